Source: an optimization exercise on an open RTL-to-GDS flow (aim: small area and a short achievable clock period). Production flows keep margins and buffers that such runs may drop.
At most, simulation tests tie the RTL to the original design; equivalence was not proved.
Order is by start time. A run may have started before the one above it ended, and the first run may already hold edits.
Not every run is shown, and edits may drop behaviour that the tests do not exercise.
For runs 4 to 6, 11, 24, 25, 27 and 30, only the layout was checked, not whether the RTL still works.
Power and IR drop assume default switching activity.

### flow/design.v
package mc_pkg;
	parameter int DATA_W = 32;
	parameter int MAX_CS = 8;
	parameter logic [2:0] REG_SEL_VAL = 3'h3;
	parameter logic [4:0] REG_IDX_CSR = 5'd0;
	parameter logic [4:0] REG_IDX_MASK = 5'd2;
	parameter logic [4:0] REG_IDX_CS_BASE = 5'd4;
	parameter logic [2:0] MEM_TYPE_SDRAM = 3'h0;
	parameter logic [DATA_W-1:0] TMS_RESET = '1;
	parameter logic [10:0] MASK_RESET = 11'h7ff;
	typedef struct packed {
		logic cyc;
		logic stb;
		logic we;
		logic [31:0] addr;
		logic [DATA_W-1:0] data;
	} bus_req_t;
	typedef struct packed {
		logic [7:0] rsvd_hi;
		logic [7:0] sel_base;
		logic [6:0] rsvd_mid;
		logic wp;
		logic [3:0] rsvd_lo;
		logic [2:0] mem_type;
		logic en;
	} csc_t;
	typedef struct packed {
		logic [7:0] rfr_ps_val;
		logic [12:0] rsvd_hi;
		logic [2:0] ref_int;
		logic [4:0] rsvd_lo;
		logic fs;
		logic vpen;
		logic sts;
	} csr_t;
	typedef struct packed {
		logic we;
		logic [4:0] idx;
		logic [DATA_W-1:0] data;
	} reg_wr_t;
endpackage
`timescale 1ns/10ps
module mc_reg_bus #(
	parameter int NUM_CS = 4
) (
	input  logic clk,
	input  logic rst,
	input  mc_pkg::bus_req_t bus_req_i,
	input  logic mc_sts_i,
	input  logic [NUM_CS-1:0][mc_pkg::DATA_W-1:0] csc_i,
	input  logic [NUM_CS-1:0][mc_pkg::DATA_W-1:0] tms_i,
	output logic ack_o,
	output logic [mc_pkg::DATA_W-1:0] rd_data_o,
	output mc_pkg::reg_wr_t reg_wr_o,
	output logic [10:0] csc_mask_o,
	output logic [2:0] ref_int_o,
	output logic [7:0] rfr_ps_val_o,
	output logic mc_vpen_o,
	output logic fs_o
);
	logic reg_sel;
	logic wr_we_q;
	logic [4:0] wr_idx_q;
	logic [4:0] rd_idx;
	logic [10:0] mask_q;
	mc_pkg::csr_t csr_q;
	mc_pkg::csr_t csr_wr;
	assign reg_sel = bus_req_i.cyc & bus_req_i.stb &
		(bus_req_i.addr[31:29] == mc_pkg::REG_SEL_VAL);
	always_ff @(posedge clk or posedge rst)
	begin
		if (rst)
		begin
			ack_o <= 1'b0;
			wr_we_q <= 1'b0;
		end
		else
		begin
			ack_o <= reg_sel & ~ack_o;
			wr_we_q <= reg_sel & bus_req_i.we & ~ack_o;
		end
	end
	always_ff @(posedge clk)
	begin
		wr_idx_q <= bus_req_i.addr[6:2];
	end
	assign reg_wr_o.we = wr_we_q;
	assign reg_wr_o.idx = wr_idx_q;
	assign reg_wr_o.data = bus_req_i.data;
	assign csr_wr = reg_wr_o.data;
	always_ff @(posedge clk or posedge rst)
	begin
		if (rst)
		begin
			csr_q <= '0;
			mask_q <= mc_pkg::MASK_RESET;
		end
		else
		begin
			csr_q.sts <= mc_sts_i;
			if (reg_wr_o.we && reg_wr_o.idx == mc_pkg::REG_IDX_CSR)
			begin
				csr_q.rfr_ps_val <= csr_wr.rfr_ps_val;
				csr_q.ref_int <= csr_wr.ref_int;
				csr_q.fs <= csr_wr.fs;
				csr_q.vpen <= csr_wr.vpen;
			end
			if (reg_wr_o.we && reg_wr_o.idx == mc_pkg::REG_IDX_MASK)
				mask_q <= reg_wr_o.data[10:0];
		end
	end
	assign csc_mask_o = mask_q;
	assign ref_int_o = csr_q.ref_int;
	assign rfr_ps_val_o = csr_q.rfr_ps_val;
	assign mc_vpen_o = csr_q.vpen;
	assign fs_o = csr_q.fs;
	assign rd_idx = bus_req_i.addr[6:2];
	always_comb
	begin
		rd_data_o = '0;
		if (rd_idx == mc_pkg::REG_IDX_CSR)
			rd_data_o = csr_q;
		if (rd_idx == mc_pkg::REG_IDX_MASK)
			rd_data_o = {{(mc_pkg::DATA_W - 11){1'b0}}, mask_q};
		for (int i = 0; i < NUM_CS; i++)
		begin
			if (rd_idx == 5'(mc_pkg::REG_IDX_CS_BASE + 2 * i))
				rd_data_o = csc_i[i];
			if (rd_idx == 5'(mc_pkg::REG_IDX_CS_BASE + 2 * i + 1))
				rd_data_o = tms_i[i];
		end
	end
endmodule
`timescale 1ns/10ps
module mc_cs_regs #(
	parameter int NUM_CS = 4,
	parameter int CS_IDX = 0
) (
	input  logic clk,
	input  logic rst,
	input  mc_pkg::bus_req_t bus_req_i,
	input  mc_pkg::reg_wr_t reg_wr_i,
	input  logic [10:0] csc_mask_i,
	input  logic [NUM_CS-1:0] init_ack_i,
	input  logic [NUM_CS-1:0] lmr_ack_i,
	output logic [mc_pkg::DATA_W-1:0] csc_o,
	output logic [mc_pkg::DATA_W-1:0] tms_o,
	output logic match_o,
	output logic wp_err_o,
	output logic need_rfr_o,
	output logic init_pending_o,
	output logic lmr_pending_o
);
	localparam logic [4:0] CSC_IDX = 5'(mc_pkg::REG_IDX_CS_BASE + 2 * CS_IDX);
	localparam logic [4:0] TMS_IDX = CSC_IDX + 5'd1;
	mc_pkg::csc_t csc_q;
	mc_pkg::csc_t csc_wr;
	logic csc_we;
	logic tms_we;
	assign csc_wr = reg_wr_i.data;
	assign csc_we = reg_wr_i.we && reg_wr_i.idx == CSC_IDX;
	assign tms_we = reg_wr_i.we && reg_wr_i.idx == TMS_IDX;
	always_ff @(posedge clk or posedge rst)
	begin
		if (rst)
		begin
			csc_q <= '0;
			tms_o <= mc_pkg::TMS_RESET;
			init_pending_o <= 1'b0;
			lmr_pending_o <= 1'b0;
		end
		else
		begin
			if (csc_we)
				csc_q <= csc_wr;
			if (tms_we)
				tms_o <= reg_wr_i.data;
			if (init_ack_i[CS_IDX])
				init_pending_o <= 1'b0;
			if (csc_we && csc_wr.en && csc_wr.mem_type == mc_pkg::MEM_TYPE_SDRAM)
				init_pending_o <= 1'b1;
			if (lmr_ack_i[CS_IDX])
				lmr_pending_o <= 1'b0;
			if (tms_we && need_rfr_o)
				lmr_pending_o <= 1'b1;
		end
	end
	assign csc_o = csc_q;
	assign match_o = csc_q.en &&
		(((csc_q.sel_base ^ bus_req_i.addr[28:21]) & csc_mask_i[7:0]) == 8'h00);
	assign wp_err_o = match_o & bus_req_i.we & csc_q.wp;
	assign need_rfr_o = csc_q.en && csc_q.mem_type == mc_pkg::MEM_TYPE_SDRAM;
endmodule
`timescale 1ns/10ps
module mc_cs_decode #(
	parameter int NUM_CS = 4
) (
	input  logic clk,
	input  logic rst,
	input  mc_pkg::bus_req_t bus_req_i,
	input  logic cs_le_i,
	input  logic [NUM_CS-1:0] match_i,
	input  logic [NUM_CS-1:0] wp_i,
	input  logic [NUM_CS-1:0][mc_pkg::DATA_W-1:0] csc_i,
	input  logic [NUM_CS-1:0][mc_pkg::DATA_W-1:0] tms_i,
	output logic [mc_pkg::MAX_CS-1:0] cs_o,
	output logic wp_err_o,
	output logic [mc_pkg::DATA_W-1:0] csc_sel_o,
	output logic [mc_pkg::DATA_W-1:0] tms_sel_o
);
	logic load;
	logic [mc_pkg::MAX_CS-1:0] cs_d;
	logic [mc_pkg::DATA_W-1:0] csc_d;
	logic [mc_pkg::DATA_W-1:0] tms_d;
	assign load = cs_le_i & bus_req_i.cyc & bus_req_i.stb;
	always_comb
	begin
		cs_d = '0;
		cs_d[NUM_CS-1:0] = match_i;
		csc_d = csc_i[NUM_CS-1];
		tms_d = tms_i[NUM_CS-1];
		for (int i = NUM_CS - 1; i >= 0; i--)
		begin
			if (match_i[i])
			begin
				csc_d = csc_i[i];
				tms_d = tms_i[i];
			end
		end
	end
	always_ff @(posedge clk or posedge rst)
	begin
		if (rst)
		begin
			cs_o <= '0;
			wp_err_o <= 1'b0;
			csc_sel_o <= '0;
			tms_sel_o <= mc_pkg::TMS_RESET;
		end
		else if (load)
		begin
			cs_o <= cs_d;
			wp_err_o <= |wp_i;
			csc_sel_o <= csc_d;
			tms_sel_o <= tms_d;
		end
		else if (!bus_req_i.cyc)
			wp_err_o <= 1'b0;
	end
endmodule
`timescale 1ns/10ps
module mc_spec_req_fsm #(
	parameter int NUM_CS = 4
) (
	input  logic clk,
	input  logic rst,
	input  logic [NUM_CS-1:0] init_pending_i,
	input  logic [NUM_CS-1:0] lmr_pending_i,
	input  logic init_ack_i,
	input  logic lmr_ack_i,
	output logic init_req_o,
	output logic lmr_req_o,
	output logic [mc_pkg::MAX_CS-1:0] spec_req_cs_o,
	output logic [NUM_CS-1:0] init_done_o,
	output logic [NUM_CS-1:0] lmr_done_o
);
	typedef enum logic [1:0] {IDLE, INIT, LMR} state_t;
	state_t state_q;
	logic init_ack_q;
	logic lmr_ack_q;
	logic init_ack_fe;
	logic lmr_ack_fe;
	logic done_busy;
	logic [NUM_CS-1:0] init_first;
	logic [NUM_CS-1:0] lmr_first;
	logic [NUM_CS-1:0] grant_q;
	assign init_ack_fe = init_ack_q & ~init_ack_i;
	assign lmr_ack_fe = lmr_ack_q & ~lmr_ack_i;
	assign init_first = init_pending_i & (~init_pending_i + 1'b1);
	assign lmr_first = lmr_pending_i & (~lmr_pending_i + 1'b1);
	assign done_busy = (|init_done_o) | (|lmr_done_o);
	always_ff @(posedge clk or posedge rst)
	begin
		if (rst)
		begin
			state_q <= IDLE;
			grant_q <= '0;
			init_ack_q <= 1'b0;
			lmr_ack_q <= 1'b0;
			init_req_o <= 1'b0;
			lmr_req_o <= 1'b0;
			init_done_o <= '0;
			lmr_done_o <= '0;
		end
		else
		begin
			init_ack_q <= init_ack_i;
			lmr_ack_q <= lmr_ack_i;
			init_done_o <= '0;
			lmr_done_o <= '0;
			case (state_q)
				IDLE:
				begin
					if (!done_busy && |init_pending_i)
					begin
						state_q <= INIT;
						grant_q <= init_first;
						init_req_o <= 1'b1;
					end
					else if (!done_busy && |lmr_pending_i)
					begin
						state_q <= LMR;
						grant_q <= lmr_first;
						lmr_req_o <= 1'b1;
					end
				end
				INIT:
				begin
					if (init_ack_fe)
					begin
						state_q <= IDLE;
						init_req_o <= 1'b0;
						init_done_o <= grant_q;
						grant_q <= '0;
					end
				end
				LMR:
				begin
					if (lmr_ack_fe)
					begin
						state_q <= IDLE;
						lmr_req_o <= 1'b0;
						lmr_done_o <= grant_q;
						grant_q <= '0;
					end
				end
				default:
					state_q <= IDLE;
			endcase
		end
	end
	always_comb
	begin
		spec_req_cs_o = '0;
		spec_req_cs_o[NUM_CS-1:0] = grant_q;
	end
endmodule
`timescale 1ns/10ps
module mc_rf_top #(
	parameter int NUM_CS = 8
) (
	input  logic clk,
	input  logic rst,
	input  logic bus_cyc_i,
	input  logic bus_stb_i,
	input  logic bus_we_i,
	input  logic [31:0] bus_addr_i,
	input  logic [mc_pkg::DATA_W-1:0] bus_data_i,
	input  logic mc_sts_i,
	input  logic cs_le_i,
	input  logic init_ack_i,
	input  logic lmr_ack_i,
	output logic ack_o,
	output logic [mc_pkg::DATA_W-1:0] rd_data_o,
	output logic wp_err_o,
	output logic [mc_pkg::MAX_CS-1:0] cs_o,
	output logic [mc_pkg::DATA_W-1:0] csc_sel_o,
	output logic [mc_pkg::DATA_W-1:0] tms_sel_o,
	output logic [mc_pkg::MAX_CS-1:0] cs_need_rfr_o,
	output logic [2:0] ref_int_o,
	output logic [7:0] rfr_ps_val_o,
	output logic mc_vpen_o,
	output logic fs_o,
	output logic init_req_o,
	output logic lmr_req_o,
	output logic [mc_pkg::MAX_CS-1:0] spec_req_cs_o
);
	mc_pkg::bus_req_t bus_req_i;
	mc_pkg::reg_wr_t reg_wr;
	logic [10:0] csc_mask;
	logic [NUM_CS-1:0][mc_pkg::DATA_W-1:0] csc;
	logic [NUM_CS-1:0][mc_pkg::DATA_W-1:0] tms;
	logic [NUM_CS-1:0] match;
	logic [NUM_CS-1:0] wp;
	logic [NUM_CS-1:0] init_pending;
	logic [NUM_CS-1:0] lmr_pending;
	logic [NUM_CS-1:0] init_done;
	logic [NUM_CS-1:0] lmr_done;
	assign bus_req_i.cyc = bus_cyc_i;
	assign bus_req_i.stb = bus_stb_i;
	assign bus_req_i.we = bus_we_i;
	assign bus_req_i.addr = bus_addr_i;
	assign bus_req_i.data = bus_data_i;
	mc_reg_bus #(.NUM_CS(NUM_CS)) u_reg_bus (
		.clk(clk),
		.rst(rst),
		.bus_req_i(bus_req_i),
		.mc_sts_i(mc_sts_i),
		.csc_i(csc),
		.tms_i(tms),
		.ack_o(ack_o),
		.rd_data_o(rd_data_o),
		.reg_wr_o(reg_wr),
		.csc_mask_o(csc_mask),
		.ref_int_o(ref_int_o),
		.rfr_ps_val_o(rfr_ps_val_o),
		.mc_vpen_o(mc_vpen_o),
		.fs_o(fs_o)
	);
	for (genvar i = 0; i < mc_pkg::MAX_CS; i++)
	begin : g_cs
		if (i < NUM_CS)
		begin : g_slot
			mc_cs_regs #(.NUM_CS(NUM_CS), .CS_IDX(i)) u_cs_regs (
				.clk(clk),
				.rst(rst),
				.bus_req_i(bus_req_i),
				.reg_wr_i(reg_wr),
				.csc_mask_i(csc_mask),
				.init_ack_i(init_done),
				.lmr_ack_i(lmr_done),
				.csc_o(csc[i]),
				.tms_o(tms[i]),
				.match_o(match[i]),
				.wp_err_o(wp[i]),
				.need_rfr_o(cs_need_rfr_o[i]),
				.init_pending_o(init_pending[i]),
				.lmr_pending_o(lmr_pending[i])
			);
		end
		else
		begin : g_absent
			assign cs_need_rfr_o[i] = 1'b0;
		end
	end
	mc_cs_decode #(.NUM_CS(NUM_CS)) u_cs_decode (
		.clk(clk),
		.rst(rst),
		.bus_req_i(bus_req_i),
		.cs_le_i(cs_le_i),
		.match_i(match),
		.wp_i(wp),
		.csc_i(csc),
		.tms_i(tms),
		.cs_o(cs_o),
		.wp_err_o(wp_err_o),
		.csc_sel_o(csc_sel_o),
		.tms_sel_o(tms_sel_o)
	);
	mc_spec_req_fsm #(.NUM_CS(NUM_CS)) u_spec_req_fsm (
		.clk(clk),
		.rst(rst),
		.init_pending_i(init_pending),
		.lmr_pending_i(lmr_pending),
		.init_ack_i(init_ack_i),
		.lmr_ack_i(lmr_ack_i),
		.init_req_o(init_req_o),
		.lmr_req_o(lmr_req_o),
		.spec_req_cs_o(spec_req_cs_o),
		.init_done_o(init_done),
		.lmr_done_o(lmr_done)
	);
endmodule
### flow/run.sh
#!/bin/bash
# synth_recipe.tcl (not shown) runs the flow's synth.tcl, then flattens the netlist and writes it again
# the make line also repeats each setting of config.mk as NAME=value (left out here)
make -C /OpenROAD-flow-scripts/flow DESIGN_CONFIG=/design/flow/config.mk WORK_HOME=/design/flow/orfs CLKGATE_MAP_FILE= SYNTH_SCRIPT=/design/flow/synth_recipe.tcl finish
### flow/config.mk
export PLATFORM = sky130hd
export DESIGN_NAME = mc_rf_top
export DESIGN_NICKNAME = mc_rf_top
export VERILOG_FILES = /design/flow/design.v
export SDC_FILE = /design/flow/constraint.sdc
export NUM_CORES = 4
export LEC_CHECK = 0
export CAP_MARGIN = 20
export CORE_MARGIN = 2
export CORE_UTILIZATION = 40
export SLEW_MARGIN = 20
### flow/constraint.sdc
create_clock -name core_clock -period 7.0 [get_ports {clk}]
set_input_delay 1.4000 -clock core_clock [delete_from_list [all_inputs] [get_ports {clk}]]
set_output_delay 1.4000 -clock core_clock [all_outputs]
set_load 0.01 [all_outputs]
==> results of run 1 <==
## per-stage QoR
step / instance area (um^2) / cells / power, uW / setup slack [ns] / hold slack [ns]
6_report: 41100 / 4516 / 9870 / 0.543 / 0.436
5_1_grt: 41100 / 4512 / 10200 / 0.377 / 0.455
4_1_cts: 41000 / 4509 / 9860 / 0.597 / 0.438
3_5_place_dp: 38600 / 4368 / 5910 / 0.607 / 0.431
3_3_place_gp: 38600 / 4368 / 5890 / 0.625 / 0.428
2_1_floorplan: 35400 / 3196 / 5170 / -3.15 / 0.425
## registers in the layout, summed over array words and instances (netlist names)
| name | cells |
|---|---|
| u_spec_req_fsm.lmr_req_o | 1 |
| g_cs.g_slot.u_cs_regs.tms_o | 256 |
| u_spec_req_fsm.init_done_o | 8 |
| u_spec_req_fsm.grant_q | 8 |
| u_cs_decode.tms_sel_o | 32 |
| g_cs.g_slot.u_cs_regs.init_pending_o | 8 |
| u_reg_bus.csr_q | 14 |
| u_reg_bus.wr_idx_q | 5 |
| u_reg_bus.mask_q | 11 |
| u_reg_bus.ack_o | 1 |
| g_cs.g_slot.u_cs_regs.lmr_pending_o | 8 |
| u_spec_req_fsm.init_req_o | 1 |
| u_spec_req_fsm.lmr_done_o | 8 |
| u_reg_bus.wr_we_q | 1 |
| u_spec_req_fsm.lmr_ack_q | 1 |
| u_cs_decode.wp_err_o | 1 |
| u_spec_req_fsm.init_ack_q | 1 |
| u_cs_decode.csc_sel_o | 32 |
| u_cs_decode.cs_o | 8 |
| g_cs.g_slot.u_cs_regs.csc_q | 256 |
| u_spec_req_fsm.state_q | 2 |
## per-layer routing
metal	vias to the layer above	global-route usage, %
li1	12100	-
met1	15200	43.0
met2	1851	47.7
met3	474	9.61
met4	6	16.7
met5	-	0
## cell usage in the layout (no fill, tap or decap), types with 64 or more instances in the layout
cell type	count
mux2_2	543
dfrtp_1	359
dfstp_2	299
nor2_1	197
clkdlybuf4s50_1	189
o21ai_0	188
a21oi_1	159
nand2_1	116
buf_4	112
nor3_1	85
mux2i_1	83
clkbuf_16	77
xor2_1	64
## critical path: stages
cell             delay [ns]
clkdlybuf4s50_1        0.50
buf_12                 0.21
nand2b_1               0.31
nor2_2                 0.66
a22o_1                 0.25
a21oi_1                0.08
a2111oi_0              0.72
o21ai_0                0.34
clkdlybuf4s50_1        0.55
## logic make-up after synthesis
group,count (synthesis),share of synthesized area (%)
flip-flops,663,47.8
AND/OR/NAND/NOR,605,8.29
XOR/XNOR,64,1.58
AO/OA/AOI/OAI,872,17.2
buffers and inverters,347,4.42
multiplexers,641,20.6
adder cells (fa/ha/maj),4,0.141
## layout make-up
| cell class | count | share of cell area, % |
|---|---|---|
| Clock buffer | 123 | 5.48 |
| Antenna cell | 6 | 0.0366 |
| Inverter | 39 | 0.366 |
| Clock inverter | 18 | 0.433 |
| Tap cell | 1165 | 3.55 |
| Timing Repair Buffer | 316 | 7.31 |
| Multi-Input combinational cell | 2186 | 41.6 |
| Sequential cell | 663 | 41.3 |
## power by group through the flow
stage               Combinational (uW)  Clock (uW)  Sequential [uW]
floorplan                          812           0             4350
global placement                  1470           0             4420
detailed placement                1480           0             4420
CTS                               1490        4010             4360
global route                      1600        4180             4390
finish                            1510        3980             4370
## final timing paths
kind / start / endpoint / slack, ns / depth (start not counted)
max: bus_addr_i[5] / rd_data_o[12] / 0.54 / 9
min: u_reg_bus.ack_o / u_reg_bus.ack_o / 0.44 / 1
max reg2reg: u_reg_bus.mask_q[6] / u_cs_decode.csc_sel_o[3] / 3.16 / 8
min reg2reg: u_reg_bus.ack_o / u_reg_bus.ack_o / 0.44 / 1
max in group asynchronous: rst / g_cs[6].g_slot.u_cs_regs.csc_q[19] / 4.05 / 3
min in group asynchronous: rst / g_cs[7].g_slot.u_cs_regs.csc_q[28] / 1.28 / 2
==> impl_metrics.ini, run 1 <==
[drt]
met3WireLength_um = 16200
vias = 29600
wl_per_cell_um = 33.0
drt-vias-per-instance = 6.56
drt_iter0_drc = 3751
drc = 0
ant_nets = 0
top_layer = met5
firstDrtPassIters = 9
met1_length_um = 59700
wl_um = 149000
route.met2.wl_um = 64500

[global_routing]
overflow = 0
grt_pass1_vias = 29100
grt_start_max_net_pins = 174
grt_first_pass_wirelength_um = 213000
antenna_found_initial = 9
track_usage_pct = 32.4

[die]
die_h_um = 302
core_area_mm2 = 0.0881
die_w_um = 302
ios = 210
initial_utilization_pct = 40.2
rows = 109
die_area_mm2 = 0.0910

[logic_synthesis]
netlist_area_mm2 = 0.0354
synth_cells = 3196
yosys.area.top_type = dfrtp_1
synth_area_leaders = dfrtp_1, dfstp_2, mux2_2
yosysSeqAreaShare_pct = 47.8
synth_edf_count = 0
ys_async_sr_fraction_pct = 99.2
avgSynthCellArea_um2 = 11.1
ys_seq_elements = 663
synthFlopType = dfrtp_1
yosysUniqueCellTypes = 84
synth.most_common_cell = mux2_2
yosysTopAreaCellShare_pct = 25.4
synth_common_cells = mux2_2, dfrtp_1, dfstp_2
syn_nets = 3273
ys_warn_count = 11

[cts]
clk_path_buf_depth = 3
cts_buffers = 77
cts_setup_buffers = 0
h-tree-depth = 3
root_buffer = clkbuf_16
cts_tree = done
clock_latency_ns = 0.65
ctsHoldBuffers = 0
cts.sinks = 663
path_clk_slew_ns = 0.06
cts_resized = 0

[timing]
fin_crit_ns = 6.46
hold_violations = 0
finalCritPeriodShare_pct = 92.2
finalSetupViolCount = 0
maxSlewHeadroom_pct = 14.7
maxSlewViolCount = 0
setup-tns-final_ns = 0
tightest_slew_ns = 1.27
rsz0062_at_grt = no
clock_skew_ns = 0.0319
fmax_ghz = 0.155

[worst_setup_path]
cp-end-kind = output pin
worstSetupPathType = primary input to output pin
required_ns = 5.60
cp-start-kind = primary input
critPathMaxFanout = 28
arrival_ns = 5.06

[run_status]
status = timing/DRC/antenna clean

[cells_and_area]
fin_nets = 3360
area_growth_pct = 15.9
drive_above_1_share_pct = 34.8
fillers = 8266
final-seq-area_mm2 = 0.0169
final_core_util_pct = 46.6
multiInputGateArea_mm2 = 0.0171

[pwr]
seqPwrFrac_pct = 44.3
clock_power_share_pct = 40.4
p_per_area_mw_per_mm2 = 240
swShare_pct = 28.6
p_comb_share_pct = 15.3
intPower_uw = 7050
ir_worst_vdd_mv = 0.202
power.switching_uw = 2820
cellLeakagePower_uw = 0.0166

[place]
portBuffers = 193
hpwlAfterDp_um = 92300
gp_congestion = 0.978

[worst_hold_path]
hold_path.class = flip-flop to flip-flop

[job]
max_cap_violations = 0
==> run 2: changes to the inputs <==
==> flow/design.v (replaced) <==
package mc_pkg;
	parameter int DATA_W = 32;
	parameter int MAX_CS = 8;
	parameter logic [2:0] REG_SEL_VAL = 3'h3;
	parameter logic [4:0] REG_IDX_CSR = 5'd0;
	parameter logic [4:0] REG_IDX_MASK = 5'd2;
	parameter logic [4:0] REG_IDX_CS_BASE = 5'd4;
	parameter logic [2:0] MEM_TYPE_SDRAM = 3'h0;
	parameter logic [DATA_W-1:0] TMS_RESET = '1;
	parameter logic [10:0] MASK_RESET = 11'h7ff;
	typedef struct packed {
		logic cyc;
		logic stb;
		logic we;
		logic [31:0] addr;
		logic [DATA_W-1:0] data;
	} bus_req_t;
	typedef struct packed {
		logic [7:0] rsvd_hi;
		logic [7:0] sel_base;
		logic [6:0] rsvd_mid;
		logic wp;
		logic [3:0] rsvd_lo;
		logic [2:0] mem_type;
		logic en;
	} csc_t;
	typedef struct packed {
		logic [7:0] rfr_ps_val;
		logic [12:0] rsvd_hi;
		logic [2:0] ref_int;
		logic [4:0] rsvd_lo;
		logic fs;
		logic vpen;
		logic sts;
	} csr_t;
	typedef struct packed {
		logic we;
		logic [4:0] idx;
		logic [DATA_W-1:0] data;
	} reg_wr_t;
endpackage
`timescale 1ns/10ps
module mc_rf_top #(
	parameter int NUM_CS = 8
) (
	input  logic clk,
	input  logic rst,
	input  logic bus_cyc_i,
	input  logic bus_stb_i,
	input  logic bus_we_i,
	input  logic [31:0] bus_addr_i,
	input  logic [mc_pkg::DATA_W-1:0] bus_data_i,
	input  logic mc_sts_i,
	input  logic cs_le_i,
	input  logic init_ack_i,
	input  logic lmr_ack_i,
	output logic ack_o,
	output logic [mc_pkg::DATA_W-1:0] rd_data_o,
	output logic wp_err_o,
	output logic [mc_pkg::MAX_CS-1:0] cs_o,
	output logic [mc_pkg::DATA_W-1:0] csc_sel_o,
	output logic [mc_pkg::DATA_W-1:0] tms_sel_o,
	output logic [mc_pkg::MAX_CS-1:0] cs_need_rfr_o,
	output logic [2:0] ref_int_o,
	output logic [7:0] rfr_ps_val_o,
	output logic mc_vpen_o,
	output logic fs_o,
	output logic init_req_o,
	output logic lmr_req_o,
	output logic [mc_pkg::MAX_CS-1:0] spec_req_cs_o
);
	localparam int N = NUM_CS;
	localparam int W = mc_pkg::DATA_W;
	logic reg_sel;
	logic wr_we_q;
	logic [4:0] wr_idx_q;
	assign reg_sel = bus_cyc_i & bus_stb_i & (bus_addr_i[31:29] == mc_pkg::REG_SEL_VAL);
	always_ff @(posedge clk or posedge rst)
	begin
		if (rst)
		begin
			ack_o <= 1'b0;
			wr_we_q <= 1'b0;
		end
		else
		begin
			ack_o <= reg_sel & ~ack_o;
			wr_we_q <= reg_sel & bus_we_i & ~ack_o;
		end
	end
	always_ff @(posedge clk)
		wr_idx_q <= bus_addr_i[6:2];
	logic csr_we, mask_we;
	logic [N-1:0] csc_we, tms_we;
	assign csr_we = wr_we_q & (wr_idx_q == mc_pkg::REG_IDX_CSR);
	assign mask_we = wr_we_q & (wr_idx_q == mc_pkg::REG_IDX_MASK);
	for (genvar i = 0; i < N; i++)
	begin : g_we
		assign csc_we[i] = wr_we_q & (wr_idx_q == 5'(mc_pkg::REG_IDX_CS_BASE + 2 * i));
		assign tms_we[i] = wr_we_q & (wr_idx_q == 5'(mc_pkg::REG_IDX_CS_BASE + 2 * i + 1));
	end
	logic sts_q;
	logic [7:0] rfr_ps_val_q;
	logic [2:0] ref_int_q;
	logic fs_q, vpen_q;
	logic [10:0] mask_q;
	always_ff @(posedge clk or posedge rst)
	begin
		if (rst)
		begin
			sts_q <= 1'b0;
			rfr_ps_val_q <= '0;
			ref_int_q <= '0;
			fs_q <= 1'b0;
			vpen_q <= 1'b0;
			mask_q <= mc_pkg::MASK_RESET;
		end
		else
		begin
			sts_q <= mc_sts_i;
			if (csr_we)
			begin
				rfr_ps_val_q <= bus_data_i[31:24];
				ref_int_q <= bus_data_i[10:8];
				fs_q <= bus_data_i[2];
				vpen_q <= bus_data_i[1];
			end
			if (mask_we)
				mask_q <= bus_data_i[10:0];
		end
	end
	assign ref_int_o = ref_int_q;
	assign rfr_ps_val_o = rfr_ps_val_q;
	assign mc_vpen_o = vpen_q;
	assign fs_o = fs_q;
	logic [N-1:0][W-1:0] csc_q;
	logic [N-1:0][W-1:0] tms_q;
	logic [N-1:0] csc_v;
	logic [N-1:0] tms_v;
	always_ff @(posedge clk)
	begin
		for (int i = 0; i < N; i++)
		begin
			if (csc_we[i])
				csc_q[i] <= bus_data_i;
			if (tms_we[i])
				tms_q[i] <= bus_data_i;
		end
	end
	always_ff @(posedge clk or posedge rst)
	begin
		if (rst)
		begin
			csc_v <= '0;
			tms_v <= '0;
		end
		else
		begin
			csc_v <= csc_v | csc_we;
			tms_v <= tms_v | tms_we;
		end
	end
	logic [N-1:0] en;
	logic [N-1:0] need_rfr;
	logic [N-1:0] wp_bit;
	logic [N-1:0] match;
	for (genvar i = 0; i < N; i++)
	begin : g_slot
		assign en[i] = csc_v[i] & csc_q[i][0];
		assign need_rfr[i] = en[i] & (csc_q[i][3:1] == mc_pkg::MEM_TYPE_SDRAM);
		assign wp_bit[i] = csc_q[i][8];
		assign match[i] = en[i] &
			(((csc_q[i][23:16] ^ bus_addr_i[28:21]) & mask_q[7:0]) == 8'h00);
	end
	always_comb
	begin
		cs_need_rfr_o = '0;
		cs_need_rfr_o[N-1:0] = need_rfr;
	end
	logic [N-1:0] init_pending;
	logic [N-1:0] lmr_pending;
	logic [N-1:0] init_done;
	logic [N-1:0] lmr_done;
	always_ff @(posedge clk or posedge rst)
	begin
		if (rst)
		begin
			init_pending <= '0;
			lmr_pending <= '0;
		end
		else
		begin
			for (int i = 0; i < N; i++)
			begin
				if (init_done[i])
					init_pending[i] <= 1'b0;
				if (csc_we[i] && bus_data_i[0] && bus_data_i[3:1] == mc_pkg::MEM_TYPE_SDRAM)
					init_pending[i] <= 1'b1;
				if (lmr_done[i])
					lmr_pending[i] <= 1'b0;
				if (tms_we[i] && need_rfr[i])
					lmr_pending[i] <= 1'b1;
			end
		end
	end
	logic load;
	logic [N-1:0] sel;
	logic [N-1:0] lower;
	logic tms_fill;
	logic [W-1:0] csc_d;
	logic [W-1:0] tms_d;
	assign load = cs_le_i & bus_cyc_i & bus_stb_i;
	always_comb
	begin
		lower[0] = 1'b0;
		for (int i = 1; i < N; i++)
			lower[i] = lower[i-1] | match[i-1];
		for (int i = 0; i < N - 1; i++)
			sel[i] = match[i] & ~lower[i];
		sel[N-1] = ~lower[N-1];
	end
	always_comb
	begin
		csc_d = '0;
		tms_d = '0;
		tms_fill = 1'b0;
		for (int i = 0; i < N; i++)
		begin
			if (i == N - 1)
				csc_d = csc_d | ({W{sel[i] & csc_v[i]}} & csc_q[i]);
			else
				csc_d = csc_d | ({W{sel[i]}} & csc_q[i]);
			tms_d = tms_d | ({W{sel[i]}} & tms_q[i]);
			tms_fill = tms_fill | (sel[i] & ~tms_v[i]);
		end
		tms_d = tms_d | {W{tms_fill}};
	end
	always_ff @(posedge clk or posedge rst)
	begin
		if (rst)
		begin
			cs_o <= '0;
			wp_err_o <= 1'b0;
			csc_sel_o <= '0;
			tms_sel_o <= mc_pkg::TMS_RESET;
		end
		else if (load)
		begin
			cs_o <= '0;
			cs_o[N-1:0] <= match;
			wp_err_o <= |(match & wp_bit) & bus_we_i;
			csc_sel_o <= csc_d;
			tms_sel_o <= tms_d;
		end
		else if (!bus_cyc_i)
			wp_err_o <= 1'b0;
	end
	logic [W-1:0] rd_d;
	always_comb
	begin
		rd_d = '0;
		if (bus_addr_i[6:2] == mc_pkg::REG_IDX_CSR)
			rd_d = {rfr_ps_val_q, 13'b0, ref_int_q, 5'b0, fs_q, vpen_q, mc_sts_i};
		if (bus_addr_i[6:2] == mc_pkg::REG_IDX_MASK)
			rd_d = {{(W - 11){1'b0}}, mask_q};
		for (int i = 0; i < N; i++)
		begin
			if (bus_addr_i[6:2] == 5'(mc_pkg::REG_IDX_CS_BASE + 2 * i))
				rd_d = csc_q[i] & {W{csc_v[i]}};
			if (bus_addr_i[6:2] == 5'(mc_pkg::REG_IDX_CS_BASE + 2 * i + 1))
				rd_d = tms_q[i] | {W{~tms_v[i]}};
		end
	end
	always_ff @(posedge clk)
		rd_data_o <= rd_d;
	logic init_ack_q, lmr_ack_q;
	logic init_done_q, lmr_done_q;
	logic [N-1:0] grant_q;
	logic [N-1:0] grant_last_q;
	logic [N-1:0] init_first, lmr_first;
	logic done_busy;
	assign init_first = init_pending & (~init_pending + 1'b1);
	assign lmr_first = lmr_pending & (~lmr_pending + 1'b1);
	assign done_busy = init_done_q | lmr_done_q;
	always_ff @(posedge clk or posedge rst)
	begin
		if (rst)
		begin
			grant_q <= '0;
			init_ack_q <= 1'b0;
			lmr_ack_q <= 1'b0;
			init_req_o <= 1'b0;
			lmr_req_o <= 1'b0;
			init_done_q <= 1'b0;
			lmr_done_q <= 1'b0;
		end
		else
		begin
			init_ack_q <= init_ack_i;
			lmr_ack_q <= lmr_ack_i;
			init_done_q <= 1'b0;
			lmr_done_q <= 1'b0;
			if (init_req_o)
			begin
				if (init_ack_q & ~init_ack_i)
				begin
					init_req_o <= 1'b0;
					init_done_q <= 1'b1;
					grant_q <= '0;
				end
			end
			else if (lmr_req_o)
			begin
				if (lmr_ack_q & ~lmr_ack_i)
				begin
					lmr_req_o <= 1'b0;
					lmr_done_q <= 1'b1;
					grant_q <= '0;
				end
			end
			else if (!done_busy && |init_pending)
			begin
				init_req_o <= 1'b1;
				grant_q <= init_first;
			end
			else if (!done_busy && |lmr_pending)
			begin
				lmr_req_o <= 1'b1;
				grant_q <= lmr_first;
			end
		end
	end
	always_ff @(posedge clk)
		grant_last_q <= grant_q;
	assign init_done = {N{init_done_q}} & grant_last_q;
	assign lmr_done = {N{lmr_done_q}} & grant_last_q;
	always_comb
	begin
		spec_req_cs_o = '0;
		spec_req_cs_o[N-1:0] = grant_q;
	end
endmodule
==> run 2 against run 1 <==
- still clean on timing, DRC and antenna
- total power fell by 3.9%
- synthesized cell count fell by 17%
- first-iteration DRC count rose by 6.1%
- synthesized area fell by 10%
- non-clock buffer count fell by 50
- sequential share of layout area rose by 12 points
- critical path type is now primary input to flip-flop
==> impl_metrics.ini, run 2 <==
[cts]
path_clk_slew_ns = 0.06
clk_path_buf_depth = 3
cts_setup_buffers = 0
cts.sinks = 702
h-tree-depth = 3
cts_buffers = 78
cts_resized = 0
ctsHoldBuffers = 0
clock_latency_ns = 0.65
root_buffer = clkbuf_16
cts_tree = done

[logic_synthesis]
synthMuxAreaShare_pct = 2.21
synth.most_common_cell = edfxtp_1
syn_nets = 2712
synth_xor_area_share_pct = 1.79
synthAdderAreaFrac_pct = 0
ys_warn_count = 1
synth_compound_area_share_pct = 19.8
ys_async_sr_fraction_pct = 20.7
synth_common_cells = edfxtp_1, a21oi_1, nand2_1
synth_edf_count = 512
avgSynthCellArea_um2 = 12.0
yosysTopAreaCellShare_pct = 48.4
ys_seq_elements = 702
synthSimpleGateAreaFrac_pct = 10.2
synthFlopType = edfxtp_1
netlist_area_mm2 = 0.0317
synth_area_leaders = edfxtp_1, dfrtp_1, dfstp_2
yosysUniqueCellTypes = 73
synth_cells = 2639
synth_comb_area_leader = compound AO/OA/AOI/OAI gates
yosys.area.top_type = edfxtp_1
yosysSeqAreaShare_pct = 62.9

[cells_and_area]
area_growth_pct = 17.8
final_common_cell = edfxtp_1
largestRegisters = csc_q x256, tms_q x256
layout_common_cells = edfxtp_1, a21oi_1, nand2_1, clkdlybuf4s50_1, o21ai_0
fin_nets = 2845
drive_above_1_share_pct = 13.7

[pwr]
seqPwrFrac_pct = 49.2
ir_worst_vdd_mv = 0.181
power.switching_uw = 2220
intPower_uw = 7260
clock_power_share_pct = 43.6
swShare_pct = 23.4
p_per_area_mw_per_mm2 = 254
cellLeakagePower_uw = 0.0125
p_comb_share_pct = 7.2

[die]
ios = 210
die_area_mm2 = 0.0816
core_area_mm2 = 0.0787
die_h_um = 286
die_w_um = 286
initial_utilization_pct = 40.3
rows = 103

[timing]
finalSetupViolCount = 0
fin_crit_ns = 5.20
finalHoldWorstSlack_ns = 0.402
hold_violations = 0
rsz0062_at_grt = no
finalCritPeriodShare_pct = 74.3
maxSlewViolCount = 0
setup-tns-final_ns = 0
tightest_slew_ns = 1.25
fmax_ghz = 0.192
maxSlewHeadroom_pct = 16.6
clock_skew_ns = 0.0279

[global_routing]
grt_start_max_net_pins = 78
antenna_found_initial = 9
grt_first_pass_wirelength_um = 184000
overflow = 0
track_usage_pct = 31.5
grt_pass1_vias = 25500

[worst_setup_path]
worstSetupEndpoint = rd_data_o[3]
r2r-start = csc_q[23]
r2r-end = tms_sel_o[5]
arrival_ns = 5.63
critPathMaxFanout = 19
crit_start = bus_addr_i[3]
required_ns = 7.42
rrSetupSlack_ns = 3.04
rr_worst_depth = 8
cp-end-kind = flip-flop
worstSetupPathType = primary input to flip-flop
critPathSlowestCell = clkdlybuf4s50_1
cp-start-kind = primary input
slowest_delay_ns = 1.08
crit_chain = clkdlybuf4s50_1 > nand2_1 > nor2b_1 > buf_4 > nand2_1 > buf_4 > o211ai_1 > a21oi_1 > a211oi_1 > o31ai_1

[run_status]
status = timing/DRC/antenna clean

[drt]
wl_um = 131000
ant_nets = 0
wl_per_cell_um = 33.7
drt_iter0_drc = 3979
drc = 0
vias = 25900
drt-vias-per-instance = 6.66
firstDrtPassIters = 6

[place]
portBuffers = 193
hpwlAfterDp_um = 80000
gp_congestion = 0.943

[worst_hold_path]
hold_path.class = flip-flop to flip-flop

[job]
max_cap_violations = 0
[run 2: cell count changes after synthesis, sizes merged, moves of 60 or more]
cell / change
dfrtp: -257
edfxtp: +512
mux2: -486
a211oi: -60
dfstp: -256
a21oi: +66
nand2: +77
mux2i: -77
buf: -69
[run 2: worst max-delay path, delay by kind of cell]
family	cells	cell delay, ns
buffers and inverters	3	1.84
and+or+nand+nor	3	0.92
AOI/OAI and AO/OA	4	1.44
[run 2: power by group through the flow]
stage | logic [uW] | clock network, uW | registers [uW]
after global routing | 730 | 4330 | 4680
after floorplan | 290 | 0 | 4730
after CTS | 679 | 4170 | 4660
final | 683 | 4130 | 4670
after detailed placement | 676 | 0 | 4750
after global placement | 667 | 0 | 4750
[run 2: logic make-up (layout without fill, tap and decap cells)]
kind of cell	after synthesis	in the layout
and+or+nand+nor	673	673
AOI/OAI and AO/OA	908	908
other	0	5
muxes	63	63
buffers and inverters	229	427
xor gates and xnor gates	64	64
DFF	702	702
[run 2: worst min path at each step]
stage               startpoint         endpoint  slack, ns  depth (start not counted)
floorplan           grant_q[3]  grant_last_q[3]       0.42                          0
global placement    grant_q[1]  grant_last_q[1]       0.39                          0
detailed placement  grant_q[4]  grant_last_q[4]       0.38                          0
CTS                 grant_q[4]  grant_last_q[4]       0.40                          0
global route        grant_q[4]  grant_last_q[4]       0.41                          0
finish              grant_q[4]  grant_last_q[4]       0.40                          0
[run 2: area by class of cell]
class / instances / area [um^2]
flip-flops and latches: 702 / 20000
clock inverters: 33 / 320
multi-input cells: 1708 / 11000
clock buffers: 112 / 2240
well taps: 1050 / 1310
diodes: 5 / 12.5
repair buffers: 266 / 2500
inverters: 16 / 65.1
fillers: 6958 / 41400
[run 2: through the flow]
stage / utilization (%) / instances / total power [uW] / setup slack [ns] / instance area [um^2]
after floorplan: - / 2639 / 5020 / 1.78 / 31700
after global placement: 44.2 / 3742 / 5410 / 1.58 / 34800
after detailed placement: 44.2 / 3742 / 5420 / 1.53 / 34800
after CTS: 47.4 / 3887 / 9510 / 2.20 / 37400
after global routing: 47.5 / 3890 / 9740 / 1.87 / 37400
final: 47.5 / 3892 / 9480 / 1.80 / 37400
[run 2: metal layers]
layer / part of all wire [%] / up-vias / track usage [%]
li1: - / 10500 / -
met1: 35 / 12900 / 39.9
met2: 47 / 2019 / 50.8
met3: 12 / 443 / 7.02
met4: 5.7 / 2 / 16.1
met5: 0.0038 / - / 0
==> run 3: changes to the inputs <==
--- a/flow/config.mk
+++ b/flow/config.mk
@@ -8,4 +8,5 @@
 export CAP_MARGIN = 20
 export CORE_MARGIN = 2
 export CORE_UTILIZATION = 40
+export SETUP_SLACK_MARGIN = 4.5
 export SLEW_MARGIN = 20
==> run 3 against run 2 <==
- utilization increased by 9.5 points
- register-to-register slack improved by 0.70 ns
- combinational power grew about 40%
- synthesized cell count unchanged
- clock power is 5% higher
- non-clock buffer count up 381
- largest cell class unchanged
- total power rose by 4.9%
==> impl_metrics.ini, run 3 <==
[run_status]
status = timing/DRC/antenna clean

[worst_setup_path]
arrival_ns = 4.01
crit_chain = buf_12 > xor2_2 > a222oi_1 > buf_4 > and4_4 > buf_12 > nor3b_4 > o31ai_2 > o211ai_1 > nor3_4 > buf_12 > buf_8 > clkbuf_16 > a41oi_2
rrSetupSlack_ns = 3.74
worstSetupPathType = primary input to flip-flop
cp-start-kind = primary input
crit_start = bus_addr_i[27]
crit_top_cell = buf_12
critPathMaxFanout = 7
critPathSlowestCell = a222oi_1
r2r-start = mask_q[6]
cp_num_buf_inv = 6
rr_worst_depth = 11
slowest_delay_ns = 0.34
required_ns = 7.57
cp-end-kind = flip-flop
cp.depth = 14
path_delay_family = buffers and inverters

[logic_synthesis]
synth_compound_area_share_pct = 19.8
synth_cells = 2639
avgSynthCellArea_um2 = 12.0
synth_common_cells = edfxtp_1, a21oi_1, nand2_1
synthAdderAreaFrac_pct = 0
yosysSeqAreaShare_pct = 62.9
syn_nets = 2712
synthMuxAreaShare_pct = 2.21
synth_edf_count = 512
synthFlopType = edfxtp_1
synth_xor_area_share_pct = 1.79
synth_comb_area_leader = compound AO/OA/AOI/OAI gates
yosys.area.top_type = edfxtp_1
yosysUniqueCellTypes = 73
ys_warn_count = 1
synth.most_common_cell = edfxtp_1
synth_area_leaders = edfxtp_1, dfrtp_1, dfstp_2
yosysTopAreaCellShare_pct = 48.4
ys_async_sr_fraction_pct = 20.7
ys_seq_elements = 702
synthSimpleGateAreaFrac_pct = 10.2
netlist_area_mm2 = 0.0317

[die]
die_area_mm2 = 0.0816
ios = 210
die_h_um = 286
initial_utilization_pct = 40.3
core_area_mm2 = 0.0787
die_w_um = 286
rows = 103

[pwr]
total_power_uw = 9950
cellLeakagePower_uw = 0.0162
clock_power_share_pct = 43.4
intPower_uw = 7430
p_per_area_mw_per_mm2 = 222
ir_worst_vdd_mv = 0.221
power.switching_uw = 2520
swShare_pct = 25.3
p_comb_share_pct = 9.6
seqPwrFrac_pct = 47.0

[cells_and_area]
layout_common_cells = edfxtp_1, buf_4, a21oi_1, nand2_1, buf_6
final_common_cell = edfxtp_1
drive_above_1_share_pct = 38.5
area_growth_pct = 41.4
fillers = 6051
fin_nets = 3256
largestRegisters = csc_q x256, tms_q x256

[global_routing]
overflow = 0
antenna_found_initial = 21
grt_first_pass_wirelength_um = 216000
track_usage_pct = 37.8
grt_pass1_vias = 28800
grt_start_max_net_pins = 146

[timing]
finalSetupViolCount = 0
setup-tns-final_ns = 0
fin_crit_ns = 3.43
finalCritPeriodShare_pct = 49.1
finalHoldWorstSlack_ns = 0.465
tightest_slew_ns = 1.20
rsz0062_at_grt = yes
fmax_ghz = 0.291
clock_skew_ns = 0.0480
maxSlewHeadroom_pct = 20.3
hold_violations = 0
maxSlewViolCount = 0

[cts]
path_clk_slew_ns = 0.06
cts_tree = done
cts.sinks = 702
clk_path_buf_depth = 3
clock_latency_ns = 0.69
h-tree-depth = 3
cts_buffers = 80
root_buffer = clkbuf_16

[place]
hpwlAfterDp_um = 78200
gp_congestion = 0.926
portBuffers = 193

[drt]
drt-vias-per-instance = 7.14
ant_nets = 0
drt_iter0_drc = 6356
wl_um = 171000
wl_per_cell_um = 39.5
drc = 0
firstDrtPassIters = 12
vias = 30900

[job]
max_cap_violations = 0

[worst_hold_path]
hold_start = ack_o
worstHoldPathCells = 1
hold_path.class = flip-flop to flip-flop
run 3: final cells by class:
class / instances / area [um^2] / share of cell area [%]
antenna: 19 / 47.5 / 0.106
inverter: 16 / 63.8 / 0.142
timing repair buffer: 647 / 7470 / 16.7
sequential: 702 / 20000 / 44.6
clock buffer: 115 / 2240 / 5.00
multi-input combinational: 1736 / 13300 / 29.7
clock inverter: 34 / 404 / 0.901
tap: 1050 / 1310 / 2.93
run 3: timing repair:
item,CTS,global route
setup buffers,236,109
hold buffers,0,0
gates resized for setup,1191,220
cloned,54,17
setup endpoints to repair,345,360
pin swaps,159,164
run 3: final timing paths:
| check | to |
|---|---|
| min in group asynchronous | cs_o[4] |
| worst min-delay path | ack_o |
| worst min register to register | ack_o |
| worst max register to register | tms_sel_o[12] |
| worst max-delay path | tms_sel_o[12] |
| max in group asynchronous | csc_v[7] |
run 3: metal layers:
metal / part of all wire (%) / wire (um) / vias to the layer above / track usage, %
met5: 0.25 / 422 / - / 0.523
met4: 11 / 18700 / 18 / 29.8
met1: 31 / 53000 / 14800 / 43.2
met2: 41 / 69700 / 3393 / 55.7
li1: - / - / 11400 / -
met3: 17 / 28700 / 1221 / 16.0
run 3: power by group through the flow:
stage	Sequential (uW)	Combinational [uW]	Clock [uW]
after detailed placement	4740	676	0
after global routing	4680	989	4480
after global placement	4740	668	0
final	4680	955	4320
after CTS	4660	841	4280
after floorplan	4730	309	0
run 3: cells by family after synthesis:
kind of cell / count (synthesis)
AOI/OAI and AO/OA: 908
DFF: 702
and+or+nand+nor: 673
buffers and inverters: 229
xor gates and xnor gates: 64
muxes: 63
run 3: per-stage QoR:
step / worst slack, ns / instance area (um^2) / utilization, % / cells
after CTS: 3.75 / 42500 / 54.0 / 4174
after global routing: 3.63 / 44800 / 56.9 / 4305
after global placement: 1.31 / 35100 / 44.5 / 3735
final: 3.57 / 44900 / 57.0 / 4319
after floorplan: 3.47 / 32600 / - / 2639
after detailed placement: 1.26 / 35100 / 44.5 / 3735
==> run 4: changes to the inputs <==
--- a/flow/design.v
+++ b/flow/design.v
@@ -256,20 +256,28 @@
 			wp_err_o <= 1'b0;
 	end
 	logic [W-1:0] rd_d;
+	logic [4:0] rd_idx;
+	logic rd_csr, rd_mask, rd_fill;
+	logic [N-1:0] rd_csc, rd_tms;
+	assign rd_idx = bus_addr_i[6:2];
+	assign rd_csr = rd_idx == mc_pkg::REG_IDX_CSR;
+	assign rd_mask = rd_idx == mc_pkg::REG_IDX_MASK;
+	for (genvar i = 0; i < N; i++)
+	begin : g_rd
+		assign rd_csc[i] = rd_idx == 5'(mc_pkg::REG_IDX_CS_BASE + 2 * i);
+		assign rd_tms[i] = rd_idx == 5'(mc_pkg::REG_IDX_CS_BASE + 2 * i + 1);
+	end
 	always_comb
 	begin
-		rd_d = '0;
-		if (bus_addr_i[6:2] == mc_pkg::REG_IDX_CSR)
-			rd_d = {rfr_ps_val_q, 13'b0, ref_int_q, 5'b0, fs_q, vpen_q, mc_sts_i};
-		if (bus_addr_i[6:2] == mc_pkg::REG_IDX_MASK)
-			rd_d = {{(W - 11){1'b0}}, mask_q};
+		rd_d = ({W{rd_csr}} & {rfr_ps_val_q, 13'b0, ref_int_q, 5'b0, fs_q, vpen_q, mc_sts_i}) |
+			({W{rd_mask}} & {{(W - 11){1'b0}}, mask_q});
+		rd_fill = 1'b0;
 		for (int i = 0; i < N; i++)
 		begin
-			if (bus_addr_i[6:2] == 5'(mc_pkg::REG_IDX_CS_BASE + 2 * i))
-				rd_d = csc_q[i] & {W{csc_v[i]}};
-			if (bus_addr_i[6:2] == 5'(mc_pkg::REG_IDX_CS_BASE + 2 * i + 1))
-				rd_d = tms_q[i] | {W{~tms_v[i]}};
+			rd_d = rd_d | ({W{rd_csc[i] & csc_v[i]}} & csc_q[i]) | ({W{rd_tms[i]}} & tms_q[i]);
+			rd_fill = rd_fill | (rd_tms[i] & ~tms_v[i]);
 		end
+		rd_d = rd_d | {W{rd_fill}};
 	end
 	always_ff @(posedge clk)
 		rd_data_o <= rd_d;
==> flow/flow/run.sh (new file) <==
#!/bin/bash
# Standard ORFS layout, with resizing free to change cell footprints and
# plain buffers on the ports.
set -euo pipefail
bash standard.sh MATCH_CELL_FOOTPRINT=0 "BUFFER_PORTS_ARGS=-buffer_cell sky130_fd_sc_hd__buf_2" finish > standard.log 2>&1
==> flow/standard.sh (new file) <==
#!/bin/bash
# synth_recipe.tcl (not shown) runs the flow's synth.tcl, then flattens the netlist and writes it again
# the make line also repeats each setting of config.mk as NAME=value (left out here)
make -C /OpenROAD-flow-scripts/flow DESIGN_CONFIG=/design/flow/config.mk WORK_HOME=/design/flow/orfs CLKGATE_MAP_FILE= SYNTH_SCRIPT=/design/flow/synth_recipe.tcl "${@:-finish}"
removed: flow/run.sh
==> run 4 against run 3 <==
- critical path depth is 3 lower
- clock power hardly changed
- clock-buffer cell count shrank 17
- cell area is 10% lower
- critical endpoint is now csc_sel_o[16]
- critical path type unchanged
- clock skew fell by 0.021 ns
- total power is 1.6% lower
- highest routed layer unchanged
==> impl_metrics.ini, run 4 <==
[cts]
h-tree-depth = 3
clk_path_buf_depth = 3
clock_latency_ns = 0.65
cts_buffers = 74
path_clk_slew_ns = 0.06
cts_tree = done
root_buffer = clkbuf_16
cts.sinks = 702

[drt]
wl_um = 136000
drt_iter0_drc = 4828
drc = 0
ant_nets = 0
wl_per_cell_um = 37.3
firstDrtPassIters = 10
drt-vias-per-instance = 6.99
vias = 25500

[global_routing]
grt_start_max_net_pins = 146
track_usage_pct = 34.0
overflow = 0
grt_pass1_vias = 24900
grt_first_pass_wirelength_um = 186000
antenna_found_initial = 4

[timing]
hold_violations = 0
fin_crit_ns = 3.21
maxSlewHeadroom_pct = 16.3
maxSlewViolCount = 0
tightest_slew_ns = 1.26
clock_skew_ns = 0.0271
setup-tns-final_ns = 0
rsz0062_at_grt = yes
finalSetupViolCount = 0
finalCritPeriodShare_pct = 45.8
fmax_ghz = 0.312

[logic_synthesis]
synth_cells = 2159
syn_nets = 2232
synth_common_cells = edfxtp_1, nand2_1, nor2_1
yosys.area.top_type = edfxtp_1
yosysTopAreaCellShare_pct = 51.2
synth_area_leaders = edfxtp_1, dfrtp_1, dfstp_2
netlist_area_mm2 = 0.0300
ys_seq_elements = 702
ys_async_sr_fraction_pct = 20.7
synth_edf_count = 512
synthFlopType = edfxtp_1
avgSynthCellArea_um2 = 13.9
yosysSeqAreaShare_pct = 66.5
ys_warn_count = 1
yosysUniqueCellTypes = 69
synth.most_common_cell = edfxtp_1

[place]
portBuffers = 193
placed_area_mm2 = 0.0322
gp_congestion = 0.962
dpl.cell_count = 3211
hpwlAfterDp_um = 68100

[worst_setup_path]
critPathMaxFanout = 8
rr_worst_depth = 10
arrival_ns = 3.75
cp-end-kind = flip-flop
required_ns = 7.54
cp-start-kind = primary input
r2r-start = mask_q[3]
worstSetupPathType = primary input to flip-flop
crit_start = bus_addr_i[25]

[job]
max_cap_violations = 0

[pwr]
cellLeakagePower_uw = 0.0145
p_per_area_mw_per_mm2 = 243
ir_worst_vdd_mv = 0.154

[cells_and_area]
fin_nets = 2688
area_growth_pct = 34.2
instances_no_fill = 3650
drive_above_1_share_pct = 41.5
final_core_util_pct = 54.2
layout_common_cells = edfxtp_1, buf_4, nand2_1, a22oi_1, buf_2
largestRegisters = csc_q x256, tms_q x256
fillers = 5969
finish.instance_area_mm2 = 0.0403
final_common_cell = edfxtp_1

[worst_hold_path]
hold_start = grant_q[2]
worstHoldPathCells = 0
hold_path.class = flip-flop to flip-flop

[die]
initial_utilization_pct = 40.4
die_h_um = 278
die_w_um = 278
rows = 100
ios = 210
core_area_mm2 = 0.0743
die_area_mm2 = 0.0773

[run_status]
status = timing/DRC/antenna clean
[run 4: through the flow]
stage          hold WS (ns)  setup slack, ns  power, uW
3_3_place_gp          0.376             2.07       5260
4_1_cts               0.395             3.85       9680
2_1_floorplan         0.424             3.75       5000
3_5_place_dp          0.381             2.02       5260
6_report              0.397             3.79       9790
5_1_grt               0.408             3.79      10000
[run 4: layout make-up]
class / instances / area (um^2) / share of cell area [%]
clock buffers: 98 / 2100 / 5.20
diodes: 4 / 10.0 / 0.0248
repair buffers: 552 / 5370 / 13.3
inverters: 16 / 71.3 / 0.177
flip-flops and latches: 702 / 20000 / 49.6
clock inverters: 40 / 543 / 1.35
multi-input cells: 1269 / 11000 / 27.4
well taps: 969 / 1210 / 3.01
[run 4: metal layers]
| metal | vias to the layer above | global-route usage, % | part of all wire, % |
|---|---|---|---|
| met5 | - | 0 | 0.095 |
| li1 | 9672 | - | - |
| met4 | 6 | 24.1 | 8.1 |
| met1 | 12700 | 41.9 | 34 |
| met3 | 690 | 10.8 | 15 |
| met2 | 2506 | 50.7 | 43 |
[run 4: final timing paths]
kind | endpoint | slack, ns
max | csc_sel_o[16] | 3.79
max in group asynchronous | csc_sel_o[16] | 5.05
max reg2reg | csc_sel_o[16] | 4.06
min reg2reg | grant_last_q[2] | 0.40
min in group asynchronous | init_pending[6] | 0.84
min | grant_last_q[2] | 0.40
[run 4: power by group]
group          switching, uW  total, uW  internal, uW
Sequential              86.3       4660          4570
Combinational            450        812           362
Clock                   1750       4320          2570
[run 4: kinds of logic (layout without fill, tap and decap cells)]
| family | Yosys count | in the layout | synth area share (%) |
|---|---|---|---|
| flip-flops | 702 | 702 | 66.5 |
| buffers and inverters | 191 | 706 | 3.07 |
| AND/OR/NAND/NOR | 541 | 543 | 8.53 |
| other | 0 | 4 | 0 |
| XOR/XNOR | 64 | 64 | 1.94 |
| multiplexers | 29 | 29 | 1.08 |
| AO/OA/AOI/OAI | 632 | 633 | 18.9 |
[run 4: worst max-delay path, cell delays in order]
cell and delay, ns:
buf_8 0.14, xor2_2 0.30, a22oi_1 0.15, nand2_1 0.19, nor2_4 0.10, or4_4 0.54, nor3_4 0.20, buf_12 0.21
clkbuf_16 0.24, nand2_4 0.06, a41oi_2 0.20
[run 4: timing repair]
item	4_1_cts	5_1_grt
hold buffers	0	0
setup endpoints to repair	323	231
gates cloned	23	3
pin swaps	117	62
gates resized for setup	436	114
setup buffers	203	68
==> run 5: changes to the inputs <==
--- a/flow/config.mk
+++ b/flow/config.mk
@@ -7,6 +7,8 @@
 export LEC_CHECK = 0
 export CAP_MARGIN = 20
 export CORE_MARGIN = 2
-export CORE_UTILIZATION = 40
+export CORE_UTILIZATION = 60
+export CTS_BUF_LIST = sky130_fd_sc_hd__clkbuf_8
+export CTS_CLUSTER_SIZE = 30
 export SETUP_SLACK_MARGIN = 4.5
 export SLEW_MARGIN = 20
==> run 5 against run 4 <==
- still clean on timing, DRC and antenna
- worst hold slack improved by 0.050 ns
- synthesized area unchanged
- setup slack got worse by 0.037 ns
- synthesized cell count unchanged
- critical path type is now flip-flop to output pin
- largest cell class unchanged
==> impl_metrics.ini, run 5 <==
[timing]
hold_violations = 0
fin_crit_ns = 3.25
tightest_slew_ns = 1.10
finalHoldWorstSlack_ns = 0.447
finalCritPeriodShare_pct = 46.4
maxSlewHeadroom_pct = 25.6
rsz0062_at_grt = yes
maxSlewViolCount = 0
fmax_ghz = 0.308
clock_skew_ns = 0.0374
setup-tns-final_ns = 0
finalSetupViolCount = 0

[logic_synthesis]
synth_common_cells = edfxtp_1, nand2_1, nor2_1
yosysSeqAreaShare_pct = 66.5
yosysUniqueCellTypes = 69
ys_warn_count = 1
avgSynthCellArea_um2 = 13.9
synth_edf_count = 512
netlist_area_mm2 = 0.0300
syn_nets = 2232
ys_async_sr_fraction_pct = 20.7
yosys.area.top_type = edfxtp_1
yosysTopAreaCellShare_pct = 51.2
synthFlopType = edfxtp_1
synth.most_common_cell = edfxtp_1
synth_area_leaders = edfxtp_1, dfrtp_1, dfstp_2
ys_seq_elements = 702
synth_cells = 2159

[cts]
root_buffer = clkbuf_8
clock_latency_ns = 0.75
clk_path_buf_depth = 3
cts.sinks = 702
cts_tree = done
cts_buffers = 111
path_clk_slew_ns = 0.06
h-tree-depth = 3
ctsHoldBuffers = 0

[cells_and_area]
largestRegisters = csc_q x256, tms_q x256
final-seq-area_mm2 = 0.0200
multiInputGateArea_mm2 = 0.0108
final_common_cell = edfxtp_1
layout_common_cells = edfxtp_1, buf_4, nand2_1, clkbuf_8, buf_2
drive_above_1_share_pct = 39.4
fillers = 2861
fin_nets = 2671
area_growth_pct = 29.1

[die]
ios = 210
die_h_um = 228
die_area_mm2 = 0.0518
core_area_mm2 = 0.0492
initial_utilization_pct = 61.1
rows = 81
die_w_um = 228

[drt]
ant_nets = 0
drt_iter0_drc = 5390
vias = 25800
wl_um = 129000
drt-vias-per-instance = 7.66
firstDrtPassIters = 10
wl_per_cell_um = 38.3
drc = 0

[global_routing]
track_usage_pct = 47.2
overflow = 0
grt_first_pass_wirelength_um = 174000
grt_pass1_vias = 24400
grt_start_max_net_pins = 146
antenna_found_initial = 11

[place]
hpwlAfterDp_um = 62900
portBuffers = 193
gp_congestion = 0.943

[worst_setup_path]
critPathMaxFanout = 3
cp-end-kind = output pin
arrival_ns = 1.85
worstSetupPathType = flip-flop to output pin
required_ns = 5.60
cp-start-kind = flip-flop

[pwr]
ir_worst_vdd_mv = 0.193
cellLeakagePower_uw = 0.0141
total_power_uw = 8930
p_per_area_mw_per_mm2 = 230

[run_status]
status = timing/DRC/antenna clean

[job]
max_cap_violations = 0

[worst_hold_path]
hold_path.class = flip-flop to flip-flop
## run 5: cells by family after synthesis
kind of cell | Yosys count | synth area share, %
flops | 702 | 66.5
compound gates | 632 | 18.9
simple gates | 541 | 8.53
buf+inv | 191 | 3.07
xor+xnor | 64 | 1.94
mux | 29 | 1.08
## run 5: worst paths after layout
| kind | startpoint | to | slack [ns] | cells past startpoint |
|---|---|---|---|---|
| min reg2reg | ack_o | ack_o | 0.45 | 1 |
| max reg2reg | mask_q[1] | csc_sel_o[10] | 4.03 | 11 |
| min | ack_o | ack_o | 0.45 | 1 |
| max | csc_q[3] | cs_need_rfr_o[0] | 3.75 | 2 |
| min in group asynchronous | rst | rfr_ps_val_q[4] | 0.96 | 3 |
| max in group asynchronous | rst | init_req_o | 5.31 | 3 |
## run 5: stage by stage
step / setup slack (ns) / instances / instance area, um^2 / utilization [%]
floorplan: 3.75 / 2159 / 30500 / -
detailed placement: 1.63 / 2904 / 31800 / 64.8
CTS: 3.74 / 3284 / 37400 / 76.0
finish: 3.75 / 3363 / 38800 / 78.9
global placement: 1.71 / 2904 / 31800 / 64.8
global route: 3.76 / 3361 / 38800 / 78.9
## run 5: timing repair
item	CTS	global route
resized for setup	362	132
gates cloned	16	9
pin swaps	93	59
setup buffers	153	67
setup endpoints to repair	307	313
## run 5: layout make-up
cell class                      instances  share of cell area (%)
Tap cell                              664                    2.14
Antenna cell                            3                  0.0194
Sequential cell                       702                    51.5
Timing Repair Buffer                  495                    12.4
Clock inverter                         81                    1.12
Multi-Input combinational cell       1272                    27.9
Clock buffer                          130                    4.62
Inverter                               16                   0.187
## run 5: routing by layer
metal	vias to the layer above	GRT usage, %	share of wire [%]	wire length, um
li1	9673	-	-	-
met1	12400	58.9	32	41500
met2	2865	67.0	42	53800
met3	806	19.4	18	22700
met4	10	33.2	8.4	10800
met5	-	0	0.050	65
## run 5: worst max-delay path: stages, from the launching register on
cell	delay, ns
edfxtp_1	0.47
nor4_4	0.44
buf_2	0.21
## run 5: power breakdown
| group | switching, uW | total, uW | internal (uW) | leakage (uW) |
|---|---|---|---|---|
| clock | 1690 | 3490 | 1800 | 0.00133 |
| combinational | 437 | 774 | 338 | 0.00597 |
| sequential | 87.7 | 4670 | 4580 | 0.00677 |
| total | 2220 | 8930 | 6720 | 0.0141 |
==> run 6: changes to the inputs <==
--- a/flow/config.mk
+++ b/flow/config.mk
@@ -10,5 +10,5 @@
 export CORE_UTILIZATION = 60
 export CTS_BUF_LIST = sky130_fd_sc_hd__clkbuf_8
 export CTS_CLUSTER_SIZE = 30
-export SETUP_SLACK_MARGIN = 4.5
+export SETUP_SLACK_MARGIN = 4.0
 export SLEW_MARGIN = 20
==> run 6 against run 5 <==
- die area stayed put
- highest routed layer unchanged
- setup slack got worse by 0.0092 ns
- critical path depth up 1
- worst hold slack lost 0.061 ns
- sequential share of layout area increased by 3.8 points
- utilization shrank 5.5 points
- wire length is 6.9% lower
- critical endpoint is now cs_need_rfr_o[1]
==> impl_metrics.ini, run 6 <==
[global_routing]
antenna_found_initial = 7
overflow = 0
track_usage_pct = 45.1
gr-usage-met2_pct = 64.7
grt_first_pass_wirelength_um = 167000
grt_pass1_vias = 23800
use_met1_pct = 57.9
grt-busiest-layer = met2
grt_start_max_net_pins = 146
grt_use_met3_pct = 16.6

[drt]
firstDrtPassIters = 9
drc = 0
wl_um = 120000
drt-vias-per-instance = 7.64
vias = 24700
wl_per_cell_um = 37.1
ant_nets = 0
drt_iter0_drc = 5054

[timing]
maxSlewViolCount = 0
rsz0062_at_grt = yes
finalCritPeriodShare_pct = 46.5
setup-tns-final_ns = 0
finalHoldWorstSlack_ns = 0.386
finalSetupViolCount = 0
maxSlewHeadroom_pct = 19.6
clock_skew_ns = 0.0328
tightest_slew_ns = 1.20
fin_crit_ns = 3.25
fmax_ghz = 0.307
hold_violations = 0

[worst_hold_path]
worstHoldPathCells = 0
hold_path.class = flip-flop to flip-flop

[logic_synthesis]
synth_area_leaders = edfxtp_1, dfrtp_1, dfstp_2
yosysUniqueCellTypes = 69
synth_common_cells = edfxtp_1, nand2_1, nor2_1
synth_edf_count = 512
avgSynthCellArea_um2 = 13.9
yosysTopAreaCellShare_pct = 51.2
ys_warn_count = 1
synthFlopType = edfxtp_1
netlist_area_mm2 = 0.0300
syn_nets = 2232
synth.most_common_cell = edfxtp_1
synth_cells = 2159
yosys.area.top_type = edfxtp_1
yosysSeqAreaShare_pct = 66.5
ys_async_sr_fraction_pct = 20.7
ys_seq_elements = 702

[worst_setup_path]
crit_chain = nand2_4 > nor4_4 > buf_2
critPathMaxFanout = 2
worstSetupPathType = flip-flop to output pin
cp-start-kind = flip-flop
slowest_delay_ns = 0.42
arrival_ns = 1.85
critPathSlowestCell = dfrtp_1
rr_worst_depth = 10
required_ns = 5.60
cp-end-kind = output pin

[cells_and_area]
fin_nets = 2542
area_growth_pct = 20.1
layout_common_cells = edfxtp_1, buf_2, nand2_1, clkbuf_8, a22oi_1
largestRegisters = csc_q x256, tms_q x256
final_common_cell = edfxtp_1
drive_above_1_share_pct = 31.5
finish.instance_area_mm2 = 0.0361

[cts]
cts_buffers = 112
clock_latency_ns = 0.76
path_clk_slew_ns = 0.07
clk_path_buf_depth = 3
cts_tree = done
root_buffer = clkbuf_8
h-tree-depth = 3
cts.sinks = 702

[pwr]
cellLeakagePower_uw = 0.0129
swShare_pct = 24.4
clock_power_share_pct = 40.3
ir_worst_vdd_mv = 0.197
p_comb_share_pct = 6.4
intPower_uw = 6620
power.switching_uw = 2130
seqPwrFrac_pct = 53.3
p_per_area_mw_per_mm2 = 243

[place]
gp_congestion = 0.966
portBuffers = 193
hpwlAfterDp_um = 63000
placed_area_mm2 = 0.0318

[job]
max_cap_violations = 0

[run_status]
status = timing/DRC/antenna clean

[die]
die_area_mm2 = 0.0518
ios = 210
core_area_mm2 = 0.0492
rows = 81
initial_utilization_pct = 61.1
die_w_um = 228
die_h_um = 228
[run 6: cell counts after synthesis]
No cell type changed its count.
[run 6: critical path: cells and delay by family, from the launching register on]
kind                   cells  cell delay (ns)
buffers and inverters      1             0.20
and+or+nand+nor            2             0.49
DFF                        1             0.42
[run 6: layout make-up]
| type | instances | area [um^2] |
|---|---|---|
| fillers | 3186 | 13100 |
| repair buffers | 369 | 2950 |
| clock buffers | 137 | 1890 |
| inverters | 16 | 63.8 |
| flip-flops and latches | 702 | 20000 |
| multi-input cells | 1268 | 9980 |
| diodes | 5 | 12.5 |
| clock inverters | 77 | 390 |
| well taps | 664 | 831 |
[run 6: power groups by stage]
stage / sequential, uW / combinational (uW) / clock [uW]
2_1_floorplan: 4740 / 248 / 0
3_3_place_gp: 4730 / 494 / 0
5_1_grt: 4670 / 596 / 3720
6_report: 4660 / 564 / 3520
3_5_place_dp: 4740 / 500 / 0
4_1_cts: 4660 / 528 / 3510
[run 6: final timing paths]
path | startpoint | to | slack (ns)
hold / removal | grant_q[2] | grant_last_q[2] | 0.39
min in group asynchronous | rst | rfr_ps_val_q[5] | 0.93
setup reg to reg | mask_q[1] | csc_sel_o[1] | 4.17
hold reg to reg | grant_q[2] | grant_last_q[2] | 0.39
setup / recovery | csc_v[1] | cs_need_rfr_o[1] | 3.75
max in group asynchronous | rst | csc_sel_o[11] | 5.34
[run 6: per-stage QoR]
step	util (%)	worst slack (ns)	cells	total power (uW)
2_1_floorplan	-	3.75	2159	4990
3_3_place_gp	64.7	1.85	2909	5230
3_5_place_dp	64.7	1.74	2909	5240
4_1_cts	72.0	3.78	3196	8700
5_1_grt	73.4	3.73	3236	8980
6_report	73.4	3.75	3238	8750
[run 6: cells by family after synthesis]
logic type / Yosys count / synth area share [%]
buf+inv: 191 / 3.07
flops: 702 / 66.5
simple gates: 541 / 8.53
xor+xnor: 64 / 1.94
mux: 29 / 1.08
compound gates: 632 / 18.9
[run 6: what timing repair did]
action,in CTS,in global routing
setup buffers,62,32
gates cloned,11,5
gates resized for setup,135,49
pin swaps,33,23
hold buffers,0,0
endpoints found under the setup margin,113,105
[run 6: per-layer routing]
metal	up-vias	part of all wire [%]
met5	-	0.020
met1	11900	33
met3	758	16
met2	2723	42
met4	4	8.2
li1	9392	-
==> run 7: changes to the inputs <==
--- a/flow/design.v
+++ b/flow/design.v
@@ -167,11 +167,23 @@
 	for (genvar i = 0; i < N; i++)
 	begin : g_slot
 		assign en[i] = csc_v[i] & csc_q[i][0];
-		assign need_rfr[i] = en[i] & (csc_q[i][3:1] == mc_pkg::MEM_TYPE_SDRAM);
 		assign wp_bit[i] = csc_q[i][8];
 		assign match[i] = en[i] &
 			(((csc_q[i][23:16] ^ bus_addr_i[28:21]) & mask_q[7:0]) == 8'h00);
 	end
+	logic [N-1:0] csc_sdram;
+	for (genvar i = 0; i < N; i++)
+	begin : g_need
+		assign csc_sdram[i] = csc_we[i] & bus_data_i[0] &
+			(bus_data_i[3:1] == mc_pkg::MEM_TYPE_SDRAM);
+	end
+	always_ff @(posedge clk or posedge rst)
+	begin
+		if (rst)
+			need_rfr <= '0;
+		else
+			need_rfr <= (need_rfr & ~csc_we) | csc_sdram;
+	end
 	always_comb
 	begin
 		cs_need_rfr_o = '0;
@@ -194,7 +206,7 @@
 			begin
 				if (init_done[i])
 					init_pending[i] <= 1'b0;
-				if (csc_we[i] && bus_data_i[0] && bus_data_i[3:1] == mc_pkg::MEM_TYPE_SDRAM)
+				if (csc_sdram[i])
 					init_pending[i] <= 1'b1;
 				if (lmr_done[i])
 					lmr_pending[i] <= 1'b0;
@@ -235,6 +247,8 @@
 		end
 		tms_d = tms_d | {W{tms_fill}};
 	end
+	logic [W-1:0] tms_sel_n;
+	assign tms_sel_o = ~tms_sel_n;
 	always_ff @(posedge clk or posedge rst)
 	begin
 		if (rst)
@@ -242,7 +256,7 @@
 			cs_o <= '0;
 			wp_err_o <= 1'b0;
 			csc_sel_o <= '0;
-			tms_sel_o <= mc_pkg::TMS_RESET;
+			tms_sel_n <= '0;
 		end
 		else if (load)
 		begin
@@ -250,7 +264,7 @@
 			cs_o[N-1:0] <= match;
 			wp_err_o <= |(match & wp_bit) & bus_we_i;
 			csc_sel_o <= csc_d;
-			tms_sel_o <= tms_d;
+			tms_sel_n <= ~tms_d;
 		end
 		else if (!bus_cyc_i)
 			wp_err_o <= 1'b0;
--- a/flow/config.mk
+++ b/flow/config.mk
@@ -10,5 +10,5 @@
 export CORE_UTILIZATION = 60
 export CTS_BUF_LIST = sky130_fd_sc_hd__clkbuf_8
 export CTS_CLUSTER_SIZE = 30
-export SETUP_SLACK_MARGIN = 4.0
+export SETUP_SLACK_MARGIN = 4.2
 export SLEW_MARGIN = 20
==> run 7 against run 6 <==
- cell area is 0.73% higher
- utilization rose by 0.84 points
- combinational power is 4.6% higher
- largest power group unchanged
- setup slack got worse by 0.043 ns
==> impl_metrics.ini, run 7 <==
[cts]
root_buffer = clkbuf_8
h-tree-depth = 3
clk_path_buf_depth = 3
path_clk_slew_ns = 0.07
clock_latency_ns = 0.76
cts.sinks = 710
cts_tree = done
cts_buffers = 111

[drt]
drt_iter0_drc = 4730
drc = 0
wl_um = 120000
vias = 23900
firstDrtPassIters = 10
ant_nets = 0
drt-vias-per-instance = 7.51
wl_per_cell_um = 37.7

[die]
core_area_mm2 = 0.0490
die_area_mm2 = 0.0514
die_w_um = 227
rows = 81
die_h_um = 227
initial_utilization_pct = 60.8
ios = 210

[worst_setup_path]
critPathMaxFanout = 8
required_ns = 7.69
worstSetupPathType = primary input to flip-flop
cp-end-kind = flip-flop
cp-start-kind = primary input
arrival_ns = 3.99

[cells_and_area]
final_core_util_pct = 74.2
final-seq-area_mm2 = 0.0201
largestRegisters = csc_q x256, tms_q x256
fillers = 3197
instances_no_fill = 3189
area_growth_pct = 22.0
fin_nets = 2499
multiInputGateArea_mm2 = 0.00989
drive_above_1_share_pct = 30.5
final_common_cell = edfxtp_1
layout_common_cells = edfxtp_1, buf_2, dfrtp_1, clkbuf_8, a221oi_1

[job]
max_cap_violations = 0

[logic_synthesis]
synthAdderAreaFrac_pct = 0
yosys.area.top_type = edfxtp_1
yosysSeqAreaShare_pct = 67.5
synthMuxAreaShare_pct = 2.38
netlist_area_mm2 = 0.0298
synth.most_common_cell = edfxtp_1
synth_common_cells = edfxtp_1, dfrtp_1, a221oi_1
synth_cells = 2117
synth_xor_area_share_pct = 1.91
synth_comb_area_leader = compound AO/OA/AOI/OAI gates
synthSimpleGateAreaFrac_pct = 6.44
avgSynthCellArea_um2 = 14.1
ys_warn_count = 1
yosysUniqueCellTypes = 70
synth_edf_count = 512
syn_nets = 2190
ys_async_sr_fraction_pct = 21.5
synthFlopType = edfxtp_1
yosysTopAreaCellShare_pct = 51.6
synth_area_leaders = edfxtp_1, dfrtp_1, a221oi_1
ys_seq_elements = 710
synth_compound_area_share_pct = 18.3

[pwr]
p_comb_share_pct = 6.8
clock_power_share_pct = 39.1
cellLeakagePower_uw = 0.0133
power.switching_uw = 2140
p_per_area_mw_per_mm2 = 239
intPower_uw = 6560
ir_worst_vdd_mv = 0.199
seqPwrFrac_pct = 54.1
swShare_pct = 24.6

[timing]
setup-tns-final_ns = 0
finalSetupViolCount = 0
finalCritPeriodShare_pct = 47.1
fmax_ghz = 0.303
fin_crit_ns = 3.30
rsz0062_at_grt = yes
tightest_slew_ns = 1.04
maxSlewHeadroom_pct = 30.3
hold_violations = 0
maxSlewViolCount = 0
setup_slack_ns = 3.70
finalHoldWorstSlack_ns = 0.391
clock_skew_ns = 0.0192

[global_routing]
grt_pass1_vias = 23100
grt_start_max_net_pins = 154
track_usage_pct = 46.1
grt_first_pass_wirelength_um = 164000
overflow = 0
antenna_found_initial = 4

[place]
hpwlAfterDp_um = 59800
gp_congestion = 0.946
portBuffers = 193
dpl.cell_count = 2872
pre_cts_ws_ns = 1.91

[run_status]
status = timing/DRC/antenna clean

[worst_hold_path]
hold_path.class = flip-flop to flip-flop
run 7: changes by cell type in the layout (fill, tap and decap cells not counted), moves of 32 or more:
| cell | change |
|---|---|
| a21oi_1 | +46 |
| a22oi_1 | -42 |
| a32o_1 | +32 |
| buf_4 | -42 |
| dfrtp_1 | +38 |
| dfstp_2 | -32 |
| inv_1 | +52 |
| mux2_2 | +36 |
| nand2_1 | -116 |
| nor3_1 | -32 |
run 7: through the flow:
| stage | cell area [um^2] | power, uW |
|---|---|---|
| global route | 36300 | 8910 |
| global placement | 31600 | 5270 |
| detailed placement | 31600 | 5280 |
| CTS | 35700 | 8630 |
| finish | 36300 | 8690 |
| floorplan | 30000 | 5040 |
run 7: timing repair:
action | in CTS | in global routing
pin swaps | 85 | 34
hold buffers | 0 | 0
gates resized for setup | 244 | 65
endpoints found under the setup margin | 119 | 106
gates cloned | 22 | 5
setup buffers | 57 | 21
run 7: logic make-up (layout without fill, tap and decap cells):
logic type	count (synthesis)	in the layout
multiplexers	63	63
other	0	1
XOR/XNOR	64	64
AO/OA/AOI/OAI	667	667
AND/OR/NAND/NOR	374	379
flip-flops	710	710
buffers and inverters	239	641
run 7: area by class of cell:
cell class	count	area share, %
repair buffers	352	8.39
flip-flops and latches	710	55.4
clock inverters	89	1.29
diodes	1	0.00689
multi-input cells	1173	27.2
clock buffers	122	4.62
inverters	78	0.826
well taps	664	2.29
run 7: worst paths after layout:
kind | to | start | depth (start not counted) | slack, ns
setup / recovery | tms_sel_n[0] | bus_addr_i[22] | 12 | 3.70
hold / removal | grant_last_q[6] | grant_q[6] | 0 | 0.39
setup reg to reg | tms_sel_n[0] | csc_q[17] | 11 | 3.88
hold reg to reg | grant_last_q[6] | grant_q[6] | 0 | 0.39
max in group asynchronous | cs_o[4] | rst | 3 | 5.29
min in group asynchronous | lmr_pending[7] | rst | 3 | 0.93
run 7: power groups by stage:
stage          logic, uW  clock network, uW  registers (uW)
2_1_floorplan        251                  0            4790
3_3_place_gp         496                  0            4780
3_5_place_dp         503                  0            4780
4_1_cts              549               3390            4700
5_1_grt              627               3570            4710
6_report             590               3400            4700
run 7: worst max-delay path, stage by stage:
cell and delay [ns]:
buf_12 0.11, xor2_4 0.15, a222oi_1 0.42, nand3_2 0.23, nor2_4 0.20, buf_6 0.13, or3_4 0.25, nor2_4 0.08
buf_6 0.15, buf_12 0.15, a222oi_1 0.46, a32o_1 0.24
run 7: layer usage:
| layer | wire (um) | track usage, % |
|---|---|---|
| met1 | 39500 | 58.3 |
| met2 | 51300 | 67.6 |
| met3 | 19200 | 16.4 |
| met4 | 10000 | 30.0 |
| met5 | 34 | 0 |
==> run 8: changes to the inputs <==
==> flow/flow/run.sh (replaced) <==
#!/bin/bash
# Standard ORFS layout (standard synthesis script), with resizing free to
# change cell footprints, plain buffers on the ports, and the slow
# single-size a222oi cell kept out of mapping and resizing.
set -euo pipefail
DU="$(cat flow/dont_use.txt)"
bash standard.sh MATCH_CELL_FOOTPRINT=0 "BUFFER_PORTS_ARGS=-buffer_cell sky130_fd_sc_hd__buf_2" "DONT_USE_CELLS=$DU" finish > standard.log 2>&1
==> flow/flow/dont_use.txt (new file) <==
sky130_fd_sc_hd__probe_p_8 sky130_fd_sc_hd__probec_p_8 sky130_fd_sc_hd__lpflow_bleeder_1 sky130_fd_sc_hd__lpflow_clkbufkapwr_1 sky130_fd_sc_hd__lpflow_clkbufkapwr_16 sky130_fd_sc_hd__lpflow_clkbufkapwr_2 sky130_fd_sc_hd__lpflow_clkbufkapwr_4 sky130_fd_sc_hd__lpflow_clkbufkapwr_8 sky130_fd_sc_hd__lpflow_clkinvkapwr_1 sky130_fd_sc_hd__lpflow_clkinvkapwr_16 sky130_fd_sc_hd__lpflow_clkinvkapwr_2 sky130_fd_sc_hd__lpflow_clkinvkapwr_4 sky130_fd_sc_hd__lpflow_clkinvkapwr_8 sky130_fd_sc_hd__lpflow_decapkapwr_12 sky130_fd_sc_hd__lpflow_decapkapwr_3 sky130_fd_sc_hd__lpflow_decapkapwr_4 sky130_fd_sc_hd__lpflow_decapkapwr_6 sky130_fd_sc_hd__lpflow_decapkapwr_8 sky130_fd_sc_hd__lpflow_inputiso0n_1 sky130_fd_sc_hd__lpflow_inputiso0p_1 sky130_fd_sc_hd__lpflow_inputiso1n_1 sky130_fd_sc_hd__lpflow_inputiso1p_1 sky130_fd_sc_hd__lpflow_inputisolatch_1 sky130_fd_sc_hd__lpflow_isobufsrc_1 sky130_fd_sc_hd__lpflow_isobufsrc_16 sky130_fd_sc_hd__lpflow_isobufsrc_2 sky130_fd_sc_hd__lpflow_isobufsrc_4 sky130_fd_sc_hd__lpflow_isobufsrc_8 sky130_fd_sc_hd__lpflow_isobufsrckapwr_16 sky130_fd_sc_hd__lpflow_lsbuf_lh_hl_isowell_tap_1 sky130_fd_sc_hd__lpflow_lsbuf_lh_hl_isowell_tap_2 sky130_fd_sc_hd__lpflow_lsbuf_lh_hl_isowell_tap_4 sky130_fd_sc_hd__lpflow_lsbuf_lh_isowell_4 sky130_fd_sc_hd__lpflow_lsbuf_lh_isowell_tap_1 sky130_fd_sc_hd__lpflow_lsbuf_lh_isowell_tap_2 sky130_fd_sc_hd__lpflow_lsbuf_lh_isowell_tap_4 sky130_fd_sc_hd__a222oi_1
--- a/flow/config.mk
+++ b/flow/config.mk
@@ -8,7 +8,8 @@
 export CAP_MARGIN = 20
 export CORE_MARGIN = 2
 export CORE_UTILIZATION = 60
-export CTS_BUF_LIST = sky130_fd_sc_hd__clkbuf_8
-export CTS_CLUSTER_SIZE = 30
+export CTS_BUF_LIST = sky130_fd_sc_hd__clkbuf_16
+export CTS_CLUSTER_DIAMETER = 60
+export CTS_CLUSTER_SIZE = 20
 export SETUP_SLACK_MARGIN = 4.2
 export SLEW_MARGIN = 20
==> run 8 against run 7 <==
- first-iteration DRC count decreased by 5.3%
- synthesized cell count increased by 1.2%
- global-route usage up 1.6 points
- critical path type unchanged
==> impl_metrics.ini, run 8 <==
[run_status]
status = timing/DRC/antenna clean

[timing]
fin_crit_ns = 3.35
finalCritPeriodShare_pct = 47.9
finalHoldWorstSlack_ns = 0.393
maxSlewHeadroom_pct = 31.7
tightest_slew_ns = 1.02
fmax_ghz = 0.298
clock_skew_ns = 0.0352
hold_violations = 0
setup-tns-final_ns = 0
finalSetupViolCount = 0
rsz0062_at_grt = yes
maxSlewViolCount = 0

[worst_setup_path]
crit_top_cell = buf_12
slowest_delay_ns = 0.35
rr_worst_depth = 12
crit_chain = buf_12 > xor2_4 > a22oi_2 > nand4_1 > nor2_4 > buf_12 > nor4_4 > buf_4 > a221o_1 > nor3_4 > buf_6 > clkbuf_16 > a32o_1
critPathMaxFanout = 8
arrival_ns = 3.92
cp-start-kind = primary input
required_ns = 7.57
cp-end-kind = flip-flop
critPathSlowestCell = a221o_1
worstSetupPathType = primary input to flip-flop

[place]
gp_congestion = 0.949
dpl.cell_count = 2888
placed_area_mm2 = 0.0315
hpwlAfterDp_um = 56700
portBuffers = 193

[logic_synthesis]
ys_seq_elements = 710
synthAdderAreaFrac_pct = 0
synth_common_cells = edfxtp_1, a22oi_1, dfrtp_1
synth_cells = 2142
netlist_area_mm2 = 0.0298
avgSynthCellArea_um2 = 13.9
synth_comb_area_leader = compound AO/OA/AOI/OAI gates
yosysUniqueCellTypes = 63
ys_async_sr_fraction_pct = 21.5
synth.most_common_cell = edfxtp_1
synth_area_leaders = edfxtp_1, dfrtp_1, a22oi_1
synthSimpleGateAreaFrac_pct = 7.02
ys_warn_count = 1
synth_compound_area_share_pct = 18.2
yosys.area.top_type = edfxtp_1
syn_nets = 2215
synthFlopType = edfxtp_1
synthMuxAreaShare_pct = 2.24
synth_xor_area_share_pct = 1.88
yosysSeqAreaShare_pct = 67.5
synth_edf_count = 512
yosysTopAreaCellShare_pct = 51.6

[global_routing]
overflow = 0
grt_pass1_vias = 22800
grt_first_pass_wirelength_um = 168000
grt_start_max_net_pins = 154
track_usage_pct = 47.7
antenna_found_initial = 4

[cells_and_area]
final_core_util_pct = 72.3
layout_common_cells = edfxtp_1, buf_2, a22oi_1, dfrtp_1
final_common_cell = edfxtp_1
largestRegisters = csc_q x256, tms_q x256
finish.instance_area_mm2 = 0.0355
fillers = 3271
area_growth_pct = 18.9
fin_nets = 2471
instances_no_fill = 3102
drive_above_1_share_pct = 25.7

[drt]
wl_um = 122000
drt_iter0_drc = 4479
ant_nets = 0
vias = 24000
drc = 0
wl_per_cell_um = 39.3
drt-vias-per-instance = 7.73
firstDrtPassIters = 9

[worst_hold_path]
worstHoldPathCells = 0
hold_path.class = flip-flop to flip-flop

[pwr]
cellLeakagePower_uw = 0.0126
p_per_area_mw_per_mm2 = 232
ir_worst_vdd_mv = 0.244

[cts]
cts.sinks = 710
clk_path_buf_depth = 3
clock_latency_ns = 0.65
cts_tree = done
path_clk_slew_ns = 0.08
ctsHoldBuffers = 0
root_buffer = clkbuf_16
h-tree-depth = 2
cts_buffers = 48

[job]
max_cap_violations = 0

[die]
rows = 81
ios = 210
die_w_um = 227
die_h_um = 227
die_area_mm2 = 0.0515
core_area_mm2 = 0.0491
initial_utilization_pct = 60.8
## run 8: path summary, 6_finish.rpt
kind / startpoint / endpoint / slack, ns
setup / recovery: bus_addr_i[21] / tms_sel_n[17] / 3.65
setup reg to reg: mask_q[4] / tms_sel_n[17] / 3.93
max in group asynchronous: rst / need_rfr[5] / 5.19
min in group asynchronous: rst / tms_sel_n[5] / 1.02
hold reg to reg: grant_q[7] / grant_last_q[7] / 0.39
hold / removal: grant_q[7] / grant_last_q[7] / 0.39
## run 8: metrics by stage
step / worst slack [ns] / total power (uW)
2_1_floorplan: 3.63 / 5040
3_3_place_gp: 1.97 / 5280
3_5_place_dp: 1.94 / 5290
4_1_cts: 3.73 / 8160
5_1_grt: 3.68 / 8410
6_report: 3.65 / 8220
## run 8: critical path: cells and delay by family
kind                      cells  cell delay (ns)
AOI/OAI and AO/OA             3             0.67
xor gates and xnor gates      1             0.19
buffers and inverters         5             0.85
and+or+nand+nor               4             0.80
## run 8: logic make-up (layout without fill, tap and decap cells)
logic type             Yosys count  in the layout
buffers and inverters          216            507
XOR/XNOR                        64             64
AO/OA/AOI/OAI                  682            682
AND/OR/NAND/NOR                407            410
multiplexers                    63             63
other                            0              2
flip-flops                     710            710
## run 8: per-layer routing
layer	GRT usage, %	share of wire (%)
met3	17.5	17
met4	33.1	8.8
met5	0.285	0.022
met2	68.3	42
met1	60.7	33
## run 8: what timing repair did
action	4_1_cts	5_1_grt
setup endpoints to repair	120	96
pin swaps	72	28
cloned	28	0
setup buffers	79	17
gates resized for setup	199	37
## run 8: cell type report
| type | count | area [um^2] | area share, % |
|---|---|---|---|
| clock inverters | 39 | 325 | 0.917 |
| well taps | 664 | 831 | 2.34 |
| multi-input cells | 1219 | 9570 | 27.0 |
| diodes | 2 | 5.00 | 0.0141 |
| repair buffers | 370 | 3210 | 9.05 |
| clock buffers | 49 | 1230 | 3.46 |
| flip-flops and latches | 710 | 20100 | 56.7 |
| inverters | 49 | 188 | 0.529 |
## run 8: where the power goes
part / internal, uW / switching, uW / total [uW]
clock network: 1420 / 1510 / 2930
logic: 223 / 371 / 594
registers: 4610 / 86.8 / 4690
==> run 9: changes to the inputs <==
--- a/flow/config.mk
+++ b/flow/config.mk
@@ -8,8 +8,7 @@
 export CAP_MARGIN = 20
 export CORE_MARGIN = 2
 export CORE_UTILIZATION = 60
-export CTS_BUF_LIST = sky130_fd_sc_hd__clkbuf_16
-export CTS_CLUSTER_DIAMETER = 60
-export CTS_CLUSTER_SIZE = 20
+export CTS_BUF_LIST = sky130_fd_sc_hd__clkbuf_8
+export CTS_CLUSTER_SIZE = 30
 export SETUP_SLACK_MARGIN = 4.2
 export SLEW_MARGIN = 20
==> run 9 against run 8 <==
- cell area rose by 2.7%
- still clean on timing, DRC and antenna
- clock skew down 0.0089 ns
- synthesized cell count unchanged
- clock power grew 35%
- fmax is 2.3% higher
- die area did not move
- critical path type unchanged
- register-to-register slack better by 0.05 ns
- sequential share of layout area is 1.5 points lower
- wire length decreased by 1.5%
==> impl_metrics.ini, run 9 <==
[run_status]
status = timing/DRC/antenna clean

[timing]
clock_skew_ns = 0.0264
tightest_slew_ns = 1.03
fmax_ghz = 0.305
fin_crit_ns = 3.28
maxSlewHeadroom_pct = 31.2
finalCritPeriodShare_pct = 46.8
setup-tns-final_ns = 0
maxSlewViolCount = 0
hold_violations = 0
finalHoldWorstSlack_ns = 0.387
rsz0062_at_grt = yes
finalSetupViolCount = 0

[die]
die_area_mm2 = 0.0515
die_w_um = 227
die_h_um = 227
core_area_mm2 = 0.0491
rows = 81
initial_utilization_pct = 60.8
ios = 210

[job]
max_cap_violations = 0

[logic_synthesis]
yosysSeqAreaShare_pct = 67.5
avgSynthCellArea_um2 = 13.9
synth.most_common_cell = edfxtp_1
synth_area_leaders = edfxtp_1, dfrtp_1, a22oi_1
synthFlopType = edfxtp_1
syn_nets = 2215
ys_seq_elements = 710
synth_cells = 2142
yosysTopAreaCellShare_pct = 51.6
yosysUniqueCellTypes = 63
ys_warn_count = 1
synth_edf_count = 512
netlist_area_mm2 = 0.0298
ys_async_sr_fraction_pct = 21.5
synth_common_cells = edfxtp_1, a22oi_1, dfrtp_1
yosys.area.top_type = edfxtp_1

[worst_setup_path]
cp-end-kind = flip-flop
cp-start-kind = primary input
r2r-start = mask_q[4]
arrival_ns = 3.91
required_ns = 7.64
worstSetupPathType = primary input to flip-flop
critPathMaxFanout = 7
crit_start = bus_addr_i[23]

[pwr]
cellLeakagePower_uw = 0.0131
intPower_uw = 7070
swShare_pct = 23.4
clock_power_share_pct = 42.8
total_power_uw = 9240
power.switching_uw = 2160
p_comb_share_pct = 6.3
seqPwrFrac_pct = 50.9
ir_worst_vdd_mv = 0.216
p_per_area_mw_per_mm2 = 253

[global_routing]
track_usage_pct = 46.0
overflow = 0
grt_pass1_vias = 23000
grt_first_pass_wirelength_um = 163000
grt_start_max_net_pins = 154
antenna_found_initial = 5

[drt]
ant_nets = 0
drt-vias-per-instance = 7.49
vias = 24000
drt_iter0_drc = 4086
firstDrtPassIters = 6
wl_per_cell_um = 37.4
drc = 0
wl_um = 120000

[place]
dpl.cell_count = 2888
portBuffers = 193
gp_congestion = 0.949
hpwlAfterDp_um = 56700

[cts]
h-tree-depth = 3
cts.sinks = 710
root_buffer = clkbuf_8
cts_buffers = 112
path_clk_slew_ns = 0.06
cts_tree = done
clk_path_buf_depth = 3
clock_latency_ns = 0.76

[cells_and_area]
drive_above_1_share_pct = 29.5
largestRegisters = csc_q x256, tms_q x256
final_common_cell = edfxtp_1
area_growth_pct = 22.2
layout_common_cells = edfxtp_1, buf_2, dfrtp_1, clkbuf_8, a221oi_1
final_core_util_pct = 74.3
fin_nets = 2516
instances_no_fill = 3209

[worst_hold_path]
hold_start = grant_q[7]
hold_path.class = flip-flop to flip-flop
==> run 9: cell families (layout without fill, tap and decap cells) <==
logic type	after synthesis	after routing	synth area share [%]
multiplexers	63	63	2.24
other	0	2	0
AO/OA/AOI/OAI	682	682	18.2
AND/OR/NAND/NOR	407	410	7.02
XOR/XNOR	64	64	1.88
flip-flops	710	710	67.5
buffers and inverters	216	614	3.16
==> run 9: timing repair <==
| action | in CTS | in global routing |
|---|---|---|
| pin swaps | 88 | 57 |
| setup endpoints to repair | 103 | 118 |
| cloned | 15 | 10 |
| gates resized for setup | 171 | 97 |
| hold buffers | 0 | 0 |
| setup buffers | 57 | 23 |
==> run 9: critical path: stages <==
cell      delay [ns]
buf_12          0.12
xor2_1          0.14
a22o_1          0.25
a221oi_2        0.26
nand4_1         0.20
buf_4           0.19
buf_6           0.11
nand3b_1        0.26
o32ai_4         0.31
nor3_4          0.09
buf_6           0.16
buf_12          0.17
a32o_2          0.25
==> run 9: through the flow <==
| step | setup WS (ns) | area, um^2 |
|---|---|---|
| floorplan | 3.63 | 30000 |
| global placement | 1.97 | 31500 |
| detailed placement | 1.94 | 31500 |
| CTS | 3.90 | 35600 |
| global route | 3.72 | 36400 |
| finish | 3.72 | 36400 |
==> run 9: layout make-up <==
cell class	count	area, um^2
inverters	49	188
diodes	2	5.00
fillers	3193	12600
multi-input cells	1219	9720
well taps	664	831
repair buffers	351	3020
flip-flops and latches	710	20100
clock inverters	75	649
clock buffers	139	1910
==> run 9: per-layer routing <==
| metal | global-route usage, % | up-vias | part of all wire, % |
|---|---|---|---|
| met5 | 0 | - | 0.048 |
| met4 | 30.8 | 6 | 8.4 |
| met3 | 16.7 | 707 | 16 |
| met2 | 66.6 | 2432 | 42 |
| met1 | 58.4 | 11600 | 33 |
| li1 | - | 9246 | - |
==> run 9: path summary, 6_finish.rpt <==
path / to / cells past startpoint / slack [ns]
setup / recovery: tms_sel_n[7] / 13 / 3.72
hold / removal: grant_last_q[7] / 0 / 0.39
setup reg to reg: tms_sel_n[7] / 11 / 3.98
hold reg to reg: grant_last_q[7] / 0 / 0.39
max in group asynchronous: csc_sel_o[18] / 3 / 5.29
min in group asynchronous: tms_sel_n[9] / 3 / 0.94
==> run 9: power groups by stage <==
stage                     sequential, uW  combinational (uW)  clock, uW
after detailed placement            4780                 506          0
after global placement              4780                 499          0
final                               4700                 581       3950
after CTS                           4700                 537       3940
after global routing                4710                 620       4130
after floorplan                     4790                 259          0
==> run 10: changes to the inputs <==
--- a/flow/config.mk
+++ b/flow/config.mk
@@ -10,5 +10,5 @@
 export CORE_UTILIZATION = 60
 export CTS_BUF_LIST = sky130_fd_sc_hd__clkbuf_8
 export CTS_CLUSTER_SIZE = 30
-export SETUP_SLACK_MARGIN = 4.2
+export SETUP_SLACK_MARGIN = 4.4
 export SLEW_MARGIN = 20
==> run 10 against run 9 <==
- the layout now fails its checks (max-capacitance violations, max-slew violations)
- combinational power increased by about 20%
- sequential power about the same
- die area unchanged
- clock skew increased by 0.015 ns
- synthesized cell count unchanged
- clock-buffer cell count decreased by 3
- non-clock buffer count increased by 117
- final cell count increased by 3.9%
- wire length increased by 6.1%
- utilization increased by 2.1 points
- sequential cell count unchanged
- total power decreased by 3.9%
- critical endpoint is now wp_err_o
- highest routed layer unchanged
==> impl_metrics.ini, run 10 <==
[cts]
clk_path_buf_depth = 3
ctsHoldBuffers = 0
path_clk_slew_ns = 0.06
root_buffer = clkbuf_8
cts.sinks = 710
h-tree-depth = 3
cts_tree = done
cts_buffers = 113
clock_latency_ns = 0.76

[timing]
rsz0062_at_grt = yes
setup-tns-final_ns = 0
finalSetupViolCount = 0
tightest_slew_ns = 1.63
maxSlewHeadroom_pct = -9.53
hold_violations = 0
fin_crit_ns = 3.32
fmax_ghz = 0.301
maxSlewViolCount = 3
clock_skew_ns = 0.0414
finalCritPeriodShare_pct = 47.4

[worst_setup_path]
r2r-end = wp_err_o
critPathMaxFanout = 8
rrSetupSlack_ns = 3.94
path_delay_family = compound AO/OA/AOI/OAI gates
required_ns = 7.68
worstSetupPathType = primary input to flip-flop
slowest_delay_ns = 1.27
r2r-start = csc_v[7]
cp_num_buf_inv = 1
cp-start-kind = primary input
critPathSlowestCell = a211oi_1
crit_chain = buf_8 > xor2_1 > a22oi_1 > nand3_1 > a211oi_1 > a32o_1 > o311ai_4 > nand2_1
arrival_ns = 4.00
cp.depth = 8
cp-end-kind = flip-flop
rr_worst_depth = 7

[drt]
vias = 25100
wl_um = 127000
wl_per_cell_um = 38.1
drc = 0
drt_iter0_drc = 4727
ant_nets = 0
firstDrtPassIters = 8
drt-vias-per-instance = 7.52

[logic_synthesis]
netlist_area_mm2 = 0.0298
synth.most_common_cell = edfxtp_1
avgSynthCellArea_um2 = 13.9
yosysSeqAreaShare_pct = 67.5
synth_cells = 2142
ys_async_sr_fraction_pct = 21.5
synth_area_leaders = edfxtp_1, dfrtp_1, a22oi_1
synth_common_cells = edfxtp_1, a22oi_1, dfrtp_1
syn_nets = 2215
yosys.area.top_type = edfxtp_1
yosysTopAreaCellShare_pct = 51.6
ys_seq_elements = 710
synthFlopType = edfxtp_1
ys_warn_count = 1
synth_edf_count = 512
yosysUniqueCellTypes = 63

[worst_hold_path]
worstHoldPathCells = 0
hold-path-endpoint = grant_last_q[3]
hold_path.class = flip-flop to flip-flop
hold_start = grant_q[3]

[die]
core_area_mm2 = 0.0491
die_w_um = 227
rows = 81
die_h_um = 227
die_area_mm2 = 0.0515
initial_utilization_pct = 60.8
ios = 210

[global_routing]
track_usage_pct = 47.9
grt_start_max_net_pins = 154
overflow = 0
grt_first_pass_wirelength_um = 169000
antenna_found_initial = 4
grt_pass1_vias = 23600

[place]
hpwlAfterDp_um = 56000
dpl.cell_count = 2893
gp_congestion = 0.931
portBuffers = 193

[run_status]
status = complete, but fails checks
checkFailReasons = max-capacitance violations, max-slew violations

[pwr]
cellLeakagePower_uw = 0.0138
ir_worst_vdd_mv = 0.225
total_power_uw = 8880
p_per_area_mw_per_mm2 = 237

[job]
max_cap_violations = 1

[cells_and_area]
instances_no_fill = 3335
area_growth_pct = 25.6
final_common_cell = edfxtp_1
layout_common_cells = edfxtp_1, buf_4, a22oi_1, buf_2, dfrtp_1
fin_nets = 2634
largestRegisters = csc_q x256, tms_q x256
drive_above_1_share_pct = 31.6
[run 10: cell counts after synthesis]
No cell type changed its count.
[run 10: layer usage]
metal / global-route usage, % / routed length, um / vias up
met5: 1.33 / 211 / -
met4: 33.5 / 11600 / 8
met3: 18.6 / 21600 / 771
met2: 68.2 / 52200 / 2692
met1: 60.5 / 41500 / 12100
li1: - / - / 9497
[run 10: layout make-up]
class | instances | area (um^2)
Fill cell | 3126 | 11600
Multi-Input combinational cell | 1219 | 9590
Sequential cell | 710 | 20100
Inverter | 49 | 188
Tap cell | 664 | 831
Clock buffer | 136 | 1870
Timing Repair Buffer | 468 | 4470
Antenna cell | 12 | 30.0
Clock inverter | 77 | 344
[run 10: metrics by stage]
step	hold slack [ns]	worst slack, ns	util [%]	cell area (um^2)
final	0.402	3.68	76.4	37500
after global routing	0.419	3.82	76.3	37400
after CTS	0.402	3.92	74.4	36500
after detailed placement	0.378	2.13	64.4	31600
after global placement	0.377	2.10	64.3	31600
after floorplan	0.428	3.67	-	30100
[run 10: worst max-delay path by stage]
stage                    from       endpoint  slack (ns)
2_1_floorplan  bus_addr_i[27]  tms_sel_n[10]        3.67
3_3_place_gp   bus_addr_i[28]  csc_sel_o[23]        2.10
3_5_place_dp   bus_addr_i[22]  csc_sel_o[27]        2.13
4_1_cts        bus_addr_i[23]  tms_sel_n[28]        3.92
5_1_grt        bus_addr_i[28]   tms_sel_n[9]        3.82
6_report       bus_addr_i[28]       wp_err_o        3.68
[run 10: cell families after synthesis]
| logic type | synth area share [%] |
|---|---|
| buffers and inverters | 3.16 |
| muxes | 2.24 |
| and+or+nand+nor | 7.02 |
| xor gates and xnor gates | 1.88 |
| DFF | 67.5 |
| AOI/OAI and AO/OA | 18.2 |
[run 10: timing repair]
| item | CTS | global route |
|---|---|---|
| resized for setup | 250 | 102 |
| endpoints found under the setup margin | 331 | 280 |
| endpoints found under the hold margin | 0 | 0 |
| gates cloned | 32 | 9 |
| setup buffers | 128 | 48 |
| pin swaps | 64 | 56 |
[run 10: report_power, final]
| part | switching, uW | total, uW | internal (uW) |
|---|---|---|---|
| logic | 398 | 700 | 302 |
| registers | 87.8 | 4710 | 4620 |
| clock network | 1680 | 3470 | 1790 |
| total | 2170 | 8880 | 6710 |
==> run 11: changes to the inputs <==
--- a/flow/design.v
+++ b/flow/design.v
@@ -216,36 +216,45 @@
 		end
 	end
 	logic load;
-	logic [N-1:0] sel;
-	logic [N-1:0] lower;
+	logic [N-1:0] dom;
+	logic [N-2:0] sel;
+	logic any_lo;
 	logic tms_fill;
+	logic [W-1:0] csc_lo, tms_lo;
 	logic [W-1:0] csc_d;
 	logic [W-1:0] tms_d;
 	assign load = cs_le_i & bus_cyc_i & bus_stb_i;
+	logic [N-1:0][7:0] base;
+	for (genvar i = 0; i < N; i++)
+	begin : g_base
+		assign base[i] = csc_q[i][23:16];
+	end
 	always_comb
 	begin
-		lower[0] = 1'b0;
-		for (int i = 1; i < N; i++)
-			lower[i] = lower[i-1] | match[i-1];
+		for (int j = 0; j < N; j++)
+		begin
+			dom[j] = 1'b0;
+			for (int i = 0; i < j; i++)
+				dom[j] = dom[j] | (en[i] & (((base[i] ^ base[j]) & mask_q[7:0]) == 8'h00));
+		end
 		for (int i = 0; i < N - 1; i++)
-			sel[i] = match[i] & ~lower[i];
-		sel[N-1] = ~lower[N-1];
+			sel[i] = match[i] & ~dom[i];
+		any_lo = |match[N-2:0];
 	end
 	always_comb
 	begin
-		csc_d = '0;
-		tms_d = '0;
+		csc_lo = '0;
+		tms_lo = '0;
 		tms_fill = 1'b0;
-		for (int i = 0; i < N; i++)
+		for (int i = 0; i < N - 1; i++)
 		begin
-			if (i == N - 1)
-				csc_d = csc_d | ({W{sel[i] & csc_v[i]}} & csc_q[i]);
-			else
-				csc_d = csc_d | ({W{sel[i]}} & csc_q[i]);
-			tms_d = tms_d | ({W{sel[i]}} & tms_q[i]);
+			csc_lo = csc_lo | ({W{sel[i]}} & csc_q[i]);
+			tms_lo = tms_lo | ({W{sel[i]}} & tms_q[i]);
 			tms_fill = tms_fill | (sel[i] & ~tms_v[i]);
 		end
-		tms_d = tms_d | {W{tms_fill}};
+		tms_lo = tms_lo | {W{tms_fill}};
+		csc_d = any_lo ? csc_lo : (csc_q[N-1] & {W{csc_v[N-1]}});
+		tms_d = any_lo ? tms_lo : (tms_q[N-1] | {W{~tms_v[N-1]}});
 	end
 	logic [W-1:0] tms_sel_n;
 	assign tms_sel_o = ~tms_sel_n;
--- a/flow/config.mk
+++ b/flow/config.mk
@@ -8,7 +8,8 @@
 export CAP_MARGIN = 20
 export CORE_MARGIN = 2
 export CORE_UTILIZATION = 60
-export CTS_BUF_LIST = sky130_fd_sc_hd__clkbuf_8
-export CTS_CLUSTER_SIZE = 30
-export SETUP_SLACK_MARGIN = 4.4
+export CTS_BUF_LIST = sky130_fd_sc_hd__clkbuf_16
+export CTS_CLUSTER_DIAMETER = 60
+export CTS_CLUSTER_SIZE = 20
+export SETUP_SLACK_MARGIN = 4.2
 export SLEW_MARGIN = 20
==> run 11 against run 10 <==
- now clean on timing, DRC and antenna
- synthesized area grew 7.6%
- combinational power down 12%
- cell area about the same
- total power shrank 7.4%
- first-iteration DRC count down 6.6%
- critical endpoint is now tms_sel_n[11]
- largest cell class unchanged
- largest power group unchanged
==> impl_metrics.ini, run 11 <==
[global_routing]
overflow = 0
grt_pass1_vias = 24900
track_usage_pct = 46.6
grt_first_pass_wirelength_um = 183000
antenna_found_initial = 4
grt_start_max_net_pins = 154

[cells_and_area]
fillers = 3558
final_common_cell = edfxtp_1
largestRegisters = csc_q x256, tms_q x256
drive_above_1_share_pct = 25.3
layout_common_cells = edfxtp_1, a22oi_1, xor2_1, buf_2, nand2_1
fin_nets = 2730
instances_no_fill = 3386
area_growth_pct = 16.9

[timing]
fin_crit_ns = 3.29
finalCritPeriodShare_pct = 46.9
clock_skew_ns = 0.0331
hold_violations = 0
maxSlewHeadroom_pct = 27.3
setup-tns-final_ns = 0
rsz0062_at_grt = yes
setup_slack_ns = 3.71
maxSlewViolCount = 0
tightest_slew_ns = 1.09
finalSetupViolCount = 0
fmax_ghz = 0.304

[worst_setup_path]
slowest_delay_ns = 0.51
cp-start-kind = primary input
crit_start = bus_addr_i[26]
arrival_ns = 3.82
cp-end-kind = flip-flop
worstSetupPathType = primary input to flip-flop
cp_num_buf_inv = 3
crit_chain = buf_6 > xor2_2 > a22oi_1 > nand3_1 > a211oi_4 > nor4_4 > nand2_2 > nand3_4 > a2111o_2 > buf_12 > buf_12 > o221ai_2
crit_top_cell = buf_12
path_delay_family = compound AO/OA/AOI/OAI gates
required_ns = 7.53
critPathMaxFanout = 8
critPathSlowestCell = a2111o_2
r2r-start = csc_q[112]

[place]
dpl.cell_count = 3147
hpwlAfterDp_um = 65800
pre_cts_ws_ns = 2.01
gp_congestion = 0.999
portBuffers = 193

[logic_synthesis]
synth_edf_count = 512
yosys.area.top_type = edfxtp_1
ys_seq_elements = 710
yosysSeqAreaShare_pct = 62.7
yosysTopAreaCellShare_pct = 47.9
avgSynthCellArea_um2 = 13.2
yosysUniqueCellTypes = 58
syn_nets = 2508
synth_cells = 2435
ys_warn_count = 1
ys_async_sr_fraction_pct = 21.5
synth_area_leaders = edfxtp_1, dfrtp_1, a22oi_1
synth.most_common_cell = edfxtp_1
netlist_area_mm2 = 0.0321
synth_common_cells = edfxtp_1, a22oi_1, xor2_1
synthFlopType = edfxtp_1

[drt]
vias = 26200
firstDrtPassIters = 8
drt-vias-per-instance = 7.74
wl_um = 133000
drt_iter0_drc = 4415
drc = 0
wl_per_cell_um = 39.2
ant_nets = 0

[pwr]
ir_worst_vdd_mv = 0.269
p_per_area_mw_per_mm2 = 219
total_power_uw = 8220
cellLeakagePower_uw = 0.0136

[die]
rows = 84
die_w_um = 235
core_area_mm2 = 0.0528
ios = 210
die_h_um = 235
initial_utilization_pct = 60.8
die_area_mm2 = 0.0553

[cts]
cts_buffers = 46
cts_tree = done
clk_path_buf_depth = 3
clock_latency_ns = 0.65
root_buffer = clkbuf_16
h-tree-depth = 2
ctsHoldBuffers = 0
cts.sinks = 710
path_clk_slew_ns = 0.08

[run_status]
status = timing/DRC/antenna clean

[worst_hold_path]
hold_start = grant_q[2]
hold_path.class = flip-flop to flip-flop

[job]
max_cap_violations = 0
[run 11: cell types whose count changed after synthesis, moves of 30 or more]
cell and delta:
nand2_1 +79, a32o_1 -33, mux2i_1 -33, nor3_1 -30, nor2_1 -64, xor2_1 +168
a31oi_1 +32, o221ai_2 +30, a21oi_1 -35, buf_2 +53, nand3_1 +43, a22oi_1 +107
[run 11: logic make-up after synthesis]
kind of cell / after synthesis / share of synthesized area (%)
AO/OA/AOI/OAI: 753 / 19.4
flip-flops: 710 / 62.7
AND/OR/NAND/NOR: 431 / 6.61
buffers and inverters: 279 / 3.95
XOR/XNOR: 232 / 6.33
multiplexers: 30 / 1.05
[run 11: path summary, 6_finish.rpt]
path                       slack (ns)  cells past startpoint               to
max                              3.71                     12    tms_sel_n[11]
min                              0.38                      0  grant_last_q[2]
max reg2reg                      3.72                     11    tms_sel_n[11]
min reg2reg                      0.38                      0  grant_last_q[2]
max in group asynchronous        5.14                      3    tms_sel_n[24]
min in group asynchronous        1.00                      3          cs_o[6]
[run 11: metrics by stage]
step                util (%)  hold WS (ns)  cell area [um^2]
finish                  71.1         0.385             37500
CTS                     69.5         0.394             36600
floorplan                  -         0.428             32300
detailed placement      63.6         0.382             33600
global route            71.1         0.413             37500
global placement        63.6         0.374             33600
[run 11: repair_timing]
action / 4_1_cts / 5_1_grt
gates cloned: 16 / 4
setup endpoints to repair: 98 / 103
pin swaps: 70 / 59
setup buffers: 81 / 49
resized for setup: 136 / 82
[run 11: cell type report]
| class | count | area (um^2) | share of cell area (%) |
|---|---|---|---|
| Antenna cell | 3 | 7.51 | 0.0200 |
| Tap cell | 688 | 861 | 2.30 |
| Clock inverter | 39 | 335 | 0.894 |
| Multi-Input combinational cell | 1448 | 11400 | 30.4 |
| Inverter | 47 | 180 | 0.480 |
| Clock buffer | 47 | 1180 | 3.14 |
| Timing Repair Buffer | 404 | 3410 | 9.09 |
| Sequential cell | 710 | 20100 | 53.7 |
[run 11: metal layers]
layer  vias to the layer above  share of wire (%)  global-route usage, %
li1                      10100                  -                      -
met1                     12800                 34                   60.8
met2                      2645                 42                   68.0
met3                       696                 16                   14.1
met4                         6                8.2                   30.8
met5                         -              0.029                      0
[run 11: report_power, final]
group / leakage (uW) / internal [uW] / switching (uW)
clock network: 0.000795 / 1400 / 1500
logic: 0.00589 / 227 / 388
registers: 0.00695 / 4610 / 96.5
total: 0.0136 / 6240 / 1980
==> run 12: changes to the inputs <==
--- a/flow/design.v
+++ b/flow/design.v
@@ -216,45 +216,36 @@
 		end
 	end
 	logic load;
-	logic [N-1:0] dom;
-	logic [N-2:0] sel;
-	logic any_lo;
+	logic [N-1:0] sel;
+	logic [N-1:0] lower;
 	logic tms_fill;
-	logic [W-1:0] csc_lo, tms_lo;
 	logic [W-1:0] csc_d;
 	logic [W-1:0] tms_d;
 	assign load = cs_le_i & bus_cyc_i & bus_stb_i;
-	logic [N-1:0][7:0] base;
-	for (genvar i = 0; i < N; i++)
-	begin : g_base
-		assign base[i] = csc_q[i][23:16];
-	end
 	always_comb
 	begin
-		for (int j = 0; j < N; j++)
-		begin
-			dom[j] = 1'b0;
-			for (int i = 0; i < j; i++)
-				dom[j] = dom[j] | (en[i] & (((base[i] ^ base[j]) & mask_q[7:0]) == 8'h00));
-		end
+		lower[0] = 1'b0;
+		for (int i = 1; i < N; i++)
+			lower[i] = lower[i-1] | match[i-1];
 		for (int i = 0; i < N - 1; i++)
-			sel[i] = match[i] & ~dom[i];
-		any_lo = |match[N-2:0];
+			sel[i] = match[i] & ~lower[i];
+		sel[N-1] = ~lower[N-1];
 	end
 	always_comb
 	begin
-		csc_lo = '0;
-		tms_lo = '0;
+		csc_d = '0;
+		tms_d = '0;
 		tms_fill = 1'b0;
-		for (int i = 0; i < N - 1; i++)
+		for (int i = 0; i < N; i++)
 		begin
-			csc_lo = csc_lo | ({W{sel[i]}} & csc_q[i]);
-			tms_lo = tms_lo | ({W{sel[i]}} & tms_q[i]);
+			if (i == N - 1)
+				csc_d = csc_d | ({W{sel[i] & csc_v[i]}} & csc_q[i]);
+			else
+				csc_d = csc_d | ({W{sel[i]}} & csc_q[i]);
+			tms_d = tms_d | ({W{sel[i]}} & tms_q[i]);
 			tms_fill = tms_fill | (sel[i] & ~tms_v[i]);
 		end
-		tms_lo = tms_lo | {W{tms_fill}};
-		csc_d = any_lo ? csc_lo : (csc_q[N-1] & {W{csc_v[N-1]}});
-		tms_d = any_lo ? tms_lo : (tms_q[N-1] | {W{~tms_v[N-1]}});
+		tms_d = tms_d | {W{tms_fill}};
 	end
 	logic [W-1:0] tms_sel_n;
 	assign tms_sel_o = ~tms_sel_n;
--- a/flow/config.mk
+++ b/flow/config.mk
@@ -11,5 +11,5 @@
 export CTS_BUF_LIST = sky130_fd_sc_hd__clkbuf_16
 export CTS_CLUSTER_DIAMETER = 60
 export CTS_CLUSTER_SIZE = 20
-export SETUP_SLACK_MARGIN = 4.2
+export SETUP_SLACK_MARGIN = 3.0
 export SLEW_MARGIN = 20
==> run 12 against run 11 <==
- still clean
- sequential power about the same
- synthesized area decreased by 7.1%
- total power decreased by 0.34%
- via count decreased by 14%
- worst hold slack improved by 0.0068 ns
- utilization decreased by 3.2 points
- clock skew increased by 0.0056 ns
- non-clock buffer count decreased by 143
- clock power increased by 3%
- critical endpoint is now csc_sel_o[10]
==> impl_metrics.ini, run 12 <==
[logic_synthesis]
netlist_area_mm2 = 0.0298
synth_cells = 2142
yosysUniqueCellTypes = 63
synth.most_common_cell = edfxtp_1
yosysTopAreaCellShare_pct = 51.6
yosys.area.top_type = edfxtp_1
synth_edf_count = 512
yosysSeqAreaShare_pct = 67.5
avgSynthCellArea_um2 = 13.9
ys_warn_count = 1
ys_seq_elements = 710
synthFlopType = edfxtp_1
ys_async_sr_fraction_pct = 21.5
synth_common_cells = edfxtp_1, a22oi_1, dfrtp_1
syn_nets = 2215
synth_area_leaders = edfxtp_1, dfrtp_1, a22oi_1

[timing]
finalHoldWorstSlack_ns = 0.392
hold_violations = 0
fin_crit_ns = 3.94
maxSlewHeadroom_pct = 16.0
rsz0062_at_grt = no
finalCritPeriodShare_pct = 56.3
fmax_ghz = 0.254
tightest_slew_ns = 1.26
setup-tns-final_ns = 0
maxSlewViolCount = 0
finalSetupViolCount = 0
clock_skew_ns = 0.0387

[cts]
cts_buffers = 48
path_clk_slew_ns = 0.08
ctsHoldBuffers = 0
cts_tree = done
clock_latency_ns = 0.64
h-tree-depth = 2
root_buffer = clkbuf_16
clk_path_buf_depth = 3
cts.sinks = 710

[global_routing]
antenna_found_initial = 5
grt_start_max_net_pins = 154
overflow = 0
grt_first_pass_wirelength_um = 152000
grt_pass1_vias = 21800
track_usage_pct = 42.0

[drt]
wl_per_cell_um = 36.2
drt-vias-per-instance = 7.57
drc = 0
vias = 22700
wl_um = 108000
drt_iter0_drc = 3765
ant_nets = 0
firstDrtPassIters = 6

[worst_hold_path]
hold_path.class = flip-flop to flip-flop
hold-path-endpoint = grant_last_q[0]
worstHoldPathCells = 0
hold_start = grant_q[0]

[worst_setup_path]
crit_start = bus_addr_i[23]
rrSetupSlack_ns = 3.52
required_ns = 7.49
worstSetupPathType = primary input to flip-flop
cp-end-kind = flip-flop
rr_worst_depth = 8
critPathMaxFanout = 52
r2r-end = tms_sel_n[12]
path_delay_family = compound AO/OA/AOI/OAI gates
r2r-start = mask_q[2]
cp_num_buf_inv = 3
arrival_ns = 4.43
critPathSlowestCell = buf_8
cp-start-kind = primary input
slowest_delay_ns = 0.49
cp.depth = 11
crit_chain = buf_2 > xor2_1 > a22oi_1 > nand4_1 > nor2_4 > buf_8 > nor4_2 > buf_4 > a221o_1 > a211oi_1 > a21oi_1

[pwr]
total_power_uw = 8190
clock_power_share_pct = 36.5
p_comb_share_pct = 6.3
seqPwrFrac_pct = 57.3
cellLeakagePower_uw = 0.0117
ir_worst_vdd_mv = 0.260
p_per_area_mw_per_mm2 = 246
swShare_pct = 23.4
intPower_uw = 6270
power.switching_uw = 1920

[place]
dpl.cell_count = 2889
gp_congestion = 0.936
hpwlAfterDp_um = 56900
portBuffers = 193
placed_area_mm2 = 0.0315

[cells_and_area]
instances_no_fill = 2993
layout_common_cells = edfxtp_1, buf_2, a22oi_1, dfrtp_1, a221oi_1
fin_nets = 2361
finish.instance_area_mm2 = 0.0333
drive_above_1_share_pct = 18.6
final_common_cell = edfxtp_1
area_growth_pct = 11.6
largestRegisters = csc_q x256, tms_q x256

[die]
die_w_um = 227
initial_utilization_pct = 60.8
core_area_mm2 = 0.0491
die_h_um = 227
die_area_mm2 = 0.0515
ios = 210
rows = 81

[job]
max_cap_violations = 0

[run_status]
status = timing/DRC/antenna clean
run 12: cell count changes after synthesis, moves of 35 or more:
cell / change
nor2_1: +64
a22oi_1: -107
nand2_1: -79
a21oi_1: +35
xor2_1: -168
nand3_1: -43
buf_2: -53
run 12: worst max-delay path by stage:
stage | to | slack [ns]
after global routing | csc_sel_o[10] | 3.03
after CTS | tms_sel_n[12] | 2.99
final | csc_sel_o[10] | 3.06
after detailed placement | tms_sel_n[29] | 1.74
after global placement | tms_sel_n[20] | 1.79
after floorplan | need_rfr[4] | 3.34
run 12: area by class of cell:
cell class / instances / area (um^2)
diodes: 1 / 2.50
clock buffers: 49 / 1230
clock inverters: 41 / 380
fillers: 3534 / 15800
inverters: 49 / 188
multi-input cells: 1218 / 8970
flip-flops and latches: 710 / 20100
well taps: 664 / 831
repair buffers: 261 / 1560
run 12: worst register-to-register path, cell delays in order (launching register included):
cell and delay [ns]:
dfstp_2 0.71, a22oi_1 0.18, nand4_1 0.27, nor2_4 0.12
buf_4 0.19, nor4_4 0.35, buf_4 0.95, a221oi_1 0.26
a32o_1 0.33
run 12: kinds of logic (layout without fill, tap and decap cells):
| family | after synthesis | after routing | synth area share [%] |
|---|---|---|---|
| other | 0 | 1 | 0 |
| AO/OA/AOI/OAI | 682 | 682 | 18.2 |
| flip-flops | 710 | 710 | 67.5 |
| AND/OR/NAND/NOR | 407 | 409 | 7.02 |
| buffers and inverters | 216 | 400 | 3.16 |
| multiplexers | 63 | 63 | 2.24 |
| XOR/XNOR | 64 | 64 | 1.88 |
run 12: what timing repair did:
action                                 CTS  global route
setup endpoints to repair               63            40
pin swaps                                3             2
setup buffers                            5             5
cloned                                   2             1
gates resized for setup                  8             6
endpoints found under the hold margin    0             0
run 12: metal layers:
layer / GRT usage (%) / up-vias / share of wire, %
met5: 0 / - / 0.036
met4: 22.9 / 8 / 6.5
met3: 10.4 / 484 / 13
met2: 64.9 / 2072 / 45
met1: 55.1 / 11200 / 35
li1: - / 8889 / -
run 12: per-stage QoR:
stage / util (%) / setup WS [ns]
final: 67.8 / 3.06
after global placement: 64.2 / 1.79
after CTS: 67.7 / 2.99
after global routing: 67.8 / 3.03
after detailed placement: 64.2 / 1.74
after floorplan: - / 3.34
run 12: power by group through the flow:
stage / registers, uW / clock network, uW / logic, uW
floorplan: 4790 / 0 / 251
global placement: 4780 / 0 / 495
detailed placement: 4780 / 0 / 503
CTS: 4690 / 2990 / 506
global route: 4700 / 3140 / 558
finish: 4690 / 2990 / 513
==> run 13: changes to the inputs <==
--- a/flow/config.mk
+++ b/flow/config.mk
@@ -11,5 +11,5 @@
 export CTS_BUF_LIST = sky130_fd_sc_hd__clkbuf_16
 export CTS_CLUSTER_DIAMETER = 60
 export CTS_CLUSTER_SIZE = 20
-export SETUP_SLACK_MARGIN = 3.0
+export SETUP_SLACK_MARGIN = 3.7
 export SLEW_MARGIN = 20
==> run 13 against run 12 <==
- fmax up 18%
- register-to-register slack improved by 0.50 ns
- highest routed layer is now met4
- utilization up 1.5 points
- synthesized area is the same
- sequential share of layout area decreased by 1.3 points
- worst hold slack improved by 0.0091 ns
- total power barely moved
- critical path depth grew 2
==> impl_metrics.ini, run 13 <==
[worst_hold_path]
hold_path.class = flip-flop to flip-flop
hold_start = grant_q[0]

[place]
gp_congestion = 0.921
placed_area_mm2 = 0.0315
hpwlAfterDp_um = 56800
portBuffers = 193

[worst_setup_path]
path_delay_family = compound AO/OA/AOI/OAI gates
slowest_delay_ns = 0.34
required_ns = 7.49
cp-start-kind = primary input
critPathMaxFanout = 27
worstSetupPathType = primary input to flip-flop
r2r-start = csc_q[54]
arrival_ns = 3.84
critPathSlowestCell = a211oi_1
crit_start = bus_addr_i[23]
crit_chain = buf_12 > xor2_1 > a22oi_1 > nand4_1 > nor2_4 > buf_12 > nor4_4 > buf_12 > buf_4 > buf_6 > a22o_1 > a211oi_1 > a21oi_1
cp-end-kind = flip-flop
crit_top_cell = buf_12
cp_num_buf_inv = 5

[cts]
path_clk_slew_ns = 0.08
cts_buffers = 49
cts_tree = done
clock_latency_ns = 0.64
clk_path_buf_depth = 3
root_buffer = clkbuf_16
cts.sinks = 710
ctsHoldBuffers = 0
h-tree-depth = 2

[timing]
fmax_ghz = 0.299
finalCritPeriodShare_pct = 47.9
clock_skew_ns = 0.0298
setup-tns-final_ns = 0
maxSlewHeadroom_pct = 31.3
hold_violations = 0
maxSlewViolCount = 0
tightest_slew_ns = 1.03
fin_crit_ns = 3.35
rsz0062_at_grt = yes
finalHoldWorstSlack_ns = 0.401
finalSetupViolCount = 0

[pwr]
p_per_area_mw_per_mm2 = 241
intPower_uw = 6230
ir_worst_vdd_mv = 0.220
swShare_pct = 23.9
seqPwrFrac_pct = 57.3
power.switching_uw = 1960
clock_power_share_pct = 36.2
cellLeakagePower_uw = 0.0120
total_power_uw = 8190
p_comb_share_pct = 6.5

[die]
rows = 81
initial_utilization_pct = 60.8
die_h_um = 227
die_w_um = 227
die_area_mm2 = 0.0515
ios = 210
core_area_mm2 = 0.0491

[logic_synthesis]
synthFlopType = edfxtp_1
yosys.area.top_type = edfxtp_1
ys_seq_elements = 710
synth_cells = 2142
synth_common_cells = edfxtp_1, a22oi_1, dfrtp_1
syn_nets = 2215
yosysSeqAreaShare_pct = 67.5
netlist_area_mm2 = 0.0298
ys_warn_count = 1
yosysTopAreaCellShare_pct = 51.6
synth.most_common_cell = edfxtp_1
synth_edf_count = 512
synth_area_leaders = edfxtp_1, dfrtp_1, a22oi_1
yosysUniqueCellTypes = 63
avgSynthCellArea_um2 = 13.9
ys_async_sr_fraction_pct = 21.5

[global_routing]
track_usage_pct = 43.5
grt_first_pass_wirelength_um = 156000
grt_start_max_net_pins = 63
overflow = 0
grt_pass1_vias = 22000
antenna_found_initial = 1

[cells_and_area]
drive_above_1_share_pct = 21.1
finish.instance_area_mm2 = 0.0340
largestRegisters = csc_q x256, tms_q x256
layout_common_cells = edfxtp_1, buf_2, a22oi_1, dfrtp_1, a221oi_1
area_growth_pct = 14.0
fin_nets = 2401
final_common_cell = edfxtp_1

[drt]
wl_per_cell_um = 37.2
drt_iter0_drc = 4028
drt-vias-per-instance = 7.61
vias = 23100
ant_nets = 0
drc = 0
wl_um = 113000
firstDrtPassIters = 10

[run_status]
status = timing/DRC/antenna clean

[job]
max_cap_violations = 0
[run 13: cell counts after synthesis]
No cell type changed its count.
[run 13: layout make-up]
| cell class | count | area, um^2 |
|---|---|---|
| sequential | 710 | 20100 |
| fill | 3440 | 15000 |
| multi-input combinational | 1217 | 9090 |
| timing repair buffer | 301 | 2180 |
| clock buffer | 51 | 1280 |
| tap | 664 | 831 |
| clock inverter | 41 | 319 |
| inverter | 49 | 188 |
| antenna | 1 | 2.50 |
[run 13: power groups by stage]
| stage | clock network [uW] | registers [uW] | logic [uW] |
|---|---|---|---|
| floorplan | 0 | 4790 | 252 |
| global route | 3110 | 4700 | 571 |
| global placement | 0 | 4780 | 497 |
| CTS | 2960 | 4690 | 513 |
| detailed placement | 0 | 4780 | 504 |
| finish | 2970 | 4690 | 530 |
[run 13: final timing paths]
| kind | endpoint | slack (ns) | depth (start not counted) |
|---|---|---|---|
| worst max-delay path | csc_sel_o[23] | 3.65 | 13 |
| worst min-delay path | grant_last_q[0] | 0.40 | 0 |
| worst max register to register | csc_sel_o[23] | 4.02 | 12 |
| worst min register to register | grant_last_q[0] | 0.40 | 0 |
| max in group asynchronous | need_rfr[5] | 4.73 | 3 |
| min in group asynchronous | ref_int_q[0] | 0.98 | 2 |
[run 13: timing repair]
action,4_1_cts,5_1_grt
resized for setup,45,42
setup buffers,28,10
endpoints found under the setup margin,82,65
pin swaps,13,20
cloned,8,3
[run 13: cell families (layout without fill, tap and decap cells)]
kind of cell | after synthesis | in the layout | share of synthesized area, %
other cells | 0 | 1 | 0
compound gates | 682 | 682 | 18.2
flops | 710 | 710 | 67.5
mux | 63 | 63 | 2.24
xor+xnor | 64 | 64 | 1.88
buf+inv | 216 | 442 | 3.16
simple gates | 407 | 408 | 7.02
[run 13: routing by layer]
layer	track usage (%)	wire length, um	vias up	share of wire, %
li1	-	-	8962	-
met1	57.3	38900	11200	34
met2	64.9	48600	2307	43
met3	12.4	17300	573	15
met4	25.9	8120	0	7.2
met5	0	0	-	0
[run 13: stage by stage]
stage / worst slack [ns] / utilization, % / instances
floorplan: 3.63 / - / 2142
global placement: 1.88 / 64.3 / 2891
detailed placement: 1.90 / 64.3 / 2892
CTS: 3.71 / 68.7 / 3020
global route: 3.64 / 69.3 / 3034
finish: 3.65 / 69.3 / 3034
==> run 14: changes to the inputs <==
--- a/flow/design.v
+++ b/flow/design.v
@@ -231,40 +231,53 @@
 			sel[i] = match[i] & ~lower[i];
 		sel[N-1] = ~lower[N-1];
 	end
+	logic [N-1:0] sel_ld;
+	logic hold;
+	logic [W-1:0] tms_sel_n;
+	assign tms_sel_o = ~tms_sel_n;
+	assign sel_ld = sel & {N{load}};
+	assign hold = ~load;
 	always_comb
 	begin
-		csc_d = '0;
-		tms_d = '0;
+		csc_d = {W{hold}} & csc_sel_o;
+		tms_d = {W{hold}} & ~tms_sel_n;
 		tms_fill = 1'b0;
 		for (int i = 0; i < N; i++)
 		begin
 			if (i == N - 1)
-				csc_d = csc_d | ({W{sel[i] & csc_v[i]}} & csc_q[i]);
+				csc_d = csc_d | ({W{sel_ld[i] & csc_v[i]}} & csc_q[i]);
 			else
-				csc_d = csc_d | ({W{sel[i]}} & csc_q[i]);
-			tms_d = tms_d | ({W{sel[i]}} & tms_q[i]);
-			tms_fill = tms_fill | (sel[i] & ~tms_v[i]);
+				csc_d = csc_d | ({W{sel_ld[i]}} & csc_q[i]);
+			tms_d = tms_d | ({W{sel_ld[i]}} & tms_q[i]);
+			tms_fill = tms_fill | (sel_ld[i] & ~tms_v[i]);
 		end
 		tms_d = tms_d | {W{tms_fill}};
 	end
-	logic [W-1:0] tms_sel_n;
-	assign tms_sel_o = ~tms_sel_n;
 	always_ff @(posedge clk or posedge rst)
 	begin
 		if (rst)
 		begin
-			cs_o <= '0;
-			wp_err_o <= 1'b0;
 			csc_sel_o <= '0;
 			tms_sel_n <= '0;
 		end
+		else
+		begin
+			csc_sel_o <= csc_d;
+			tms_sel_n <= ~tms_d;
+		end
+	end
+	always_ff @(posedge clk or posedge rst)
+	begin
+		if (rst)
+		begin
+			cs_o <= '0;
+			wp_err_o <= 1'b0;
+		end
 		else if (load)
 		begin
 			cs_o <= '0;
 			cs_o[N-1:0] <= match;
 			wp_err_o <= |(match & wp_bit) & bus_we_i;
-			csc_sel_o <= csc_d;
-			tms_sel_n <= ~tms_d;
 		end
 		else if (!bus_cyc_i)
 			wp_err_o <= 1'b0;
==> run 14 against run 13 <==
- synthesized cell count is 6.3% higher
- non-clock buffer count is 19 lower
- first-iteration DRC count is 7.5% higher
- register-to-register slack better by 0.09 ns
- still clean on timing, DRC and antenna
- critical path depth is 5 lower
- total power is 4.3% higher
- largest power group unchanged
==> impl_metrics.ini, run 14 <==
[cts]
h-tree-depth = 2
cts_tree = done
clk_path_buf_depth = 3
root_buffer = clkbuf_16
path_clk_slew_ns = 0.08
cts.sinks = 710
clock_latency_ns = 0.65
cts_buffers = 49
ctsHoldBuffers = 0

[logic_synthesis]
synth_common_cells = edfxtp_1, a22oi_1, dfrtp_1
synth.most_common_cell = edfxtp_1
netlist_area_mm2 = 0.0305
avgSynthCellArea_um2 = 13.4
synth_area_leaders = edfxtp_1, dfrtp_1, a22oi_1
ys_warn_count = 1
ys_async_sr_fraction_pct = 21.5
syn_nets = 2351
yosys.area.top_type = edfxtp_1
synthFlopType = edfxtp_1
yosysTopAreaCellShare_pct = 50.4
yosysSeqAreaShare_pct = 65.9
synth_edf_count = 512
ys_seq_elements = 710
yosysUniqueCellTypes = 77
synth_cells = 2278

[worst_hold_path]
hold-path-endpoint = grant_last_q[3]
hold_start = grant_q[3]
hold_path.class = flip-flop to flip-flop
worstHoldPathCells = 0

[worst_setup_path]
worstSetupPathType = primary input to flip-flop
cp-end-kind = flip-flop
rrSetupSlack_ns = 4.11
cp-start-kind = primary input
rr_worst_depth = 8
arrival_ns = 3.94
r2r-end = grant_q[2]
critPathMaxFanout = 20
required_ns = 7.57
r2r-start = init_pending[2]

[timing]
clock_skew_ns = 0.0304
tightest_slew_ns = 1.25
maxSlewViolCount = 0
finalHoldWorstSlack_ns = 0.396
setup-tns-final_ns = 0
fin_crit_ns = 3.37
maxSlewHeadroom_pct = 16.9
hold_violations = 0
finalCritPeriodShare_pct = 48.1
rsz0062_at_grt = yes
fmax_ghz = 0.297
finalSetupViolCount = 0

[cells_and_area]
final-seq-area_mm2 = 0.0201
finish.instance_area_mm2 = 0.0343
multiInputGateArea_mm2 = 0.00952
largestRegisters = csc_q x256, tms_q x256
fin_nets = 2510
area_growth_pct = 12.3
layout_common_cells = edfxtp_1, buf_2, a22oi_1, dfrtp_1, nand2_1
fillers = 3619
drive_above_1_share_pct = 20.5
final_common_cell = edfxtp_1

[die]
die_h_um = 229
die_area_mm2 = 0.0527
rows = 82
initial_utilization_pct = 60.8
ios = 210
core_area_mm2 = 0.0502
die_w_um = 229

[pwr]
ir_worst_vdd_mv = 0.238
p_per_area_mw_per_mm2 = 249
total_power_uw = 8540
cellLeakagePower_uw = 0.0123

[drt]
ant_nets = 0
drt_iter0_drc = 4331
vias = 23900
wl_um = 116000
firstDrtPassIters = 6
wl_per_cell_um = 36.9
drt-vias-per-instance = 7.60
drc = 0

[global_routing]
track_usage_pct = 43.4
antenna_found_initial = 7
use_met1_pct = 56.6
grt_pass1_vias = 23100
gr-usage-met2_pct = 64.6
grt_start_max_net_pins = 74
grt_use_met3_pct = 14.6
overflow = 0
grt-busiest-layer = met2
grt_first_pass_wirelength_um = 162000

[place]
hpwlAfterDp_um = 60100
placed_area_mm2 = 0.0320
portBuffers = 193
gp_congestion = 0.887

[run_status]
status = timing/DRC/antenna clean

[job]
max_cap_violations = 0
## run 14: changes by cell type in the layout (fill, tap and decap cells not counted), moves of 19 or more
cell and change:
a21o_1 -28, o21ai_0 +83, a21oi_1 +60, nor2_1 -72, a221oi_1 -36, a32o_1 -33, nand3_1 +22, o2111a_1 +32
nand2_1 +61, a22o_1 -23, mux2i_1 -19, a211oi_1 -28
## run 14: cell type report
| class | count | share of cell area, % |
|---|---|---|
| antenna | 4 | 0.0292 |
| clock buffer | 51 | 3.72 |
| clock inverter | 37 | 1.15 |
| inverter | 63 | 0.701 |
| multi-input combinational | 1331 | 27.8 |
| sequential | 710 | 58.7 |
| tap | 672 | 2.45 |
| timing repair buffer | 282 | 5.45 |
## run 14: where the power goes
part           switching, uW  internal (uW)  total, uW
sequential              93.6           4630       4720
combinational            450            247        697
clock                   1540           1580       3120
## run 14: critical path, stage by stage
cell and delay [ns]:
buf_2 0.15, nor3b_1 0.39, and3_2 0.76, buf_4 0.59, a22o_1 0.25, a221oi_1 0.06, and3_1 0.23, nand4_1 0.10
## run 14: through the flow
step	setup WS, ns	utilization (%)	instances
after floorplan	3.67	-	2278
after global placement	1.82	63.9	3027
after detailed placement	1.69	63.9	3027
after CTS	3.71	67.8	3133
after global routing	3.65	68.3	3147
final	3.63	68.3	3150
## run 14: how the worst max path moves through the flow
stage,from,slack (ns),end
after floorplan,bus_addr_i[24],3.67,csc_sel_o[1]
after global placement,bus_addr_i[27],1.82,tms_sel_n[6]
after detailed placement,bus_addr_i[27],1.69,tms_sel_n[7]
after CTS,bus_addr_i[4],3.71,rd_data_o[5]
after global routing,bus_addr_i[21],3.65,tms_sel_n[24]
final,bus_addr_i[6],3.63,rd_data_o[12]
## run 14: cell families after synthesis
logic type | count (synthesis) | synth area share [%]
simple gates | 450 | 8.03
xor+xnor | 64 | 1.84
flops | 710 | 65.9
compound gates | 769 | 18.8
buf+inv | 241 | 3.82
mux | 44 | 1.56
## run 14: repair_timing
item / 4_1_cts / 5_1_grt
endpoints found under the setup margin: 92 / 72
cloned: 4 / 2
gates resized for setup: 31 / 20
setup buffers: 14 / 11
pin swaps: 7 / 9
## run 14: layer usage
| layer | wire (um) | vias to the layer above |
|---|---|---|
| met5 | 38 | - |
| met4 | 7300 | 6 |
| met3 | 18000 | 565 |
| met2 | 50900 | 2314 |
| met1 | 39900 | 11700 |
| li1 | - | 9369 |
==> run 15: changes to the inputs <==
--- a/flow/design.v
+++ b/flow/design.v
@@ -215,69 +215,73 @@
 			end
 		end
 	end
+	localparam int G = N / 2;
 	logic load;
-	logic [N-1:0] sel;
-	logic [N-1:0] lower;
+	logic [G-1:0] any_g;
+	logic [G-1:0] gsel;
+	logic [G-1:0][W-1:0] csc_p, tms_p;
+	logic [G-1:0] tfill_p;
 	logic tms_fill;
 	logic [W-1:0] csc_d;
 	logic [W-1:0] tms_d;
 	assign load = cs_le_i & bus_cyc_i & bus_stb_i;
+	for (genvar g = 0; g < G; g++)
+	begin : g_pair
+		assign any_g[g] = match[2*g] | match[2*g+1];
+		if (g == G - 1)
+		begin : g_last
+			assign csc_p[g] = match[2*g] ? csc_q[2*g] : (csc_q[2*g+1] & {W{csc_v[2*g+1]}});
+		end
+		else
+		begin : g_mid
+			assign csc_p[g] = match[2*g] ? csc_q[2*g] : csc_q[2*g+1];
+		end
+		assign tms_p[g] = match[2*g] ? tms_q[2*g] : tms_q[2*g+1];
+		assign tfill_p[g] = match[2*g] ? ~tms_v[2*g] : ~tms_v[2*g+1];
+	end
 	always_comb
 	begin
-		lower[0] = 1'b0;
-		for (int i = 1; i < N; i++)
-			lower[i] = lower[i-1] | match[i-1];
-		for (int i = 0; i < N - 1; i++)
-			sel[i] = match[i] & ~lower[i];
-		sel[N-1] = ~lower[N-1];
+		for (int g = 0; g < G - 1; g++)
+		begin
+			gsel[g] = any_g[g];
+			for (int h = 0; h < g; h++)
+				gsel[g] = gsel[g] & ~any_g[h];
+		end
+		gsel[G-1] = 1'b1;
+		for (int h = 0; h < G - 1; h++)
+			gsel[G-1] = gsel[G-1] & ~any_g[h];
 	end
-	logic [N-1:0] sel_ld;
-	logic hold;
-	logic [W-1:0] tms_sel_n;
-	assign tms_sel_o = ~tms_sel_n;
-	assign sel_ld = sel & {N{load}};
-	assign hold = ~load;
 	always_comb
 	begin
-		csc_d = {W{hold}} & csc_sel_o;
-		tms_d = {W{hold}} & ~tms_sel_n;
+		csc_d = '0;
+		tms_d = '0;
 		tms_fill = 1'b0;
-		for (int i = 0; i < N; i++)
+		for (int g = 0; g < G; g++)
 		begin
-			if (i == N - 1)
-				csc_d = csc_d | ({W{sel_ld[i] & csc_v[i]}} & csc_q[i]);
-			else
-				csc_d = csc_d | ({W{sel_ld[i]}} & csc_q[i]);
-			tms_d = tms_d | ({W{sel_ld[i]}} & tms_q[i]);
-			tms_fill = tms_fill | (sel_ld[i] & ~tms_v[i]);
+			csc_d = csc_d | ({W{gsel[g]}} & csc_p[g]);
+			tms_d = tms_d | ({W{gsel[g]}} & tms_p[g]);
+			tms_fill = tms_fill | (gsel[g] & tfill_p[g]);
 		end
 		tms_d = tms_d | {W{tms_fill}};
 	end
-	always_ff @(posedge clk or posedge rst)
-	begin
-		if (rst)
-		begin
-			csc_sel_o <= '0;
-			tms_sel_n <= '0;
-		end
-		else
-		begin
-			csc_sel_o <= csc_d;
-			tms_sel_n <= ~tms_d;
-		end
-	end
+	logic [W-1:0] tms_sel_n;
+	assign tms_sel_o = ~tms_sel_n;
 	always_ff @(posedge clk or posedge rst)
 	begin
 		if (rst)
 		begin
 			cs_o <= '0;
 			wp_err_o <= 1'b0;
+			csc_sel_o <= '0;
+			tms_sel_n <= '0;
 		end
 		else if (load)
 		begin
 			cs_o <= '0;
 			cs_o[N-1:0] <= match;
 			wp_err_o <= |(match & wp_bit) & bus_we_i;
+			csc_sel_o <= csc_d;
+			tms_sel_n <= ~tms_d;
 		end
 		else if (!bus_cyc_i)
 			wp_err_o <= 1'b0;
==> run 15 against run 14 <==
- still clean on timing, DRC and antenna
- via count is 2.6% lower
- first-iteration DRC count down 9.7%
- setup slack better by 0.040 ns
- combinational power fell by 27%
- clock-buffer cell count shrank 2
- synthesized cell count fell by 1.7%
- wire length fell by 1.9%
- clock skew down 0.012 ns
- synthesized area fell by 1.2%
- register-to-register slack worse by 0.21 ns
- final cell count shrank 0.89%
- utilization is 0.71 points higher
- largest cell class unchanged
==> impl_metrics.ini, run 15 <==
[logic_synthesis]
synthSimpleGateAreaFrac_pct = 7.52
avgSynthCellArea_um2 = 13.5
synth.most_common_cell = edfxtp_1
synth_common_cells = edfxtp_1, nand2_1, a22oi_1
synth_compound_area_share_pct = 16.7
yosysSeqAreaShare_pct = 66.7
synth_comb_area_leader = compound AO/OA/AOI/OAI gates
yosysUniqueCellTypes = 57
synth_xor_area_share_pct = 1.86
yosysTopAreaCellShare_pct = 51.0
ys_warn_count = 1
synth_edf_count = 512
synthMuxAreaShare_pct = 4.38
ys_seq_elements = 710
synth_area_leaders = edfxtp_1, dfrtp_1, a22oi_1
syn_nets = 2313
synthFlopType = edfxtp_1
synth_cells = 2240
netlist_area_mm2 = 0.0301
synthAdderAreaFrac_pct = 0
ys_async_sr_fraction_pct = 21.5
yosys.area.top_type = edfxtp_1

[place]
placed_area_mm2 = 0.0320
hpwlAfterDp_um = 59800
gp_congestion = 0.916
portBuffers = 193

[die]
die_w_um = 228
rows = 82
initial_utilization_pct = 60.5
core_area_mm2 = 0.0499
die_h_um = 228
ios = 210
die_area_mm2 = 0.0521

[drt]
firstDrtPassIters = 6
drt-vias-per-instance = 7.47
drt_iter0_drc = 3911
wl_per_cell_um = 36.5
drc = 0
vias = 23300
ant_nets = 0
wl_um = 114000

[cells_and_area]
fin_nets = 2483
final_common_cell = edfxtp_1
final_core_util_pct = 69.0
layout_common_cells = edfxtp_1, nand2_1, buf_2, a22oi_1, dfrtp_1
fillers = 3621
finish.instance_area_mm2 = 0.0344
largestRegisters = csc_q x256, tms_q x256
multiInputGateArea_mm2 = 0.00964
final-seq-area_mm2 = 0.0201
drive_above_1_share_pct = 20.5
area_growth_pct = 14.1

[worst_hold_path]
hold_path.class = flip-flop to flip-flop
worstHoldPathCells = 0

[cts]
cts_buffers = 49
path_clk_slew_ns = 0.09
clk_path_buf_depth = 3
root_buffer = clkbuf_16
clock_latency_ns = 0.63
cts.sinks = 710
h-tree-depth = 2
cts_tree = done

[timing]
clock_skew_ns = 0.0183
finalCritPeriodShare_pct = 47.6
fin_crit_ns = 3.33
setup-tns-final_ns = 0
finalSetupViolCount = 0
fmax_ghz = 0.300
maxSlewViolCount = 0
finalHoldWorstSlack_ns = 0.396
hold_violations = 0
maxSlewHeadroom_pct = 30.5
rsz0062_at_grt = yes
tightest_slew_ns = 1.04

[worst_setup_path]
critPathSlowestCell = o32a_1
rr_worst_depth = 9
slowest_delay_ns = 0.32
worstSetupPathType = primary input to flip-flop
crit_chain = buf_6 > xor2_1 > a22oi_2 > nand4_1 > a211oi_4 > buf_6 > buf_4 > clkbuf_16 > mux2i_1 > o21ai_1 > o32a_1
required_ns = 7.51
cp-end-kind = flip-flop
critPathMaxFanout = 20
arrival_ns = 3.84
cp-start-kind = primary input
crit_top_cell = buf_6

[global_routing]
grt_start_max_net_pins = 154
grt_first_pass_wirelength_um = 160000
track_usage_pct = 43.0
antenna_found_initial = 6
overflow = 0
grt_pass1_vias = 22800

[pwr]
seqPwrFrac_pct = 57.4
total_power_uw = 8180
swShare_pct = 24.1
ir_worst_vdd_mv = 0.248
cellLeakagePower_uw = 0.0120
power.switching_uw = 1970
p_comb_share_pct = 6.2
p_per_area_mw_per_mm2 = 238
clock_power_share_pct = 36.3
intPower_uw = 6210

[job]
max_cap_violations = 0

[run_status]
status = timing/DRC/antenna clean
[run 15: changes by cell type in the layout (fill, tap and decap cells not counted), sizes merged, moves of 18 or more]
cell | previous run | this run
a21oi | 128 | 56
a221o | 47 | 13
a221oi | 102 | 84
inv | 84 | 62
mux2i | 15 | 88
nand2 | 139 | 215
nand3 | 40 | 14
o2111a | 32 | 0
o21ai | 114 | 69
o221ai | 1 | 30
o32a | 0 | 21
o32ai | 2 | 33
[run 15: cell families after synthesis]
family                 Yosys count
buffers and inverters          211
multiplexers                   127
XOR/XNOR                        64
AO/OA/AOI/OAI                  654
flip-flops                     710
AND/OR/NAND/NOR                474
[run 15: power groups by stage]
stage | logic (uW) | clock network [uW] | registers, uW
5_1_grt | 547 | 3130 | 4710
2_1_floorplan | 232 | 0 | 4790
4_1_cts | 496 | 2960 | 4690
3_5_place_dp | 486 | 0 | 4790
3_3_place_gp | 477 | 0 | 4780
6_report | 511 | 2970 | 4700
[run 15: area by class of cell]
class / instances / area share [%]
Clock buffer: 49 / 3.56
Multi-Input combinational cell: 1321 / 28.0
Clock inverter: 40 / 0.993
Sequential cell: 710 / 58.5
Antenna cell: 2 / 0.0145
Tap cell: 672 / 2.44
Inverter: 43 / 0.480
Timing Repair Buffer: 285 / 6.01
[run 15: worst paths after layout]
kind | startpoint | endpoint | slack, ns
min reg2reg | grant_q[1] | grant_last_q[1] | 0.40
max in group asynchronous | rst | rfr_ps_val_q[4] | 5.19
min in group asynchronous | rst | ack_o | 1.10
min | grant_q[1] | grant_last_q[1] | 0.40
max | bus_addr_i[26] | csc_sel_o[7] | 3.67
max reg2reg | csc_v[7] | wp_err_o | 3.90
[run 15: repair_timing]
| item | CTS | global route |
|---|---|---|
| hold buffers | 0 | 0 |
| pin swaps | 15 | 14 |
| endpoints found under the hold margin | 0 | 0 |
| cloned | 10 | 3 |
| endpoints found under the setup margin | 69 | 73 |
| resized for setup | 69 | 27 |
| setup buffers | 18 | 5 |
[run 15: stage by stage]
stage | setup slack (ns) | std cells
final | 3.67 | 3122
after global routing | 3.63 | 3121
after CTS | 3.69 | 3111
after detailed placement | 1.84 | 2994
after global placement | 1.90 | 2994
after floorplan | 3.60 | 2240
[run 15: worst max-delay path: cells and delay by family]
kind / cells / cell delay [ns]
compound gates: 4 / 0.96
xor+xnor: 1 / 0.16
buf+inv: 4 / 0.81
mux: 1 / 0.21
simple gates: 1 / 0.27
[run 15: metal layers]
layer / track usage, % / share of wire (%)
met1: 58.2 / 35
met2: 64.4 / 44
met3: 11.2 / 15
met4: 22.8 / 6.4
met5: 0 / 0.047
==> run 16: changes to the inputs <==
--- a/flow/design.v
+++ b/flow/design.v
@@ -215,52 +215,35 @@
 			end
 		end
 	end
-	localparam int G = N / 2;
 	logic load;
-	logic [G-1:0] any_g;
-	logic [G-1:0] gsel;
-	logic [G-1:0][W-1:0] csc_p, tms_p;
-	logic [G-1:0] tfill_p;
+	logic [N-1:0] sel;
+	logic [N-1:0] lower;
 	logic tms_fill;
 	logic [W-1:0] csc_d;
 	logic [W-1:0] tms_d;
 	assign load = cs_le_i & bus_cyc_i & bus_stb_i;
-	for (genvar g = 0; g < G; g++)
-	begin : g_pair
-		assign any_g[g] = match[2*g] | match[2*g+1];
-		if (g == G - 1)
-		begin : g_last
-			assign csc_p[g] = match[2*g] ? csc_q[2*g] : (csc_q[2*g+1] & {W{csc_v[2*g+1]}});
-		end
-		else
-		begin : g_mid
-			assign csc_p[g] = match[2*g] ? csc_q[2*g] : csc_q[2*g+1];
-		end
-		assign tms_p[g] = match[2*g] ? tms_q[2*g] : tms_q[2*g+1];
-		assign tfill_p[g] = match[2*g] ? ~tms_v[2*g] : ~tms_v[2*g+1];
-	end
 	always_comb
 	begin
-		for (int g = 0; g < G - 1; g++)
-		begin
-			gsel[g] = any_g[g];
-			for (int h = 0; h < g; h++)
-				gsel[g] = gsel[g] & ~any_g[h];
-		end
-		gsel[G-1] = 1'b1;
-		for (int h = 0; h < G - 1; h++)
-			gsel[G-1] = gsel[G-1] & ~any_g[h];
+		lower[0] = 1'b0;
+		for (int i = 1; i < N; i++)
+			lower[i] = lower[i-1] | match[i-1];
+		for (int i = 0; i < N - 1; i++)
+			sel[i] = match[i] & ~lower[i];
+		sel[N-1] = ~lower[N-1];
 	end
 	always_comb
 	begin
 		csc_d = '0;
 		tms_d = '0;
 		tms_fill = 1'b0;
-		for (int g = 0; g < G; g++)
+		for (int i = 0; i < N; i++)
 		begin
-			csc_d = csc_d | ({W{gsel[g]}} & csc_p[g]);
-			tms_d = tms_d | ({W{gsel[g]}} & tms_p[g]);
-			tms_fill = tms_fill | (gsel[g] & tfill_p[g]);
+			if (i == N - 1)
+				csc_d = csc_d | ({W{sel[i] & csc_v[i]}} & csc_q[i]);
+			else
+				csc_d = csc_d | ({W{sel[i]}} & csc_q[i]);
+			tms_d = tms_d | ({W{sel[i]}} & tms_q[i]);
+			tms_fill = tms_fill | (sel[i] & ~tms_v[i]);
 		end
 		tms_d = tms_d | {W{tms_fill}};
 	end
--- a/flow/config.mk
+++ b/flow/config.mk
@@ -11,5 +11,5 @@
 export CTS_BUF_LIST = sky130_fd_sc_hd__clkbuf_16
 export CTS_CLUSTER_DIAMETER = 60
 export CTS_CLUSTER_SIZE = 20
-export SETUP_SLACK_MARGIN = 3.7
+export SETUP_SLACK_MARGIN = 3.9
 export SLEW_MARGIN = 20
==> run 16 against run 15 <==
- final cell count down 1.4%
- worst hold slack got worse by 0.0073 ns
- utilization is 2.4 points higher
- critical path depth rose by 3
- cell area is 1.8% higher
- die area is 1.1% lower
==> impl_metrics.ini, run 16 <==
[pwr]
p_per_area_mw_per_mm2 = 229
ir_worst_vdd_mv = 0.280
p_comb_share_pct = 6.9
seqPwrFrac_pct = 58.6
swShare_pct = 23.9
intPower_uw = 6090
clock_power_share_pct = 34.5
cellLeakagePower_uw = 0.0123
power.switching_uw = 1910

[cts]
cts.sinks = 710
clock_latency_ns = 0.64
root_buffer = clkbuf_16
ctsHoldBuffers = 0
clk_path_buf_depth = 3
cts_buffers = 47
path_clk_slew_ns = 0.08
cts_tree = done
h-tree-depth = 2

[timing]
tightest_slew_ns = 1.04
fmax_ghz = 0.307
finalCritPeriodShare_pct = 46.6
maxSlewViolCount = 0
finalSetupViolCount = 0
setup-tns-final_ns = 0
maxSlewHeadroom_pct = 31.0
clock_skew_ns = 0.0324
rsz0062_at_grt = yes
fin_crit_ns = 3.26
hold_violations = 0
finalHoldWorstSlack_ns = 0.389

[die]
rows = 81
initial_utilization_pct = 60.8
die_w_um = 227
ios = 210
die_h_um = 227
core_area_mm2 = 0.0491
die_area_mm2 = 0.0515

[drt]
wl_um = 116000
vias = 23400
drc = 0
drt_iter0_drc = 4309
wl_per_cell_um = 37.6
drt-vias-per-instance = 7.61
firstDrtPassIters = 5
ant_nets = 0

[worst_setup_path]
cp-start-kind = primary input
worstSetupPathType = primary input to flip-flop
worstSetupEndpoint = csc_sel_o[24]
rr_worst_depth = 12
crit_start = bus_addr_i[23]
critPathMaxFanout = 8
r2r-start = mask_q[4]
cp-end-kind = flip-flop
r2r-end = tms_sel_n[29]
rrSetupSlack_ns = 3.99
required_ns = 7.51
arrival_ns = 3.77

[cells_and_area]
final_common_cell = edfxtp_1
fillers = 3369
layout_common_cells = edfxtp_1, buf_2, dfrtp_1, a221oi_1, a22oi_1
largestRegisters = csc_q x256, tms_q x256
area_growth_pct = 17.4
drive_above_1_share_pct = 25.5
final-seq-area_mm2 = 0.0201
multiInputGateArea_mm2 = 0.00956
fin_nets = 2444

[worst_hold_path]
hold_path.class = flip-flop to flip-flop

[logic_synthesis]
ys_seq_elements = 710
syn_nets = 2215
yosysSeqAreaShare_pct = 67.5
ys_warn_count = 1
synthFlopType = edfxtp_1
ys_async_sr_fraction_pct = 21.5
synth_edf_count = 512
avgSynthCellArea_um2 = 13.9
synth_common_cells = edfxtp_1, a22oi_1, dfrtp_1
yosysUniqueCellTypes = 63
synth.most_common_cell = edfxtp_1
yosys.area.top_type = edfxtp_1
synth_area_leaders = edfxtp_1, dfrtp_1, a22oi_1
netlist_area_mm2 = 0.0298
synth_cells = 2142
yosysTopAreaCellShare_pct = 51.6

[place]
gp_congestion = 0.937
hpwlAfterDp_um = 54900
portBuffers = 193

[global_routing]
overflow = 0
track_usage_pct = 44.5
antenna_found_initial = 5
grt_first_pass_wirelength_um = 158000
grt_pass1_vias = 22300
grt_start_max_net_pins = 154

[job]
max_cap_violations = 0

[run_status]
status = timing/DRC/antenna clean
run 16: cell count changes in the layout (fill, tap and decap cells not counted), sizes merged, moves of 18 or more:
cell,delta
a221oi,+53
nor2,+53
mux2i,-54
o21ai,-45
o32a,-21
nand2,-139
o32ai,-32
o221ai,-30
nor3,+31
a32o,+33
a221o,+18
a21o,+30
buf,+51
a22o,+26
run 16: cell families (layout without fill, tap and decap cells):
family / count (synthesis) / count (layout) / synth area share [%]
AOI/OAI and AO/OA: 682 / 682 / 18.2
xor gates and xnor gates: 64 / 64 / 1.88
buffers and inverters: 216 / 478 / 3.16
DFF: 710 / 710 / 67.5
muxes: 63 / 63 / 2.24
other: 0 / 5 / 0
and+or+nand+nor: 407 / 411 / 7.02
run 16: worst min path at each step:
stage,start,endpoint,slack (ns),depth (start not counted)
final,grant_q[4],grant_last_q[4],0.39,0
after CTS,grant_q[4],grant_last_q[4],0.39,0
after global placement,grant_q[0],grant_last_q[0],0.37,0
after detailed placement,grant_q[7],grant_last_q[7],0.38,0
after floorplan,grant_q[0],grant_last_q[0],0.43,0
after global routing,grant_q[0],grant_last_q[0],0.41,0
run 16: layout make-up:
cell class,count,area share [%]
Sequential cell,710,57.4
Antenna cell,5,0.0357
Inverter,49,0.536
Clock buffer,47,3.36
Clock inverter,39,0.736
Multi-Input combinational cell,1220,27.3
Timing Repair Buffer,343,8.23
Tap cell,664,2.37
run 16: layer usage:
| layer | vias to the layer above | GRT usage (%) | part of all wire (%) |
|---|---|---|---|
| li1 | 9038 | - | - |
| met1 | 11500 | 58.9 | 34 |
| met2 | 2347 | 65.3 | 43 |
| met3 | 567 | 14.0 | 16 |
| met4 | 4 | 26.0 | 6.8 |
| met5 | - | 0 | 0.020 |
run 16: timing repair:
| item | CTS | global route |
|---|---|---|
| setup buffers | 47 | 23 |
| setup endpoints to repair | 82 | 79 |
| gates cloned | 19 | 7 |
| pin swaps | 24 | 73 |
| resized for setup | 109 | 104 |
run 16: metrics by stage:
stage / util [%] / setup WS (ns) / instances / total power [uW] / area, um^2
finish: 71.4 / 3.74 / 3077 / 8010 / 35000
detailed placement: 64.3 / 2.03 / 2890 / 5280 / 31500
global route: 71.4 / 3.74 / 3073 / 8190 / 35000
floorplan: - / 3.63 / 2142 / 5040 / 29900
CTS: 69.6 / 3.85 / 3042 / 7960 / 34100
global placement: 64.3 / 2.11 / 2890 / 5270 / 31500
run 16: worst max-delay path: stages:
cell	delay, ns
buf_12	0.12
xor2_2	0.15
a22oi_2	0.20
nand4_1	0.23
nor2_4	0.27
buf_6	0.13
or3_4	0.20
buf_6	0.14
buf_4	0.11
nor2_4	0.04
buf_12	0.14
buf_8	0.15
a211oi_1	0.38
a21oi_2	0.10
run 16: power groups by stage:
stage          clock network [uW]  logic (uW)  registers, uW
2_1_floorplan                   0         252           4790
4_1_cts                      2750         521           4690
3_5_place_dp                    0         502           4780
3_3_place_gp                    0         495           4780
5_1_grt                      2900         590           4700
6_report                     2770         551           4690
==> run 17: changes to the inputs <==
--- a/flow/config.mk
+++ b/flow/config.mk
@@ -11,5 +11,6 @@
 export CTS_BUF_LIST = sky130_fd_sc_hd__clkbuf_16
 export CTS_CLUSTER_DIAMETER = 60
 export CTS_CLUSTER_SIZE = 20
-export SETUP_SLACK_MARGIN = 3.9
+export PLACE_DENSITY = 0.75
+export SETUP_SLACK_MARGIN = 3.8
 export SLEW_MARGIN = 20
==> run 17 against run 16 <==
- wire length shrank 0.20%
- fmax down 6.7%
- cell area is 0.63% lower
- first-iteration DRC count increased by 23%
- final cell count is 0.16% lower
- clock skew rose by 0.0038 ns
- utilization down 0.45 points
- largest cell class unchanged
- largest power group unchanged
- highest routed layer unchanged
==> impl_metrics.ini, run 17 <==
[worst_setup_path]
worstSetupEndpoint = wp_err_o
slowest_delay_ns = 0.65
cp-start-kind = primary input
r2r-end = wp_err_o
critPathMaxFanout = 12
required_ns = 7.47
cp-end-kind = flip-flop
path_delay_family = compound AO/OA/AOI/OAI gates
cp.depth = 12
critPathSlowestCell = o311ai_2
r2r-start = mask_q[4]
rr_worst_depth = 10
cp_num_buf_inv = 4
rrSetupSlack_ns = 3.92
arrival_ns = 3.96
crit_chain = buf_12 > xor2_1 > nand2_1 > nand3_1 > nor2_4 > clkbuf_16 > buf_4 > buf_4 > a22oi_1 > nand3_1 > o311ai_2 > nand2_1
worstSetupPathType = primary input to flip-flop
crit_start = bus_addr_i[28]

[cells_and_area]
fin_nets = 2438
area_growth_pct = 16.7
final-seq-area_mm2 = 0.0201
final_common_cell = edfxtp_1
layout_common_cells = edfxtp_1, buf_2, a22oi_1, dfrtp_1, a221oi_1
fillers = 3176
largestRegisters = csc_q x256, tms_q x256
drive_above_1_share_pct = 23.7
multiInputGateArea_mm2 = 0.00944
final_core_util_pct = 71.0

[run_status]
status = timing/DRC/antenna clean

[die]
ios = 210
rows = 81
initial_utilization_pct = 60.8
die_h_um = 227
core_area_mm2 = 0.0491
die_area_mm2 = 0.0515
die_w_um = 227

[timing]
clock_skew_ns = 0.0362
tightest_slew_ns = 1.19
maxSlewViolCount = 0
hold_violations = 0
setup-tns-final_ns = 0
fin_crit_ns = 3.49
finalSetupViolCount = 0
rsz0062_at_grt = yes
finalCritPeriodShare_pct = 49.9
maxSlewHeadroom_pct = 20.1
fmax_ghz = 0.286

[global_routing]
antenna_found_initial = 7
grt_start_max_net_pins = 154
grt_first_pass_wirelength_um = 156000
grt_pass1_vias = 22500
overflow = 0
track_usage_pct = 43.2

[logic_synthesis]
synth_edf_count = 512
yosysSeqAreaShare_pct = 67.5
synth_area_leaders = edfxtp_1, dfrtp_1, a22oi_1
ys_async_sr_fraction_pct = 21.5
synth_cells = 2142
synthFlopType = edfxtp_1
ys_warn_count = 1
yosysTopAreaCellShare_pct = 51.6
syn_nets = 2215
ys_seq_elements = 710
netlist_area_mm2 = 0.0298
synth_common_cells = edfxtp_1, a22oi_1, dfrtp_1
avgSynthCellArea_um2 = 13.9
yosysUniqueCellTypes = 63
synth.most_common_cell = edfxtp_1
yosys.area.top_type = edfxtp_1

[cts]
clock_latency_ns = 0.63
ctsHoldBuffers = 0
path_clk_slew_ns = 0.08
cts_tree = done
cts.sinks = 710
h-tree-depth = 2
cts_buffers = 47
clk_path_buf_depth = 3
root_buffer = clkbuf_16

[place]
hpwlAfterDp_um = 54900
portBuffers = 193
gp_congestion = 0.942

[pwr]
cellLeakagePower_uw = 0.0123
p_per_area_mw_per_mm2 = 231
ir_worst_vdd_mv = 0.189

[drt]
drt_iter0_drc = 5292
drt-vias-per-instance = 7.81
vias = 24000
wl_um = 116000
firstDrtPassIters = 7
drc = 0
ant_nets = 0
wl_per_cell_um = 37.6

[job]
max_cap_violations = 0

[worst_hold_path]
hold_path.class = flip-flop to flip-flop
-- run 17: cell counts after synthesis --
Identical to the previous run, type by type.
-- run 17: per-layer routing --
metal	vias up	GRT usage, %	wire length [um]
met4	6	29.6	10600
met3	781	14.5	21400
met5	-	0	43
li1	9047	-	-
met2	2742	61.2	47300
met1	11400	56.8	36200
-- run 17: kinds of logic (layout without fill, tap and decap cells) --
| kind of cell | count (synthesis) | count (layout) | share of synthesized area [%] |
|---|---|---|---|
| DFF | 710 | 710 | 67.5 |
| AOI/OAI and AO/OA | 682 | 682 | 18.2 |
| and+or+nand+nor | 407 | 411 | 7.02 |
| buffers and inverters | 216 | 472 | 3.16 |
| xor gates and xnor gates | 64 | 64 | 1.88 |
| muxes | 63 | 63 | 2.24 |
| other | 0 | 6 | 0 |
-- run 17: stage by stage --
stage	hold slack, ns	setup slack, ns	area, um^2	power (uW)	cells
2_1_floorplan	0.428	3.63	29900	5040	2142
3_3_place_gp	0.374	2.08	31500	5270	2887
3_5_place_dp	0.379	2.03	31500	5280	2887
4_1_cts	0.387	3.76	33900	7980	3035
5_1_grt	0.402	3.50	34800	8220	3068
6_report	0.389	3.51	34800	8050	3072
-- run 17: how the worst min path moves through the flow --
| stage | endpoint | startpoint | cells past startpoint |
|---|---|---|---|
| after floorplan | grant_last_q[0] | grant_q[0] | 0 |
| after global placement | grant_last_q[7] | grant_q[7] | 0 |
| after detailed placement | grant_last_q[7] | grant_q[7] | 0 |
| after CTS | grant_last_q[7] | grant_q[7] | 0 |
| after global routing | grant_last_q[7] | grant_q[7] | 0 |
| final | grant_last_q[7] | grant_q[7] | 0 |
-- run 17: worst reg2reg max path: cells and delay by family (launching register included) --
| family | cells | cell delay [ns] |
|---|---|---|
| flip-flops | 1 | 0.75 |
| buffers and inverters | 3 | 0.58 |
| AND/OR/NAND/NOR | 4 | 0.52 |
| AO/OA/AOI/OAI | 3 | 1.07 |
-- run 17: what timing repair did --
action | 4_1_cts | 5_1_grt
resized for setup | 79 | 107
endpoints found under the setup margin | 79 | 68
setup buffers | 48 | 22
pin swaps | 19 | 46
cloned | 14 | 9
-- run 17: layout make-up --
class,count,area share (%)
antenna,6,0.0431
clock buffer,49,3.52
clock inverter,37,0.658
inverter,49,0.539
multi-input combinational,1220,27.1
sequential,710,57.8
tap,664,2.39
timing repair buffer,337,7.92
-- run 17: report_power, final --
| part | internal (uW) | leakage, uW | switching [uW] | total [uW] |
|---|---|---|---|---|
| registers | 4610 | 0.00694 | 90.1 | 4700 |
| clock network | 1300 | 0.000770 | 1500 | 2800 |
| logic | 197 | 0.00461 | 356 | 554 |
==> run 18: changes to the inputs <==
--- a/flow/config.mk
+++ b/flow/config.mk
@@ -8,9 +8,8 @@
 export CAP_MARGIN = 20
 export CORE_MARGIN = 2
 export CORE_UTILIZATION = 60
-export CTS_BUF_LIST = sky130_fd_sc_hd__clkbuf_16
+export CTS_BUF_LIST = sky130_fd_sc_hd__clkbuf_8
 export CTS_CLUSTER_DIAMETER = 60
-export CTS_CLUSTER_SIZE = 20
-export PLACE_DENSITY = 0.75
-export SETUP_SLACK_MARGIN = 3.8
+export CTS_CLUSTER_SIZE = 14
+export SETUP_SLACK_MARGIN = 3.7
 export SLEW_MARGIN = 20
==> run 18 against run 17 <==
- utilization fell by 3.0 points
- total power fell by 7.8%
- critical path depth unchanged
- worst hold slack improved by 0.0061 ns
- critical path type unchanged
- sequential share of layout area rose by 2.5 points
- clock-buffer cell count up 10
- die area unchanged
- still clean on timing, DRC and antenna
- combinational power shrank 5.1%
- final cell count is 0.78% lower
- sequential cell count stayed put
- via count is 4.1% lower
==> impl_metrics.ini, run 18 <==
[drt]
drt_iter0_drc = 4142
firstDrtPassIters = 6
drc = 0
ant_nets = 0
vias = 23000
wl_per_cell_um = 37.1
wl_um = 113000
drt-vias-per-instance = 7.55

[worst_setup_path]
crit_start = bus_addr_i[23]
arrival_ns = 3.92
critPathMaxFanout = 62
required_ns = 7.59
crit_chain = buf_2 > xor2_1 > a22oi_1 > nand4_1 > nor2_4 > buf_12 > buf_4 > nor4_4 > buf_12 > a22o_1 > a211oi_1 > a21oi_1
slowest_delay_ns = 0.34
cp-start-kind = primary input
path_delay_family = compound AO/OA/AOI/OAI gates
cp-end-kind = flip-flop
crit_top_cell = buf_12
r2r-start = csc_q[50]
worstSetupPathType = primary input to flip-flop
critPathSlowestCell = a22o_1
cp_num_buf_inv = 4

[timing]
fmax_ghz = 0.301
maxSlewViolCount = 0
finalCritPeriodShare_pct = 47.5
setup-tns-final_ns = 0
finalSetupViolCount = 0
fin_crit_ns = 3.33
maxSlewHeadroom_pct = 28.4
hold_violations = 0
tightest_slew_ns = 1.07
clock_skew_ns = 0.0364
rsz0062_at_grt = no

[place]
placed_area_mm2 = 0.0315
hpwlAfterDp_um = 56800
gp_congestion = 0.921
portBuffers = 193

[run_status]
status = timing/DRC/antenna clean

[worst_hold_path]
hold_start = grant_q[0]
hold_path.class = flip-flop to flip-flop

[cells_and_area]
final_common_cell = edfxtp_1
fin_nets = 2404
layout_common_cells = edfxtp_1, buf_2, a22oi_1, dfrtp_1, a221oi_1
drive_above_1_share_pct = 19.7
finish.instance_area_mm2 = 0.0333
largestRegisters = csc_q x256, tms_q x256
area_growth_pct = 11.8

[logic_synthesis]
synthMuxAreaShare_pct = 2.24
synthFlopType = edfxtp_1
netlist_area_mm2 = 0.0298
synth_xor_area_share_pct = 1.88
synth_area_leaders = edfxtp_1, dfrtp_1, a22oi_1
synth_edf_count = 512
synth.most_common_cell = edfxtp_1
synthAdderAreaFrac_pct = 0
ys_async_sr_fraction_pct = 21.5
synthSimpleGateAreaFrac_pct = 7.02
ys_seq_elements = 710
avgSynthCellArea_um2 = 13.9
synth_cells = 2142
yosys.area.top_type = edfxtp_1
synth_compound_area_share_pct = 18.2
synth_common_cells = edfxtp_1, a22oi_1, dfrtp_1
syn_nets = 2215
yosysSeqAreaShare_pct = 67.5
synth_comb_area_leader = compound AO/OA/AOI/OAI gates
yosysTopAreaCellShare_pct = 51.6
ys_warn_count = 1
yosysUniqueCellTypes = 63

[die]
die_area_mm2 = 0.0515
die_h_um = 227
ios = 210
die_w_um = 227
rows = 81
initial_utilization_pct = 60.8
core_area_mm2 = 0.0491

[pwr]
p_per_area_mw_per_mm2 = 223
ir_worst_vdd_mv = 0.211
swShare_pct = 24.4
p_comb_share_pct = 7.1
seqPwrFrac_pct = 63.2
intPower_uw = 5610
power.switching_uw = 1810
clock_power_share_pct = 29.7
cellLeakagePower_uw = 0.0118

[job]
max_cap_violations = 0

[cts]
clock_latency_ns = 0.74
cts_tree = done
cts_buffers = 57
cts.sinks = 710
ctsHoldBuffers = 0
root_buffer = clkbuf_8
path_clk_slew_ns = 0.09
h-tree-depth = 2
clk_path_buf_depth = 3

[global_routing]
grt_first_pass_wirelength_um = 155000
overflow = 0
track_usage_pct = 43.0
antenna_found_initial = 7
grt_start_max_net_pins = 63
grt_pass1_vias = 21900
==> run 18: cell types whose count changed in the layout (fill, tap and decap cells not counted), sizes merged <==
cell | before | now
buf | 323 | 285
inv | 70 | 89
clkinv | 14 | 6
clkbuf | 63 | 70
diode | 6 | 4
nor2 | 130 | 128
bufinv | 0 | 1
or3 | 6 | 5
==> run 18: repair_timing <==
item	CTS	global route
setup endpoints to repair	75	66
setup buffers	18	15
gates resized for setup	28	29
gates cloned	4	7
pin swaps	9	8
==> run 18: layout make-up <==
type                    count  area [um^2]
clock inverters            49          220
fillers                  3512        15700
clock buffers              59          812
inverters                  49          188
repair buffers            296         2120
flip-flops and latches    710        20100
diodes                      4         10.0
multi-input cells        1217         9040
well taps                 664          831
==> run 18: logic make-up after synthesis <==
logic type	count (synthesis)
AOI/OAI and AO/OA	682
xor gates and xnor gates	64
buffers and inverters	216
DFF	710
muxes	63
and+or+nand+nor	407
==> run 18: per-stage QoR <==
stage,instances,setup slack (ns),utilization (%),power [uW],hold WS (ns)
final,3048,3.67,68.0,7420,0.396
after global routing,3045,3.65,67.9,7620,0.417
after CTS,3022,3.67,67.1,7400,0.400
after detailed placement,2892,1.90,64.3,5290,0.379
after global placement,2891,1.88,64.3,5280,0.372
after floorplan,2142,3.63,-,5040,0.428
==> run 18: per-layer routing <==
| layer | wire (um) | global-route usage [%] |
|---|---|---|
| met5 | 97 | 0 |
| met4 | 7450 | 23.8 |
| met3 | 17100 | 11.3 |
| met2 | 48800 | 64.4 |
| met1 | 39500 | 57.8 |
==> run 18: power groups by stage <==
| stage | Clock [uW] | Combinational (uW) | Sequential (uW) |
|---|---|---|---|
| final | 2200 | 526 | 4690 |
| after global routing | 2350 | 567 | 4700 |
| after CTS | 2200 | 510 | 4690 |
| after detailed placement | 0 | 504 | 4780 |
| after global placement | 0 | 497 | 4780 |
| after floorplan | 0 | 252 | 4790 |
==> run 18: path summary, 6_finish.rpt <==
check,endpoint,slack (ns),depth (start not counted)
min in group asynchronous,tms_sel_n[0],0.91,2
min reg2reg,grant_last_q[0],0.40,0
max,csc_sel_o[27],3.67,12
max in group asynchronous,need_rfr[5],4.83,3
min,grant_last_q[0],0.40,0
max reg2reg,csc_sel_o[27],4.02,11
==> run 19: changes to the inputs <==
--- a/flow/config.mk
+++ b/flow/config.mk
@@ -7,7 +7,7 @@
 export LEC_CHECK = 0
 export CAP_MARGIN = 20
 export CORE_MARGIN = 2
-export CORE_UTILIZATION = 60
+export CORE_UTILIZATION = 66
 export CTS_BUF_LIST = sky130_fd_sc_hd__clkbuf_8
 export CTS_CLUSTER_DIAMETER = 60
 export CTS_CLUSTER_SIZE = 14
==> run 19 against run 18 <==
- non-clock buffer count is 11 lower
- combinational power is 1% lower
- sequential share of layout area is 0.33 points higher
- utilization is 6.7 points higher
- total power is 0.88% higher
- critical endpoint is now csc_sel_o[31]
- cell area is 0.54% lower
- via count is 0.97% higher
- critical path depth stayed put
- synthesized cell count stayed put
==> impl_metrics.ini, run 19 <==
[run_status]
status = timing/DRC/antenna clean

[cells_and_area]
largestRegisters = csc_q x256, tms_q x256
final_common_cell = edfxtp_1
final-seq-area_mm2 = 0.0201
instances_no_fill = 2973
area_growth_pct = 11.2
drive_above_1_share_pct = 19.6
layout_common_cells = edfxtp_1, buf_2, a22oi_1, dfrtp_1, a221oi_1
multiInputGateArea_mm2 = 0.00906
fin_nets = 2396
fillers = 2885

[worst_setup_path]
slowest_delay_ns = 0.30
worstSetupPathType = primary input to flip-flop
arrival_ns = 3.95
required_ns = 7.60
rrSetupSlack_ns = 3.87
critPathSlowestCell = a22oi_1
rr_worst_depth = 5
crit_chain = buf_2 > xor2_1 > a22oi_1 > nand4_1 > nor2_4 > clkbuf_16 > nor4_4 > buf_8 > clkbuf_16 > a22o_1 > a211oi_1 > a21oi_1
cp-start-kind = primary input
crit_top_cell = clkbuf_16
critPathMaxFanout = 22
cp-end-kind = flip-flop

[logic_synthesis]
syn_nets = 2215
synth_area_leaders = edfxtp_1, dfrtp_1, a22oi_1
synthMuxAreaShare_pct = 2.24
synth_comb_area_leader = compound AO/OA/AOI/OAI gates
avgSynthCellArea_um2 = 13.9
synth_xor_area_share_pct = 1.88
ys_async_sr_fraction_pct = 21.5
synth_edf_count = 512
synthAdderAreaFrac_pct = 0
yosysTopAreaCellShare_pct = 51.6
synth_common_cells = edfxtp_1, a22oi_1, dfrtp_1
synthSimpleGateAreaFrac_pct = 7.02
synthFlopType = edfxtp_1
yosysSeqAreaShare_pct = 67.5
yosys.area.top_type = edfxtp_1
synth.most_common_cell = edfxtp_1
synth_compound_area_share_pct = 18.2
yosysUniqueCellTypes = 63
netlist_area_mm2 = 0.0298
ys_warn_count = 1
synth_cells = 2142
ys_seq_elements = 710

[drt]
drt_iter0_drc = 4480
drc = 0
drt-vias-per-instance = 7.82
ant_nets = 0
vias = 23200
firstDrtPassIters = 7
wl_um = 110000
wl_per_cell_um = 36.9

[place]
gp_congestion = 0.932
dpl.cell_count = 2820
portBuffers = 193
hpwlAfterDp_um = 53800

[die]
ios = 210
core_area_mm2 = 0.0444
initial_utilization_pct = 67.1
die_area_mm2 = 0.0469
rows = 77
die_w_um = 217
die_h_um = 217

[timing]
finalHoldWorstSlack_ns = 0.397
fmax_ghz = 0.298
clock_skew_ns = 0.0617
finalCritPeriodShare_pct = 47.9
finalSetupViolCount = 0
rsz0062_at_grt = yes
maxSlewViolCount = 0
fin_crit_ns = 3.35
tightest_slew_ns = 1.17
setup-tns-final_ns = 0
hold_violations = 0
maxSlewHeadroom_pct = 21.7

[worst_hold_path]
hold_path.class = flip-flop to flip-flop
worstHoldPathCells = 0

[cts]
cts_tree = done
cts_buffers = 58
h-tree-depth = 2
clk_path_buf_depth = 3
path_clk_slew_ns = 0.09
root_buffer = clkbuf_8
clock_latency_ns = 0.75
ctsHoldBuffers = 0
cts.sinks = 710

[global_routing]
track_usage_pct = 45.7
antenna_found_initial = 12
grt_start_max_net_pins = 154
overflow = 0
grt_pass1_vias = 22400
grt_first_pass_wirelength_um = 152000

[job]
max_cap_violations = 0

[pwr]
cellLeakagePower_uw = 0.0118
total_power_uw = 7490
ir_worst_vdd_mv = 0.179
p_per_area_mw_per_mm2 = 226
==> run 19: cell counts after synthesis <==
No cell type changed its count.
==> run 19: kinds of logic after synthesis <==
| logic type | Yosys count |
|---|---|
| muxes | 63 |
| DFF | 710 |
| AOI/OAI and AO/OA | 682 |
| xor gates and xnor gates | 64 |
| buffers and inverters | 216 |
| and+or+nand+nor | 407 |
==> run 19: timing repair <==
action | 4_1_cts | 5_1_grt
gates resized for setup | 35 | 31
endpoints found under the setup margin | 68 | 63
setup buffers | 15 | 9
hold endpoints to repair | 0 | 0
pin swaps | 8 | 4
cloned | 6 | 5
==> run 19: final timing paths <==
path                                 from               to
setup / recovery           bus_addr_i[23]    csc_sel_o[31]
hold / removal                 grant_q[3]  grant_last_q[3]
setup reg to reg                  wr_we_q       csc_q[215]
hold reg to reg                grant_q[3]  grant_last_q[3]
max in group asynchronous             rst        lmr_ack_q
min in group asynchronous             rst     csc_sel_o[4]
==> run 19: per-layer routing <==
metal  vias up  GRT usage, %  part of all wire [%]
met3       662          14.9                    17
met4        12          30.9                   7.9
met5         -         0.625                 0.068
met1     11100          59.1                    33
li1       8960             -                     -
met2      2490          66.3                    42
==> run 19: metrics by stage <==
step / utilization (%) / instance area [um^2] / worst slack, ns
after global placement: 70.8 / 31400 / 2.07
final: 74.7 / 33200 / 3.65
after global routing: 74.6 / 33100 / 3.66
after detailed placement: 70.8 / 31400 / 2.08
after floorplan: - / 29900 / 3.63
after CTS: 73.9 / 32800 / 3.73
==> run 19: report_power, final <==
part | switching (uW) | total [uW] | internal, uW
sequential | 87.8 | 4690 | 4610
clock | 1400 | 2280 | 879
combinational | 340 | 519 | 179
total | 1820 | 7490 | 5660
==> run 19: worst max-delay path, delay by kind of cell <==
family | cells | cell delay (ns)
AOI/OAI and AO/OA | 4 | 0.94
xor gates and xnor gates | 1 | 0.16
buffers and inverters | 4 | 0.91
and+or+nand+nor | 3 | 0.49
==> run 19: cell type report <==
type                    count  area share [%]
diodes                      8          0.0604
flip-flops and latches    710            60.7
clock buffers              60            2.49
clock inverters            50           0.808
inverters                  49           0.566
repair buffers            285            5.86
well taps                 592            2.23
multi-input cells        1219            27.3
==> run 20: changes to the inputs <==
--- a/flow/config.mk
+++ b/flow/config.mk
@@ -7,9 +7,10 @@
 export LEC_CHECK = 0
 export CAP_MARGIN = 20
 export CORE_MARGIN = 2
-export CORE_UTILIZATION = 66
+export CORE_UTILIZATION = 60
 export CTS_BUF_LIST = sky130_fd_sc_hd__clkbuf_8
 export CTS_CLUSTER_DIAMETER = 60
 export CTS_CLUSTER_SIZE = 14
 export SETUP_SLACK_MARGIN = 3.7
 export SLEW_MARGIN = 20
+export TNS_END_PERCENT = 10
==> run 20 against run 19 <==
- highest routed layer unchanged
- synthesized cell count is the same
- largest cell class unchanged
- sequential share of layout area shrank 0.36 points
- combinational power grew 3%
- cell area grew 0.60%
- critical endpoint is now rd_data_o[2]
- still clean on timing, DRC and antenna
==> impl_metrics.ini, run 20 <==
[drt]
drt_iter0_drc = 4115
vias = 23100
drc = 0
ant_nets = 0
wl_per_cell_um = 37.2
drt-vias-per-instance = 7.56
firstDrtPassIters = 8
wl_um = 114000

[cts]
ctsHoldBuffers = 0
cts_tree = done
root_buffer = clkbuf_8
cts.sinks = 710
h-tree-depth = 2
cts_buffers = 58
path_clk_slew_ns = 0.09
clock_latency_ns = 0.73
clk_path_buf_depth = 3

[cells_and_area]
instances_no_fill = 3053
drive_above_1_share_pct = 20.0
area_growth_pct = 11.8
final_common_cell = edfxtp_1
fin_nets = 2408
layout_common_cells = edfxtp_1, buf_2, a22oi_1, dfrtp_1, a221oi_1
largestRegisters = csc_q x256, tms_q x256

[global_routing]
track_usage_pct = 43.3
overflow = 0
antenna_found_initial = 5
grt_first_pass_wirelength_um = 156000
grt_pass1_vias = 22000
grt_start_max_net_pins = 154

[worst_setup_path]
worstSetupPathType = primary input to flip-flop
critPathMaxFanout = 33
crit_chain = buf_2 > nor3b_1 > and3_1 > buf_4 > a22o_1 > a221oi_2 > and3_4 > nand4_1
cp-start-kind = primary input
slowest_delay_ns = 0.69
required_ns = 7.55
critPathSlowestCell = and3_4
rrSetupSlack_ns = 3.87
cp-end-kind = flip-flop
arrival_ns = 4.16

[place]
hpwlAfterDp_um = 57100
dpl.cell_count = 2890
gp_congestion = 0.917
portBuffers = 193

[logic_synthesis]
ys_warn_count = 1
synth_cells = 2142
yosysUniqueCellTypes = 63
ys_seq_elements = 710
netlist_area_mm2 = 0.0298
synth_edf_count = 512
synth_common_cells = edfxtp_1, a22oi_1, dfrtp_1
yosysTopAreaCellShare_pct = 51.6
synth_area_leaders = edfxtp_1, dfrtp_1, a22oi_1
syn_nets = 2215
ys_async_sr_fraction_pct = 21.5
yosysSeqAreaShare_pct = 67.5
avgSynthCellArea_um2 = 13.9
yosys.area.top_type = edfxtp_1
synthFlopType = edfxtp_1
synth.most_common_cell = edfxtp_1

[timing]
setup-tns-final_ns = 0
finalSetupViolCount = 0
tightest_slew_ns = 1.14
finalHoldWorstSlack_ns = 0.390
fmax_ghz = 0.277
maxSlewHeadroom_pct = 23.5
hold_violations = 0
finalCritPeriodShare_pct = 51.5
maxSlewViolCount = 0
rsz0062_at_grt = yes
fin_crit_ns = 3.61
clock_skew_ns = 0.0345

[die]
initial_utilization_pct = 60.8
ios = 210
die_w_um = 227
die_h_um = 227
rows = 81
core_area_mm2 = 0.0491
die_area_mm2 = 0.0515

[job]
max_cap_violations = 0

[run_status]
status = timing/DRC/antenna clean

[pwr]
cellLeakagePower_uw = 0.0118
ir_worst_vdd_mv = 0.163
p_per_area_mw_per_mm2 = 223

[worst_hold_path]
hold_path.class = flip-flop to flip-flop
==> run 20: cell counts after synthesis <==
Identical to the previous run, type by type.
==> run 20: critical path: cells and delay by family <==
kind            cells  cell delay (ns)
compound gates      2             0.93
simple gates        4             1.29
buf+inv             2             0.48
==> run 20: repair_timing <==
item                                    in CTS  in global routing
cloned                                       7                  6
endpoints found under the setup margin      96                 78
resized for setup                           21                 55
pin swaps                                   10                  9
setup buffers                               16                 20
==> run 20: path summary, 6_finish.rpt <==
path                                    to     startpoint  cells after the start
hold / removal             grant_last_q[3]     grant_q[3]                      0
setup reg to reg             tms_sel_n[31]      mask_q[6]                     11
setup / recovery              rd_data_o[2]  bus_addr_i[4]                      8
min in group asynchronous     tms_sel_n[4]            rst                      3
hold reg to reg            grant_last_q[3]     grant_q[3]                      0
max in group asynchronous    csc_sel_o[23]            rst                      3
==> run 20: final cells by class <==
| type | instances | area (um^2) |
|---|---|---|
| Sequential cell | 710 | 20100 |
| Fill cell | 3605 | 15700 |
| Multi-Input combinational cell | 1222 | 9140 |
| Timing Repair Buffer | 294 | 2030 |
| Tap cell | 664 | 831 |
| Clock buffer | 60 | 826 |
| Clock inverter | 49 | 206 |
| Inverter | 49 | 188 |
| Antenna cell | 5 | 12.5 |
==> run 20: power breakdown <==
group          total (uW)  switching (uW)  leakage [uW]  internal, uW
logic                 535             349       0.00417           186
registers            4690            84.3       0.00694          4610
clock network        2200            1400      0.000677           802
total                7430            1830        0.0118          5600
==> run 20: cell families after synthesis <==
group           synth area share, %
flops                          67.5
compound gates                 18.2
simple gates                   7.02
buf+inv                        3.16
xor+xnor                       1.88
mux                            2.24
==> run 20: stage by stage <==
stage | utilization (%) | total power, uW | instance area [um^2] | setup slack, ns
3_3_place_gp | 64.2 | 5270 | 31500 | 1.59
4_1_cts | 67.0 | 7380 | 32800 | 3.41
3_5_place_dp | 64.2 | 5280 | 31500 | 1.58
5_1_grt | 68.0 | 7630 | 33400 | 3.56
2_1_floorplan | - | 5040 | 29800 | 3.60
6_report | 68.0 | 7430 | 33400 | 3.39
==> run 20: per-layer routing <==
layer	share of wire [%]	track usage [%]	vias to the layer above	wire length, um
li1	-	-	8968	-
met1	34	57.4	11300	38900
met2	44	65.5	2238	49800
met3	15	11.3	537	16900
met4	6.9	24.5	6	7860
met5	0.051	0	-	58
==> run 21: changes to the inputs <==
--- a/flow/config.mk
+++ b/flow/config.mk
@@ -11,6 +11,6 @@
 export CTS_BUF_LIST = sky130_fd_sc_hd__clkbuf_8
 export CTS_CLUSTER_DIAMETER = 60
 export CTS_CLUSTER_SIZE = 14
-export SETUP_SLACK_MARGIN = 3.7
+export SETUP_SLACK_MARGIN = 3.9
 export SLEW_MARGIN = 20
 export TNS_END_PERCENT = 10
==> run 21 against run 20 <==
- still clean on timing, DRC and antenna
- first-iteration DRC count grew 2.3%
- register-to-register slack gained 0.09 ns
- critical path depth is the same
- die area is the same
- fmax grew 7.8%
- utilization grew 1.2 points
- sequential share of layout area shrank 1.0 points
- global-route usage grew 1.4 points
- synthesized area is the same
- via count grew 1.7%
- clock power is essentially flat
==> impl_metrics.ini, run 21 <==
[run_status]
status = timing/DRC/antenna clean

[logic_synthesis]
synth_cells = 2142
avgSynthCellArea_um2 = 13.9
netlist_area_mm2 = 0.0298
syn_nets = 2215
yosysSeqAreaShare_pct = 67.5
synth_edf_count = 512
ys_warn_count = 1
ys_async_sr_fraction_pct = 21.5
yosysUniqueCellTypes = 63
yosys.area.top_type = edfxtp_1
yosysTopAreaCellShare_pct = 51.6
synthFlopType = edfxtp_1
ys_seq_elements = 710
synth_common_cells = edfxtp_1, a22oi_1, dfrtp_1
synth_area_leaders = edfxtp_1, dfrtp_1, a22oi_1
synth.most_common_cell = edfxtp_1

[place]
portBuffers = 193
pre_cts_ws_ns = 1.58
dpl.cell_count = 2890
hpwlAfterDp_um = 57100
gp_congestion = 0.917

[timing]
finalSetupViolCount = 0
rsz0062_at_grt = yes
fmax_ghz = 0.299
clock_skew_ns = 0.0277
maxSlewViolCount = 0
setup_slack_ns = 3.65
tightest_slew_ns = 1.06
finalCritPeriodShare_pct = 47.8
fin_crit_ns = 3.35
setup-tns-final_ns = 0
maxSlewHeadroom_pct = 29.3
hold_violations = 0

[worst_setup_path]
arrival_ns = 3.98
rrSetupSlack_ns = 3.96
crit_start = bus_addr_i[5]
critPathMaxFanout = 24
rr_worst_depth = 9
worstSetupEndpoint = rd_data_o[0]
worstSetupPathType = primary input to flip-flop
cp-start-kind = primary input
required_ns = 7.63
r2r-end = tms_sel_n[17]
cp-end-kind = flip-flop
r2r-start = mask_q[4]

[drt]
firstDrtPassIters = 8
ant_nets = 0
drt_iter0_drc = 4208
wl_um = 115000
drc = 0
vias = 23500
drt-vias-per-instance = 7.63
wl_per_cell_um = 37.5

[die]
die_h_um = 227
die_area_mm2 = 0.0515
die_w_um = 227
ios = 210
core_area_mm2 = 0.0491
initial_utilization_pct = 60.8
rows = 81

[global_routing]
track_usage_pct = 44.7
overflow = 0
antenna_found_initial = 4
grt_first_pass_wirelength_um = 160000
grt_start_max_net_pins = 154
grt_pass1_vias = 22300

[cts]
cts_tree = done
clk_path_buf_depth = 3
ctsHoldBuffers = 0
path_clk_slew_ns = 0.10
root_buffer = clkbuf_8
cts.sinks = 710
cts_buffers = 58
clock_latency_ns = 0.73
h-tree-depth = 2

[cells_and_area]
final_common_cell = edfxtp_1
fin_nets = 2434
largestRegisters = csc_q x256, tms_q x256
final-seq-area_mm2 = 0.0201
fillers = 3515
multiInputGateArea_mm2 = 0.00923
instances_no_fill = 3078
area_growth_pct = 13.7
drive_above_1_share_pct = 21.4
layout_common_cells = edfxtp_1, buf_2, a22oi_1, dfrtp_1, a221oi_1

[pwr]
p_per_area_mw_per_mm2 = 220
total_power_uw = 7450
ir_worst_vdd_mv = 0.162
cellLeakagePower_uw = 0.0120

[worst_hold_path]
hold_path.class = flip-flop to flip-flop

[job]
max_cap_violations = 0
-- run 21: metrics by stage --
| step | cell area (um^2) | hold slack [ns] | utilization, % |
|---|---|---|---|
| floorplan | 29800 | 0.428 | - |
| global placement | 31500 | 0.375 | 64.2 |
| detailed placement | 31500 | 0.380 | 64.2 |
| CTS | 33500 | 0.397 | 68.2 |
| global route | 33900 | 0.408 | 69.1 |
| finish | 33900 | 0.390 | 69.2 |
-- run 21: critical path, cell delays in order --
cell and delay [ns]:
buf_2 0.14, nor3b_1 0.43, and3_1 0.71, buf_4 0.61
a22o_1 0.21, a221oi_1 0.05, and4_1 0.26, nand4_1 0.15
-- run 21: repair_timing --
item,CTS,global route
pin swaps,22,20
resized for setup,76,46
setup endpoints to repair,97,84
setup buffers,40,17
gates cloned,15,3
-- run 21: metal layers --
metal  track usage (%)  part of all wire [%]  vias to the layer above  routed length, um
met1              58.0                    34                    11400              38700
met5                 0                 0.025                        -                 29
met2              66.2                    43                     2431              49700
li1                  -                     -                     9030                  -
met4              27.8                   8.0                        6               9200
met3              13.8                    15                      619              17800
-- run 21: area by class of cell --
| cell class | instances | share of cell area (%) |
|---|---|---|
| diodes | 4 | 0.0295 |
| clock buffers | 60 | 2.43 |
| clock inverters | 49 | 0.609 |
| inverters | 49 | 0.553 |
| multi-input cells | 1222 | 27.2 |
| flip-flops and latches | 710 | 59.3 |
| well taps | 664 | 2.45 |
| repair buffers | 320 | 7.42 |
-- run 21: cell families after synthesis --
logic type,after synthesis,synth area share [%]
XOR/XNOR,64,1.88
AND/OR/NAND/NOR,407,7.02
multiplexers,63,2.24
AO/OA/AOI/OAI,682,18.2
buffers and inverters,216,3.16
flip-flops,710,67.5
-- run 21: power breakdown --
| part | total, uW | switching [uW] | internal (uW) |
|---|---|---|---|
| Clock | 2190 | 1390 | 802 |
| Combinational | 559 | 355 | 204 |
| Sequential | 4690 | 85.3 | 4610 |
| Total | 7450 | 1830 | 5610 |
-- run 21: worst min-delay path by stage --
stage,start,to,slack (ns),cells after the start
after floorplan,grant_q[0],grant_last_q[0],0.43,0
after global placement,grant_q[7],grant_last_q[7],0.38,0
after detailed placement,grant_q[7],grant_last_q[7],0.38,0
after CTS,grant_q[3],grant_last_q[3],0.40,0
after global routing,grant_q[3],grant_last_q[3],0.41,0
final,grant_q[3],grant_last_q[3],0.39,0
==> run 22: changes to the inputs <==
--- a/flow/design.v
+++ b/flow/design.v
@@ -215,35 +215,52 @@
 			end
 		end
 	end
+	localparam int G = N / 2;
 	logic load;
-	logic [N-1:0] sel;
-	logic [N-1:0] lower;
+	logic [G-1:0] any_g;
+	logic [G-1:0] gsel;
+	logic [G-1:0][W-1:0] csc_p, tms_p;
+	logic [G-1:0] tfill_p;
 	logic tms_fill;
 	logic [W-1:0] csc_d;
 	logic [W-1:0] tms_d;
 	assign load = cs_le_i & bus_cyc_i & bus_stb_i;
+	for (genvar g = 0; g < G; g++)
+	begin : g_pair
+		assign any_g[g] = match[2*g] | match[2*g+1];
+		if (g == G - 1)
+		begin : g_last
+			assign csc_p[g] = match[2*g] ? csc_q[2*g] : (csc_q[2*g+1] & {W{csc_v[2*g+1]}});
+		end
+		else
+		begin : g_mid
+			assign csc_p[g] = match[2*g] ? csc_q[2*g] : csc_q[2*g+1];
+		end
+		assign tms_p[g] = match[2*g] ? tms_q[2*g] : tms_q[2*g+1];
+		assign tfill_p[g] = match[2*g] ? ~tms_v[2*g] : ~tms_v[2*g+1];
+	end
 	always_comb
 	begin
-		lower[0] = 1'b0;
-		for (int i = 1; i < N; i++)
-			lower[i] = lower[i-1] | match[i-1];
-		for (int i = 0; i < N - 1; i++)
-			sel[i] = match[i] & ~lower[i];
-		sel[N-1] = ~lower[N-1];
+		for (int g = 0; g < G - 1; g++)
+		begin
+			gsel[g] = any_g[g];
+			for (int h = 0; h < g; h++)
+				gsel[g] = gsel[g] & ~any_g[h];
+		end
+		gsel[G-1] = 1'b1;
+		for (int h = 0; h < G - 1; h++)
+			gsel[G-1] = gsel[G-1] & ~any_g[h];
 	end
 	always_comb
 	begin
 		csc_d = '0;
 		tms_d = '0;
 		tms_fill = 1'b0;
-		for (int i = 0; i < N; i++)
+		for (int g = 0; g < G; g++)
 		begin
-			if (i == N - 1)
-				csc_d = csc_d | ({W{sel[i] & csc_v[i]}} & csc_q[i]);
-			else
-				csc_d = csc_d | ({W{sel[i]}} & csc_q[i]);
-			tms_d = tms_d | ({W{sel[i]}} & tms_q[i]);
-			tms_fill = tms_fill | (sel[i] & ~tms_v[i]);
+			csc_d = csc_d | ({W{gsel[g]}} & csc_p[g]);
+			tms_d = tms_d | ({W{gsel[g]}} & tms_p[g]);
+			tms_fill = tms_fill | (gsel[g] & tfill_p[g]);
 		end
 		tms_d = tms_d | {W{tms_fill}};
 	end
--- a/flow/config.mk
+++ b/flow/config.mk
@@ -11,6 +11,5 @@
 export CTS_BUF_LIST = sky130_fd_sc_hd__clkbuf_8
 export CTS_CLUSTER_DIAMETER = 60
 export CTS_CLUSTER_SIZE = 14
-export SETUP_SLACK_MARGIN = 3.9
+export SETUP_SLACK_MARGIN = 3.7
 export SLEW_MARGIN = 20
-export TNS_END_PERCENT = 10
==> run 22 against run 21 <==
- fmax hardly changed
- still clean
- setup slack better by 0.0010 ns
- total power is 0.24% higher
- largest cell class unchanged
- critical path depth is 2 higher
- clock-buffer cell count is 3 higher
==> impl_metrics.ini, run 22 <==
[global_routing]
antenna_found_initial = 8
track_usage_pct = 42.0
grt_pass1_vias = 22700
grt_first_pass_wirelength_um = 157000
grt_start_max_net_pins = 154
overflow = 0

[cells_and_area]
final_core_util_pct = 67.7
area_growth_pct = 11.9
fin_nets = 2489
drive_above_1_share_pct = 19.7
largestRegisters = csc_q x256, tms_q x256
final_common_cell = edfxtp_1
layout_common_cells = edfxtp_1, nand2_1, buf_2, a22oi_1, dfrtp_1

[drt]
ant_nets = 0
drt_iter0_drc = 3716
wl_per_cell_um = 36.0
vias = 23300
wl_um = 113000
firstDrtPassIters = 6
drt-vias-per-instance = 7.42
drc = 0

[timing]
maxSlewHeadroom_pct = 30.8
fmax_ghz = 0.299
setup-tns-final_ns = 0
rsz0062_at_grt = yes
hold_violations = 0
maxSlewViolCount = 0
finalCritPeriodShare_pct = 47.8
clock_skew_ns = 0.0429
tightest_slew_ns = 1.03
finalSetupViolCount = 0
fin_crit_ns = 3.34

[die]
core_area_mm2 = 0.0499
die_w_um = 228
ios = 210
die_h_um = 228
initial_utilization_pct = 60.5
die_area_mm2 = 0.0521
rows = 82

[logic_synthesis]
synth_cells = 2240
ys_async_sr_fraction_pct = 21.5
avgSynthCellArea_um2 = 13.5
synth_edf_count = 512
yosys.area.top_type = edfxtp_1
synth.most_common_cell = edfxtp_1
synth_area_leaders = edfxtp_1, dfrtp_1, a22oi_1
yosysSeqAreaShare_pct = 66.7
yosysUniqueCellTypes = 57
yosysTopAreaCellShare_pct = 51.0
syn_nets = 2313
ys_warn_count = 1
ys_seq_elements = 710
synth_common_cells = edfxtp_1, nand2_1, a22oi_1
synthFlopType = edfxtp_1
netlist_area_mm2 = 0.0301

[place]
hpwlAfterDp_um = 59800
portBuffers = 193
gp_congestion = 0.916

[worst_setup_path]
worstSetupPathType = primary input to flip-flop
cp-start-kind = primary input
crit_start = bus_addr_i[27]
r2r-start = csc_v[7]
crit_top_cell = a22oi_1
cp-end-kind = flip-flop
crit_chain = buf_2 > xor2_1 > a22oi_1 > nand4_1 > or2_2 > nor2_4 > buf_4 > a22oi_1 > a211oi_1 > o32a_1
required_ns = 7.65
critPathMaxFanout = 17
critPathSlowestCell = or2_2
r2r-end = wp_err_o
arrival_ns = 4.00
worstSetupEndpoint = csc_sel_o[28]
rrSetupSlack_ns = 3.84
rr_worst_depth = 9
slowest_delay_ns = 0.44

[pwr]
cellLeakagePower_uw = 0.0119
ir_worst_vdd_mv = 0.180
p_per_area_mw_per_mm2 = 221

[cts]
h-tree-depth = 2
cts_buffers = 58
root_buffer = clkbuf_8
clock_latency_ns = 0.75
clk_path_buf_depth = 3
cts.sinks = 710
path_clk_slew_ns = 0.09
cts_tree = done
ctsHoldBuffers = 0

[run_status]
status = timing/DRC/antenna clean

[job]
max_cap_violations = 0

[worst_hold_path]
worstHoldPathCells = 0
hold_path.class = flip-flop to flip-flop
hold_start = grant_q[1]
## run 22: worst min path at each step
stage                                 end  slack [ns]
after floorplan           grant_last_q[0]        0.43
after global placement    grant_last_q[5]        0.37
after detailed placement  grant_last_q[3]        0.37
after CTS                 grant_last_q[4]        0.40
after global routing      grant_last_q[4]        0.42
final                     grant_last_q[1]        0.40
## run 22: cell type report
cell class | instances | area [um^2]
Timing Repair Buffer | 283 | 1980
Clock inverter | 47 | 193
Inverter | 43 | 165
Clock buffer | 63 | 867
Antenna cell | 4 | 10.0
Sequential cell | 710 | 20100
Tap cell | 672 | 841
Multi-Input combinational cell | 1320 | 9570
Fill cell | 3745 | 16100
## run 22: per-layer routing
| layer | GRT usage [%] | routed length (um) | up-vias | share of wire [%] |
|---|---|---|---|---|
| met5 | 0 | 95 | - | 0.084 |
| met2 | 63.4 | 49600 | 2185 | 44 |
| met4 | 21.3 | 7120 | 14 | 6.3 |
| met1 | 56.9 | 38900 | 11400 | 34 |
| li1 | - | - | 9195 | - |
| met3 | 11.1 | 17200 | 516 | 15 |
## run 22: kinds of logic after synthesis
group / synth area share, %
AO/OA/AOI/OAI: 16.7
XOR/XNOR: 1.86
buffers and inverters: 2.79
flip-flops: 66.7
multiplexers: 4.38
AND/OR/NAND/NOR: 7.52
## run 22: critical path: cells and delay by family
| kind | cells | cell delay [ns] |
|---|---|---|
| XOR/XNOR | 1 | 0.19 |
| AO/OA/AOI/OAI | 4 | 0.90 |
| buffers and inverters | 2 | 0.58 |
| AND/OR/NAND/NOR | 3 | 0.90 |
## run 22: report_power, final
group | switching, uW | internal, uW
Sequential | 92.2 | 4610
Clock | 1430 | 835
Combinational | 332 | 171
## run 22: repair_timing
item	4_1_cts	5_1_grt
setup endpoints to repair	66	63
resized for setup	39	25
pin swaps	7	8
gates cloned	3	8
setup buffers	11	11
## run 22: per-stage QoR
step,instances,hold WS [ns],area [um^2],power (uW),setup WS [ns]
2_1_floorplan,2240,0.428,30300,5020,3.60
3_3_place_gp,2994,0.370,32000,5260,1.90
3_5_place_dp,2994,0.374,32000,5270,1.84
4_1_cts,3118,0.402,33400,7430,3.69
5_1_grt,3139,0.416,33700,7660,3.64
6_report,3142,0.397,33700,7460,3.66
==> run 23: changes to the inputs <==
==> flow/design.v: back to that of run 14 <==
==> run 23 against run 22 <==
- fmax up 0.39%
- synthesized cell count up 1.7%
- via count up 3.1%
- global-route usage up 1.2 points
- critical path depth up 1
- wire length up 2.9%
- sequential share of layout area up 0.39 points
- die area up 1.2%
- clock skew up 0.0080 ns
- register-to-register slack better by 0.14 ns
==> impl_metrics.ini, run 23 <==
[drt]
met3WireLength_um = 18300
top_layer = met5
route.met2.wl_um = 50900
wl_per_cell_um = 36.7
drc = 0
met1_length_um = 39900
wl_um = 116000
firstDrtPassIters = 8
vias = 24000
drt-vias-per-instance = 7.58
ant_nets = 0
drt_iter0_drc = 4146

[logic_synthesis]
synthFlopType = edfxtp_1
ys_seq_elements = 710
yosysSeqAreaShare_pct = 65.9
ys_warn_count = 1
synth.most_common_cell = edfxtp_1
yosysTopAreaCellShare_pct = 50.4
syn_nets = 2351
avgSynthCellArea_um2 = 13.4
ys_async_sr_fraction_pct = 21.5
netlist_area_mm2 = 0.0305
synth_common_cells = edfxtp_1, a22oi_1, dfrtp_1
yosysUniqueCellTypes = 77
synth_area_leaders = edfxtp_1, dfrtp_1, a22oi_1
yosys.area.top_type = edfxtp_1
synth_cells = 2278
synth_edf_count = 512

[cts]
cts.sinks = 710
root_buffer = clkbuf_8
clk_path_buf_depth = 3
clock_latency_ns = 0.75
ctsHoldBuffers = 0
cts_buffers = 58
path_clk_slew_ns = 0.09
h-tree-depth = 2
cts_tree = done

[job]
max_cap_violations = 0

[timing]
finalCritPeriodShare_pct = 47.6
clock_skew_ns = 0.0508
setup-tns-final_ns = 0
tightest_slew_ns = 1.23
hold_violations = 0
finalSetupViolCount = 0
fmax_ghz = 0.300
fin_crit_ns = 3.33
maxSlewHeadroom_pct = 18.2
rsz0062_at_grt = yes
maxSlewViolCount = 0

[worst_setup_path]
crit_start = bus_addr_i[23]
rr_worst_depth = 9
r2r-end = tms_sel_n[14]
critPathMaxFanout = 21
cp_num_buf_inv = 3
critPathSlowestCell = or2_1
arrival_ns = 3.99
cp-start-kind = primary input
path_delay_family = compound AO/OA/AOI/OAI gates
r2r-start = mask_q[6]
crit_chain = buf_2 > xor2_1 > a22oi_1 > nand4_1 > or2_1 > nand2_1 > o221ai_1 > a221oi_4 > buf_12 > buf_12 > o2111a_1
slowest_delay_ns = 0.41
worstSetupPathType = primary input to flip-flop
rrSetupSlack_ns = 3.98
required_ns = 7.66
cp-end-kind = flip-flop
crit_top_cell = buf_12

[global_routing]
overflow = 0
track_usage_pct = 43.2
grt_start_max_net_pins = 74
grt_first_pass_wirelength_um = 162000
antenna_found_initial = 10
grt_pass1_vias = 23200

[cells_and_area]
final_common_cell = edfxtp_1
fin_nets = 2515
multiInputGateArea_mm2 = 0.00950
fillers = 3731
area_growth_pct = 9.89
final-seq-area_mm2 = 0.0201
layout_common_cells = edfxtp_1, buf_2, a22oi_1, dfrtp_1, nand2_1
largestRegisters = csc_q x256, tms_q x256
final_core_util_pct = 66.8
drive_above_1_share_pct = 19.8

[place]
gp_congestion = 0.887
hpwlAfterDp_um = 60100
portBuffers = 193

[die]
core_area_mm2 = 0.0502
rows = 82
die_area_mm2 = 0.0527
initial_utilization_pct = 60.8
die_w_um = 229
die_h_um = 229
ios = 210

[worst_hold_path]
hold_path.class = flip-flop to flip-flop
worstHoldPathCells = 0
hold_start = grant_q[3]
hold-path-endpoint = grant_last_q[3]

[pwr]
p_per_area_mw_per_mm2 = 229
cellLeakagePower_uw = 0.0121
ir_worst_vdd_mv = 0.216
total_power_uw = 7680

[run_status]
status = timing/DRC/antenna clean
==> run 23: changes by cell type after synthesis, sizes merged, moves of 20 or more <==
cell	previous run	this run
a21oi	56	128
mux2i	88	15
o2111a	0	32
nand2	215	139
a221o	13	47
inv	43	63
o32a	21	0
o32ai	33	2
o21ai	69	114
o221ai	30	1
nand3	14	40
==> run 23: worst max path at each step <==
stage	to	slack (ns)	cells after the start
floorplan	csc_sel_o[1]	3.67	11
global placement	tms_sel_n[6]	1.82	10
detailed placement	tms_sel_n[7]	1.69	10
CTS	tms_sel_n[2]	3.73	11
global route	tms_sel_n[23]	3.68	11
finish	tms_sel_n[14]	3.67	11
==> run 23: per-stage QoR <==
stage | setup slack, ns | std cells | cell area [um^2] | hold WS [ns]
floorplan | 3.67 | 2278 | 30500 | 0.429
global placement | 1.82 | 3027 | 32000 | 0.374
detailed placement | 1.69 | 3027 | 32000 | 0.386
CTS | 3.73 | 3153 | 33300 | 0.409
global route | 3.68 | 3165 | 33500 | 0.417
finish | 3.67 | 3167 | 33500 | 0.401
==> run 23: cell families (layout without fill, tap and decap cells) <==
| kind of cell | after synthesis | in the layout | share of synthesized area (%) |
|---|---|---|---|
| AND/OR/NAND/NOR | 450 | 454 | 8.03 |
| XOR/XNOR | 64 | 64 | 1.84 |
| multiplexers | 44 | 44 | 1.56 |
| AO/OA/AOI/OAI | 769 | 769 | 18.8 |
| buffers and inverters | 241 | 451 | 3.82 |
| flip-flops | 710 | 710 | 65.9 |
| other | 0 | 3 | 0 |
==> run 23: layout make-up <==
class,instances,share of cell area [%]
repair buffers,278,5.23
well taps,672,2.51
flip-flops and latches,710,60.0
multi-input cells,1331,28.3
clock buffers,60,2.46
clock inverters,50,0.713
diodes,3,0.0224
inverters,63,0.717
==> run 23: timing repair <==
item | CTS | global route
gates cloned | 3 | 1
setup endpoints to repair | 81 | 67
pin swaps | 4 | 4
gates resized for setup | 18 | 16
setup buffers | 13 | 10
==> run 23: report_power, final <==
| group | internal [uW] | leakage, uW | total, uW | switching [uW] |
|---|---|---|---|---|
| Sequential | 4630 | 0.00691 | 4720 | 93.4 |
| Combinational | 242 | 0.00451 | 690 | 448 |
| Clock | 842 | 0.000690 | 2270 | 1420 |
==> run 23: layer usage <==
metal  GRT usage (%)  up-vias
met4            22.9        6
met2            64.7     2398
met1            56.6    11700
li1                -     9375
met3            13.7      530
met5           0.643        -
==> run 24: changes to the inputs <==
--- a/flow/design.v
+++ b/flow/design.v
@@ -231,25 +231,19 @@
 			sel[i] = match[i] & ~lower[i];
 		sel[N-1] = ~lower[N-1];
 	end
-	logic [N-1:0] sel_ld;
-	logic hold;
-	logic [W-1:0] tms_sel_n;
-	assign tms_sel_o = ~tms_sel_n;
-	assign sel_ld = sel & {N{load}};
-	assign hold = ~load;
 	always_comb
 	begin
-		csc_d = {W{hold}} & csc_sel_o;
-		tms_d = {W{hold}} & ~tms_sel_n;
+		csc_d = '0;
+		tms_d = '0;
 		tms_fill = 1'b0;
 		for (int i = 0; i < N; i++)
 		begin
 			if (i == N - 1)
-				csc_d = csc_d | ({W{sel_ld[i] & csc_v[i]}} & csc_q[i]);
+				csc_d = csc_d | ({W{sel[i] & csc_v[i]}} & csc_q[i]);
 			else
-				csc_d = csc_d | ({W{sel_ld[i]}} & csc_q[i]);
-			tms_d = tms_d | ({W{sel_ld[i]}} & tms_q[i]);
-			tms_fill = tms_fill | (sel_ld[i] & ~tms_v[i]);
+				csc_d = csc_d | ({W{sel[i]}} & csc_q[i]);
+			tms_d = tms_d | ({W{sel[i]}} & tms_q[i]);
+			tms_fill = tms_fill | (sel[i] & ~tms_v[i]);
 		end
 		tms_d = tms_d | {W{tms_fill}};
 	end
@@ -257,27 +251,18 @@
 	begin
 		if (rst)
 		begin
-			csc_sel_o <= '0;
-			tms_sel_n <= '0;
-		end
-		else
-		begin
-			csc_sel_o <= csc_d;
-			tms_sel_n <= ~tms_d;
-		end
-	end
-	always_ff @(posedge clk or posedge rst)
-	begin
-		if (rst)
-		begin
 			cs_o <= '0;
 			wp_err_o <= 1'b0;
+			csc_sel_o <= '0;
+			tms_sel_o <= mc_pkg::TMS_RESET;
 		end
 		else if (load)
 		begin
 			cs_o <= '0;
 			cs_o[N-1:0] <= match;
 			wp_err_o <= |(match & wp_bit) & bus_we_i;
+			csc_sel_o <= csc_d;
+			tms_sel_o <= tms_d;
 		end
 		else if (!bus_cyc_i)
 			wp_err_o <= 1'b0;
@@ -311,7 +296,6 @@
 	logic init_ack_q, lmr_ack_q;
 	logic init_done_q, lmr_done_q;
 	logic [N-1:0] grant_q;
-	logic [N-1:0] grant_last_q;
 	logic [N-1:0] init_first, lmr_first;
 	logic done_busy;
 	assign init_first = init_pending & (~init_pending + 1'b1);
@@ -341,7 +325,6 @@
 				begin
 					init_req_o <= 1'b0;
 					init_done_q <= 1'b1;
-					grant_q <= '0;
 				end
 			end
 			else if (lmr_req_o)
@@ -350,7 +333,6 @@
 				begin
 					lmr_req_o <= 1'b0;
 					lmr_done_q <= 1'b1;
-					grant_q <= '0;
 				end
 			end
 			else if (!done_busy && |init_pending)
@@ -365,13 +347,11 @@
 			end
 		end
 	end
-	always_ff @(posedge clk)
-		grant_last_q <= grant_q;
-	assign init_done = {N{init_done_q}} & grant_last_q;
-	assign lmr_done = {N{lmr_done_q}} & grant_last_q;
+	assign init_done = {N{init_done_q}} & grant_q;
+	assign lmr_done = {N{lmr_done_q}} & grant_q;
 	always_comb
 	begin
 		spec_req_cs_o = '0;
-		spec_req_cs_o[N-1:0] = grant_q;
+		spec_req_cs_o[N-1:0] = grant_q & {N{init_req_o | lmr_req_o}};
 	end
 endmodule
==> flow/flow/run.sh (replaced) <==
#!/bin/bash
# Standard ORFS layout (standard synthesis script), with resizing free to
# change cell footprints, plain buffers on the ports, and the slow
# single-size a222oi cell kept out of mapping and resizing.
set -euo pipefail
DU="$(cat flow/dont_use.txt)"
bash standard.sh MATCH_CELL_FOOTPRINT=0 "BUFFER_PORTS_ARGS=-buffer_cell sky130_fd_sc_hd__buf_1" "DONT_USE_CELLS=$DU" finish > standard.log 2>&1
==> run 24 against run 23 <==
- now fails the layout checks on max-capacitance violations
- setup slack worse by 0.13 ns
- sequential power down 1%
- worst hold slack better by 0.044 ns
- critical path depth down 5
- via count down 2.4%
- utilization up 1.1 points
- clock skew down 0.027 ns
- first-iteration DRC count up 7.5%
- sequential share of layout area up 0.22 points
- total power down 3.7%
- wire length down 1.3%
- critical endpoint is now rd_data_o[15]
- largest power group unchanged
==> impl_metrics.ini, run 24 <==
[run_status]
status = complete, but fails checks
checkFailReasons = max-capacitance violations

[cts]
clock_latency_ns = 0.72
cts_tree = done
cts_buffers = 58
root_buffer = clkbuf_8
h-tree-depth = 2
cts.sinks = 702
path_clk_slew_ns = 0.09
clk_path_buf_depth = 3

[drt]
vias = 23400
wl_per_cell_um = 36.8
firstDrtPassIters = 7
drt_iter0_drc = 4456
ant_nets = 0
drt-vias-per-instance = 7.51
wl_um = 115000
drc = 0

[pwr]
ir_worst_vdd_mv = 0.189
p_per_area_mw_per_mm2 = 223
cellLeakagePower_uw = 0.0112

[worst_setup_path]
critPathMaxFanout = 12
arrival_ns = 4.09
worstSetupPathType = primary input to flip-flop
rrSetupSlack_ns = 3.88
slowest_delay_ns = 1.27
r2r-start = mask_q[4]
cp-end-kind = flip-flop
cp-start-kind = primary input
crit_start = bus_addr_i[6]
required_ns = 7.63
crit_chain = buf_1 > nor3b_2 > nor2b_2 > a22o_1 > a221oi_1 > nand4_1
critPathSlowestCell = nor2b_2

[die]
die_h_um = 226
ios = 210
core_area_mm2 = 0.0488
die_area_mm2 = 0.0512
die_w_um = 226
rows = 81
initial_utilization_pct = 60.7

[logic_synthesis]
synth.most_common_cell = edfxtp_1
yosysTopAreaCellShare_pct = 51.9
synth_common_cells = edfxtp_1, nand2_1, nor2_1
yosysSeqAreaShare_pct = 67.5
synth_cells = 2214
ys_seq_elements = 702
ys_async_sr_fraction_pct = 21.8
ys_warn_count = 1
synthFlopType = edfxtp_1
syn_nets = 2287
netlist_area_mm2 = 0.0296
synth_edf_count = 512
synth_area_leaders = edfxtp_1, dfrtp_1, a221oi_1
avgSynthCellArea_um2 = 13.4
yosys.area.top_type = edfxtp_1
yosysUniqueCellTypes = 63

[global_routing]
grt_start_max_net_pins = 154
track_usage_pct = 44.3
antenna_found_initial = 4
overflow = 0
grt_pass1_vias = 22500
grt_first_pass_wirelength_um = 158000

[timing]
maxSlewHeadroom_pct = 0.467
tightest_slew_ns = 1.49
hold_violations = 0
clock_skew_ns = 0.0236
maxSlewViolCount = 0
fin_crit_ns = 3.46
finalSetupViolCount = 0
setup-tns-final_ns = 0
rsz0062_at_grt = yes
fmax_ghz = 0.289
finalHoldWorstSlack_ns = 0.445
finalCritPeriodShare_pct = 49.5

[place]
gp_congestion = 0.938
hpwlAfterDp_um = 60100
portBuffers = 193

[worst_hold_path]
hold_path.class = flip-flop to flip-flop
hold_start = ack_o

[cells_and_area]
final_common_cell = edfxtp_1
largestRegisters = csc_q x256, tms_q x256
area_growth_pct = 12.0
fillers = 3602
layout_common_cells = edfxtp_1, buf_1, nand2_1, a22oi_1, nor2_1
fin_nets = 2478
drive_above_1_share_pct = 15.9

[job]
max_cap_violations = 1
==> run 24: worst paths after layout <==
check                           endpoint  cells after the start
max                        rd_data_o[15]                      6
min                                ack_o                      1
max reg2reg                tms_sel_o[21]                     12
min reg2reg                        ack_o                      1
max in group asynchronous  csc_sel_o[31]                      3
min in group asynchronous   csc_sel_o[6]                      3
==> run 24: worst max-delay path: cells and delay by family <==
kind / cells / cell delay (ns)
and+or+nand+nor: 3 / 2.03
AOI/OAI and AO/OA: 2 / 0.35
buffers and inverters: 1 / 0.30
==> run 24: layout make-up <==
cell class,count,area [um^2],area share (%)
Antenna cell,4,10.0,0.0301
Clock buffer,60,826,2.49
Clock inverter,49,211,0.637
Inverter,15,60.1,0.181
Multi-Input combinational cell,1326,9420,28.4
Sequential cell,702,20000,60.2
Tap cell,664,831,2.50
Timing Repair Buffer,302,1850,5.57
==> run 24: routing by layer <==
layer  up-vias  track usage (%)  wire, um
met1     11200             57.7     38200
met5         -           0.0978         0
li1       9169                -         -
met2      2409             65.4     48500
met3       635             12.5     18300
met4         0             28.8      9740
==> run 24: stage by stage <==
step                      utilization, %  area [um^2]  instances  setup slack [ns]  power, uW
after floorplan                        -        29800       2214              3.57       5020
after global placement              63.8        31200       2954              1.86       5240
after detailed placement            63.9        31200       2955              1.84       5250
after CTS                           67.0        32700       3095              3.70       7370
after global routing                68.0        33200       3120              3.59       7590
final                               68.0        33200       3122              3.54       7390
==> run 24: cells by family (layout without fill, tap and decap cells) <==
group / count (synthesis) / after routing / share of synthesized area (%)
other cells: 0 / 4 / 0
flops: 702 / 702 / 67.5
mux: 30 / 30 / 1.14
compound gates: 686 / 686 / 18.2
simple gates: 541 / 546 / 8.61
buf+inv: 191 / 426 / 2.71
xor+xnor: 64 / 64 / 1.92
==> run 24: what timing repair did <==
action | in CTS | in global routing
endpoints found under the setup margin | 97 | 81
hold buffers | 0 | 0
setup buffers | 23 | 18
cloned | 8 | 5
pin swaps | 10 | 29
resized for setup | 55 | 61
==> run 24: report_power, final <==
group | leakage (uW) | internal, uW | total (uW) | switching (uW)
registers | 0.00677 | 4560 | 4650 | 89.6
clock network | 0.000682 | 805 | 2190 | 1380
logic | 0.00377 | 174 | 548 | 375
total | 0.0112 | 5540 | 7390 | 1850
==> run 25: changes to the inputs <==
==> flow/flow/run.sh (replaced) <==
#!/bin/bash
# Standard ORFS layout (standard synthesis script), with resizing free to
# change cell footprints, plain buffers on the ports, and the slow
# single-size a222oi cell kept out of mapping and resizing.
set -euo pipefail
DU="$(cat flow/dont_use.txt)"
bash standard.sh MATCH_CELL_FOOTPRINT=0 "BUFFER_PORTS_ARGS=-buffer_cell sky130_fd_sc_hd__buf_2" "DONT_USE_CELLS=$DU" finish > standard.log 2>&1
==> run 25 against run 24 <==
- the run now finishes clean
- critical path type unchanged
- synthesized area unchanged
- die area unchanged
- sequential share of layout area rose by 0.052 points
- clock skew is 0.011 ns higher
- highest routed layer is now met5
- first-iteration DRC count down 3.2%
- sequential power barely moved
==> impl_metrics.ini, run 25 <==
[pwr]
p_comb_share_pct = 7.6
intPower_uw = 5650
power.switching_uw = 1840
p_per_area_mw_per_mm2 = 226
swShare_pct = 24.6
clock_power_share_pct = 30.3
seqPwrFrac_pct = 62.1
cellLeakagePower_uw = 0.0116
ir_worst_vdd_mv = 0.233

[logic_synthesis]
synth.most_common_cell = edfxtp_1
synth_cells = 2214
ys_seq_elements = 702
synth_edf_count = 512
yosys.area.top_type = edfxtp_1
yosysUniqueCellTypes = 63
synthFlopType = edfxtp_1
yosysSeqAreaShare_pct = 67.5
syn_nets = 2287
yosysTopAreaCellShare_pct = 51.9
synth_common_cells = edfxtp_1, nand2_1, nor2_1
ys_async_sr_fraction_pct = 21.8
netlist_area_mm2 = 0.0296
ys_warn_count = 1
synth_area_leaders = edfxtp_1, dfrtp_1, a221oi_1
avgSynthCellArea_um2 = 13.4

[die]
die_h_um = 226
die_w_um = 226
rows = 81
ios = 210
die_area_mm2 = 0.0512
core_area_mm2 = 0.0488
initial_utilization_pct = 60.7

[drt]
ant_nets = 0
vias = 23500
wl_per_cell_um = 37.4
drt_iter0_drc = 4312
wl_um = 116000
firstDrtPassIters = 7
drc = 0
drt-vias-per-instance = 7.56

[timing]
setup_slack_ns = 3.64
setup-tns-final_ns = 0
maxSlewViolCount = 0
fmax_ghz = 0.298
finalCritPeriodShare_pct = 48.0
tightest_slew_ns = 1.20
hold_violations = 0
finalHoldWorstSlack_ns = 0.442
finalSetupViolCount = 0
maxSlewHeadroom_pct = 19.7
clock_skew_ns = 0.0345
rsz0062_at_grt = yes
fin_crit_ns = 3.36

[cells_and_area]
fillers = 3601
largestRegisters = csc_q x256, tms_q x256
fin_nets = 2465
layout_common_cells = edfxtp_1, buf_2, nand2_1, a22oi_1, nor2_1
finish.instance_area_mm2 = 0.0332
drive_above_1_share_pct = 22.4
area_growth_pct = 11.9
instances_no_fill = 3107
final-seq-area_mm2 = 0.0200
final_common_cell = edfxtp_1
multiInputGateArea_mm2 = 0.00926

[place]
dpl.cell_count = 2953
hpwlAfterDp_um = 60600
pre_cts_ws_ns = 1.77
placed_area_mm2 = 0.0314
gp_congestion = 0.956
portBuffers = 193

[worst_hold_path]
hold_path.class = flip-flop to flip-flop
worstHoldPathCells = 1

[global_routing]
antenna_found_initial = 7
overflow = 0
grt_start_max_net_pins = 154
grt_first_pass_wirelength_um = 159000
track_usage_pct = 44.7
grt_pass1_vias = 22400

[worst_setup_path]
required_ns = 7.53
critPathMaxFanout = 21
worstSetupEndpoint = rd_data_o[10]
crit_chain = buf_2 > nor3b_2 > and3_4 > buf_4 > a22o_1 > a221o_1 > nor3_2 > clkbuf_8 > nand4_1
r2r-end = tms_sel_o[19]
rr_worst_depth = 11
arrival_ns = 3.89
worstSetupPathType = primary input to flip-flop
cp-start-kind = primary input
slowest_delay_ns = 0.37
r2r-start = mask_q[4]
rrSetupSlack_ns = 3.92
cp-end-kind = flip-flop
crit_start = bus_addr_i[5]
critPathSlowestCell = clkbuf_8

[cts]
root_buffer = clkbuf_8
h-tree-depth = 2
clk_path_buf_depth = 3
clock_latency_ns = 0.74
cts.sinks = 702
cts_buffers = 57
cts_tree = done
path_clk_slew_ns = 0.09

[job]
max_cap_violations = 0

[run_status]
status = timing/DRC/antenna clean
-- run 25: cell counts after synthesis --
Identical to the previous run, type by type.
-- run 25: critical path, delay by kind of cell --
family                 cells  cell delay [ns]
buffers and inverters      3             0.87
AOI/OAI and AO/OA          2             0.50
and+or+nand+nor            4             1.09
-- run 25: logic make-up after synthesis --
| family | synth area share [%] |
|---|---|
| xor+xnor | 1.92 |
| flops | 67.5 |
| simple gates | 8.61 |
| buf+inv | 2.71 |
| compound gates | 18.2 |
| mux | 1.14 |
-- run 25: power groups by stage --
stage                     Combinational, uW  Sequential, uW  Clock [uW]
final                                   571            4650        2270
after global routing                    610            4660        2430
after CTS                               554            4650        2270
after detailed placement                543            4740           0
after global placement                  533            4730           0
after floorplan                         279            4740           0
-- run 25: worst min-delay path by stage --
stage	start	end
2_1_floorplan	tms_v[2]	tms_v[2]
3_3_place_gp	ack_o	ack_o
5_1_grt	ack_o	ack_o
6_report	ack_o	ack_o
3_5_place_dp	ack_o	ack_o
4_1_cts	ack_o	ack_o
-- run 25: cell type report --
class,instances,share of cell area (%)
Tap cell,664,2.50
Clock inverter,45,0.690
Sequential cell,702,60.3
Antenna cell,3,0.0226
Timing Repair Buffer,288,5.83
Multi-Input combinational cell,1328,27.9
Clock buffer,62,2.57
Inverter,15,0.181
-- run 25: repair_timing --
action | 4_1_cts | 5_1_grt
hold endpoints to repair | 0 | 0
gates resized for setup | 45 | 27
hold buffers | 0 | 0
gates cloned | 8 | 6
setup buffers | 29 | 1
setup endpoints to repair | 91 | 75
pin swaps | 11 | 4
-- run 25: through the flow --
stage	util [%]	total power, uW
floorplan	-	5020
CTS	67.5	7470
global placement	64.3	5270
global route	67.9	7700
finish	67.9	7490
detailed placement	64.3	5280
-- run 25: routing by layer --
metal	vias to the layer above	global-route usage, %	share of wire (%)
met5	-	0	0.040
met4	8	25.1	7.2
met3	594	14.3	17
met2	2424	65.3	42
met1	11300	59.4	34
li1	9127	-	-
==> run 26: changes to the inputs <==
--- a/flow/design.v
+++ b/flow/design.v
@@ -245,8 +245,22 @@
 			tms_d = tms_d | ({W{sel[i]}} & tms_q[i]);
 			tms_fill = tms_fill | (sel[i] & ~tms_v[i]);
 		end
-		tms_d = tms_d | {W{tms_fill}};
 	end
+	logic [W-1:0] tms_sel_q;
+	logic tms_sel_fill;
+	always_ff @(posedge clk)
+	begin
+		if (load)
+			tms_sel_q <= tms_d;
+	end
+	always_ff @(posedge clk or posedge rst)
+	begin
+		if (rst)
+			tms_sel_fill <= 1'b1;
+		else if (load)
+			tms_sel_fill <= tms_fill;
+	end
+	assign tms_sel_o = tms_sel_q | {W{tms_sel_fill}};
 	always_ff @(posedge clk or posedge rst)
 	begin
 		if (rst)
@@ -254,7 +268,6 @@
 			cs_o <= '0;
 			wp_err_o <= 1'b0;
 			csc_sel_o <= '0;
-			tms_sel_o <= mc_pkg::TMS_RESET;
 		end
 		else if (load)
 		begin
@@ -262,7 +275,6 @@
 			cs_o[N-1:0] <= match;
 			wp_err_o <= |(match & wp_bit) & bus_we_i;
 			csc_sel_o <= csc_d;
-			tms_sel_o <= tms_d;
 		end
 		else if (!bus_cyc_i)
 			wp_err_o <= 1'b0;
@@ -289,10 +301,15 @@
 			rd_d = rd_d | ({W{rd_csc[i] & csc_v[i]}} & csc_q[i]) | ({W{rd_tms[i]}} & tms_q[i]);
 			rd_fill = rd_fill | (rd_tms[i] & ~tms_v[i]);
 		end
-		rd_d = rd_d | {W{rd_fill}};
 	end
+	logic [W-1:0] rd_q;
+	logic rd_fill_q;
 	always_ff @(posedge clk)
-		rd_data_o <= rd_d;
+	begin
+		rd_q <= rd_d;
+		rd_fill_q <= rd_fill;
+	end
+	assign rd_data_o = rd_q | {W{rd_fill_q}};
 	logic init_ack_q, lmr_ack_q;
 	logic init_done_q, lmr_done_q;
 	logic [N-1:0] grant_q;
==> run 26 against run 25 <==
- worst hold slack improved by 0.0040 ns
- still clean
- register-to-register slack improved by 0.15 ns
- first-iteration DRC count fell by 9.6%
- cell area fell by 0.77%
- combinational power decreased by 2%
- synthesized cell count decreased by 5.5%
- highest routed layer unchanged
- largest cell class unchanged
- wire length decreased by 7.8%
- clock skew grew 0.0045 ns
- utilization down 0.38 points
- fmax grew 1.0%
- die area fell by 0.26%
==> impl_metrics.ini, run 26 <==
[run_status]
status = timing/DRC/antenna clean

[logic_synthesis]
synth.most_common_cell = edfxtp_1
syn_nets = 2165
ys_seq_elements = 704
ys_warn_count = 1
synthFlopType = edfxtp_1
yosysTopAreaCellShare_pct = 55.2
synth_common_cells = edfxtp_1, a22oi_1, nand2_1
yosys.area.top_type = edfxtp_1
yosysUniqueCellTypes = 55
avgSynthCellArea_um2 = 14.1
yosysSeqAreaShare_pct = 68.2
synth_cells = 2092
netlist_area_mm2 = 0.0296
synth_edf_count = 544
synth_area_leaders = edfxtp_1, dfrtp_1, a22oi_1
ys_async_sr_fraction_pct = 17.3

[timing]
hold_violations = 0
fmax_ghz = 0.301
maxSlewViolCount = 0
finalSetupViolCount = 0
tightest_slew_ns = 1.23
finalHoldWorstSlack_ns = 0.446
maxSlewHeadroom_pct = 17.8
setup-tns-final_ns = 0
fin_crit_ns = 3.32
rsz0062_at_grt = yes
clock_skew_ns = 0.0390
finalCritPeriodShare_pct = 47.5

[drt]
drt-vias-per-instance = 7.46
wl_um = 107000
firstDrtPassIters = 8
drc = 0
vias = 22300
drt_iter0_drc = 3897
wl_per_cell_um = 35.9
ant_nets = 0

[global_routing]
grt_use_met3_pct = 11.6
grt_pass1_vias = 21300
track_usage_pct = 41.7
grt-busiest-layer = met2
use_met1_pct = 57.3
gr-usage-met2_pct = 62.2
grt_start_max_net_pins = 70
overflow = 0
antenna_found_initial = 6
grt_first_pass_wirelength_um = 149000

[die]
die_w_um = 226
die_area_mm2 = 0.0511
core_area_mm2 = 0.0487
rows = 81
initial_utilization_pct = 60.7
die_h_um = 226
ios = 210

[worst_setup_path]
slowest_delay_ns = 0.53
crit_start = tms_sel_fill
cp-start-kind = flip-flop
critPathMaxFanout = 9
critPathSlowestCell = dfstp_4
cp-end-kind = output pin
r2r-start = mask_q[1]
worstSetupPathType = flip-flop to output pin
required_ns = 5.60
arrival_ns = 1.92
crit_chain = clkbuf_16 > or2_2 > buf_6

[cts]
cts_buffers = 57
root_buffer = clkbuf_8
cts.sinks = 704
h-tree-depth = 2
clk_path_buf_depth = 3
path_clk_slew_ns = 0.10
cts_tree = done
clock_latency_ns = 0.74
ctsHoldBuffers = 0

[place]
hpwlAfterDp_um = 60200
portBuffers = 193
gp_congestion = 0.923

[pwr]
ir_worst_vdd_mv = 0.226
cellLeakagePower_uw = 0.0117
p_per_area_mw_per_mm2 = 225
total_power_uw = 7420

[cells_and_area]
drive_above_1_share_pct = 22.3
final_common_cell = edfxtp_1
layout_common_cells = edfxtp_1, a22oi_1, buf_2, nand2_1, a221oi_1
area_growth_pct = 11.3
fin_nets = 2343
largestRegisters = csc_q x256, tms_q x256

[worst_hold_path]
hold_start = ack_o
hold_path.class = flip-flop to flip-flop

[job]
max_cap_violations = 0
run 26: where the power goes:
group | total, uW | internal [uW] | switching (uW)
Sequential | 4670 | 4580 | 86.6
Combinational | 558 | 204 | 354
Clock | 2190 | 808 | 1390
Total | 7420 | 5590 | 1830
run 26: what timing repair did:
action,4_1_cts,5_1_grt
resized for setup,21,42
pin swaps,5,5
gates cloned,0,3
endpoints found under the setup margin,152,74
setup buffers,12,5
run 26: routing by layer:
layer  part of all wire (%)  wire length, um  vias up
met5                  0.033               35        -
met4                    5.3             5650        6
met3                     15            16200      440
met2                     44            47500     2036
met1                     35            37800    11000
li1                       -                -     8796
run 26: path summary, 6_finish.rpt:
| check | end | slack, ns | cells past startpoint |
|---|---|---|---|
| min in group asynchronous | cs_o[0] | 0.56 | 2 |
| setup / recovery | tms_sel_o[9] | 3.68 | 3 |
| setup reg to reg | wp_err_o | 4.07 | 8 |
| hold reg to reg | ack_o | 0.45 | 1 |
| max in group asynchronous | ref_int_q[2] | 5.31 | 3 |
| hold / removal | ack_o | 0.45 | 1 |
run 26: per-stage QoR:
stage	setup slack, ns	instances	util, %	area (um^2)
3_3_place_gp	1.93	2855	64.4	31400
3_5_place_dp	1.96	2855	64.4	31400
2_1_floorplan	3.69	2092	-	29700
5_1_grt	3.66	2983	67.5	32900
4_1_cts	3.68	2974	66.9	32600
6_report	3.68	2985	67.5	32900
run 26: cell families (layout without fill, tap and decap cells):
kind of cell    after synthesis  count (layout)  synth area share, %
other cells                   0               3                    0
xor+xnor                     64              64                 1.90
simple gates                436             437                 7.55
mux                          63              63                 2.26
compound gates              651             651                 17.5
flops                       704             704                 68.2
buf+inv                     174             399                 2.57
run 26: layout make-up:
class | instances | area (um^2)
Timing Repair Buffer | 276 | 1840
Clock inverter | 46 | 185
Tap cell | 664 | 831
Sequential cell | 704 | 20200
Fill cell | 3456 | 15800
Multi-Input combinational cell | 1215 | 8970
Antenna cell | 3 | 7.51
Clock buffer | 61 | 840
Inverter | 16 | 66.3
run 26: worst max-delay path, delay by kind of cell, from the launching register on:
family | cells | cell delay [ns]
simple gates | 1 | 0.31
flops | 1 | 0.53
buf+inv | 2 | 0.33
==> run 27: changes to the inputs <==
--- a/flow/design.v
+++ b/flow/design.v
@@ -174,16 +174,10 @@
 	logic [N-1:0] csc_sdram;
 	for (genvar i = 0; i < N; i++)
 	begin : g_need
+		assign need_rfr[i] = en[i] & (csc_q[i][3:1] == mc_pkg::MEM_TYPE_SDRAM);
 		assign csc_sdram[i] = csc_we[i] & bus_data_i[0] &
 			(bus_data_i[3:1] == mc_pkg::MEM_TYPE_SDRAM);
 	end
-	always_ff @(posedge clk or posedge rst)
-	begin
-		if (rst)
-			need_rfr <= '0;
-		else
-			need_rfr <= (need_rfr & ~csc_we) | csc_sdram;
-	end
 	always_comb
 	begin
 		cs_need_rfr_o = '0;
==> run 27 against run 26 <==
- still clean on timing, DRC and antenna
- synthesized cell count rose by 7.0%
- sequential cell count fell by 8
- utilization is 1.8 points higher
- final cell count is 5.3% higher
- sequential power shrank 0.9%
- worst hold slack improved by 0.0081 ns
- clock skew shrank 0.0053 ns
- clock-buffer cell count stayed put
- wire length grew 17%
- global-route usage up 4.4 points
- fmax down 0.57%
- via count up 12%
==> impl_metrics.ini, run 27 <==
[cells_and_area]
drive_above_1_share_pct = 27.2
fin_nets = 2492
final_common_cell = edfxtp_1
finish.instance_area_mm2 = 0.0349
area_growth_pct = 13.9
largestRegisters = csc_q x256, tms_q x256
layout_common_cells = edfxtp_1, buf_2, a22oi_1, dfrtp_1, nor2_1

[logic_synthesis]
synth.most_common_cell = edfxtp_1
synth_cells = 2239
synth_common_cells = edfxtp_1, a22oi_1, clkbuf_1
syn_nets = 2312
synth_edf_count = 544
synth_area_leaders = edfxtp_1, dfrtp_1, a22oi_1
ys_seq_elements = 696
yosysSeqAreaShare_pct = 65.2
yosysUniqueCellTypes = 75
yosys.area.top_type = edfxtp_1
avgSynthCellArea_um2 = 13.7
netlist_area_mm2 = 0.0306
yosysTopAreaCellShare_pct = 53.3
ys_async_sr_fraction_pct = 16.4
ys_warn_count = 1
synthFlopType = edfxtp_1

[timing]
setup-tns-final_ns = 0
finalSetupViolCount = 0
tightest_slew_ns = 1.26
hold_violations = 0
fmax_ghz = 0.299
clock_skew_ns = 0.0337
rsz0062_at_grt = yes
maxSlewHeadroom_pct = 16.0
maxSlewViolCount = 0
finalCritPeriodShare_pct = 47.8
fin_crit_ns = 3.34

[pwr]
total_power_uw = 7570
cellLeakagePower_uw = 0.0122
ir_worst_vdd_mv = 0.181
p_per_area_mw_per_mm2 = 217

[drt]
wl_per_cell_um = 39.8
drc = 0
firstDrtPassIters = 6
vias = 25000
drt-vias-per-instance = 7.96
ant_nets = 0
wl_um = 125000
drt_iter0_drc = 4837

[global_routing]
grt_pass1_vias = 23900
antenna_found_initial = 8
track_usage_pct = 46.1
grt_start_max_net_pins = 55
overflow = 0
grt_first_pass_wirelength_um = 171000

[run_status]
status = timing/DRC/antenna clean

[worst_setup_path]
cp-start-kind = flip-flop
required_ns = 5.60
worstSetupPathType = flip-flop to output pin
cp-end-kind = output pin
critPathMaxFanout = 2
arrival_ns = 1.94

[cts]
cts.sinks = 696
root_buffer = clkbuf_8
clk_path_buf_depth = 3
h-tree-depth = 2
path_clk_slew_ns = 0.10
cts_buffers = 58
cts_tree = done
ctsHoldBuffers = 0
clock_latency_ns = 0.74

[place]
portBuffers = 193
hpwlAfterDp_um = 65800
placed_area_mm2 = 0.0329
gp_congestion = 0.981

[die]
core_area_mm2 = 0.0503
rows = 82
initial_utilization_pct = 60.9
die_area_mm2 = 0.0529
die_h_um = 230
die_w_um = 230
ios = 210

[job]
max_cap_violations = 0

[worst_hold_path]
hold_path.class = flip-flop to flip-flop
-- run 27: where the power goes --
part / total, uW / internal [uW] / leakage [uW] / switching [uW]
Sequential: 4630 / 4530 / 0.00668 / 98.7
Combinational: 603 / 212 / 0.00478 / 391
Clock: 2340 / 926 / 0.000713 / 1410
-- run 27: layout make-up --
| type | count | area, um^2 |
|---|---|---|
| Clock buffer | 61 | 840 |
| Sequential cell | 696 | 20000 |
| Tap cell | 672 | 841 |
| Timing Repair Buffer | 301 | 2010 |
| Fill cell | 3576 | 15400 |
| Multi-Input combinational cell | 1346 | 10900 |
| Inverter | 16 | 66.3 |
| Antenna cell | 3 | 7.51 |
| Clock inverter | 48 | 280 |
-- run 27: worst max-delay path, cell delays in order, from the launching register on --
cell and delay [ns]:
edfxtp_1 0.36, nand2_1 0.33, nor4_4 0.33, buf_2 0.19
-- run 27: timing repair --
item / in CTS / in global routing
pin swaps: 8 / 7
endpoints found under the setup margin: 137 / 85
setup buffers: 23 / 13
cloned: 7 / 4
resized for setup: 52 / 37
-- run 27: final timing paths --
check                           cells past startpoint  slack, ns  startpoint          endpoint
min in group asynchronous                           2       0.88         rst      csc_sel_o[5]
max in group asynchronous                           3       4.87         rst           cs_o[5]
worst min-delay path                                1       0.45       ack_o             ack_o
worst max-delay path                                3       3.66  csc_q[128]  cs_need_rfr_o[4]
worst min register to register                      1       0.45       ack_o             ack_o
worst max register to register                      9       3.87   mask_q[0]      tms_sel_q[4]
-- run 27: through the flow --
stage	worst slack (ns)	util (%)	hold slack, ns	cells
global route	3.69	69.4	0.467	3143
floorplan	3.59	-	0.438	2239
CTS	3.68	68.8	0.450	3123
global placement	2.12	65.5	0.422	2984
detailed placement	2.16	65.5	0.437	2984
finish	3.66	69.4	0.454	3143
-- run 27: kinds of logic (layout without fill, tap and decap cells) --
logic type | Yosys count | count (layout) | synth area share [%]
xor gates and xnor gates | 64 | 64 | 1.85
and+or+nand+nor | 570 | 577 | 9.91
AOI/OAI and AO/OA | 647 | 648 | 18.0
other | 0 | 3 | 0
buffers and inverters | 205 | 426 | 2.99
DFF | 696 | 696 | 65.2
muxes | 57 | 57 | 2.06
-- run 27: layer usage --
metal	wire [um]	vias up	global-route usage, %	share of wire (%)
li1	-	9494	-	-
met1	42200	12100	60.7	34
met2	52100	2680	65.7	42
met3	20900	686	15.3	17
met4	9780	10	29.9	7.8
met5	74	-	0.551	0.059
==> run 28: changes to the inputs <==
--- a/flow/design.v
+++ b/flow/design.v
@@ -174,10 +174,16 @@
 	logic [N-1:0] csc_sdram;
 	for (genvar i = 0; i < N; i++)
 	begin : g_need
-		assign need_rfr[i] = en[i] & (csc_q[i][3:1] == mc_pkg::MEM_TYPE_SDRAM);
 		assign csc_sdram[i] = csc_we[i] & bus_data_i[0] &
 			(bus_data_i[3:1] == mc_pkg::MEM_TYPE_SDRAM);
 	end
+	always_ff @(posedge clk or posedge rst)
+	begin
+		if (rst)
+			need_rfr <= '0;
+		else
+			need_rfr <= (need_rfr & ~csc_we) | csc_sdram;
+	end
 	always_comb
 	begin
 		cs_need_rfr_o = '0;
--- a/flow/config.mk
+++ b/flow/config.mk
@@ -11,5 +11,5 @@
 export CTS_BUF_LIST = sky130_fd_sc_hd__clkbuf_8
 export CTS_CLUSTER_DIAMETER = 60
 export CTS_CLUSTER_SIZE = 14
-export SETUP_SLACK_MARGIN = 3.7
+export SETUP_SLACK_MARGIN = 3.85
 export SLEW_MARGIN = 20
==> run 28 against run 27 <==
- total power fell by 1.6%
- clock-buffer cell count fell by 1
- non-clock buffer count fell by 26
- highest routed layer unchanged
==> impl_metrics.ini, run 28 <==
[run_status]
status = timing/DRC/antenna clean

[worst_setup_path]
cp-end-kind = output pin
critPathMaxFanout = 17
r2r-start = mask_q[1]
required_ns = 5.60
r2r-end = csc_sel_o[15]
worstSetupPathType = flip-flop to output pin
rrSetupSlack_ns = 4.03
arrival_ns = 1.91
rr_worst_depth = 10
cp-start-kind = flip-flop

[logic_synthesis]
yosysTopAreaCellShare_pct = 55.2
ys_async_sr_fraction_pct = 17.3
yosysSeqAreaShare_pct = 68.2
synth_edf_count = 544
synth.most_common_cell = edfxtp_1
synthFlopType = edfxtp_1
synth_cells = 2092
yosys.area.top_type = edfxtp_1
yosysUniqueCellTypes = 55
synth_area_leaders = edfxtp_1, dfrtp_1, a22oi_1
netlist_area_mm2 = 0.0296
synth_common_cells = edfxtp_1, a22oi_1, nand2_1
syn_nets = 2165
avgSynthCellArea_um2 = 14.1
ys_seq_elements = 704
ys_warn_count = 1

[drt]
wl_um = 109000
drc = 0
drt-vias-per-instance = 7.51
drt_iter0_drc = 3806
wl_per_cell_um = 36.5
ant_nets = 0
vias = 22500
firstDrtPassIters = 6

[die]
die_h_um = 226
core_area_mm2 = 0.0487
rows = 81
initial_utilization_pct = 60.7
die_w_um = 226
ios = 210
die_area_mm2 = 0.0511

[timing]
setup-tns-final_ns = 0
tightest_slew_ns = 1.20
hold_violations = 0
clock_skew_ns = 0.0229
finalCritPeriodShare_pct = 47.3
finalSetupViolCount = 0
setup_slack_ns = 3.69
fmax_ghz = 0.302
fin_crit_ns = 3.31
maxSlewHeadroom_pct = 19.7
rsz0062_at_grt = yes
maxSlewViolCount = 0

[cells_and_area]
largestRegisters = csc_q x256, tms_q x256
drive_above_1_share_pct = 25.0
layout_common_cells = edfxtp_1, buf_2, a22oi_1, nand2_1, a22o_1
final-seq-area_mm2 = 0.0202
fin_nets = 2345
final_common_cell = edfxtp_1
multiInputGateArea_mm2 = 0.00935
area_growth_pct = 12.7
fillers = 3527

[cts]
cts.sinks = 704
root_buffer = clkbuf_8
clk_path_buf_depth = 3
ctsHoldBuffers = 0
h-tree-depth = 2
clock_latency_ns = 0.74
cts_tree = done
cts_buffers = 58
path_clk_slew_ns = 0.09

[pwr]
cellLeakagePower_uw = 0.0118
ir_worst_vdd_mv = 0.204
total_power_uw = 7450
p_per_area_mw_per_mm2 = 224

[global_routing]
grt_start_max_net_pins = 123
grt_first_pass_wirelength_um = 151000
track_usage_pct = 42.4
overflow = 0
antenna_found_initial = 7
grt_pass1_vias = 21500

[worst_hold_path]
hold_start = ack_o
hold_path.class = flip-flop to flip-flop
hold-path-endpoint = ack_o
worstHoldPathCells = 1

[place]
hpwlAfterDp_um = 59900
pre_cts_ws_ns = 2.28
gp_congestion = 0.928
portBuffers = 193

[job]
max_cap_violations = 0
## run 28: cell types whose count changed after synthesis, sizes merged, moves of 29 or more
cell / change
nor2: -51
a221o: +46
and3: -30
nand4: -33
o2bb2ai: -30
nand2: +35
a2111oi: -66
o21ai: +33
o2111ai: -29
a22oi: +46
o211ai: +31
nand3: -32
## run 28: area by class of cell
type	instances	share of cell area, %
Timing Repair Buffer	275	5.55
Clock inverter	50	0.657
Antenna cell	6	0.0451
Sequential cell	704	60.5
Multi-Input combinational cell	1217	28.0
Tap cell	664	2.49
Inverter	16	0.199
Clock buffer	60	2.48
## run 28: power by group
| part | total, uW | switching [uW] | internal (uW) |
|---|---|---|---|
| logic | 583 | 364 | 219 |
| clock network | 2200 | 1390 | 807 |
| registers | 4670 | 86.3 | 4580 |
## run 28: logic make-up (layout without fill, tap and decap cells)
group | count (synthesis) | count (layout) | share of synthesized area, %
mux | 63 | 63 | 2.26
buf+inv | 174 | 401 | 2.57
xor+xnor | 64 | 64 | 1.90
flops | 704 | 704 | 68.2
compound gates | 651 | 651 | 17.5
simple gates | 436 | 439 | 7.55
other cells | 0 | 6 | 0
## run 28: routing by layer
| metal | part of all wire [%] | global-route usage (%) |
|---|---|---|
| met1 | 36 | 58.2 |
| met2 | 44 | 63.5 |
| met3 | 15 | 10.8 |
| met4 | 5.7 | 21.1 |
| met5 | 0.025 | 0 |
## run 28: worst max-delay path by stage
stage                    from       endpoint  cells after the start
6_report         tms_sel_fill  tms_sel_o[28]                      3
3_5_place_dp   bus_addr_i[24]   csc_sel_o[1]                     10
3_3_place_gp   bus_addr_i[23]   csc_sel_o[9]                     10
4_1_cts          tms_sel_fill  tms_sel_o[19]                      3
5_1_grt          tms_sel_fill  tms_sel_o[23]                      3
2_1_floorplan  bus_addr_i[22]   csc_sel_o[5]                     11
## run 28: through the flow
stage / hold slack (ns) / cell area (um^2) / util (%) / std cells
detailed placement: 0.425 / 31700 / 65.0 / 2849
global placement: 0.428 / 31700 / 65.0 / 2848
finish: 0.438 / 33300 / 68.4 / 2992
global route: 0.492 / 33300 / 68.3 / 2990
CTS: 0.438 / 33000 / 67.8 / 2974
floorplan: 0.445 / 30200 / - / 2092
## run 28: repair_timing
| action | CTS | global route |
|---|---|---|
| cloned | 2 | 4 |
| resized for setup | 39 | 38 |
| endpoints found under the setup margin | 173 | 97 |
| setup buffers | 13 | 8 |
| pin swaps | 6 | 8 |
## run 28: worst max-delay path: stages (launching register included)
cell	delay, ns
dfstp_4	0.68
buf_12	0.23
or2_2	0.14
buf_2	0.12
==> run 29: changes to the inputs <==
--- a/flow/config.mk
+++ b/flow/config.mk
@@ -7,9 +7,9 @@
 export LEC_CHECK = 0
 export CAP_MARGIN = 20
 export CORE_MARGIN = 2
-export CORE_UTILIZATION = 60
+export CORE_UTILIZATION = 55
 export CTS_BUF_LIST = sky130_fd_sc_hd__clkbuf_8
 export CTS_CLUSTER_DIAMETER = 60
 export CTS_CLUSTER_SIZE = 14
-export SETUP_SLACK_MARGIN = 3.85
+export SETUP_SLACK_MARGIN = 3.7
 export SLEW_MARGIN = 20
==> run 29 against run 28 <==
- critical path type is now primary input to flip-flop
- combinational power shrank 4.6%
- sequential share of layout area grew 0.93 points
- first-iteration DRC count is 5.7% lower
- largest power group unchanged
- clock power rose by 2%
- via count decreased by 1.9%
- critical endpoint is now rd_q[9]
==> impl_metrics.ini, run 29 <==
[run_status]
status = timing/DRC/antenna clean

[logic_synthesis]
synth_cells = 2092
yosysSeqAreaShare_pct = 68.2
syn_nets = 2165
synth_compound_area_share_pct = 17.5
ys_warn_count = 1
yosysTopAreaCellShare_pct = 55.2
synth_edf_count = 544
synth_xor_area_share_pct = 1.90
yosys.area.top_type = edfxtp_1
synth_comb_area_leader = compound AO/OA/AOI/OAI gates
synthFlopType = edfxtp_1
synthAdderAreaFrac_pct = 0
synthMuxAreaShare_pct = 2.26
yosysUniqueCellTypes = 55
synth.most_common_cell = edfxtp_1
synthSimpleGateAreaFrac_pct = 7.55
netlist_area_mm2 = 0.0296
ys_seq_elements = 704
synth_area_leaders = edfxtp_1, dfrtp_1, a22oi_1
avgSynthCellArea_um2 = 14.1
ys_async_sr_fraction_pct = 17.3
synth_common_cells = edfxtp_1, a22oi_1, nand2_1

[cts]
h-tree-depth = 2
clock_latency_ns = 0.74
cts_buffers = 57
clk_path_buf_depth = 3
root_buffer = clkbuf_8
path_clk_slew_ns = 0.09
cts.sinks = 704
cts_tree = done
ctsHoldBuffers = 0

[cells_and_area]
final_common_cell = edfxtp_1
layout_common_cells = edfxtp_1, buf_2, a22oi_1, nand2_1, a221oi_1
multiInputGateArea_mm2 = 0.00896
largestRegisters = csc_q x256, tms_q x256
drive_above_1_share_pct = 22.1
area_growth_pct = 11.0
fin_nets = 2339
fillers = 4077
final-seq-area_mm2 = 0.0202

[place]
gp_congestion = 0.952
hpwlAfterDp_um = 61600
portBuffers = 193

[worst_setup_path]
rrSetupSlack_ns = 4.12
crit_top_cell = and3_1
critPathMaxFanout = 19
crit_chain = buf_2 > nor2b_1 > and3_1 > buf_4 > a22o_1 > a221oi_1 > and3_1 > nand4_1
critPathSlowestCell = and3_1
cp_num_buf_inv = 2
r2r-start = wr_we_q
arrival_ns = 4.00
crit_start = bus_addr_i[3]
cp-end-kind = flip-flop
slowest_delay_ns = 1.00
path_delay_family = simple AND/OR/NAND/NOR gates
cp-start-kind = primary input
required_ns = 7.67
worstSetupPathType = primary input to flip-flop

[global_routing]
grt_start_max_net_pins = 123
antenna_found_initial = 3
grt_pass1_vias = 21200
overflow = 0
track_usage_pct = 38.7
grt_first_pass_wirelength_um = 154000

[pwr]
seqPwrFrac_pct = 62.5
intPower_uw = 5640
cellLeakagePower_uw = 0.0116
p_per_area_mw_per_mm2 = 227
power.switching_uw = 1820
p_comb_share_pct = 7.4
clock_power_share_pct = 30.1
swShare_pct = 24.4
ir_worst_vdd_mv = 0.144

[timing]
finalCritPeriodShare_pct = 47.6
fmax_ghz = 0.300
rsz0062_at_grt = yes
maxSlewViolCount = 0
setup-tns-final_ns = 0
hold_violations = 0
clock_skew_ns = 0.0531
finalHoldWorstSlack_ns = 0.446
fin_crit_ns = 3.33
tightest_slew_ns = 1.28
finalSetupViolCount = 0
maxSlewHeadroom_pct = 14.9

[drt]
ant_nets = 0
drc = 0
drt_iter0_drc = 3589
wl_per_cell_um = 36.4
firstDrtPassIters = 6
wl_um = 109000
drt-vias-per-instance = 7.33
vias = 22000

[die]
core_area_mm2 = 0.0529
die_area_mm2 = 0.0556
rows = 84
ios = 210
die_w_um = 236
die_h_um = 236
initial_utilization_pct = 55.9

[worst_hold_path]
hold_start = ack_o
hold_path.class = flip-flop to flip-flop

[job]
max_cap_violations = 0
run 29: kinds of logic after synthesis:
kind of cell	after synthesis
buffers and inverters	174
multiplexers	63
flip-flops	704
AO/OA/AOI/OAI	651
AND/OR/NAND/NOR	436
XOR/XNOR	64
run 29: layout make-up:
cell class / instances / area share, %
Antenna cell: 4 / 0.0305
Clock buffer: 59 / 2.47
Clock inverter: 48 / 0.766
Inverter: 16 / 0.198
Multi-Input combinational cell: 1216 / 27.3
Sequential cell: 704 / 61.5
Tap cell: 688 / 2.62
Timing Repair Buffer: 271 / 5.14
run 29: repair_timing:
| item | CTS | global route |
|---|---|---|
| resized for setup | 22 | 13 |
| setup buffers | 15 | 3 |
| pin swaps | 5 | 3 |
| gates cloned | 1 | 1 |
| endpoints found under the setup margin | 123 | 72 |
| hold endpoints to repair | 0 | 0 |
run 29: power groups by stage:
stage	logic, uW	clock network [uW]	registers [uW]
finish	556	2240	4660
global route	604	2420	4670
CTS	550	2260	4660
detailed placement	531	0	4760
global placement	525	0	4760
floorplan	302	0	4730
run 29: routing by layer:
metal	share of wire, %	GRT usage [%]	up-vias
met5	0	0	-
met4	5.0	16.5	0
met3	13	7.91	379
met2	45	58.6	1920
met1	37	54.7	11000
li1	-	-	8786
run 29: final timing paths:
kind                       cells past startpoint       endpoint
setup / recovery                               8        rd_q[9]
hold / removal                                 1          ack_o
setup reg to reg                               4     tms_q[205]
hold reg to reg                                1          ack_o
max in group asynchronous                      3    need_rfr[7]
min in group asynchronous                      3  csc_sel_o[25]
run 29: through the flow:
stage               utilization (%)  setup slack [ns]  instances  area, um^2  power (uW)
floorplan                         -              3.69       2092       29700        5040
global placement               59.5              2.13       2875       31400        5280
detailed placement             59.5              2.11       2875       31400        5290
CTS                            61.9              3.71       2998       32700        7470
global route                   62.1              3.66       3005       32800        7690
finish                         62.1              3.67       3006       32800        7460
==> run 30: changes to the inputs <==
--- a/flow/design.v
+++ b/flow/design.v
@@ -279,28 +279,31 @@
 		else if (!bus_cyc_i)
 			wp_err_o <= 1'b0;
 	end
-	logic [W-1:0] rd_d;
+	logic [W-1:0] rd_d, rd_even, rd_odd;
 	logic [4:0] rd_idx;
 	logic rd_csr, rd_mask, rd_fill;
-	logic [N-1:0] rd_csc, rd_tms;
+	logic [N-1:0] rd_slot;
 	assign rd_idx = bus_addr_i[6:2];
-	assign rd_csr = rd_idx == mc_pkg::REG_IDX_CSR;
-	assign rd_mask = rd_idx == mc_pkg::REG_IDX_MASK;
+	assign rd_csr = rd_idx[4:1] == 4'(mc_pkg::REG_IDX_CSR >> 1);
+	assign rd_mask = rd_idx[4:1] == 4'(mc_pkg::REG_IDX_MASK >> 1);
 	for (genvar i = 0; i < N; i++)
 	begin : g_rd
-		assign rd_csc[i] = rd_idx == 5'(mc_pkg::REG_IDX_CS_BASE + 2 * i);
-		assign rd_tms[i] = rd_idx == 5'(mc_pkg::REG_IDX_CS_BASE + 2 * i + 1);
+		assign rd_slot[i] = rd_idx[4:1] == 4'((mc_pkg::REG_IDX_CS_BASE >> 1) + i);
 	end
 	always_comb
 	begin
-		rd_d = ({W{rd_csr}} & {rfr_ps_val_q, 13'b0, ref_int_q, 5'b0, fs_q, vpen_q, mc_sts_i}) |
+		rd_even = ({W{rd_csr}} & {rfr_ps_val_q, 13'b0, ref_int_q, 5'b0, fs_q, vpen_q, mc_sts_i}) |
 			({W{rd_mask}} & {{(W - 11){1'b0}}, mask_q});
+		rd_odd = '0;
 		rd_fill = 1'b0;
 		for (int i = 0; i < N; i++)
 		begin
-			rd_d = rd_d | ({W{rd_csc[i] & csc_v[i]}} & csc_q[i]) | ({W{rd_tms[i]}} & tms_q[i]);
-			rd_fill = rd_fill | (rd_tms[i] & ~tms_v[i]);
+			rd_even = rd_even | ({W{rd_slot[i] & csc_v[i]}} & csc_q[i]);
+			rd_odd = rd_odd | ({W{rd_slot[i]}} & tms_q[i]);
+			rd_fill = rd_fill | (rd_slot[i] & ~tms_v[i]);
 		end
+		rd_d = rd_idx[0] ? rd_odd : rd_even;
+		rd_fill = rd_fill & rd_idx[0];
 	end
 	logic [W-1:0] rd_q;
 	logic rd_fill_q;
--- a/flow/config.mk
+++ b/flow/config.mk
@@ -7,7 +7,7 @@
 export LEC_CHECK = 0
 export CAP_MARGIN = 20
 export CORE_MARGIN = 2
-export CORE_UTILIZATION = 55
+export CORE_UTILIZATION = 60
 export CTS_BUF_LIST = sky130_fd_sc_hd__clkbuf_8
 export CTS_CLUSTER_DIAMETER = 60
 export CTS_CLUSTER_SIZE = 14
==> run 30 against run 29 <==
- via count rose by 0.23%
- sequential share of layout area fell by 1.6 points
- first-iteration DRC count fell by 13%
==> impl_metrics.ini, run 30 <==
[logic_synthesis]
yosysTopAreaCellShare_pct = 54.3
yosysSeqAreaShare_pct = 67.1
synth_area_leaders = edfxtp_1, dfrtp_1, a22oi_1
synth.most_common_cell = edfxtp_1
synthFlopType = edfxtp_1
synth_cells = 2166
yosys.area.top_type = edfxtp_1
syn_nets = 2239
ys_async_sr_fraction_pct = 17.3
synth_edf_count = 544
avgSynthCellArea_um2 = 13.9
ys_warn_count = 1
ys_seq_elements = 704
netlist_area_mm2 = 0.0301
yosysUniqueCellTypes = 65
synth_common_cells = edfxtp_1, a22oi_1, nand2_1

[worst_hold_path]
hold_start = ack_o
worstHoldPathCells = 1
hold_path.class = flip-flop to flip-flop
hold-path-endpoint = ack_o

[drt]
wl_um = 103000
wl_per_cell_um = 33.3
drc = 0
ant_nets = 0
firstDrtPassIters = 6
drt_iter0_drc = 3118
drt-vias-per-instance = 7.15
vias = 22100

[cells_and_area]
layout_common_cells = edfxtp_1, a22oi_1, buf_2, nand2_1, a221oi_1
drive_above_1_share_pct = 26.3
fin_nets = 2436
final_core_util_pct = 67.7
final_common_cell = edfxtp_1
instances_no_fill = 3089
area_growth_pct = 12.1
largestRegisters = csc_q x256, tms_q x256

[timing]
finalSetupViolCount = 0
maxSlewViolCount = 0
tightest_slew_ns = 1.14
clock_skew_ns = 0.0403
rsz0062_at_grt = yes
fin_crit_ns = 3.42
fmax_ghz = 0.293
finalCritPeriodShare_pct = 48.8
maxSlewHeadroom_pct = 23.7
setup-tns-final_ns = 0
hold_violations = 0

[global_routing]
antenna_found_initial = 5
grt_first_pass_wirelength_um = 145000
overflow = 0
grt_start_max_net_pins = 104
grt_pass1_vias = 21600
track_usage_pct = 38.7

[worst_setup_path]
rr_worst_depth = 12
cp-end-kind = flip-flop
arrival_ns = 4.00
cp-start-kind = primary input
crit_chain = buf_2 > nand2b_1 > nor2_4 > buf_4 > and2_1 > buf_4 > a22oi_1 > nand3_1 > a211oi_4 > a41oi_1
crit_top_cell = buf_4
slowest_delay_ns = 0.55
required_ns = 7.59
r2r-start = csc_q[50]
critPathMaxFanout = 34
worstSetupPathType = primary input to flip-flop
rrSetupSlack_ns = 3.95
critPathSlowestCell = buf_4
r2r-end = tms_sel_q[18]

[pwr]
p_per_area_mw_per_mm2 = 222
ir_worst_vdd_mv = 0.167
cellLeakagePower_uw = 0.0118

[die]
die_h_um = 228
die_area_mm2 = 0.0519
core_area_mm2 = 0.0498
ios = 210
initial_utilization_pct = 60.4
die_w_um = 228
rows = 82

[place]
portBuffers = 193
dpl.cell_count = 2935
gp_congestion = 0.957
hpwlAfterDp_um = 55700

[cts]
path_clk_slew_ns = 0.09
cts.sinks = 704
cts_tree = done
root_buffer = clkbuf_8
h-tree-depth = 2
cts_buffers = 58
clk_path_buf_depth = 3
clock_latency_ns = 0.73

[job]
max_cap_violations = 0

[run_status]
status = timing/DRC/antenna clean
## run 30: what timing repair did
item,in CTS,in global routing
setup endpoints to repair,159,78
cloned,6,4
gates resized for setup,53,39
hold endpoints to repair,0,0
setup buffers,19,11
hold buffers,0,0
pin swaps,9,6
## run 30: how the worst max path moves through the flow
| stage | start | to | slack (ns) | depth (start not counted) |
|---|---|---|---|---|
| after floorplan | bus_addr_i[21] | csc_sel_o[0] | 3.58 | 10 |
| after global placement | bus_addr_i[23] | tms_sel_q[31] | 1.65 | 11 |
| after detailed placement | bus_addr_i[23] | tms_sel_q[31] | 1.58 | 11 |
| after CTS | rd_fill_q | rd_data_o[2] | 3.70 | 3 |
| after global routing | bus_addr_i[6] | rd_q[3] | 3.64 | 9 |
| final | bus_addr_i[6] | rd_q[17] | 3.58 | 10 |
## run 30: logic make-up (layout without fill, tap and decap cells)
family          after synthesis  in the layout  share of synthesized area, %
other cells                   0              5                             0
compound gates              668            668                          17.4
xor+xnor                     64             64                          1.86
simple gates                493            494                          8.69
mux                          63             63                          2.35
flops                       704            704                          67.1
buf+inv                     174            419                          2.65
## run 30: where the power goes
part | internal, uW | switching, uW
registers | 4580 | 84.1
logic | 216 | 421
clock network | 815 | 1370
## run 30: cell type report
cell class | instances | area, um^2
clock buffer | 61 | 840
clock inverter | 48 | 198
fill | 3606 | 16100
sequential | 704 | 20200
tap | 672 | 841
inverter | 20 | 81.3
multi-input combinational | 1289 | 9500
timing repair buffer | 290 | 2050
antenna | 5 | 12.5
## run 30: critical path: cells and delay by family
family,cells,cell delay (ns)
compound gates,3,0.59
simple gates,4,0.94
buf+inv,3,1.06
## run 30: routing by layer
layer  wire (um)  GRT usage, %  vias to the layer above
li1            -             -                     8986
met1       38100          53.3                    11000
met2       45400          57.3                     1781
met3       14300          11.2                      333
met4        4910          18.1                        4
met5          22             0                        -
## run 30: through the flow
stage	setup WS [ns]	area (um^2)	hold WS, ns	total power (uW)
floorplan	3.58	30200	0.439	5060
global placement	1.65	31800	0.425	5350
detailed placement	1.58	31800	0.435	5360
CTS	3.70	33400	0.448	7480
global route	3.64	33700	0.464	7700
finish	3.58	33700	0.450	7490
==> run 31: changes to the inputs <==
--- a/flow/design.v
+++ b/flow/design.v
@@ -279,31 +279,28 @@
 		else if (!bus_cyc_i)
 			wp_err_o <= 1'b0;
 	end
-	logic [W-1:0] rd_d, rd_even, rd_odd;
+	logic [W-1:0] rd_d;
 	logic [4:0] rd_idx;
 	logic rd_csr, rd_mask, rd_fill;
-	logic [N-1:0] rd_slot;
+	logic [N-1:0] rd_csc, rd_tms;
 	assign rd_idx = bus_addr_i[6:2];
-	assign rd_csr = rd_idx[4:1] == 4'(mc_pkg::REG_IDX_CSR >> 1);
-	assign rd_mask = rd_idx[4:1] == 4'(mc_pkg::REG_IDX_MASK >> 1);
+	assign rd_csr = rd_idx == mc_pkg::REG_IDX_CSR;
+	assign rd_mask = rd_idx == mc_pkg::REG_IDX_MASK;
 	for (genvar i = 0; i < N; i++)
 	begin : g_rd
-		assign rd_slot[i] = rd_idx[4:1] == 4'((mc_pkg::REG_IDX_CS_BASE >> 1) + i);
+		assign rd_csc[i] = rd_idx == 5'(mc_pkg::REG_IDX_CS_BASE + 2 * i);
+		assign rd_tms[i] = rd_idx == 5'(mc_pkg::REG_IDX_CS_BASE + 2 * i + 1);
 	end
 	always_comb
 	begin
-		rd_even = ({W{rd_csr}} & {rfr_ps_val_q, 13'b0, ref_int_q, 5'b0, fs_q, vpen_q, mc_sts_i}) |
+		rd_d = ({W{rd_csr}} & {rfr_ps_val_q, 13'b0, ref_int_q, 5'b0, fs_q, vpen_q, mc_sts_i}) |
 			({W{rd_mask}} & {{(W - 11){1'b0}}, mask_q});
-		rd_odd = '0;
 		rd_fill = 1'b0;
 		for (int i = 0; i < N; i++)
 		begin
-			rd_even = rd_even | ({W{rd_slot[i] & csc_v[i]}} & csc_q[i]);
-			rd_odd = rd_odd | ({W{rd_slot[i]}} & tms_q[i]);
-			rd_fill = rd_fill | (rd_slot[i] & ~tms_v[i]);
+			rd_d = rd_d | ({W{rd_csc[i] & csc_v[i]}} & csc_q[i]) | ({W{rd_tms[i]}} & tms_q[i]);
+			rd_fill = rd_fill | (rd_tms[i] & ~tms_v[i]);
 		end
-		rd_d = rd_idx[0] ? rd_odd : rd_even;
-		rd_fill = rd_fill & rd_idx[0];
 	end
 	logic [W-1:0] rd_q;
 	logic rd_fill_q;
--- a/flow/config.mk
+++ b/flow/config.mk
@@ -11,5 +11,5 @@
 export CTS_BUF_LIST = sky130_fd_sc_hd__clkbuf_8
 export CTS_CLUSTER_DIAMETER = 60
 export CTS_CLUSTER_SIZE = 14
-export SETUP_SLACK_MARGIN = 3.7
+export SETUP_SLACK_MARGIN = 4.0
 export SLEW_MARGIN = 20
==> run 31 against run 30 <==
- die area shrank 1.6%
- fmax is 4.0% higher
- synthesized cell count down 3.4%
- clock power up 5%
- largest cell class unchanged
==> impl_metrics.ini, run 31 <==
[run_status]
status = timing/DRC/antenna clean

[logic_synthesis]
yosysSeqAreaShare_pct = 68.2
yosysTopAreaCellShare_pct = 55.2
synth_cells = 2092
netlist_area_mm2 = 0.0296
synthFlopType = edfxtp_1
ys_async_sr_fraction_pct = 17.3
ys_seq_elements = 704
avgSynthCellArea_um2 = 14.1
synth_edf_count = 544
synth_common_cells = edfxtp_1, a22oi_1, nand2_1
yosysUniqueCellTypes = 55
synth_area_leaders = edfxtp_1, dfrtp_1, a22oi_1
ys_warn_count = 1
yosys.area.top_type = edfxtp_1
syn_nets = 2165
synth.most_common_cell = edfxtp_1

[timing]
fmax_ghz = 0.304
clock_skew_ns = 0.0305
finalCritPeriodShare_pct = 47.0
setup-tns-final_ns = 0
tightest_slew_ns = 1.20
finalSetupViolCount = 0
fin_crit_ns = 3.29
maxSlewViolCount = 0
maxSlewHeadroom_pct = 20.2
rsz0062_at_grt = yes
hold_violations = 0

[die]
rows = 81
core_area_mm2 = 0.0487
die_area_mm2 = 0.0511
die_h_um = 226
initial_utilization_pct = 60.7
ios = 210
die_w_um = 226

[cts]
clock_latency_ns = 0.73
path_clk_slew_ns = 0.10
cts_buffers = 58
root_buffer = clkbuf_8
clk_path_buf_depth = 3
cts.sinks = 704
h-tree-depth = 2
ctsHoldBuffers = 0
cts_tree = done

[cells_and_area]
final_common_cell = edfxtp_1
layout_common_cells = edfxtp_1, buf_2, a22oi_1, nand2_1, a22o_1
multiInputGateArea_mm2 = 0.00951
fin_nets = 2375
largestRegisters = csc_q x256, tms_q x256
fillers = 3363
drive_above_1_share_pct = 26.5
final_core_util_pct = 70.1
final-seq-area_mm2 = 0.0202
area_growth_pct = 15.6

[pwr]
cellLeakagePower_uw = 0.0121
clock_power_share_pct = 29.9
power.switching_uw = 1860
intPower_uw = 5780
ir_worst_vdd_mv = 0.201
p_comb_share_pct = 9.1
p_per_area_mw_per_mm2 = 224
swShare_pct = 24.4
total_power_uw = 7640
seqPwrFrac_pct = 61.1

[place]
hpwlAfterDp_um = 60600
portBuffers = 193
gp_congestion = 0.921

[drt]
drt-vias-per-instance = 7.51
wl_per_cell_um = 36.6
wl_um = 111000
ant_nets = 0
firstDrtPassIters = 7
drc = 0
vias = 22700
drt_iter0_drc = 3824

[global_routing]
antenna_found_initial = 2
grt_start_max_net_pins = 123
grt-busiest-layer = met2
use_met1_pct = 60.1
grt_use_met3_pct = 11.9
grt_pass1_vias = 21700
track_usage_pct = 43.2
overflow = 0
grt_first_pass_wirelength_um = 154000
gr-usage-met2_pct = 63.4

[worst_setup_path]
arrival_ns = 1.89
path_delay_family = flip-flops
slowest_delay_ns = 0.67
crit_chain = buf_12 > or2_2 > buf_2
critPathMaxFanout = 17
cp-start-kind = flip-flop
worstSetupPathType = flip-flop to output pin
cp_num_buf_inv = 2
cp-end-kind = output pin
critPathSlowestCell = dfstp_4
required_ns = 5.60

[worst_hold_path]
hold_path.class = flip-flop to flip-flop

[job]
max_cap_violations = 0
run 31: cell count changes in the layout (fill, tap and decap cells not counted), moves of 29 or more:
cell / before / now
or2_2: 73 / 38
mux2_2: 61 / 29
buf_6: 10 / 56
a22oi_1: 202 / 149
or2_4: 0 / 36
a22o_1: 84 / 113
o211ai_1: 0 / 32
mux2i_1: 2 / 34
a221oi_1: 125 / 93
buf_2: 187 / 151
a221o_1: 32 / 79
o21ai_0: 24 / 57
a21oi_1: 67 / 17
run 31: power by group through the flow:
| stage | Combinational, uW | Clock [uW] | Sequential, uW |
|---|---|---|---|
| after detailed placement | 536 | 0 | 4760 |
| after global routing | 743 | 2430 | 4670 |
| after global placement | 525 | 0 | 4760 |
| after CTS | 658 | 2290 | 4660 |
| final | 695 | 2280 | 4670 |
| after floorplan | 310 | 0 | 4730 |
run 31: repair_timing:
action | 4_1_cts | 5_1_grt
gates cloned | 10 | 2
setup buffers | 28 | 13
gates resized for setup | 143 | 64
pin swaps | 47 | 23
setup endpoints to repair | 157 | 151
run 31: area by class of cell:
type	instances	area share, %
inverter	16	0.209
clock inverter	48	0.728
multi-input combinational	1217	27.8
clock buffer	62	2.50
sequential	704	59.0
tap	664	2.43
timing repair buffer	305	7.30
antenna	3	0.0220
run 31: cells by family (layout without fill, tap and decap cells):
family	after synthesis	in the layout	share of synthesized area, %
flops	704	704	68.2
compound gates	651	651	17.5
buf+inv	174	431	2.57
xor+xnor	64	64	1.90
other cells	0	3	0
simple gates	436	439	7.55
mux	63	63	2.26
run 31: metal layers:
metal | part of all wire [%] | up-vias
met5 | 0.024 | -
met4 | 5.7 | 4
met3 | 15 | 474
met2 | 43 | 2140
met1 | 36 | 11200
li1 | - | 8861
run 31: metrics by stage:
stage          std cells  hold WS, ns  setup slack, ns  instance area (um^2)
5_1_grt             3018        0.484             3.67                 34200
4_1_cts             3001        0.445             3.71                 33800
3_3_place_gp        2853        0.426             2.37                 31700
2_1_floorplan       2092        0.445             3.72                 30200
6_report            3019        0.447             3.71                 34200
3_5_place_dp        2853        0.433             2.35                 31700
run 31: path summary, 6_finish.rpt:
kind | from | to | slack [ns] | depth (start not counted)
setup / recovery | tms_sel_fill | tms_sel_o[11] | 3.71 | 3
hold / removal | ack_o | ack_o | 0.45 | 1
setup reg to reg | mask_q[1] | csc_sel_o[7] | 4.11 | 10
hold reg to reg | ack_o | ack_o | 0.45 | 1
max in group asynchronous | rst | init_req_o | 5.43 | 3
min in group asynchronous | rst | cs_o[6] | 0.85 | 3
==> run 32: changes to the inputs <==
--- a/flow/config.mk
+++ b/flow/config.mk
@@ -9,7 +9,7 @@
 export CORE_MARGIN = 2
 export CORE_UTILIZATION = 60
 export CTS_BUF_LIST = sky130_fd_sc_hd__clkbuf_8
-export CTS_CLUSTER_DIAMETER = 60
-export CTS_CLUSTER_SIZE = 14
-export SETUP_SLACK_MARGIN = 4.0
+export CTS_CLUSTER_DIAMETER = 50
+export CTS_CLUSTER_SIZE = 12
+export SETUP_SLACK_MARGIN = 3.75
 export SLEW_MARGIN = 20
==> run 32 against run 31 <==
- still clean
- clock power grew about 20%
- global-route usage shrank 0.77 points
- register-to-register slack lost 0.16 ns
- utilization shrank 1.2 points
- via count shrank 0.16%
- synthesized cell count is the same
- sequential cell count is the same
- total power grew 4.4%
- cell area shrank 1.7%
- non-clock buffer count shrank 24
- clock-buffer cell count grew 19
- final cell count is essentially flat
- largest cell class unchanged
==> impl_metrics.ini, run 32 <==
[logic_synthesis]
synth_cells = 2092
yosysSeqAreaShare_pct = 68.2
synth_comb_area_leader = compound AO/OA/AOI/OAI gates
synthAdderAreaFrac_pct = 0
synth_xor_area_share_pct = 1.90
synth_common_cells = edfxtp_1, a22oi_1, nand2_1
synth_compound_area_share_pct = 17.5
yosysTopAreaCellShare_pct = 55.2
netlist_area_mm2 = 0.0296
syn_nets = 2165
ys_warn_count = 1
synthFlopType = edfxtp_1
synth.most_common_cell = edfxtp_1
synthMuxAreaShare_pct = 2.26
yosysUniqueCellTypes = 55
synthSimpleGateAreaFrac_pct = 7.55
ys_async_sr_fraction_pct = 17.3
yosys.area.top_type = edfxtp_1
ys_seq_elements = 704
avgSynthCellArea_um2 = 14.1
synth_area_leaders = edfxtp_1, dfrtp_1, a22oi_1
synth_edf_count = 544

[pwr]
total_power_uw = 7980
cellLeakagePower_uw = 0.0121
ir_worst_vdd_mv = 0.199
clock_power_share_pct = 34.3
p_per_area_mw_per_mm2 = 237
p_comb_share_pct = 7.2
intPower_uw = 6050
swShare_pct = 24.1
power.switching_uw = 1920
seqPwrFrac_pct = 58.5

[cts]
cts_buffers = 73
path_clk_slew_ns = 0.08
cts.sinks = 704
clock_latency_ns = 0.70
h-tree-depth = 3
ctsHoldBuffers = 0
clk_path_buf_depth = 3
cts_tree = done
root_buffer = clkbuf_8

[timing]
fin_crit_ns = 3.29
finalHoldWorstSlack_ns = 0.445
clock_skew_ns = 0.0358
maxSlewHeadroom_pct = 17.7
finalSetupViolCount = 0
rsz0062_at_grt = yes
fmax_ghz = 0.304
finalCritPeriodShare_pct = 47.1
hold_violations = 0
tightest_slew_ns = 1.23
setup-tns-final_ns = 0
maxSlewViolCount = 0

[place]
gp_congestion = 0.938
hpwlAfterDp_um = 61200
portBuffers = 193

[worst_hold_path]
hold_start = ack_o
hold_path.class = flip-flop to flip-flop

[cells_and_area]
largestRegisters = csc_q x256, tms_q x256
final_core_util_pct = 68.9
fin_nets = 2365
final_common_cell = edfxtp_1
drive_above_1_share_pct = 24.0
area_growth_pct = 13.7
layout_common_cells = edfxtp_1, a22oi_1, buf_2, nand2_1, a22o_1

[die]
core_area_mm2 = 0.0487
initial_utilization_pct = 60.7
die_area_mm2 = 0.0511
rows = 81
die_h_um = 226
ios = 210
die_w_um = 226

[drt]
drt_iter0_drc = 4032
ant_nets = 0
firstDrtPassIters = 7
wl_per_cell_um = 36.2
vias = 22600
drc = 0
wl_um = 109000
drt-vias-per-instance = 7.50

[worst_setup_path]
arrival_ns = 1.89
worstSetupEndpoint = tms_sel_o[8]
required_ns = 5.60
crit_start = tms_sel_fill
rr_worst_depth = 5
cp-start-kind = flip-flop
cp-end-kind = output pin
worstSetupPathType = flip-flop to output pin
critPathMaxFanout = 12
rrSetupSlack_ns = 3.95
r2r-end = csc_q[202]
r2r-start = wr_we_q

[job]
max_cap_violations = 0

[global_routing]
track_usage_pct = 42.4
grt_first_pass_wirelength_um = 151000
grt_pass1_vias = 21800
grt_start_max_net_pins = 74
antenna_found_initial = 3
overflow = 0

[run_status]
status = timing/DRC/antenna clean
-- run 32: cell counts after synthesis --
No cell type changed its count.
-- run 32: metrics by stage --
stage | instances | instance area, um^2 | setup WS (ns)
global route | 3018 | 33600 | 3.71
finish | 3018 | 33600 | 3.71
detailed placement | 2856 | 31600 | 2.54
CTS | 3004 | 33400 | 3.71
global placement | 2855 | 31500 | 2.54
floorplan | 2092 | 29900 | 3.71
-- run 32: repair_timing --
action	in CTS	in global routing
setup endpoints to repair	144	75
setup buffers	10	9
gates cloned	2	3
resized for setup	51	26
pin swaps	20	7
-- run 32: worst min path at each step --
stage | slack, ns | end | depth (start not counted)
4_1_cts | 0.45 | ack_o | 1
5_1_grt | 0.46 | ack_o | 1
3_5_place_dp | 0.43 | ack_o | 1
2_1_floorplan | 0.44 | tms_v[1] | 2
6_report | 0.44 | ack_o | 1
3_3_place_gp | 0.42 | ack_o | 1
-- run 32: power groups by stage --
stage	sequential, uW	clock (uW)	combinational [uW]
floorplan	4730	0	306
global placement	4760	0	522
detailed placement	4760	0	534
CTS	4660	2740	558
global route	4670	2900	623
finish	4670	2730	576
-- run 32: cell families (layout without fill, tap and decap cells) --
family	count (synthesis)	in the layout
compound gates	651	651
mux	63	63
simple gates	436	438
other cells	0	1
buf+inv	174	433
xor+xnor	64	64
flops	704	704
-- run 32: area by class of cell --
class	instances	area (um^2)
Clock inverter	55	364
Tap cell	664	831
Fill cell	3434	15100
Inverter	16	66.3
Timing Repair Buffer	281	1920
Sequential cell	704	20200
Clock buffer	81	1110
Antenna cell	1	2.50
Multi-Input combinational cell	1216	9140
-- run 32: worst max-delay path, stage by stage (launching register included) --
cell	delay, ns
dfstp_4	0.71
buf_12	0.19
or2_4	0.16
buf_2	0.13
-- run 32: routing by layer --
metal | part of all wire [%] | track usage [%] | vias to the layer above
li1 | - | - | 8836
met1 | 35 | 58.2 | 11200
met2 | 44 | 62.8 | 2110
met3 | 15 | 10.7 | 443
met4 | 6.0 | 22.3 | 6
met5 | 0.10 | 1.27 | -
==> run 33: changes to the inputs <==
--- a/flow/config.mk
+++ b/flow/config.mk
@@ -9,7 +9,8 @@
 export CORE_MARGIN = 2
 export CORE_UTILIZATION = 60
 export CTS_BUF_LIST = sky130_fd_sc_hd__clkbuf_8
-export CTS_CLUSTER_DIAMETER = 50
-export CTS_CLUSTER_SIZE = 12
+export CTS_CLUSTER_DIAMETER = 60
+export CTS_CLUSTER_SIZE = 14
+export PLACE_DENSITY = 0.66
 export SETUP_SLACK_MARGIN = 3.75
 export SLEW_MARGIN = 20
==> run 33 against run 32 <==
- fmax is 1.5% lower
- sequential cell count did not move
- clock skew grew 0.011 ns
- setup slack got worse by 0.050 ns
- cell area down 0.95%
- die area did not move
- wire length down 0.57%
- sequential power about the same
- worst hold slack improved by 0.0041 ns
- non-clock buffer count is 6 lower
- register-to-register slack worse by 0.03 ns
- critical endpoint is now tms_sel_o[22]
- largest cell class unchanged
==> impl_metrics.ini, run 33 <==
[run_status]
status = timing/DRC/antenna clean

[global_routing]
overflow = 0
grt_first_pass_wirelength_um = 151000
grt_pass1_vias = 21500
antenna_found_initial = 4
grt_start_max_net_pins = 74
track_usage_pct = 42.3

[worst_hold_path]
worstHoldPathCells = 1
hold_path.class = flip-flop to flip-flop
hold_start = ack_o
hold-path-endpoint = ack_o

[job]
max_cap_violations = 0

[logic_synthesis]
syn_nets = 2165
synth_area_leaders = edfxtp_1, dfrtp_1, a22oi_1
yosys.area.top_type = edfxtp_1
ys_warn_count = 1
synth.most_common_cell = edfxtp_1
ys_async_sr_fraction_pct = 17.3
yosysSeqAreaShare_pct = 68.2
synth_cells = 2092
ys_seq_elements = 704
yosysTopAreaCellShare_pct = 55.2
netlist_area_mm2 = 0.0296
synth_common_cells = edfxtp_1, a22oi_1, nand2_1
synthFlopType = edfxtp_1
avgSynthCellArea_um2 = 14.1
synth_edf_count = 544
yosysUniqueCellTypes = 55

[worst_setup_path]
worstSetupPathType = flip-flop to output pin
r2r-start = wr_we_q
rrSetupSlack_ns = 3.92
cp-start-kind = flip-flop
cp-end-kind = output pin
rr_worst_depth = 5
critPathSlowestCell = dfstp_4
cp_num_buf_inv = 2
r2r-end = csc_q[211]
critPathMaxFanout = 8
arrival_ns = 1.94
crit_chain = clkbuf_16 > or2_4 > buf_6
path_delay_family = flip-flops
slowest_delay_ns = 0.75
required_ns = 5.60

[timing]
fin_crit_ns = 3.34
maxSlewHeadroom_pct = 19.5
setup-tns-final_ns = 0
rsz0062_at_grt = yes
clock_skew_ns = 0.0465
fmax_ghz = 0.299
hold_violations = 0
finalSetupViolCount = 0
finalCritPeriodShare_pct = 47.8
tightest_slew_ns = 1.20
maxSlewViolCount = 0

[cts]
clk_path_buf_depth = 3
cts_buffers = 57
cts_tree = done
h-tree-depth = 2
cts.sinks = 704
root_buffer = clkbuf_8
clock_latency_ns = 0.74
ctsHoldBuffers = 0
path_clk_slew_ns = 0.09

[drt]
drt-vias-per-instance = 7.48
drt_iter0_drc = 4088
wl_per_cell_um = 36.3
ant_nets = 0
firstDrtPassIters = 6
drc = 0
wl_um = 109000
vias = 22300

[die]
die_w_um = 226
rows = 81
die_h_um = 226
ios = 210
initial_utilization_pct = 60.7
die_area_mm2 = 0.0511
core_area_mm2 = 0.0487

[place]
portBuffers = 193
gp_congestion = 0.938
placed_area_mm2 = 0.0316
hpwlAfterDp_um = 61200

[cells_and_area]
largestRegisters = csc_q x256, tms_q x256
fin_nets = 2343
layout_common_cells = edfxtp_1, a22oi_1, buf_2, nand2_1, a22o_1
area_growth_pct = 12.6
final_core_util_pct = 68.3
final_common_cell = edfxtp_1
drive_above_1_share_pct = 22.9
finish.instance_area_mm2 = 0.0333

[pwr]
total_power_uw = 7510
cellLeakagePower_uw = 0.0119
p_per_area_mw_per_mm2 = 226
ir_worst_vdd_mv = 0.191
==> run 33: cell types whose count changed in the layout (fill, tap and decap cells not counted), moves of 2 or more <==
| cell | previous run | this run |
|---|---|---|
| buf_12 | 6 | 8 |
| buf_2 | 175 | 161 |
| buf_4 | 67 | 62 |
| buf_6 | 27 | 40 |
| bufinv_16 | 5 | 2 |
| clkbuf_8 | 81 | 62 |
| clkinv_2 | 3 | 1 |
| diode_2 | 1 | 3 |
| inv_6 | 2 | 0 |
| or2_2 | 56 | 42 |
| or2_4 | 18 | 32 |
==> run 33: timing repair <==
item,in CTS,in global routing
gates cloned,3,2
pin swaps,20,21
resized for setup,79,16
endpoints found under the setup margin,143,69
setup buffers,10,3
==> run 33: layer usage <==
metal  track usage [%]  vias to the layer above  routed length [um]
met4              19.6                        4                6220
met3              10.7                      453               16000
met5                 0                        -                  24
met2              63.3                     2002               47600
li1                  -                     8795                   -
met1              58.7                    11100               38700
==> run 33: where the power goes <==
group | total [uW] | internal [uW] | leakage, uW | switching [uW]
registers | 4670 | 4580 | 0.00674 | 85.6
logic | 579 | 212 | 0.00449 | 367
clock network | 2270 | 891 | 0.000698 | 1370
==> run 33: layout make-up <==
class	count	area, um^2
clock inverter	46	230
clock buffer	62	853
multi-input combinational	1216	9160
tap	664	831
timing repair buffer	275	1970
antenna	3	7.51
fill	3481	15500
inverter	16	66.3
sequential	704	20200
==> run 33: logic make-up (layout without fill, tap and decap cells) <==
logic type	Yosys count	count (layout)	share of synthesized area [%]
multiplexers	63	63	2.26
XOR/XNOR	64	64	1.90
AO/OA/AOI/OAI	651	651	17.5
AND/OR/NAND/NOR	436	438	7.55
buffers and inverters	174	399	2.57
other	0	3	0
flip-flops	704	704	68.2
==> run 33: stage by stage <==
step | hold slack, ns | cells | setup slack (ns)
final | 0.449 | 2986 | 3.66
after global routing | 0.465 | 2983 | 3.66
after CTS | 0.448 | 2977 | 3.66
after detailed placement | 0.435 | 2856 | 2.54
after global placement | 0.420 | 2855 | 2.54
after floorplan | 0.439 | 2092 | 3.71
==> run 33: worst register-to-register path: stages (launching register included) <==
cell      delay (ns)
dfrtp_1         0.44
nor2b_1         0.19
nand3b_1        0.36
nand2b_1        0.35
clkinv_1        0.76
buf_4           0.62
==> run 33: worst max-delay path by stage <==
stage / start / end / slack [ns] / cells after the start
global placement: bus_addr_i[22] / tms_sel_fill / 2.54 / 10
global route: tms_sel_fill / tms_sel_o[23] / 3.66 / 3
detailed placement: bus_addr_i[22] / tms_sel_fill / 2.54 / 10
floorplan: bus_addr_i[28] / tms_sel_q[13] / 3.71 / 11
CTS: tms_sel_fill / tms_sel_o[4] / 3.66 / 3
finish: tms_sel_fill / tms_sel_o[22] / 3.66 / 3

## port drivers added, routing unchanged
In the flow no input, the clock included, has a driving cell. The finished layouts below were timed again as built, in two steps. Step 1 assumes that a clkbuf_16 drives the clock port and a buf_2 every other input. Step 2 times the ports against the registers' clock, not the clock port: input delays grow and output delays shrink by t, the midpoint of the rising clock arrivals with the driver on. Slacks: no drivers / after step 1 / after step 2; pairs: no drivers / after step 1.
| run | t, ns | setup slack, ns | worst setup path after step 2 | latest minus earliest clock arrival (ns) |
|---|---|---|---|---|
| run 1 | 0.699 | 0.543 / 0.401 / 0.401 | input to output | 0.033 / 0.033 |
| run 2 | 0.698 | 1.796 / 1.828 / 1.130 | input to register | 0.031 / 0.031 |
| run 3 | 0.738 | 3.565 / 3.554 / 2.816 | input to register | 0.051 / 0.052 |
| run 4 | 0.701 | 3.792 / 3.729 / 3.029 | input to register | 0.028 / 0.027 |
| run 5 | 0.796 | 3.755 / 3.691 / 3.077 | input to register | 0.042 / 0.041 |
| run 6 | 0.799 | 3.745 / 3.687 / 3.091 | input to register | 0.034 / 0.034 |
| run 7 | 0.813 | 3.703 / 3.702 / 2.889 | input to register | 0.022 / 0.022 |
| run 8 | 0.697 | 3.648 / 3.592 / 2.895 | input to register | 0.040 / 0.040 |
| run 9 | 0.805 | 3.724 / 3.688 / 2.882 | input to register | 0.027 / 0.027 |
| run 10 | 0.804 | 3.683 / 3.683 / 2.879 | input to register | 0.042 / 0.041 |
| run 11 | 0.698 | 3.715 / 3.721 / 3.040 | input to register | 0.034 / 0.033 |
| run 12 | 0.682 | 3.056 / 3.081 / 2.399 | input to register | 0.050 / 0.050 |
| run 13 | 0.688 | 3.650 / 3.623 / 2.935 | input to register | 0.033 / 0.033 |
| run 14 | 0.700 | 3.631 / 3.677 / 2.977 | input to register | 0.032 / 0.032 |
| run 15 | 0.677 | 3.671 / 3.677 / 3.000 | input to register | 0.018 / 0.019 |
| run 16 | 0.689 | 3.740 / 3.681 / 2.992 | input to register | 0.032 / 0.032 |
| run 17 | 0.676 | 3.507 / 3.505 / 2.829 | input to register | 0.042 / 0.042 |
| run 18 | 0.776 | 3.675 / 3.621 / 2.845 | input to register | 0.041 / 0.041 |
| run 19 | 0.771 | 3.647 / 3.626 / 2.855 | input to register | 0.061 / 0.062 |
| run 20 | 0.779 | 3.395 / 3.436 / 2.657 | input to register | 0.041 / 0.040 |
| run 21 | 0.782 | 3.655 / 3.699 / 2.916 | input to register | 0.037 / 0.037 |
| run 22 | 0.790 | 3.656 / 3.676 / 2.886 | input to register | 0.044 / 0.043 |
| run 23 | 0.788 | 3.669 / 3.698 / 2.910 | input to register | 0.052 / 0.052 |
| run 24 | 0.772 | 3.538 / 3.579 / 2.807 | input to register | 0.029 / 0.029 |
| run 25 | 0.776 | 3.642 / 3.681 / 2.904 | input to register | 0.036 / 0.035 |
| run 26 | 0.778 | 3.676 / 3.616 / 2.981 | input to register | 0.041 / 0.041 |
| run 27 | 0.784 | 3.657 / 3.595 / 2.882 | input to register | 0.035 / 0.035 |
| run 28 | 0.792 | 3.687 / 3.622 / 3.040 | input to register | 0.026 / 0.027 |
| run 29 | 0.774 | 3.667 / 3.656 / 2.882 | input to register | 0.057 / 0.056 |
| run 30 | 0.770 | 3.581 / 3.597 / 2.827 | input to register | 0.040 / 0.041 |
| run 31 | 0.780 | 3.712 / 3.649 / 3.148 | input to register | 0.031 / 0.031 |
| run 32 | 0.738 | 3.706 / 3.649 / 2.947 | input to register | 0.043 / 0.043 |
| run 33 | 0.780 | 3.656 / 3.598 / 2.936 | input to register | 0.047 / 0.047 |
For run 9, which loses most, drivers alone change the setup slack by -0.036 ns; drivers and shift together by -0.842 ns.
